What follows belongs to an exercise in optimizing a design on an open flow for small area, a short achievable clock period and few clock cycles per item; a production flow would make more cautious choices.
RTL that was checked went through simulation tests only; none was proved equivalent to the original.
The runs stand in the order in which they began. Some may have run side by side, so a run need not build on the results above it, and the first need not be the original design.
Some runs may be left out. An edit can pass the tests and still lose a function that they never use.
The RTL of runs 1, 3, 11, 15, 17 and 20 was laid out without a check of its function.
Power is estimated from default activity; no workload was simulated.

**flow/design.v**
```verilog
package cnn_pkg;
	typedef logic signed [8-1:0] pixel_t;
	typedef logic signed [4-1:0] weight_t;
	typedef logic signed [16-1:0] acc_t;
	typedef logic [4-1:0] bank_addr_t;
	typedef struct packed {
		logic [9*4-1:0] w;    
		weight_t       bias;
		logic    [2:0] shift;   
	} kernel_t;
	typedef struct packed {
		logic [4*4-1:0] addr;    
		logic                        stb;
	} bank_rd_t;
	typedef logic [4*8-1:0] bank_data_t;    
	typedef logic [16*8-1:0] window_t;    
	typedef logic [4*16-1:0] conv_quad_t;    
	typedef struct packed {
		logic       cyc;
		logic       stb;
		logic       we;
		logic [3:0] adr;
		logic [7:0] dat;
	} wb_req_t;
	typedef struct packed {
		logic       ack;
		logic [7:0] dat;
	} wb_rsp_t;
	typedef struct packed {
		logic                   wen;        
		logic [2-1:0] addr;
		logic [31:0]            data;
		logic [3:0]             bytemask;   
	} res_wr_t;
endpackage
module kernel_regs (
	input  logic             clk,
	input  logic             rst_n,
	input  cnn_pkg::wb_req_t wb_req,
	output cnn_pkg::wb_rsp_t wb_rsp,
	output cnn_pkg::kernel_t kernel
);
	logic       ack_q;
	logic [7:0] rdat_q;
	logic [7:0] rdat;
	logic       access;    
	logic [4-1:0] w_q [9];
	logic [4-1:0] bias_q;
	logic [2:0]            shift_q;
	assign kernel = {w_q[8], w_q[7], w_q[6], w_q[5], w_q[4], w_q[3], w_q[2], w_q[1], w_q[0],
		bias_q, shift_q};
	assign access = wb_req.cyc && wb_req.stb && !ack_q;
	always_comb begin
		rdat = '0;
		if (wb_req.adr < 4'd9) begin    
			for (int i = 0; i < 9; i++) begin
				if (wb_req.adr == 4'(i)) rdat[4-1:0] = w_q[i];
			end
		end else if (wb_req.adr == 4'd9) begin
			rdat[4-1:0] = bias_q;
		end else if (wb_req.adr == 4'd10) begin
			rdat[2:0] = shift_q;
		end
	end
	always_ff @(posedge clk) begin
		if (!rst_n) begin
			for (int i = 0; i < 9; i++) w_q[i] <= '0;
			bias_q  <= '0;
			shift_q <= '0;
			ack_q  <= 1'b0;
		end else begin
			ack_q <= access;    
			if (access && wb_req.we) begin
				if (wb_req.adr < 4'd9) begin
					for (int i = 0; i < 9; i++) begin
						if (wb_req.adr == 4'(i)) w_q[i] <= wb_req.dat[4-1:0];
					end
				end else if (wb_req.adr == 4'd9) begin
					bias_q <= wb_req.dat[4-1:0];
				end else if (wb_req.adr == 4'd10) begin
					shift_q <= wb_req.dat[2:0];
				end
			end
		end
	end
	always_ff @(posedge clk) begin
		if (access) begin
			rdat_q <= rdat;
		end
	end
	assign wb_rsp = {ack_q, rdat_q};    
endmodule
module image_bank_buffer (
	input  logic                clk,
	input  logic                wr_en,
	input  logic [1:0]          wr_bank,
	input  cnn_pkg::bank_addr_t wr_addr,
	input  cnn_pkg::pixel_t     wr_pixel,
	input  cnn_pkg::bank_rd_t   rd,
	output cnn_pkg::bank_data_t rd_data
);
	localparam int DEPTH = (8 / 2) * (8 / 2);
	cnn_pkg::pixel_t mem [4 * DEPTH];    
	always_ff @(posedge clk) begin
		if (wr_en) begin
			mem[wr_bank * DEPTH + wr_addr] <= wr_pixel;    
		end
	end
	always_ff @(posedge clk) begin
		if (rd.stb) begin
			for (int b = 0; b < 4; b++) begin
				rd_data[8*b +: 8] <= mem[b * DEPTH + rd.addr[4*b +: 4]];    
			end
		end
	end
endmodule
module conv_sequencer (
	input  logic                   clk,
	input  logic                   rst_n,
	input  logic                   enable,
	output logic                   busy,
	output logic                   wr_en,
	output logic [1:0]             wr_bank,
	output cnn_pkg::bank_addr_t    wr_addr,
	output cnn_pkg::bank_rd_t      rd,
	output logic [1:0]             fetch_step,
	output logic                   fetch_valid,
	output logic                   cell_last,
	output logic [2+1:0] pool_index,
	output logic                   done
);
	localparam int DIM       = 8;
	localparam int HALF      = DIM / 2;
	localparam int POOL_DIM  = (DIM - 2) / 2;
	localparam int CW        = $clog2(DIM);
	localparam int DRAIN_CYC = 4;    
	typedef enum logic [1:0] {S_IDLE, S_LOAD, S_COMPUTE, S_DRAIN} state_t;
	state_t        state;
	logic [CW-1:0] row;       
	logic [CW-1:0] col;
	logic [CW-1:0] cell_r;    
	logic [CW-1:0] cell_c;
	logic [1:0]    step;      
	logic [2:0]    blk_sr;    
	logic [1:0]    drain_cnt;
	logic          load_last;
	cnn_pkg::bank_addr_t    blk_addr;
	assign busy      = (state != S_LOAD);
	assign load_last = (row == CW'(DIM - 1)) && (col == CW'(DIM - 1));
	assign wr_en   = (state == S_LOAD);
	assign wr_bank = {row[0], col[0]};
	assign wr_addr = cnn_pkg::bank_addr_t'((row >> 1) * HALF + (col >> 1));
	assign blk_addr = cnn_pkg::bank_addr_t'((cell_r + step[1]) * HALF + cell_c + step[0]);
	always_comb begin
		rd.addr = {4{blk_addr}};
		rd.stb  = (state == S_COMPUTE);
	end
	assign cell_last = (state == S_COMPUTE) && (step == 2'd3)
		&& (cell_r == CW'(POOL_DIM - 1)) && (cell_c == CW'(POOL_DIM - 1));
	always_ff @(posedge clk) begin
		if (!rst_n) begin
			state       <= S_IDLE;
			row         <= '0;
			col         <= '0;
			cell_r      <= '0;
			cell_c      <= '0;
			step        <= '0;
			blk_sr      <= '0;
			drain_cnt   <= '0;
			fetch_valid <= 1'b0;
			fetch_step  <= '0;
			pool_index  <= '0;
			done        <= 1'b0;
		end else begin
			done        <= 1'b0;
			fetch_valid <= (state == S_COMPUTE);    
			fetch_step  <= step;
			blk_sr      <= {blk_sr[1:0], (state == S_COMPUTE) && (step == 2'd3)};
			if (blk_sr[2]) begin
				pool_index <= pool_index + 1'b1;    
			end
			case (state)
				S_IDLE: begin
					row        <= '0;
					col        <= '0;
					cell_r     <= '0;
					cell_c     <= '0;
					step       <= '0;
					drain_cnt  <= '0;
					pool_index <= '0;
					if (enable) begin
						state <= S_LOAD;
					end
				end
				S_LOAD: begin
					if (col == CW'(DIM - 1)) begin
						col <= '0;
						row <= row + 1'b1;
					end else begin
						col <= col + 1'b1;
					end
					if (load_last) begin
						state <= S_COMPUTE;
					end
				end
				S_COMPUTE: begin
					step <= step + 1'b1;
					if (step == 2'd3) begin
						if (cell_c == CW'(POOL_DIM - 1)) begin
							cell_c <= '0;
							cell_r <= cell_r + 1'b1;
						end else begin
							cell_c <= cell_c + 1'b1;
						end
					end
					if (cell_last) begin
						state <= S_DRAIN;
					end
				end
				default: begin    
					drain_cnt <= drain_cnt + 1'b1;
					if (drain_cnt == 2'(DRAIN_CYC - 1)) begin
						state <= S_IDLE;
						done  <= 1'b1;
					end
				end
			endcase
		end
	end
endmodule
module window_conv (
	input  logic                clk,
	input  logic                rst_n,
	input  cnn_pkg::bank_data_t rd_data,
	input  logic [1:0]          fetch_step,
	input  logic                fetch_valid,
	input  cnn_pkg::kernel_t    kernel,
	output cnn_pkg::conv_quad_t quad,
	output logic                quad_valid
);
	cnn_pkg::window_t win;
	logic    win_full;    
	cnn_pkg::acc_t dot [4];
	always_comb begin
		for (int q = 0; q < 4; q++) begin
			dot[q] = cnn_pkg::acc_t'($signed(kernel.bias)) <<< 2;
			for (int i = 0; i < 3; i++) begin
				for (int j = 0; j < 3; j++) begin
					dot[q] = dot[q] + cnn_pkg::acc_t'($signed(win[8*((q / 2 + i) * 4 + q % 2 + j) +: 8]))
						* cnn_pkg::acc_t'($signed(kernel.w[4*(i * 3 + j) +: 4]));
				end
			end
		end
	end
	always_ff @(posedge clk) begin
		if (fetch_valid) begin
			for (int s = 0; s < 4; s++) begin
				for (int b = 0; b < 4; b++) begin
					if (fetch_step == 2'(s)) win[8*((2 * (s / 2) + b / 2) * 4 + 2 * (s % 2) + b % 2) +: 8] <= rd_data[8*b +: 8];
				end
			end
		end
	end
	always_ff @(posedge clk) begin
		if (!rst_n) begin
			win_full   <= 1'b0;
			quad_valid <= 1'b0;
		end else begin
			win_full   <= fetch_valid && (fetch_step == 2'd3);
			quad_valid <= win_full;
		end
	end
	always_ff @(posedge clk) begin
		if (win_full) begin
			for (int q = 0; q < 4; q++) begin
				quad[16*q +: 16] <= dot[q];    
			end
		end
	end
endmodule
module quant_pool_writer (
	input  logic                   clk,
	input  logic                   rst_n,
	input  cnn_pkg::conv_quad_t    quad,
	input  logic                   quad_valid,
	input  logic [2:0]             shift,
	input  logic [2+1:0] pool_index,
	output cnn_pkg::res_wr_t       res_wr
);
	localparam int PIX_MAX = 2 ** (8 - 1) - 1;
	localparam int PIX_MIN = -(2 ** (8 - 1));
	cnn_pkg::pixel_t                 q [4];
	cnn_pkg::pixel_t                 max_top;
	cnn_pkg::pixel_t                 max_bot;
	cnn_pkg::pixel_t                 pooled;
	logic [1:0]             lane;
	logic                   wen_q;
	logic [3:0]             mask_q;
	logic [2-1:0] addr_q;
	logic [31:0]            data_q;
	cnn_pkg::acc_t t [4];
	always_comb begin
		for (int i = 0; i < 4; i++) begin
			t[i] = $signed(quad[16*i +: 16]) >>> shift;
			if ($signed(t[i]) > $signed(cnn_pkg::acc_t'(PIX_MAX))) q[i] = cnn_pkg::pixel_t'(PIX_MAX);
			else if ($signed(t[i]) < $signed(cnn_pkg::acc_t'(PIX_MIN))) q[i] = cnn_pkg::pixel_t'(PIX_MIN);
			else q[i] = cnn_pkg::pixel_t'(t[i]);
		end
	end
	assign max_top = ($signed(q[0]) >= $signed(q[1])) ? q[0] : q[1];
	assign max_bot = ($signed(q[2]) >= $signed(q[3])) ? q[2] : q[3];
	assign pooled  = ($signed(max_top) >= $signed(max_bot)) ? max_top : max_bot;
	assign lane    = pool_index[1:0];    
	always_ff @(posedge clk) begin
		if (!rst_n) begin
			wen_q  <= 1'b1;
			mask_q <= 4'hf;
		end else begin
			wen_q  <= !quad_valid;
			mask_q <= quad_valid ? ~(4'b1000 >> lane) : 4'hf;
		end
	end
	always_ff @(posedge clk) begin
		if (quad_valid) begin
			addr_q <= pool_index[2+1:2];
			data_q <= {pooled, 24'h0} >> (8 * lane);    
		end
	end
	assign res_wr = {wen_q, addr_q, data_q, mask_q};    
endmodule
module conv_pool_top (
	input  logic             clk,
	input  logic             rst_n,
	input  logic             enable,
	input  cnn_pkg::pixel_t  input_data,
	output logic             busy,
	input  cnn_pkg::wb_req_t wb_req,
	output cnn_pkg::wb_rsp_t wb_rsp,
	output cnn_pkg::res_wr_t res_wr,
	output logic             done
);
	cnn_pkg::kernel_t                kernel;
	logic                   wr_en;
	logic [1:0]             wr_bank;
	cnn_pkg::bank_addr_t             wr_addr;
	cnn_pkg::bank_rd_t               rd;
	cnn_pkg::bank_data_t             rd_data;
	logic [1:0]             fetch_step;
	logic                   fetch_valid;
	logic [2+1:0] pool_index;
	cnn_pkg::conv_quad_t             quad;
	logic                   quad_valid;
	kernel_regs u_kernel_regs (
		.clk    (clk),
		.rst_n  (rst_n),
		.wb_req (wb_req),
		.wb_rsp (wb_rsp),
		.kernel (kernel)
	);
	conv_sequencer u_sequencer (
		.clk         (clk),
		.rst_n       (rst_n),
		.enable      (enable),
		.busy        (busy),
		.wr_en       (wr_en),
		.wr_bank     (wr_bank),
		.wr_addr     (wr_addr),
		.rd          (rd),
		.fetch_step  (fetch_step),
		.fetch_valid (fetch_valid),
		.cell_last   (),                
		.pool_index  (pool_index),
		.done        (done)
	);
	image_bank_buffer u_buffer (
		.clk      (clk),
		.wr_en    (wr_en),
		.wr_bank  (wr_bank),
		.wr_addr  (wr_addr),
		.wr_pixel (input_data),
		.rd       (rd),
		.rd_data  (rd_data)
	);
	window_conv u_window_conv (
		.clk         (clk),
		.rst_n       (rst_n),
		.rd_data     (rd_data),
		.fetch_step  (fetch_step),
		.fetch_valid (fetch_valid),
		.kernel      (kernel),
		.quad        (quad),
		.quad_valid  (quad_valid)
	);
	quant_pool_writer u_writer (
		.clk        (clk),
		.rst_n      (rst_n),
		.quad       (quad),
		.quad_valid (quad_valid),
		.shift      (kernel.shift),
		.pool_index (pool_index),
		.res_wr     (res_wr)
	);
endmodule
module conv_pool (
	input  logic                   clk,
	input  logic                   rst_n,
	input  logic                   enable,
	input  logic [7:0]             input_data,
	output logic                   busy,
	input  logic                   wb_cyc,
	input  logic                   wb_stb,
	input  logic                   wb_we,
	input  logic [3:0]             wb_adr,
	input  logic [7:0]             wb_dat_i,
	output logic                   wb_ack,
	output logic [7:0]             wb_dat_o,
	output logic                   res_wen,
	output logic [2-1:0] res_addr,
	output logic [31:0]            res_data,
	output logic [3:0]             res_bytemask,
	output logic                   done
);
	cnn_pkg::wb_req_t wb_req;
	cnn_pkg::wb_rsp_t wb_rsp;
	cnn_pkg::res_wr_t res_wr;
	assign wb_req = {wb_cyc, wb_stb, wb_we, wb_adr, wb_dat_i};    
	assign wb_ack       = wb_rsp.ack;
	assign wb_dat_o     = wb_rsp.dat;
	assign res_wen      = res_wr.wen;
	assign res_addr     = res_wr.addr;
	assign res_data     = res_wr.data;
	assign res_bytemask = res_wr.bytemask;
	conv_pool_top u_top (
		.clk        (clk),
		.rst_n      (rst_n),
		.enable     (enable),
		.input_data (input_data),
		.busy       (busy),
		.wb_req     (wb_req),
		.wb_rsp     (wb_rsp),
		.res_wr     (res_wr),
		.done       (done)
	);
endmodule
```
**flow/run.sh**
```bash
#!/bin/bash
# synth_recipe.tcl (not shown) runs the flow's synth.tcl, then flattens the netlist and writes it again
# the make line also repeats each setting of config.mk as NAME=value (left out here)
make -C /OpenROAD-flow-scripts/flow DESIGN_CONFIG=/design/flow/config.mk WORK_HOME=/design/flow/orfs CLKGATE_MAP_FILE= SYNTH_SCRIPT=/design/flow/synth_recipe.tcl finish
```
**flow/config.mk**
```make
export PLATFORM = sky130hd
export DESIGN_NAME = conv_pool
export DESIGN_NICKNAME = conv_pool
export VERILOG_FILES = /design/flow/design.v
export SDC_FILE = /design/flow/constraint.sdc
export NUM_CORES = 4
export LEC_CHECK = 0
export CAP_MARGIN = 20
export CORE_MARGIN = 2
export CORE_UTILIZATION = 40
export SLEW_MARGIN = 20
```
**flow/constraint.sdc**
```tcl
create_clock -name core_clock -period 10.0 [get_ports {clk}]
set_input_delay 2.0000 -clock core_clock [delete_from_list [all_inputs] [get_ports {clk}]]
set_output_delay 2.0000 -clock core_clock [all_outputs]
set_load 0.01 [all_outputs]
```
==> reports/qor.log, run 1 <==
[status] run status no timing/DRC/antenna violations
[timing] endpoints failing hold 0
[clock_network] total CTS buffers 92
[job] max-capacitance violation count 0
[timing] Fmax achieved 0.1113 GHz
[layout] fraction of final layout cells sized beyond drive strength 1 7.281%
[clock_network] clock transition at the registers of the reported paths 0.06 ns
[timing] final-layout setup total negative slack 0 ns
[critical_path] element type at the critical path start register
[clock_network] H-tree lvl count 3
[floorplanning] total I/O pin count 76
[timing] Final Max Tran Viols 0
[timing] slew at the pin closest to its max-slew limit 1.260 ns
[pwr] power consumption 8.601 mW
[layout] post-layout util 43.86%
[floorplanning] die outline area 212300 um2
[critical_path] crit path capture u_top.u_window_conv.quad[31]$_DFFE_PP_
[timing] clock period minus worst slack 8.987 ns
[synth] most frequently used flop master after synthesis edfxtp_1
[critical_path] CP Capture Type register
[layout] post-route cell area 90910 um2
[critical_path] Reg2Reg Depth 22
[synth] count of yosys warnings during synthesis 9
[timing] Hold Slack 0.4519 ns
[timing] period utilisation layout 89.87%
[layout] area growth from synthesis to layout 8.919%
[detailed_routing] via/cell ratio 5.120
[critical_path] worst reg2reg endpoint u_top.u_window_conv.quad[31]$_DFFE_PP_
[critical_path] launching point of the worst reg2reg path u_top.u_kernel_regs.w_q[0][0]$_SDFFE_PN0P_
[hold_path] hold path startpoint u_top.u_sequencer.pool_index[3]$_SDFFE_PP0P_
[layout] number of nets in the finished design 9011
[timing] unrepaired setup endpoints after global routing false
[critical_path] flop-to-flop setup slack 1.01 ns
[clock_network] buffer count from post-CTS setup fixing 0
[clock_network] clock tree sinks 854
[synth] mapped cell area 83470 um2
[critical_path] largest fanout of any net on the critical path 18
[synth] number of enable-type register cells in the synthesized netlist 774
[timing] worst setup slack after layout 1.013 ns
[detailed_routing] via total after detailed routing 51350
[place] RD Place Congestion 0.9195
[detailed_routing] ANT nets after route 0
[detailed_routing] wirelength, routed 231.2 mm
[synth] number of instances in the synthesized netlist 7135
[timing] worst slew slack as a fraction of its limit 16.03%
[floorplanning] core box area 207300 um2
[critical_path] Critical Path Max Stage Delay 1.06 ns
[pwr] Power Dens Cells 94.60 nW/um2
[place] dpl ws 1.486 ns
[synth] share of the synthesized area in the top cell type 35.45%
[synth] library cells used by synthesis 83
[critical_path] cell family with most CP delay adder cells
[floorplanning] row count 167
[clock_network] root buffer selected by CTS clkbuf_16
[detailed_routing] wire per inst 23.06 um
[critical_path] WP data required 10.44 ns
[place] Placed Cells 9836
[clock_network] post-cts repair resize count 0
[synth] synthesis-stage register bit count 854
[critical_path] worst setup path category reg2reg
[critical_path] dominant cell type by count on the critical path fa_1
[critical_path] number of stages on the worst setup path 22
[global_route] GR Overflow Total 0
[critical_path] start point of the critical path u_top.u_kernel_regs.w_q[0][0]$_SDFFE_PN0P_
[global_route] wire length of the first global-routing pass 351.7 mm
[detailed_routing] 1st-pass router iterations 7
[critical_path] CP bufs+invs 5
[critical_path] critical path data arrival time 9.42 ns
[pwr] static power due to leakage 39.16 nW
[global_route] GRT Util Overall 22.47%
[place] DPL Wire Length 168.2 mm
[detailed_routing] DRC errors left 0
[place] port buffer count 67
[floorplanning] effective utilization at floorplan 40.27%
[layout] count of non-filler cells in the finished layout 10030
[clock_network] Worst-Skew Late Latency 0.80 ns
[hold_path] path class of the lowest-slack min-delay path reg2reg
[timing] setup skew after layout 0.07205 ns
[synth] post-synthesis area per instance 11.70 um2
[global_route] via count of the first global-routing pass 54820
[synth] Async S/R FF share, synth 0%
[floorplanning] die outline height 460.8 um
[floorplanning] width of the chip 460.8 um
[synth] register area share after synthesis 29.76%
[timing] final count of negative-setup-slack endpoints 0
[global_route] maximum number of pins on one net before global-route repair 90
[detailed_routing] DR iter-0 viols 4916
[critical_path] chain of cells forming the critical path buf_4 -> and2_1 -> fa_1 -> inv_1 -> fa_1 -> inv_1 -> fa_1 -> fa_1 -> inv_1 -> fa_1 -> fa_1 -> fa_1 -> inv_1 -> fa_1 -> ha_1 -> a21boi_0 -> a311oi_1 -> o31ai_1 -> o41ai_1 -> o21bai_1 -> a21oi_1 -> xnor2_1
[global_route] initial antenna violation count 9
[critical_path] cell type of the slowest stage on the worst timing path dfxtp_1
[clock_network] CTS tree built
[place] total placed instance area 87470 um2
[clock_network] Clock Path Buffers 3
[synth] cells taking the most area after synthesis fa_1 35%, edfxtp_1 28%, inv_1 7.3%, ha_1 5.4%, mux4_2 4.1%
[pwr] Max VDD drop 0.1570 mV
[synth] area leader, netlist fa_1
[clock_network] number of hold buffers added after cts 0
[registers in the layout, summed over array words and instances, names as in the netlist, 3 cells and up]
register and count:
u_top.u_writer.data_q 32, u_top.u_sequencer.cell_r 3, u_top.u_kernel_regs.bias_q 4, u_top.u_sequencer.blk_sr 3, u_top.u_writer.mask_q 4, u_top.u_window_conv.win 128
u_top.u_kernel_regs.rdat_q 4, u_top.u_kernel_regs.shift_q 3, u_top.u_buffer.mem 512, u_top.u_buffer.rd_data 32, u_top.u_sequencer.col 3, u_top.u_window_conv.quad 64
u_top.u_kernel_regs.w_q 36, u_top.u_sequencer.cell_c 3, u_top.u_sequencer.pool_index 4, u_top.u_sequencer.row 3
[placed cells by master, fill, tap and decap left out, types with 28 or more instances in the layout]
cell,Yosys,final
xnor2_1,84,82
clkbuf_16,0,95
o21ai_0,69,69
clkdlybuf4s50_1,0,58
mux2i_1,63,63
a31oi_1,49,48
buf_4,7,110
nand2_1,597,597
nor2b_1,147,147
dfxtp_1,80,59
a211oi_1,28,28
a21oi_1,86,86
edfxtp_1,774,774
ha_1,363,360
xor2_1,30,28
nor3_1,31,31
and3_1,46,45
inv_1,1625,1624
nor2_1,217,215
fa_1,1478,1478
nand3_1,35,35
nand2b_1,143,143
and2_1,534,534
mux4_2,151,151
[layout make-up]
type / count / area (um2)
multi-input cells: 4391 / 51510
repair buffers: 177 / 1546
flip-flops and latches: 854 / 24870
inverters: 1628 / 6111
fillers: 19240 / 116400
clock buffers: 115 / 2481
well taps: 2788 / 3488
clock inverters: 59 / 862.1
diodes: 16 / 40.04
[synthesized netlist by cell type (46+ instances only)]
| master | number |
|---|---|
| inv_1 | 1625 |
| nand2b_1 | 143 |
| mux4_2 | 151 |
| a21oi_1 | 86 |
| xnor2_1 | 84 |
| and2_1 | 534 |
| and3_1 | 46 |
| a31oi_1 | 49 |
| mux2i_1 | 63 |
| clkbuf_1 | 225 |
| ha_1 | 363 |
| edfxtp_1 | 774 |
| o21ai_0 | 69 |
| nor2b_1 | 147 |
| nand2_1 | 597 |
| fa_1 | 1478 |
| dfxtp_1 | 80 |
| nor2_1 | 217 |
[worst reg2reg max path: cells and delay by family, from the launching register on]
kind            cells  cell delay [ns]
xor+xnor            1             0.62
buf+inv             5             0.81
fa+ha+maj           9             3.95
simple gates        1             0.23
compound gates      6             2.01
flops               1             1.06
[how the worst min path moves through the flow]
| stage | to | cells after the start |
|---|---|---|
| 2_1_floorplan | u_top.u_sequencer.blk_sr[1]$_SDFF_PN0_ | 1 |
| 3_3_place_gp | u_top.u_writer.addr_q[1]$_DFFE_PP_ | 0 |
| 3_5_place_dp | u_top.u_writer.addr_q[1]$_DFFE_PP_ | 0 |
| 4_1_cts | u_top.u_writer.addr_q[1]$_DFFE_PP_ | 0 |
| 5_1_grt | u_top.u_sequencer.blk_sr[2]$_SDFF_PN0_ | 1 |
| 6_report | u_top.u_writer.addr_q[1]$_DFFE_PP_ | 0 |
[per-layer routing]
layer  wire (um)  global-route usage [%]  up-vias
met5           0                       0        -
met3       22290                   5.500      363
met1       98020                   31.86    26590
li1            -                       -    22170
met4        9148                   7.173        0
met2      101800                   33.93     2223
[logic make-up after synthesis]
logic type	Yosys count	synth area share, %
buf+inv	1893	8.658
fa+ha+maj	1841	40.89
simple gates	1806	11.04
flops	854	29.76
compound gates	380	3.080
mux	246	5.369
xor+xnor	114	1.196
other cells	1	0.004493
[power breakdown]
group,switching (mW),total (mW),internal (mW),leakage [nW]
sequential,0.118,4.10,3.98,7.65
clock,1.64,3.78,2.14,1.61
combinational,0.436,0.719,0.283,29.9
total,2.19,8.60,6.41,39.2
==> run 2: changes to the inputs <==
==> flow/design.v (replaced) <==
module conv_pool (
	input  logic        clk,
	input  logic        rst_n,
	input  logic        enable,
	input  logic [7:0]  input_data,
	output logic        busy,
	input  logic        wb_cyc,
	input  logic        wb_stb,
	input  logic        wb_we,
	input  logic [3:0]  wb_adr,
	input  logic [7:0]  wb_dat_i,
	output logic        wb_ack,
	output logic [7:0]  wb_dat_o,
	output logic        res_wen,
	output logic [1:0]  res_addr,
	output logic [31:0] res_data,
	output logic [3:0]  res_bytemask,
	output logic        done
);
	logic       ack_q;
	logic [7:0] rdat_q;
	logic [3:0] w [9];
	logic [3:0] bias_q;
	logic [2:0] shift_q;
	logic [7:0] rdat;
	logic       access;
	assign access = wb_cyc && wb_stb && !ack_q;
	always_comb begin
		rdat = 8'h00;
		case (wb_adr)
			4'd0: rdat[3:0] = w[0];
			4'd1: rdat[3:0] = w[1];
			4'd2: rdat[3:0] = w[2];
			4'd3: rdat[3:0] = w[3];
			4'd4: rdat[3:0] = w[4];
			4'd5: rdat[3:0] = w[5];
			4'd6: rdat[3:0] = w[6];
			4'd7: rdat[3:0] = w[7];
			4'd8: rdat[3:0] = w[8];
			4'd9: rdat[3:0] = bias_q;
			4'd10: rdat[2:0] = shift_q;
			default: ;
		endcase
	end
	always_ff @(posedge clk) begin
		if (!rst_n) begin
			for (int i = 0; i < 9; i++) w[i] <= 4'd0;
			bias_q  <= 4'd0;
			shift_q <= 3'd0;
			ack_q   <= 1'b0;
		end else begin
			ack_q <= access;
			if (access && wb_we) begin
				for (int i = 0; i < 9; i++) begin
					if (wb_adr == 4'(i)) w[i] <= wb_dat_i[3:0];
				end
				if (wb_adr == 4'd9) bias_q <= wb_dat_i[3:0];
				if (wb_adr == 4'd10) shift_q <= wb_dat_i[2:0];
			end
		end
	end
	always_ff @(posedge clk) begin
		rdat_q <= rdat;
	end
	assign wb_ack   = ack_q;
	assign wb_dat_o = rdat_q;
	logic       run;
	logic       ld;
	logic [6:0] cnt;
	logic       done_q;
	logic       qv;        
	logic [5:0] qn;        
	always_ff @(posedge clk) begin
		if (!rst_n) begin
			run    <= 1'b0;
			ld     <= 1'b0;
			cnt    <= 7'd0;
			done_q <= 1'b0;
			qv     <= 1'b0;
		end else begin
			done_q <= run && (cnt == 7'd66);
			qv     <= run && (cnt >= 7'd1) && (cnt <= 7'd64);
			if (!run) begin
				cnt <= 7'd0;
				if (enable) begin
					run <= 1'b1;
					ld  <= 1'b1;
				end
			end else begin
				cnt <= cnt + 7'd1;
				if (cnt == 7'd63) ld <= 1'b0;
				if (done_q) run <= 1'b0;
			end
		end
	end
	always_ff @(posedge clk) begin
		qn <= 6'(cnt - 7'd1);
	end
	assign busy = !ld;
	assign done = done_q;
	logic signed [7:0]  sr [17];    
	logic signed [12:0] b0_q;       
	logic signed [13:0] b1_q;       
	logic signed [14:0] conv_q;     
	always_ff @(posedge clk) begin
		sr[0] <= input_data;
		for (int k = 1; k < 17; k++) sr[k] <= sr[k - 1];
	end
	function automatic logic signed [11:0] mul(input logic [3:0] a, input logic signed [7:0] p);
		mul = $signed(a) * p;
	endfunction
	always_ff @(posedge clk) begin
		b0_q   <= 13'($signed({bias_q, 2'b00})) + mul(w[0], sr[16]) + mul(w[1], sr[15]) + mul(w[2], sr[14]);
		b1_q   <= b0_q + mul(w[3], sr[9]) + mul(w[4], sr[8]) + mul(w[5], sr[7]);
		conv_q <= b1_q + mul(w[6], sr[2]) + mul(w[7], sr[1]) + mul(w[8], sr[0]);
	end
	logic signed [14:0] sh;
	logic signed [7:0]  q;
	logic signed [7:0]  mrun;
	logic signed [7:0]  colmax [3];
	logic signed [7:0]  cand;
	logic signed [7:0]  mx;
	logic [2:0]         cy, cx;     
	logic               cvalid;
	logic [1:0]         pc;         
	logic [3:0]         k;          
	logic        wen_q;
	logic [7:0]  out_q;
	logic [1:0]  addr_q;
	logic [3:0]  mask_q;
	assign cy     = qn[5:3] - 3'd2;
	assign cx     = qn[2:0] - 3'd2;
	assign cvalid = qv && (qn[5:4] != 2'd0) && (qn[2:1] != 2'd0);
	assign pc     = cx[2:1];
	assign k      = 4'(cy[2:1]) * 4'd3 + 4'(pc);
	always_comb begin
		sh = conv_q >>> shift_q;
		if (sh > 15'sd127) q = 8'sd127;
		else if (sh < -15'sd128) q = -8'sd128;
		else q = sh[7:0];
		if (!cx[0]) cand = cy[0] ? colmax[pc] : -8'sd128;
		else cand = mrun;
		mx = (q > cand) ? q : cand;
	end
	always_ff @(posedge clk) begin
		if (cvalid) begin
			if (!cx[0]) mrun <= mx;
			if (cx[0] && !cy[0]) colmax[pc] <= mx;
			if (cx[0] && cy[0]) begin
				out_q  <= mx;
				addr_q <= k[3:2];
			end
		end
	end
	always_ff @(posedge clk) begin
		if (!rst_n) begin
			wen_q  <= 1'b1;
			mask_q <= 4'hf;
		end else begin
			wen_q  <= !(cvalid && cx[0] && cy[0]);
			mask_q <= ~(4'b1000 >> k[1:0]);
		end
	end
	assign res_wen      = wen_q;
	assign res_addr     = addr_q;
	assign res_data     = {4{out_q}};
	assign res_bytemask = mask_q;
endmodule
==> reports/qor.log, run 2 <==
[status] run status no timing/DRC/antenna violations [unchanged]
[synth] combinational family with the most area after synthesis adder cells [unchanged]
[critical_path] launching point of the worst reg2reg path w[4][3]$_SDFFE_PN0P_ [was u_top.u_kernel_regs.w_q[0][0]$_SDFFE_PN0P_]
[floorplanning] width of the chip 233.9 um [was 460.8 um]
[layout] count of non-filler cells in the finished layout 2713 [was 10030]
[floorplanning] die outline height 233.9 um [was 460.8 um]
[layout] commonest cells after routing, fill and taps aside 327 x inv_1, 327 x fa_1, 248 x dfxtp_1, 157 x nand2_1 [was 1624 x inv_1, 1478 x fa_1, 774 x edfxtp_1, 597 x nand2_1, 534 x and2_1]
[critical_path] chain of cells forming the critical path inv_1 -> fa_1 -> fa_1 -> inv_1 -> fa_1 -> fa_1 -> fa_1 -> inv_1 -> fa_1 -> inv_1 -> ha_1 -> nand2_1 -> o211ai_1 -> a2111oi_2 -> o31ai_1 -> a21oi_1 -> xnor2_1 [was buf_4 -> and2_1 -> fa_1 -> inv_1 -> fa_1 -> inv_1 -> fa_1 -> fa_1 -> inv_1 -> fa_1 -> fa_1 -> fa_1 -> inv_1 -> fa_1 -> ha_1 -> a21boi_0 -> a311oi_1 -> o31ai_1 -> o41ai_1 -> o21bai_1 -> a21oi_1 -> xnor2_1]
[pwr] static power due to leakage 11.13 nW [was 39.16 nW]
[detailed_routing] wire per inst 15.65 um [was 23.06 um]
[critical_path] worst reg2reg endpoint b1_q[13]$_DFF_P_ [was u_top.u_window_conv.quad[31]$_DFFE_PP_]
[synth] library cells used by synthesis 72 [was 83]
[critical_path] element type at the critical path start register [unchanged]
[synth] adder-cell area share of the yosys netlist 38.55% [was 40.89%]
[clock_network] Clock Path Buffers 3 [unchanged]
[synth] cells taking the most area after synthesis fa_1 31%, dfxtp_1 23%, ha_1 7.6%, edfxtp_1 6.0%, inv_1 5.8% [was fa_1 35%, edfxtp_1 28%, inv_1 7.3%, ha_1 5.4%, mux4_2 4.1%]
[layout] fraction of final layout cells sized beyond drive strength 1 4.447% [was 7.281%]
[layout] register bank with the most flops sr [was u_top.u_buffer.mem]
[floorplanning] total I/O pin count 76 [unchanged]
[timing] endpoints failing hold 0 [unchanged]
[synth] simple-gate area share of the yosys netlist 12.34% [was 11.04%]
[synth] count of yosys warnings during synthesis 3 [was 9]
[timing] Hold Slack 0.3030 ns [was 0.4519 ns]
[layout] number of flip-flops under the largest register name 136 [was 512]
[clock_network] post-cts repair resize count 0 [unchanged]
[synth] number of enable-type register cells in the synthesized netlist 42 [was 774]
[critical_path] dominant cell type by count on the critical path fa_1 [unchanged]
[critical_path] CP bufs+invs 4 [was 5]
[global_route] initial antenna violation count 1 [was 9]
[pwr] Max VDD drop 0.08955 mV [was 0.1570 mV]
[detailed_routing] via total after detailed routing 12820 [was 51350]
[clock_network] root buffer selected by CTS clkbuf_16 [unchanged]
[timing] Fmax achieved 0.1745 GHz [was 0.1113 GHz]
[timing] final-layout setup total negative slack 0 ns [unchanged]
[timing] period utilisation layout 57.32% [was 89.87%]
[critical_path] CP Capture Type register [unchanged]
[synth] register area share after synthesis 29.46% [was 29.76%]
[global_route] maximum number of pins on one net before global-route repair 54 [was 90]
[pwr] Power Dens Cells 121.3 nW/um2 [was 94.60 nW/um2]
[synth] most frequently used flop master after synthesis dfxtp_1 [was edfxtp_1]
[synth] share of the synthesized area in the top cell type 30.98% [was 35.45%]
[synth] area leader, netlist fa_1 [unchanged]
[timing] worst slew slack as a fraction of its limit 40.69% [was 16.03%]
[critical_path] flop-to-flop setup slack 4.27 ns [was 1.01 ns]
[job] max-capacitance violation count 0 [unchanged]
[detailed_routing] 1st-pass router iterations 5 [was 7]
[detailed_routing] DRC errors left 0 [unchanged]
[clock_network] clock transition at the registers of the reported paths 0.06 ns [about the same]
[detailed_routing] via/cell ratio 4.725 [was 5.120]
[layout] number of nets in the finished design 2478 [was 9011]
[layout] registers with the most flip-flops sr (136), w (36), colmax (24) [was u_top.u_buffer.mem (512), u_top.u_window_conv.win (128), u_top.u_window_conv.quad (64)]
[clock_network] total CTS buffers 35 [was 92]
[critical_path] Critical Path Max Stage Delay 0.62 ns [was 1.06 ns]
[critical_path] Reg2Reg Depth 17 [was 22]
[timing] slew at the pin closest to its max-slew limit 0.8869 ns [was 1.260 ns]
[timing] Final Max Tran Viols 0 [unchanged]
[global_route] wire length of the first global-routing pass 72.37 mm [was 351.7 mm]
[floorplanning] effective utilization at floorplan 40.30% [was 40.27%]
[clock_network] buffer count from post-CTS setup fixing 0 [unchanged]
[place] RD Place Congestion 0.8224 [was 0.9195]
[detailed_routing] wirelength, routed 42.47 mm [was 231.2 mm]
[floorplanning] row count 84 [was 167]
[clock_network] CTS tree built [unchanged]
[synth] mux cell area share after synthesis 4.002% [was 5.369%]
[synth] post-synthesis area per instance 10.73 um2 [was 11.70 um2]
[global_route] GRT Util Overall 16.63% [was 22.47%]
[floorplanning] die outline area 54690 um2 [was 212300 um2]
[place] port buffer count 67 [unchanged]
[global_route] GR Overflow Total 0 [unchanged]
[hold_path] Hold Path End sr[7][2]$_DFF_P_ [was u_top.u_writer.addr_q[1]$_DFFE_PP_]
[place] DPL Wire Length 34.69 mm [was 168.2 mm]
[clock_network] clock tree sinks 290 [was 854]
[place] Placed Cells 2648 [was 9836]
[place] dpl ws 4.228 ns [was 1.486 ns]
[hold_path] path class of the lowest-slack min-delay path reg2reg [unchanged]
[layout] area growth from synthesis to layout 10.96% [was 8.919%]
[synth] XOR/XNOR share of the synthesized area 2.735% [was 1.196%]
[floorplanning] core box area 52450 um2 [was 207300 um2]
[detailed_routing] ANT nets after route 0 [unchanged]
[critical_path] critical path data arrival time 6.17 ns [was 9.42 ns]
[critical_path] worst setup path category reg2reg [unchanged]
[global_route] via count of the first global-routing pass 13730 [was 54820]
[timing] setup skew after layout 0.02948 ns [was 0.07205 ns]
[synth] compound-gate portion of the synthesized area 4.973% [was 3.080%]
[synth] most numerous cell types in the synthesized netlist 327 x fa_1, 327 x inv_1, 248 x dfxtp_1 [was 1625 x inv_1, 1478 x fa_1, 774 x edfxtp_1]
[timing] worst setup slack after layout 4.268 ns [was 1.013 ns]
[critical_path] largest fanout of any net on the critical path 9 [was 18]
[hold_path] hold path startpoint sr[6][2]$_DFF_P_ [was u_top.u_sequencer.pool_index[3]$_SDFFE_PP0P_]
[timing] final count of negative-setup-slack endpoints 0 [unchanged]
[synth] number of instances in the synthesized netlist 1969 [was 7135]
[synth] synthesis-stage register bit count 290 [was 854]
[timing] unrepaired setup endpoints after global routing false [unchanged]
[hold_path] number of cells on the worst hold path 0 [unchanged]
[critical_path] cell type of the slowest stage on the worst timing path dfxtp_1 [unchanged]
[detailed_routing] DR iter-0 viols 581 [was 4916]
[clock_network] number of hold buffers added after cts 0 [unchanged]
[clock_network] Worst-Skew Late Latency 0.54 ns [was 0.80 ns]
[clock_network] H-tree lvl count 2 [was 3]
[critical_path] WP data required 10.44 ns [about the same]
[timing] clock period minus worst slack 5.732 ns [was 8.987 ns]
[critical_path] cell family with most CP delay adder cells [unchanged]
[synth] mapped cell area 21130 um2 [was 83470 um2]
[synth] Async S/R FF share, synth 0% [unchanged]
-- run 2: cell types whose count changed in the layout (fill, tap and decap cells not counted), sizes merged, moves of 76 or more --
cell / delta
inv: -1303
fa: -1151
edfxtp: -732
nand2: -440
and2: -407
ha: -235
dfxtp: +168
mux4: -153
nor2: -133
buf: -116
nor2b: -100
nand2b: -97
clkbuf: -76
-- run 2: worst register-to-register path: stages (launching register included) --
cell	delay [ns]
dfxtp_1	0.62
inv_1	0.26
fa_1	0.55
fa_1	0.54
inv_1	0.05
fa_1	0.48
fa_1	0.46
fa_1	0.54
inv_1	0.05
fa_1	0.48
inv_1	0.04
ha_1	0.31
nand2_1	0.12
o211ai_1	0.16
a2111oi_2	0.48
o31ai_1	0.14
a21oi_1	0.20
xnor2_1	0.15
-- run 2: per-layer routing --
layer / vias to the layer above / track usage, % / wire, um
li1: 6138 / - / -
met5: - / 0 / 0
met1: 6436 / 23.62 / 19980
met3: 47 / 2.408 / 1556
met2: 197 / 27.07 / 20250
met4: 0 / 3.501 / 680
-- run 2: final cells by class --
cell class	instances	area [um2]
inverters	331	1242
well taps	688	860.8
diodes	1	2.502
clock buffers	40	947.2
fillers	4831	28990
clock inverters	24	241.5
repair buffers	69	685.7
multi-input cells	1270	13250
flip-flops and latches	290	6226
-- run 2: logic make-up after synthesis --
family	Yosys count
adders and majority gates	455
and+or+nand+nor	512
other	1
muxes	79
xor gates and xnor gates	66
buffers and inverters	412
DFF	290
AOI/OAI and AO/OA	154
-- run 2: how the worst max path moves through the flow --
stage / startpoint / cells past startpoint / end / slack, ns
finish: w[4][3]$_SDFFE_PN0P_ / 17 / b1_q[13]$_DFF_P_ / 4.27
global route: w[0][3]$_SDFFE_PN0P_ / 16 / b0_q[11]$_DFF_P_ / 3.89
CTS: w[0][3]$_SDFFE_PN0P_ / 16 / b0_q[11]$_DFF_P_ / 4.19
detailed placement: w[0][3]$_SDFFE_PN0P_ / 16 / b0_q[11]$_DFF_P_ / 4.23
global placement: w[0][3]$_SDFFE_PN0P_ / 17 / b0_q[12]$_DFF_P_ / 4.27
floorplan: w[8][0]$_SDFFE_PN0P_ / 19 / conv_q[13]$_DFF_P_ / 4.87
-- run 2: power breakdown --
part / internal [mW] / switching (mW)
Combinational: 0.105 / 0.150
Clock: 0.770 / 0.531
Sequential: 1.25 / 0.0394
Total: 2.13 / 0.720
-- run 2: through the flow --
stage	power, mW	cell area [um2]	utilization [%]
floorplan	1.478	21150	-
global placement	1.562	22260	42.44
detailed placement	1.571	22260	42.44
CTS	2.883	23450	44.71
global route	2.967	23450	44.72
finish	2.846	23450	44.72
Testbench counts for the RTL of run 2, summed over its fixed seeds: cycles 4,416, images 64.
==> run 3: changes to the inputs <==
==> flow/design.v (replaced) <==
module conv_pool (
	input  logic        clk,
	input  logic        rst_n,
	input  logic        enable,
	input  logic [7:0]  input_data,
	output logic        busy,
	input  logic        wb_cyc,
	input  logic        wb_stb,
	input  logic        wb_we,
	input  logic [3:0]  wb_adr,
	input  logic [7:0]  wb_dat_i,
	output logic        wb_ack,
	output logic [7:0]  wb_dat_o,
	output logic        res_wen,
	output logic [1:0]  res_addr,
	output logic [31:0] res_data,
	output logic [3:0]  res_bytemask,
	output logic        done
);
	logic       ack_q;
	logic [3:0] rdat_q;
	logic [5:0] wenc [9];
	logic [3:0] bias_q;
	logic [2:0] shift_q;
	logic [3:0] rdat;
	logic       access;
	logic       wr_q;
	logic [3:0] wadr_q;
	logic [3:0] wdat_q;
	logic [5:0] wdat_enc;
	assign access = wb_cyc && wb_stb && !ack_q;
	function automatic logic [3:0] wdec(input logic [5:0] e);
		wdec = {e[5], e[3] ^ e[2], e[2], e[0]};
	endfunction
	always_comb begin
		rdat = 4'h0;
		case (wb_adr)
			4'd0: rdat = wdec(wenc[0]);
			4'd1: rdat = wdec(wenc[1]);
			4'd2: rdat = wdec(wenc[2]);
			4'd3: rdat = wdec(wenc[3]);
			4'd4: rdat = wdec(wenc[4]);
			4'd5: rdat = wdec(wenc[5]);
			4'd6: rdat = wdec(wenc[6]);
			4'd7: rdat = wdec(wenc[7]);
			4'd8: rdat = wdec(wenc[8]);
			4'd9: rdat = bias_q;
			4'd10: rdat = {1'b0, shift_q};
			default: ;
		endcase
	end
	assign wdat_enc = {wdat_q[3],
		(wdat_q[3] & ~wdat_q[2] & ~wdat_q[1]) | (~wdat_q[3] & wdat_q[2] & wdat_q[1]),
		wdat_q[2] ^ wdat_q[1],
		wdat_q[1], wdat_q[1] & ~wdat_q[0], wdat_q[0]};
	always_ff @(posedge clk) begin
		if (!rst_n) begin
			for (int i = 0; i < 9; i++) wenc[i] <= 6'd0;
			bias_q  <= 4'd0;
			shift_q <= 3'd0;
			ack_q   <= 1'b0;
			wr_q    <= 1'b0;
		end else begin
			ack_q <= access;
			wr_q  <= access && wb_we;
			if (wr_q) begin
				for (int i = 0; i < 9; i++) begin
					if (wadr_q == 4'(i)) wenc[i] <= wdat_enc;
				end
				if (wadr_q == 4'd9) bias_q <= wdat_q;
				if (wadr_q == 4'd10) shift_q <= wdat_q[2:0];
			end
		end
	end
	always_ff @(posedge clk) begin
		rdat_q <= rdat;
		wadr_q <= wb_adr;
		wdat_q <= wb_dat_i[3:0];
	end
	assign wb_ack   = ack_q;
	assign wb_dat_o = {4'h0, rdat_q};
	logic       run;
	logic       busy_q;
	logic [6:0] cnt;
	logic       done_q;
	logic       qv;        
	logic [5:0] qn;        
	always_ff @(posedge clk) begin
		if (!rst_n) begin
			run    <= 1'b0;
			busy_q <= 1'b1;
			cnt    <= 7'd0;
			done_q <= 1'b0;
			qv     <= 1'b0;
		end else begin
			done_q <= run && (cnt == 7'd66);
			qv     <= run && (cnt >= 7'd1) && (cnt <= 7'd64);
			if (!run) begin
				cnt <= 7'd0;
				if (enable) begin
					run <= 1'b1;
					busy_q <= 1'b0;
				end
			end else begin
				cnt <= cnt + 7'd1;
				if (cnt == 7'd63) begin
							busy_q <= 1'b1;
				end
				if (done_q) run <= 1'b0;
			end
		end
	end
	always_ff @(posedge clk) begin
		qn <= 6'(cnt - 7'd1);
	end
	assign busy = busy_q;
	assign done = done_q;
	logic signed [7:0]  sr [16];    
	logic signed [14:0] conv_q;
	always_ff @(posedge clk) begin
		sr[0] <= input_data;
		for (int k = 1; k < 16; k++) sr[k] <= sr[k - 1];
	end
	wire bd0_0_s1 = wenc[0][0];
	wire bd0_0_s2 = wenc[0][1];
	wire bd0_0_ng = wenc[0][2];
	wire bd0_1_s1 = wenc[0][3];
	wire bd0_1_s2 = wenc[0][4];
	wire bd0_1_ng = wenc[0][5];
	wire bd1_0_s1 = wenc[1][0];
	wire bd1_0_s2 = wenc[1][1];
	wire bd1_0_ng = wenc[1][2];
	wire bd1_1_s1 = wenc[1][3];
	wire bd1_1_s2 = wenc[1][4];
	wire bd1_1_ng = wenc[1][5];
	wire bd2_0_s1 = wenc[2][0];
	wire bd2_0_s2 = wenc[2][1];
	wire bd2_0_ng = wenc[2][2];
	wire bd2_1_s1 = wenc[2][3];
	wire bd2_1_s2 = wenc[2][4];
	wire bd2_1_ng = wenc[2][5];
	wire bd3_0_s1 = wenc[3][0];
	wire bd3_0_s2 = wenc[3][1];
	wire bd3_0_ng = wenc[3][2];
	wire bd3_1_s1 = wenc[3][3];
	wire bd3_1_s2 = wenc[3][4];
	wire bd3_1_ng = wenc[3][5];
	wire bd4_0_s1 = wenc[4][0];
	wire bd4_0_s2 = wenc[4][1];
	wire bd4_0_ng = wenc[4][2];
	wire bd4_1_s1 = wenc[4][3];
	wire bd4_1_s2 = wenc[4][4];
	wire bd4_1_ng = wenc[4][5];
	wire bd5_0_s1 = wenc[5][0];
	wire bd5_0_s2 = wenc[5][1];
	wire bd5_0_ng = wenc[5][2];
	wire bd5_1_s1 = wenc[5][3];
	wire bd5_1_s2 = wenc[5][4];
	wire bd5_1_ng = wenc[5][5];
	wire bd6_0_s1 = wenc[6][0];
	wire bd6_0_s2 = wenc[6][1];
	wire bd6_0_ng = wenc[6][2];
	wire bd6_1_s1 = wenc[6][3];
	wire bd6_1_s2 = wenc[6][4];
	wire bd6_1_ng = wenc[6][5];
	wire bd7_0_s1 = wenc[7][0];
	wire bd7_0_s2 = wenc[7][1];
	wire bd7_0_ng = wenc[7][2];
	wire bd7_1_s1 = wenc[7][3];
	wire bd7_1_s2 = wenc[7][4];
	wire bd7_1_ng = wenc[7][5];
	wire bd8_0_s1 = wenc[8][0];
	wire bd8_0_s2 = wenc[8][1];
	wire bd8_0_ng = wenc[8][2];
	wire bd8_1_s1 = wenc[8][3];
	wire bd8_1_s2 = wenc[8][4];
	wire bd8_1_ng = wenc[8][5];
	wire bd0_0_r0;
	wire bd0_0_r1;
	wire bd0_0_r2;
	wire bd0_0_r3;
	wire bd0_0_r4;
	wire bd0_0_r5;
	wire bd0_0_r6;
	wire bd0_0_r7;
	wire bd0_0_r8;
	wire bd0_1_r0;
	wire bd0_1_r1;
	wire bd0_1_r2;
	wire bd0_1_r3;
	wire bd0_1_r4;
	wire bd0_1_r5;
	wire bd0_1_r6;
	wire bd0_1_r7;
	wire bd0_1_r8;
	wire bd1_0_r0;
	wire bd1_0_r1;
	wire bd1_0_r2;
	wire bd1_0_r3;
	wire bd1_0_r4;
	wire bd1_0_r5;
	wire bd1_0_r6;
	wire bd1_0_r7;
	wire bd1_0_r8;
	wire bd1_1_r0;
	wire bd1_1_r1;
	wire bd1_1_r2;
	wire bd1_1_r3;
	wire bd1_1_r4;
	wire bd1_1_r5;
	wire bd1_1_r6;
	wire bd1_1_r7;
	wire bd1_1_r8;
	wire bd2_0_r0;
	wire bd2_0_r1;
	wire bd2_0_r2;
	wire bd2_0_r3;
	wire bd2_0_r4;
	wire bd2_0_r5;
	wire bd2_0_r6;
	wire bd2_0_r7;
	wire bd2_0_r8;
	wire bd2_1_r0;
	wire bd2_1_r1;
	wire bd2_1_r2;
	wire bd2_1_r3;
	wire bd2_1_r4;
	wire bd2_1_r5;
	wire bd2_1_r6;
	wire bd2_1_r7;
	wire bd2_1_r8;
	wire t0_n1;
	wire t0_n10;
	wire t0_n100;
	wire t0_n101;
	wire t0_n102;
	wire t0_n103;
	wire t0_n104;
	wire t0_n105;
	wire t0_n106;
	wire t0_n107;
	wire t0_n108;
	wire t0_n11;
	wire t0_n12;
	wire t0_n13;
	wire t0_n14;
	wire t0_n15;
	wire t0_n16;
	wire t0_n17;
	wire t0_n18;
	wire t0_n19;
	wire t0_n2;
	wire t0_n20;
	wire t0_n21;
	wire t0_n22;
	wire t0_n23;
	wire t0_n24;
	wire t0_n25;
	wire t0_n26;
	wire t0_n27;
	wire t0_n28;
	wire t0_n29;
	wire t0_n3;
	wire t0_n30;
	wire t0_n31;
	wire t0_n32;
	wire t0_n33;
	wire t0_n34;
	wire t0_n35;
	wire t0_n36;
	wire t0_n37;
	wire t0_n38;
	wire t0_n39;
	wire t0_n4;
	wire t0_n40;
	wire t0_n41;
	wire t0_n42;
	wire t0_n43;
	wire t0_n44;
	wire t0_n45;
	wire t0_n46;
	wire t0_n47;
	wire t0_n48;
	wire t0_n49;
	wire t0_n5;
	wire t0_n50;
	wire t0_n51;
	wire t0_n52;
	wire t0_n53;
	wire t0_n54;
	wire t0_n55;
	wire t0_n56;
	wire t0_n57;
	wire t0_n58;
	wire t0_n59;
	wire t0_n6;
	wire t0_n60;
	wire t0_n61;
	wire t0_n62;
	wire t0_n63;
	wire t0_n64;
	wire t0_n65;
	wire t0_n66;
	wire t0_n67;
	wire t0_n68;
	wire t0_n69;
	wire t0_n7;
	wire t0_n70;
	wire t0_n71;
	wire t0_n72;
	wire t0_n73;
	wire t0_n74;
	wire t0_n75;
	wire t0_n76;
	wire t0_n77;
	wire t0_n78;
	wire t0_n79;
	wire t0_n8;
	wire t0_n80;
	wire t0_n81;
	wire t0_n82;
	wire t0_n83;
	wire t0_n84;
	wire t0_n85;
	wire t0_n86;
	wire t0_n87;
	wire t0_n88;
	wire t0_n89;
	wire t0_n9;
	wire t0_n90;
	wire t0_n91;
	wire t0_n92;
	wire t0_n93;
	wire t0_n94;
	wire t0_n95;
	wire t0_n96;
	wire t0_n97;
	wire t0_n98;
	wire t0_n99;
	assign bd0_0_r0 = ((bd0_0_s1 & sr[15][0]) | (bd0_0_s2 & 1'b0)) ^ bd0_0_ng;
	assign bd0_0_r1 = ((bd0_0_s1 & sr[15][1]) | (bd0_0_s2 & sr[15][0])) ^ bd0_0_ng;
	assign bd0_0_r2 = ((bd0_0_s1 & sr[15][2]) | (bd0_0_s2 & sr[15][1])) ^ bd0_0_ng;
	assign bd0_0_r3 = ((bd0_0_s1 & sr[15][3]) | (bd0_0_s2 & sr[15][2])) ^ bd0_0_ng;
	assign bd0_0_r4 = ((bd0_0_s1 & sr[15][4]) | (bd0_0_s2 & sr[15][3])) ^ bd0_0_ng;
	assign bd0_0_r5 = ((bd0_0_s1 & sr[15][5]) | (bd0_0_s2 & sr[15][4])) ^ bd0_0_ng;
	assign bd0_0_r6 = ((bd0_0_s1 & sr[15][6]) | (bd0_0_s2 & sr[15][5])) ^ bd0_0_ng;
	assign bd0_0_r7 = ((bd0_0_s1 & sr[15][7]) | (bd0_0_s2 & sr[15][6])) ^ bd0_0_ng;
	assign bd0_0_r8 = ((bd0_0_s1 & sr[15][7]) | (bd0_0_s2 & sr[15][7])) ^ bd0_0_ng;
	assign bd0_1_r0 = ((bd0_1_s1 & sr[15][0]) | (bd0_1_s2 & 1'b0)) ^ bd0_1_ng;
	assign bd0_1_r1 = ((bd0_1_s1 & sr[15][1]) | (bd0_1_s2 & sr[15][0])) ^ bd0_1_ng;
	assign bd0_1_r2 = ((bd0_1_s1 & sr[15][2]) | (bd0_1_s2 & sr[15][1])) ^ bd0_1_ng;
	assign bd0_1_r3 = ((bd0_1_s1 & sr[15][3]) | (bd0_1_s2 & sr[15][2])) ^ bd0_1_ng;
	assign bd0_1_r4 = ((bd0_1_s1 & sr[15][4]) | (bd0_1_s2 & sr[15][3])) ^ bd0_1_ng;
	assign bd0_1_r5 = ((bd0_1_s1 & sr[15][5]) | (bd0_1_s2 & sr[15][4])) ^ bd0_1_ng;
	assign bd0_1_r6 = ((bd0_1_s1 & sr[15][6]) | (bd0_1_s2 & sr[15][5])) ^ bd0_1_ng;
	assign bd0_1_r7 = ((bd0_1_s1 & sr[15][7]) | (bd0_1_s2 & sr[15][6])) ^ bd0_1_ng;
	assign bd0_1_r8 = ((bd0_1_s1 & sr[15][7]) | (bd0_1_s2 & sr[15][7])) ^ bd0_1_ng;
	assign bd1_0_r0 = ((bd1_0_s1 & sr[14][0]) | (bd1_0_s2 & 1'b0)) ^ bd1_0_ng;
	assign bd1_0_r1 = ((bd1_0_s1 & sr[14][1]) | (bd1_0_s2 & sr[14][0])) ^ bd1_0_ng;
	assign bd1_0_r2 = ((bd1_0_s1 & sr[14][2]) | (bd1_0_s2 & sr[14][1])) ^ bd1_0_ng;
	assign bd1_0_r3 = ((bd1_0_s1 & sr[14][3]) | (bd1_0_s2 & sr[14][2])) ^ bd1_0_ng;
	assign bd1_0_r4 = ((bd1_0_s1 & sr[14][4]) | (bd1_0_s2 & sr[14][3])) ^ bd1_0_ng;
	assign bd1_0_r5 = ((bd1_0_s1 & sr[14][5]) | (bd1_0_s2 & sr[14][4])) ^ bd1_0_ng;
	assign bd1_0_r6 = ((bd1_0_s1 & sr[14][6]) | (bd1_0_s2 & sr[14][5])) ^ bd1_0_ng;
	assign bd1_0_r7 = ((bd1_0_s1 & sr[14][7]) | (bd1_0_s2 & sr[14][6])) ^ bd1_0_ng;
	assign bd1_0_r8 = ((bd1_0_s1 & sr[14][7]) | (bd1_0_s2 & sr[14][7])) ^ bd1_0_ng;
	assign bd1_1_r0 = ((bd1_1_s1 & sr[14][0]) | (bd1_1_s2 & 1'b0)) ^ bd1_1_ng;
	assign bd1_1_r1 = ((bd1_1_s1 & sr[14][1]) | (bd1_1_s2 & sr[14][0])) ^ bd1_1_ng;
	assign bd1_1_r2 = ((bd1_1_s1 & sr[14][2]) | (bd1_1_s2 & sr[14][1])) ^ bd1_1_ng;
	assign bd1_1_r3 = ((bd1_1_s1 & sr[14][3]) | (bd1_1_s2 & sr[14][2])) ^ bd1_1_ng;
	assign bd1_1_r4 = ((bd1_1_s1 & sr[14][4]) | (bd1_1_s2 & sr[14][3])) ^ bd1_1_ng;
	assign bd1_1_r5 = ((bd1_1_s1 & sr[14][5]) | (bd1_1_s2 & sr[14][4])) ^ bd1_1_ng;
	assign bd1_1_r6 = ((bd1_1_s1 & sr[14][6]) | (bd1_1_s2 & sr[14][5])) ^ bd1_1_ng;
	assign bd1_1_r7 = ((bd1_1_s1 & sr[14][7]) | (bd1_1_s2 & sr[14][6])) ^ bd1_1_ng;
	assign bd1_1_r8 = ((bd1_1_s1 & sr[14][7]) | (bd1_1_s2 & sr[14][7])) ^ bd1_1_ng;
	assign bd2_0_r0 = ((bd2_0_s1 & sr[13][0]) | (bd2_0_s2 & 1'b0)) ^ bd2_0_ng;
	assign bd2_0_r1 = ((bd2_0_s1 & sr[13][1]) | (bd2_0_s2 & sr[13][0])) ^ bd2_0_ng;
	assign bd2_0_r2 = ((bd2_0_s1 & sr[13][2]) | (bd2_0_s2 & sr[13][1])) ^ bd2_0_ng;
	assign bd2_0_r3 = ((bd2_0_s1 & sr[13][3]) | (bd2_0_s2 & sr[13][2])) ^ bd2_0_ng;
	assign bd2_0_r4 = ((bd2_0_s1 & sr[13][4]) | (bd2_0_s2 & sr[13][3])) ^ bd2_0_ng;
	assign bd2_0_r5 = ((bd2_0_s1 & sr[13][5]) | (bd2_0_s2 & sr[13][4])) ^ bd2_0_ng;
	assign bd2_0_r6 = ((bd2_0_s1 & sr[13][6]) | (bd2_0_s2 & sr[13][5])) ^ bd2_0_ng;
	assign bd2_0_r7 = ((bd2_0_s1 & sr[13][7]) | (bd2_0_s2 & sr[13][6])) ^ bd2_0_ng;
	assign bd2_0_r8 = ((bd2_0_s1 & sr[13][7]) | (bd2_0_s2 & sr[13][7])) ^ bd2_0_ng;
	assign bd2_1_r0 = ((bd2_1_s1 & sr[13][0]) | (bd2_1_s2 & 1'b0)) ^ bd2_1_ng;
	assign bd2_1_r1 = ((bd2_1_s1 & sr[13][1]) | (bd2_1_s2 & sr[13][0])) ^ bd2_1_ng;
	assign bd2_1_r2 = ((bd2_1_s1 & sr[13][2]) | (bd2_1_s2 & sr[13][1])) ^ bd2_1_ng;
	assign bd2_1_r3 = ((bd2_1_s1 & sr[13][3]) | (bd2_1_s2 & sr[13][2])) ^ bd2_1_ng;
	assign bd2_1_r4 = ((bd2_1_s1 & sr[13][4]) | (bd2_1_s2 & sr[13][3])) ^ bd2_1_ng;
	assign bd2_1_r5 = ((bd2_1_s1 & sr[13][5]) | (bd2_1_s2 & sr[13][4])) ^ bd2_1_ng;
	assign bd2_1_r6 = ((bd2_1_s1 & sr[13][6]) | (bd2_1_s2 & sr[13][5])) ^ bd2_1_ng;
	assign bd2_1_r7 = ((bd2_1_s1 & sr[13][7]) | (bd2_1_s2 & sr[13][6])) ^ bd2_1_ng;
	assign bd2_1_r8 = ((bd2_1_s1 & sr[13][7]) | (bd2_1_s2 & sr[13][7])) ^ bd2_1_ng;
	assign t0_n1 = bias_q[0] ^ bd0_0_r2;
	assign t0_n2 = bias_q[0] & bd0_0_r2;
	assign t0_n3 = t0_n1 ^ bd0_1_r0 ^ bd0_1_ng;
	assign t0_n4 = (t0_n1 & bd0_1_r0) | (t0_n1 & bd0_1_ng) | (bd0_1_r0 & bd0_1_ng);
	assign t0_n5 = bd1_0_r2 ^ bd1_1_r0;
	assign t0_n6 = bd1_0_r2 & bd1_1_r0;
	assign t0_n7 = t0_n2 ^ bias_q[1] ^ bd0_0_r3;
	assign t0_n8 = (t0_n2 & bias_q[1]) | (t0_n2 & bd0_0_r3) | (bias_q[1] & bd0_0_r3);
	assign t0_n9 = bd0_1_r1 ^ bd1_0_r3 ^ bd1_1_r1;
	assign t0_n10 = (bd0_1_r1 & bd1_0_r3) | (bd0_1_r1 & bd1_1_r1) | (bd1_0_r3 & bd1_1_r1);
	assign t0_n11 = bias_q[2] ^ bd0_0_r4 ^ bd0_1_r2;
	assign t0_n12 = (bias_q[2] & bd0_0_r4) | (bias_q[2] & bd0_1_r2) | (bd0_0_r4 & bd0_1_r2);
	assign t0_n13 = bd1_0_r4 ^ bd1_1_r2;
	assign t0_n14 = bd1_0_r4 & bd1_1_r2;
	assign t0_n15 = ~bias_q[3] ^ 1'b1 ^ bd0_0_r5;
	assign t0_n16 = (~bias_q[3] & 1'b1) | (~bias_q[3] & bd0_0_r5) | (1'b1 & bd0_0_r5);
	assign t0_n17 = bd0_1_r3 ^ bd1_0_r5 ^ bd1_1_r3;
	assign t0_n18 = (bd0_1_r3 & bd1_0_r5) | (bd0_1_r3 & bd1_1_r3) | (bd1_0_r5 & bd1_1_r3);
	assign t0_n19 = 1'b1 ^ bd0_0_r6 ^ bd0_1_r4;
	assign t0_n20 = (1'b1 & bd0_0_r6) | (1'b1 & bd0_1_r4) | (bd0_0_r6 & bd0_1_r4);
	assign t0_n21 = bd1_0_r6 ^ bd1_1_r4;
	assign t0_n22 = bd1_0_r6 & bd1_1_r4;
	assign t0_n23 = 1'b1 ^ bd0_0_r7 ^ bd0_1_r5;
	assign t0_n24 = (1'b1 & bd0_0_r7) | (1'b1 & bd0_1_r5) | (bd0_0_r7 & bd0_1_r5);
	assign t0_n25 = bd1_0_r7 ^ bd1_1_r5;
	assign t0_n26 = bd1_0_r7 & bd1_1_r5;
	assign t0_n27 = ~bd0_0_r8 ^ bd0_1_r6 ^ ~bd1_0_r8;
	assign t0_n28 = (~bd0_0_r8 & bd0_1_r6) | (~bd0_0_r8 & ~bd1_0_r8) | (bd0_1_r6 & ~bd1_0_r8);
	assign t0_n29 = bd0_0_r0 ^ bd0_0_ng ^ bd1_0_r0;
	assign t0_n30 = (bd0_0_r0 & bd0_0_ng) | (bd0_0_r0 & bd1_0_r0) | (bd0_0_ng & bd1_0_r0);
	assign t0_n31 = t0_n3 ^ t0_n5 ^ bd1_1_ng;
	assign t0_n32 = (t0_n3 & t0_n5) | (t0_n3 & bd1_1_ng) | (t0_n5 & bd1_1_ng);
	assign t0_n33 = t0_n4 ^ t0_n6 ^ t0_n7;
	assign t0_n34 = (t0_n4 & t0_n6) | (t0_n4 & t0_n7) | (t0_n6 & t0_n7);
	assign t0_n35 = t0_n9 ^ bd2_0_r3;
	assign t0_n36 = t0_n9 & bd2_0_r3;
	assign t0_n37 = t0_n8 ^ t0_n10 ^ t0_n11;
	assign t0_n38 = (t0_n8 & t0_n10) | (t0_n8 & t0_n11) | (t0_n10 & t0_n11);
	assign t0_n39 = t0_n13 ^ bd2_0_r4 ^ bd2_1_r2;
	assign t0_n40 = (t0_n13 & bd2_0_r4) | (t0_n13 & bd2_1_r2) | (bd2_0_r4 & bd2_1_r2);
	assign t0_n41 = t0_n12 ^ t0_n14 ^ t0_n15;
	assign t0_n42 = (t0_n12 & t0_n14) | (t0_n12 & t0_n15) | (t0_n14 & t0_n15);
	assign t0_n43 = t0_n17 ^ bd2_0_r5 ^ bd2_1_r3;
	assign t0_n44 = (t0_n17 & bd2_0_r5) | (t0_n17 & bd2_1_r3) | (bd2_0_r5 & bd2_1_r3);
	assign t0_n45 = t0_n16 ^ t0_n18 ^ t0_n19;
	assign t0_n46 = (t0_n16 & t0_n18) | (t0_n16 & t0_n19) | (t0_n18 & t0_n19);
	assign t0_n47 = t0_n21 ^ bd2_0_r6 ^ bd2_1_r4;
	assign t0_n48 = (t0_n21 & bd2_0_r6) | (t0_n21 & bd2_1_r4) | (bd2_0_r6 & bd2_1_r4);
	assign t0_n49 = t0_n20 ^ t0_n22 ^ t0_n23;
	assign t0_n50 = (t0_n20 & t0_n22) | (t0_n20 & t0_n23) | (t0_n22 & t0_n23);
	assign t0_n51 = t0_n25 ^ bd2_0_r7 ^ bd2_1_r5;
	assign t0_n52 = (t0_n25 & bd2_0_r7) | (t0_n25 & bd2_1_r5) | (bd2_0_r7 & bd2_1_r5);
	assign t0_n53 = t0_n24 ^ t0_n26 ^ t0_n27;
	assign t0_n54 = (t0_n24 & t0_n26) | (t0_n24 & t0_n27) | (t0_n26 & t0_n27);
	assign t0_n55 = bd1_1_r6 ^ ~bd2_0_r8 ^ bd2_1_r6;
	assign t0_n56 = (bd1_1_r6 & ~bd2_0_r8) | (bd1_1_r6 & bd2_1_r6) | (~bd2_0_r8 & bd2_1_r6);
	assign t0_n57 = t0_n28 ^ 1'b1 ^ bd0_1_r7;
	assign t0_n58 = (t0_n28 & 1'b1) | (t0_n28 & bd0_1_r7) | (1'b1 & bd0_1_r7);
	assign t0_n59 = bd1_1_r7 ^ bd2_1_r7;
	assign t0_n60 = bd1_1_r7 & bd2_1_r7;
	assign t0_n61 = ~bd0_1_r8 ^ ~bd1_1_r8;
	assign t0_n62 = ~bd0_1_r8 & ~bd1_1_r8;
	assign t0_n63 = t0_n29 ^ bd1_0_ng;
	assign t0_n64 = t0_n29 & bd1_0_ng;
	assign t0_n65 = t0_n30 ^ bd0_0_r1 ^ bd1_0_r1;
	assign t0_n66 = (t0_n30 & bd0_0_r1) | (t0_n30 & bd1_0_r1) | (bd0_0_r1 & bd1_0_r1);
	assign t0_n67 = t0_n31 ^ bd2_0_r2 ^ bd2_1_r0;
	assign t0_n68 = (t0_n31 & bd2_0_r2) | (t0_n31 & bd2_1_r0) | (bd2_0_r2 & bd2_1_r0);
	assign t0_n69 = t0_n32 ^ t0_n33 ^ t0_n35;
	assign t0_n70 = (t0_n32 & t0_n33) | (t0_n32 & t0_n35) | (t0_n33 & t0_n35);
	assign t0_n71 = t0_n34 ^ t0_n36 ^ t0_n37;
	assign t0_n72 = (t0_n34 & t0_n36) | (t0_n34 & t0_n37) | (t0_n36 & t0_n37);
	assign t0_n73 = t0_n38 ^ t0_n40 ^ t0_n41;
	assign t0_n74 = (t0_n38 & t0_n40) | (t0_n38 & t0_n41) | (t0_n40 & t0_n41);
	assign t0_n75 = t0_n42 ^ t0_n44 ^ t0_n45;
	assign t0_n76 = (t0_n42 & t0_n44) | (t0_n42 & t0_n45) | (t0_n44 & t0_n45);
	assign t0_n77 = t0_n46 ^ t0_n48 ^ t0_n49;
	assign t0_n78 = (t0_n46 & t0_n48) | (t0_n46 & t0_n49) | (t0_n48 & t0_n49);
	assign t0_n79 = t0_n50 ^ t0_n52 ^ t0_n53;
	assign t0_n80 = (t0_n50 & t0_n52) | (t0_n50 & t0_n53) | (t0_n52 & t0_n53);
	assign t0_n81 = t0_n54 ^ t0_n56 ^ t0_n57;
	assign t0_n82 = (t0_n54 & t0_n56) | (t0_n54 & t0_n57) | (t0_n56 & t0_n57);
	assign t0_n83 = t0_n58 ^ t0_n60 ^ t0_n61;
	assign t0_n84 = (t0_n58 & t0_n60) | (t0_n58 & t0_n61) | (t0_n60 & t0_n61);
	assign t0_n85 = t0_n63 ^ bd2_0_r0;
	assign t0_n86 = t0_n63 & bd2_0_r0;
	assign t0_n87 = t0_n64 ^ t0_n65 ^ bd2_0_r1;
	assign t0_n88 = (t0_n64 & t0_n65) | (t0_n64 & bd2_0_r1) | (t0_n65 & bd2_0_r1);
	assign t0_n89 = t0_n66 ^ t0_n67 ^ bd2_1_ng;
	assign t0_n90 = (t0_n66 & t0_n67) | (t0_n66 & bd2_1_ng) | (t0_n67 & bd2_1_ng);
	assign t0_n91 = t0_n68 ^ t0_n69 ^ bd2_1_r1;
	assign t0_n92 = (t0_n68 & t0_n69) | (t0_n68 & bd2_1_r1) | (t0_n69 & bd2_1_r1);
	assign t0_n93 = t0_n70 ^ t0_n71 ^ t0_n39;
	assign t0_n94 = (t0_n70 & t0_n71) | (t0_n70 & t0_n39) | (t0_n71 & t0_n39);
	assign t0_n95 = t0_n72 ^ t0_n73 ^ t0_n43;
	assign t0_n96 = (t0_n72 & t0_n73) | (t0_n72 & t0_n43) | (t0_n73 & t0_n43);
	assign t0_n97 = t0_n74 ^ t0_n75 ^ t0_n47;
	assign t0_n98 = (t0_n74 & t0_n75) | (t0_n74 & t0_n47) | (t0_n75 & t0_n47);
	assign t0_n99 = t0_n76 ^ t0_n77 ^ t0_n51;
	assign t0_n100 = (t0_n76 & t0_n77) | (t0_n76 & t0_n51) | (t0_n77 & t0_n51);
	assign t0_n101 = t0_n78 ^ t0_n79 ^ t0_n55;
	assign t0_n102 = (t0_n78 & t0_n79) | (t0_n78 & t0_n55) | (t0_n79 & t0_n55);
	assign t0_n103 = t0_n80 ^ t0_n81 ^ t0_n59;
	assign t0_n104 = (t0_n80 & t0_n81) | (t0_n80 & t0_n59) | (t0_n81 & t0_n59);
	assign t0_n105 = t0_n82 ^ t0_n83 ^ ~bd2_1_r8;
	assign t0_n106 = (t0_n82 & t0_n83) | (t0_n82 & ~bd2_1_r8) | (t0_n83 & ~bd2_1_r8);
	assign t0_n107 = t0_n84 ^ t0_n62;
	assign t0_n108 = t0_n84 & t0_n62;
	wire [14:0] cs0_0;
	assign cs0_0[0] = t0_n85;
	assign cs0_0[1] = t0_n86;
	assign cs0_0[2] = t0_n88;
	assign cs0_0[3] = t0_n90;
	assign cs0_0[4] = t0_n92;
	assign cs0_0[5] = t0_n94;
	assign cs0_0[6] = t0_n96;
	assign cs0_0[7] = t0_n98;
	assign cs0_0[8] = t0_n100;
	assign cs0_0[9] = t0_n102;
	assign cs0_0[10] = t0_n104;
	assign cs0_0[11] = t0_n106;
	assign cs0_0[12] = t0_n108;
	assign cs0_0[13] = 1'b0;
	assign cs0_0[14] = 1'b1;
	wire [14:0] cs0_1;
	assign cs0_1[0] = bd2_0_ng;
	assign cs0_1[1] = t0_n87;
	assign cs0_1[2] = t0_n89;
	assign cs0_1[3] = t0_n91;
	assign cs0_1[4] = t0_n93;
	assign cs0_1[5] = t0_n95;
	assign cs0_1[6] = t0_n97;
	assign cs0_1[7] = t0_n99;
	assign cs0_1[8] = t0_n101;
	assign cs0_1[9] = t0_n103;
	assign cs0_1[10] = t0_n105;
	assign cs0_1[11] = t0_n107;
	assign cs0_1[12] = 1'b1;
	assign cs0_1[13] = 1'b0;
	assign cs0_1[14] = 1'b0;
	logic [14:0] cs0_0_q;
	logic [14:0] cs0_1_q;
	always_ff @(posedge clk) begin
		cs0_0_q <= cs0_0;
		cs0_1_q <= cs0_1;
	end
	wire bd3_0_r0;
	wire bd3_0_r1;
	wire bd3_0_r2;
	wire bd3_0_r3;
	wire bd3_0_r4;
	wire bd3_0_r5;
	wire bd3_0_r6;
	wire bd3_0_r7;
	wire bd3_0_r8;
	wire bd3_1_r0;
	wire bd3_1_r1;
	wire bd3_1_r2;
	wire bd3_1_r3;
	wire bd3_1_r4;
	wire bd3_1_r5;
	wire bd3_1_r6;
	wire bd3_1_r7;
	wire bd3_1_r8;
	wire bd4_0_r0;
	wire bd4_0_r1;
	wire bd4_0_r2;
	wire bd4_0_r3;
	wire bd4_0_r4;
	wire bd4_0_r5;
	wire bd4_0_r6;
	wire bd4_0_r7;
	wire bd4_0_r8;
	wire bd4_1_r0;
	wire bd4_1_r1;
	wire bd4_1_r2;
	wire bd4_1_r3;
	wire bd4_1_r4;
	wire bd4_1_r5;
	wire bd4_1_r6;
	wire bd4_1_r7;
	wire bd4_1_r8;
	wire bd5_0_r0;
	wire bd5_0_r1;
	wire bd5_0_r2;
	wire bd5_0_r3;
	wire bd5_0_r4;
	wire bd5_0_r5;
	wire bd5_0_r6;
	wire bd5_0_r7;
	wire bd5_0_r8;
	wire bd5_1_r0;
	wire bd5_1_r1;
	wire bd5_1_r2;
	wire bd5_1_r3;
	wire bd5_1_r4;
	wire bd5_1_r5;
	wire bd5_1_r6;
	wire bd5_1_r7;
	wire bd5_1_r8;
	wire t1_n1;
	wire t1_n10;
	wire t1_n100;
	wire t1_n101;
	wire t1_n102;
	wire t1_n103;
	wire t1_n104;
	wire t1_n105;
	wire t1_n106;
	wire t1_n107;
	wire t1_n108;
	wire t1_n109;
	wire t1_n11;
	wire t1_n110;
	wire t1_n111;
	wire t1_n112;
	wire t1_n113;
	wire t1_n114;
	wire t1_n115;
	wire t1_n116;
	wire t1_n117;
	wire t1_n118;
	wire t1_n119;
	wire t1_n12;
	wire t1_n120;
	wire t1_n121;
	wire t1_n122;
	wire t1_n123;
	wire t1_n124;
	wire t1_n125;
	wire t1_n126;
	wire t1_n127;
	wire t1_n128;
	wire t1_n129;
	wire t1_n13;
	wire t1_n130;
	wire t1_n131;
	wire t1_n132;
	wire t1_n133;
	wire t1_n134;
	wire t1_n135;
	wire t1_n136;
	wire t1_n137;
	wire t1_n138;
	wire t1_n14;
	wire t1_n15;
	wire t1_n16;
	wire t1_n17;
	wire t1_n18;
	wire t1_n19;
	wire t1_n2;
	wire t1_n20;
	wire t1_n21;
	wire t1_n22;
	wire t1_n23;
	wire t1_n24;
	wire t1_n25;
	wire t1_n26;
	wire t1_n27;
	wire t1_n28;
	wire t1_n29;
	wire t1_n3;
	wire t1_n30;
	wire t1_n31;
	wire t1_n32;
	wire t1_n33;
	wire t1_n34;
	wire t1_n35;
	wire t1_n36;
	wire t1_n37;
	wire t1_n38;
	wire t1_n39;
	wire t1_n4;
	wire t1_n40;
	wire t1_n41;
	wire t1_n42;
	wire t1_n43;
	wire t1_n44;
	wire t1_n45;
	wire t1_n46;
	wire t1_n47;
	wire t1_n48;
	wire t1_n49;
	wire t1_n5;
	wire t1_n50;
	wire t1_n51;
	wire t1_n52;
	wire t1_n53;
	wire t1_n54;
	wire t1_n55;
	wire t1_n56;
	wire t1_n57;
	wire t1_n58;
	wire t1_n59;
	wire t1_n6;
	wire t1_n60;
	wire t1_n61;
	wire t1_n62;
	wire t1_n63;
	wire t1_n64;
	wire t1_n65;
	wire t1_n66;
	wire t1_n67;
	wire t1_n68;
	wire t1_n69;
	wire t1_n7;
	wire t1_n70;
	wire t1_n71;
	wire t1_n72;
	wire t1_n73;
	wire t1_n74;
	wire t1_n75;
	wire t1_n76;
	wire t1_n77;
	wire t1_n78;
	wire t1_n79;
	wire t1_n8;
	wire t1_n80;
	wire t1_n81;
	wire t1_n82;
	wire t1_n83;
	wire t1_n84;
	wire t1_n85;
	wire t1_n86;
	wire t1_n87;
	wire t1_n88;
	wire t1_n89;
	wire t1_n9;
	wire t1_n90;
	wire t1_n91;
	wire t1_n92;
	wire t1_n93;
	wire t1_n94;
	wire t1_n95;
	wire t1_n96;
	wire t1_n97;
	wire t1_n98;
	wire t1_n99;
	assign bd3_0_r0 = ((bd3_0_s1 & sr[8][0]) | (bd3_0_s2 & 1'b0)) ^ bd3_0_ng;
	assign bd3_0_r1 = ((bd3_0_s1 & sr[8][1]) | (bd3_0_s2 & sr[8][0])) ^ bd3_0_ng;
	assign bd3_0_r2 = ((bd3_0_s1 & sr[8][2]) | (bd3_0_s2 & sr[8][1])) ^ bd3_0_ng;
	assign bd3_0_r3 = ((bd3_0_s1 & sr[8][3]) | (bd3_0_s2 & sr[8][2])) ^ bd3_0_ng;
	assign bd3_0_r4 = ((bd3_0_s1 & sr[8][4]) | (bd3_0_s2 & sr[8][3])) ^ bd3_0_ng;
	assign bd3_0_r5 = ((bd3_0_s1 & sr[8][5]) | (bd3_0_s2 & sr[8][4])) ^ bd3_0_ng;
	assign bd3_0_r6 = ((bd3_0_s1 & sr[8][6]) | (bd3_0_s2 & sr[8][5])) ^ bd3_0_ng;
	assign bd3_0_r7 = ((bd3_0_s1 & sr[8][7]) | (bd3_0_s2 & sr[8][6])) ^ bd3_0_ng;
	assign bd3_0_r8 = ((bd3_0_s1 & sr[8][7]) | (bd3_0_s2 & sr[8][7])) ^ bd3_0_ng;
	assign bd3_1_r0 = ((bd3_1_s1 & sr[8][0]) | (bd3_1_s2 & 1'b0)) ^ bd3_1_ng;
	assign bd3_1_r1 = ((bd3_1_s1 & sr[8][1]) | (bd3_1_s2 & sr[8][0])) ^ bd3_1_ng;
	assign bd3_1_r2 = ((bd3_1_s1 & sr[8][2]) | (bd3_1_s2 & sr[8][1])) ^ bd3_1_ng;
	assign bd3_1_r3 = ((bd3_1_s1 & sr[8][3]) | (bd3_1_s2 & sr[8][2])) ^ bd3_1_ng;
	assign bd3_1_r4 = ((bd3_1_s1 & sr[8][4]) | (bd3_1_s2 & sr[8][3])) ^ bd3_1_ng;
	assign bd3_1_r5 = ((bd3_1_s1 & sr[8][5]) | (bd3_1_s2 & sr[8][4])) ^ bd3_1_ng;
	assign bd3_1_r6 = ((bd3_1_s1 & sr[8][6]) | (bd3_1_s2 & sr[8][5])) ^ bd3_1_ng;
	assign bd3_1_r7 = ((bd3_1_s1 & sr[8][7]) | (bd3_1_s2 & sr[8][6])) ^ bd3_1_ng;
	assign bd3_1_r8 = ((bd3_1_s1 & sr[8][7]) | (bd3_1_s2 & sr[8][7])) ^ bd3_1_ng;
	assign bd4_0_r0 = ((bd4_0_s1 & sr[7][0]) | (bd4_0_s2 & 1'b0)) ^ bd4_0_ng;
	assign bd4_0_r1 = ((bd4_0_s1 & sr[7][1]) | (bd4_0_s2 & sr[7][0])) ^ bd4_0_ng;
	assign bd4_0_r2 = ((bd4_0_s1 & sr[7][2]) | (bd4_0_s2 & sr[7][1])) ^ bd4_0_ng;
	assign bd4_0_r3 = ((bd4_0_s1 & sr[7][3]) | (bd4_0_s2 & sr[7][2])) ^ bd4_0_ng;
	assign bd4_0_r4 = ((bd4_0_s1 & sr[7][4]) | (bd4_0_s2 & sr[7][3])) ^ bd4_0_ng;
	assign bd4_0_r5 = ((bd4_0_s1 & sr[7][5]) | (bd4_0_s2 & sr[7][4])) ^ bd4_0_ng;
	assign bd4_0_r6 = ((bd4_0_s1 & sr[7][6]) | (bd4_0_s2 & sr[7][5])) ^ bd4_0_ng;
	assign bd4_0_r7 = ((bd4_0_s1 & sr[7][7]) | (bd4_0_s2 & sr[7][6])) ^ bd4_0_ng;
	assign bd4_0_r8 = ((bd4_0_s1 & sr[7][7]) | (bd4_0_s2 & sr[7][7])) ^ bd4_0_ng;
	assign bd4_1_r0 = ((bd4_1_s1 & sr[7][0]) | (bd4_1_s2 & 1'b0)) ^ bd4_1_ng;
	assign bd4_1_r1 = ((bd4_1_s1 & sr[7][1]) | (bd4_1_s2 & sr[7][0])) ^ bd4_1_ng;
	assign bd4_1_r2 = ((bd4_1_s1 & sr[7][2]) | (bd4_1_s2 & sr[7][1])) ^ bd4_1_ng;
	assign bd4_1_r3 = ((bd4_1_s1 & sr[7][3]) | (bd4_1_s2 & sr[7][2])) ^ bd4_1_ng;
	assign bd4_1_r4 = ((bd4_1_s1 & sr[7][4]) | (bd4_1_s2 & sr[7][3])) ^ bd4_1_ng;
	assign bd4_1_r5 = ((bd4_1_s1 & sr[7][5]) | (bd4_1_s2 & sr[7][4])) ^ bd4_1_ng;
	assign bd4_1_r6 = ((bd4_1_s1 & sr[7][6]) | (bd4_1_s2 & sr[7][5])) ^ bd4_1_ng;
	assign bd4_1_r7 = ((bd4_1_s1 & sr[7][7]) | (bd4_1_s2 & sr[7][6])) ^ bd4_1_ng;
	assign bd4_1_r8 = ((bd4_1_s1 & sr[7][7]) | (bd4_1_s2 & sr[7][7])) ^ bd4_1_ng;
	assign bd5_0_r0 = ((bd5_0_s1 & sr[6][0]) | (bd5_0_s2 & 1'b0)) ^ bd5_0_ng;
	assign bd5_0_r1 = ((bd5_0_s1 & sr[6][1]) | (bd5_0_s2 & sr[6][0])) ^ bd5_0_ng;
	assign bd5_0_r2 = ((bd5_0_s1 & sr[6][2]) | (bd5_0_s2 & sr[6][1])) ^ bd5_0_ng;
	assign bd5_0_r3 = ((bd5_0_s1 & sr[6][3]) | (bd5_0_s2 & sr[6][2])) ^ bd5_0_ng;
	assign bd5_0_r4 = ((bd5_0_s1 & sr[6][4]) | (bd5_0_s2 & sr[6][3])) ^ bd5_0_ng;
	assign bd5_0_r5 = ((bd5_0_s1 & sr[6][5]) | (bd5_0_s2 & sr[6][4])) ^ bd5_0_ng;
	assign bd5_0_r6 = ((bd5_0_s1 & sr[6][6]) | (bd5_0_s2 & sr[6][5])) ^ bd5_0_ng;
	assign bd5_0_r7 = ((bd5_0_s1 & sr[6][7]) | (bd5_0_s2 & sr[6][6])) ^ bd5_0_ng;
	assign bd5_0_r8 = ((bd5_0_s1 & sr[6][7]) | (bd5_0_s2 & sr[6][7])) ^ bd5_0_ng;
	assign bd5_1_r0 = ((bd5_1_s1 & sr[6][0]) | (bd5_1_s2 & 1'b0)) ^ bd5_1_ng;
	assign bd5_1_r1 = ((bd5_1_s1 & sr[6][1]) | (bd5_1_s2 & sr[6][0])) ^ bd5_1_ng;
	assign bd5_1_r2 = ((bd5_1_s1 & sr[6][2]) | (bd5_1_s2 & sr[6][1])) ^ bd5_1_ng;
	assign bd5_1_r3 = ((bd5_1_s1 & sr[6][3]) | (bd5_1_s2 & sr[6][2])) ^ bd5_1_ng;
	assign bd5_1_r4 = ((bd5_1_s1 & sr[6][4]) | (bd5_1_s2 & sr[6][3])) ^ bd5_1_ng;
	assign bd5_1_r5 = ((bd5_1_s1 & sr[6][5]) | (bd5_1_s2 & sr[6][4])) ^ bd5_1_ng;
	assign bd5_1_r6 = ((bd5_1_s1 & sr[6][6]) | (bd5_1_s2 & sr[6][5])) ^ bd5_1_ng;
	assign bd5_1_r7 = ((bd5_1_s1 & sr[6][7]) | (bd5_1_s2 & sr[6][6])) ^ bd5_1_ng;
	assign bd5_1_r8 = ((bd5_1_s1 & sr[6][7]) | (bd5_1_s2 & sr[6][7])) ^ bd5_1_ng;
	assign t1_n1 = cs0_0_q[2] ^ cs0_1_q[2] ^ bd3_0_r2;
	assign t1_n2 = (cs0_0_q[2] & cs0_1_q[2]) | (cs0_0_q[2] & bd3_0_r2) | (cs0_1_q[2] & bd3_0_r2);
	assign t1_n3 = cs0_0_q[0] ^ cs0_1_q[0] ^ bd3_0_r0;
	assign t1_n4 = (cs0_0_q[0] & cs0_1_q[0]) | (cs0_0_q[0] & bd3_0_r0) | (cs0_1_q[0] & bd3_0_r0);
	assign t1_n5 = t1_n1 ^ bd3_1_r0 ^ bd3_1_ng;
	assign t1_n6 = (t1_n1 & bd3_1_r0) | (t1_n1 & bd3_1_ng) | (bd3_1_r0 & bd3_1_ng);
	assign t1_n7 = bd4_0_r2 ^ bd4_1_r0;
	assign t1_n8 = bd4_0_r2 & bd4_1_r0;
	assign t1_n9 = t1_n2 ^ cs0_0_q[3] ^ cs0_1_q[3];
	assign t1_n10 = (t1_n2 & cs0_0_q[3]) | (t1_n2 & cs0_1_q[3]) | (cs0_0_q[3] & cs0_1_q[3]);
	assign t1_n11 = bd3_0_r3 ^ bd3_1_r1 ^ bd4_0_r3;
	assign t1_n12 = (bd3_0_r3 & bd3_1_r1) | (bd3_0_r3 & bd4_0_r3) | (bd3_1_r1 & bd4_0_r3);
	assign t1_n13 = bd4_1_r1 ^ bd5_0_r3;
	assign t1_n14 = bd4_1_r1 & bd5_0_r3;
	assign t1_n15 = cs0_0_q[4] ^ cs0_1_q[4] ^ bd3_0_r4;
	assign t1_n16 = (cs0_0_q[4] & cs0_1_q[4]) | (cs0_0_q[4] & bd3_0_r4) | (cs0_1_q[4] & bd3_0_r4);
	assign t1_n17 = bd3_1_r2 ^ bd4_0_r4 ^ bd4_1_r2;
	assign t1_n18 = (bd3_1_r2 & bd4_0_r4) | (bd3_1_r2 & bd4_1_r2) | (bd4_0_r4 & bd4_1_r2);
	assign t1_n19 = bd5_0_r4 ^ bd5_1_r2;
	assign t1_n20 = bd5_0_r4 & bd5_1_r2;
	assign t1_n21 = cs0_0_q[5] ^ cs0_1_q[5] ^ bd3_0_r5;
	assign t1_n22 = (cs0_0_q[5] & cs0_1_q[5]) | (cs0_0_q[5] & bd3_0_r5) | (cs0_1_q[5] & bd3_0_r5);
	assign t1_n23 = bd3_1_r3 ^ bd4_0_r5 ^ bd4_1_r3;
	assign t1_n24 = (bd3_1_r3 & bd4_0_r5) | (bd3_1_r3 & bd4_1_r3) | (bd4_0_r5 & bd4_1_r3);
	assign t1_n25 = bd5_0_r5 ^ bd5_1_r3;
	assign t1_n26 = bd5_0_r5 & bd5_1_r3;
	assign t1_n27 = cs0_0_q[6] ^ cs0_1_q[6] ^ bd3_0_r6;
	assign t1_n28 = (cs0_0_q[6] & cs0_1_q[6]) | (cs0_0_q[6] & bd3_0_r6) | (cs0_1_q[6] & bd3_0_r6);
	assign t1_n29 = bd3_1_r4 ^ bd4_0_r6 ^ bd4_1_r4;
	assign t1_n30 = (bd3_1_r4 & bd4_0_r6) | (bd3_1_r4 & bd4_1_r4) | (bd4_0_r6 & bd4_1_r4);
	assign t1_n31 = bd5_0_r6 ^ bd5_1_r4;
	assign t1_n32 = bd5_0_r6 & bd5_1_r4;
	assign t1_n33 = cs0_0_q[7] ^ cs0_1_q[7] ^ bd3_0_r7;
	assign t1_n34 = (cs0_0_q[7] & cs0_1_q[7]) | (cs0_0_q[7] & bd3_0_r7) | (cs0_1_q[7] & bd3_0_r7);
	assign t1_n35 = bd3_1_r5 ^ bd4_0_r7 ^ bd4_1_r5;
	assign t1_n36 = (bd3_1_r5 & bd4_0_r7) | (bd3_1_r5 & bd4_1_r5) | (bd4_0_r7 & bd4_1_r5);
	assign t1_n37 = bd5_0_r7 ^ bd5_1_r5;
	assign t1_n38 = bd5_0_r7 & bd5_1_r5;
	assign t1_n39 = cs0_0_q[8] ^ cs0_1_q[8] ^ ~bd3_0_r8;
	assign t1_n40 = (cs0_0_q[8] & cs0_1_q[8]) | (cs0_0_q[8] & ~bd3_0_r8) | (cs0_1_q[8] & ~bd3_0_r8);
	assign t1_n41 = bd3_1_r6 ^ ~bd4_0_r8 ^ bd4_1_r6;
	assign t1_n42 = (bd3_1_r6 & ~bd4_0_r8) | (bd3_1_r6 & bd4_1_r6) | (~bd4_0_r8 & bd4_1_r6);
	assign t1_n43 = ~bd5_0_r8 ^ bd5_1_r6;
	assign t1_n44 = ~bd5_0_r8 & bd5_1_r6;
	assign t1_n45 = cs0_0_q[9] ^ cs0_1_q[9] ^ bd3_1_r7;
	assign t1_n46 = (cs0_0_q[9] & cs0_1_q[9]) | (cs0_0_q[9] & bd3_1_r7) | (cs0_1_q[9] & bd3_1_r7);
	assign t1_n47 = t1_n3 ^ bd3_0_ng ^ bd4_0_r0;
	assign t1_n48 = (t1_n3 & bd3_0_ng) | (t1_n3 & bd4_0_r0) | (bd3_0_ng & bd4_0_r0);
	assign t1_n49 = t1_n4 ^ cs0_0_q[1] ^ cs0_1_q[1];
	assign t1_n50 = (t1_n4 & cs0_0_q[1]) | (t1_n4 & cs0_1_q[1]) | (cs0_0_q[1] & cs0_1_q[1]);
	assign t1_n51 = bd3_0_r1 ^ bd4_0_r1;
	assign t1_n52 = bd3_0_r1 & bd4_0_r1;
	assign t1_n53 = t1_n5 ^ t1_n7 ^ bd4_1_ng;
	assign t1_n54 = (t1_n5 & t1_n7) | (t1_n5 & bd4_1_ng) | (t1_n7 & bd4_1_ng);
	assign t1_n55 = bd5_0_r2 ^ bd5_1_r0 ^ bd5_1_ng;
	assign t1_n56 = (bd5_0_r2 & bd5_1_r0) | (bd5_0_r2 & bd5_1_ng) | (bd5_1_r0 & bd5_1_ng);
	assign t1_n57 = t1_n6 ^ t1_n8 ^ t1_n9;
	assign t1_n58 = (t1_n6 & t1_n8) | (t1_n6 & t1_n9) | (t1_n8 & t1_n9);
	assign t1_n59 = t1_n11 ^ t1_n13 ^ bd5_1_r1;
	assign t1_n60 = (t1_n11 & t1_n13) | (t1_n11 & bd5_1_r1) | (t1_n13 & bd5_1_r1);
	assign t1_n61 = t1_n10 ^ t1_n12 ^ t1_n14;
	assign t1_n62 = (t1_n10 & t1_n12) | (t1_n10 & t1_n14) | (t1_n12 & t1_n14);
	assign t1_n63 = t1_n15 ^ t1_n17 ^ t1_n19;
	assign t1_n64 = (t1_n15 & t1_n17) | (t1_n15 & t1_n19) | (t1_n17 & t1_n19);
	assign t1_n65 = t1_n16 ^ t1_n18 ^ t1_n20;
	assign t1_n66 = (t1_n16 & t1_n18) | (t1_n16 & t1_n20) | (t1_n18 & t1_n20);
	assign t1_n67 = t1_n21 ^ t1_n23 ^ t1_n25;
	assign t1_n68 = (t1_n21 & t1_n23) | (t1_n21 & t1_n25) | (t1_n23 & t1_n25);
	assign t1_n69 = t1_n22 ^ t1_n24 ^ t1_n26;
	assign t1_n70 = (t1_n22 & t1_n24) | (t1_n22 & t1_n26) | (t1_n24 & t1_n26);
	assign t1_n71 = t1_n27 ^ t1_n29 ^ t1_n31;
	assign t1_n72 = (t1_n27 & t1_n29) | (t1_n27 & t1_n31) | (t1_n29 & t1_n31);
	assign t1_n73 = t1_n28 ^ t1_n30 ^ t1_n32;
	assign t1_n74 = (t1_n28 & t1_n30) | (t1_n28 & t1_n32) | (t1_n30 & t1_n32);
	assign t1_n75 = t1_n33 ^ t1_n35 ^ t1_n37;
	assign t1_n76 = (t1_n33 & t1_n35) | (t1_n33 & t1_n37) | (t1_n35 & t1_n37);
	assign t1_n77 = t1_n34 ^ t1_n36 ^ t1_n38;
	assign t1_n78 = (t1_n34 & t1_n36) | (t1_n34 & t1_n38) | (t1_n36 & t1_n38);
	assign t1_n79 = t1_n39 ^ t1_n41 ^ t1_n43;
	assign t1_n80 = (t1_n39 & t1_n41) | (t1_n39 & t1_n43) | (t1_n41 & t1_n43);
	assign t1_n81 = t1_n40 ^ t1_n42 ^ t1_n44;
	assign t1_n82 = (t1_n40 & t1_n42) | (t1_n40 & t1_n44) | (t1_n42 & t1_n44);
	assign t1_n83 = t1_n45 ^ bd4_1_r7 ^ bd5_1_r7;
	assign t1_n84 = (t1_n45 & bd4_1_r7) | (t1_n45 & bd5_1_r7) | (bd4_1_r7 & bd5_1_r7);
	assign t1_n85 = t1_n46 ^ cs0_0_q[10] ^ cs0_1_q[10];
	assign t1_n86 = (t1_n46 & cs0_0_q[10]) | (t1_n46 & cs0_1_q[10]) | (cs0_0_q[10] & cs0_1_q[10]);
	assign t1_n87 = ~bd3_1_r8 ^ ~bd4_1_r8 ^ ~bd5_1_r8;
	assign t1_n88 = (~bd3_1_r8 & ~bd4_1_r8) | (~bd3_1_r8 & ~bd5_1_r8) | (~bd4_1_r8 & ~bd5_1_r8);
	assign t1_n89 = t1_n47 ^ bd4_0_ng;
	assign t1_n90 = t1_n47 & bd4_0_ng;
	assign t1_n91 = t1_n48 ^ t1_n49 ^ t1_n51;
	assign t1_n92 = (t1_n48 & t1_n49) | (t1_n48 & t1_n51) | (t1_n49 & t1_n51);
	assign t1_n93 = t1_n50 ^ t1_n52 ^ t1_n53;
	assign t1_n94 = (t1_n50 & t1_n52) | (t1_n50 & t1_n53) | (t1_n52 & t1_n53);
	assign t1_n95 = t1_n54 ^ t1_n56 ^ t1_n57;
	assign t1_n96 = (t1_n54 & t1_n56) | (t1_n54 & t1_n57) | (t1_n56 & t1_n57);
	assign t1_n97 = t1_n58 ^ t1_n60 ^ t1_n61;
	assign t1_n98 = (t1_n58 & t1_n60) | (t1_n58 & t1_n61) | (t1_n60 & t1_n61);
	assign t1_n99 = t1_n62 ^ t1_n64 ^ t1_n65;
	assign t1_n100 = (t1_n62 & t1_n64) | (t1_n62 & t1_n65) | (t1_n64 & t1_n65);
	assign t1_n101 = t1_n66 ^ t1_n68 ^ t1_n69;
	assign t1_n102 = (t1_n66 & t1_n68) | (t1_n66 & t1_n69) | (t1_n68 & t1_n69);
	assign t1_n103 = t1_n70 ^ t1_n72 ^ t1_n73;
	assign t1_n104 = (t1_n70 & t1_n72) | (t1_n70 & t1_n73) | (t1_n72 & t1_n73);
	assign t1_n105 = t1_n74 ^ t1_n76 ^ t1_n77;
	assign t1_n106 = (t1_n74 & t1_n76) | (t1_n74 & t1_n77) | (t1_n76 & t1_n77);
	assign t1_n107 = t1_n78 ^ t1_n80 ^ t1_n81;
	assign t1_n108 = (t1_n78 & t1_n80) | (t1_n78 & t1_n81) | (t1_n80 & t1_n81);
	assign t1_n109 = t1_n82 ^ t1_n84 ^ t1_n85;
	assign t1_n110 = (t1_n82 & t1_n84) | (t1_n82 & t1_n85) | (t1_n84 & t1_n85);
	assign t1_n111 = t1_n86 ^ t1_n88 ^ cs0_0_q[11];
	assign t1_n112 = (t1_n86 & t1_n88) | (t1_n86 & cs0_0_q[11]) | (t1_n88 & cs0_0_q[11]);
	assign t1_n113 = t1_n89 ^ bd5_0_r0;
	assign t1_n114 = t1_n89 & bd5_0_r0;
	assign t1_n115 = t1_n90 ^ t1_n91 ^ bd5_0_r1;
	assign t1_n116 = (t1_n90 & t1_n91) | (t1_n90 & bd5_0_r1) | (t1_n91 & bd5_0_r1);
	assign t1_n117 = t1_n92 ^ t1_n93 ^ t1_n55;
	assign t1_n118 = (t1_n92 & t1_n93) | (t1_n92 & t1_n55) | (t1_n93 & t1_n55);
	assign t1_n119 = t1_n94 ^ t1_n95 ^ t1_n59;
	assign t1_n120 = (t1_n94 & t1_n95) | (t1_n94 & t1_n59) | (t1_n95 & t1_n59);
	assign t1_n121 = t1_n96 ^ t1_n97 ^ t1_n63;
	assign t1_n122 = (t1_n96 & t1_n97) | (t1_n96 & t1_n63) | (t1_n97 & t1_n63);
	assign t1_n123 = t1_n98 ^ t1_n99 ^ t1_n67;
	assign t1_n124 = (t1_n98 & t1_n99) | (t1_n98 & t1_n67) | (t1_n99 & t1_n67);
	assign t1_n125 = t1_n100 ^ t1_n101 ^ t1_n71;
	assign t1_n126 = (t1_n100 & t1_n101) | (t1_n100 & t1_n71) | (t1_n101 & t1_n71);
	assign t1_n127 = t1_n102 ^ t1_n103 ^ t1_n75;
	assign t1_n128 = (t1_n102 & t1_n103) | (t1_n102 & t1_n75) | (t1_n103 & t1_n75);
	assign t1_n129 = t1_n104 ^ t1_n105 ^ t1_n79;
	assign t1_n130 = (t1_n104 & t1_n105) | (t1_n104 & t1_n79) | (t1_n105 & t1_n79);
	assign t1_n131 = t1_n106 ^ t1_n107 ^ t1_n83;
	assign t1_n132 = (t1_n106 & t1_n107) | (t1_n106 & t1_n83) | (t1_n107 & t1_n83);
	assign t1_n133 = t1_n108 ^ t1_n109 ^ t1_n87;
	assign t1_n134 = (t1_n108 & t1_n109) | (t1_n108 & t1_n87) | (t1_n109 & t1_n87);
	assign t1_n135 = t1_n110 ^ t1_n111 ^ cs0_1_q[11];
	assign t1_n136 = (t1_n110 & t1_n111) | (t1_n110 & cs0_1_q[11]) | (t1_n111 & cs0_1_q[11]);
	assign t1_n137 = t1_n112 ^ cs0_0_q[12] ^ cs0_1_q[12];
	assign t1_n138 = (t1_n112 & cs0_0_q[12]) | (t1_n112 & cs0_1_q[12]) | (cs0_0_q[12] & cs0_1_q[12]);
	wire [14:0] cs1_0;
	assign cs1_0[0] = t1_n113;
	assign cs1_0[1] = t1_n114;
	assign cs1_0[2] = t1_n116;
	assign cs1_0[3] = t1_n118;
	assign cs1_0[4] = t1_n120;
	assign cs1_0[5] = t1_n122;
	assign cs1_0[6] = t1_n124;
	assign cs1_0[7] = t1_n126;
	assign cs1_0[8] = t1_n128;
	assign cs1_0[9] = t1_n130;
	assign cs1_0[10] = t1_n132;
	assign cs1_0[11] = t1_n134;
	assign cs1_0[12] = t1_n136;
	assign cs1_0[13] = t1_n138;
	assign cs1_0[14] = cs0_0_q[14];
	wire [14:0] cs1_1;
	assign cs1_1[0] = bd5_0_ng;
	assign cs1_1[1] = t1_n115;
	assign cs1_1[2] = t1_n117;
	assign cs1_1[3] = t1_n119;
	assign cs1_1[4] = t1_n121;
	assign cs1_1[5] = t1_n123;
	assign cs1_1[6] = t1_n125;
	assign cs1_1[7] = t1_n127;
	assign cs1_1[8] = t1_n129;
	assign cs1_1[9] = t1_n131;
	assign cs1_1[10] = t1_n133;
	assign cs1_1[11] = t1_n135;
	assign cs1_1[12] = t1_n137;
	assign cs1_1[13] = 1'b0;
	assign cs1_1[14] = 1'b0;
	logic [14:0] cs1_0_q;
	logic [14:0] cs1_1_q;
	always_ff @(posedge clk) begin
		cs1_0_q <= cs1_0;
		cs1_1_q <= cs1_1;
	end
	wire bd6_0_r0;
	wire bd6_0_r1;
	wire bd6_0_r2;
	wire bd6_0_r3;
	wire bd6_0_r4;
	wire bd6_0_r5;
	wire bd6_0_r6;
	wire bd6_0_r7;
	wire bd6_0_r8;
	wire bd6_1_r0;
	wire bd6_1_r1;
	wire bd6_1_r2;
	wire bd6_1_r3;
	wire bd6_1_r4;
	wire bd6_1_r5;
	wire bd6_1_r6;
	wire bd6_1_r7;
	wire bd6_1_r8;
	wire bd7_0_r0;
	wire bd7_0_r1;
	wire bd7_0_r2;
	wire bd7_0_r3;
	wire bd7_0_r4;
	wire bd7_0_r5;
	wire bd7_0_r6;
	wire bd7_0_r7;
	wire bd7_0_r8;
	wire bd7_1_r0;
	wire bd7_1_r1;
	wire bd7_1_r2;
	wire bd7_1_r3;
	wire bd7_1_r4;
	wire bd7_1_r5;
	wire bd7_1_r6;
	wire bd7_1_r7;
	wire bd7_1_r8;
	wire t2_n1;
	wire t2_n10;
	wire t2_n100;
	wire t2_n101;
	wire t2_n102;
	wire t2_n11;
	wire t2_n12;
	wire t2_n13;
	wire t2_n14;
	wire t2_n15;
	wire t2_n16;
	wire t2_n17;
	wire t2_n18;
	wire t2_n19;
	wire t2_n2;
	wire t2_n20;
	wire t2_n21;
	wire t2_n22;
	wire t2_n23;
	wire t2_n24;
	wire t2_n25;
	wire t2_n26;
	wire t2_n27;
	wire t2_n28;
	wire t2_n29;
	wire t2_n3;
	wire t2_n30;
	wire t2_n31;
	wire t2_n32;
	wire t2_n33;
	wire t2_n34;
	wire t2_n35;
	wire t2_n36;
	wire t2_n37;
	wire t2_n38;
	wire t2_n39;
	wire t2_n4;
	wire t2_n40;
	wire t2_n41;
	wire t2_n42;
	wire t2_n43;
	wire t2_n44;
	wire t2_n45;
	wire t2_n46;
	wire t2_n47;
	wire t2_n48;
	wire t2_n49;
	wire t2_n5;
	wire t2_n50;
	wire t2_n51;
	wire t2_n52;
	wire t2_n53;
	wire t2_n54;
	wire t2_n55;
	wire t2_n56;
	wire t2_n57;
	wire t2_n58;
	wire t2_n59;
	wire t2_n6;
	wire t2_n60;
	wire t2_n61;
	wire t2_n62;
	wire t2_n63;
	wire t2_n64;
	wire t2_n65;
	wire t2_n66;
	wire t2_n67;
	wire t2_n68;
	wire t2_n69;
	wire t2_n7;
	wire t2_n70;
	wire t2_n71;
	wire t2_n72;
	wire t2_n73;
	wire t2_n74;
	wire t2_n75;
	wire t2_n76;
	wire t2_n77;
	wire t2_n78;
	wire t2_n79;
	wire t2_n8;
	wire t2_n80;
	wire t2_n81;
	wire t2_n82;
	wire t2_n83;
	wire t2_n84;
	wire t2_n85;
	wire t2_n86;
	wire t2_n87;
	wire t2_n88;
	wire t2_n89;
	wire t2_n9;
	wire t2_n90;
	wire t2_n91;
	wire t2_n92;
	wire t2_n93;
	wire t2_n94;
	wire t2_n95;
	wire t2_n96;
	wire t2_n97;
	wire t2_n98;
	wire t2_n99;
	assign bd6_0_r0 = ((bd6_0_s1 & sr[1][0]) | (bd6_0_s2 & 1'b0)) ^ bd6_0_ng;
	assign bd6_0_r1 = ((bd6_0_s1 & sr[1][1]) | (bd6_0_s2 & sr[1][0])) ^ bd6_0_ng;
	assign bd6_0_r2 = ((bd6_0_s1 & sr[1][2]) | (bd6_0_s2 & sr[1][1])) ^ bd6_0_ng;
	assign bd6_0_r3 = ((bd6_0_s1 & sr[1][3]) | (bd6_0_s2 & sr[1][2])) ^ bd6_0_ng;
	assign bd6_0_r4 = ((bd6_0_s1 & sr[1][4]) | (bd6_0_s2 & sr[1][3])) ^ bd6_0_ng;
	assign bd6_0_r5 = ((bd6_0_s1 & sr[1][5]) | (bd6_0_s2 & sr[1][4])) ^ bd6_0_ng;
	assign bd6_0_r6 = ((bd6_0_s1 & sr[1][6]) | (bd6_0_s2 & sr[1][5])) ^ bd6_0_ng;
	assign bd6_0_r7 = ((bd6_0_s1 & sr[1][7]) | (bd6_0_s2 & sr[1][6])) ^ bd6_0_ng;
	assign bd6_0_r8 = ((bd6_0_s1 & sr[1][7]) | (bd6_0_s2 & sr[1][7])) ^ bd6_0_ng;
	assign bd6_1_r0 = ((bd6_1_s1 & sr[1][0]) | (bd6_1_s2 & 1'b0)) ^ bd6_1_ng;
	assign bd6_1_r1 = ((bd6_1_s1 & sr[1][1]) | (bd6_1_s2 & sr[1][0])) ^ bd6_1_ng;
	assign bd6_1_r2 = ((bd6_1_s1 & sr[1][2]) | (bd6_1_s2 & sr[1][1])) ^ bd6_1_ng;
	assign bd6_1_r3 = ((bd6_1_s1 & sr[1][3]) | (bd6_1_s2 & sr[1][2])) ^ bd6_1_ng;
	assign bd6_1_r4 = ((bd6_1_s1 & sr[1][4]) | (bd6_1_s2 & sr[1][3])) ^ bd6_1_ng;
	assign bd6_1_r5 = ((bd6_1_s1 & sr[1][5]) | (bd6_1_s2 & sr[1][4])) ^ bd6_1_ng;
	assign bd6_1_r6 = ((bd6_1_s1 & sr[1][6]) | (bd6_1_s2 & sr[1][5])) ^ bd6_1_ng;
	assign bd6_1_r7 = ((bd6_1_s1 & sr[1][7]) | (bd6_1_s2 & sr[1][6])) ^ bd6_1_ng;
	assign bd6_1_r8 = ((bd6_1_s1 & sr[1][7]) | (bd6_1_s2 & sr[1][7])) ^ bd6_1_ng;
	assign bd7_0_r0 = ((bd7_0_s1 & sr[0][0]) | (bd7_0_s2 & 1'b0)) ^ bd7_0_ng;
	assign bd7_0_r1 = ((bd7_0_s1 & sr[0][1]) | (bd7_0_s2 & sr[0][0])) ^ bd7_0_ng;
	assign bd7_0_r2 = ((bd7_0_s1 & sr[0][2]) | (bd7_0_s2 & sr[0][1])) ^ bd7_0_ng;
	assign bd7_0_r3 = ((bd7_0_s1 & sr[0][3]) | (bd7_0_s2 & sr[0][2])) ^ bd7_0_ng;
	assign bd7_0_r4 = ((bd7_0_s1 & sr[0][4]) | (bd7_0_s2 & sr[0][3])) ^ bd7_0_ng;
	assign bd7_0_r5 = ((bd7_0_s1 & sr[0][5]) | (bd7_0_s2 & sr[0][4])) ^ bd7_0_ng;
	assign bd7_0_r6 = ((bd7_0_s1 & sr[0][6]) | (bd7_0_s2 & sr[0][5])) ^ bd7_0_ng;
	assign bd7_0_r7 = ((bd7_0_s1 & sr[0][7]) | (bd7_0_s2 & sr[0][6])) ^ bd7_0_ng;
	assign bd7_0_r8 = ((bd7_0_s1 & sr[0][7]) | (bd7_0_s2 & sr[0][7])) ^ bd7_0_ng;
	assign bd7_1_r0 = ((bd7_1_s1 & sr[0][0]) | (bd7_1_s2 & 1'b0)) ^ bd7_1_ng;
	assign bd7_1_r1 = ((bd7_1_s1 & sr[0][1]) | (bd7_1_s2 & sr[0][0])) ^ bd7_1_ng;
	assign bd7_1_r2 = ((bd7_1_s1 & sr[0][2]) | (bd7_1_s2 & sr[0][1])) ^ bd7_1_ng;
	assign bd7_1_r3 = ((bd7_1_s1 & sr[0][3]) | (bd7_1_s2 & sr[0][2])) ^ bd7_1_ng;
	assign bd7_1_r4 = ((bd7_1_s1 & sr[0][4]) | (bd7_1_s2 & sr[0][3])) ^ bd7_1_ng;
	assign bd7_1_r5 = ((bd7_1_s1 & sr[0][5]) | (bd7_1_s2 & sr[0][4])) ^ bd7_1_ng;
	assign bd7_1_r6 = ((bd7_1_s1 & sr[0][6]) | (bd7_1_s2 & sr[0][5])) ^ bd7_1_ng;
	assign bd7_1_r7 = ((bd7_1_s1 & sr[0][7]) | (bd7_1_s2 & sr[0][6])) ^ bd7_1_ng;
	assign bd7_1_r8 = ((bd7_1_s1 & sr[0][7]) | (bd7_1_s2 & sr[0][7])) ^ bd7_1_ng;
	assign t2_n1 = cs1_0_q[2] ^ cs1_1_q[2] ^ bd6_0_r2;
	assign t2_n2 = (cs1_0_q[2] & cs1_1_q[2]) | (cs1_0_q[2] & bd6_0_r2) | (cs1_1_q[2] & bd6_0_r2);
	assign t2_n3 = cs1_0_q[3] ^ cs1_1_q[3];
	assign t2_n4 = cs1_0_q[3] & cs1_1_q[3];
	assign t2_n5 = cs1_0_q[4] ^ cs1_1_q[4];
	assign t2_n6 = cs1_0_q[4] & cs1_1_q[4];
	assign t2_n7 = cs1_0_q[5] ^ cs1_1_q[5];
	assign t2_n8 = cs1_0_q[5] & cs1_1_q[5];
	assign t2_n9 = cs1_0_q[6] ^ cs1_1_q[6];
	assign t2_n10 = cs1_0_q[6] & cs1_1_q[6];
	assign t2_n11 = cs1_0_q[7] ^ cs1_1_q[7];
	assign t2_n12 = cs1_0_q[7] & cs1_1_q[7];
	assign t2_n13 = cs1_0_q[8] ^ cs1_1_q[8];
	assign t2_n14 = cs1_0_q[8] & cs1_1_q[8];
	assign t2_n15 = cs1_0_q[0] ^ cs1_1_q[0] ^ bd6_0_r0;
	assign t2_n16 = (cs1_0_q[0] & cs1_1_q[0]) | (cs1_0_q[0] & bd6_0_r0) | (cs1_1_q[0] & bd6_0_r0);
	assign t2_n17 = cs1_0_q[1] ^ cs1_1_q[1];
	assign t2_n18 = cs1_0_q[1] & cs1_1_q[1];
	assign t2_n19 = t2_n1 ^ bd6_1_r0 ^ bd6_1_ng;
	assign t2_n20 = (t2_n1 & bd6_1_r0) | (t2_n1 & bd6_1_ng) | (bd6_1_r0 & bd6_1_ng);
	assign t2_n21 = bd7_0_r2 ^ bd7_1_r0;
	assign t2_n22 = bd7_0_r2 & bd7_1_r0;
	assign t2_n23 = t2_n2 ^ t2_n3 ^ bd6_0_r3;
	assign t2_n24 = (t2_n2 & t2_n3) | (t2_n2 & bd6_0_r3) | (t2_n3 & bd6_0_r3);
	assign t2_n25 = bd6_1_r1 ^ bd7_0_r3 ^ bd7_1_r1;
	assign t2_n26 = (bd6_1_r1 & bd7_0_r3) | (bd6_1_r1 & bd7_1_r1) | (bd7_0_r3 & bd7_1_r1);
	assign t2_n27 = t2_n4 ^ t2_n5 ^ bd6_0_r4;
	assign t2_n28 = (t2_n4 & t2_n5) | (t2_n4 & bd6_0_r4) | (t2_n5 & bd6_0_r4);
	assign t2_n29 = bd6_1_r2 ^ bd7_0_r4 ^ bd7_1_r2;
	assign t2_n30 = (bd6_1_r2 & bd7_0_r4) | (bd6_1_r2 & bd7_1_r2) | (bd7_0_r4 & bd7_1_r2);
	assign t2_n31 = t2_n6 ^ t2_n7 ^ bd6_0_r5;
	assign t2_n32 = (t2_n6 & t2_n7) | (t2_n6 & bd6_0_r5) | (t2_n7 & bd6_0_r5);
	assign t2_n33 = bd6_1_r3 ^ bd7_0_r5 ^ bd7_1_r3;
	assign t2_n34 = (bd6_1_r3 & bd7_0_r5) | (bd6_1_r3 & bd7_1_r3) | (bd7_0_r5 & bd7_1_r3);
	assign t2_n35 = t2_n8 ^ t2_n9 ^ bd6_0_r6;
	assign t2_n36 = (t2_n8 & t2_n9) | (t2_n8 & bd6_0_r6) | (t2_n9 & bd6_0_r6);
	assign t2_n37 = bd6_1_r4 ^ bd7_0_r6 ^ bd7_1_r4;
	assign t2_n38 = (bd6_1_r4 & bd7_0_r6) | (bd6_1_r4 & bd7_1_r4) | (bd7_0_r6 & bd7_1_r4);
	assign t2_n39 = t2_n10 ^ t2_n11 ^ bd6_0_r7;
	assign t2_n40 = (t2_n10 & t2_n11) | (t2_n10 & bd6_0_r7) | (t2_n11 & bd6_0_r7);
	assign t2_n41 = bd6_1_r5 ^ bd7_0_r7 ^ bd7_1_r5;
	assign t2_n42 = (bd6_1_r5 & bd7_0_r7) | (bd6_1_r5 & bd7_1_r5) | (bd7_0_r7 & bd7_1_r5);
	assign t2_n43 = t2_n12 ^ t2_n13 ^ ~bd6_0_r8;
	assign t2_n44 = (t2_n12 & t2_n13) | (t2_n12 & ~bd6_0_r8) | (t2_n13 & ~bd6_0_r8);
	assign t2_n45 = bd6_1_r6 ^ ~bd7_0_r8 ^ bd7_1_r6;
	assign t2_n46 = (bd6_1_r6 & ~bd7_0_r8) | (bd6_1_r6 & bd7_1_r6) | (~bd7_0_r8 & bd7_1_r6);
	assign t2_n47 = t2_n14 ^ cs1_0_q[9] ^ cs1_1_q[9];
	assign t2_n48 = (t2_n14 & cs1_0_q[9]) | (t2_n14 & cs1_1_q[9]) | (cs1_0_q[9] & cs1_1_q[9]);
	assign t2_n49 = bd6_1_r7 ^ bd7_1_r7;
	assign t2_n50 = bd6_1_r7 & bd7_1_r7;
	assign t2_n51 = cs1_0_q[10] ^ cs1_1_q[10] ^ ~bd6_1_r8;
	assign t2_n52 = (cs1_0_q[10] & cs1_1_q[10]) | (cs1_0_q[10] & ~bd6_1_r8) | (cs1_1_q[10] & ~bd6_1_r8);
	assign t2_n53 = t2_n15 ^ bd6_0_ng;
	assign t2_n54 = t2_n15 & bd6_0_ng;
	assign t2_n55 = t2_n16 ^ t2_n17 ^ bd6_0_r1;
	assign t2_n56 = (t2_n16 & t2_n17) | (t2_n16 & bd6_0_r1) | (t2_n17 & bd6_0_r1);
	assign t2_n57 = t2_n18 ^ t2_n19 ^ t2_n21;
	assign t2_n58 = (t2_n18 & t2_n19) | (t2_n18 & t2_n21) | (t2_n19 & t2_n21);
	assign t2_n59 = t2_n20 ^ t2_n22 ^ t2_n23;
	assign t2_n60 = (t2_n20 & t2_n22) | (t2_n20 & t2_n23) | (t2_n22 & t2_n23);
	assign t2_n61 = t2_n24 ^ t2_n26 ^ t2_n27;
	assign t2_n62 = (t2_n24 & t2_n26) | (t2_n24 & t2_n27) | (t2_n26 & t2_n27);
	assign t2_n63 = t2_n28 ^ t2_n30 ^ t2_n31;
	assign t2_n64 = (t2_n28 & t2_n30) | (t2_n28 & t2_n31) | (t2_n30 & t2_n31);
	assign t2_n65 = t2_n32 ^ t2_n34 ^ t2_n35;
	assign t2_n66 = (t2_n32 & t2_n34) | (t2_n32 & t2_n35) | (t2_n34 & t2_n35);
	assign t2_n67 = t2_n36 ^ t2_n38 ^ t2_n39;
	assign t2_n68 = (t2_n36 & t2_n38) | (t2_n36 & t2_n39) | (t2_n38 & t2_n39);
	assign t2_n69 = t2_n40 ^ t2_n42 ^ t2_n43;
	assign t2_n70 = (t2_n40 & t2_n42) | (t2_n40 & t2_n43) | (t2_n42 & t2_n43);
	assign t2_n71 = t2_n44 ^ t2_n46 ^ t2_n47;
	assign t2_n72 = (t2_n44 & t2_n46) | (t2_n44 & t2_n47) | (t2_n46 & t2_n47);
	assign t2_n73 = t2_n48 ^ t2_n50 ^ t2_n51;
	assign t2_n74 = (t2_n48 & t2_n50) | (t2_n48 & t2_n51) | (t2_n50 & t2_n51);
	assign t2_n75 = t2_n52 ^ cs1_0_q[11];
	assign t2_n76 = t2_n52 & cs1_0_q[11];
	assign t2_n77 = t2_n53 ^ bd7_0_r0;
	assign t2_n78 = t2_n53 & bd7_0_r0;
	assign t2_n79 = t2_n54 ^ t2_n55 ^ bd7_0_r1;
	assign t2_n80 = (t2_n54 & t2_n55) | (t2_n54 & bd7_0_r1) | (t2_n55 & bd7_0_r1);
	assign t2_n81 = t2_n56 ^ t2_n57 ^ bd7_1_ng;
	assign t2_n82 = (t2_n56 & t2_n57) | (t2_n56 & bd7_1_ng) | (t2_n57 & bd7_1_ng);
	assign t2_n83 = t2_n58 ^ t2_n59 ^ t2_n25;
	assign t2_n84 = (t2_n58 & t2_n59) | (t2_n58 & t2_n25) | (t2_n59 & t2_n25);
	assign t2_n85 = t2_n60 ^ t2_n61 ^ t2_n29;
	assign t2_n86 = (t2_n60 & t2_n61) | (t2_n60 & t2_n29) | (t2_n61 & t2_n29);
	assign t2_n87 = t2_n62 ^ t2_n63 ^ t2_n33;
	assign t2_n88 = (t2_n62 & t2_n63) | (t2_n62 & t2_n33) | (t2_n63 & t2_n33);
	assign t2_n89 = t2_n64 ^ t2_n65 ^ t2_n37;
	assign t2_n90 = (t2_n64 & t2_n65) | (t2_n64 & t2_n37) | (t2_n65 & t2_n37);
	assign t2_n91 = t2_n66 ^ t2_n67 ^ t2_n41;
	assign t2_n92 = (t2_n66 & t2_n67) | (t2_n66 & t2_n41) | (t2_n67 & t2_n41);
	assign t2_n93 = t2_n68 ^ t2_n69 ^ t2_n45;
	assign t2_n94 = (t2_n68 & t2_n69) | (t2_n68 & t2_n45) | (t2_n69 & t2_n45);
	assign t2_n95 = t2_n70 ^ t2_n71 ^ t2_n49;
	assign t2_n96 = (t2_n70 & t2_n71) | (t2_n70 & t2_n49) | (t2_n71 & t2_n49);
	assign t2_n97 = t2_n72 ^ t2_n73 ^ ~bd7_1_r8;
	assign t2_n98 = (t2_n72 & t2_n73) | (t2_n72 & ~bd7_1_r8) | (t2_n73 & ~bd7_1_r8);
	assign t2_n99 = t2_n74 ^ t2_n75 ^ cs1_1_q[11];
	assign t2_n100 = (t2_n74 & t2_n75) | (t2_n74 & cs1_1_q[11]) | (t2_n75 & cs1_1_q[11]);
	assign t2_n101 = t2_n76 ^ cs1_0_q[12] ^ cs1_1_q[12];
	assign t2_n102 = (t2_n76 & cs1_0_q[12]) | (t2_n76 & cs1_1_q[12]) | (cs1_0_q[12] & cs1_1_q[12]);
	wire [14:0] cs2_0;
	assign cs2_0[0] = t2_n77;
	assign cs2_0[1] = t2_n78;
	assign cs2_0[2] = t2_n80;
	assign cs2_0[3] = t2_n82;
	assign cs2_0[4] = t2_n84;
	assign cs2_0[5] = t2_n86;
	assign cs2_0[6] = t2_n88;
	assign cs2_0[7] = t2_n90;
	assign cs2_0[8] = t2_n92;
	assign cs2_0[9] = t2_n94;
	assign cs2_0[10] = t2_n96;
	assign cs2_0[11] = t2_n98;
	assign cs2_0[12] = t2_n100;
	assign cs2_0[13] = t2_n102;
	assign cs2_0[14] = cs1_0_q[14];
	wire [14:0] cs2_1;
	assign cs2_1[0] = bd7_0_ng;
	assign cs2_1[1] = t2_n79;
	assign cs2_1[2] = t2_n81;
	assign cs2_1[3] = t2_n83;
	assign cs2_1[4] = t2_n85;
	assign cs2_1[5] = t2_n87;
	assign cs2_1[6] = t2_n89;
	assign cs2_1[7] = t2_n91;
	assign cs2_1[8] = t2_n93;
	assign cs2_1[9] = t2_n95;
	assign cs2_1[10] = t2_n97;
	assign cs2_1[11] = t2_n99;
	assign cs2_1[12] = t2_n101;
	assign cs2_1[13] = cs1_0_q[13];
	assign cs2_1[14] = 1'b0;
	logic [14:0] cs2_0_q;
	logic [14:0] cs2_1_q;
	always_ff @(posedge clk) begin
		cs2_0_q <= cs2_0;
		cs2_1_q <= cs2_1;
	end
	wire bd8_0_r0;
	wire bd8_0_r1;
	wire bd8_0_r2;
	wire bd8_0_r3;
	wire bd8_0_r4;
	wire bd8_0_r5;
	wire bd8_0_r6;
	wire bd8_0_r7;
	wire bd8_0_r8;
	wire bd8_1_r0;
	wire bd8_1_r1;
	wire bd8_1_r2;
	wire bd8_1_r3;
	wire bd8_1_r4;
	wire bd8_1_r5;
	wire bd8_1_r6;
	wire bd8_1_r7;
	wire bd8_1_r8;
	wire t3_n1;
	wire t3_n10;
	wire t3_n11;
	wire t3_n12;
	wire t3_n13;
	wire t3_n14;
	wire t3_n15;
	wire t3_n16;
	wire t3_n17;
	wire t3_n18;
	wire t3_n19;
	wire t3_n2;
	wire t3_n20;
	wire t3_n21;
	wire t3_n22;
	wire t3_n23;
	wire t3_n24;
	wire t3_n25;
	wire t3_n26;
	wire t3_n27;
	wire t3_n28;
	wire t3_n29;
	wire t3_n3;
	wire t3_n30;
	wire t3_n31;
	wire t3_n32;
	wire t3_n33;
	wire t3_n34;
	wire t3_n35;
	wire t3_n36;
	wire t3_n37;
	wire t3_n38;
	wire t3_n39;
	wire t3_n4;
	wire t3_n40;
	wire t3_n41;
	wire t3_n42;
	wire t3_n43;
	wire t3_n44;
	wire t3_n45;
	wire t3_n46;
	wire t3_n47;
	wire t3_n48;
	wire t3_n49;
	wire t3_n5;
	wire t3_n50;
	wire t3_n51;
	wire t3_n52;
	wire t3_n53;
	wire t3_n54;
	wire t3_n55;
	wire t3_n56;
	wire t3_n57;
	wire t3_n58;
	wire t3_n59;
	wire t3_n6;
	wire t3_n60;
	wire t3_n61;
	wire t3_n62;
	wire t3_n63;
	wire t3_n64;
	wire t3_n7;
	wire t3_n8;
	wire t3_n9;
	assign bd8_0_r0 = ((bd8_0_s1 & sr[0][0]) | (bd8_0_s2 & 1'b0)) ^ bd8_0_ng;
	assign bd8_0_r1 = ((bd8_0_s1 & sr[0][1]) | (bd8_0_s2 & sr[0][0])) ^ bd8_0_ng;
	assign bd8_0_r2 = ((bd8_0_s1 & sr[0][2]) | (bd8_0_s2 & sr[0][1])) ^ bd8_0_ng;
	assign bd8_0_r3 = ((bd8_0_s1 & sr[0][3]) | (bd8_0_s2 & sr[0][2])) ^ bd8_0_ng;
	assign bd8_0_r4 = ((bd8_0_s1 & sr[0][4]) | (bd8_0_s2 & sr[0][3])) ^ bd8_0_ng;
	assign bd8_0_r5 = ((bd8_0_s1 & sr[0][5]) | (bd8_0_s2 & sr[0][4])) ^ bd8_0_ng;
	assign bd8_0_r6 = ((bd8_0_s1 & sr[0][6]) | (bd8_0_s2 & sr[0][5])) ^ bd8_0_ng;
	assign bd8_0_r7 = ((bd8_0_s1 & sr[0][7]) | (bd8_0_s2 & sr[0][6])) ^ bd8_0_ng;
	assign bd8_0_r8 = ((bd8_0_s1 & sr[0][7]) | (bd8_0_s2 & sr[0][7])) ^ bd8_0_ng;
	assign bd8_1_r0 = ((bd8_1_s1 & sr[0][0]) | (bd8_1_s2 & 1'b0)) ^ bd8_1_ng;
	assign bd8_1_r1 = ((bd8_1_s1 & sr[0][1]) | (bd8_1_s2 & sr[0][0])) ^ bd8_1_ng;
	assign bd8_1_r2 = ((bd8_1_s1 & sr[0][2]) | (bd8_1_s2 & sr[0][1])) ^ bd8_1_ng;
	assign bd8_1_r3 = ((bd8_1_s1 & sr[0][3]) | (bd8_1_s2 & sr[0][2])) ^ bd8_1_ng;
	assign bd8_1_r4 = ((bd8_1_s1 & sr[0][4]) | (bd8_1_s2 & sr[0][3])) ^ bd8_1_ng;
	assign bd8_1_r5 = ((bd8_1_s1 & sr[0][5]) | (bd8_1_s2 & sr[0][4])) ^ bd8_1_ng;
	assign bd8_1_r6 = ((bd8_1_s1 & sr[0][6]) | (bd8_1_s2 & sr[0][5])) ^ bd8_1_ng;
	assign bd8_1_r7 = ((bd8_1_s1 & sr[0][7]) | (bd8_1_s2 & sr[0][6])) ^ bd8_1_ng;
	assign bd8_1_r8 = ((bd8_1_s1 & sr[0][7]) | (bd8_1_s2 & sr[0][7])) ^ bd8_1_ng;
	assign t3_n1 = cs2_0_q[2] ^ cs2_1_q[2];
	assign t3_n2 = cs2_0_q[2] & cs2_1_q[2];
	assign t3_n3 = cs2_0_q[3] ^ cs2_1_q[3];
	assign t3_n4 = cs2_0_q[3] & cs2_1_q[3];
	assign t3_n5 = cs2_0_q[4] ^ cs2_1_q[4];
	assign t3_n6 = cs2_0_q[4] & cs2_1_q[4];
	assign t3_n7 = cs2_0_q[5] ^ cs2_1_q[5];
	assign t3_n8 = cs2_0_q[5] & cs2_1_q[5];
	assign t3_n9 = cs2_0_q[6] ^ cs2_1_q[6];
	assign t3_n10 = cs2_0_q[6] & cs2_1_q[6];
	assign t3_n11 = cs2_0_q[7] ^ cs2_1_q[7];
	assign t3_n12 = cs2_0_q[7] & cs2_1_q[7];
	assign t3_n13 = cs2_0_q[8] ^ cs2_1_q[8];
	assign t3_n14 = cs2_0_q[8] & cs2_1_q[8];
	assign t3_n15 = cs2_0_q[0] ^ cs2_1_q[0];
	assign t3_n16 = cs2_0_q[0] & cs2_1_q[0];
	assign t3_n17 = cs2_0_q[1] ^ cs2_1_q[1];
	assign t3_n18 = cs2_0_q[1] & cs2_1_q[1];
	assign t3_n19 = t3_n1 ^ bd8_0_r2 ^ bd8_1_r0;
	assign t3_n20 = (t3_n1 & bd8_0_r2) | (t3_n1 & bd8_1_r0) | (bd8_0_r2 & bd8_1_r0);
	assign t3_n21 = t3_n2 ^ t3_n3 ^ bd8_0_r3;
	assign t3_n22 = (t3_n2 & t3_n3) | (t3_n2 & bd8_0_r3) | (t3_n3 & bd8_0_r3);
	assign t3_n23 = t3_n4 ^ t3_n5 ^ bd8_0_r4;
	assign t3_n24 = (t3_n4 & t3_n5) | (t3_n4 & bd8_0_r4) | (t3_n5 & bd8_0_r4);
	assign t3_n25 = t3_n6 ^ t3_n7 ^ bd8_0_r5;
	assign t3_n26 = (t3_n6 & t3_n7) | (t3_n6 & bd8_0_r5) | (t3_n7 & bd8_0_r5);
	assign t3_n27 = t3_n8 ^ t3_n9 ^ bd8_0_r6;
	assign t3_n28 = (t3_n8 & t3_n9) | (t3_n8 & bd8_0_r6) | (t3_n9 & bd8_0_r6);
	assign t3_n29 = t3_n10 ^ t3_n11 ^ bd8_0_r7;
	assign t3_n30 = (t3_n10 & t3_n11) | (t3_n10 & bd8_0_r7) | (t3_n11 & bd8_0_r7);
	assign t3_n31 = t3_n12 ^ t3_n13 ^ ~bd8_0_r8;
	assign t3_n32 = (t3_n12 & t3_n13) | (t3_n12 & ~bd8_0_r8) | (t3_n13 & ~bd8_0_r8);
	assign t3_n33 = t3_n14 ^ cs2_0_q[9] ^ cs2_1_q[9];
	assign t3_n34 = (t3_n14 & cs2_0_q[9]) | (t3_n14 & cs2_1_q[9]) | (cs2_0_q[9] & cs2_1_q[9]);
	assign t3_n35 = cs2_0_q[10] ^ cs2_1_q[10];
	assign t3_n36 = cs2_0_q[10] & cs2_1_q[10];
	assign t3_n37 = t3_n15 ^ bd8_0_r0;
	assign t3_n38 = t3_n15 & bd8_0_r0;
	assign t3_n39 = t3_n16 ^ t3_n17 ^ bd8_0_r1;
	assign t3_n40 = (t3_n16 & t3_n17) | (t3_n16 & bd8_0_r1) | (t3_n17 & bd8_0_r1);
	assign t3_n41 = t3_n18 ^ t3_n19 ^ bd8_1_ng;
	assign t3_n42 = (t3_n18 & t3_n19) | (t3_n18 & bd8_1_ng) | (t3_n19 & bd8_1_ng);
	assign t3_n43 = t3_n20 ^ t3_n21 ^ bd8_1_r1;
	assign t3_n44 = (t3_n20 & t3_n21) | (t3_n20 & bd8_1_r1) | (t3_n21 & bd8_1_r1);
	assign t3_n45 = t3_n22 ^ t3_n23 ^ bd8_1_r2;
	assign t3_n46 = (t3_n22 & t3_n23) | (t3_n22 & bd8_1_r2) | (t3_n23 & bd8_1_r2);
	assign t3_n47 = t3_n24 ^ t3_n25 ^ bd8_1_r3;
	assign t3_n48 = (t3_n24 & t3_n25) | (t3_n24 & bd8_1_r3) | (t3_n25 & bd8_1_r3);
	assign t3_n49 = t3_n26 ^ t3_n27 ^ bd8_1_r4;
	assign t3_n50 = (t3_n26 & t3_n27) | (t3_n26 & bd8_1_r4) | (t3_n27 & bd8_1_r4);
	assign t3_n51 = t3_n28 ^ t3_n29 ^ bd8_1_r5;
	assign t3_n52 = (t3_n28 & t3_n29) | (t3_n28 & bd8_1_r5) | (t3_n29 & bd8_1_r5);
	assign t3_n53 = t3_n30 ^ t3_n31 ^ bd8_1_r6;
	assign t3_n54 = (t3_n30 & t3_n31) | (t3_n30 & bd8_1_r6) | (t3_n31 & bd8_1_r6);
	assign t3_n55 = t3_n32 ^ t3_n33 ^ bd8_1_r7;
	assign t3_n56 = (t3_n32 & t3_n33) | (t3_n32 & bd8_1_r7) | (t3_n33 & bd8_1_r7);
	assign t3_n57 = t3_n34 ^ t3_n35 ^ ~bd8_1_r8;
	assign t3_n58 = (t3_n34 & t3_n35) | (t3_n34 & ~bd8_1_r8) | (t3_n35 & ~bd8_1_r8);
	assign t3_n59 = t3_n36 ^ cs2_0_q[11] ^ cs2_1_q[11];
	assign t3_n60 = (t3_n36 & cs2_0_q[11]) | (t3_n36 & cs2_1_q[11]) | (cs2_0_q[11] & cs2_1_q[11]);
	assign t3_n61 = cs2_0_q[12] ^ cs2_1_q[12];
	assign t3_n62 = cs2_0_q[12] & cs2_1_q[12];
	assign t3_n63 = cs2_0_q[13] ^ cs2_1_q[13];
	assign t3_n64 = cs2_0_q[13] & cs2_1_q[13];
	wire [14:0] cs3_0;
	assign cs3_0[0] = t3_n37;
	assign cs3_0[1] = t3_n38;
	assign cs3_0[2] = t3_n40;
	assign cs3_0[3] = t3_n42;
	assign cs3_0[4] = t3_n44;
	assign cs3_0[5] = t3_n46;
	assign cs3_0[6] = t3_n48;
	assign cs3_0[7] = t3_n50;
	assign cs3_0[8] = t3_n52;
	assign cs3_0[9] = t3_n54;
	assign cs3_0[10] = t3_n56;
	assign cs3_0[11] = t3_n58;
	assign cs3_0[12] = t3_n60;
	assign cs3_0[13] = t3_n62;
	assign cs3_0[14] = t3_n64;
	wire [14:0] cs3_1;
	assign cs3_1[0] = bd8_0_ng;
	assign cs3_1[1] = t3_n39;
	assign cs3_1[2] = t3_n41;
	assign cs3_1[3] = t3_n43;
	assign cs3_1[4] = t3_n45;
	assign cs3_1[5] = t3_n47;
	assign cs3_1[6] = t3_n49;
	assign cs3_1[7] = t3_n51;
	assign cs3_1[8] = t3_n53;
	assign cs3_1[9] = t3_n55;
	assign cs3_1[10] = t3_n57;
	assign cs3_1[11] = t3_n59;
	assign cs3_1[12] = t3_n61;
	assign cs3_1[13] = t3_n63;
	assign cs3_1[14] = cs2_0_q[14];
	always_ff @(posedge clk) begin
		conv_q <= cs3_0 + cs3_1;
	end
	logic signed [14:0] sh;
	logic signed [7:0]  q;
	logic signed [7:0]  mrun;
	logic signed [7:0]  colmax [3];
	logic signed [7:0]  cand;
	logic signed [7:0]  mx;
	logic [2:0]         cy, cx;     
	logic               cvalid;
	logic [1:0]         pc;         
	logic [3:0]         k;          
	logic        wen_q;
	logic [7:0]  out_q;
	logic [1:0]  addr_q;
	logic [3:0]  mask_q;
	assign cy     = qn[5:3] - 3'd2;
	assign cx     = qn[2:0] - 3'd2;
	assign cvalid = qv && (qn[5:4] != 2'd0) && (qn[2:1] != 2'd0);
	assign pc     = cx[2:1];
	assign k      = 4'(cy[2:1]) * 4'd3 + 4'(pc);
	always_comb begin
		sh = conv_q >>> shift_q;
		if (sh > 15'sd127) q = 8'sd127;
		else if (sh < -15'sd128) q = -8'sd128;
		else q = sh[7:0];
		if (!cx[0]) cand = cy[0] ? colmax[pc] : -8'sd128;
		else cand = mrun;
		mx = (q > cand) ? q : cand;
	end
	always_ff @(posedge clk) begin
		if (cvalid) begin
			if (!cx[0]) mrun <= mx;
			if (cx[0] && !cy[0]) colmax[pc] <= mx;
			if (cx[0] && cy[0]) begin
				out_q  <= mx;
				addr_q <= k[3:2];
			end
		end
	end
	always_ff @(posedge clk) begin
		if (!rst_n) begin
			wen_q  <= 1'b1;
			mask_q <= 4'hf;
		end else begin
			wen_q  <= !(cvalid && cx[0] && cy[0]);
			mask_q <= ~(4'b1000 >> k[1:0]);
		end
	end
	assign res_wen      = wen_q;
	assign res_addr     = addr_q;
	assign res_data     = {4{out_q}};
	assign res_bytemask = mask_q;
endmodule
--- a/flow/config.mk
+++ b/flow/config.mk
@@ -5,6 +5,7 @@
 export SDC_FILE = /design/flow/constraint.sdc
 export NUM_CORES = 4
 export LEC_CHECK = 0
+export ABC_AREA = 1
 export CAP_MARGIN = 20
 export CORE_MARGIN = 2
 export CORE_UTILIZATION = 40
==> reports/qor.log, run 3 <==
[critical_path] dominant cell type by count on the critical path nand2_1 [was fa_1]
[synth] number of instances in the synthesized netlist 1982 [was 1969]
[detailed_routing] via/cell ratio 4.920 [was 4.725]
[floorplanning] core box area 46560 um2 [was 52450 um2]
[layout] most common cell after layout, fill and taps aside inv_1
[place] port buffer count 67 [unchanged]
[synth] cells taking the most area after synthesis dfxtp_1 34%, fa_1 16%, xor2_1 8.1%, inv_1 7.4%, edfxtp_1 6.7% [was fa_1 31%, dfxtp_1 23%, ha_1 7.6%, edfxtp_1 6.0%, inv_1 5.8%]
[timing] Final Max Tran Viols 0 [unchanged]
[critical_path] launching point of the worst reg2reg path qn[1]$_DFF_P_ [was w[4][3]$_SDFFE_PN0P_]
[pwr] Max VDD drop 0.09635 mV [was 0.08955 mV]
[layout] fraction of final layout cells sized beyond drive strength 1 4.217% [was 4.447%]
[critical_path] critical path data arrival time 4.31 ns [was 6.17 ns]
[synth] share of the synthesized area in the top cell type 33.95% [was 30.98%]
[critical_path] CP bufs+invs 4 [unchanged]
[layout] register bank with the most flops sr [unchanged]
[layout] Multi-input gate area 9294 um2 [was 13250 um2]
[global_route] initial antenna violation count 0 [was 1]
[timing] period utilisation layout 40.48% [was 57.32%]
[synth] most numerous cell types in the synthesized netlist 374 x inv_1, 320 x dfxtp_1, 193 x nand2_1 [was 327 x fa_1, 327 x inv_1, 248 x dfxtp_1]
[global_route] via count of the first global-routing pass 13180 [was 13730]
[floorplanning] die outline area 48920 um2 [was 54690 um2]
[global_route] GRT Util Overall 18.19% [was 16.63%]
[layout] commonest cells after routing, fill and taps aside 374 x inv_1, 320 x dfxtp_1, 193 x nand2_1, 175 x xor2_1, 152 x fa_1 [was 327 x inv_1, 327 x fa_1, 248 x dfxtp_1, 157 x nand2_1]
[pwr] proportion of power drawn by combinational gates 15.9% [was 9.0%]
[layout] registers with the most flip-flops sr (128), wenc (54), colmax (24) [was sr (136), w (36), colmax (24)]
[hold_path] number of cells on the worst hold path 0 [unchanged]
[status] run status no timing/DRC/antenna violations [unchanged]
[place] DPL Wire Length 34.30 mm [was 34.69 mm]
[detailed_routing] wirelength, routed 44.25 mm [was 42.47 mm]
[pwr] Power Dens Cells 180.0 nW/um2 [was 121.3 nW/um2]
[timing] worst slew slack as a fraction of its limit 47.17% [was 40.69%]
[synth] count of yosys warnings during synthesis 3 [unchanged]
[critical_path] largest fanout of any net on the critical path 11 [was 9]
[synth] area leader, netlist dfxtp_1 [was fa_1]
[layout] post-route cell area 21370 um2 [was 23450 um2]
[critical_path] number of stages on the worst setup path 18 [was 17]
[global_route] GR Util met3 3.293% [was 2.408%]
[synth] library cells used by synthesis 39 [was 72]
[clock_network] number of hold buffers added after cts 0 [unchanged]
[detailed_routing] ANT nets after route 0 [unchanged]
[synth] Async S/R FF share, synth 0% [unchanged]
[synth] most frequently used flop master after synthesis dfxtp_1 [unchanged]
[pwr] switching fraction of total power 27.14% [was 25.31%]
[layout] number of flip-flops under the largest register name 128 [was 136]
[clock_network] CTS tree built [unchanged]
[layout] number of nets in the finished design 2296 [was 2478]
[clock_network] post-cts repair resize count 0 [unchanged]
[critical_path] Reg2Reg Depth 18 [was 17]
[critical_path] element type at the critical path start register [unchanged]
[timing] clock period minus worst slack 4.048 ns [was 5.732 ns]
[timing] Fmax achieved 0.2470 GHz [was 0.1745 GHz]
[detailed_routing] wire per inst 16.57 um [was 15.65 um]
[global_route] met1 usage 24.26% [was 23.62%]
[global_route] wire length of the first global-routing pass 70.79 mm [was 72.37 mm]
[job] max-capacitance violation count 0 [unchanged]
[synth] post-synthesis area per instance 9.519 um2 [was 10.73 um2]
[clock_network] Worst-Skew Late Latency 0.56 ns [was 0.54 ns]
[global_route] GR Overflow Total 0 [unchanged]
[pwr] static power due to leakage 9.820 nW [was 11.13 nW]
[floorplanning] total I/O pin count 76 [unchanged]
[critical_path] worst setup path category reg2reg [unchanged]
[pwr] sequential power share 42.8% [was 45.3%]
[place] RD Place Congestion 0.9061 [was 0.8224]
[layout] area growth from synthesis to layout 13.28% [was 10.96%]
[clock_network] clock transition at the registers of the reported paths 0.06 ns [about the same]
[clock_network] root buffer selected by CTS clkbuf_16 [unchanged]
[detailed_routing] via total after detailed routing 13140 [was 12820]
[hold_path] hold path startpoint sr[11][0]$_DFF_P_ [was sr[6][2]$_DFF_P_]
[floorplanning] effective utilization at floorplan 40.53% [was 40.30%]
[critical_path] chain of cells forming the critical path clkinv_1 -> ha_1 -> clkinv_1 -> nand2_1 -> o21ai_0 -> a22o_1 -> inv_1 -> ha_1 -> a21oi_1 -> o21ai_0 -> nand2_1 -> nand2_1 -> nand2_1 -> nand2_1 -> nand2_1 -> inv_1 -> nand3_1 -> nand2_1 [was inv_1 -> fa_1 -> fa_1 -> inv_1 -> fa_1 -> fa_1 -> fa_1 -> inv_1 -> fa_1 -> inv_1 -> ha_1 -> nand2_1 -> o211ai_1 -> a2111oi_2 -> o31ai_1 -> a21oi_1 -> xnor2_1]
[clock_network] buffer count from post-CTS setup fixing 0 [unchanged]
[synth] synthesis-stage register bit count 362 [was 290]
[floorplanning] width of the chip 221.2 um [was 233.9 um]
[layout] Sequential cell area 7667 um2 [was 6226 um2]
[global_route] met2 capacity usage during global routing 29.84% [was 27.07%]
[synth] most frequent cell after synthesis inv_1
[critical_path] cell family with most CP delay buffers and inverters [was adder cells]
[critical_path] WP data required 10.26 ns [was 10.44 ns]
[clock_network] total CTS buffers 40 [was 35]
[critical_path] Critical Path Max Stage Delay 0.61 ns [was 0.62 ns]
[detailed_routing] DR iter-0 viols 1046 [was 581]
[layout] number of inserted filler cells in the final layout 4409 [was 4831]
[timing] slew at the pin closest to its max-slew limit 0.7914 ns [was 0.8869 ns]
[critical_path] CP Capture Type register [unchanged]
[synth] mapped cell area 18870 um2 [was 21130 um2]
[timing] endpoints failing hold 0 [unchanged]
[pwr] Pint 2.803 mW [was 2.125 mW]
[timing] setup skew after layout 0.01762 ns [was 0.02948 ns]
[timing] final count of negative-setup-slack endpoints 0 [unchanged]
[timing] unrepaired setup endpoints after global routing false [unchanged]
[pwr] switching power of the nets 1.044 mW [was 0.7204 mW]
[floorplanning] row count 79 [was 84]
[critical_path] start point of the critical path qn[1]$_DFF_P_ [was w[4][3]$_SDFFE_PN0P_]
[detailed_routing] 1st-pass router iterations 5 [unchanged]
[place] total placed instance area 19950 um2 [was 22260 um2]
[detailed_routing] DRC errors left 0 [unchanged]
[clock_network] clock tree sinks 362 [was 290]
[synth] register area share after synthesis 40.64% [was 29.46%]
[global_route] busiest metal layer after global routing met2 [unchanged]
[clock_network] H-tree lvl count 2 [unchanged]
[critical_path] flop-to-flop setup slack 5.95 ns [was 4.27 ns]
[floorplanning] die outline height 221.2 um [was 233.9 um]
[synth] number of enable-type register cells in the synthesized netlist 42 [unchanged]
[critical_path] cell type of the slowest stage on the worst timing path ha_1 [was dfxtp_1]
[pwr] portion of total power attributed to the clock network 41.3% [was 45.7%]
[global_route] maximum number of pins on one net before global-route repair 70 [was 54]
[hold_path] path class of the lowest-slack min-delay path reg2reg [unchanged]
[clock_network] Clock Path Buffers 3 [unchanged]
[timing] final-layout setup total negative slack 0 ns [unchanged]
==> run 3: cell types whose count changed after synthesis, sizes merged, moves of 47 or more <==
| cell | previous run | this run |
|---|---|---|
| xor2 | 22 | 175 |
| inv | 327 | 387 |
| and2 | 128 | 6 |
| fa | 327 | 152 |
| mux2i | 71 | 0 |
| nor2b | 47 | 0 |
| o21ai | 35 | 116 |
| o22ai | 4 | 141 |
| a21oi | 44 | 93 |
| dfxtp | 248 | 320 |
==> run 3: kinds of logic after synthesis <==
family	count (synthesis)	synth area share (%)
fa+ha+maj	237	21.77
mux	1	0.05968
compound gates	379	11.36
other cells	1	0.01988
buf+inv	474	10.16
xor+xnor	180	8.356
simple gates	348	7.640
flops	362	40.64
==> run 3: worst paths after layout <==
path	end
worst max-delay path	mrun[3]$_DFFE_PP_
worst max register to register	mrun[3]$_DFFE_PP_
worst min register to register	sr[12][0]$_DFF_P_
worst min-delay path	sr[12][0]$_DFF_P_
==> run 3: stage by stage <==
| step | total power [mW] | utilization [%] | cells | hold slack [ns] | worst slack (ns) |
|---|---|---|---|---|---|
| after floorplan | 2.110 | - | 1985 | 0.3096 | 6.756 |
| after global placement | 2.279 | 42.86 | 2598 | 0.3125 | 5.800 |
| after detailed placement | 2.294 | 42.86 | 2598 | 0.3121 | 5.817 |
| after CTS | 3.894 | 45.90 | 2670 | 0.3246 | 5.805 |
| after global routing | 4.052 | 45.90 | 2670 | 0.3285 | 5.404 |
| final | 3.847 | 45.91 | 2671 | 0.3228 | 5.952 |
==> run 3: layout make-up <==
cell class                      count  area share [%]
Clock buffer                       51           5.070
Clock inverter                     21           1.557
Inverter                          409           7.195
Tap cell                          607           3.553
Sequential cell                   362           35.87
Timing Repair Buffer               71           3.255
Multi-Input combinational cell   1149           43.48
Antenna cell                        1         0.01171
==> run 3: layer usage <==
| metal | vias up | routed length [um] |
|---|---|---|
| li1 | 6410 | - |
| met1 | 6276 | 19830 |
| met2 | 366 | 20590 |
| met3 | 90 | 2408 |
| met4 | 0 | 1425 |
| met5 | - | 0 |
==> run 3: power by group through the flow <==
stage          logic [mW]  registers, mW  clock network [mW]
6_report            0.611           1.65                1.59
5_1_grt             0.706           1.66                1.69
4_1_cts             0.618           1.65                1.63
3_5_place_dp        0.614           1.68                   0
3_3_place_gp        0.601           1.68                   0
2_1_floorplan       0.450           1.66                   0
==> run 4: changes to the inputs <==
--- a/flow/design.v
+++ b/flow/design.v
@@ -82,37 +82,41 @@
 	logic       run;
 	logic       busy_q;
 	logic [6:0] cnt;
+	logic [6:0] m;
 	logic       done_q;
-	logic       qv;        
-	logic [5:0] qn;        
+	logic       cv;
+	logic       f_ee, f_eo, f_oe, f_oo;
+	assign m  = cnt - 7'd1;
+	assign cv = run && (cnt >= 7'd1) && (cnt <= 7'd64) && (m[5:4] != 2'd0) && (m[2:1] != 2'd0);
 	always_ff @(posedge clk) begin
 		if (!rst_n) begin
 			run    <= 1'b0;
 			busy_q <= 1'b1;
 			cnt    <= 7'd0;
 			done_q <= 1'b0;
-			qv     <= 1'b0;
+			f_ee   <= 1'b0;
+			f_eo   <= 1'b0;
+			f_oe   <= 1'b0;
+			f_oo   <= 1'b0;
 		end else begin
 			done_q <= run && (cnt == 7'd66);
-			qv     <= run && (cnt >= 7'd1) && (cnt <= 7'd64);
+			f_ee   <= cv && !m[3] && !m[0];
+			f_eo   <= cv && !m[3] && m[0];
+			f_oe   <= cv && m[3] && !m[0];
+			f_oo   <= cv && m[3] && m[0];
 			if (!run) begin
 				cnt <= 7'd0;
 				if (enable) begin
-					run <= 1'b1;
+					run    <= 1'b1;
 					busy_q <= 1'b0;
 				end
 			end else begin
 				cnt <= cnt + 7'd1;
-				if (cnt == 7'd63) begin
-							busy_q <= 1'b1;
-				end
+				if (cnt == 7'd63) busy_q <= 1'b1;
 				if (done_q) run <= 1'b0;
 			end
 		end
 	end
-	always_ff @(posedge clk) begin
-		qn <= 6'(cnt - 7'd1);
-	end
 	assign busy = busy_q;
 	assign done = done_q;
 	logic signed [7:0]  sr [16];    
@@ -1474,49 +1478,42 @@
 	end
 	logic signed [14:0] sh;
 	logic signed [7:0]  q;
-	logic signed [7:0]  mrun;
-	logic signed [7:0]  colmax [3];
+	logic signed [7:0]  cm [3];    
 	logic signed [7:0]  cand;
 	logic signed [7:0]  mx;
-	logic [2:0]         cy, cx;     
-	logic               cvalid;
-	logic [1:0]         pc;         
-	logic [3:0]         k;          
+	logic [3:0]         ridx;      
 	logic        wen_q;
-	logic [7:0]  out_q;
+	logic [7:0]  out_q;           
 	logic [1:0]  addr_q;
 	logic [3:0]  mask_q;
-	assign cy     = qn[5:3] - 3'd2;
-	assign cx     = qn[2:0] - 3'd2;
-	assign cvalid = qv && (qn[5:4] != 2'd0) && (qn[2:1] != 2'd0);
-	assign pc     = cx[2:1];
-	assign k      = 4'(cy[2:1]) * 4'd3 + 4'(pc);
 	always_comb begin
 		sh = conv_q >>> shift_q;
 		if (sh > 15'sd127) q = 8'sd127;
 		else if (sh < -15'sd128) q = -8'sd128;
 		else q = sh[7:0];
-		if (!cx[0]) cand = cy[0] ? colmax[pc] : -8'sd128;
-		else cand = mrun;
+		if (f_oe) cand = cm[0];
+		else if (f_ee) cand = -8'sd128;
+		else cand = out_q;
 		mx = (q > cand) ? q : cand;
 	end
 	always_ff @(posedge clk) begin
-		if (cvalid) begin
-			if (!cx[0]) mrun <= mx;
-			if (cx[0] && !cy[0]) colmax[pc] <= mx;
-			if (cx[0] && cy[0]) begin
-				out_q  <= mx;
-				addr_q <= k[3:2];
-			end
+		out_q <= mx;
+		if (f_eo || f_oe) begin
+			cm[0] <= cm[1];
+			cm[1] <= cm[2];
+			cm[2] <= mx;
 		end
+		addr_q <= ridx[3:2];
+		mask_q <= ~(4'b1000 >> ridx[1:0]);
 	end
 	always_ff @(posedge clk) begin
 		if (!rst_n) begin
-			wen_q  <= 1'b1;
-			mask_q <= 4'hf;
+			wen_q <= 1'b1;
+			ridx  <= 4'd0;
 		end else begin
-			wen_q  <= !(cvalid && cx[0] && cy[0]);
-			mask_q <= ~(4'b1000 >> k[1:0]);
+			wen_q <= !f_oo;
+			if (!run) ridx <= 4'd0;
+			else if (f_oo) ridx <= ridx + 4'd1;
 		end
 	end
 	assign res_wen      = wen_q;
==> flow/flow/run.sh (new file) <==
#!/bin/bash
# The standard layout, with timing repair aimed at a tighter setup margin
# than the 10 ns clock needs (the SDC and clock period are unchanged)
bash standard.sh SETUP_SLACK_MARGIN=7.0 finish > standard.log 2>&1
==> flow/standard.sh (new file) <==
#!/bin/bash
# synth_recipe.tcl (not shown) runs the flow's synth.tcl, then flattens the netlist and writes it again
# the make line also repeats each setting of config.mk as NAME=value (left out here)
make -C /OpenROAD-flow-scripts/flow DESIGN_CONFIG=/design/flow/config.mk WORK_HOME=/design/flow/orfs CLKGATE_MAP_FILE= SYNTH_SCRIPT=/design/flow/synth_recipe.tcl "${@:-finish}"
removed: flow/run.sh
==> reports/qor.log, run 4 <==
[status] run status no timing/DRC/antenna violations [unchanged]
[place] DPL Wire Length 32.87 mm [was 34.30 mm]
[timing] setup skew after layout 0.02179 ns [was 0.01762 ns]
[detailed_routing] DR iter-0 viols 861 [was 1046]
[clock_network] clock transition at the registers of the reported paths 0.06 ns [about the same]
[layout] number of inserted filler cells in the final layout 4066 [was 4409]
[global_route] initial antenna violation count 0 [unchanged]
[pwr] Power Dens Cells 182.9 nW/um2 [was 180.0 nW/um2]
[synth] count of yosys warnings during synthesis 4 [was 3]
[critical_path] launching point of the worst reg2reg path sr[8][2]$_DFF_P_ [was qn[1]$_DFF_P_]
[synth] compound-gate portion of the synthesized area 11.10% [was 11.36%]
[floorplanning] row count 78 [was 79]
[clock_network] H-tree lvl count 2 [unchanged]
[place] total placed instance area 19370 um2 [was 19950 um2]
[pwr] Pint 2.957 mW [was 2.803 mW]
[synth] adder-cell area share of the yosys netlist 22.00% [was 21.77%]
[detailed_routing] wirelength, routed 45.16 mm [was 44.25 mm]
[synth] synthesis-stage register bit count 355 [was 362]
[synth] cells taking the most area after synthesis dfxtp_1 36%, fa_1 16%, xor2_1 8.2%, inv_1 7.8%, ha_1 5.5% [was dfxtp_1 34%, fa_1 16%, xor2_1 8.1%, inv_1 7.4%, edfxtp_1 6.7%]
[critical_path] worst setup path category reg2reg [unchanged]
[global_route] maximum number of pins on one net before global-route repair 69 [was 70]
[floorplanning] core box area 45280 um2 [was 46560 um2]
[clock_network] Clock Path Buffers 3 [unchanged]
[timing] clock period minus worst slack 3.235 ns [was 4.048 ns]
[pwr] switching fraction of total power 28.45% [was 27.14%]
[timing] final count of negative-setup-slack endpoints 0 [unchanged]
[layout] registers with the most flip-flops sr (128), wenc (54), cm (24) [was sr (128), wenc (54), colmax (24)]
[pwr] sequential power share 39.1% [was 42.8%]
[detailed_routing] ANT nets after route 0 [unchanged]
[layout] register bank with the most flops sr [unchanged]
[hold_path] hold path startpoint sr[10][0]$_DFF_P_ [was sr[11][0]$_DFF_P_]
[layout] post-route cell area 22590 um2 [was 21370 um2]
[critical_path] start point of the critical path sr[8][2]$_DFF_P_ [was qn[1]$_DFF_P_]
[synth] most frequent cell after synthesis inv_1 [unchanged]
[layout] commonest cells after routing, fill and taps aside 331 x inv_1, 275 x dfxtp_1, 160 x xor2_1, 135 x nand2_1, 124 x fa_1 [was 374 x inv_1, 320 x dfxtp_1, 193 x nand2_1, 175 x xor2_1, 152 x fa_1]
[floorplanning] total I/O pin count 76 [unchanged]
[synth] most frequently used flop master after synthesis dfxtp_1 [unchanged]
[floorplanning] width of the chip 218.2 um [was 221.2 um]
[critical_path] WP data required 10.43 ns [was 10.26 ns]
[detailed_routing] via/cell ratio 4.904 [was 4.920]
[layout] number of flip-flops under the largest register name 128 [unchanged]
[synth] simple-gate area share of the yosys netlist 7.441% [was 7.640%]
[synth] library cells used by synthesis 45 [was 39]
[timing] Hold Slack 0.3218 ns [was 0.3228 ns]
[global_route] wire length of the first global-routing pass 70.41 mm [was 70.79 mm]
[synth] most numerous cell types in the synthesized netlist 380 x inv_1, 331 x dfxtp_1, 172 x nand2_1, 172 x xor2_1, 151 x fa_1 [was 374 x inv_1, 320 x dfxtp_1, 193 x nand2_1]
[clock_network] Worst-Skew Late Latency 0.56 ns [about the same]
[detailed_routing] 1st-pass router iterations 5 [unchanged]
[timing] endpoints failing hold 0 [unchanged]
[place] RD Place Congestion 0.9115 [was 0.9061]
[pwr] portion of total power attributed to the clock network 36.7% [was 41.3%]
[layout] area growth from synthesis to layout 23.14% [was 13.28%]
[synth] Async S/R FF share, synth 0% [unchanged]
[detailed_routing] via total after detailed routing 13060 [was 13140]
[layout] fraction of final layout cells sized beyond drive strength 1 23.55% [was 4.217%]
[synth] mapped cell area 18350 um2 [was 18870 um2]
[synth] post-synthesis area per instance 9.515 um2 [was 9.519 um2]
[critical_path] CP Capture Type register [unchanged]
[synth] mux cell area share after synthesis 0.1159% [was 0.05969%]
[floorplanning] effective utilization at floorplan 40.51% [was 40.53%]
[clock_network] CTS tree built [unchanged]
[pwr] switching power of the nets 1.175 mW [was 1.044 mW]
[hold_path] path class of the lowest-slack min-delay path reg2reg [unchanged]
[timing] worst slew slack as a fraction of its limit 43.45% [was 47.17%]
[pwr] static power due to leakage 10.18 nW [was 9.820 nW]
[layout] number of nets in the finished design 2292 [was 2296]
[synth] share of the synthesized area in the top cell type 36.12% [was 33.95%]
[global_route] GR Overflow Total 0 [unchanged]
[floorplanning] die outline area 47590 um2 [was 48920 um2]
[clock_network] total CTS buffers 40 [unchanged]
[pwr] Max VDD drop 0.1483 mV [was 0.09635 mV]
[global_route] GRT Util Overall 18.89% [was 18.19%]
[place] port buffer count 67 [unchanged]
[layout] most common cell after layout, fill and taps aside inv_1 [unchanged]
[synth] register area share after synthesis 40.05% [was 40.64%]
[pwr] proportion of power drawn by combinational gates 24.2% [was 15.9%]
[clock_network] root buffer selected by CTS clkbuf_16 [unchanged]
[global_route] via count of the first global-routing pass 13120 [was 13180]
[timing] period utilisation layout 32.35% [was 40.48%]
[synth] area leader, netlist dfxtp_1 [unchanged]
[detailed_routing] DRC errors left 0 [unchanged]
[timing] slew at the pin closest to its max-slew limit 0.8451 ns [was 0.7914 ns]
[critical_path] element type at the critical path start register [unchanged]
[floorplanning] die outline height 218.2 um [was 221.2 um]
[synth] number of enable-type register cells in the synthesized netlist 24 [was 42]
[critical_path] largest fanout of any net on the critical path 4 [was 11]
[clock_network] clock tree sinks 355 [was 362]
[timing] Final Max Tran Viols 0 [unchanged]
[synth] number of instances in the synthesized netlist 1928 [was 1982]
[synth] combinational family with the most area after synthesis adder cells [unchanged]
[timing] Fmax achieved 0.3092 GHz [was 0.2470 GHz]
[timing] unrepaired setup endpoints after global routing true [was false]
[job] max-capacitance violation count 0 [unchanged]
[detailed_routing] wire per inst 16.95 um [was 16.57 um]
[layout] post-layout util 49.89% [was 45.91%]
[layout] Ant. Diodes 0 [was 1]
[timing] final-layout setup total negative slack 0 ns [unchanged]
[synth] XOR/XNOR share of the synthesized area 8.689% [was 8.356%]
[critical_path] critical path data arrival time 3.66 ns [was 4.31 ns]
## run 4: cell count changes after synthesis, sizes merged, moves of 6 or more
| cell | delta |
|---|---|
| dfxtp | +11 |
| clkinv | -12 |
| or2 | +8 |
| nand2 | -18 |
| nand3 | -6 |
| edfxtp | -18 |
| o21ai | -16 |
| nor2 | -10 |
| clkbuf | +6 |
| a22o | -6 |
| a22oi | +6 |
## run 4: what timing repair did
| item | 4_1_cts | 5_1_grt |
|---|---|---|
| resized for setup | 403 | 216 |
| gates cloned | 0 | 2 |
| setup endpoints to repair | 120 | 114 |
| pin swaps | 46 | 101 |
| hold buffers | 0 | 0 |
| setup buffers | 33 | 33 |
## run 4: cells by family after synthesis
family / after synthesis
muxes: 2
AOI/OAI and AO/OA: 359
buffers and inverters: 474
adders and majority gates: 232
xor gates and xnor gates: 182
other: 1
and+or+nand+nor: 323
DFF: 355
## run 4: layout make-up
class	count	area, um2	share of cell area (%)
clock buffers	54	1136	5.029
clock inverters	18	235.2	1.041
inverters	399	1597	7.067
multi-input cells	1102	10040	44.46
flip-flops and latches	355	7475	33.09
well taps	600	750.7	3.323
repair buffers	135	1345	5.954
repair inverters	1	8.758	0.03877
## run 4: final timing paths
| check | cells after the start | slack [ns] | to |
|---|---|---|---|
| max reg2reg | 10 | 6.77 | cs1_1_q[3]$_DFF_P_ |
| max | 10 | 6.77 | cs1_1_q[3]$_DFF_P_ |
| min reg2reg | 0 | 0.32 | sr[11][0]$_DFF_P_ |
| min | 0 | 0.32 | sr[11][0]$_DFF_P_ |
## run 4: routing by layer
metal  global-route usage [%]  vias up  part of all wire (%)
li1                         -     6301                     -
met1                    25.52     6321                    45
met2                    30.53      354                    47
met3                    3.410       88                   5.0
met4                    6.372        0                   3.2
met5                        0        -                     0
## run 4: critical path, stage by stage, from the launching register on
cell     delay (ns)
dfxtp_2        0.34
inv_2          0.06
o22ai_4        0.18
xor2_2         0.10
fa_2           0.37
fa_2           0.48
fa_1           0.56
inv_1          0.06
fa_1           0.48
inv_1          0.05
fa_1           0.44
## run 4: metrics by stage
step                power, mW  setup slack [ns]  instances
floorplan               2.131             6.957       1931
global placement        2.319             6.073       2524
detailed placement      2.330             6.004       2524
CTS                     3.973             6.757       2629
global route            4.337             6.640       2664
finish                  4.132             6.765       2664
## run 4: power by group through the flow
stage,Clock [mW],Sequential (mW),Combinational (mW)
finish,1.52,1.61,1.00
global route,1.62,1.63,1.09
CTS,1.56,1.61,0.807
detailed placement,0,1.63,0.699
global placement,0,1.63,0.691
floorplan,0,1.61,0.520
Testbench counts for the RTL of run 4, summed over its fixed seeds: cycles 4,416, images 64.
==> run 5: changes to the inputs <==
==> flow/run.sh (new file) <==
#!/bin/bash
# synth_recipe.tcl (not shown) runs the flow's synth.tcl, then flattens the netlist and writes it again
# the make line also repeats each setting of config.mk as NAME=value (left out here)
make -C /OpenROAD-flow-scripts/flow DESIGN_CONFIG=/design/flow/config.mk WORK_HOME=/design/flow/orfs CLKGATE_MAP_FILE= SYNTH_SCRIPT=/design/flow/synth_recipe.tcl finish
removed: flow/flow/run.sh
removed: flow/standard.sh
==> reports/qor.log, run 5 <==
[status] run status no timing/DRC/antenna violations [unchanged]
[layout] count of non-filler cells in the finished layout 2594 [was 2664]
[floorplanning] die outline height 218.2 um [unchanged]
[synth] synthesis-stage register bit count 355 [unchanged]
[timing] final-layout setup total negative slack 0 ns [unchanged]
[critical_path] cell family with most CP delay simple AND/OR/NAND/NOR gates [was adder cells]
[critical_path] element type at the critical path start register [unchanged]
[pwr] static power due to leakage 9.546 nW [was 10.18 nW]
[layout] register bank with the most flops sr [unchanged]
[floorplanning] total I/O pin count 76 [unchanged]
[layout] most common cell after layout, fill and taps aside inv_1 [unchanged]
[clock_network] total CTS buffers 39 [was 40]
[synth] Async S/R FF share, synth 0% [unchanged]
[synth] library cells used by synthesis 45 [unchanged]
[layout] commonest cells after routing, fill and taps aside 380 x inv_1, 331 x dfxtp_1, 172 x nand2_1, 172 x xor2_1, 151 x fa_1 [was 331 x inv_1, 275 x dfxtp_1, 160 x xor2_1, 135 x nand2_1, 124 x fa_1]
[layout] number of flip-flops under the largest register name 128 [unchanged]
[floorplanning] row count 78 [unchanged]
[pwr] Power Dens Cells 181.6 nW/um2 [was 182.9 nW/um2]
[synth] number of enable-type register cells in the synthesized netlist 24 [unchanged]
[layout] area growth from synthesis to layout 12.54% [was 23.14%]
[critical_path] WP data required 10.29 ns [was 10.43 ns]
[floorplanning] core box area 45280 um2 [unchanged]
[clock_network] Clock Path Buffers 3 [unchanged]
[layout] Multi-input gate area 9069 um2 [was 10040 um2]
[clock_network] root buffer selected by CTS clkbuf_16 [unchanged]
[global_route] wire length of the first global-routing pass 67.73 mm [was 70.41 mm]
[critical_path] worst setup path category reg2reg [unchanged]
[layout] registers with the most flip-flops sr (128), wenc (54), cm (24) [unchanged]
[hold_path] Hold Path End sr[13][1]$_DFF_P_ [was sr[11][0]$_DFF_P_]
[timing] slew at the pin closest to its max-slew limit 0.9687 ns [was 0.8451 ns]
[global_route] initial antenna violation count 0 [unchanged]
[clock_network] buffer count from post-CTS setup fixing 0 [was 33]
[critical_path] launching point of the worst reg2reg path shift_q[0]$_SDFFE_PN0P_ [was sr[8][2]$_DFF_P_]
[detailed_routing] 1st-pass router iterations 5 [unchanged]
[place] port buffer count 67 [unchanged]
[detailed_routing] via total after detailed routing 12600 [was 13060]
[synth] most frequent cell after synthesis inv_1 [unchanged]
[synth] register area share after synthesis 40.05% [unchanged]
[synth] count of yosys warnings during synthesis 4 [unchanged]
[layout] Sequential cell area 7347 um2 [was 7475 um2]
[synth] post-synthesis area per instance 9.515 um2 [unchanged]
[place] total placed instance area 19340 um2 [was 19370 um2]
[synth] mapped cell area 18350 um2 [unchanged]
[clock_network] number of hold buffers added after cts 0 [unchanged]
[critical_path] largest fanout of any net on the critical path 19 [was 4]
[detailed_routing] wirelength, routed 42.45 mm [was 45.16 mm]
[timing] worst slew slack as a fraction of its limit 35.28% [was 43.45%]
[synth] cells taking the most area after synthesis dfxtp_1 36%, fa_1 16%, xor2_1 8.2%, inv_1 7.8%, ha_1 5.5% [unchanged]
[detailed_routing] ANT nets after route 0 [unchanged]
[layout] number of nets in the finished design 2223 [was 2292]
[floorplanning] width of the chip 218.2 um [unchanged]
[critical_path] Reg2Reg Depth 19 [was 10]
[detailed_routing] DR iter-0 viols 914 [was 861]
[timing] clock period minus worst slack 3.973 ns [was 3.235 ns]
[critical_path] dominant cell type by count on the critical path nand2_1 [was fa_1]
[critical_path] CP Capture Type register [unchanged]
[global_route] GRT Util Overall 18.28% [was 18.89%]
[detailed_routing] via/cell ratio 4.857 [was 4.904]
[layout] Ant. Diodes 0 [unchanged]
[synth] share of the synthesized area in the top cell type 36.12% [unchanged]
[floorplanning] die outline area 47590 um2 [unchanged]
[floorplanning] effective utilization at floorplan 40.51% [unchanged]
[synth] number of instances in the synthesized netlist 1928 [unchanged]
[timing] period utilisation layout 39.73% [was 32.35%]
[critical_path] worst reg2reg endpoint cm[2][1]$_DFFE_PP_ [was cs1_1_q[3]$_DFF_P_]
[pwr] power consumption 3.750 mW [was 4.132 mW]
[hold_path] number of cells on the worst hold path 0 [unchanged]
[clock_network] clock tree sinks 355 [unchanged]
[layout] fraction of final layout cells sized beyond drive strength 1 4.564% [was 23.55%]
[critical_path] critical path data arrival time 4.27 ns [was 3.66 ns]
[layout] post-layout util 45.59% [was 49.89%]
[synth] area leader, netlist dfxtp_1 [unchanged]
[timing] setup skew after layout 0.01476 ns [was 0.02179 ns]
[global_route] via count of the first global-routing pass 12570 [was 13120]
[critical_path] Critical Path Max Stage Delay 0.77 ns [was 0.56 ns]
[place] RD Place Congestion 0.9254 [was 0.9115]
[critical_path] chain of cells forming the critical path inv_6 -> nand2_1 -> nand3_1 -> nand3_1 -> nand2_1 -> nor2_1 -> nand3_1 -> nand2_2 -> nand2_1 -> and2_1 -> ha_1 -> nand2_1 -> o21ai_0 -> nand2_1 -> nand2_1 -> nand2_1 -> a21boi_1 -> or2_2 -> nand2_1 [was inv_2 -> o22ai_4 -> xor2_2 -> fa_2 -> fa_2 -> fa_1 -> inv_1 -> fa_1 -> inv_1 -> fa_1]
[clock_network] clock transition at the registers of the reported paths 0.06 ns [about the same]
[timing] final count of negative-setup-slack endpoints 0 [unchanged]
[hold_path] hold path startpoint sr[12][1]$_DFF_P_ [was sr[10][0]$_DFF_P_]
[clock_network] post-cts repair resize count 0 [was 403]
[job] max-capacitance violation count 0 [unchanged]
[global_route] maximum number of pins on one net before global-route repair 69 [unchanged]
[critical_path] CP bufs+invs 1 [was 3]
[clock_network] Worst-Skew Late Latency 0.55 ns [was 0.56 ns]
[hold_path] path class of the lowest-slack min-delay path reg2reg [unchanged]
[timing] Final Max Tran Viols 0 [unchanged]
[synth] most frequently used flop master after synthesis dfxtp_1 [unchanged]
[critical_path] cell type of the slowest stage on the worst timing path dfxtp_1 [was fa_1]
[global_route] GR Overflow Total 0 [unchanged]
[clock_network] H-tree lvl count 2 [unchanged]
[place] DPL Wire Length 33.03 mm [was 32.87 mm]
[layout] post-route cell area 20650 um2 [was 22590 um2]
[detailed_routing] wire per inst 16.36 um [was 16.95 um]
[place] Placed Cells 2524 [unchanged]
[timing] endpoints failing hold 0 [unchanged]
[timing] Fmax achieved 0.2517 GHz [was 0.3092 GHz]
[critical_path] flop-to-flop setup slack 6.03 ns [was 6.77 ns]
[clock_network] CTS tree built [unchanged]
[pwr] Max VDD drop 0.1302 mV [was 0.1483 mV]
[detailed_routing] DRC errors left 0 [unchanged]
[layout] number of inserted filler cells in the final layout 4269 [was 4066]
[synth] most numerous cell types in the synthesized netlist 380 x inv_1, 331 x dfxtp_1, 172 x nand2_1, 172 x xor2_1, 151 x fa_1 [unchanged]
[timing] unrepaired setup endpoints after global routing false [was true]
==> run 5: worst register-to-register path, cell delays in order, from the launching register on <==
cell	delay, ns
dfxtp_1	0.77
inv_6	0.17
nand2_1	0.10
nand3_1	0.11
nand3_1	0.13
nand2_1	0.08
nor2_1	0.11
nand3_1	0.10
nand2_2	0.15
nand2_1	0.11
and2_1	0.16
ha_1	0.29
nand2_1	0.07
o21ai_0	0.16
nand2_1	0.06
nand2_1	0.05
nand2_1	0.04
a21boi_1	0.73
or2_2	0.25
nand2_1	0.08
==> run 5: per-stage QoR <==
step | setup WS (ns) | hold WS, ns
after global placement | 6.054 | 0.3096
after floorplan | 6.800 | 0.3096
after global routing | 5.612 | 0.3287
final | 6.027 | 0.3222
after detailed placement | 6.027 | 0.3121
after CTS | 6.008 | 0.3240
==> run 5: area by class of cell <==
cell class / instances / area share [%]
Multi-Input combinational cell: 1102 / 43.92
Sequential cell: 355 / 35.59
Inverter: 399 / 7.278
Clock buffer: 56 / 5.685
Tap cell: 600 / 3.636
Timing Repair Buffer: 68 / 3.260
Clock inverter: 14 / 0.6303
==> run 5: cells by family (layout without fill, tap and decap cells) <==
| logic type | after synthesis | in the layout | synth area share [%] |
|---|---|---|---|
| muxes | 2 | 2 | 0.1159 |
| AOI/OAI and AO/OA | 359 | 359 | 11.10 |
| DFF | 355 | 355 | 40.05 |
| buffers and inverters | 474 | 537 | 10.58 |
| adders and majority gates | 232 | 232 | 22.00 |
| and+or+nand+nor | 323 | 323 | 7.441 |
| xor gates and xnor gates | 182 | 182 | 8.689 |
| other | 1 | 4 | 0.02044 |
==> run 5: how the worst max path moves through the flow <==
stage	start	to	slack, ns	cells past startpoint
2_1_floorplan	wenc[8][2]$_SDFFE_PN0P_	conv_q[10]$_DFF_P_	6.80	13
3_3_place_gp	shift_q[0]$_SDFFE_PN0P_	cm[2][5]$_DFFE_PP_	6.05	19
3_5_place_dp	shift_q[0]$_SDFFE_PN0P_	cm[2][1]$_DFFE_PP_	6.03	19
4_1_cts	shift_q[0]$_SDFFE_PN0P_	cm[2][1]$_DFFE_PP_	6.01	19
5_1_grt	shift_q[0]$_SDFFE_PN0P_	cm[2][1]$_DFFE_PP_	5.61	19
6_report	shift_q[0]$_SDFFE_PN0P_	cm[2][1]$_DFFE_PP_	6.03	19
==> run 5: report_power, final <==
group | switching [mW] | internal, mW | leakage, nW | total (mW)
logic | 0.406 | 0.296 | 5.96 | 0.702
clock network | 0.580 | 0.869 | 0.638 | 1.45
registers | 0.0615 | 1.54 | 2.95 | 1.60
total | 1.05 | 2.70 | 9.55 | 3.75
==> run 5: routing by layer <==
| layer | wire length, um | part of all wire (%) | track usage (%) | vias up |
|---|---|---|---|---|
| met4 | 1367 | 3.2 | 6.281 | 0 |
| li1 | - | - | - | 6149 |
| met2 | 19350 | 46 | 29.38 | 364 |
| met1 | 19540 | 46 | 24.66 | 6001 |
| met5 | 0 | 0 | 0 | - |
| met3 | 2189 | 5.2 | 3.507 | 85 |
==> run 6: changes to the inputs <==
==> flow/flow/run.sh (new file) <==
#!/bin/bash
# The standard layout, with timing repair aimed at a tighter setup margin
# than the 10 ns clock needs (the SDC and clock period are unchanged)
bash standard.sh SETUP_SLACK_MARGIN=7.4 finish > standard.log 2>&1
==> flow/standard.sh (new file) <==
#!/bin/bash
# synth_recipe.tcl (not shown) runs the flow's synth.tcl, then flattens the netlist and writes it again
# the make line also repeats each setting of config.mk as NAME=value (left out here)
make -C /OpenROAD-flow-scripts/flow DESIGN_CONFIG=/design/flow/config.mk WORK_HOME=/design/flow/orfs CLKGATE_MAP_FILE= SYNTH_SCRIPT=/design/flow/synth_recipe.tcl "${@:-finish}"
removed: flow/run.sh
==> reports/qor.log, run 6 <==
[status] run status no timing/DRC/antenna violations [unchanged]
[pwr] Power Dens Cells 179.3 nW/um2 [was 181.6 nW/um2]
[critical_path] CP Capture Type register [unchanged]
[timing] worst slew slack as a fraction of its limit 44.50% [was 35.28%]
[layout] number of flip-flops under the largest register name 128 [unchanged]
[detailed_routing] via total after detailed routing 13210 [was 12600]
[timing] final count of negative-setup-slack endpoints 0 [unchanged]
[place] port buffer count 67 [unchanged]
[global_route] GRT Util Overall 19.53% [was 18.28%]
[clock_network] number of hold buffers added after cts 0 [unchanged]
[synth] number of enable-type register cells in the synthesized netlist 24 [unchanged]
[synth] cells taking the most area after synthesis dfxtp_1 36%, fa_1 16%, xor2_1 8.2%, inv_1 7.8%, ha_1 5.5% [unchanged]
[timing] Fmax achieved 0.3044 GHz [was 0.2517 GHz]
[synth] count of yosys warnings during synthesis 4 [unchanged]
[synth] synthesis-stage register bit count 355 [unchanged]
[global_route] initial antenna violation count 0 [unchanged]
[place] RD Place Congestion 0.8901 [was 0.9254]
[floorplanning] width of the chip 218.2 um [unchanged]
[detailed_routing] via/cell ratio 4.898 [was 4.857]
[synth] area leader, netlist dfxtp_1 [unchanged]
[detailed_routing] DRC errors left 0 [unchanged]
[clock_network] total CTS buffers 41 [was 39]
[timing] clock period minus worst slack 3.286 ns [was 3.973 ns]
[synth] share of the synthesized area in the top cell type 36.12% [unchanged]
[floorplanning] row count 78 [unchanged]
[critical_path] largest fanout of any net on the critical path 4 [was 19]
[global_route] GR Overflow Total 0 [unchanged]
[synth] number of instances in the synthesized netlist 1928 [unchanged]
[detailed_routing] DR iter-0 viols 916 [was 914]
[clock_network] H-tree lvl count 2 [unchanged]
[pwr] switching power of the nets 1.217 mW [was 1.047 mW]
[pwr] Max VDD drop 0.1826 mV [was 0.1302 mV]
[layout] most common cell after layout, fill and taps aside inv_1 [unchanged]
[synth] post-synthesis area per instance 9.515 um2 [unchanged]
[floorplanning] total I/O pin count 76 [unchanged]
[clock_network] Worst-Skew Late Latency 0.56 ns [was 0.55 ns]
[synth] library cells used by synthesis 45 [unchanged]
[layout] number of inserted filler cells in the final layout 4041 [was 4269]
[critical_path] element type at the critical path start register [unchanged]
[clock_network] CTS tree built [unchanged]
[critical_path] worst setup path category reg2reg [unchanged]
[layout] area growth from synthesis to layout 27.08% [was 12.54%]
[global_route] via count of the first global-routing pass 13500 [was 12570]
[pwr] power consumption 4.180 mW [was 3.750 mW]
[pwr] static power due to leakage 10.43 nW [was 9.546 nW]
[timing] period utilisation layout 32.86% [was 39.73%]
[job] max-capacitance violation count 0 [unchanged]
[detailed_routing] ANT nets after route 0 [unchanged]
[synth] most numerous cell types in the synthesized netlist 380 x inv_1, 331 x dfxtp_1, 172 x nand2_1, 172 x xor2_1, 151 x fa_1 [unchanged]
[pwr] portion of total power attributed to the clock network 36.9% [was 38.6%]
[global_route] wire length of the first global-routing pass 72.58 mm [was 67.73 mm]
[pwr] Pint 2.963 mW [was 2.703 mW]
[clock_network] Clock Path Buffers 3 [unchanged]
[timing] setup skew after layout 0.01676 ns [was 0.01476 ns]
[pwr] switching fraction of total power 29.12% [was 27.92%]
[clock_network] clock tree sinks 355 [unchanged]
[floorplanning] effective utilization at floorplan 40.51% [unchanged]
[hold_path] path class of the lowest-slack min-delay path reg2reg [unchanged]
[place] DPL Wire Length 33.28 mm [was 33.03 mm]
[synth] Async S/R FF share, synth 0% [unchanged]
[critical_path] WP data required 10.44 ns [was 10.29 ns]
[layout] registers with the most flip-flops sr (128), wenc (54), cm (24) [unchanged]
[detailed_routing] wirelength, routed 45.72 mm [was 42.45 mm]
[layout] Ant. Diodes 0 [unchanged]
[layout] number of nets in the finished design 2324 [was 2223]
[layout] register bank with the most flops sr [unchanged]
[pwr] sequential power share 38.6% [was 42.6%]
[detailed_routing] wire per inst 16.95 um [was 16.36 um]
[floorplanning] die outline area 47590 um2 [unchanged]
[synth] mapped cell area 18350 um2 [unchanged]
[layout] commonest cells after routing, fill and taps aside 290 x inv_1, 259 x dfxtp_1, 155 x xor2_1, 132 x nand2_1, 105 x o22ai_1 [was 380 x inv_1, 331 x dfxtp_1, 172 x nand2_1, 172 x xor2_1, 151 x fa_1]
[timing] endpoints failing hold 0 [unchanged]
[pwr] proportion of power drawn by combinational gates 24.5% [was 18.7%]
[clock_network] clock transition at the registers of the reported paths 0.06 ns [about the same]
[clock_network] root buffer selected by CTS clkbuf_16 [unchanged]
[timing] slew at the pin closest to its max-slew limit 0.8294 ns [was 0.9687 ns]
[critical_path] critical path data arrival time 3.72 ns [was 4.27 ns]
[timing] unrepaired setup endpoints after global routing true [was false]
[synth] register area share after synthesis 40.05% [unchanged]
[timing] Final Max Tran Viols 0 [unchanged]
[layout] fraction of final layout cells sized beyond drive strength 1 30.65% [was 4.564%]
[timing] final-layout setup total negative slack 0 ns [unchanged]
[synth] most frequently used flop master after synthesis dfxtp_1 [unchanged]
[detailed_routing] 1st-pass router iterations 5 [unchanged]
[synth] most frequent cell after synthesis inv_1 [unchanged]
[floorplanning] core box area 45280 um2 [unchanged]
[floorplanning] die outline height 218.2 um [unchanged]
[global_route] maximum number of pins on one net before global-route repair 69 [unchanged]
==> run 6: critical path: stages (launching register included) <==
cell and delay, ns:
dfxtp_4 0.38, inv_8 0.04, o22ai_4 0.18, xor2_2 0.10, fa_1 0.52, inv_2 0.06
a21oi_2 0.11, o21ai_1 0.08, o21ai_1 0.10, inv_1 0.08, fa_2 0.53, inv_2 0.04
fa_2 0.55, fa_1 0.42
==> run 6: cells by family (layout without fill, tap and decap cells) <==
group                      after synthesis  after routing  synth area share, %
AOI/OAI and AO/OA                      359            359                11.10
xor gates and xnor gates               182            182                8.689
adders and majority gates              232            232                22.00
buffers and inverters                  474            641                10.58
DFF                                    355            355                40.05
muxes                                    2              2               0.1159
other                                    1              4              0.02044
and+or+nand+nor                        323            323                7.441
==> run 6: cell type report <==
class | count | area, um2 | share of cell area, %
sequential | 355 | 7522 | 32.27
inverter | 399 | 1645 | 7.058
tap | 600 | 750.7 | 3.220
timing repair inverter | 1 | 8.758 | 0.03757
multi-input combinational | 1102 | 10360 | 44.43
clock buffer | 53 | 1154 | 4.948
clock inverter | 22 | 249.0 | 1.068
timing repair buffer | 166 | 1624 | 6.967
==> run 6: stage by stage <==
step	instances	cell area [um2]	hold slack [ns]	setup WS (ns)	utilization [%]
6_report	2698	23310	0.3181	6.714	51.48
5_1_grt	2698	23310	0.3193	6.589	51.48
4_1_cts	2675	22650	0.3209	6.802	50.02
3_5_place_dp	2524	19910	0.3121	6.147	43.96
3_3_place_gp	2524	19910	0.3107	6.199	43.96
2_1_floorplan	1931	18970	0.3096	6.973	-
==> run 6: routing by layer <==
metal	routed length (um)	vias up	track usage (%)
li1	-	6361	-
met1	20180	6435	25.40
met2	22040	343	32.86
met3	2269	75	3.187
met4	1234	0	6.916
met5	0	-	0
==> run 6: what timing repair did <==
item,4_1_cts,5_1_grt
gates resized for setup,491,142
cloned,2,0
pin swaps,110,63
endpoints found under the setup margin,146,132
setup buffers,74,23
==> run 6: final timing paths <==
path	slack, ns	startpoint	cells past startpoint	endpoint
setup / recovery	6.71	wenc[3][0]$_SDFFE_PN0P_	13	cs1_1_q[2]$_DFF_P_
hold / removal	0.32	sr[10][2]$_DFF_P_	0	sr[11][2]$_DFF_P_
setup reg to reg	6.71	wenc[3][0]$_SDFFE_PN0P_	13	cs1_1_q[2]$_DFF_P_
hold reg to reg	0.32	sr[10][2]$_DFF_P_	0	sr[11][2]$_DFF_P_
==> run 6: power by group through the flow <==
stage / sequential (mW) / clock (mW) / combinational [mW]
final: 1.61 / 1.54 / 1.02
after global placement: 1.63 / 0 / 0.733
after CTS: 1.61 / 1.58 / 0.948
after detailed placement: 1.63 / 0 / 0.741
after floorplan: 1.61 / 0 / 0.567
after global routing: 1.63 / 1.65 / 1.12
==> run 7: changes to the inputs <==
==> flow/flow/run.sh (replaced) <==
#!/bin/bash
# The standard layout, with timing repair aimed at a tighter setup margin
# than the 10 ns clock needs (the SDC and clock period are unchanged)
bash standard.sh SETUP_SLACK_MARGIN=6.6 finish > standard.log 2>&1
==> reports/qor.log, run 7 <==
[detailed_routing] via/cell ratio 4.882 [was 4.898]
[pwr] Power Dens Cells 181.1 nW/um2 [was 179.3 nW/um2]
[critical_path] largest fanout of any net on the critical path 5 [was 4]
[pwr] switching fraction of total power 28.21% [was 29.12%]
[synth] synthesis-stage register bit count 355 [unchanged]
[layout] fraction of final layout cells sized beyond drive strength 1 7.393% [was 30.65%]
[floorplanning] die outline area 47590 um2 [unchanged]
[clock_network] Clock Path Buffers 3 [unchanged]
[timing] endpoints failing hold 0 [unchanged]
[timing] unrepaired setup endpoints after global routing true [unchanged]
[synth] most frequently used flop master after synthesis dfxtp_1 [unchanged]
[synth] library cells used by synthesis 45 [unchanged]
[layout] registers with the most flip-flops sr (128), wenc (54), cm (24) [unchanged]
[global_route] wire length of the first global-routing pass 67.98 mm [was 72.58 mm]
[floorplanning] effective utilization at floorplan 40.51% [unchanged]
[layout] number of nets in the finished design 2231 [was 2324]
[synth] post-synthesis area per instance 9.515 um2 [unchanged]
[hold_path] path class of the lowest-slack min-delay path reg2reg [unchanged]
[place] Placed Cells 2524 [unchanged]
[timing] setup skew after layout 0.01473 ns [was 0.01676 ns]
[floorplanning] total I/O pin count 76 [unchanged]
[job] max-capacitance violation count 0 [unchanged]
[layout] commonest cells after routing, fill and taps aside 365 x inv_1, 314 x dfxtp_1, 172 x nand2_1, 171 x xor2_1, 149 x fa_1 [was 290 x inv_1, 259 x dfxtp_1, 155 x xor2_1, 132 x nand2_1, 105 x o22ai_1]
[floorplanning] row count 78 [unchanged]
[clock_network] root buffer selected by CTS clkbuf_16 [unchanged]
[floorplanning] die outline height 218.2 um [unchanged]
[timing] Final Max Tran Viols 0 [unchanged]
[floorplanning] width of the chip 218.2 um [unchanged]
[synth] number of enable-type register cells in the synthesized netlist 24 [unchanged]
[pwr] Max VDD drop 0.1233 mV [was 0.1826 mV]
[clock_network] H-tree lvl count 2 [unchanged]
[clock_network] clock transition at the registers of the reported paths 0.06 ns [about the same]
[synth] mapped cell area 18350 um2 [unchanged]
[critical_path] critical path data arrival time 3.74 ns [was 3.72 ns]
[critical_path] WP data required 10.40 ns [was 10.44 ns]
[synth] area leader, netlist dfxtp_1 [unchanged]
[clock_network] CTS tree built [unchanged]
[timing] period utilisation layout 33.46% [was 32.86%]
[clock_network] Worst-Skew Late Latency 0.55 ns [was 0.56 ns]
[synth] cells taking the most area after synthesis dfxtp_1 36%, fa_1 16%, xor2_1 8.2%, inv_1 7.8%, ha_1 5.5% [unchanged]
[synth] most numerous cell types in the synthesized netlist 380 x inv_1, 331 x dfxtp_1, 172 x nand2_1, 172 x xor2_1, 151 x fa_1 [unchanged]
[layout] register bank with the most flops sr [unchanged]
[clock_network] total CTS buffers 39 [was 41]
[synth] most frequent cell after synthesis inv_1 [unchanged]
[layout] most common cell after layout, fill and taps aside inv_1 [unchanged]
[pwr] proportion of power drawn by combinational gates 19.2% [was 24.5%]
[synth] register area share after synthesis 40.05% [unchanged]
[detailed_routing] DRC errors left 0 [unchanged]
[place] port buffer count 67 [unchanged]
[critical_path] Reg2Reg Depth 13 [unchanged]
[timing] worst slew slack as a fraction of its limit 45.42% [was 44.50%]
[global_route] via count of the first global-routing pass 12660 [was 13500]
[critical_path] element type at the critical path start input port [was register]
[layout] Ant. Diodes 0 [unchanged]
[place] DPL Wire Length 33.03 mm [was 33.28 mm]
[detailed_routing] 1st-pass router iterations 5 [unchanged]
[layout] area growth from synthesis to layout 13.50% [was 27.08%]
[layout] number of flip-flops under the largest register name 128 [unchanged]
[pwr] switching power of the nets 1.064 mW [was 1.217 mW]
[detailed_routing] via total after detailed routing 12700 [was 13210]
[global_route] initial antenna violation count 0 [unchanged]
[timing] final count of negative-setup-slack endpoints 0 [unchanged]
[clock_network] clock tree sinks 355 [unchanged]
[global_route] maximum number of pins on one net before global-route repair 69 [unchanged]
[synth] Async S/R FF share, synth 0% [unchanged]
[floorplanning] core box area 45280 um2 [unchanged]
[pwr] portion of total power attributed to the clock network 38.4% [was 36.9%]
[critical_path] worst setup path category in2reg [was reg2reg]
[place] RD Place Congestion 0.9254 [was 0.8901]
[status] run status no timing/DRC/antenna violations [unchanged]
[pwr] Pint 2.708 mW [was 2.963 mW]
[detailed_routing] ANT nets after route 0 [unchanged]
[clock_network] number of hold buffers added after cts 0 [unchanged]
[critical_path] CP Capture Type register [unchanged]
[pwr] sequential power share 42.4% [was 38.6%]
[timing] final-layout setup total negative slack 0 ns [unchanged]
[layout] count of non-filler cells in the finished layout 2602 [was 2698]
[timing] slew at the pin closest to its max-slew limit 0.8157 ns [was 0.8294 ns]
[timing] Fmax achieved 0.2989 GHz [was 0.3044 GHz]
[detailed_routing] DR iter-0 viols 937 [was 916]
[synth] share of the synthesized area in the top cell type 36.12% [unchanged]
[detailed_routing] wirelength, routed 43.20 mm [was 45.72 mm]
[global_route] GRT Util Overall 18.34% [was 19.53%]
[global_route] GR Overflow Total 0 [unchanged]
[pwr] static power due to leakage 9.740 nW [was 10.43 nW]
[detailed_routing] wire per inst 16.60 um [was 16.95 um]
[synth] count of yosys warnings during synthesis 4 [unchanged]
[synth] number of instances in the synthesized netlist 1928 [unchanged]
[hold_path] number of cells on the worst hold path 0 [unchanged]
[layout] post-layout util 45.98% [was 51.48%]
[timing] clock period minus worst slack 3.346 ns [was 3.286 ns]
## run 7: cell counts after synthesis
No cell type changed its count.
## run 7: per-stage QoR
| step | instance area, um2 | setup WS (ns) | power [mW] | hold slack [ns] |
|---|---|---|---|---|
| 2_1_floorplan | 18360 | 6.800 | 2.130 | 0.3096 |
| 3_3_place_gp | 19340 | 6.054 | 2.318 | 0.3096 |
| 3_5_place_dp | 19340 | 6.027 | 2.331 | 0.3121 |
| 4_1_cts | 20620 | 6.617 | 3.771 | 0.3240 |
| 5_1_grt | 20820 | 6.565 | 3.967 | 0.3287 |
| 6_report | 20820 | 6.654 | 3.772 | 0.3228 |
## run 7: per-layer routing
metal / vias up / wire length [um] / GRT usage (%)
met5: - / 0 / 0
met4: 0 / 1460 / 6.689
met3: 86 / 2242 / 3.577
met2: 344 / 19870 / 29.38
met1: 6101 / 19620 / 24.63
li1: 6172 / - / -
## run 7: power by group through the flow
stage / clock network, mW / registers [mW] / logic [mW]
2_1_floorplan: 0 / 1.61 / 0.519
3_3_place_gp: 0 / 1.63 / 0.689
3_5_place_dp: 0 / 1.63 / 0.700
4_1_cts: 1.48 / 1.60 / 0.686
5_1_grt: 1.54 / 1.61 / 0.815
6_report: 1.45 / 1.60 / 0.724
## run 7: timing repair
item | 4_1_cts | 5_1_grt
endpoints found under the setup margin | 76 | 43
pin swaps | 0 | 8
gates resized for setup | 65 | 43
setup buffers | 0 | 8
## run 7: area by class of cell
type | count | area [um2]
clock buffer | 56 | 1174
clock inverter | 14 | 130.1
fill | 4253 | 24460
inverter | 399 | 1528
multi-input combinational | 1102 | 9176
sequential | 355 | 7376
tap | 600 | 750.7
timing repair buffer | 76 | 688.2
## run 7: worst max-delay path, cell delays in order
cell and delay (ns):
clkdlybuf4s50_1 0.64, inv_1 0.09, nand2_1 0.07, inv_1 0.09, nand2_1 0.15, nor2_1 0.06, nor4_1 0.48, nand3_1 0.16
## run 7: path summary, 6_finish.rpt
| check | start | end | slack [ns] |
|---|---|---|---|
| min | sr[12][1]$_DFF_P_ | sr[13][1]$_DFF_P_ | 0.32 |
| max reg2reg | wenc[3][0]$_SDFFE_PN0P_ | cs1_1_q[2]$_DFF_P_ | 6.69 |
| max | wb_adr[1] | rdat_q[2]$_DFF_P_ | 6.65 |
| min reg2reg | sr[12][1]$_DFF_P_ | sr[13][1]$_DFF_P_ | 0.32 |
## run 7: logic make-up (layout without fill, tap and decap cells)
logic type | after synthesis | count (layout) | synth area share [%]
buf+inv | 474 | 545 | 10.58
compound gates | 359 | 359 | 11.10
flops | 355 | 355 | 40.05
simple gates | 323 | 323 | 7.441
fa+ha+maj | 232 | 232 | 22.00
xor+xnor | 182 | 182 | 8.689
mux | 2 | 2 | 0.1159
other cells | 1 | 4 | 0.02044
==> run 8: changes to the inputs <==
--- a/flow/config.mk
+++ b/flow/config.mk
@@ -8,5 +8,5 @@
 export ABC_AREA = 1
 export CAP_MARGIN = 20
 export CORE_MARGIN = 2
-export CORE_UTILIZATION = 40
+export CORE_UTILIZATION = 65
 export SLEW_MARGIN = 20
==> reports/qor.log, run 8 <==
[critical_path] largest fanout of any net on the critical path 1 [was 5]
[status] run status no timing/DRC/antenna violations [unchanged]
[timing] period utilisation layout 33.61% [was 33.46%]
[global_route] wire length of the first global-routing pass 66.70 mm [was 67.98 mm]
[clock_network] Clock Path Buffers 3 [unchanged]
[layout] Multi-input gate area 9193 um2 [was 9176 um2]
[synth] register area share after synthesis 40.05% [unchanged]
[floorplanning] core box area 27780 um2 [was 45280 um2]
[clock_network] clock transition at the registers of the reported paths 0.06 ns [about the same]
[synth] area leader, netlist dfxtp_1 [unchanged]
[pwr] Max VDD drop 0.2048 mV [was 0.1233 mV]
[critical_path] launching point of the worst reg2reg path sr[8][2]$_DFF_P_ [was wenc[3][0]$_SDFFE_PN0P_]
[pwr] Pint 2.663 mW [was 2.708 mW]
[critical_path] CP Capture Type primary output [was register]
[layout] commonest cells after routing, fill and taps aside 364 x inv_1, 312 x dfxtp_1, 172 x nand2_1, 171 x xor2_1, 147 x fa_1 [was 365 x inv_1, 314 x dfxtp_1, 172 x nand2_1, 171 x xor2_1, 149 x fa_1]
[pwr] Power Dens Cells 180.8 nW/um2 [was 181.1 nW/um2]
[clock_network] clock tree sinks 355 [unchanged]
[global_route] initial antenna violation count 2 [was 0]
[synth] synthesis-stage register bit count 355 [unchanged]
[hold_path] path class of the lowest-slack min-delay path reg2reg [unchanged]
[hold_path] hold path startpoint sr[4][6]$_DFF_P_ [was sr[12][1]$_DFF_P_]
[layout] registers with the most flip-flops sr (128), wenc (54), cm (24) [unchanged]
[place] RD Place Congestion 0.9230 [was 0.9254]
[clock_network] H-tree lvl count 2 [unchanged]
[critical_path] element type at the critical path start register [was input port]
[layout] Sequential cell area 7378 um2 [was 7376 um2]
[clock_network] root buffer selected by CTS clkbuf_16 [unchanged]
[clock_network] Worst-Skew Late Latency 0.54 ns [was 0.55 ns]
[global_route] GR Overflow Total 0 [unchanged]
[layout] number of inserted filler cells in the final layout 2107 [was 4253]
[timing] worst slew slack as a fraction of its limit 41.03% [was 45.42%]
[synth] share of the synthesized area in the top cell type 36.12% [unchanged]
[detailed_routing] DR iter-0 viols 1134 [was 937]
[critical_path] cell type of the slowest stage on the worst timing path clkdlybuf4s50_1 [unchanged]
[layout] number of flip-flops under the largest register name 128 [unchanged]
[floorplanning] die outline height 172.0 um [was 218.2 um]
[timing] setup skew after layout 0.02065 ns [was 0.01473 ns]
[layout] Ant. Diodes 0 [unchanged]
[pwr] sequential power share 42.9% [was 42.4%]
[floorplanning] width of the chip 172.0 um [was 218.2 um]
[clock_network] total CTS buffers 38 [was 39]
[synth] cells taking the most area after synthesis dfxtp_1 36%, fa_1 16%, xor2_1 8.2%, inv_1 7.8%, ha_1 5.5% [unchanged]
[pwr] static power due to leakage 9.797 nW [was 9.740 nW]
[detailed_routing] via total after detailed routing 12930 [was 12700]
[synth] most numerous cell types in the synthesized netlist 380 x inv_1, 331 x dfxtp_1, 172 x nand2_1, 172 x xor2_1, 151 x fa_1 [unchanged]
[job] max-capacitance violation count 0 [unchanged]
[timing] endpoints failing hold 0 [unchanged]
[place] DPL Wire Length 31.93 mm [was 33.03 mm]
[detailed_routing] 1st-pass router iterations 6 [was 5]
[critical_path] worst setup path category reg2out [was in2reg]
[timing] Fmax achieved 0.2975 GHz [was 0.2989 GHz]
[floorplanning] row count 61 [was 78]
[clock_network] CTS tree built [unchanged]
[layout] register bank with the most flops sr [unchanged]
[critical_path] critical path data arrival time 1.36 ns [was 3.74 ns]
[critical_path] start point of the critical path mask_q[3]$_DFF_P_ [was wb_adr[1]]
[global_route] via count of the first global-routing pass 12810 [was 12660]
[timing] clock period minus worst slack 3.361 ns [was 3.346 ns]
[pwr] portion of total power attributed to the clock network 37.7% [was 38.4%]
[detailed_routing] via/cell ratio 5.425 [was 4.882]
[layout] fraction of final layout cells sized beyond drive strength 1 7.777% [was 7.393%]
[detailed_routing] wire per inst 17.96 um [was 16.60 um]
[synth] library cells used by synthesis 45 [unchanged]
[pwr] switching fraction of total power 28.45% [was 28.21%]
[layout] number of nets in the finished design 2235 [was 2231]
[critical_path] cell family with most CP delay buffers and inverters [was simple AND/OR/NAND/NOR gates]
[global_route] GRT Util Overall 29.51% [was 18.34%]
[synth] mapped cell area 18350 um2 [unchanged]
[timing] slew at the pin closest to its max-slew limit 0.8813 ns [was 0.8157 ns]
[floorplanning] effective utilization at floorplan 66.03% [was 40.51%]
[pwr] power consumption 3.722 mW [was 3.772 mW]
[timing] final-layout setup total negative slack 0 ns [unchanged]
[synth] count of yosys warnings during synthesis 4 [unchanged]
[global_route] maximum number of pins on one net before global-route repair 69 [unchanged]
[timing] Final Max Tran Viols 0 [unchanged]
[layout] area growth from synthesis to layout 12.22% [was 13.50%]
[floorplanning] die outline area 29580 um2 [was 47590 um2]
[floorplanning] total I/O pin count 76 [unchanged]
[detailed_routing] DRC errors left 0 [unchanged]
[timing] unrepaired setup endpoints after global routing true [unchanged]
[critical_path] WP data required 8.00 ns [was 10.40 ns]
[synth] most frequently used flop master after synthesis dfxtp_1 [unchanged]
[timing] final count of negative-setup-slack endpoints 0 [unchanged]
[critical_path] Critical Path Max Stage Delay 0.54 ns [was 0.64 ns]
[detailed_routing] wirelength, routed 42.82 mm [was 43.20 mm]
[place] port buffer count 67 [unchanged]
[layout] most common cell after layout, fill and taps aside inv_1 [unchanged]
[synth] number of enable-type register cells in the synthesized netlist 24 [unchanged]
[synth] number of instances in the synthesized netlist 1928 [unchanged]
[synth] Async S/R FF share, synth 0% [unchanged]
[synth] post-synthesis area per instance 9.515 um2 [unchanged]
[synth] most frequent cell after synthesis inv_1 [unchanged]
[pwr] switching power of the nets 1.059 mW [was 1.064 mW]
[detailed_routing] ANT nets after route 0 [unchanged]
[pwr] proportion of power drawn by combinational gates 19.4% [was 19.2%]
[critical_path] CP bufs+invs 1 [was 3]
[critical_path] chain of cells forming the critical path clkdlybuf4s50_1 [was clkdlybuf4s50_1 -> inv_1 -> nand2_1 -> inv_1 -> nand2_1 -> nor2_1 -> nor4_1 -> nand3_1]
-- run 8: stage by stage --
| step | util (%) | setup WS, ns | instances | hold slack (ns) | instance area, um2 |
|---|---|---|---|---|---|
| 6_report | 74.10 | 6.639 | 2384 | 0.3235 | 20590 |
| 5_1_grt | 74.10 | 6.511 | 2384 | 0.3258 | 20590 |
| 4_1_cts | 73.20 | 6.603 | 2371 | 0.3238 | 20340 |
| 3_5_place_dp | 68.60 | 6.094 | 2301 | 0.3121 | 19060 |
| 3_3_place_gp | 68.60 | 6.149 | 2301 | 0.3101 | 19060 |
| 2_1_floorplan | - | 6.800 | 1931 | 0.3096 | 18360 |
-- run 8: area by class of cell --
class | instances | share of cell area (%)
repair buffers | 80 | 3.592
clock buffers | 54 | 5.512
flip-flops and latches | 355 | 35.84
well taps | 378 | 2.297
multi-input cells | 1103 | 44.65
clock inverters | 15 | 0.6807
inverters | 399 | 7.427
-- run 8: power groups by stage --
stage / sequential, mW / combinational, mW / clock (mW)
2_1_floorplan: 1.61 / 0.519 / 0
3_3_place_gp: 1.63 / 0.670 / 0
3_5_place_dp: 1.63 / 0.688 / 0
4_1_cts: 1.60 / 0.678 / 1.42
5_1_grt: 1.61 / 0.817 / 1.48
6_report: 1.60 / 0.724 / 1.40
-- run 8: worst register-to-register path: cells and delay by family, from the launching register on --
kind	cells	cell delay [ns]
AO/OA/AOI/OAI	4	0.45
XOR/XNOR	1	0.11
adder cells (fa/ha/maj)	4	2.07
buffers and inverters	4	0.26
flip-flops	1	0.34
-- run 8: layer usage --
layer  vias to the layer above  wire (um)  global-route usage (%)
met5                         -         27                       0
met2                       449      20610                   49.82
li1                       6176          -                       -
met3                        87       2705                   4.486
met1                      6218      18340                   39.40
met4                         4       1146                   9.244
-- run 8: cell families (layout without fill, tap and decap cells) --
| kind of cell | after synthesis | in the layout | synth area share (%) |
|---|---|---|---|
| buffers and inverters | 474 | 548 | 10.58 |
| AOI/OAI and AO/OA | 359 | 360 | 11.10 |
| DFF | 355 | 355 | 40.05 |
| and+or+nand+nor | 323 | 323 | 7.441 |
| adders and majority gates | 232 | 232 | 22.00 |
| xor gates and xnor gates | 182 | 182 | 8.689 |
| muxes | 2 | 2 | 0.1159 |
| other | 1 | 4 | 0.02044 |
-- run 8: final timing paths --
path / endpoint / slack, ns / cells past startpoint
hold reg to reg: sr[5][6]$_DFF_P_ / 0.32 / 0
setup reg to reg: cs1_1_q[2]$_DFF_P_ / 6.65 / 13
hold / removal: sr[5][6]$_DFF_P_ / 0.32 / 0
setup / recovery: res_bytemask[3] / 6.64 / 1
-- run 8: repair_timing --
action                                  in CTS  in global routing
endpoints found under the setup margin      68                 42
gates resized for setup                     59                 57
setup buffers                                1                 11
hold buffers                                 0                  0
pin swaps                                    1                 15
hold endpoints to repair                     0                  0
cloned                                       0                  1
==> run 9: changes to the inputs <==
--- a/flow/config.mk
+++ b/flow/config.mk
@@ -8,5 +8,8 @@
 export ABC_AREA = 1
 export CAP_MARGIN = 20
 export CORE_MARGIN = 2
-export CORE_UTILIZATION = 65
+export CORE_UTILIZATION = 40
+export CTS_BUF_LIST = sky130_fd_sc_hd__clkbuf_16
+export CTS_CLUSTER_DIAMETER = 80
+export CTS_CLUSTER_SIZE = 30
 export SLEW_MARGIN = 20
==> reports/qor.log, run 9 <==
[timing] setup skew after layout 0.02435 ns [was 0.02065 ns]
[critical_path] WP data required 10.45 ns [was 8.00 ns]
[timing] final-layout setup total negative slack 0 ns [unchanged]
[status] run status no timing/DRC/antenna violations [unchanged]
[clock_network] Worst-Skew Late Latency 0.57 ns [was 0.54 ns]
[synth] count of yosys warnings during synthesis 4 [unchanged]
[timing] endpoints failing hold 0 [unchanged]
[pwr] switching power of the nets 1.098 mW [was 1.059 mW]
[floorplanning] die outline area 47590 um2 [was 29580 um2]
[place] DPL Wire Length 33.03 mm [was 31.93 mm]
[global_route] via count of the first global-routing pass 12500 [was 12810]
[pwr] proportion of power drawn by combinational gates 20.7% [was 19.4%]
[critical_path] CP Capture Type register [was primary output]
[synth] mapped cell area 18350 um2 [unchanged]
[hold_path] number of cells on the worst hold path 0 [unchanged]
[synth] number of instances in the synthesized netlist 1928 [unchanged]
[critical_path] element type at the critical path start register [unchanged]
[global_route] GRT Util Overall 18.01% [was 29.51%]
[detailed_routing] via/cell ratio 4.889 [was 5.425]
[floorplanning] die outline height 218.2 um [was 172.0 um]
[layout] fraction of final layout cells sized beyond drive strength 1 6.633% [was 7.777%]
[floorplanning] effective utilization at floorplan 40.51% [was 66.03%]
[floorplanning] total I/O pin count 76 [unchanged]
[layout] number of flip-flops under the largest register name 128 [unchanged]
[synth] synthesis-stage register bit count 355 [unchanged]
[layout] number of inserted filler cells in the final layout 4303 [was 2107]
[detailed_routing] 1st-pass router iterations 6 [unchanged]
[layout] commonest cells after routing, fill and taps aside 366 x inv_1, 308 x dfxtp_1, 172 x nand2_1, 172 x xor2_1, 150 x fa_1 [was 364 x inv_1, 312 x dfxtp_1, 172 x nand2_1, 171 x xor2_1, 147 x fa_1]
[synth] number of enable-type register cells in the synthesized netlist 24 [unchanged]
[job] max-capacitance violation count 0 [unchanged]
[synth] most frequent cell after synthesis inv_1 [unchanged]
[global_route] maximum number of pins on one net before global-route repair 69 [unchanged]
[pwr] portion of total power attributed to the clock network 33.0% [was 37.7%]
[hold_path] hold path startpoint sr[12][6]$_DFF_P_ [was sr[4][6]$_DFF_P_]
[synth] share of the synthesized area in the top cell type 36.12% [unchanged]
[clock_network] Clock Path Buffers 3 [unchanged]
[floorplanning] core box area 45280 um2 [was 27780 um2]
[synth] library cells used by synthesis 45 [unchanged]
[timing] period utilisation layout 33.44% [was 33.61%]
[detailed_routing] ANT nets after route 0 [unchanged]
[synth] area leader, netlist dfxtp_1 [unchanged]
[synth] post-synthesis area per instance 9.515 um2 [unchanged]
[clock_network] H-tree lvl count 1 [was 2]
[layout] registers with the most flip-flops sr (128), wenc (54), cm (24) [unchanged]
[global_route] wire length of the first global-routing pass 67.42 mm [was 66.70 mm]
[clock_network] total CTS buffers 24 [was 38]
[timing] unrepaired setup endpoints after global routing true [unchanged]
[layout] most common cell after layout, fill and taps aside inv_1 [unchanged]
[clock_network] clock transition at the registers of the reported paths 0.10 ns [was 0.06 ns]
[detailed_routing] DR iter-0 viols 908 [was 1134]
[pwr] static power due to leakage 9.550 nW [was 9.797 nW]
[detailed_routing] wire per inst 16.50 um [was 17.96 um]
[critical_path] Reg2Reg Depth 13 [unchanged]
[synth] cells taking the most area after synthesis dfxtp_1 36%, fa_1 16%, xor2_1 8.2%, inv_1 7.8%, ha_1 5.5% [unchanged]
[clock_network] root buffer selected by CTS clkbuf_16 [unchanged]
[global_route] initial antenna violation count 0 [was 2]
[critical_path] flop-to-flop setup slack 6.66 ns [was 6.65 ns]
[timing] Fmax achieved 0.2991 GHz [was 0.2975 GHz]
[synth] Async S/R FF share, synth 0% [unchanged]
[timing] clock period minus worst slack 3.344 ns [was 3.361 ns]
[timing] slew at the pin closest to its max-slew limit 0.8047 ns [was 0.8813 ns]
[floorplanning] width of the chip 218.2 um [was 172.0 um]
[critical_path] largest fanout of any net on the critical path 7 [was 1]
[critical_path] worst reg2reg endpoint cs1_1_q[2]$_DFF_P_ [unchanged]
[critical_path] critical path data arrival time 3.80 ns [was 1.36 ns]
[pwr] sequential power share 46.2% [was 42.9%]
[pwr] Pint 2.359 mW [was 2.663 mW]
[pwr] Max VDD drop 0.1116 mV [was 0.2048 mV]
[timing] Hold Slack 0.3284 ns [was 0.3235 ns]
[pwr] switching fraction of total power 31.76% [was 28.45%]
[detailed_routing] DRC errors left 0 [unchanged]
[detailed_routing] via total after detailed routing 12590 [was 12930]
[detailed_routing] wirelength, routed 42.49 mm [was 42.82 mm]
[critical_path] launching point of the worst reg2reg path wenc[3][1]$_SDFFE_PN0P_ [was sr[8][2]$_DFF_P_]
[layout] area growth from synthesis to layout 11.36% [was 12.22%]
[pwr] Power Dens Cells 169.2 nW/um2 [was 180.8 nW/um2]
[critical_path] worst setup path category reg2reg [was reg2out]
[layout] Ant. Diodes 0 [unchanged]
[timing] Final Max Tran Viols 0 [unchanged]
[synth] register area share after synthesis 40.05% [unchanged]
[synth] most numerous cell types in the synthesized netlist 380 x inv_1, 331 x dfxtp_1, 172 x nand2_1, 172 x xor2_1, 151 x fa_1 [unchanged]
[synth] most frequently used flop master after synthesis dfxtp_1 [unchanged]
[floorplanning] row count 78 [was 61]
[timing] final count of negative-setup-slack endpoints 0 [unchanged]
[clock_network] CTS tree built [unchanged]
[timing] worst slew slack as a fraction of its limit 46.15% [was 41.03%]
[layout] number of nets in the finished design 2215 [was 2235]
[place] port buffer count 67 [unchanged]
[global_route] GR Overflow Total 0 [unchanged]
[layout] register bank with the most flops sr [unchanged]
[clock_network] clock tree sinks 355 [unchanged]
[critical_path] start point of the critical path wenc[3][1]$_SDFFE_PN0P_ [was mask_q[3]$_DFF_P_]
[place] RD Place Congestion 0.9254 [was 0.9230]
[hold_path] path class of the lowest-slack min-delay path reg2reg [unchanged]
[hold_path] Hold Path End sr[13][6]$_DFF_P_ [was sr[5][6]$_DFF_P_]
run 9: cell counts after synthesis:
No cell type changed its count.
run 9: worst max path at each step:
stage,end,slack [ns],cells after the start
after floorplan,conv_q[10]$_DFF_P_,6.80,13
after global placement,cm[2][5]$_DFFE_PP_,6.05,19
after global routing,cs1_1_q[2]$_DFF_P_,6.50,13
after CTS,conv_q[11]$_DFF_P_,6.60,16
after detailed placement,cm[2][1]$_DFFE_PP_,6.03,19
final,cs1_1_q[2]$_DFF_P_,6.66,13
run 9: per-layer routing:
metal,vias up,track usage [%],wire [um]
met5,-,0,0
met4,0,5.941,1336
met3,75,2.589,2292
met2,367,29.41,19550
met1,6021,24.56,19300
li1,6125,-,-
run 9: repair_timing:
action	4_1_cts	5_1_grt
pin swaps	0	10
hold endpoints to repair	0	0
gates resized for setup	68	39
setup buffers	0	7
endpoints found under the setup margin	78	48
hold buffers	0	0
run 9: cell type report:
cell class	instances	area [um2]	share of cell area, %
inverters	399	1525	7.466
repair buffers	75	680.7	3.332
clock inverters	19	315.3	1.543
well taps	600	750.7	3.675
flip-flops and latches	355	7383	36.14
clock buffers	25	625.6	3.062
multi-input cells	1102	9148	44.78
run 9: per-stage QoR:
step	area (um2)	utilization, %	power, mW	std cells	setup WS [ns]
6_report	20430	45.11	3.456	2575	6.656
2_1_floorplan	18360	-	2.130	1931	6.800
5_1_grt	20430	45.11	3.652	2575	6.503
4_1_cts	20260	44.75	3.459	2568	6.601
3_3_place_gp	19340	42.71	2.318	2524	6.054
3_5_place_dp	19340	42.71	2.331	2524	6.027
run 9: logic make-up after synthesis:
| kind of cell | share of synthesized area, % |
|---|---|
| buffers and inverters | 10.58 |
| AOI/OAI and AO/OA | 11.10 |
| DFF | 40.05 |
| and+or+nand+nor | 7.441 |
| adders and majority gates | 22.00 |
| xor gates and xnor gates | 8.689 |
| muxes | 0.1159 |
| other | 0.02044 |
run 9: worst max-delay path: stages (launching register included):
cell	delay (ns)
dfxtp_2	0.35
inv_2	0.12
o22ai_2	0.10
xor2_1	0.16
fa_1	0.54
inv_2	0.06
a21oi_1	0.13
o21ai_1	0.07
o21ai_0	0.08
inv_1	0.08
fa_1	0.51
inv_1	0.06
fa_1	0.56
fa_1	0.42
run 9: power groups by stage:
stage	registers [mW]	clock network, mW	logic (mW)
final	1.60	1.14	0.717
after global routing	1.61	1.23	0.811
after CTS	1.60	1.17	0.686
after detailed placement	1.63	0	0.700
after global placement	1.63	0	0.689
after floorplan	1.61	0	0.519
==> run 10: changes to the inputs <==
--- a/flow/config.mk
+++ b/flow/config.mk
@@ -9,7 +9,7 @@
 export CAP_MARGIN = 20
 export CORE_MARGIN = 2
 export CORE_UTILIZATION = 40
-export CTS_BUF_LIST = sky130_fd_sc_hd__clkbuf_16
-export CTS_CLUSTER_DIAMETER = 80
-export CTS_CLUSTER_SIZE = 30
+export CTS_BUF_LIST = sky130_fd_sc_hd__clkbuf_8
+export CTS_CLUSTER_DIAMETER = 50
+export CTS_CLUSTER_SIZE = 18
 export SLEW_MARGIN = 20
==> reports/qor.log, run 10 <==
[place] dpl ws 6.027 ns [unchanged]
[synth] most frequent cell after synthesis inv_1 [unchanged]
[detailed_routing] ANT nets after route 0 [unchanged]
[clock_network] H-tree lvl count 2 [was 1]
[pwr] power consumption 3.411 mW [was 3.456 mW]
[synth] synthesis-stage register bit count 355 [unchanged]
[synth] register area share after synthesis 40.05% [unchanged]
[layout] commonest cells after routing, fill and taps aside 364 x inv_1, 309 x dfxtp_1, 172 x nand2_1, 171 x xor2_1, 150 x fa_1 [was 366 x inv_1, 308 x dfxtp_1, 172 x nand2_1, 172 x xor2_1, 150 x fa_1]
[pwr] Max VDD drop 0.1079 mV [was 0.1116 mV]
[hold_path] number of cells on the worst hold path 0 [unchanged]
[critical_path] element type at the critical path start register [unchanged]
[critical_path] cell family with most CP delay adder cells [unchanged]
[critical_path] CP Capture Type register [unchanged]
[critical_path] chain of cells forming the critical path inv_8 -> o22ai_4 -> xor2_2 -> fa_1 -> fa_2 -> fa_1 -> inv_1 -> fa_1 -> inv_1 -> fa_1 [was inv_2 -> o22ai_2 -> xor2_1 -> fa_1 -> inv_2 -> a21oi_1 -> o21ai_1 -> o21ai_0 -> inv_1 -> fa_1 -> inv_1 -> fa_1 -> fa_1]
[timing] setup skew after layout 0.02584 ns [was 0.02435 ns]
[synth] area leader, netlist dfxtp_1 [unchanged]
[place] port buffer count 67 [unchanged]
[synth] XOR/XNOR share of the synthesized area 8.689% [unchanged]
[timing] endpoints failing hold 0 [unchanged]
[critical_path] largest fanout of any net on the critical path 8 [was 7]
[timing] final count of negative-setup-slack endpoints 0 [unchanged]
[timing] Fmax achieved 0.3043 GHz [was 0.2991 GHz]
[floorplanning] effective utilization at floorplan 40.51% [unchanged]
[global_route] initial antenna violation count 0 [unchanged]
[layout] register bank with the most flops sr [unchanged]
[detailed_routing] DRC errors left 0 [unchanged]
[critical_path] Reg2Reg Depth 10 [was 13]
[clock_network] CTS tree built [unchanged]
[floorplanning] row count 78 [unchanged]
[clock_network] Worst-Skew Late Latency 0.61 ns [was 0.57 ns]
[layout] number of flip-flops under the largest register name 128 [unchanged]
[synth] simple-gate area share of the yosys netlist 7.441% [unchanged]
[timing] Hold Slack 0.3240 ns [was 0.3284 ns]
[floorplanning] width of the chip 218.2 um [unchanged]
[timing] worst slew slack as a fraction of its limit 47.49% [was 46.15%]
[synth] adder-cell area share of the yosys netlist 22.00% [unchanged]
[detailed_routing] via total after detailed routing 12590 [about the same]
[detailed_routing] via/cell ratio 4.839 [was 4.889]
[hold_path] hold path startpoint sr[4][2]$_DFF_P_ [was sr[12][6]$_DFF_P_]
[status] run status no timing/DRC/antenna violations [unchanged]
[synth] cells taking the most area after synthesis dfxtp_1 36%, fa_1 16%, xor2_1 8.2%, inv_1 7.8%, ha_1 5.5% [unchanged]
[synth] number of instances in the synthesized netlist 1928 [unchanged]
[synth] post-synthesis area per instance 9.515 um2 [unchanged]
[floorplanning] core box area 45280 um2 [unchanged]
[global_route] GRT Util Overall 18.18% [was 18.01%]
[detailed_routing] DR iter-0 viols 912 [was 908]
[timing] period utilisation layout 32.87% [was 33.44%]
[synth] mapped cell area 18350 um2 [unchanged]
[clock_network] root buffer selected by CTS clkbuf_8 [was clkbuf_16]
[global_route] GR Overflow Total 0 [unchanged]
[pwr] Power Dens Cells 166.9 nW/um2 [was 169.2 nW/um2]
[clock_network] Clock Path Buffers 3 [unchanged]
[layout] number of inserted filler cells in the final layout 4313 [was 4303]
[global_route] wire length of the first global-routing pass 67.54 mm [was 67.42 mm]
[synth] most frequently used flop master after synthesis dfxtp_1 [unchanged]
[synth] mux cell area share after synthesis 0.1159% [unchanged]
[synth] Async S/R FF share, synth 0% [unchanged]
[detailed_routing] wirelength, routed 42.46 mm [was 42.49 mm]
[timing] worst setup slack after layout 6.713 ns [was 6.656 ns]
[synth] number of enable-type register cells in the synthesized netlist 24 [unchanged]
[floorplanning] die outline area 47590 um2 [unchanged]
[critical_path] worst setup path category reg2reg [unchanged]
[critical_path] Critical Path Max Stage Delay 0.53 ns [was 0.56 ns]
[layout] fraction of final layout cells sized beyond drive strength 1 8.042% [was 6.633%]
[critical_path] cell type of the slowest stage on the worst timing path fa_1 [unchanged]
[global_route] via count of the first global-routing pass 12670 [was 12500]
[synth] count of yosys warnings during synthesis 4 [unchanged]
[floorplanning] die outline height 218.2 um [unchanged]
[hold_path] Hold Path End sr[5][2]$_DFF_P_ [was sr[13][6]$_DFF_P_]
[layout] registers with the most flip-flops sr (128), wenc (54), cm (24) [unchanged]
[clock_network] total CTS buffers 39 [was 24]
[place] DPL Wire Length 33.03 mm [unchanged]
[place] RD Place Congestion 0.9254 [unchanged]
[timing] slew at the pin closest to its max-slew limit 0.7848 ns [was 0.8047 ns]
[pwr] static power due to leakage 9.561 nW [was 9.550 nW]
[job] max-capacitance violation count 0 [unchanged]
[clock_network] number of hold buffers added after cts 0 [unchanged]
[critical_path] dominant cell type by count on the critical path fa_1 [unchanged]
[synth] library cells used by synthesis 45 [unchanged]
[critical_path] worst reg2reg endpoint cs1_1_q[3]$_DFF_P_ [was cs1_1_q[2]$_DFF_P_]
[timing] unrepaired setup endpoints after global routing false [was true]
[hold_path] path class of the lowest-slack min-delay path reg2reg [unchanged]
[detailed_routing] wire per inst 16.32 um [was 16.50 um]
[critical_path] CP bufs+invs 3 [was 4]
[layout] Ant. Diodes 0 [unchanged]
[detailed_routing] 1st-pass router iterations 5 [was 6]
[timing] Final Max Tran Viols 0 [unchanged]
[clock_network] clock tree sinks 355 [unchanged]
[layout] count of non-filler cells in the finished layout 2602 [was 2575]
[synth] most numerous cell types in the synthesized netlist 380 x inv_1, 331 x dfxtp_1, 172 x nand2_1, 172 x xor2_1, 151 x fa_1 [unchanged]
[layout] most common cell after layout, fill and taps aside inv_1 [unchanged]
[synth] compound-gate portion of the synthesized area 11.10% [unchanged]
[synth] combinational family with the most area after synthesis adder cells [unchanged]
[critical_path] WP data required 10.49 ns [was 10.45 ns]
[critical_path] launching point of the worst reg2reg path wenc[3][0]$_SDFFE_PN0P_ [was wenc[3][1]$_SDFFE_PN0P_]
[layout] number of nets in the finished design 2230 [was 2215]
[place] Placed Cells 2524 [unchanged]
[synth] share of the synthesized area in the top cell type 36.12% [unchanged]
[timing] final-layout setup total negative slack 0 ns [unchanged]
[clock_network] clock transition at the registers of the reported paths 0.10 ns [about the same]
[critical_path] flop-to-flop setup slack 6.71 ns [was 6.66 ns]
[floorplanning] total I/O pin count 76 [unchanged]
[global_route] maximum number of pins on one net before global-route repair 69 [unchanged]
[layout] area growth from synthesis to layout 11.38% [was 11.36%]
[critical_path] critical path data arrival time 3.77 ns [was 3.80 ns]
[timing] clock period minus worst slack 3.287 ns [was 3.344 ns]
run 10: power by group:
group,total [mW],switching [mW],internal [mW]
Clock,1.10,0.618,0.479
Combinational,0.717,0.417,0.300
Sequential,1.60,0.0599,1.54
Total,3.41,1.09,2.32
run 10: layer usage:
metal / vias to the layer above / track usage (%) / share of wire, %
li1: 6156 / - / -
met5: - / 0 / 0
met2: 333 / 29.49 / 46
met3: 81 / 3.257 / 5.3
met4: 0 / 6.621 / 3.0
met1: 6022 / 24.29 / 45
run 10: logic make-up after synthesis:
kind of cell	count (synthesis)
compound gates	359
xor+xnor	182
fa+ha+maj	232
buf+inv	474
flops	355
mux	2
other cells	1
simple gates	323
run 10: worst reg2reg max path, cell delays in order (launching register included):
cell and delay, ns:
dfxtp_4 0.40, inv_8 0.06, o22ai_4 0.17, xor2_2 0.09, fa_1 0.43, fa_2 0.45
fa_1 0.53, inv_1 0.06, fa_1 0.47, inv_1 0.05, fa_1 0.46
run 10: what timing repair did:
| item | in CTS | in global routing |
|---|---|---|
| setup endpoints to repair | 77 | 45 |
| gates resized for setup | 68 | 45 |
| setup buffers | 0 | 7 |
| pin swaps | 0 | 12 |
| cloned | 0 | 0 |
run 10: worst max-delay path by stage:
stage | startpoint | end | slack (ns) | cells after the start
after floorplan | wenc[8][2]$_SDFFE_PN0P_ | conv_q[10]$_DFF_P_ | 6.80 | 13
after global placement | shift_q[0]$_SDFFE_PN0P_ | cm[2][5]$_DFFE_PP_ | 6.05 | 19
after detailed placement | shift_q[0]$_SDFFE_PN0P_ | cm[2][1]$_DFFE_PP_ | 6.03 | 19
after CTS | shift_q[2]$_SDFFE_PN0P_ | cm[2][1]$_DFFE_PP_ | 6.59 | 17
after global routing | wenc[3][0]$_SDFFE_PN0P_ | cs1_1_q[2]$_DFF_P_ | 6.60 | 13
final | wenc[3][0]$_SDFFE_PN0P_ | cs1_1_q[3]$_DFF_P_ | 6.71 | 10
run 10: area by class of cell:
| cell class | count | area, um2 | share of cell area (%) |
|---|---|---|---|
| clock buffer | 43 | 591.8 | 2.897 |
| timing repair buffer | 75 | 680.7 | 3.331 |
| inverter | 399 | 1528 | 7.477 |
| multi-input combinational | 1102 | 9166 | 44.86 |
| tap | 600 | 750.7 | 3.674 |
| sequential | 355 | 7382 | 36.13 |
| clock inverter | 28 | 332.8 | 1.629 |
run 10: stage by stage:
| stage | area [um2] | util, % |
|---|---|---|
| 2_1_floorplan | 18360 | - |
| 3_3_place_gp | 19340 | 42.71 |
| 3_5_place_dp | 19340 | 42.71 |
| 4_1_cts | 20250 | 44.71 |
| 5_1_grt | 20430 | 45.12 |
| 6_report | 20430 | 45.12 |
==> run 11: too many edits to list; what changed since run 10 <==
flow/design.v: 1523 -> 1385 lines; modules unchanged: 0
  conv_pool: edited, 1523 -> 1385 lines, shown in part
==> module conv_pool, changes in run 11, first 52 of 1132 lines <==
@@ -125,6 +125,16 @@
 		sr[0] <= input_data;
 		for (int k = 1; k < 16; k++) sr[k] <= sr[k - 1];
 	end
+	logic [5:0] ngsum_q;
+	logic [7:0] k_q;
+	always_ff @(posedge clk) begin
+		ngsum_q <= 6'(wenc[0][2]) + 6'(wenc[1][2]) + 6'(wenc[2][2]) + 6'(wenc[3][2])
+			+ 6'(wenc[4][2]) + 6'(wenc[5][2]) + 6'(wenc[6][2]) + 6'(wenc[7][2]) + 6'(wenc[8][2])
+			+ 6'({wenc[0][5], 2'b00}) + 6'({wenc[1][5], 2'b00}) + 6'({wenc[2][5], 2'b00})
+			+ 6'({wenc[3][5], 2'b00}) + 6'({wenc[4][5], 2'b00}) + 6'({wenc[5][5], 2'b00})
+			+ 6'({wenc[6][5], 2'b00}) + 6'({wenc[7][5], 2'b00}) + 6'({wenc[8][5], 2'b00});
+		k_q <= 8'($signed({bias_q, 2'b00})) + 8'(ngsum_q);
+	end
 	wire bd0_0_s1 = wenc[0][0];
 	wire bd0_0_s2 = wenc[0][1];
 	wire bd0_0_ng = wenc[0][2];
@@ -235,15 +245,6 @@
 	wire bd2_1_r8;
 	wire t0_n1;
 	wire t0_n10;
-	wire t0_n100;
-	wire t0_n101;
-	wire t0_n102;
-	wire t0_n103;
-	wire t0_n104;
-	wire t0_n105;
-	wire t0_n106;
-	wire t0_n107;
-	wire t0_n108;
 	wire t0_n11;
 	wire t0_n12;
 	wire t0_n13;
@@ -336,11 +337,6 @@
 	wire t0_n92;
 	wire t0_n93;
 	wire t0_n94;
-	wire t0_n95;
-	wire t0_n96;
-	wire t0_n97;
-	wire t0_n98;
-	wire t0_n99;
 	assign bd0_0_r0 = ((bd0_0_s1 & sr[15][0]) | (bd0_0_s2 & 1'b0)) ^ bd0_0_ng;
 	assign bd0_0_r1 = ((bd0_0_s1 & sr[15][1]) | (bd0_0_s2 & sr[15][0])) ^ bd0_0_ng;
 	assign bd0_0_r2 = ((bd0_0_s1 & sr[15][2]) | (bd0_0_s2 & sr[15][1])) ^ bd0_0_ng;
@@ -395,143 +391,129 @@
 	assign bd2_1_r6 = ((bd2_1_s1 & sr[13][6]) | (bd2_1_s2 & sr[13][5])) ^ bd2_1_ng;
 	assign bd2_1_r7 = ((bd2_1_s1 & sr[13][7]) | (bd2_1_s2 & sr[13][6])) ^ bd2_1_ng;
 	assign bd2_1_r8 = ((bd2_1_s1 & sr[13][7]) | (bd2_1_s2 & sr[13][7])) ^ bd2_1_ng;
-	assign t0_n1 = bias_q[0] ^ bd0_0_r2;
-	assign t0_n2 = bias_q[0] & bd0_0_r2;
-	assign t0_n3 = t0_n1 ^ bd0_1_r0 ^ bd0_1_ng;
==> reports/qor.log, run 11 <==
[status] run status no timing/DRC/antenna violations [unchanged]
[detailed_routing] DRC errors left 0 [unchanged]
[critical_path] start point of the critical path wenc[5][2]$_SDFFE_PN0P_ [was wenc[3][0]$_SDFFE_PN0P_]
[clock_network] number of hold buffers added after cts 0 [unchanged]
[synth] mapped cell area 18650 um2 [was 18350 um2]
[floorplanning] row count 79 [was 78]
[timing] Fmax achieved 0.2986 GHz [was 0.3043 GHz]
[clock_network] clock tree sinks 369 [was 355]
[critical_path] worst setup path category reg2reg [unchanged]
[critical_path] cell type of the slowest stage on the worst timing path fa_1 [unchanged]
[synth] area leader, netlist dfxtp_1 [unchanged]
[synth] Async S/R FF share, synth 0% [unchanged]
[synth] most numerous cell types in the synthesized netlist 371 x inv_1, 345 x dfxtp_1, 173 x xor2_1 [was 380 x inv_1, 331 x dfxtp_1, 172 x nand2_1, 172 x xor2_1, 151 x fa_1]
[pwr] Max VDD drop 0.1284 mV [was 0.1079 mV]
[critical_path] CP Capture Type register [unchanged]
[synth] share of the synthesized area in the top cell type 37.04% [was 36.12%]
[floorplanning] die outline area 48360 um2 [was 47590 um2]
[layout] fraction of final layout cells sized beyond drive strength 1 8.544% [was 8.042%]
[global_route] maximum number of pins on one net before global-route repair 68 [was 69]
[floorplanning] effective utilization at floorplan 40.31% [was 40.51%]
[detailed_routing] wire per inst 16.76 um [was 16.32 um]
[detailed_routing] via/cell ratio 4.894 [was 4.839]
[clock_network] Worst-Skew Late Latency 0.64 ns [was 0.61 ns]
[critical_path] Critical Path Max Stage Delay 0.59 ns [was 0.53 ns]
[synth] cells taking the most area after synthesis dfxtp_1 37%, fa_1 17%, xor2_1 8.1%, inv_1 7.5%, ha_1 4.8% [was dfxtp_1 36%, fa_1 16%, xor2_1 8.2%, inv_1 7.8%, ha_1 5.5%]
[place] DPL Wire Length 33.75 mm [was 33.03 mm]
[timing] final count of negative-setup-slack endpoints 0 [unchanged]
[layout] number of inserted filler cells in the final layout 4487 [was 4313]
[pwr] Power Dens Cells 169.7 nW/um2 [was 166.9 nW/um2]
[timing] slew at the pin closest to its max-slew limit 0.8138 ns [was 0.7848 ns]
[clock_network] CTS tree built [unchanged]
[synth] most frequent cell after synthesis inv_1 [unchanged]
[timing] period utilisation layout 33.49% [was 32.87%]
[critical_path] largest fanout of any net on the critical path 8 [unchanged]
[detailed_routing] wirelength, routed 43.91 mm [was 42.46 mm]
[timing] worst slew slack as a fraction of its limit 45.67% [was 47.49%]
[critical_path] launching point of the worst reg2reg path wenc[5][2]$_SDFFE_PN0P_ [was wenc[3][0]$_SDFFE_PN0P_]
[timing] Hold Slack 0.3289 ns [was 0.3240 ns]
[synth] number of enable-type register cells in the synthesized netlist 24 [unchanged]
[hold_path] number of cells on the worst hold path 0 [unchanged]
[clock_network] H-tree lvl count 2 [unchanged]
[timing] endpoints failing hold 0 [unchanged]
[clock_network] Clock Path Buffers 3 [unchanged]
[layout] commonest cells after routing, fill and taps aside 368 x inv_1, 315 x dfxtp_1, 173 x xor2_1, 162 x nand2_1, 153 x fa_1 [was 364 x inv_1, 309 x dfxtp_1, 172 x nand2_1, 171 x xor2_1, 150 x fa_1]
[clock_network] total CTS buffers 39 [unchanged]
[layout] Ant. Diodes 0 [unchanged]
[detailed_routing] ANT nets after route 0 [unchanged]
[place] RD Place Congestion 0.8698 [was 0.9254]
[layout] area growth from synthesis to layout 11.43% [was 11.38%]
[timing] Final Max Tran Viols 0 [unchanged]
[layout] register bank with the most flops sr [unchanged]
[synth] post-synthesis area per instance 9.682 um2 [was 9.515 um2]
[detailed_routing] 1st-pass router iterations 5 [unchanged]
[critical_path] worst reg2reg endpoint ngsum_q[2]$_DFF_P_ [was cs1_1_q[3]$_DFF_P_]
[global_route] via count of the first global-routing pass 12800 [was 12670]
[synth] number of instances in the synthesized netlist 1926 [was 1928]
[synth] synthesis-stage register bit count 369 [was 355]
[critical_path] element type at the critical path start register [unchanged]
[critical_path] WP data required 10.53 ns [was 10.49 ns]
[layout] number of nets in the finished design 2236 [was 2230]
[critical_path] critical path data arrival time 3.88 ns [was 3.77 ns]
[floorplanning] die outline height 219.9 um [was 218.2 um]
[floorplanning] width of the chip 219.9 um [was 218.2 um]
[synth] count of yosys warnings during synthesis 4 [unchanged]
[clock_network] root buffer selected by CTS clkbuf_8 [unchanged]
[timing] final-layout setup total negative slack 0 ns [unchanged]
[place] port buffer count 67 [unchanged]
[critical_path] crit path capture ngsum_q[2]$_DFF_P_ [was cs1_1_q[3]$_DFF_P_]
[global_route] wire length of the first global-routing pass 69.93 mm [was 67.54 mm]
[timing] setup skew after layout 0.03629 ns [was 0.02584 ns]
[global_route] GRT Util Overall 18.83% [was 18.18%]
[synth] most frequently used flop master after synthesis dfxtp_1 [unchanged]
[job] max-capacitance violation count 0 [unchanged]
[global_route] GR Overflow Total 0 [unchanged]
[global_route] initial antenna violation count 0 [unchanged]
[synth] library cells used by synthesis 48 [was 45]
[detailed_routing] DR iter-0 viols 843 [was 912]
[floorplanning] core box area 46260 um2 [was 45280 um2]
[layout] most common cell after layout, fill and taps aside inv_1 [unchanged]
[critical_path] chain of cells forming the critical path inv_6 -> fa_1 -> fa_2 -> fa_2 -> fa_1 -> inv_1 -> ha_4 -> inv_1 -> fa_2 -> inv_1 [was inv_8 -> o22ai_4 -> xor2_2 -> fa_1 -> fa_2 -> fa_1 -> inv_1 -> fa_1 -> inv_1 -> fa_1]
[critical_path] flop-to-flop setup slack 6.65 ns [was 6.71 ns]
[critical_path] Reg2Reg Depth 10 [unchanged]
[pwr] static power due to leakage 9.634 nW [was 9.561 nW]
[floorplanning] total I/O pin count 76 [unchanged]
[layout] registers with the most flip-flops sr (128), wenc (54), cm (24) [unchanged]
[timing] unrepaired setup endpoints after global routing false [unchanged]
[clock_network] clock transition at the registers of the reported paths 0.10 ns [about the same]
[synth] register area share after synthesis 40.90% [was 40.05%]
[detailed_routing] via total after detailed routing 12820 [was 12590]
[layout] number of flip-flops under the largest register name 128 [unchanged]
[timing] clock period minus worst slack 3.349 ns [was 3.287 ns]
[hold_path] path class of the lowest-slack min-delay path reg2reg [unchanged]
run 11: changes by cell type after synthesis, moves of 9 or more:
cell	change
nand3_1	-17
dfxtp_1	+14
ha_1	-10
nand2_1	-10
inv_1	-9
run 11: kinds of logic (layout without fill, tap and decap cells):
group | Yosys count | count (layout) | share of synthesized area [%]
buffers and inverters | 462 | 546 | 10.11
AOI/OAI and AO/OA | 370 | 370 | 11.29
DFF | 369 | 369 | 40.90
and+or+nand+nor | 309 | 309 | 7.327
adders and majority gates | 227 | 227 | 21.51
xor gates and xnor gates | 186 | 186 | 8.736
muxes | 2 | 2 | 0.1074
other | 1 | 4 | 0.02011
run 11: worst max-delay path: cells and delay by family (launching register included):
family,cells,cell delay (ns)
fa+ha+maj,6,2.58
flops,1,0.41
buf+inv,4,0.27
run 11: per-stage QoR:
stage               cell area, um2  utilization, %  worst slack (ns)  instances  power, mW
finish                       20780           44.92             6.651       2620      3.526
global route                 20780           44.92             6.570       2620      3.747
CTS                          20650           44.63             6.587       2613      3.558
detailed placement           19710           42.61             6.210       2540      2.461
global placement             19710           42.61             6.187       2540      2.454
floorplan                    18660               -             6.633       1929      2.240
run 11: routing by layer:
metal / GRT usage (%) / part of all wire (%)
met1: 25.97 / 47
met5: 0 / 0
met4: 5.839 / 2.7
met2: 30.16 / 45
met3: 3.244 / 5.2
run 11: worst min path at each step:
| stage | start | to |
|---|---|---|
| global placement | sr[11][0]$_DFF_P_ | sr[12][0]$_DFF_P_ |
| floorplan | cs1_0_q[13]$_DFF_P_ | cs2_1_q[13]$_DFF_P_ |
| detailed placement | sr[10][7]$_DFF_P_ | sr[11][7]$_DFF_P_ |
| global route | sr[5][7]$_DFF_P_ | sr[6][7]$_DFF_P_ |
| CTS | sr[9][7]$_DFF_P_ | sr[10][7]$_DFF_P_ |
| finish | sr[10][2]$_DFF_P_ | sr[11][2]$_DFF_P_ |
run 11: repair_timing:
item	CTS	global route
endpoints found under the setup margin	68	33
resized for setup	78	36
setup buffers	2	6
gates cloned	0	1
pin swaps	0	4
run 11: report_power, final:
group,internal (mW),switching [mW],total [mW]
clock network,0.493,0.635,1.13
logic,0.295,0.434,0.730
registers,1.60,0.0682,1.67
run 11: final cells by class:
| cell class | count | area (um2) | area share (%) |
|---|---|---|---|
| sequential | 369 | 7690 | 37.01 |
| timing repair inverter | 1 | 7.507 | 0.03613 |
| tap | 607 | 759.5 | 3.655 |
| timing repair buffer | 78 | 690.7 | 3.324 |
| clock inverter | 30 | 364.1 | 1.752 |
| multi-input combinational | 1098 | 9186 | 44.21 |
| clock buffer | 41 | 564.3 | 2.716 |
| inverter | 396 | 1518 | 7.304 |
==> run 12: changes to the inputs <==
==> flow/design.v: back to that of run 4 <==
--- a/flow/config.mk
+++ b/flow/config.mk
@@ -10,6 +10,6 @@
 export CORE_MARGIN = 2
 export CORE_UTILIZATION = 40
 export CTS_BUF_LIST = sky130_fd_sc_hd__clkbuf_8
-export CTS_CLUSTER_DIAMETER = 50
-export CTS_CLUSTER_SIZE = 18
+export CTS_CLUSTER_DIAMETER = 60
+export CTS_CLUSTER_SIZE = 24
 export SLEW_MARGIN = 20
==> reports/qor.log, run 12 <==
[status] run status no timing/DRC/antenna violations [unchanged]
[critical_path] WP data required 10.49 ns [was 10.53 ns]
[clock_network] clock transition at the registers of the reported paths 0.12 ns [was 0.10 ns]
[synth] mapped cell area 18350 um2 [was 18650 um2]
[floorplanning] die outline area 47590 um2 [was 48360 um2]
[layout] register bank with the most flops sr [unchanged]
[floorplanning] effective utilization at floorplan 40.51% [was 40.31%]
[layout] commonest cells after routing, fill and taps aside 364 x inv_1, 307 x dfxtp_1, 172 x nand2_1, 170 x xor2_1, 148 x fa_1 [was 368 x inv_1, 315 x dfxtp_1, 173 x xor2_1, 162 x nand2_1, 153 x fa_1]
[place] dpl ws 6.027 ns [was 6.210 ns]
[layout] Multi-input gate area 9186 um2 [unchanged]
[layout] Ant. Diodes 0 [unchanged]
[clock_network] Clock Path Buffers 3 [unchanged]
[detailed_routing] via total after detailed routing 12560 [was 12820]
[synth] register area share after synthesis 40.05% [was 40.90%]
[timing] setup skew after layout 0.02884 ns [was 0.03629 ns]
[timing] Hold Slack 0.3260 ns [was 0.3289 ns]
[synth] most numerous cell types in the synthesized netlist 380 x inv_1, 331 x dfxtp_1, 172 x nand2_1, 172 x xor2_1, 151 x fa_1 [was 371 x inv_1, 345 x dfxtp_1, 173 x xor2_1]
[timing] final-layout setup total negative slack 0 ns [unchanged]
[synth] most frequently used flop master after synthesis dfxtp_1 [unchanged]
[clock_network] root buffer selected by CTS clkbuf_8 [unchanged]
[floorplanning] row count 78 [was 79]
[timing] unrepaired setup endpoints after global routing true [was false]
[global_route] via count of the first global-routing pass 12620 [was 12800]
[layout] most common cell after layout, fill and taps aside inv_1 [unchanged]
[timing] slew at the pin closest to its max-slew limit 0.8035 ns [was 0.8138 ns]
[critical_path] critical path data arrival time 3.79 ns [was 3.88 ns]
[hold_path] path class of the lowest-slack min-delay path reg2reg [unchanged]
[timing] worst setup slack after layout 6.707 ns [was 6.651 ns]
[synth] share of the synthesized area in the top cell type 36.12% [was 37.04%]
[layout] post-layout util 45.08% [was 44.92%]
[clock_network] clock tree sinks 355 [was 369]
[critical_path] launching point of the worst reg2reg path wenc[3][0]$_SDFFE_PN0P_ [was wenc[5][2]$_SDFFE_PN0P_]
[detailed_routing] wirelength, routed 42.59 mm [was 43.91 mm]
[critical_path] worst reg2reg endpoint cs1_1_q[3]$_DFF_P_ [was ngsum_q[2]$_DFF_P_]
[synth] number of enable-type register cells in the synthesized netlist 24 [unchanged]
[clock_network] number of hold buffers added after cts 0 [unchanged]
[synth] post-synthesis area per instance 9.515 um2 [was 9.682 um2]
[layout] Sequential cell area 7387 um2 [was 7690 um2]
[critical_path] largest fanout of any net on the critical path 6 [was 8]
[timing] Final Max Tran Viols 0 [unchanged]
[layout] number of inserted filler cells in the final layout 4298 [was 4487]
[synth] area leader, netlist dfxtp_1 [unchanged]
[hold_path] Hold Path End sr[6][0]$_DFF_P_ [was sr[11][2]$_DFF_P_]
[floorplanning] core box area 45280 um2 [was 46260 um2]
[clock_network] H-tree lvl count 2 [unchanged]
[pwr] static power due to leakage 9.542 nW [was 9.634 nW]
[pwr] Max VDD drop 0.1116 mV [was 0.1284 mV]
[pwr] power consumption 3.370 mW [was 3.526 mW]
[timing] endpoints failing hold 0 [unchanged]
[clock_network] Worst-Skew Late Latency 0.63 ns [was 0.64 ns]
[timing] period utilisation layout 32.93% [was 33.49%]
[clock_network] CTS tree built [unchanged]
[pwr] Power Dens Cells 165.1 nW/um2 [was 169.7 nW/um2]
[synth] count of yosys warnings during synthesis 4 [unchanged]
[critical_path] element type at the critical path start register [unchanged]
[global_route] GR Overflow Total 0 [unchanged]
[hold_path] hold path startpoint sr[5][0]$_DFF_P_ [was sr[10][2]$_DFF_P_]
[detailed_routing] DR iter-0 viols 965 [was 843]
[layout] registers with the most flip-flops sr (128), wenc (54), cm (24) [unchanged]
[layout] fraction of final layout cells sized beyond drive strength 1 7.970% [was 8.544%]
[global_route] wire length of the first global-routing pass 67.73 mm [was 69.93 mm]
[place] port buffer count 67 [unchanged]
[floorplanning] die outline height 218.2 um [was 219.9 um]
[layout] area growth from synthesis to layout 11.27% [was 11.43%]
[critical_path] flop-to-flop setup slack 6.71 ns [was 6.65 ns]
[place] total placed instance area 19340 um2 [was 19710 um2]
[floorplanning] width of the chip 218.2 um [was 219.9 um]
[timing] final count of negative-setup-slack endpoints 0 [unchanged]
[hold_path] number of cells on the worst hold path 0 [unchanged]
[global_route] GRT Util Overall 18.23% [was 18.83%]
[job] max-capacitance violation count 0 [unchanged]
[detailed_routing] via/cell ratio 4.839 [was 4.894]
[place] Placed Cells 2524 [was 2540]
[detailed_routing] 1st-pass router iterations 6 [was 5]
[critical_path] worst setup path category reg2reg [unchanged]
[critical_path] CP Capture Type register [unchanged]
[detailed_routing] wire per inst 16.41 um [was 16.76 um]
[synth] synthesis-stage register bit count 355 [was 369]
[timing] clock period minus worst slack 3.293 ns [was 3.349 ns]
[layout] number of nets in the finished design 2227 [was 2236]
[synth] library cells used by synthesis 45 [was 48]
[global_route] initial antenna violation count 0 [unchanged]
[layout] number of flip-flops under the largest register name 128 [unchanged]
[synth] most frequent cell after synthesis inv_1 [unchanged]
[clock_network] total CTS buffers 34 [was 39]
[detailed_routing] DRC errors left 0 [unchanged]
[synth] cells taking the most area after synthesis dfxtp_1 36%, fa_1 16%, xor2_1 8.2%, inv_1 7.8%, ha_1 5.5% [was dfxtp_1 37%, fa_1 17%, xor2_1 8.1%, inv_1 7.5%, ha_1 4.8%]
[synth] number of instances in the synthesized netlist 1928 [was 1926]
[place] RD Place Congestion 0.9254 [was 0.8698]
[layout] count of non-filler cells in the finished layout 2595 [was 2620]
[timing] Fmax achieved 0.3037 GHz [was 0.2986 GHz]
[timing] worst slew slack as a fraction of its limit 46.24% [was 45.67%]
[floorplanning] total I/O pin count 76 [unchanged]
[synth] Async S/R FF share, synth 0% [unchanged]
[detailed_routing] ANT nets after route 0 [unchanged]
[place] DPL Wire Length 33.03 mm [was 33.75 mm]
[critical_path] Reg2Reg Depth 10 [unchanged]
[global_route] maximum number of pins on one net before global-route repair 69 [was 68]
[layout] post-route cell area 20410 um2 [was 20780 um2]
==> run 12: report_power, final <==
| part | internal [mW] | switching (mW) |
|---|---|---|
| logic | 0.300 | 0.416 |
| registers | 1.54 | 0.0597 |
| clock network | 0.423 | 0.633 |
| total | 2.26 | 1.11 |
==> run 12: final cells by class <==
| type | count | area share (%) |
|---|---|---|
| multi-input cells | 1102 | 45.00 |
| flip-flops and latches | 355 | 36.19 |
| inverters | 399 | 7.484 |
| well taps | 600 | 3.678 |
| repair buffers | 77 | 3.408 |
| clock buffers | 38 | 2.562 |
| clock inverters | 24 | 1.679 |
==> run 12: worst max-delay path by stage <==
| stage | endpoint | startpoint |
|---|---|---|
| global route | conv_q[10]$_DFF_P_ | wenc[8][0]$_SDFFE_PN0P_ |
| floorplan | conv_q[10]$_DFF_P_ | wenc[8][2]$_SDFFE_PN0P_ |
| global placement | cm[2][5]$_DFFE_PP_ | shift_q[0]$_SDFFE_PN0P_ |
| CTS | cs1_1_q[3]$_DFF_P_ | wenc[3][0]$_SDFFE_PN0P_ |
| detailed placement | cm[2][1]$_DFFE_PP_ | shift_q[0]$_SDFFE_PN0P_ |
| finish | cs1_1_q[3]$_DFF_P_ | wenc[3][0]$_SDFFE_PN0P_ |
==> run 12: kinds of logic (layout without fill, tap and decap cells) <==
kind of cell,count (synthesis),count (layout),synth area share [%]
buf+inv,474,538,10.58
other cells,1,4,0.02044
fa+ha+maj,232,232,22.00
xor+xnor,182,182,8.689
simple gates,323,323,7.441
mux,2,2,0.1159
compound gates,359,359,11.10
flops,355,355,40.05
==> run 12: per-layer routing <==
layer | vias to the layer above | routed length, um | GRT usage [%]
met5 | - | 0 | 0
met4 | 0 | 1115 | 5.805
met3 | 73 | 2002 | 3.090
met2 | 324 | 20010 | 29.99
met1 | 6019 | 19460 | 24.45
li1 | 6141 | - | -
==> run 12: critical path, cell delays in order, from the launching register on <==
cell     delay, ns
dfxtp_4       0.41
inv_8         0.05
o22ai_4       0.16
xor2_2        0.09
fa_1          0.43
fa_2          0.45
fa_1          0.53
inv_1         0.06
fa_1          0.47
inv_1         0.05
fa_1          0.46
==> run 12: timing repair <==
action,CTS,global route
setup buffers,0,9
pin swaps,1,12
cloned,0,0
endpoints found under the setup margin,77,43
resized for setup,71,51
Testbench counts for the RTL of run 12, summed over its fixed seeds: cycles 4,416, images 64.
==> run 13: changes to the inputs <==
==> flow/flow/run.sh (replaced) <==
#!/bin/bash
# The standard layout, with timing repair aimed at a tighter setup margin
# than the 10 ns clock needs (the SDC and clock period are unchanged), and
# plain buffers on the ports
bash standard.sh SETUP_SLACK_MARGIN=6.6 "BUFFER_PORTS_ARGS=-buffer_cell sky130_fd_sc_hd__buf_2" finish > standard.log 2>&1
--- a/flow/config.mk
+++ b/flow/config.mk
@@ -10,6 +10,6 @@
 export CORE_MARGIN = 2
 export CORE_UTILIZATION = 40
 export CTS_BUF_LIST = sky130_fd_sc_hd__clkbuf_8
-export CTS_CLUSTER_DIAMETER = 60
-export CTS_CLUSTER_SIZE = 24
+export CTS_CLUSTER_DIAMETER = 50
+export CTS_CLUSTER_SIZE = 18
 export SLEW_MARGIN = 20
==> reports/qor.log, run 13 <==
[timing] slew at the pin closest to its max-slew limit 0.7992 ns [was 0.8035 ns]
[clock_network] clock tree sinks 355 [unchanged]
[clock_network] Clock Path Buffers 3 [unchanged]
[global_route] via count of the first global-routing pass 12540 [was 12620]
[clock_network] CTS tree built [unchanged]
[timing] final-layout setup total negative slack 0 ns [unchanged]
[detailed_routing] DRC errors left 0 [unchanged]
[hold_path] Hold Path End sr[10][5]$_DFF_P_ [was sr[6][0]$_DFF_P_]
[timing] Fmax achieved 0.3027 GHz [was 0.3037 GHz]
[critical_path] worst reg2reg endpoint cs1_0_q[11]$_DFF_P_ [was cs1_1_q[3]$_DFF_P_]
[timing] final count of negative-setup-slack endpoints 0 [unchanged]
[status] run status no timing/DRC/antenna violations [unchanged]
[synth] share of the synthesized area in the top cell type 36.12% [unchanged]
[synth] most frequently used flop master after synthesis dfxtp_1 [unchanged]
[synth] most frequent cell after synthesis inv_1 [unchanged]
[floorplanning] die outline area 47590 um2 [unchanged]
[place] port buffer count 67 [unchanged]
[detailed_routing] via/cell ratio 4.833 [was 4.839]
[place] RD Place Congestion 0.9107 [was 0.9254]
[critical_path] flop-to-flop setup slack 6.70 ns [was 6.71 ns]
[synth] number of enable-type register cells in the synthesized netlist 24 [unchanged]
[timing] worst setup slack after layout 6.696 ns [was 6.707 ns]
[layout] commonest cells after routing, fill and taps aside 366 x inv_1, 310 x dfxtp_1, 170 x nand2_1, 168 x xor2_1, 147 x fa_1 [was 364 x inv_1, 307 x dfxtp_1, 172 x nand2_1, 170 x xor2_1, 148 x fa_1]
[pwr] static power due to leakage 9.496 nW [was 9.542 nW]
[timing] period utilisation layout 33.04% [was 32.93%]
[critical_path] WP data required 10.49 ns [about the same]
[critical_path] element type at the critical path start register [unchanged]
[layout] registers with the most flip-flops sr (128), wenc (54), cm (24) [unchanged]
[critical_path] critical path data arrival time 3.80 ns [was 3.79 ns]
[critical_path] worst setup path category reg2reg [unchanged]
[synth] cells taking the most area after synthesis dfxtp_1 36%, fa_1 16%, xor2_1 8.2%, inv_1 7.8%, ha_1 5.5% [unchanged]
[synth] register area share after synthesis 40.05% [unchanged]
[synth] post-synthesis area per instance 9.515 um2 [unchanged]
[clock_network] root buffer selected by CTS clkbuf_8 [unchanged]
[critical_path] launching point of the worst reg2reg path wenc[3][3]$_SDFFE_PN0P_ [was wenc[3][0]$_SDFFE_PN0P_]
[global_route] maximum number of pins on one net before global-route repair 69 [unchanged]
[pwr] Power Dens Cells 165.8 nW/um2 [was 165.1 nW/um2]
[global_route] wire length of the first global-routing pass 67.59 mm [was 67.73 mm]
[critical_path] Reg2Reg Depth 8 [was 10]
[timing] worst slew slack as a fraction of its limit 46.53% [was 46.24%]
[detailed_routing] DR iter-0 viols 995 [was 965]
[synth] area leader, netlist dfxtp_1 [unchanged]
[clock_network] Worst-Skew Late Latency 0.63 ns [about the same]
[synth] library cells used by synthesis 45 [unchanged]
[layout] number of nets in the finished design 2240 [was 2227]
[floorplanning] total I/O pin count 76 [unchanged]
[synth] synthesis-stage register bit count 355 [unchanged]
[detailed_routing] wire per inst 16.32 um [was 16.41 um]
[layout] most common cell after layout, fill and taps aside inv_1 [unchanged]
[layout] number of flip-flops under the largest register name 128 [unchanged]
[detailed_routing] via total after detailed routing 12620 [was 12560]
[hold_path] path class of the lowest-slack min-delay path reg2reg [unchanged]
[timing] Final Max Tran Viols 0 [unchanged]
[detailed_routing] 1st-pass router iterations 8 [was 6]
[layout] register bank with the most flops sr [unchanged]
[pwr] power consumption 3.359 mW [was 3.370 mW]
[global_route] initial antenna violation count 1 [was 0]
[clock_network] H-tree lvl count 2 [unchanged]
[clock_network] clock transition at the registers of the reported paths 0.10 ns [was 0.12 ns]
[floorplanning] die outline height 218.2 um [unchanged]
[timing] endpoints failing hold 0 [unchanged]
[hold_path] hold path startpoint sr[9][5]$_DFF_P_ [was sr[5][0]$_DFF_P_]
[global_route] GR Overflow Total 0 [unchanged]
[detailed_routing] wirelength, routed 42.61 mm [was 42.59 mm]
[critical_path] CP Capture Type register [unchanged]
[floorplanning] core box area 45280 um2 [unchanged]
[synth] Async S/R FF share, synth 0% [unchanged]
[layout] Ant. Diodes 0 [unchanged]
[place] dpl ws 6.081 ns [was 6.027 ns]
[clock_network] total CTS buffers 38 [was 34]
[timing] setup skew after layout 0.04534 ns [was 0.02884 ns]
[synth] count of yosys warnings during synthesis 4 [unchanged]
[job] max-capacitance violation count 0 [unchanged]
[place] DPL Wire Length 32.74 mm [was 33.03 mm]
[detailed_routing] ANT nets after route 0 [unchanged]
[synth] mapped cell area 18350 um2 [unchanged]
[layout] fraction of final layout cells sized beyond drive strength 1 12.18% [was 7.970%]
[timing] clock period minus worst slack 3.304 ns [was 3.293 ns]
[timing] unrepaired setup endpoints after global routing true [unchanged]
[floorplanning] effective utilization at floorplan 40.51% [unchanged]
[pwr] Max VDD drop 0.09562 mV [was 0.1116 mV]
[synth] number of instances in the synthesized netlist 1928 [unchanged]
[floorplanning] row count 78 [unchanged]
[layout] area growth from synthesis to layout 10.43% [was 11.27%]
[hold_path] number of cells on the worst hold path 0 [unchanged]
[floorplanning] width of the chip 218.2 um [unchanged]
[synth] most numerous cell types in the synthesized netlist 380 x inv_1, 331 x dfxtp_1, 172 x nand2_1, 172 x xor2_1, 151 x fa_1 [unchanged]
[global_route] GRT Util Overall 18.21% [was 18.23%]
[critical_path] largest fanout of any net on the critical path 9 [was 6]
[run 13: changes by cell type in the layout (fill, tap and decap cells not counted), sizes merged]
cell	delta
clkinv	-2
clkbuf	+1
buf	+75
dlygate4sd2	-46
inv	+2
clkinvlp	+5
bufinv	+1
clkdlybuf4s50	-20
[run 13: area by class of cell]
class	count	area (um2)
repair buffers	86	490.5
clock inverters	30	315.3
multi-input cells	1102	9243
well taps	600	750.7
fillers	4350	25020
flip-flops and latches	355	7383
inverters	399	1540
clock buffers	39	536.8
[run 13: power by group]
| group | switching [mW] | total (mW) | internal (mW) |
|---|---|---|---|
| clock network | 0.609 | 1.05 | 0.444 |
| logic | 0.418 | 0.711 | 0.292 |
| registers | 0.0608 | 1.60 | 1.53 |
| total | 1.09 | 3.36 | 2.27 |
[run 13: cells by family after synthesis]
family | synth area share, %
compound gates | 11.10
xor+xnor | 8.689
fa+ha+maj | 22.00
buf+inv | 10.58
flops | 40.05
mux | 0.1159
other cells | 0.02044
simple gates | 7.441
[run 13: routing by layer]
metal / vias to the layer above / part of all wire [%] / track usage (%)
met1: 6081 / 47 / 25.10
met3: 54 / 4.1 / 2.853
li1: 6193 / - / -
met4: 0 / 2.0 / 4.717
met2: 292 / 47 / 29.84
met5: - / 0 / 0
[run 13: through the flow]
stage	utilization [%]	instances	hold WS, ns	instance area, um2
after global routing	44.74	2611	0.3192	20260
after global placement	41.98	2524	0.3099	19010
after floorplan	-	1931	0.3096	18360
after CTS	43.97	2594	0.3234	19910
final	44.74	2611	0.3224	20260
after detailed placement	41.98	2524	0.3121	19010
[run 13: worst max-delay path: stages, from the launching register on]
cell,delay [ns]
dfxtp_2,0.41
clkinvlp_4,0.19
o22ai_1,0.25
xor2_1,0.33
fa_1,0.53
fa_1,0.47
fa_1,0.51
inv_1,0.05
fa_1,0.43
[run 13: timing repair]
| item | in CTS | in global routing |
|---|---|---|
| hold buffers | 0 | 0 |
| gates resized for setup | 20 | 65 |
| setup endpoints to repair | 33 | 43 |
| endpoints found under the hold margin | 0 | 0 |
| setup buffers | 1 | 17 |
| pin swaps | 2 | 16 |
[run 13: worst max path at each step]
stage,startpoint,endpoint,slack (ns),depth (start not counted)
2_1_floorplan,wenc[8][2]$_SDFFE_PN0P_,conv_q[10]$_DFF_P_,6.80,13
3_3_place_gp,shift_q[0]$_SDFFE_PN0P_,cm[2][2]$_DFFE_PP_,6.07,19
3_5_place_dp,shift_q[0]$_SDFFE_PN0P_,cm[2][5]$_DFFE_PP_,6.08,19
4_1_cts,wenc[3][0]$_SDFFE_PN0P_,cs1_1_q[2]$_DFF_P_,6.61,13
5_1_grt,wenc[3][0]$_SDFFE_PN0P_,cs1_1_q[2]$_DFF_P_,6.59,13
6_report,wenc[3][3]$_SDFFE_PN0P_,cs1_0_q[11]$_DFF_P_,6.70,8
==> run 14: changes to the inputs <==
==> flow/flow/run.sh (replaced) <==
#!/bin/bash
# The standard layout, with timing repair aimed at a tighter setup margin
# than the 10 ns clock needs (the SDC and clock period are unchanged)
bash standard.sh SETUP_SLACK_MARGIN=6.8 finish > standard.log 2>&1
==> reports/qor.log, run 14 <==
[synth] most frequent cell after synthesis inv_1 [unchanged]
[hold_path] path class of the lowest-slack min-delay path reg2reg [unchanged]
[layout] register bank with the most flops sr [unchanged]
[floorplanning] core box area 45280 um2 [unchanged]
[timing] final-layout setup total negative slack 0 ns [unchanged]
[critical_path] chain of cells forming the critical path inv_8 -> o22ai_4 -> xor2_2 -> fa_2 -> inv_2 -> a21oi_2 -> o21ai_1 -> o21ai_1 -> inv_1 -> fa_2 -> inv_2 -> fa_2 -> fa_1 [was clkinvlp_4 -> o22ai_1 -> xor2_1 -> fa_1 -> fa_1 -> fa_1 -> inv_1 -> fa_1]
[synth] compound-gate portion of the synthesized area 11.10% [unchanged]
[detailed_routing] 1st-pass router iterations 5 [was 8]
[clock_network] total CTS buffers 40 [was 38]
[floorplanning] die outline area 47590 um2 [unchanged]
[layout] fraction of final layout cells sized beyond drive strength 1 13.70% [was 12.18%]
[global_route] met2 capacity usage during global routing 29.87% [was 29.84%]
[critical_path] Critical Path Max Stage Delay 0.55 ns [was 0.53 ns]
[synth] most numerous cell types in the synthesized netlist 380 x inv_1, 331 x dfxtp_1, 172 x nand2_1, 172 x xor2_1, 151 x fa_1 [unchanged]
[timing] final count of negative-setup-slack endpoints 0 [unchanged]
[clock_network] H-tree lvl count 2 [unchanged]
[detailed_routing] via/cell ratio 4.883 [was 4.833]
[global_route] GRT Util Overall 18.47% [was 18.21%]
[place] DPL Wire Length 32.83 mm [was 32.74 mm]
[critical_path] WP data required 10.49 ns [about the same]
[pwr] Max VDD drop 0.1111 mV [was 0.09562 mV]
[clock_network] clock transition at the registers of the reported paths 0.10 ns [about the same]
[critical_path] dominant cell type by count on the critical path fa_2 [was fa_1]
[layout] registers with the most flip-flops sr (128), wenc (54), cm (24) [unchanged]
[timing] unrepaired setup endpoints after global routing true [unchanged]
[global_route] met1 usage 24.98% [was 25.10%]
[synth] number of enable-type register cells in the synthesized netlist 24 [unchanged]
[pwr] Power Dens Cells 165.8 nW/um2 [about the same]
[synth] count of yosys warnings during synthesis 4 [unchanged]
[global_route] GR Overflow Total 0 [unchanged]
[synth] adder-cell area share of the yosys netlist 22.00% [unchanged]
[layout] number of flip-flops under the largest register name 128 [unchanged]
[layout] most common cell after layout, fill and taps aside inv_1 [unchanged]
[timing] clock period minus worst slack 3.239 ns [was 3.304 ns]
[timing] Fmax achieved 0.3087 GHz [was 0.3027 GHz]
[synth] area leader, netlist dfxtp_1 [unchanged]
[critical_path] cell type of the slowest stage on the worst timing path fa_2 [was fa_1]
[critical_path] largest fanout of any net on the critical path 4 [was 9]
[global_route] wire length of the first global-routing pass 68.64 mm [was 67.59 mm]
[critical_path] CP Capture Type register [unchanged]
[layout] number of nets in the finished design 2242 [was 2240]
[clock_network] Worst-Skew Late Latency 0.65 ns [was 0.63 ns]
[job] max-capacitance violation count 0 [unchanged]
[detailed_routing] DRC errors left 0 [unchanged]
[synth] post-synthesis area per instance 9.515 um2 [unchanged]
[detailed_routing] DR iter-0 viols 1018 [was 995]
[timing] worst slew slack as a fraction of its limit 46.73% [was 46.53%]
[status] run status no timing/DRC/antenna violations [unchanged]
[global_route] GR Util met3 3.243% [was 2.853%]
[global_route] maximum number of pins on one net before global-route repair 69 [unchanged]
[clock_network] Clock Path Buffers 3 [unchanged]
[synth] library cells used by synthesis 45 [unchanged]
[critical_path] worst setup path category reg2reg [unchanged]
[place] RD Place Congestion 0.9323 [was 0.9107]
[floorplanning] effective utilization at floorplan 40.51% [unchanged]
[critical_path] element type at the critical path start register [unchanged]
[synth] XOR/XNOR share of the synthesized area 8.689% [unchanged]
[layout] count of non-filler cells in the finished layout 2615 [was 2611]
[global_route] initial antenna violation count 0 [was 1]
[layout] area growth from synthesis to layout 12.58% [was 10.43%]
[synth] number of instances in the synthesized netlist 1928 [unchanged]
[layout] commonest cells after routing, fill and taps aside 355 x inv_1, 291 x dfxtp_1, 170 x nand2_1, 167 x xor2_1, 142 x fa_1 [was 366 x inv_1, 310 x dfxtp_1, 170 x nand2_1, 168 x xor2_1, 147 x fa_1]
[detailed_routing] via total after detailed routing 12770 [was 12620]
[synth] mapped cell area 18350 um2 [unchanged]
[clock_network] CTS tree built [unchanged]
[floorplanning] total I/O pin count 76 [unchanged]
[place] port buffer count 67 [unchanged]
[detailed_routing] wire per inst 16.49 um [was 16.32 um]
[synth] cells taking the most area after synthesis dfxtp_1 36%, fa_1 16%, xor2_1 8.2%, inv_1 7.8%, ha_1 5.5% [unchanged]
[clock_network] root buffer selected by CTS clkbuf_8 [unchanged]
[layout] number of inserted filler cells in the final layout 4346 [was 4350]
[place] Placed Cells 2524 [unchanged]
[global_route] busiest metal layer after global routing met2 [unchanged]
[floorplanning] width of the chip 218.2 um [unchanged]
[floorplanning] die outline height 218.2 um [unchanged]
[synth] share of the synthesized area in the top cell type 36.12% [unchanged]
[critical_path] critical path data arrival time 3.73 ns [was 3.80 ns]
[synth] register area share after synthesis 40.05% [unchanged]
[synth] combinational family with the most area after synthesis adder cells [unchanged]
[timing] Final Max Tran Viols 0 [unchanged]
[synth] most frequently used flop master after synthesis dfxtp_1 [unchanged]
[detailed_routing] wirelength, routed 43.12 mm [was 42.61 mm]
[timing] period utilisation layout 32.39% [was 33.04%]
[detailed_routing] ANT nets after route 0 [unchanged]
[pwr] static power due to leakage 9.534 nW [was 9.496 nW]
[synth] mux cell area share after synthesis 0.1159% [unchanged]
[layout] Ant. Diodes 0 [unchanged]
[timing] slew at the pin closest to its max-slew limit 0.7961 ns [was 0.7992 ns]
[clock_network] clock tree sinks 355 [unchanged]
[floorplanning] row count 78 [unchanged]
[timing] endpoints failing hold 0 [unchanged]
[timing] setup skew after layout 0.04986 ns [was 0.04534 ns]
[synth] simple-gate area share of the yosys netlist 7.441% [unchanged]
[synth] Async S/R FF share, synth 0% [unchanged]
[global_route] via count of the first global-routing pass 12910 [was 12540]
[synth] synthesis-stage register bit count 355 [unchanged]
[run 14: cell counts after synthesis]
Identical to the previous run, type by type.
[run 14: cells by family after synthesis]
| kind of cell | count (synthesis) |
|---|---|
| xor+xnor | 182 |
| mux | 2 |
| other cells | 1 |
| compound gates | 359 |
| simple gates | 323 |
| fa+ha+maj | 232 |
| flops | 355 |
| buf+inv | 474 |
[run 14: area by class of cell]
cell class | instances | area [um2] | share of cell area [%]
clock inverters | 31 | 334.1 | 1.618
inverters | 399 | 1548 | 7.494
repair buffers | 86 | 676.9 | 3.278
multi-input cells | 1102 | 9328 | 45.17
well taps | 600 | 750.7 | 3.635
flip-flops and latches | 355 | 7437 | 36.01
clock buffers | 42 | 578.1 | 2.799
[run 14: worst paths after layout]
path,from,endpoint,slack [ns],cells after the start
worst max register to register,wenc[3][0]$_SDFFE_PN0P_,cs1_1_q[2]$_DFF_P_,6.76,13
worst min register to register,sr[9][0]$_DFF_P_,sr[10][0]$_DFF_P_,0.31,0
worst max-delay path,wenc[3][0]$_SDFFE_PN0P_,cs1_1_q[2]$_DFF_P_,6.76,13
worst min-delay path,sr[9][0]$_DFF_P_,sr[10][0]$_DFF_P_,0.31,0
[run 14: critical path, delay by kind of cell (launching register included)]
family,cells,cell delay (ns)
xor+xnor,1,0.10
fa+ha+maj,4,2.02
buf+inv,4,0.21
flops,1,0.40
compound gates,4,0.39
[run 14: through the flow]
step	util, %	instance area [um2]	setup WS, ns	hold slack, ns	power [mW]
6_report	45.61	20650	6.761	0.3118	3.425
4_1_cts	44.80	20290	6.708	0.3092	3.408
2_1_floorplan	-	18360	6.859	0.3096	2.130
3_3_place_gp	42.71	19340	6.047	0.3098	2.318
5_1_grt	45.61	20650	6.678	0.3094	3.621
3_5_place_dp	42.71	19340	6.041	0.3121	2.324
[run 14: report_power, final]
| part | total, mW | internal [mW] | switching [mW] |
|---|---|---|---|
| registers | 1.60 | 1.54 | 0.0619 |
| clock network | 1.09 | 0.453 | 0.640 |
| logic | 0.732 | 0.313 | 0.419 |
[run 14: what timing repair did]
item | in CTS | in global routing
pin swaps | 18 | 21
gates cloned | 0 | 0
endpoints found under the setup margin | 106 | 63
gates resized for setup | 264 | 88
setup buffers | 12 | 6
hold buffers | 0 | 0
endpoints found under the hold margin | 0 | 0
[run 14: per-layer routing]
layer / part of all wire [%] / routed length [um] / vias up
met5: 0 / 0 / -
met4: 3.1 / 1345 / 0
met3: 5.4 / 2320 / 86
met2: 46 / 19790 / 402
met1: 46 / 19660 / 6094
li1: - / - / 6187
==> run 15: changes to the inputs <==
--- a/flow/design.v
+++ b/flow/design.v
@@ -122,7 +122,7 @@
 	logic signed [7:0]  sr [16];    
 	logic signed [14:0] conv_q;
 	always_ff @(posedge clk) begin
-		sr[0] <= input_data;
+		sr[0] <= ~input_data;
 		for (int k = 1; k < 16; k++) sr[k] <= sr[k - 1];
 	end
 	wire bd0_0_s1 = wenc[0][0];
@@ -341,60 +341,60 @@
 	wire t0_n97;
 	wire t0_n98;
 	wire t0_n99;
-	assign bd0_0_r0 = ((bd0_0_s1 & sr[15][0]) | (bd0_0_s2 & 1'b0)) ^ bd0_0_ng;
-	assign bd0_0_r1 = ((bd0_0_s1 & sr[15][1]) | (bd0_0_s2 & sr[15][0])) ^ bd0_0_ng;
-	assign bd0_0_r2 = ((bd0_0_s1 & sr[15][2]) | (bd0_0_s2 & sr[15][1])) ^ bd0_0_ng;
-	assign bd0_0_r3 = ((bd0_0_s1 & sr[15][3]) | (bd0_0_s2 & sr[15][2])) ^ bd0_0_ng;
-	assign bd0_0_r4 = ((bd0_0_s1 & sr[15][4]) | (bd0_0_s2 & sr[15][3])) ^ bd0_0_ng;
-	assign bd0_0_r5 = ((bd0_0_s1 & sr[15][5]) | (bd0_0_s2 & sr[15][4])) ^ bd0_0_ng;
-	assign bd0_0_r6 = ((bd0_0_s1 & sr[15][6]) | (bd0_0_s2 & sr[15][5])) ^ bd0_0_ng;
-	assign bd0_0_r7 = ((bd0_0_s1 & sr[15][7]) | (bd0_0_s2 & sr[15][6])) ^ bd0_0_ng;
-	assign bd0_0_r8 = ((bd0_0_s1 & sr[15][7]) | (bd0_0_s2 & sr[15][7])) ^ bd0_0_ng;
-	assign bd0_1_r0 = ((bd0_1_s1 & sr[15][0]) | (bd0_1_s2 & 1'b0)) ^ bd0_1_ng;
-	assign bd0_1_r1 = ((bd0_1_s1 & sr[15][1]) | (bd0_1_s2 & sr[15][0])) ^ bd0_1_ng;
-	assign bd0_1_r2 = ((bd0_1_s1 & sr[15][2]) | (bd0_1_s2 & sr[15][1])) ^ bd0_1_ng;
-	assign bd0_1_r3 = ((bd0_1_s1 & sr[15][3]) | (bd0_1_s2 & sr[15][2])) ^ bd0_1_ng;
-	assign bd0_1_r4 = ((bd0_1_s1 & sr[15][4]) | (bd0_1_s2 & sr[15][3])) ^ bd0_1_ng;
-	assign bd0_1_r5 = ((bd0_1_s1 & sr[15][5]) | (bd0_1_s2 & sr[15][4])) ^ bd0_1_ng;
-	assign bd0_1_r6 = ((bd0_1_s1 & sr[15][6]) | (bd0_1_s2 & sr[15][5])) ^ bd0_1_ng;
-	assign bd0_1_r7 = ((bd0_1_s1 & sr[15][7]) | (bd0_1_s2 & sr[15][6])) ^ bd0_1_ng;
-	assign bd0_1_r8 = ((bd0_1_s1 & sr[15][7]) | (bd0_1_s2 & sr[15][7])) ^ bd0_1_ng;
-	assign bd1_0_r0 = ((bd1_0_s1 & sr[14][0]) | (bd1_0_s2 & 1'b0)) ^ bd1_0_ng;
-	assign bd1_0_r1 = ((bd1_0_s1 & sr[14][1]) | (bd1_0_s2 & sr[14][0])) ^ bd1_0_ng;
-	assign bd1_0_r2 = ((bd1_0_s1 & sr[14][2]) | (bd1_0_s2 & sr[14][1])) ^ bd1_0_ng;
-	assign bd1_0_r3 = ((bd1_0_s1 & sr[14][3]) | (bd1_0_s2 & sr[14][2])) ^ bd1_0_ng;
-	assign bd1_0_r4 = ((bd1_0_s1 & sr[14][4]) | (bd1_0_s2 & sr[14][3])) ^ bd1_0_ng;
-	assign bd1_0_r5 = ((bd1_0_s1 & sr[14][5]) | (bd1_0_s2 & sr[14][4])) ^ bd1_0_ng;
-	assign bd1_0_r6 = ((bd1_0_s1 & sr[14][6]) | (bd1_0_s2 & sr[14][5])) ^ bd1_0_ng;
-	assign bd1_0_r7 = ((bd1_0_s1 & sr[14][7]) | (bd1_0_s2 & sr[14][6])) ^ bd1_0_ng;
-	assign bd1_0_r8 = ((bd1_0_s1 & sr[14][7]) | (bd1_0_s2 & sr[14][7])) ^ bd1_0_ng;
-	assign bd1_1_r0 = ((bd1_1_s1 & sr[14][0]) | (bd1_1_s2 & 1'b0)) ^ bd1_1_ng;
-	assign bd1_1_r1 = ((bd1_1_s1 & sr[14][1]) | (bd1_1_s2 & sr[14][0])) ^ bd1_1_ng;
-	assign bd1_1_r2 = ((bd1_1_s1 & sr[14][2]) | (bd1_1_s2 & sr[14][1])) ^ bd1_1_ng;
-	assign bd1_1_r3 = ((bd1_1_s1 & sr[14][3]) | (bd1_1_s2 & sr[14][2])) ^ bd1_1_ng;
-	assign bd1_1_r4 = ((bd1_1_s1 & sr[14][4]) | (bd1_1_s2 & sr[14][3])) ^ bd1_1_ng;
-	assign bd1_1_r5 = ((bd1_1_s1 & sr[14][5]) | (bd1_1_s2 & sr[14][4])) ^ bd1_1_ng;
-	assign bd1_1_r6 = ((bd1_1_s1 & sr[14][6]) | (bd1_1_s2 & sr[14][5])) ^ bd1_1_ng;
-	assign bd1_1_r7 = ((bd1_1_s1 & sr[14][7]) | (bd1_1_s2 & sr[14][6])) ^ bd1_1_ng;
-	assign bd1_1_r8 = ((bd1_1_s1 & sr[14][7]) | (bd1_1_s2 & sr[14][7])) ^ bd1_1_ng;
-	assign bd2_0_r0 = ((bd2_0_s1 & sr[13][0]) | (bd2_0_s2 & 1'b0)) ^ bd2_0_ng;
-	assign bd2_0_r1 = ((bd2_0_s1 & sr[13][1]) | (bd2_0_s2 & sr[13][0])) ^ bd2_0_ng;
-	assign bd2_0_r2 = ((bd2_0_s1 & sr[13][2]) | (bd2_0_s2 & sr[13][1])) ^ bd2_0_ng;
-	assign bd2_0_r3 = ((bd2_0_s1 & sr[13][3]) | (bd2_0_s2 & sr[13][2])) ^ bd2_0_ng;
-	assign bd2_0_r4 = ((bd2_0_s1 & sr[13][4]) | (bd2_0_s2 & sr[13][3])) ^ bd2_0_ng;
-	assign bd2_0_r5 = ((bd2_0_s1 & sr[13][5]) | (bd2_0_s2 & sr[13][4])) ^ bd2_0_ng;
-	assign bd2_0_r6 = ((bd2_0_s1 & sr[13][6]) | (bd2_0_s2 & sr[13][5])) ^ bd2_0_ng;
-	assign bd2_0_r7 = ((bd2_0_s1 & sr[13][7]) | (bd2_0_s2 & sr[13][6])) ^ bd2_0_ng;
-	assign bd2_0_r8 = ((bd2_0_s1 & sr[13][7]) | (bd2_0_s2 & sr[13][7])) ^ bd2_0_ng;
-	assign bd2_1_r0 = ((bd2_1_s1 & sr[13][0]) | (bd2_1_s2 & 1'b0)) ^ bd2_1_ng;
-	assign bd2_1_r1 = ((bd2_1_s1 & sr[13][1]) | (bd2_1_s2 & sr[13][0])) ^ bd2_1_ng;
-	assign bd2_1_r2 = ((bd2_1_s1 & sr[13][2]) | (bd2_1_s2 & sr[13][1])) ^ bd2_1_ng;
-	assign bd2_1_r3 = ((bd2_1_s1 & sr[13][3]) | (bd2_1_s2 & sr[13][2])) ^ bd2_1_ng;
-	assign bd2_1_r4 = ((bd2_1_s1 & sr[13][4]) | (bd2_1_s2 & sr[13][3])) ^ bd2_1_ng;
-	assign bd2_1_r5 = ((bd2_1_s1 & sr[13][5]) | (bd2_1_s2 & sr[13][4])) ^ bd2_1_ng;
-	assign bd2_1_r6 = ((bd2_1_s1 & sr[13][6]) | (bd2_1_s2 & sr[13][5])) ^ bd2_1_ng;
-	assign bd2_1_r7 = ((bd2_1_s1 & sr[13][7]) | (bd2_1_s2 & sr[13][6])) ^ bd2_1_ng;
-	assign bd2_1_r8 = ((bd2_1_s1 & sr[13][7]) | (bd2_1_s2 & sr[13][7])) ^ bd2_1_ng;
+	assign bd0_0_r0 = ((bd0_0_s1 & ~sr[15][0]) | (bd0_0_s2 & 1'b0)) ^ bd0_0_ng;
+	assign bd0_0_r1 = ((bd0_0_s1 & ~sr[15][1]) | (bd0_0_s2 & ~sr[15][0])) ^ bd0_0_ng;
+	assign bd0_0_r2 = ((bd0_0_s1 & ~sr[15][2]) | (bd0_0_s2 & ~sr[15][1])) ^ bd0_0_ng;
+	assign bd0_0_r3 = ((bd0_0_s1 & ~sr[15][3]) | (bd0_0_s2 & ~sr[15][2])) ^ bd0_0_ng;
+	assign bd0_0_r4 = ((bd0_0_s1 & ~sr[15][4]) | (bd0_0_s2 & ~sr[15][3])) ^ bd0_0_ng;
+	assign bd0_0_r5 = ((bd0_0_s1 & ~sr[15][5]) | (bd0_0_s2 & ~sr[15][4])) ^ bd0_0_ng;
+	assign bd0_0_r6 = ((bd0_0_s1 & ~sr[15][6]) | (bd0_0_s2 & ~sr[15][5])) ^ bd0_0_ng;
+	assign bd0_0_r7 = ((bd0_0_s1 & ~sr[15][7]) | (bd0_0_s2 & ~sr[15][6])) ^ bd0_0_ng;
+	assign bd0_0_r8 = ((bd0_0_s1 & ~sr[15][7]) | (bd0_0_s2 & ~sr[15][7])) ^ bd0_0_ng;
+	assign bd0_1_r0 = ((bd0_1_s1 & ~sr[15][0]) | (bd0_1_s2 & 1'b0)) ^ bd0_1_ng;
+	assign bd0_1_r1 = ((bd0_1_s1 & ~sr[15][1]) | (bd0_1_s2 & ~sr[15][0])) ^ bd0_1_ng;
+	assign bd0_1_r2 = ((bd0_1_s1 & ~sr[15][2]) | (bd0_1_s2 & ~sr[15][1])) ^ bd0_1_ng;
+	assign bd0_1_r3 = ((bd0_1_s1 & ~sr[15][3]) | (bd0_1_s2 & ~sr[15][2])) ^ bd0_1_ng;
+	assign bd0_1_r4 = ((bd0_1_s1 & ~sr[15][4]) | (bd0_1_s2 & ~sr[15][3])) ^ bd0_1_ng;
+	assign bd0_1_r5 = ((bd0_1_s1 & ~sr[15][5]) | (bd0_1_s2 & ~sr[15][4])) ^ bd0_1_ng;
+	assign bd0_1_r6 = ((bd0_1_s1 & ~sr[15][6]) | (bd0_1_s2 & ~sr[15][5])) ^ bd0_1_ng;
+	assign bd0_1_r7 = ((bd0_1_s1 & ~sr[15][7]) | (bd0_1_s2 & ~sr[15][6])) ^ bd0_1_ng;
+	assign bd0_1_r8 = ((bd0_1_s1 & ~sr[15][7]) | (bd0_1_s2 & ~sr[15][7])) ^ bd0_1_ng;
+	assign bd1_0_r0 = ((bd1_0_s1 & ~sr[14][0]) | (bd1_0_s2 & 1'b0)) ^ bd1_0_ng;
+	assign bd1_0_r1 = ((bd1_0_s1 & ~sr[14][1]) | (bd1_0_s2 & ~sr[14][0])) ^ bd1_0_ng;
+	assign bd1_0_r2 = ((bd1_0_s1 & ~sr[14][2]) | (bd1_0_s2 & ~sr[14][1])) ^ bd1_0_ng;
+	assign bd1_0_r3 = ((bd1_0_s1 & ~sr[14][3]) | (bd1_0_s2 & ~sr[14][2])) ^ bd1_0_ng;
+	assign bd1_0_r4 = ((bd1_0_s1 & ~sr[14][4]) | (bd1_0_s2 & ~sr[14][3])) ^ bd1_0_ng;
+	assign bd1_0_r5 = ((bd1_0_s1 & ~sr[14][5]) | (bd1_0_s2 & ~sr[14][4])) ^ bd1_0_ng;
+	assign bd1_0_r6 = ((bd1_0_s1 & ~sr[14][6]) | (bd1_0_s2 & ~sr[14][5])) ^ bd1_0_ng;
+	assign bd1_0_r7 = ((bd1_0_s1 & ~sr[14][7]) | (bd1_0_s2 & ~sr[14][6])) ^ bd1_0_ng;
+	assign bd1_0_r8 = ((bd1_0_s1 & ~sr[14][7]) | (bd1_0_s2 & ~sr[14][7])) ^ bd1_0_ng;
+	assign bd1_1_r0 = ((bd1_1_s1 & ~sr[14][0]) | (bd1_1_s2 & 1'b0)) ^ bd1_1_ng;
+	assign bd1_1_r1 = ((bd1_1_s1 & ~sr[14][1]) | (bd1_1_s2 & ~sr[14][0])) ^ bd1_1_ng;
+	assign bd1_1_r2 = ((bd1_1_s1 & ~sr[14][2]) | (bd1_1_s2 & ~sr[14][1])) ^ bd1_1_ng;
+	assign bd1_1_r3 = ((bd1_1_s1 & ~sr[14][3]) | (bd1_1_s2 & ~sr[14][2])) ^ bd1_1_ng;
+	assign bd1_1_r4 = ((bd1_1_s1 & ~sr[14][4]) | (bd1_1_s2 & ~sr[14][3])) ^ bd1_1_ng;
+	assign bd1_1_r5 = ((bd1_1_s1 & ~sr[14][5]) | (bd1_1_s2 & ~sr[14][4])) ^ bd1_1_ng;
+	assign bd1_1_r6 = ((bd1_1_s1 & ~sr[14][6]) | (bd1_1_s2 & ~sr[14][5])) ^ bd1_1_ng;
+	assign bd1_1_r7 = ((bd1_1_s1 & ~sr[14][7]) | (bd1_1_s2 & ~sr[14][6])) ^ bd1_1_ng;
+	assign bd1_1_r8 = ((bd1_1_s1 & ~sr[14][7]) | (bd1_1_s2 & ~sr[14][7])) ^ bd1_1_ng;
+	assign bd2_0_r0 = ((bd2_0_s1 & ~sr[13][0]) | (bd2_0_s2 & 1'b0)) ^ bd2_0_ng;
+	assign bd2_0_r1 = ((bd2_0_s1 & ~sr[13][1]) | (bd2_0_s2 & ~sr[13][0])) ^ bd2_0_ng;
+	assign bd2_0_r2 = ((bd2_0_s1 & ~sr[13][2]) | (bd2_0_s2 & ~sr[13][1])) ^ bd2_0_ng;
+	assign bd2_0_r3 = ((bd2_0_s1 & ~sr[13][3]) | (bd2_0_s2 & ~sr[13][2])) ^ bd2_0_ng;
+	assign bd2_0_r4 = ((bd2_0_s1 & ~sr[13][4]) | (bd2_0_s2 & ~sr[13][3])) ^ bd2_0_ng;
+	assign bd2_0_r5 = ((bd2_0_s1 & ~sr[13][5]) | (bd2_0_s2 & ~sr[13][4])) ^ bd2_0_ng;
+	assign bd2_0_r6 = ((bd2_0_s1 & ~sr[13][6]) | (bd2_0_s2 & ~sr[13][5])) ^ bd2_0_ng;
+	assign bd2_0_r7 = ((bd2_0_s1 & ~sr[13][7]) | (bd2_0_s2 & ~sr[13][6])) ^ bd2_0_ng;
+	assign bd2_0_r8 = ((bd2_0_s1 & ~sr[13][7]) | (bd2_0_s2 & ~sr[13][7])) ^ bd2_0_ng;
+	assign bd2_1_r0 = ((bd2_1_s1 & ~sr[13][0]) | (bd2_1_s2 & 1'b0)) ^ bd2_1_ng;
+	assign bd2_1_r1 = ((bd2_1_s1 & ~sr[13][1]) | (bd2_1_s2 & ~sr[13][0])) ^ bd2_1_ng;
+	assign bd2_1_r2 = ((bd2_1_s1 & ~sr[13][2]) | (bd2_1_s2 & ~sr[13][1])) ^ bd2_1_ng;
+	assign bd2_1_r3 = ((bd2_1_s1 & ~sr[13][3]) | (bd2_1_s2 & ~sr[13][2])) ^ bd2_1_ng;
+	assign bd2_1_r4 = ((bd2_1_s1 & ~sr[13][4]) | (bd2_1_s2 & ~sr[13][3])) ^ bd2_1_ng;
+	assign bd2_1_r5 = ((bd2_1_s1 & ~sr[13][5]) | (bd2_1_s2 & ~sr[13][4])) ^ bd2_1_ng;
+	assign bd2_1_r6 = ((bd2_1_s1 & ~sr[13][6]) | (bd2_1_s2 & ~sr[13][5])) ^ bd2_1_ng;
+	assign bd2_1_r7 = ((bd2_1_s1 & ~sr[13][7]) | (bd2_1_s2 & ~sr[13][6])) ^ bd2_1_ng;
+	assign bd2_1_r8 = ((bd2_1_s1 & ~sr[13][7]) | (bd2_1_s2 & ~sr[13][7])) ^ bd2_1_ng;
 	assign t0_n1 = bias_q[0] ^ bd0_0_r2;
 	assign t0_n2 = bias_q[0] & bd0_0_r2;
 	assign t0_n3 = t0_n1 ^ bd0_1_r0 ^ bd0_1_ng;
@@ -733,60 +733,60 @@
 	wire t1_n97;
 	wire t1_n98;
 	wire t1_n99;
-	assign bd3_0_r0 = ((bd3_0_s1 & sr[8][0]) | (bd3_0_s2 & 1'b0)) ^ bd3_0_ng;
-	assign bd3_0_r1 = ((bd3_0_s1 & sr[8][1]) | (bd3_0_s2 & sr[8][0])) ^ bd3_0_ng;
-	assign bd3_0_r2 = ((bd3_0_s1 & sr[8][2]) | (bd3_0_s2 & sr[8][1])) ^ bd3_0_ng;
-	assign bd3_0_r3 = ((bd3_0_s1 & sr[8][3]) | (bd3_0_s2 & sr[8][2])) ^ bd3_0_ng;
-	assign bd3_0_r4 = ((bd3_0_s1 & sr[8][4]) | (bd3_0_s2 & sr[8][3])) ^ bd3_0_ng;
-	assign bd3_0_r5 = ((bd3_0_s1 & sr[8][5]) | (bd3_0_s2 & sr[8][4])) ^ bd3_0_ng;
-	assign bd3_0_r6 = ((bd3_0_s1 & sr[8][6]) | (bd3_0_s2 & sr[8][5])) ^ bd3_0_ng;
-	assign bd3_0_r7 = ((bd3_0_s1 & sr[8][7]) | (bd3_0_s2 & sr[8][6])) ^ bd3_0_ng;
-	assign bd3_0_r8 = ((bd3_0_s1 & sr[8][7]) | (bd3_0_s2 & sr[8][7])) ^ bd3_0_ng;
-	assign bd3_1_r0 = ((bd3_1_s1 & sr[8][0]) | (bd3_1_s2 & 1'b0)) ^ bd3_1_ng;
-	assign bd3_1_r1 = ((bd3_1_s1 & sr[8][1]) | (bd3_1_s2 & sr[8][0])) ^ bd3_1_ng;
-	assign bd3_1_r2 = ((bd3_1_s1 & sr[8][2]) | (bd3_1_s2 & sr[8][1])) ^ bd3_1_ng;
-	assign bd3_1_r3 = ((bd3_1_s1 & sr[8][3]) | (bd3_1_s2 & sr[8][2])) ^ bd3_1_ng;
-	assign bd3_1_r4 = ((bd3_1_s1 & sr[8][4]) | (bd3_1_s2 & sr[8][3])) ^ bd3_1_ng;
-	assign bd3_1_r5 = ((bd3_1_s1 & sr[8][5]) | (bd3_1_s2 & sr[8][4])) ^ bd3_1_ng;
-	assign bd3_1_r6 = ((bd3_1_s1 & sr[8][6]) | (bd3_1_s2 & sr[8][5])) ^ bd3_1_ng;
-	assign bd3_1_r7 = ((bd3_1_s1 & sr[8][7]) | (bd3_1_s2 & sr[8][6])) ^ bd3_1_ng;
-	assign bd3_1_r8 = ((bd3_1_s1 & sr[8][7]) | (bd3_1_s2 & sr[8][7])) ^ bd3_1_ng;
-	assign bd4_0_r0 = ((bd4_0_s1 & sr[7][0]) | (bd4_0_s2 & 1'b0)) ^ bd4_0_ng;
-	assign bd4_0_r1 = ((bd4_0_s1 & sr[7][1]) | (bd4_0_s2 & sr[7][0])) ^ bd4_0_ng;
-	assign bd4_0_r2 = ((bd4_0_s1 & sr[7][2]) | (bd4_0_s2 & sr[7][1])) ^ bd4_0_ng;
-	assign bd4_0_r3 = ((bd4_0_s1 & sr[7][3]) | (bd4_0_s2 & sr[7][2])) ^ bd4_0_ng;
-	assign bd4_0_r4 = ((bd4_0_s1 & sr[7][4]) | (bd4_0_s2 & sr[7][3])) ^ bd4_0_ng;
-	assign bd4_0_r5 = ((bd4_0_s1 & sr[7][5]) | (bd4_0_s2 & sr[7][4])) ^ bd4_0_ng;
-	assign bd4_0_r6 = ((bd4_0_s1 & sr[7][6]) | (bd4_0_s2 & sr[7][5])) ^ bd4_0_ng;
-	assign bd4_0_r7 = ((bd4_0_s1 & sr[7][7]) | (bd4_0_s2 & sr[7][6])) ^ bd4_0_ng;
-	assign bd4_0_r8 = ((bd4_0_s1 & sr[7][7]) | (bd4_0_s2 & sr[7][7])) ^ bd4_0_ng;
-	assign bd4_1_r0 = ((bd4_1_s1 & sr[7][0]) | (bd4_1_s2 & 1'b0)) ^ bd4_1_ng;
-	assign bd4_1_r1 = ((bd4_1_s1 & sr[7][1]) | (bd4_1_s2 & sr[7][0])) ^ bd4_1_ng;
-	assign bd4_1_r2 = ((bd4_1_s1 & sr[7][2]) | (bd4_1_s2 & sr[7][1])) ^ bd4_1_ng;
-	assign bd4_1_r3 = ((bd4_1_s1 & sr[7][3]) | (bd4_1_s2 & sr[7][2])) ^ bd4_1_ng;
-	assign bd4_1_r4 = ((bd4_1_s1 & sr[7][4]) | (bd4_1_s2 & sr[7][3])) ^ bd4_1_ng;
-	assign bd4_1_r5 = ((bd4_1_s1 & sr[7][5]) | (bd4_1_s2 & sr[7][4])) ^ bd4_1_ng;
-	assign bd4_1_r6 = ((bd4_1_s1 & sr[7][6]) | (bd4_1_s2 & sr[7][5])) ^ bd4_1_ng;
-	assign bd4_1_r7 = ((bd4_1_s1 & sr[7][7]) | (bd4_1_s2 & sr[7][6])) ^ bd4_1_ng;
-	assign bd4_1_r8 = ((bd4_1_s1 & sr[7][7]) | (bd4_1_s2 & sr[7][7])) ^ bd4_1_ng;
-	assign bd5_0_r0 = ((bd5_0_s1 & sr[6][0]) | (bd5_0_s2 & 1'b0)) ^ bd5_0_ng;
-	assign bd5_0_r1 = ((bd5_0_s1 & sr[6][1]) | (bd5_0_s2 & sr[6][0])) ^ bd5_0_ng;
-	assign bd5_0_r2 = ((bd5_0_s1 & sr[6][2]) | (bd5_0_s2 & sr[6][1])) ^ bd5_0_ng;
-	assign bd5_0_r3 = ((bd5_0_s1 & sr[6][3]) | (bd5_0_s2 & sr[6][2])) ^ bd5_0_ng;
-	assign bd5_0_r4 = ((bd5_0_s1 & sr[6][4]) | (bd5_0_s2 & sr[6][3])) ^ bd5_0_ng;
-	assign bd5_0_r5 = ((bd5_0_s1 & sr[6][5]) | (bd5_0_s2 & sr[6][4])) ^ bd5_0_ng;
-	assign bd5_0_r6 = ((bd5_0_s1 & sr[6][6]) | (bd5_0_s2 & sr[6][5])) ^ bd5_0_ng;
-	assign bd5_0_r7 = ((bd5_0_s1 & sr[6][7]) | (bd5_0_s2 & sr[6][6])) ^ bd5_0_ng;
-	assign bd5_0_r8 = ((bd5_0_s1 & sr[6][7]) | (bd5_0_s2 & sr[6][7])) ^ bd5_0_ng;
-	assign bd5_1_r0 = ((bd5_1_s1 & sr[6][0]) | (bd5_1_s2 & 1'b0)) ^ bd5_1_ng;
-	assign bd5_1_r1 = ((bd5_1_s1 & sr[6][1]) | (bd5_1_s2 & sr[6][0])) ^ bd5_1_ng;
-	assign bd5_1_r2 = ((bd5_1_s1 & sr[6][2]) | (bd5_1_s2 & sr[6][1])) ^ bd5_1_ng;
-	assign bd5_1_r3 = ((bd5_1_s1 & sr[6][3]) | (bd5_1_s2 & sr[6][2])) ^ bd5_1_ng;
-	assign bd5_1_r4 = ((bd5_1_s1 & sr[6][4]) | (bd5_1_s2 & sr[6][3])) ^ bd5_1_ng;
-	assign bd5_1_r5 = ((bd5_1_s1 & sr[6][5]) | (bd5_1_s2 & sr[6][4])) ^ bd5_1_ng;
-	assign bd5_1_r6 = ((bd5_1_s1 & sr[6][6]) | (bd5_1_s2 & sr[6][5])) ^ bd5_1_ng;
-	assign bd5_1_r7 = ((bd5_1_s1 & sr[6][7]) | (bd5_1_s2 & sr[6][6])) ^ bd5_1_ng;
-	assign bd5_1_r8 = ((bd5_1_s1 & sr[6][7]) | (bd5_1_s2 & sr[6][7])) ^ bd5_1_ng;
+	assign bd3_0_r0 = ((bd3_0_s1 & ~sr[8][0]) | (bd3_0_s2 & 1'b0)) ^ bd3_0_ng;
+	assign bd3_0_r1 = ((bd3_0_s1 & ~sr[8][1]) | (bd3_0_s2 & ~sr[8][0])) ^ bd3_0_ng;
+	assign bd3_0_r2 = ((bd3_0_s1 & ~sr[8][2]) | (bd3_0_s2 & ~sr[8][1])) ^ bd3_0_ng;
+	assign bd3_0_r3 = ((bd3_0_s1 & ~sr[8][3]) | (bd3_0_s2 & ~sr[8][2])) ^ bd3_0_ng;
+	assign bd3_0_r4 = ((bd3_0_s1 & ~sr[8][4]) | (bd3_0_s2 & ~sr[8][3])) ^ bd3_0_ng;
+	assign bd3_0_r5 = ((bd3_0_s1 & ~sr[8][5]) | (bd3_0_s2 & ~sr[8][4])) ^ bd3_0_ng;
+	assign bd3_0_r6 = ((bd3_0_s1 & ~sr[8][6]) | (bd3_0_s2 & ~sr[8][5])) ^ bd3_0_ng;
+	assign bd3_0_r7 = ((bd3_0_s1 & ~sr[8][7]) | (bd3_0_s2 & ~sr[8][6])) ^ bd3_0_ng;
+	assign bd3_0_r8 = ((bd3_0_s1 & ~sr[8][7]) | (bd3_0_s2 & ~sr[8][7])) ^ bd3_0_ng;
+	assign bd3_1_r0 = ((bd3_1_s1 & ~sr[8][0]) | (bd3_1_s2 & 1'b0)) ^ bd3_1_ng;
+	assign bd3_1_r1 = ((bd3_1_s1 & ~sr[8][1]) | (bd3_1_s2 & ~sr[8][0])) ^ bd3_1_ng;
+	assign bd3_1_r2 = ((bd3_1_s1 & ~sr[8][2]) | (bd3_1_s2 & ~sr[8][1])) ^ bd3_1_ng;
+	assign bd3_1_r3 = ((bd3_1_s1 & ~sr[8][3]) | (bd3_1_s2 & ~sr[8][2])) ^ bd3_1_ng;
+	assign bd3_1_r4 = ((bd3_1_s1 & ~sr[8][4]) | (bd3_1_s2 & ~sr[8][3])) ^ bd3_1_ng;
+	assign bd3_1_r5 = ((bd3_1_s1 & ~sr[8][5]) | (bd3_1_s2 & ~sr[8][4])) ^ bd3_1_ng;
+	assign bd3_1_r6 = ((bd3_1_s1 & ~sr[8][6]) | (bd3_1_s2 & ~sr[8][5])) ^ bd3_1_ng;
+	assign bd3_1_r7 = ((bd3_1_s1 & ~sr[8][7]) | (bd3_1_s2 & ~sr[8][6])) ^ bd3_1_ng;
+	assign bd3_1_r8 = ((bd3_1_s1 & ~sr[8][7]) | (bd3_1_s2 & ~sr[8][7])) ^ bd3_1_ng;
+	assign bd4_0_r0 = ((bd4_0_s1 & ~sr[7][0]) | (bd4_0_s2 & 1'b0)) ^ bd4_0_ng;
+	assign bd4_0_r1 = ((bd4_0_s1 & ~sr[7][1]) | (bd4_0_s2 & ~sr[7][0])) ^ bd4_0_ng;
+	assign bd4_0_r2 = ((bd4_0_s1 & ~sr[7][2]) | (bd4_0_s2 & ~sr[7][1])) ^ bd4_0_ng;
+	assign bd4_0_r3 = ((bd4_0_s1 & ~sr[7][3]) | (bd4_0_s2 & ~sr[7][2])) ^ bd4_0_ng;
+	assign bd4_0_r4 = ((bd4_0_s1 & ~sr[7][4]) | (bd4_0_s2 & ~sr[7][3])) ^ bd4_0_ng;
+	assign bd4_0_r5 = ((bd4_0_s1 & ~sr[7][5]) | (bd4_0_s2 & ~sr[7][4])) ^ bd4_0_ng;
+	assign bd4_0_r6 = ((bd4_0_s1 & ~sr[7][6]) | (bd4_0_s2 & ~sr[7][5])) ^ bd4_0_ng;
+	assign bd4_0_r7 = ((bd4_0_s1 & ~sr[7][7]) | (bd4_0_s2 & ~sr[7][6])) ^ bd4_0_ng;
+	assign bd4_0_r8 = ((bd4_0_s1 & ~sr[7][7]) | (bd4_0_s2 & ~sr[7][7])) ^ bd4_0_ng;
+	assign bd4_1_r0 = ((bd4_1_s1 & ~sr[7][0]) | (bd4_1_s2 & 1'b0)) ^ bd4_1_ng;
+	assign bd4_1_r1 = ((bd4_1_s1 & ~sr[7][1]) | (bd4_1_s2 & ~sr[7][0])) ^ bd4_1_ng;
+	assign bd4_1_r2 = ((bd4_1_s1 & ~sr[7][2]) | (bd4_1_s2 & ~sr[7][1])) ^ bd4_1_ng;
+	assign bd4_1_r3 = ((bd4_1_s1 & ~sr[7][3]) | (bd4_1_s2 & ~sr[7][2])) ^ bd4_1_ng;
+	assign bd4_1_r4 = ((bd4_1_s1 & ~sr[7][4]) | (bd4_1_s2 & ~sr[7][3])) ^ bd4_1_ng;
+	assign bd4_1_r5 = ((bd4_1_s1 & ~sr[7][5]) | (bd4_1_s2 & ~sr[7][4])) ^ bd4_1_ng;
+	assign bd4_1_r6 = ((bd4_1_s1 & ~sr[7][6]) | (bd4_1_s2 & ~sr[7][5])) ^ bd4_1_ng;
+	assign bd4_1_r7 = ((bd4_1_s1 & ~sr[7][7]) | (bd4_1_s2 & ~sr[7][6])) ^ bd4_1_ng;
+	assign bd4_1_r8 = ((bd4_1_s1 & ~sr[7][7]) | (bd4_1_s2 & ~sr[7][7])) ^ bd4_1_ng;
+	assign bd5_0_r0 = ((bd5_0_s1 & ~sr[6][0]) | (bd5_0_s2 & 1'b0)) ^ bd5_0_ng;
+	assign bd5_0_r1 = ((bd5_0_s1 & ~sr[6][1]) | (bd5_0_s2 & ~sr[6][0])) ^ bd5_0_ng;
+	assign bd5_0_r2 = ((bd5_0_s1 & ~sr[6][2]) | (bd5_0_s2 & ~sr[6][1])) ^ bd5_0_ng;
+	assign bd5_0_r3 = ((bd5_0_s1 & ~sr[6][3]) | (bd5_0_s2 & ~sr[6][2])) ^ bd5_0_ng;
+	assign bd5_0_r4 = ((bd5_0_s1 & ~sr[6][4]) | (bd5_0_s2 & ~sr[6][3])) ^ bd5_0_ng;
+	assign bd5_0_r5 = ((bd5_0_s1 & ~sr[6][5]) | (bd5_0_s2 & ~sr[6][4])) ^ bd5_0_ng;
+	assign bd5_0_r6 = ((bd5_0_s1 & ~sr[6][6]) | (bd5_0_s2 & ~sr[6][5])) ^ bd5_0_ng;
+	assign bd5_0_r7 = ((bd5_0_s1 & ~sr[6][7]) | (bd5_0_s2 & ~sr[6][6])) ^ bd5_0_ng;
+	assign bd5_0_r8 = ((bd5_0_s1 & ~sr[6][7]) | (bd5_0_s2 & ~sr[6][7])) ^ bd5_0_ng;
+	assign bd5_1_r0 = ((bd5_1_s1 & ~sr[6][0]) | (bd5_1_s2 & 1'b0)) ^ bd5_1_ng;
+	assign bd5_1_r1 = ((bd5_1_s1 & ~sr[6][1]) | (bd5_1_s2 & ~sr[6][0])) ^ bd5_1_ng;
+	assign bd5_1_r2 = ((bd5_1_s1 & ~sr[6][2]) | (bd5_1_s2 & ~sr[6][1])) ^ bd5_1_ng;
+	assign bd5_1_r3 = ((bd5_1_s1 & ~sr[6][3]) | (bd5_1_s2 & ~sr[6][2])) ^ bd5_1_ng;
+	assign bd5_1_r4 = ((bd5_1_s1 & ~sr[6][4]) | (bd5_1_s2 & ~sr[6][3])) ^ bd5_1_ng;
+	assign bd5_1_r5 = ((bd5_1_s1 & ~sr[6][5]) | (bd5_1_s2 & ~sr[6][4])) ^ bd5_1_ng;
+	assign bd5_1_r6 = ((bd5_1_s1 & ~sr[6][6]) | (bd5_1_s2 & ~sr[6][5])) ^ bd5_1_ng;
+	assign bd5_1_r7 = ((bd5_1_s1 & ~sr[6][7]) | (bd5_1_s2 & ~sr[6][6])) ^ bd5_1_ng;
+	assign bd5_1_r8 = ((bd5_1_s1 & ~sr[6][7]) | (bd5_1_s2 & ~sr[6][7])) ^ bd5_1_ng;
 	assign t1_n1 = cs0_0_q[2] ^ cs0_1_q[2] ^ bd3_0_r2;
 	assign t1_n2 = (cs0_0_q[2] & cs0_1_q[2]) | (cs0_0_q[2] & bd3_0_r2) | (cs0_1_q[2] & bd3_0_r2);
 	assign t1_n3 = cs0_0_q[0] ^ cs0_1_q[0] ^ bd3_0_r0;
@@ -1101,42 +1101,42 @@
 	wire t2_n97;
 	wire t2_n98;
 	wire t2_n99;
-	assign bd6_0_r0 = ((bd6_0_s1 & sr[1][0]) | (bd6_0_s2 & 1'b0)) ^ bd6_0_ng;
-	assign bd6_0_r1 = ((bd6_0_s1 & sr[1][1]) | (bd6_0_s2 & sr[1][0])) ^ bd6_0_ng;
-	assign bd6_0_r2 = ((bd6_0_s1 & sr[1][2]) | (bd6_0_s2 & sr[1][1])) ^ bd6_0_ng;
-	assign bd6_0_r3 = ((bd6_0_s1 & sr[1][3]) | (bd6_0_s2 & sr[1][2])) ^ bd6_0_ng;
-	assign bd6_0_r4 = ((bd6_0_s1 & sr[1][4]) | (bd6_0_s2 & sr[1][3])) ^ bd6_0_ng;
-	assign bd6_0_r5 = ((bd6_0_s1 & sr[1][5]) | (bd6_0_s2 & sr[1][4])) ^ bd6_0_ng;
-	assign bd6_0_r6 = ((bd6_0_s1 & sr[1][6]) | (bd6_0_s2 & sr[1][5])) ^ bd6_0_ng;
-	assign bd6_0_r7 = ((bd6_0_s1 & sr[1][7]) | (bd6_0_s2 & sr[1][6])) ^ bd6_0_ng;
-	assign bd6_0_r8 = ((bd6_0_s1 & sr[1][7]) | (bd6_0_s2 & sr[1][7])) ^ bd6_0_ng;
-	assign bd6_1_r0 = ((bd6_1_s1 & sr[1][0]) | (bd6_1_s2 & 1'b0)) ^ bd6_1_ng;
-	assign bd6_1_r1 = ((bd6_1_s1 & sr[1][1]) | (bd6_1_s2 & sr[1][0])) ^ bd6_1_ng;
-	assign bd6_1_r2 = ((bd6_1_s1 & sr[1][2]) | (bd6_1_s2 & sr[1][1])) ^ bd6_1_ng;
-	assign bd6_1_r3 = ((bd6_1_s1 & sr[1][3]) | (bd6_1_s2 & sr[1][2])) ^ bd6_1_ng;
-	assign bd6_1_r4 = ((bd6_1_s1 & sr[1][4]) | (bd6_1_s2 & sr[1][3])) ^ bd6_1_ng;
-	assign bd6_1_r5 = ((bd6_1_s1 & sr[1][5]) | (bd6_1_s2 & sr[1][4])) ^ bd6_1_ng;
-	assign bd6_1_r6 = ((bd6_1_s1 & sr[1][6]) | (bd6_1_s2 & sr[1][5])) ^ bd6_1_ng;
-	assign bd6_1_r7 = ((bd6_1_s1 & sr[1][7]) | (bd6_1_s2 & sr[1][6])) ^ bd6_1_ng;
-	assign bd6_1_r8 = ((bd6_1_s1 & sr[1][7]) | (bd6_1_s2 & sr[1][7])) ^ bd6_1_ng;
-	assign bd7_0_r0 = ((bd7_0_s1 & sr[0][0]) | (bd7_0_s2 & 1'b0)) ^ bd7_0_ng;
-	assign bd7_0_r1 = ((bd7_0_s1 & sr[0][1]) | (bd7_0_s2 & sr[0][0])) ^ bd7_0_ng;
-	assign bd7_0_r2 = ((bd7_0_s1 & sr[0][2]) | (bd7_0_s2 & sr[0][1])) ^ bd7_0_ng;
-	assign bd7_0_r3 = ((bd7_0_s1 & sr[0][3]) | (bd7_0_s2 & sr[0][2])) ^ bd7_0_ng;
-	assign bd7_0_r4 = ((bd7_0_s1 & sr[0][4]) | (bd7_0_s2 & sr[0][3])) ^ bd7_0_ng;
-	assign bd7_0_r5 = ((bd7_0_s1 & sr[0][5]) | (bd7_0_s2 & sr[0][4])) ^ bd7_0_ng;
-	assign bd7_0_r6 = ((bd7_0_s1 & sr[0][6]) | (bd7_0_s2 & sr[0][5])) ^ bd7_0_ng;
-	assign bd7_0_r7 = ((bd7_0_s1 & sr[0][7]) | (bd7_0_s2 & sr[0][6])) ^ bd7_0_ng;
-	assign bd7_0_r8 = ((bd7_0_s1 & sr[0][7]) | (bd7_0_s2 & sr[0][7])) ^ bd7_0_ng;
-	assign bd7_1_r0 = ((bd7_1_s1 & sr[0][0]) | (bd7_1_s2 & 1'b0)) ^ bd7_1_ng;
-	assign bd7_1_r1 = ((bd7_1_s1 & sr[0][1]) | (bd7_1_s2 & sr[0][0])) ^ bd7_1_ng;
-	assign bd7_1_r2 = ((bd7_1_s1 & sr[0][2]) | (bd7_1_s2 & sr[0][1])) ^ bd7_1_ng;
-	assign bd7_1_r3 = ((bd7_1_s1 & sr[0][3]) | (bd7_1_s2 & sr[0][2])) ^ bd7_1_ng;
-	assign bd7_1_r4 = ((bd7_1_s1 & sr[0][4]) | (bd7_1_s2 & sr[0][3])) ^ bd7_1_ng;
-	assign bd7_1_r5 = ((bd7_1_s1 & sr[0][5]) | (bd7_1_s2 & sr[0][4])) ^ bd7_1_ng;
-	assign bd7_1_r6 = ((bd7_1_s1 & sr[0][6]) | (bd7_1_s2 & sr[0][5])) ^ bd7_1_ng;
-	assign bd7_1_r7 = ((bd7_1_s1 & sr[0][7]) | (bd7_1_s2 & sr[0][6])) ^ bd7_1_ng;
-	assign bd7_1_r8 = ((bd7_1_s1 & sr[0][7]) | (bd7_1_s2 & sr[0][7])) ^ bd7_1_ng;
+	assign bd6_0_r0 = ((bd6_0_s1 & ~sr[1][0]) | (bd6_0_s2 & 1'b0)) ^ bd6_0_ng;
+	assign bd6_0_r1 = ((bd6_0_s1 & ~sr[1][1]) | (bd6_0_s2 & ~sr[1][0])) ^ bd6_0_ng;
+	assign bd6_0_r2 = ((bd6_0_s1 & ~sr[1][2]) | (bd6_0_s2 & ~sr[1][1])) ^ bd6_0_ng;
+	assign bd6_0_r3 = ((bd6_0_s1 & ~sr[1][3]) | (bd6_0_s2 & ~sr[1][2])) ^ bd6_0_ng;
+	assign bd6_0_r4 = ((bd6_0_s1 & ~sr[1][4]) | (bd6_0_s2 & ~sr[1][3])) ^ bd6_0_ng;
+	assign bd6_0_r5 = ((bd6_0_s1 & ~sr[1][5]) | (bd6_0_s2 & ~sr[1][4])) ^ bd6_0_ng;
+	assign bd6_0_r6 = ((bd6_0_s1 & ~sr[1][6]) | (bd6_0_s2 & ~sr[1][5])) ^ bd6_0_ng;
+	assign bd6_0_r7 = ((bd6_0_s1 & ~sr[1][7]) | (bd6_0_s2 & ~sr[1][6])) ^ bd6_0_ng;
+	assign bd6_0_r8 = ((bd6_0_s1 & ~sr[1][7]) | (bd6_0_s2 & ~sr[1][7])) ^ bd6_0_ng;
+	assign bd6_1_r0 = ((bd6_1_s1 & ~sr[1][0]) | (bd6_1_s2 & 1'b0)) ^ bd6_1_ng;
+	assign bd6_1_r1 = ((bd6_1_s1 & ~sr[1][1]) | (bd6_1_s2 & ~sr[1][0])) ^ bd6_1_ng;
+	assign bd6_1_r2 = ((bd6_1_s1 & ~sr[1][2]) | (bd6_1_s2 & ~sr[1][1])) ^ bd6_1_ng;
+	assign bd6_1_r3 = ((bd6_1_s1 & ~sr[1][3]) | (bd6_1_s2 & ~sr[1][2])) ^ bd6_1_ng;
+	assign bd6_1_r4 = ((bd6_1_s1 & ~sr[1][4]) | (bd6_1_s2 & ~sr[1][3])) ^ bd6_1_ng;
+	assign bd6_1_r5 = ((bd6_1_s1 & ~sr[1][5]) | (bd6_1_s2 & ~sr[1][4])) ^ bd6_1_ng;
+	assign bd6_1_r6 = ((bd6_1_s1 & ~sr[1][6]) | (bd6_1_s2 & ~sr[1][5])) ^ bd6_1_ng;
+	assign bd6_1_r7 = ((bd6_1_s1 & ~sr[1][7]) | (bd6_1_s2 & ~sr[1][6])) ^ bd6_1_ng;
+	assign bd6_1_r8 = ((bd6_1_s1 & ~sr[1][7]) | (bd6_1_s2 & ~sr[1][7])) ^ bd6_1_ng;
+	assign bd7_0_r0 = ((bd7_0_s1 & ~sr[0][0]) | (bd7_0_s2 & 1'b0)) ^ bd7_0_ng;
+	assign bd7_0_r1 = ((bd7_0_s1 & ~sr[0][1]) | (bd7_0_s2 & ~sr[0][0])) ^ bd7_0_ng;
+	assign bd7_0_r2 = ((bd7_0_s1 & ~sr[0][2]) | (bd7_0_s2 & ~sr[0][1])) ^ bd7_0_ng;
+	assign bd7_0_r3 = ((bd7_0_s1 & ~sr[0][3]) | (bd7_0_s2 & ~sr[0][2])) ^ bd7_0_ng;
+	assign bd7_0_r4 = ((bd7_0_s1 & ~sr[0][4]) | (bd7_0_s2 & ~sr[0][3])) ^ bd7_0_ng;
+	assign bd7_0_r5 = ((bd7_0_s1 & ~sr[0][5]) | (bd7_0_s2 & ~sr[0][4])) ^ bd7_0_ng;
+	assign bd7_0_r6 = ((bd7_0_s1 & ~sr[0][6]) | (bd7_0_s2 & ~sr[0][5])) ^ bd7_0_ng;
+	assign bd7_0_r7 = ((bd7_0_s1 & ~sr[0][7]) | (bd7_0_s2 & ~sr[0][6])) ^ bd7_0_ng;
+	assign bd7_0_r8 = ((bd7_0_s1 & ~sr[0][7]) | (bd7_0_s2 & ~sr[0][7])) ^ bd7_0_ng;
+	assign bd7_1_r0 = ((bd7_1_s1 & ~sr[0][0]) | (bd7_1_s2 & 1'b0)) ^ bd7_1_ng;
+	assign bd7_1_r1 = ((bd7_1_s1 & ~sr[0][1]) | (bd7_1_s2 & ~sr[0][0])) ^ bd7_1_ng;
+	assign bd7_1_r2 = ((bd7_1_s1 & ~sr[0][2]) | (bd7_1_s2 & ~sr[0][1])) ^ bd7_1_ng;
+	assign bd7_1_r3 = ((bd7_1_s1 & ~sr[0][3]) | (bd7_1_s2 & ~sr[0][2])) ^ bd7_1_ng;
+	assign bd7_1_r4 = ((bd7_1_s1 & ~sr[0][4]) | (bd7_1_s2 & ~sr[0][3])) ^ bd7_1_ng;
+	assign bd7_1_r5 = ((bd7_1_s1 & ~sr[0][5]) | (bd7_1_s2 & ~sr[0][4])) ^ bd7_1_ng;
+	assign bd7_1_r6 = ((bd7_1_s1 & ~sr[0][6]) | (bd7_1_s2 & ~sr[0][5])) ^ bd7_1_ng;
+	assign bd7_1_r7 = ((bd7_1_s1 & ~sr[0][7]) | (bd7_1_s2 & ~sr[0][6])) ^ bd7_1_ng;
+	assign bd7_1_r8 = ((bd7_1_s1 & ~sr[0][7]) | (bd7_1_s2 & ~sr[0][7])) ^ bd7_1_ng;
 	assign t2_n1 = cs1_0_q[2] ^ cs1_1_q[2] ^ bd6_0_r2;
 	assign t2_n2 = (cs1_0_q[2] & cs1_1_q[2]) | (cs1_0_q[2] & bd6_0_r2) | (cs1_1_q[2] & bd6_0_r2);
 	assign t2_n3 = cs1_0_q[3] ^ cs1_1_q[3];
@@ -1359,24 +1359,24 @@
 	wire t3_n7;
 	wire t3_n8;
 	wire t3_n9;
-	assign bd8_0_r0 = ((bd8_0_s1 & sr[0][0]) | (bd8_0_s2 & 1'b0)) ^ bd8_0_ng;
-	assign bd8_0_r1 = ((bd8_0_s1 & sr[0][1]) | (bd8_0_s2 & sr[0][0])) ^ bd8_0_ng;
-	assign bd8_0_r2 = ((bd8_0_s1 & sr[0][2]) | (bd8_0_s2 & sr[0][1])) ^ bd8_0_ng;
-	assign bd8_0_r3 = ((bd8_0_s1 & sr[0][3]) | (bd8_0_s2 & sr[0][2])) ^ bd8_0_ng;
-	assign bd8_0_r4 = ((bd8_0_s1 & sr[0][4]) | (bd8_0_s2 & sr[0][3])) ^ bd8_0_ng;
-	assign bd8_0_r5 = ((bd8_0_s1 & sr[0][5]) | (bd8_0_s2 & sr[0][4])) ^ bd8_0_ng;
-	assign bd8_0_r6 = ((bd8_0_s1 & sr[0][6]) | (bd8_0_s2 & sr[0][5])) ^ bd8_0_ng;
-	assign bd8_0_r7 = ((bd8_0_s1 & sr[0][7]) | (bd8_0_s2 & sr[0][6])) ^ bd8_0_ng;
-	assign bd8_0_r8 = ((bd8_0_s1 & sr[0][7]) | (bd8_0_s2 & sr[0][7])) ^ bd8_0_ng;
-	assign bd8_1_r0 = ((bd8_1_s1 & sr[0][0]) | (bd8_1_s2 & 1'b0)) ^ bd8_1_ng;
-	assign bd8_1_r1 = ((bd8_1_s1 & sr[0][1]) | (bd8_1_s2 & sr[0][0])) ^ bd8_1_ng;
-	assign bd8_1_r2 = ((bd8_1_s1 & sr[0][2]) | (bd8_1_s2 & sr[0][1])) ^ bd8_1_ng;
-	assign bd8_1_r3 = ((bd8_1_s1 & sr[0][3]) | (bd8_1_s2 & sr[0][2])) ^ bd8_1_ng;
-	assign bd8_1_r4 = ((bd8_1_s1 & sr[0][4]) | (bd8_1_s2 & sr[0][3])) ^ bd8_1_ng;
-	assign bd8_1_r5 = ((bd8_1_s1 & sr[0][5]) | (bd8_1_s2 & sr[0][4])) ^ bd8_1_ng;
-	assign bd8_1_r6 = ((bd8_1_s1 & sr[0][6]) | (bd8_1_s2 & sr[0][5])) ^ bd8_1_ng;
-	assign bd8_1_r7 = ((bd8_1_s1 & sr[0][7]) | (bd8_1_s2 & sr[0][6])) ^ bd8_1_ng;
-	assign bd8_1_r8 = ((bd8_1_s1 & sr[0][7]) | (bd8_1_s2 & sr[0][7])) ^ bd8_1_ng;
+	assign bd8_0_r0 = ((bd8_0_s1 & ~sr[0][0]) | (bd8_0_s2 & 1'b0)) ^ bd8_0_ng;
+	assign bd8_0_r1 = ((bd8_0_s1 & ~sr[0][1]) | (bd8_0_s2 & ~sr[0][0])) ^ bd8_0_ng;
+	assign bd8_0_r2 = ((bd8_0_s1 & ~sr[0][2]) | (bd8_0_s2 & ~sr[0][1])) ^ bd8_0_ng;
+	assign bd8_0_r3 = ((bd8_0_s1 & ~sr[0][3]) | (bd8_0_s2 & ~sr[0][2])) ^ bd8_0_ng;
+	assign bd8_0_r4 = ((bd8_0_s1 & ~sr[0][4]) | (bd8_0_s2 & ~sr[0][3])) ^ bd8_0_ng;
+	assign bd8_0_r5 = ((bd8_0_s1 & ~sr[0][5]) | (bd8_0_s2 & ~sr[0][4])) ^ bd8_0_ng;
+	assign bd8_0_r6 = ((bd8_0_s1 & ~sr[0][6]) | (bd8_0_s2 & ~sr[0][5])) ^ bd8_0_ng;
+	assign bd8_0_r7 = ((bd8_0_s1 & ~sr[0][7]) | (bd8_0_s2 & ~sr[0][6])) ^ bd8_0_ng;
+	assign bd8_0_r8 = ((bd8_0_s1 & ~sr[0][7]) | (bd8_0_s2 & ~sr[0][7])) ^ bd8_0_ng;
+	assign bd8_1_r0 = ((bd8_1_s1 & ~sr[0][0]) | (bd8_1_s2 & 1'b0)) ^ bd8_1_ng;
+	assign bd8_1_r1 = ((bd8_1_s1 & ~sr[0][1]) | (bd8_1_s2 & ~sr[0][0])) ^ bd8_1_ng;
+	assign bd8_1_r2 = ((bd8_1_s1 & ~sr[0][2]) | (bd8_1_s2 & ~sr[0][1])) ^ bd8_1_ng;
+	assign bd8_1_r3 = ((bd8_1_s1 & ~sr[0][3]) | (bd8_1_s2 & ~sr[0][2])) ^ bd8_1_ng;
+	assign bd8_1_r4 = ((bd8_1_s1 & ~sr[0][4]) | (bd8_1_s2 & ~sr[0][3])) ^ bd8_1_ng;
+	assign bd8_1_r5 = ((bd8_1_s1 & ~sr[0][5]) | (bd8_1_s2 & ~sr[0][4])) ^ bd8_1_ng;
+	assign bd8_1_r6 = ((bd8_1_s1 & ~sr[0][6]) | (bd8_1_s2 & ~sr[0][5])) ^ bd8_1_ng;
+	assign bd8_1_r7 = ((bd8_1_s1 & ~sr[0][7]) | (bd8_1_s2 & ~sr[0][6])) ^ bd8_1_ng;
+	assign bd8_1_r8 = ((bd8_1_s1 & ~sr[0][7]) | (bd8_1_s2 & ~sr[0][7])) ^ bd8_1_ng;
 	assign t3_n1 = cs2_0_q[2] ^ cs2_1_q[2];
 	assign t3_n2 = cs2_0_q[2] & cs2_1_q[2];
 	assign t3_n3 = cs2_0_q[3] ^ cs2_1_q[3];
==> reports/qor.log, run 15 <==
[critical_path] chain of cells forming the critical path inv_2 -> o22ai_4 -> xor2_2 -> fa_2 -> inv_2 -> a21oi_2 -> o21ai_1 -> o21ai_1 -> inv_1 -> fa_1 -> inv_1 -> fa_2 -> fa_1 [was inv_8 -> o22ai_4 -> xor2_2 -> fa_2 -> inv_2 -> a21oi_2 -> o21ai_1 -> o21ai_1 -> inv_1 -> fa_2 -> inv_2 -> fa_2 -> fa_1]
[timing] clock period minus worst slack 3.195 ns [was 3.239 ns]
[global_route] initial antenna violation count 0 [unchanged]
[synth] share of the synthesized area in the top cell type 36.23% [was 36.12%]
[synth] most frequent cell after synthesis inv_1 [unchanged]
[critical_path] Critical Path Max Stage Delay 0.56 ns [was 0.55 ns]
[pwr] proportion of power drawn by combinational gates 22.6% [was 21.4%]
[status] run status no timing/DRC/antenna violations [unchanged]
[timing] worst slew slack as a fraction of its limit 51.42% [was 46.73%]
[critical_path] cell type of the slowest stage on the worst timing path fa_2 [unchanged]
[global_route] GR Overflow Total 0 [unchanged]
[layout] registers with the most flip-flops sr (128), wenc (54), cm (24) [unchanged]
[hold_path] path class of the lowest-slack min-delay path reg2reg [unchanged]
[clock_network] clock transition at the registers of the reported paths 0.10 ns [about the same]
[layout] number of nets in the finished design 2220 [was 2242]
[synth] post-synthesis area per instance 9.647 um2 [was 9.515 um2]
[layout] area growth from synthesis to layout 13.76% [was 12.58%]
[timing] final-layout setup total negative slack 0 ns [unchanged]
[place] RD Place Congestion 0.8749 [was 0.9323]
[critical_path] CP bufs+invs 4 [unchanged]
[job] max-capacitance violation count 0 [unchanged]
[synth] cells taking the most area after synthesis dfxtp_1 36%, fa_1 17%, xor2_1 8.2%, inv_1 7.0%, ha_1 5.5% [was dfxtp_1 36%, fa_1 16%, xor2_1 8.2%, inv_1 7.8%, ha_1 5.5%]
[synth] mapped cell area 18290 um2 [was 18350 um2]
[critical_path] element type at the critical path start register [unchanged]
[critical_path] critical path data arrival time 3.72 ns [was 3.73 ns]
[global_route] maximum number of pins on one net before global-route repair 68 [was 69]
[critical_path] worst setup path category reg2reg [unchanged]
[clock_network] CTS tree built [unchanged]
[layout] fraction of final layout cells sized beyond drive strength 1 15.07% [was 13.70%]
[critical_path] CP Capture Type register [unchanged]
[layout] most common cell after layout, fill and taps aside inv_1 [unchanged]
[floorplanning] effective utilization at floorplan 40.39% [was 40.51%]
[global_route] via count of the first global-routing pass 12730 [was 12910]
[layout] register bank with the most flops sr [unchanged]
[timing] Hold Slack 0.3162 ns [was 0.3118 ns]
[timing] slew at the pin closest to its max-slew limit 0.7277 ns [was 0.7961 ns]
[clock_network] Worst-Skew Late Latency 0.65 ns [about the same]
[critical_path] launching point of the worst reg2reg path wenc[3][1]$_SDFFE_PN0P_ [was wenc[3][0]$_SDFFE_PN0P_]
[synth] library cells used by synthesis 43 [was 45]
[global_route] wire length of the first global-routing pass 68.24 mm [was 68.64 mm]
[synth] area leader, netlist dfxtp_1 [unchanged]
[detailed_routing] wirelength, routed 43.03 mm [was 43.12 mm]
[synth] number of instances in the synthesized netlist 1896 [was 1928]
[synth] most frequently used flop master after synthesis dfxtp_1 [unchanged]
[layout] number of inserted filler cells in the final layout 4304 [was 4346]
[clock_network] total CTS buffers 38 [was 40]
[floorplanning] row count 78 [unchanged]
[synth] most numerous cell types in the synthesized netlist 341 x inv_1, 331 x dfxtp_1, 179 x nand2_1 [was 380 x inv_1, 331 x dfxtp_1, 172 x nand2_1, 172 x xor2_1, 151 x fa_1]
[timing] setup skew after layout 0.05084 ns [was 0.04986 ns]
[synth] number of enable-type register cells in the synthesized netlist 24 [unchanged]
[floorplanning] die outline height 217.8 um [was 218.2 um]
[clock_network] number of hold buffers added after cts 0 [unchanged]
[detailed_routing] via total after detailed routing 12710 [was 12770]
[floorplanning] die outline area 47450 um2 [was 47590 um2]
[pwr] switching fraction of total power 32.46% [was 32.73%]
[hold_path] hold path startpoint sr[11][5]$_DFF_P_ [was sr[9][0]$_DFF_P_]
[timing] final count of negative-setup-slack endpoints 0 [unchanged]
[clock_network] root buffer selected by CTS clkbuf_8 [unchanged]
[detailed_routing] wire per inst 16.60 um [was 16.49 um]
[layout] number of flip-flops under the largest register name 128 [unchanged]
[synth] Async S/R FF share, synth 0% [unchanged]
[floorplanning] width of the chip 217.8 um [was 218.2 um]
[pwr] portion of total power attributed to the clock network 31.4% [was 31.9%]
[pwr] sequential power share 46.1% [was 46.7%]
[clock_network] Clock Path Buffers 3 [unchanged]
[critical_path] largest fanout of any net on the critical path 4 [unchanged]
[pwr] Max VDD drop 0.1570 mV [was 0.1111 mV]
[place] port buffer count 67 [unchanged]
[synth] count of yosys warnings during synthesis 4 [unchanged]
[clock_network] clock tree sinks 355 [unchanged]
[detailed_routing] DR iter-0 viols 805 [was 1018]
[global_route] GRT Util Overall 18.47% [about the same]
[pwr] Power Dens Cells 171.3 nW/um2 [was 165.8 nW/um2]
[detailed_routing] DRC errors left 0 [unchanged]
[pwr] switching power of the nets 1.156 mW [was 1.121 mW]
[timing] endpoints failing hold 0 [unchanged]
[place] DPL Wire Length 32.87 mm [was 32.83 mm]
[detailed_routing] via/cell ratio 4.904 [was 4.883]
[pwr] static power due to leakage 9.430 nW [was 9.534 nW]
[critical_path] start point of the critical path wenc[3][1]$_SDFFE_PN0P_ [was wenc[3][0]$_SDFFE_PN0P_]
[critical_path] cell family with most CP delay adder cells [unchanged]
[detailed_routing] ANT nets after route 0 [unchanged]
[critical_path] WP data required 10.52 ns [was 10.49 ns]
[pwr] Pint 2.407 mW [was 2.304 mW]
[synth] synthesis-stage register bit count 355 [unchanged]
[timing] unrepaired setup endpoints after global routing true [unchanged]
[floorplanning] total I/O pin count 76 [unchanged]
[layout] commonest cells after routing, fill and taps aside 331 x inv_1, 284 x dfxtp_1, 176 x nand2_1, 166 x xor2_1, 141 x fa_1 [was 355 x inv_1, 291 x dfxtp_1, 170 x nand2_1, 167 x xor2_1, 142 x fa_1]
[timing] period utilisation layout 31.95% [was 32.39%]
[floorplanning] core box area 45280 um2 [unchanged]
[synth] register area share after synthesis 40.17% [was 40.05%]
[detailed_routing] 1st-pass router iterations 5 [unchanged]
[clock_network] H-tree lvl count 2 [unchanged]
[timing] Final Max Tran Viols 0 [unchanged]
[timing] Fmax achieved 0.3129 GHz [was 0.3087 GHz]
==> run 15: cell types whose count changed after synthesis, sizes merged, moves of 3 or more <==
cell	before	now
inv	389	354
nand2	178	197
o21ai	100	111
or2	10	3
clkbuf	34	28
clkinv	10	16
nand3	52	46
xnor2	10	5
and2	5	1
nor2	62	58
mux2i	1	4
nor4	2	5
o21a	3	0
==> run 15: layer usage <==
layer	up-vias	share of wire (%)	global-route usage [%]
li1	6168	-	-
met1	6137	45	24.46
met2	324	47	30.40
met3	83	5.2	3.654
met4	0	2.9	5.850
met5	-	0	0
==> run 15: repair_timing <==
item / 4_1_cts / 5_1_grt
setup buffers: 8 / 14
resized for setup: 301 / 81
pin swaps: 12 / 26
endpoints found under the setup margin: 104 / 75
==> run 15: cell type report <==
class	count	area (um2)	area share (%)
clock inverter	28	372.9	1.792
multi-input combinational	1107	9453	45.43
sequential	355	7466	35.88
inverter	370	1453	6.982
antenna	1	2.502	0.01203
timing repair buffer	90	744.5	3.578
tap	600	750.7	3.608
clock buffer	41	564.3	2.712
==> run 15: power by group through the flow <==
stage / sequential, mW / clock (mW) / combinational [mW]
2_1_floorplan: 1.64 / 0 / 0.559
3_3_place_gp: 1.66 / 0 / 0.753
3_5_place_dp: 1.66 / 0 / 0.764
4_1_cts: 1.64 / 1.15 / 0.764
5_1_grt: 1.66 / 1.21 / 0.912
6_report: 1.64 / 1.12 / 0.805
==> run 15: through the flow <==
step | power, mW | setup WS (ns) | cell area (um2) | util, % | instances
floorplan | 2.197 | 6.809 | 18310 | - | 1899
CTS | 3.560 | 6.725 | 20410 | 45.08 | 2577
finish | 3.563 | 6.805 | 20810 | 45.95 | 2592
detailed placement | 2.427 | 6.095 | 19300 | 42.63 | 2500
global placement | 2.412 | 6.155 | 19300 | 42.63 | 2500
global route | 3.779 | 6.705 | 20800 | 45.94 | 2591
==> run 15: kinds of logic (layout without fill, tap and decap cells) <==
group / count (synthesis) / count (layout) / share of synthesized area (%)
other: 1 / 5 / 0.02050
AO/OA/AOI/OAI: 367 / 367 / 11.29
AND/OR/NAND/NOR: 323 / 323 / 7.812
multiplexers: 4 / 4 / 0.2189
flip-flops: 355 / 355 / 40.17
adder cells (fa/ha/maj): 232 / 232 / 22.07
buffers and inverters: 437 / 529 / 9.940
XOR/XNOR: 177 / 177 / 8.476
==> run 15: worst paths after layout <==
| path | slack (ns) | cells after the start | endpoint |
|---|---|---|---|
| min | 0.32 | 0 | sr[12][5]$_DFF_P_ |
| max | 6.80 | 13 | cs1_1_q[2]$_DFF_P_ |
| max reg2reg | 6.80 | 13 | cs1_1_q[2]$_DFF_P_ |
| min reg2reg | 0.32 | 0 | sr[12][5]$_DFF_P_ |
==> run 16: changes to the inputs <==
--- a/flow/design.v
+++ b/flow/design.v
@@ -24,9 +24,6 @@
 	logic [2:0] shift_q;
 	logic [3:0] rdat;
 	logic       access;
-	logic       wr_q;
-	logic [3:0] wadr_q;
-	logic [3:0] wdat_q;
 	logic [5:0] wdat_enc;
 	assign access = wb_cyc && wb_stb && !ack_q;
 	function automatic logic [3:0] wdec(input logic [5:0] e);
@@ -49,33 +46,29 @@
 			default: ;
 		endcase
 	end
-	assign wdat_enc = {wdat_q[3],
-		(wdat_q[3] & ~wdat_q[2] & ~wdat_q[1]) | (~wdat_q[3] & wdat_q[2] & wdat_q[1]),
-		wdat_q[2] ^ wdat_q[1],
-		wdat_q[1], wdat_q[1] & ~wdat_q[0], wdat_q[0]};
+	assign wdat_enc = {wb_dat_i[3],
+		(wb_dat_i[3] & ~wb_dat_i[2] & ~wb_dat_i[1]) | (~wb_dat_i[3] & wb_dat_i[2] & wb_dat_i[1]),
+		wb_dat_i[2] ^ wb_dat_i[1],
+		wb_dat_i[1], wb_dat_i[1] & ~wb_dat_i[0], wb_dat_i[0]};
 	always_ff @(posedge clk) begin
 		if (!rst_n) begin
 			for (int i = 0; i < 9; i++) wenc[i] <= 6'd0;
 			bias_q  <= 4'd0;
 			shift_q <= 3'd0;
 			ack_q   <= 1'b0;
-			wr_q    <= 1'b0;
 		end else begin
 			ack_q <= access;
-			wr_q  <= access && wb_we;
-			if (wr_q) begin
+			if (access && wb_we) begin
 				for (int i = 0; i < 9; i++) begin
-					if (wadr_q == 4'(i)) wenc[i] <= wdat_enc;
+					if (wb_adr == 4'(i)) wenc[i] <= wdat_enc;
 				end
-				if (wadr_q == 4'd9) bias_q <= wdat_q;
-				if (wadr_q == 4'd10) shift_q <= wdat_q[2:0];
+				if (wb_adr == 4'd9) bias_q <= wb_dat_i;
+				if (wb_adr == 4'd10) shift_q <= wb_dat_i[2:0];
 			end
 		end
 	end
 	always_ff @(posedge clk) begin
 		rdat_q <= rdat;
-		wadr_q <= wb_adr;
-		wdat_q <= wb_dat_i[3:0];
 	end
 	assign wb_ack   = ack_q;
 	assign wb_dat_o = {4'h0, rdat_q};
@@ -1481,7 +1474,6 @@
 	logic signed [7:0]  cm [3];    
 	logic signed [7:0]  cand;
 	logic signed [7:0]  mx;
-	logic [3:0]         ridx;      
 	logic        wen_q;
 	logic [7:0]  out_q;           
 	logic [1:0]  addr_q;
@@ -1503,17 +1495,21 @@
 			cm[1] <= cm[2];
 			cm[2] <= mx;
 		end
-		addr_q <= ridx[3:2];
-		mask_q <= ~(4'b1000 >> ridx[1:0]);
 	end
 	always_ff @(posedge clk) begin
 		if (!rst_n) begin
-			wen_q <= 1'b1;
-			ridx  <= 4'd0;
+			wen_q  <= 1'b1;
+			addr_q <= 2'd0;
+			mask_q <= 4'b0111;
 		end else begin
 			wen_q <= !f_oo;
-			if (!run) ridx <= 4'd0;
-			else if (f_oo) ridx <= ridx + 4'd1;
+			if (!run) begin
+				addr_q <= 2'd0;
+				mask_q <= 4'b0111;
+			end else if (!wen_q) begin
+				mask_q <= {mask_q[0], mask_q[3:1]};
+				if (!mask_q[0]) addr_q <= addr_q + 2'd1;
+			end
 		end
 	end
 	assign res_wen      = wen_q;
==> reports/qor.log, run 16 <==
[status] run status no timing/DRC/antenna violations [unchanged]
[pwr] Max VDD drop 0.08268 mV [was 0.1570 mV]
[global_route] maximum number of pins on one net before global-route repair 68 [unchanged]
[clock_network] clock tree sinks 342 [was 355]
[synth] most frequent cell after synthesis inv_1 [unchanged]
[global_route] via count of the first global-routing pass 12690 [was 12730]
[layout] register bank with the most flops sr [unchanged]
[layout] registers with the most flip-flops sr (128), wenc (54), cm (24) [unchanged]
[global_route] GRT Util Overall 18.29% [was 18.47%]
[critical_path] critical path data arrival time 3.69 ns [was 3.72 ns]
[detailed_routing] DR iter-0 viols 926 [was 805]
[synth] most numerous cell types in the synthesized netlist 330 x inv_1, 318 x dfxtp_1, 181 x nand2_1 [was 341 x inv_1, 331 x dfxtp_1, 179 x nand2_1]
[pwr] static power due to leakage 9.126 nW [was 9.430 nW]
[detailed_routing] DRC errors left 0 [unchanged]
[floorplanning] total I/O pin count 76 [unchanged]
[clock_network] CTS tree built [unchanged]
[critical_path] dominant cell type by count on the critical path fa_2
[critical_path] element type at the critical path start register [unchanged]
[timing] period utilisation layout 32.43% [was 31.95%]
[critical_path] largest fanout of any net on the critical path 4 [unchanged]
[layout] post-route cell area 20390 um2 [was 20810 um2]
[synth] library cells used by synthesis 45 [was 43]
[detailed_routing] wirelength, routed 42.38 mm [was 43.03 mm]
[layout] fraction of final layout cells sized beyond drive strength 1 15.50% [was 15.07%]
[synth] post-synthesis area per instance 9.587 um2 [was 9.647 um2]
[place] RD Place Congestion 0.8630 [was 0.8749]
[synth] most frequently used flop master after synthesis dfxtp_1 [unchanged]
[critical_path] CP Capture Type register [unchanged]
[place] Placed Cells 2456 [was 2500]
[place] total placed instance area 18870 um2 [was 19300 um2]
[clock_network] total CTS buffers 37 [was 38]
[clock_network] number of hold buffers added after cts 0 [unchanged]
[critical_path] chain of cells forming the critical path inv_4 -> o22ai_4 -> xor2_2 -> fa_2 -> inv_2 -> a21oi_2 -> o21ai_1 -> o21ai_1 -> inv_1 -> fa_2 -> inv_2 -> fa_2 -> fa_1 [was inv_2 -> o22ai_4 -> xor2_2 -> fa_2 -> inv_2 -> a21oi_2 -> o21ai_1 -> o21ai_1 -> inv_1 -> fa_1 -> inv_1 -> fa_2 -> fa_1]
[synth] area leader, netlist dfxtp_1 [unchanged]
[hold_path] hold path startpoint sr[12][2]$_DFF_P_ [was sr[11][5]$_DFF_P_]
[synth] synthesis-stage register bit count 342 [was 355]
[critical_path] WP data required 10.45 ns [was 10.52 ns]
[layout] number of flip-flops under the largest register name 128 [unchanged]
[clock_network] Clock Path Buffers 3 [unchanged]
[pwr] Power Dens Cells 177.5 nW/um2 [was 171.3 nW/um2]
[synth] Async S/R FF share, synth 0% [unchanged]
[timing] slew at the pin closest to its max-slew limit 0.6512 ns [was 0.7277 ns]
[job] max-capacitance violation count 0 [unchanged]
[layout] number of inserted filler cells in the final layout 4253 [was 4304]
[critical_path] launching point of the worst reg2reg path wenc[3][0]$_SDFFE_PN0P_ [was wenc[3][1]$_SDFFE_PN0P_]
[synth] number of enable-type register cells in the synthesized netlist 24 [unchanged]
[floorplanning] die outline area 46310 um2 [was 47450 um2]
[timing] clock period minus worst slack 3.243 ns [was 3.195 ns]
[timing] Final Max Tran Viols 0 [unchanged]
[clock_network] Worst-Skew Late Latency 0.59 ns [was 0.65 ns]
[pwr] Pint 2.385 mW [was 2.407 mW]
[clock_network] H-tree lvl count 2 [unchanged]
[timing] worst setup slack after layout 6.757 ns [was 6.805 ns]
[clock_network] clock transition at the registers of the reported paths 0.10 ns [about the same]
[global_route] GR Overflow Total 0 [unchanged]
[detailed_routing] via/cell ratio 4.924 [was 4.904]
[layout] Ant. Diodes 0 [was 1]
[layout] number of nets in the finished design 2187 [was 2220]
[critical_path] start point of the critical path wenc[3][0]$_SDFFE_PN0P_ [was wenc[3][1]$_SDFFE_PN0P_]
[synth] cells taking the most area after synthesis dfxtp_1 36%, fa_1 17%, xor2_1 8.4%, inv_1 6.9%, ha_1 5.4% [was dfxtp_1 36%, fa_1 17%, xor2_1 8.2%, inv_1 7.0%, ha_1 5.5%]
[floorplanning] width of the chip 215.2 um [was 217.8 um]
[place] DPL Wire Length 32.17 mm [was 32.87 mm]
[timing] worst slew slack as a fraction of its limit 56.53% [was 51.42%]
[pwr] sequential power share 44.6% [was 46.1%]
[critical_path] worst setup path category reg2reg [unchanged]
[floorplanning] core box area 44120 um2 [was 45280 um2]
[layout] most common cell after layout, fill and taps aside inv_1 [unchanged]
[layout] post-layout util 46.20% [was 45.95%]
[pwr] switching power of the nets 1.234 mW [was 1.156 mW]
[timing] final count of negative-setup-slack endpoints 0 [unchanged]
[hold_path] path class of the lowest-slack min-delay path reg2reg [unchanged]
[detailed_routing] 1st-pass router iterations 5 [unchanged]
[detailed_routing] via total after detailed routing 12570 [was 12710]
[timing] final-layout setup total negative slack 0 ns [unchanged]
[layout] area growth from synthesis to layout 14.26% [was 13.76%]
[critical_path] cell type of the slowest stage on the worst timing path fa_2 [unchanged]
[layout] count of non-filler cells in the finished layout 2553 [was 2592]
[floorplanning] effective utilization at floorplan 40.44% [was 40.39%]
[detailed_routing] wire per inst 16.60 um [about the same]
[synth] number of instances in the synthesized netlist 1861 [was 1896]
[pwr] switching fraction of total power 34.10% [was 32.46%]
[floorplanning] die outline height 215.2 um [was 217.8 um]
[synth] count of yosys warnings during synthesis 4 [unchanged]
[detailed_routing] ANT nets after route 0 [unchanged]
[global_route] wire length of the first global-routing pass 67.34 mm [was 68.24 mm]
[timing] unrepaired setup endpoints after global routing true [unchanged]
[synth] mapped cell area 17840 um2 [was 18290 um2]
[timing] setup skew after layout 0.03843 ns [was 0.05084 ns]
[synth] register area share after synthesis 39.72% [was 40.17%]
[critical_path] Critical Path Max Stage Delay 0.54 ns [was 0.56 ns]
[floorplanning] row count 77 [was 78]
[place] dpl ws 5.556 ns [was 6.095 ns]
[timing] endpoints failing hold 0 [unchanged]
[layout] commonest cells after routing, fill and taps aside 316 x inv_1, 269 x dfxtp_1, 175 x nand2_1, 168 x xor2_1, 142 x fa_1 [was 331 x inv_1, 284 x dfxtp_1, 176 x nand2_1, 166 x xor2_1, 141 x fa_1]
[synth] share of the synthesized area in the top cell type 35.68% [was 36.23%]
[pwr] portion of total power attributed to the clock network 28.8% [was 31.4%]
[timing] Fmax achieved 0.3084 GHz [was 0.3129 GHz]
[pwr] proportion of power drawn by combinational gates 26.6% [was 22.6%]
[clock_network] root buffer selected by CTS clkbuf_8 [unchanged]
[place] port buffer count 67 [unchanged]
[global_route] initial antenna violation count 0 [unchanged]
[run 16: cell types whose count changed in the layout (fill, tap and decap cells not counted), moves of 6 or more]
cell             previous run  this run
nand3_1                    37        54
buf_6                      21         5
clkdlybuf4s15_2             0        15
dfxtp_1                   284       269
inv_1                     331       316
nor2_4                      0        11
nor2_1                     54        45
nand2_2                    16         9
clkinv_8                    8         2
ha_1                       76        70
nand3_2                     9         3
or2_2                       3         9
[run 16: cells by family after synthesis]
family,synth area share [%]
AO/OA/AOI/OAI,11.52
XOR/XNOR,8.689
adder cells (fa/ha/maj),22.34
buffers and inverters,9.762
flip-flops,39.72
multiplexers,0.2244
other,0.02102
AND/OR/NAND/NOR,7.721
[run 16: critical path, delay by kind of cell (launching register included)]
kind,cells,cell delay (ns)
adder cells (fa/ha/maj),4,2.01
flip-flops,1,0.37
AO/OA/AOI/OAI,4,0.32
buffers and inverters,4,0.25
XOR/XNOR,1,0.16
[run 16: cell type report]
class	instances	area [um2]	share of cell area [%]
clock buffers	37	509.2	2.498
clock inverters	30	341.6	1.675
inverters	355	1373	6.733
multi-input cells	1098	9387	46.04
flip-flops and latches	342	7206	35.34
well taps	592	740.7	3.633
repair buffers	98	823.3	4.038
repair inverters	1	7.507	0.03682
[run 16: power groups by stage]
stage / Clock [mW] / Sequential [mW] / Combinational [mW]
2_1_floorplan: 0 / 1.62 / 0.686
3_3_place_gp: 0 / 1.64 / 0.930
3_5_place_dp: 0 / 1.65 / 0.939
4_1_cts: 1.07 / 1.62 / 0.920
5_1_grt: 1.13 / 1.63 / 1.09
6_report: 1.04 / 1.62 / 0.963
[run 16: metrics by stage]
step | hold WS, ns | power [mW]
6_report | 0.3282 | 3.619
5_1_grt | 0.3260 | 3.855
4_1_cts | 0.3291 | 3.607
3_5_place_dp | 0.3121 | 2.585
3_3_place_gp | 0.3108 | 2.572
2_1_floorplan | 0.3096 | 2.302
[run 16: path summary, 6_finish.rpt]
kind / end / slack, ns / cells after the start
setup / recovery: cs1_1_q[2]$_DFF_P_ / 6.76 / 13
hold / removal: sr[13][2]$_DFF_P_ / 0.33 / 0
setup reg to reg: cs1_1_q[2]$_DFF_P_ / 6.76 / 13
hold reg to reg: sr[13][2]$_DFF_P_ / 0.33 / 0
[run 16: layer usage]
layer | share of wire (%) | track usage (%)
met2 | 46 | 29.58
met3 | 5.0 | 2.873
met5 | 0 | 0
met1 | 46 | 25.05
met4 | 2.8 | 6.023
[run 16: repair_timing]
item,in CTS,in global routing
setup buffers,10,19
setup endpoints to repair,169,89
cloned,0,1
resized for setup,247,105
pin swaps,11,25
Testbench counts for the RTL of run 16, summed over its fixed seeds: cycles 4,416, images 64.
--- run 17: outline of the changes from run 16 ---
flow/design.v: 1519 -> 1597 lines; modules unchanged: 0
  conv_pool: edited, 1519 -> 1597 lines, shown in part
==> module conv_pool as of run 17, first 63 of 1597 lines <==
module conv_pool (
	input  logic        clk,
	input  logic        rst_n,
	input  logic        enable,
	input  logic [7:0]  input_data,
	output logic        busy,
	input  logic        wb_cyc,
	input  logic        wb_stb,
	input  logic        wb_we,
	input  logic [3:0]  wb_adr,
	input  logic [7:0]  wb_dat_i,
	output logic        wb_ack,
	output logic [7:0]  wb_dat_o,
	output logic        res_wen,
	output logic [1:0]  res_addr,
	output logic [31:0] res_data,
	output logic [3:0]  res_bytemask,
	output logic        done
);
	logic       ack_q;
	logic [3:0] rdat_q;
	logic [5:0] wenc [9];
	logic [3:0] bias_q;
	logic [2:0] shift_q;
	logic [3:0] rdat;
	logic       access;
	logic [5:0] wdat_enc;
	assign access = wb_cyc && wb_stb && !ack_q;
	function automatic logic [3:0] wdec(input logic [5:0] e);
		wdec = {e[5], e[3] ^ e[2], e[2], e[0]};
	endfunction
	always_comb begin
		rdat = 4'h0;
		case (wb_adr)
			4'd0: rdat = wdec(wenc[0]);
			4'd1: rdat = wdec(wenc[1]);
			4'd2: rdat = wdec(wenc[2]);
			4'd3: rdat = wdec(wenc[3]);
			4'd4: rdat = wdec(wenc[4]);
			4'd5: rdat = wdec(wenc[5]);
			4'd6: rdat = wdec(wenc[6]);
			4'd7: rdat = wdec(wenc[7]);
			4'd8: rdat = wdec(wenc[8]);
			4'd9: rdat = bias_q;
			4'd10: rdat = {1'b0, shift_q};
			default: ;
		endcase
	end
	assign wdat_enc = {wb_dat_i[3],
		(wb_dat_i[3] & ~wb_dat_i[2] & ~wb_dat_i[1]) | (~wb_dat_i[3] & wb_dat_i[2] & wb_dat_i[1]),
		wb_dat_i[2] ^ wb_dat_i[1],
		wb_dat_i[1], wb_dat_i[1] & ~wb_dat_i[0], wb_dat_i[0]};
	always_ff @(posedge clk) begin
		if (!rst_n) begin
			for (int i = 0; i < 9; i++) wenc[i] <= 6'd0;
			bias_q  <= 4'd0;
			shift_q <= 3'd0;
			ack_q   <= 1'b0;
		end else begin
			ack_q <= access;
			if (access && wb_we) begin
				for (int i = 0; i < 9; i++) begin
					if (wb_adr == 4'(i)) wenc[i] <= wdat_enc;
==> reports/qor.log, run 17 <==
[global_route] wire length of the first global-routing pass 68.04 mm [was 67.34 mm]
[floorplanning] total I/O pin count 76 [unchanged]
[global_route] maximum number of pins on one net before global-route repair 68 [unchanged]
[pwr] Power Dens Cells 185.9 nW/um2 [was 177.5 nW/um2]
[clock_network] H-tree lvl count 2 [unchanged]
[job] max-capacitance violation count 0 [unchanged]
[critical_path] cell family with most CP delay buffers and inverters [was adder cells]
[layout] registers with the most flip-flops sr (120), wenc (54), cm (24) [was sr (128), wenc (54), cm (24)]
[synth] cells taking the most area after synthesis dfxtp_1 36%, fa_1 16%, xor2_1 8.3%, ha_1 5.9%, inv_1 5.8% [was dfxtp_1 36%, fa_1 17%, xor2_1 8.4%, inv_1 6.9%, ha_1 5.4%]
[pwr] switching power of the nets 1.304 mW [was 1.234 mW]
[synth] most frequent cell after synthesis dfxtp_1 [was inv_1]
[layout] commonest cells after routing, fill and taps aside 294 x dfxtp_1, 281 x inv_1, 172 x xor2_1, 159 x nand2_1, 151 x fa_1 [was 316 x inv_1, 269 x dfxtp_1, 175 x nand2_1, 168 x xor2_1, 142 x fa_1]
[floorplanning] die outline height 218.4 um [was 215.2 um]
[timing] final-layout setup total negative slack 0 ns [unchanged]
[synth] most frequently used flop master after synthesis dfxtp_1 [unchanged]
[place] RD Place Congestion 0.8486 [was 0.8630]
[critical_path] CP bufs+invs 4 [unchanged]
[critical_path] worst setup path category in2reg [was reg2reg]
[synth] area leader, netlist dfxtp_1 [unchanged]
[clock_network] clock tree sinks 357 [was 342]
[timing] Final Max Tran Viols 0 [unchanged]
[timing] setup skew after layout 0.05106 ns [was 0.03843 ns]
[pwr] sequential power share 43.3% [was 44.6%]
[timing] unrepaired setup endpoints after global routing true [unchanged]
[clock_network] root buffer selected by CTS clkbuf_8 [unchanged]
[global_route] initial antenna violation count 0 [unchanged]
[floorplanning] core box area 45380 um2 [was 44120 um2]
[clock_network] Worst-Skew Late Latency 0.63 ns [was 0.59 ns]
[detailed_routing] 1st-pass router iterations 7 [was 5]
[pwr] Pint 2.574 mW [was 2.385 mW]
[place] DPL Wire Length 32.43 mm [was 32.17 mm]
[synth] Async S/R FF share, synth 0% [unchanged]
[pwr] proportion of power drawn by combinational gates 27.0% [was 26.6%]
[synth] post-synthesis area per instance 9.741 um2 [was 9.587 um2]
[critical_path] cell type of the slowest stage on the worst timing path clkdlybuf4s50_1 [was fa_2]
[timing] Fmax achieved 0.3105 GHz [was 0.3084 GHz]
[synth] number of instances in the synthesized netlist 1887 [was 1861]
[layout] Ant. Diodes 0 [unchanged]
[global_route] GRT Util Overall 18.23% [was 18.29%]
[detailed_routing] DRC errors left 0 [unchanged]
[critical_path] WP data required 10.47 ns [was 10.45 ns]
[pwr] static power due to leakage 9.330 nW [was 9.126 nW]
[layout] fraction of final layout cells sized beyond drive strength 1 16.22% [was 15.50%]
[critical_path] start point of the critical path wb_adr[0] [was wenc[3][0]$_SDFFE_PN0P_]
[timing] worst slew slack as a fraction of its limit 44.82% [was 56.53%]
[floorplanning] effective utilization at floorplan 40.50% [was 40.44%]
[critical_path] chain of cells forming the critical path clkdlybuf4s50_1 -> inv_1 -> nand2_1 -> inv_1 -> nand2_2 -> inv_1 -> a221oi_2 -> nand3_1 [was inv_4 -> o22ai_4 -> xor2_2 -> fa_2 -> inv_2 -> a21oi_2 -> o21ai_1 -> o21ai_1 -> inv_1 -> fa_2 -> inv_2 -> fa_2 -> fa_1]
[pwr] switching fraction of total power 33.63% [was 34.10%]
[detailed_routing] ANT nets after route 0 [unchanged]
[timing] endpoints failing hold 0 [unchanged]
[timing] Hold Slack 0.2954 ns [was 0.3282 ns]
[synth] mapped cell area 18380 um2 [was 17840 um2]
[synth] most numerous cell types in the synthesized netlist 333 x dfxtp_1, 283 x inv_1, 174 x nand2_1, 174 x xor2_1, 151 x fa_1 [was 330 x inv_1, 318 x dfxtp_1, 181 x nand2_1]
[global_route] via count of the first global-routing pass 12640 [was 12690]
[synth] count of yosys warnings during synthesis 4 [unchanged]
[layout] number of inserted filler cells in the final layout 4283 [was 4253]
[global_route] GR Overflow Total 0 [unchanged]
[detailed_routing] via/cell ratio 4.904 [was 4.924]
[status] run status no timing/DRC/antenna violations [unchanged]
[detailed_routing] via total after detailed routing 12650 [was 12570]
[timing] period utilisation layout 32.20% [was 32.43%]
[timing] slew at the pin closest to its max-slew limit 0.8251 ns [was 0.6512 ns]
[timing] final count of negative-setup-slack endpoints 0 [unchanged]
[synth] share of the synthesized area in the top cell type 36.27% [was 35.68%]
[clock_network] total CTS buffers 41 [was 37]
[layout] register bank with the most flops sr [unchanged]
[floorplanning] die outline area 47680 um2 [was 46310 um2]
[critical_path] critical path data arrival time 3.69 ns [about the same]
[critical_path] largest fanout of any net on the critical path 4 [unchanged]
[critical_path] element type at the critical path start input port [was register]
[hold_path] hold path startpoint cs2_0_q[13]$_DFF_P_ [was sr[12][2]$_DFF_P_]
[pwr] power consumption 3.878 mW [was 3.619 mW]
[layout] number of nets in the finished design 2212 [was 2187]
[hold_path] path class of the lowest-slack min-delay path reg2reg [unchanged]
[pwr] Max VDD drop 0.1144 mV [was 0.08268 mV]
[critical_path] dominant cell type by count on the critical path inv_1 [was fa_2]
[clock_network] CTS tree built [unchanged]
[synth] register area share after synthesis 40.19% [was 39.72%]
[place] port buffer count 67 [unchanged]
[detailed_routing] wire per inst 16.72 um [was 16.60 um]
[detailed_routing] wirelength, routed 43.12 mm [was 42.38 mm]
[critical_path] CP Capture Type register [unchanged]
[synth] synthesis-stage register bit count 357 [was 342]
[timing] clock period minus worst slack 3.220 ns [was 3.243 ns]
[floorplanning] row count 78 [was 77]
[clock_network] Clock Path Buffers 3 [unchanged]
[synth] number of enable-type register cells in the synthesized netlist 24 [unchanged]
[floorplanning] width of the chip 218.4 um [was 215.2 um]
[critical_path] Critical Path Max Stage Delay 0.58 ns [was 0.54 ns]
[detailed_routing] DR iter-0 viols 772 [was 926]
[clock_network] clock transition at the registers of the reported paths 0.11 ns [was 0.10 ns]
[layout] area growth from synthesis to layout 13.47% [was 14.26%]
[critical_path] launching point of the worst reg2reg path shift_q[0]$_SDFFE_PN0P_ [was wenc[3][0]$_SDFFE_PN0P_]
[layout] number of flip-flops under the largest register name 120 [was 128]
[synth] library cells used by synthesis 52 [was 45]
[pwr] portion of total power attributed to the clock network 29.7% [was 28.8%]
[layout] most common cell after layout, fill and taps aside dfxtp_1 [was inv_1]
==> run 17: changes by cell type after synthesis, moves of 5 or more <==
cell / change
inv_1: -47
nand2_2: +8
nand2_1: -7
ha_1: +10
o21ai_0: -7
clkinv_1: +5
clkbuf_1: +17
inv_2: +8
and2_1: +5
a31oi_1: +5
dfxtp_1: +15
==> run 17: area by class of cell <==
class                           count  area, um2  area share, %
Multi-Input combinational cell   1124       9657          46.30
Clock buffer                       44      605.6          2.903
Timing Repair Buffer              103      762.0          3.653
Sequential cell                   357       7483          35.88
Clock inverter                     30      360.3          1.728
Inverter                          321       1239          5.939
Tap cell                          600      750.7          3.599
==> run 17: kinds of logic after synthesis <==
group / after synthesis / synth area share [%]
compound gates: 356 / 11.05
xor+xnor: 180 / 8.577
fa+ha+maj: 238 / 22.37
buf+inv: 410 / 9.421
flops: 357 / 40.19
mux: 2 / 0.1089
other cells: 1 / 0.02040
simple gates: 343 / 8.270
==> run 17: metrics by stage <==
step | instances | area [um2] | setup slack (ns) | utilization [%]
4_1_cts | 2553 | 20290 | 6.764 | 44.70
3_3_place_gp | 2469 | 19290 | 5.754 | 42.52
5_1_grt | 2579 | 20860 | 6.731 | 45.96
3_5_place_dp | 2469 | 19290 | 5.686 | 42.52
2_1_floorplan | 1890 | 18390 | 6.822 | -
6_report | 2579 | 20860 | 6.780 | 45.96
==> run 17: timing repair <==
item                       4_1_cts  5_1_grt
hold endpoints to repair         0        0
setup buffers                   10       24
cloned                           0        2
setup endpoints to repair      134       75
hold buffers                     0        0
gates resized for setup        252       93
pin swaps                        3       23
==> run 17: worst paths after layout <==
| path | cells after the start | endpoint | slack, ns |
|---|---|---|---|
| setup / recovery | 8 | rdat_q[0]$_DFF_P_ | 6.78 |
| hold / removal | 0 | cs3_1_q[13]$_DFF_P_ | 0.30 |
| hold reg to reg | 0 | cs3_1_q[13]$_DFF_P_ | 0.30 |
| setup reg to reg | 23 | cm[2][1]$_DFFE_PP_ | 6.92 |
==> run 17: per-layer routing <==
| layer | vias to the layer above | GRT usage (%) | part of all wire, % |
|---|---|---|---|
| li1 | 6164 | - | - |
| met1 | 6080 | 24.92 | 46 |
| met2 | 335 | 28.35 | 45 |
| met3 | 69 | 4.287 | 6.0 |
| met4 | 0 | 6.100 | 2.9 |
| met5 | - | 0 | 0 |
==> run 17: power groups by stage <==
stage | Clock (mW) | Sequential, mW | Combinational (mW)
6_report | 1.15 | 1.68 | 1.05
5_1_grt | 1.24 | 1.69 | 1.18
4_1_cts | 1.18 | 1.68 | 0.920
3_5_place_dp | 0 | 1.71 | 0.931
3_3_place_gp | 0 | 1.71 | 0.923
2_1_floorplan | 0 | 1.67 | 0.699
==> run 18: changes to the inputs <==
==> flow/design.v: back to that of run 16 <==
--- a/flow/config.mk
+++ b/flow/config.mk
@@ -8,7 +8,7 @@
 export ABC_AREA = 1
 export CAP_MARGIN = 20
 export CORE_MARGIN = 2
-export CORE_UTILIZATION = 40
+export CORE_UTILIZATION = 55
 export CTS_BUF_LIST = sky130_fd_sc_hd__clkbuf_8
 export CTS_CLUSTER_DIAMETER = 50
 export CTS_CLUSTER_SIZE = 18
==> reports/qor.log, run 18 <==
[status] run status no timing/DRC/antenna violations [unchanged]
[detailed_routing] 1st-pass router iterations 5 [was 7]
[synth] Async S/R FF share, synth 0% [unchanged]
[global_route] wire length of the first global-routing pass 67.18 mm [was 68.04 mm]
[clock_network] H-tree lvl count 2 [unchanged]
[critical_path] chain of cells forming the critical path o22ai_4 -> xor2_2 -> fa_2 -> inv_2 -> a21oi_2 -> o21ai_1 -> o21ai_1 -> inv_1 -> fa_2 -> inv_2 -> fa_2 -> fa_1 [was clkdlybuf4s50_1 -> inv_1 -> nand2_1 -> inv_1 -> nand2_2 -> inv_1 -> a221oi_2 -> nand3_1]
[timing] final count of negative-setup-slack endpoints 0 [unchanged]
[detailed_routing] wirelength, routed 42.56 mm [was 43.12 mm]
[critical_path] Reg2Reg Depth 12 [was 23]
[detailed_routing] via/cell ratio 5.343 [was 4.904]
[timing] Final Max Tran Viols 0 [unchanged]
[detailed_routing] DR iter-0 viols 735 [was 772]
[layout] commonest cells after routing, fill and taps aside 316 x inv_1, 278 x dfxtp_1, 172 x nand2_1, 170 x xor2_1, 134 x fa_1 [was 294 x dfxtp_1, 281 x inv_1, 172 x xor2_1, 159 x nand2_1, 151 x fa_1]
[pwr] static power due to leakage 9.136 nW [was 9.330 nW]
[floorplanning] total I/O pin count 76 [unchanged]
[critical_path] start point of the critical path sr[8][2]$_DFF_P_ [was wb_adr[0]]
[critical_path] element type at the critical path start register [was input port]
[timing] endpoints failing hold 0 [unchanged]
[synth] area leader, netlist dfxtp_1 [unchanged]
[critical_path] cell type of the slowest stage on the worst timing path fa_2 [was clkdlybuf4s50_1]
[detailed_routing] DRC errors left 0 [unchanged]
[place] port buffer count 67 [unchanged]
[floorplanning] row count 65 [was 78]
[pwr] switching fraction of total power 34.77% [was 33.63%]
[timing] setup skew after layout 0.03748 ns [was 0.05106 ns]
[timing] period utilisation layout 32.87% [was 32.20%]
[layout] Ant. Diodes 0 [unchanged]
[layout] number of nets in the finished design 2190 [was 2212]
[synth] most numerous cell types in the synthesized netlist 330 x inv_1, 318 x dfxtp_1, 181 x nand2_1 [was 333 x dfxtp_1, 283 x inv_1, 174 x nand2_1, 174 x xor2_1, 151 x fa_1]
[global_route] GRT Util Overall 25.63% [was 18.23%]
[critical_path] launching point of the worst reg2reg path sr[8][2]$_DFF_P_ [was shift_q[0]$_SDFFE_PN0P_]
[synth] compound-gate portion of the synthesized area 11.52% [was 11.05%]
[critical_path] worst reg2reg endpoint cs1_1_q[2]$_DFF_P_ [was cm[2][1]$_DFFE_PP_]
[clock_network] clock tree sinks 342 [was 357]
[pwr] sequential power share 44.9% [was 43.3%]
[detailed_routing] via total after detailed routing 12630 [was 12650]
[synth] combinational family with the most area after synthesis adder cells [unchanged]
[pwr] proportion of power drawn by combinational gates 27.4% [was 27.0%]
[floorplanning] effective utilization at floorplan 56.25% [was 40.50%]
[place] DPL Wire Length 31.98 mm [was 32.43 mm]
[timing] final-layout setup total negative slack 0 ns [unchanged]
[global_route] initial antenna violation count 0 [unchanged]
[timing] Hold Slack 0.3290 ns [was 0.2954 ns]
[critical_path] dominant cell type by count on the critical path fa_2 [was inv_1]
[critical_path] critical path data arrival time 3.74 ns [was 3.69 ns]
[clock_network] Clock Path Buffers 3 [unchanged]
[timing] unrepaired setup endpoints after global routing true [unchanged]
[layout] area growth from synthesis to layout 12.97% [was 13.47%]
[detailed_routing] ANT nets after route 0 [unchanged]
[timing] slew at the pin closest to its max-slew limit 0.6973 ns [was 0.8251 ns]
[hold_path] path class of the lowest-slack min-delay path reg2reg [unchanged]
[detailed_routing] wire per inst 18.00 um [was 16.72 um]
[critical_path] flop-to-flop setup slack 6.71 ns [was 6.92 ns]
[job] max-capacitance violation count 0 [unchanged]
[clock_network] root buffer selected by CTS clkbuf_8 [unchanged]
[pwr] switching power of the nets 1.255 mW [was 1.304 mW]
[synth] adder-cell area share of the yosys netlist 22.34% [was 22.37%]
[pwr] portion of total power attributed to the clock network 27.7% [was 29.7%]
[synth] number of enable-type register cells in the synthesized netlist 24 [unchanged]
[hold_path] Hold Path End sr[5][7]$_DFF_P_ [was cs3_1_q[13]$_DFF_P_]
[floorplanning] die outline area 33900 um2 [was 47680 um2]
[synth] synthesis-stage register bit count 342 [was 357]
[synth] register area share after synthesis 39.72% [was 40.19%]
[pwr] Max VDD drop 0.1415 mV [was 0.1144 mV]
[layout] fraction of final layout cells sized beyond drive strength 1 15.09% [was 16.22%]
[synth] most frequently used flop master after synthesis dfxtp_1 [unchanged]
[synth] count of yosys warnings during synthesis 4 [unchanged]
[timing] clock period minus worst slack 3.287 ns [was 3.220 ns]
[critical_path] CP Capture Type register [unchanged]
[floorplanning] width of the chip 184.1 um [was 218.4 um]
[critical_path] largest fanout of any net on the critical path 5 [was 4]
[timing] worst slew slack as a fraction of its limit 53.45% [was 44.82%]
[synth] share of the synthesized area in the top cell type 35.68% [was 36.27%]
[critical_path] Critical Path Max Stage Delay 0.55 ns [was 0.58 ns]
[timing] Fmax achieved 0.3042 GHz [was 0.3105 GHz]
[layout] number of flip-flops under the largest register name 128 [was 120]
[critical_path] worst setup path category reg2reg [was in2reg]
[clock_network] CTS tree built [unchanged]
[pwr] Pint 2.354 mW [was 2.574 mW]
[clock_network] total CTS buffers 37 [was 41]
[floorplanning] core box area 31720 um2 [was 45380 um2]
[global_route] maximum number of pins on one net before global-route repair 68 [unchanged]
[synth] mux cell area share after synthesis 0.2244% [was 0.1089%]
[global_route] GR Overflow Total 0 [unchanged]
[synth] number of instances in the synthesized netlist 1861 [was 1887]
[layout] most common cell after layout, fill and taps aside inv_1 [was dfxtp_1]
[place] RD Place Congestion 0.9090 [was 0.8486]
[synth] post-synthesis area per instance 9.587 um2 [was 9.741 um2]
[synth] most frequent cell after synthesis inv_1 [was dfxtp_1]
[critical_path] WP data required 10.45 ns [was 10.47 ns]
[synth] simple-gate area share of the yosys netlist 7.721% [was 8.270%]
[global_route] via count of the first global-routing pass 12380 [was 12640]
[layout] registers with the most flip-flops sr (128), wenc (54), cm (24) [was sr (120), wenc (54), cm (24)]
[hold_path] number of cells on the worst hold path 0 [unchanged]
[pwr] Power Dens Cells 179.0 nW/um2 [was 185.9 nW/um2]
[floorplanning] die outline height 184.1 um [was 218.4 um]
[clock_network] Worst-Skew Late Latency 0.58 ns [was 0.63 ns]
[synth] mapped cell area 17840 um2 [was 18380 um2]
[synth] XOR/XNOR share of the synthesized area 8.689% [was 8.577%]
[layout] register bank with the most flops sr [unchanged]
[synth] cells taking the most area after synthesis dfxtp_1 36%, fa_1 17%, xor2_1 8.4%, inv_1 6.9%, ha_1 5.4% [was dfxtp_1 36%, fa_1 16%, xor2_1 8.3%, ha_1 5.9%, inv_1 5.8%]
[clock_network] clock transition at the registers of the reported paths 0.10 ns [was 0.11 ns]
[hold_path] hold path startpoint sr[4][7]$_DFF_P_ [was cs2_0_q[13]$_DFF_P_]
[synth] library cells used by synthesis 45 [was 52]
==> run 18: layout make-up <==
cell class                      count  area, um2
Sequential cell                   342       7192
Fill cell                        2713      11560
Clock buffer                       39      536.8
Tap cell                          402      503.0
Multi-Input combinational cell   1098       9403
Timing Repair Buffer              101      838.3
Inverter                          355       1384
Timing Repair inverter              1      7.507
Clock inverter                     26      292.8
==> run 18: worst max path at each step <==
stage / end / slack, ns / cells past startpoint
2_1_floorplan: cs1_1_q[4]$_DFF_P_ / 6.86 / 10
3_3_place_gp: wenc[8][4]$_SDFFE_PN0P_ / 5.66 / 6
3_5_place_dp: wenc[8][1]$_SDFFE_PN0P_ / 5.61 / 6
4_1_cts: cs1_1_q[2]$_DFF_P_ / 6.75 / 13
5_1_grt: cs1_1_q[2]$_DFF_P_ / 6.53 / 13
6_report: cs1_1_q[2]$_DFF_P_ / 6.71 / 12
==> run 18: routing by layer <==
metal	vias up	part of all wire [%]	track usage [%]
met5	-	0	0
met4	0	3.2	8.448
met3	82	4.3	3.082
met2	311	46	40.95
met1	6136	47	36.44
li1	6102	-	-
==> run 18: cell families after synthesis <==
group | Yosys count
AO/OA/AOI/OAI | 361
XOR/XNOR | 177
adder cells (fa/ha/maj) | 228
buffers and inverters | 424
flip-flops | 342
multiplexers | 4
other | 1
AND/OR/NAND/NOR | 324
==> run 18: timing repair <==
item                       in CTS  in global routing
cloned                          0                  1
pin swaps                      11                 27
setup endpoints to repair     176                119
resized for setup             174                145
setup buffers                   9                 24
hold buffers                    0                  0
==> run 18: power by group through the flow <==
stage | registers [mW] | logic, mW | clock network, mW
6_report | 1.62 | 0.989 | 0.998
5_1_grt | 1.64 | 1.13 | 1.08
4_1_cts | 1.62 | 0.926 | 1.03
3_5_place_dp | 1.65 | 0.942 | 0
3_3_place_gp | 1.65 | 0.937 | 0
2_1_floorplan | 1.62 | 0.686 | 0
==> run 18: critical path, delay by kind of cell (launching register included) <==
family | cells | cell delay [ns]
AOI/OAI and AO/OA | 4 | 0.37
xor gates and xnor gates | 1 | 0.16
adders and majority gates | 4 | 2.04
buffers and inverters | 3 | 0.16
DFF | 1 | 0.44
==> run 18: through the flow <==
stage	power (mW)	area, um2	cells	util, %	setup WS [ns]
6_report	3.608	20160	2364	63.55	6.713
5_1_grt	3.839	20160	2364	63.55	6.526
4_1_cts	3.576	19700	2339	62.09	6.746
3_5_place_dp	2.592	18620	2265	58.72	5.610
3_3_place_gp	2.584	18620	2265	58.72	5.660
2_1_floorplan	2.302	17850	1864	-	6.862
Testbench counts for the RTL of run 18, summed over its fixed seeds: cycles 4,416, images 64.
==> run 19: changes to the inputs <==
==> flow/flow/run.sh (replaced) <==
#!/bin/bash
# The standard layout, with timing repair aimed at a tighter setup margin
# than the 10 ns clock needs (the SDC and clock period are unchanged)
bash standard.sh SETUP_SLACK_MARGIN=6.8 RECOVER_POWER=100 finish > standard.log 2>&1
--- a/flow/config.mk
+++ b/flow/config.mk
@@ -8,7 +8,7 @@
 export ABC_AREA = 1
 export CAP_MARGIN = 20
 export CORE_MARGIN = 2
-export CORE_UTILIZATION = 55
+export CORE_UTILIZATION = 40
 export CTS_BUF_LIST = sky130_fd_sc_hd__clkbuf_8
 export CTS_CLUSTER_DIAMETER = 50
 export CTS_CLUSTER_SIZE = 18
==> reports/qor.log, run 19 <==
[critical_path] CP Capture Type register [unchanged]
[timing] unrepaired setup endpoints after global routing true [unchanged]
[pwr] static power due to leakage 9.009 nW [was 9.136 nW]
[place] port buffer count 67 [unchanged]
[clock_network] Clock Path Buffers 3 [unchanged]
[synth] count of yosys warnings during synthesis 4 [unchanged]
[detailed_routing] ANT nets after route 0 [unchanged]
[synth] area leader, netlist dfxtp_1 [unchanged]
[clock_network] clock tree sinks 342 [unchanged]
[global_route] initial antenna violation count 1 [was 0]
[synth] synthesis-stage register bit count 342 [unchanged]
[clock_network] H-tree lvl count 2 [unchanged]
[layout] number of inserted filler cells in the final layout 4309 [was 2713]
[synth] most frequent cell after synthesis inv_1 [unchanged]
[timing] slew at the pin closest to its max-slew limit 2.757 ns [was 0.6973 ns]
[synth] post-synthesis area per instance 9.587 um2 [unchanged]
[timing] Hold Slack 0.3247 ns [was 0.3290 ns]
[synth] most numerous cell types in the synthesized netlist 330 x inv_1, 318 x dfxtp_1, 181 x nand2_1 [unchanged]
[timing] final count of negative-setup-slack endpoints 0 [unchanged]
[floorplanning] row count 77 [was 65]
[detailed_routing] DRC errors left 0 [unchanged]
[layout] number of flip-flops under the largest register name 128 [unchanged]
[timing] endpoints failing hold 0 [unchanged]
[critical_path] Reg2Reg Depth 21 [was 12]
[critical_path] worst reg2reg endpoint cm[2][7]$_DFFE_PP_ [was cs1_1_q[2]$_DFF_P_]
[clock_network] Worst-Skew Late Latency 0.59 ns [was 0.58 ns]
[global_route] maximum number of pins on one net before global-route repair 68 [unchanged]
[detailed_routing] wirelength, routed 42.48 mm [was 42.56 mm]
[layout] commonest cells after routing, fill and taps aside 319 x inv_1, 297 x dfxtp_1, 181 x nand2_1, 170 x xor2_1, 145 x fa_1 [was 316 x inv_1, 278 x dfxtp_1, 172 x nand2_1, 170 x xor2_1, 134 x fa_1]
[timing] setup skew after layout 0.03956 ns [was 0.03748 ns]
[detailed_routing] via total after detailed routing 12490 [was 12630]
[global_route] GRT Util Overall 18.29% [was 25.63%]
[clock_network] clock transition at the registers of the reported paths 0.10 ns [about the same]
[clock_network] root buffer selected by CTS clkbuf_8 [unchanged]
[synth] mapped cell area 17840 um2 [unchanged]
[pwr] Max VDD drop 0.08077 mV [was 0.1415 mV]
[floorplanning] die outline height 215.2 um [was 184.1 um]
[critical_path] worst setup path category in2reg [was reg2reg]
[critical_path] element type at the critical path start input port [was register]
[timing] period utilisation layout 48.84% [was 32.87%]
[layout] number of nets in the finished design 2187 [was 2190]
[clock_network] total CTS buffers 37 [unchanged]
[synth] cells taking the most area after synthesis dfxtp_1 36%, fa_1 17%, xor2_1 8.4%, inv_1 6.9%, ha_1 5.4% [unchanged]
[detailed_routing] 1st-pass router iterations 5 [unchanged]
[status] run status failed layout checks [was no timing/DRC/antenna violations]
[floorplanning] effective utilization at floorplan 40.44% [was 56.25%]
[clock_network] CTS tree built [unchanged]
[timing] Fmax achieved 0.2048 GHz [was 0.3042 GHz]
[clock_network] number of hold buffers added after cts 0 [unchanged]
[floorplanning] die outline area 46310 um2 [was 33900 um2]
[layout] Sequential cell area 7133 um2 [was 7192 um2]
[timing] clock period minus worst slack 4.884 ns [was 3.287 ns]
[place] RD Place Congestion 0.8630 [was 0.9090]
[hold_path] number of cells on the worst hold path 0 [unchanged]
[synth] number of enable-type register cells in the synthesized netlist 24 [unchanged]
[detailed_routing] via/cell ratio 4.888 [was 5.343]
[hold_path] Hold Path End sr[13][2]$_DFF_P_ [was sr[5][7]$_DFF_P_]
[global_route] GR Overflow Total 0 [unchanged]
[critical_path] launching point of the worst reg2reg path shift_q[0]$_SDFFE_PN0P_ [was sr[8][2]$_DFF_P_]
[status] reasons for failing layout checks max-capacitance violations, max-slew violations
[hold_path] hold path startpoint sr[12][2]$_DFF_P_ [was sr[4][7]$_DFF_P_]
[detailed_routing] DR iter-0 viols 875 [was 735]
[layout] registers with the most flip-flops sr (128), wenc (54), cm (24) [unchanged]
[critical_path] largest fanout of any net on the critical path 67 [was 5]
[synth] library cells used by synthesis 45 [unchanged]
[layout] most common cell after layout, fill and taps aside inv_1 [unchanged]
[synth] share of the synthesized area in the top cell type 35.68% [unchanged]
[layout] fraction of final layout cells sized beyond drive strength 1 11.22% [was 15.09%]
[place] DPL Wire Length 32.17 mm [was 31.98 mm]
[timing] worst slew slack as a fraction of its limit -83.78% [was 53.45%]
[floorplanning] total I/O pin count 76 [unchanged]
[layout] Multi-input gate area 9279 um2 [was 9403 um2]
[layout] register bank with the most flops sr [unchanged]
[critical_path] critical path data arrival time 5.39 ns [was 3.74 ns]
[layout] area growth from synthesis to layout 12.88% [was 12.97%]
[timing] Final Max Tran Viols 93 [was 0]
[synth] number of instances in the synthesized netlist 1861 [unchanged]
[pwr] Power Dens Cells 178.2 nW/um2 [was 179.0 nW/um2]
[critical_path] flop-to-flop setup slack 6.21 ns [was 6.71 ns]
[floorplanning] width of the chip 215.2 um [was 184.1 um]
[synth] register area share after synthesis 39.72% [unchanged]
[timing] final-layout setup total negative slack 0 ns [unchanged]
[synth] Async S/R FF share, synth 0% [unchanged]
[floorplanning] core box area 44120 um2 [was 31720 um2]
[global_route] via count of the first global-routing pass 12690 [was 12380]
[job] max-capacitance violation count 2 [was 0]
[global_route] wire length of the first global-routing pass 67.34 mm [was 67.18 mm]
[synth] most frequently used flop master after synthesis dfxtp_1 [unchanged]
[critical_path] WP data required 10.51 ns [was 10.45 ns]
[detailed_routing] wire per inst 16.62 um [was 18.00 um]
[hold_path] path class of the lowest-slack min-delay path reg2reg [unchanged]
==> run 19: how the worst max path moves through the flow <==
stage	start	end	slack, ns	cells after the start
CTS	wenc[3][0]$_SDFFE_PN0P_	cs1_1_q[2]$_DFF_P_	6.75	13
detailed placement	wb_cyc	wenc[1][1]$_SDFFE_PN0P_	5.56	6
global route	rst_n	cnt[3]$_SDFF_PN0_	4.78	6
finish	rst_n	cnt[3]$_SDFF_PN0_	5.12	6
global placement	wb_cyc	wenc[5][1]$_SDFFE_PN0P_	5.60	6
floorplan	wenc[3][0]$_SDFFE_PN0P_	cs1_1_q[4]$_DFF_P_	6.86	10
==> run 19: per-stage QoR <==
stage	setup slack (ns)	total power [mW]	std cells	area, um2	utilization, %
after CTS	6.748	3.607	2533	19950	45.21
after global routing	4.779	3.821	2553	20130	45.63
after global placement	5.603	2.572	2456	18870	42.76
after floorplan	6.862	2.302	1864	17850	-
final	5.116	3.589	2555	20140	45.64
after detailed placement	5.556	2.585	2456	18870	42.76
==> run 19: cells by family after synthesis <==
kind of cell | count (synthesis) | synth area share (%)
AND/OR/NAND/NOR | 324 | 7.721
adder cells (fa/ha/maj) | 228 | 22.34
buffers and inverters | 424 | 9.762
XOR/XNOR | 177 | 8.689
flip-flops | 342 | 39.72
other | 1 | 0.02102
multiplexers | 4 | 0.2244
AO/OA/AOI/OAI | 361 | 11.52
==> run 19: what timing repair did <==
action / 4_1_cts / 5_1_grt
pin swaps: 11 / 25
setup buffers: 10 / 19
resized for setup: 247 / 105
gates cloned: 0 / 1
endpoints found under the setup margin: 169 / 89
==> run 19: area by class of cell <==
class                           instances  area share, %
Antenna cell                            2        0.02485
Clock buffer                           37          2.529
Clock inverter                         30          1.696
Sequential cell                       342          35.42
Timing Repair inverter                  1        0.02485
Inverter                              355          6.766
Multi-Input combinational cell       1098          46.07
Timing Repair Buffer                   98          3.790
Tap cell                              592          3.678
==> run 19: layer usage <==
layer	part of all wire [%]	wire length (um)	global-route usage (%)	vias to the layer above
li1	-	-	-	6089
met1	46	19610	25.05	5998
met2	46	19490	29.58	332
met3	5.2	2207	2.873	70
met4	2.7	1166	6.023	0
met5	0	0	0	-
==> run 19: power by group <==
part	switching, mW	internal (mW)	total, mW
clock	0.572	0.468	1.04
sequential	0.0912	1.52	1.61
combinational	0.567	0.372	0.939
total	1.23	2.36	3.59
==> run 19: critical path, cell delays in order <==
cell and delay, ns:
buf_2 0.08, clkbuf_1 1.94, nand2_1 0.73, inv_1 0.39, o21ai_0 0.13, a21oi_1 0.12
## Run 20: large edit since run 19, in outline
flow/design.v: 1519 -> 1381 lines; modules unchanged: 0
  conv_pool: edited, 1519 -> 1381 lines, shown in part
==> module conv_pool, changes in run 20, first 52 of 1891 lines <==
@@ -75,12 +75,10 @@
 	logic       run;
 	logic       busy_q;
 	logic [6:0] cnt;
-	logic [6:0] m;
 	logic       done_q;
 	logic       cv;
 	logic       f_ee, f_eo, f_oe, f_oo;
-	assign m  = cnt - 7'd1;
-	assign cv = run && (cnt >= 7'd1) && (cnt <= 7'd64) && (m[5:4] != 2'd0) && (m[2:1] != 2'd0);
+	assign cv = run && !cnt[6] && (cnt[5:4] != 2'd0) && (cnt[2:1] != 2'd0);
 	always_ff @(posedge clk) begin
 		if (!rst_n) begin
 			run    <= 1'b0;
@@ -92,11 +90,11 @@
 			f_oe   <= 1'b0;
 			f_oo   <= 1'b0;
 		end else begin
-			done_q <= run && (cnt == 7'd66);
-			f_ee   <= cv && !m[3] && !m[0];
-			f_eo   <= cv && !m[3] && m[0];
-			f_oe   <= cv && m[3] && !m[0];
-			f_oo   <= cv && m[3] && m[0];
+			done_q <= run && (cnt == 7'd65);
+			f_ee   <= cv && !cnt[3] && !cnt[0];
+			f_eo   <= cv && !cnt[3] && cnt[0];
+			f_oe   <= cv && cnt[3] && !cnt[0];
+			f_oo   <= cv && cnt[3] && cnt[0];
 			if (!run) begin
 				cnt <= 7'd0;
 				if (enable) begin
@@ -113,11 +111,19 @@
 	assign busy = busy_q;
 	assign done = done_q;
 	logic signed [7:0]  sr [16];    
-	logic signed [14:0] conv_q;
 	always_ff @(posedge clk) begin
 		sr[0] <= ~input_data;
 		for (int k = 1; k < 16; k++) sr[k] <= sr[k - 1];
 	end
+	logic [3:0] ng0_q, ng1_q;
+	logic [7:0] k_q;
+	always_ff @(posedge clk) begin
+		ng0_q <= 4'(wenc[0][2]) + 4'(wenc[1][2]) + 4'(wenc[2][2]) + 4'(wenc[3][2]) + 4'(wenc[4][2])
+			+ 4'(wenc[5][2]) + 4'(wenc[6][2]) + 4'(wenc[7][2]) + 4'(wenc[8][2]);
+		ng1_q <= 4'(wenc[0][5]) + 4'(wenc[1][5]) + 4'(wenc[2][5]) + 4'(wenc[3][5]) + 4'(wenc[4][5])
+			+ 4'(wenc[5][5]) + 4'(wenc[6][5]) + 4'(wenc[7][5]) + 4'(wenc[8][5]);
+		k_q   <= 8'($signed({bias_q, 2'b00})) + 8'(ng0_q) + 8'({ng1_q, 2'b00});
+	end
 	wire bd0_0_s1 = wenc[0][0];
 	wire bd0_0_s2 = wenc[0][1];
 	wire bd0_0_ng = wenc[0][2];
==> flow/flow/run.sh (replaced) <==
#!/bin/bash
# The standard layout, with timing repair aimed at a tighter setup margin
# than the 10 ns clock needs (the SDC and clock period are unchanged)
bash standard.sh SETUP_SLACK_MARGIN=6.8 finish > standard.log 2>&1
==> reports/qor.log, run 20 <==
[detailed_routing] via/cell ratio 4.957 [was 4.888]
[timing] final-layout setup total negative slack 0 ns [unchanged]
[layout] fraction of final layout cells sized beyond drive strength 1 17.52% [was 11.22%]
[timing] clock period minus worst slack 3.732 ns [was 4.884 ns]
[synth] most frequently used flop master after synthesis dfxtp_1 [unchanged]
[detailed_routing] wire per inst 17.16 um [was 16.62 um]
[timing] period utilisation layout 37.32% [was 48.84%]
[floorplanning] row count 79 [was 77]
[timing] Final Max Tran Viols 0 [was 93]
[synth] post-synthesis area per instance 9.212 um2 [was 9.587 um2]
[timing] Hold Slack 0.3258 ns [was 0.3247 ns]
[clock_network] number of hold buffers added after cts 0 [unchanged]
[critical_path] CP Capture Type register [unchanged]
[floorplanning] effective utilization at floorplan 40.23% [was 40.44%]
[layout] registers with the most flip-flops sr (128), wenc (54), cm (24) [unchanged]
[layout] most common cell after layout, fill and taps aside inv_1 [unchanged]
[timing] slew at the pin closest to its max-slew limit 0.9577 ns [was 2.757 ns]
[synth] number of enable-type register cells in the synthesized netlist 24 [unchanged]
[floorplanning] die outline height 219.7 um [was 215.2 um]
[detailed_routing] ANT nets after route 0 [unchanged]
[status] run status no timing/DRC/antenna violations [was failed layout checks]
[clock_network] root buffer selected by CTS clkbuf_8 [unchanged]
[clock_network] Worst-Skew Late Latency 0.65 ns [was 0.59 ns]
[detailed_routing] wirelength, routed 46.78 mm [was 42.48 mm]
[critical_path] largest fanout of any net on the critical path 5 [was 67]
[clock_network] CTS tree built [unchanged]
[critical_path] worst setup path category reg2reg [was in2reg]
[global_route] GR Overflow Total 0 [unchanged]
[synth] cells taking the most area after synthesis dfxtp_1 35%, fa_1 17%, xor2_1 8.0%, inv_1 7.7%, ha_1 5.1% [was dfxtp_1 36%, fa_1 17%, xor2_1 8.4%, inv_1 6.9%, ha_1 5.4%]
[synth] share of the synthesized area in the top cell type 34.75% [was 35.68%]
[detailed_routing] DRC errors left 0 [unchanged]
[layout] number of nets in the finished design 2354 [was 2187]
[synth] most numerous cell types in the synthesized netlist 380 x inv_1, 323 x dfxtp_1, 224 x nand2_1 [was 330 x inv_1, 318 x dfxtp_1, 181 x nand2_1]
[critical_path] flop-to-flop setup slack 6.27 ns [was 6.21 ns]
[synth] library cells used by synthesis 43 [was 45]
[place] RD Place Congestion 0.8796 [was 0.8630]
[synth] count of yosys warnings during synthesis 4 [unchanged]
[critical_path] critical path data arrival time 4.15 ns [was 5.39 ns]
[place] DPL Wire Length 35.29 mm [was 32.17 mm]
[global_route] initial antenna violation count 1 [unchanged]
[timing] Fmax achieved 0.2679 GHz [was 0.2048 GHz]
[critical_path] WP data required 10.42 ns [was 10.51 ns]
[layout] commonest cells after routing, fill and taps aside 367 x inv_1, 273 x dfxtp_1, 196 x nand2_1, 166 x xor2_1, 147 x fa_1 [was 319 x inv_1, 297 x dfxtp_1, 181 x nand2_1, 170 x xor2_1, 145 x fa_1]
[detailed_routing] 1st-pass router iterations 5 [unchanged]
[synth] register area share after synthesis 38.62% [was 39.72%]
[synth] most frequent cell after synthesis inv_1 [unchanged]
[global_route] maximum number of pins on one net before global-route repair 65 [was 68]
[pwr] static power due to leakage 9.829 nW [was 9.009 nW]
[clock_network] total CTS buffers 31 [was 37]
[clock_network] clock transition at the registers of the reported paths 0.11 ns [was 0.10 ns]
[detailed_routing] DR iter-0 viols 949 [was 875]
[timing] setup skew after layout 0.02519 ns [was 0.03956 ns]
[layout] number of flip-flops under the largest register name 128 [unchanged]
[hold_path] path class of the lowest-slack min-delay path reg2reg [unchanged]
[clock_network] H-tree lvl count 1 [was 2]
[synth] area leader, netlist dfxtp_1 [unchanged]
[detailed_routing] via total after detailed routing 13510 [was 12490]
[floorplanning] total I/O pin count 76 [unchanged]
[synth] synthesis-stage register bit count 347 [was 342]
[critical_path] Critical Path Max Stage Delay 0.39 ns [was 1.94 ns]
[job] max-capacitance violation count 0 [was 2]
[synth] Async S/R FF share, synth 0% [unchanged]
[synth] number of instances in the synthesized netlist 2020 [was 1861]
[global_route] wire length of the first global-routing pass 73.11 mm [was 67.34 mm]
[critical_path] cell type of the slowest stage on the worst timing path fa_2 [was clkbuf_1]
[timing] worst slew slack as a fraction of its limit 36.15% [was -83.78%]
[pwr] Max VDD drop 0.2611 mV [was 0.08077 mV]
[timing] endpoints failing hold 0 [unchanged]
[timing] unrepaired setup endpoints after global routing true [unchanged]
[floorplanning] core box area 46260 um2 [was 44120 um2]
[floorplanning] width of the chip 219.7 um [was 215.2 um]
[critical_path] dominant cell type by count on the critical path nand2_2
[timing] final count of negative-setup-slack endpoints 0 [unchanged]
[layout] number of inserted filler cells in the final layout 4371 [was 4309]
[floorplanning] die outline area 48260 um2 [was 46310 um2]
[synth] mapped cell area 18610 um2 [was 17840 um2]
[global_route] via count of the first global-routing pass 13530 [was 12690]
[place] port buffer count 67 [unchanged]
[layout] area growth from synthesis to layout 15.80% [was 12.88%]
[clock_network] clock tree sinks 347 [was 342]
[global_route] GRT Util Overall 19.36% [was 18.29%]
[critical_path] element type at the critical path start register [was input port]
[layout] register bank with the most flops sr [unchanged]
[clock_network] Clock Path Buffers 3 [unchanged]
[pwr] Power Dens Cells 196.7 nW/um2 [was 178.2 nW/um2]
-- run 20: cell types whose count changed in the layout (fill, tap and decap cells not counted), moves of 9 or more --
cell,previous run,this run
nand3_2,3,14
o21ai_0,104,89
nand2_1,181,196
nand2_4,1,13
nand2_2,3,29
clkdlybuf4s25_1,13,0
inv_1,319,367
dfxtp_2,13,44
dfxtp_1,297,273
dlygate4sd3_1,9,0
clkbuf_1,22,0
nand3_1,54,70
buf_6,2,63
nor2_1,45,57
-- run 20: final cells by class --
class                   count  area (um2)  area share [%]
multi-input cells        1183       10020           46.49
clock inverters            21       244.0           1.132
repair inverters            1       6.256         0.02903
flip-flops and latches    347        7264           33.71
clock buffers              33       454.2           2.108
well taps                 607       759.5           3.524
diodes                      1       2.502         0.01161
repair buffers            118        1119           5.191
inverters                 415        1682           7.804
-- run 20: logic make-up after synthesis --
logic type / Yosys count / share of synthesized area [%]
buffers and inverters: 493 / 10.56
DFF: 347 / 38.62
AOI/OAI and AO/OA: 352 / 10.80
other: 1 / 0.02015
and+or+nand+nor: 417 / 9.790
xor gates and xnor gates: 179 / 8.425
adders and majority gates: 231 / 21.78
-- run 20: worst max-delay path: cells and delay by family (launching register included) --
kind	cells	cell delay, ns
AOI/OAI and AO/OA	7	0.86
and+or+nand+nor	11	1.04
adders and majority gates	3	0.76
DFF	1	0.34
xor gates and xnor gates	1	0.23
buffers and inverters	3	0.24
-- run 20: what timing repair did --
item,in CTS,in global routing
pin swaps,24,25
cloned,1,0
resized for setup,325,129
endpoints found under the setup margin,137,100
setup buffers,36,15
-- run 20: routing by layer --
| metal | track usage, % | share of wire (%) |
|---|---|---|
| met3 | 2.622 | 4.5 |
| met5 | 0 | 0 |
| met1 | 24.81 | 43 |
| met4 | 6.085 | 3.2 |
| met2 | 33.80 | 49 |
-- run 20: stage by stage --
step | total power [mW] | instances | utilization [%] | cell area (um2) | worst slack (ns)
2_1_floorplan | 2.517 | 2023 | - | 18770 | 6.601
3_3_place_gp | 2.840 | 2619 | 42.78 | 19790 | 5.455
3_5_place_dp | 2.869 | 2619 | 42.78 | 19790 | 5.583
4_1_cts | 4.005 | 2710 | 45.53 | 21060 | 6.366
5_1_grt | 4.525 | 2725 | 46.58 | 21550 | 6.005
6_report | 4.238 | 2726 | 46.58 | 21550 | 6.268
-- run 20: worst paths after layout --
kind | startpoint | endpoint | cells after the start
setup / recovery | cs2_0_q[0]$_DFF_P_ | cm[2][2]$_DFFE_PP_ | 25
hold / removal | sr[9][3]$_DFF_P_ | sr[10][3]$_DFF_P_ | 0
setup reg to reg | cs2_0_q[0]$_DFF_P_ | cm[2][2]$_DFFE_PP_ | 25
hold reg to reg | sr[9][3]$_DFF_P_ | sr[10][3]$_DFF_P_ | 0
-- run 20: power breakdown --
| group | total (mW) | leakage, nW | internal, mW | switching, mW |
|---|---|---|---|---|
| registers | 1.60 | 2.90 | 1.53 | 0.0677 |
| logic | 1.72 | 6.57 | 0.742 | 0.980 |
| clock network | 0.916 | 0.357 | 0.387 | 0.529 |
| total | 4.24 | 9.83 | 2.66 | 1.58 |
==> run 21: changes to the inputs <==
==> flow/design.v: back to that of run 16 <==
==> flow/flow/run.sh (replaced) <==
#!/bin/bash
# The standard layout, with timing repair aimed at a tighter setup margin
# than the 10 ns clock needs (the SDC and clock period are unchanged), and
# the smallest plain buffer on each port
bash standard.sh SETUP_SLACK_MARGIN=6.8 "BUFFER_PORTS_ARGS=-buffer_cell sky130_fd_sc_hd__buf_1" finish > standard.log 2>&1
==> reports/qor.log, run 21 <==
[synth] count of yosys warnings during synthesis 4 [unchanged]
[timing] worst slew slack as a fraction of its limit 52.66% [was 36.15%]
[layout] commonest cells after routing, fill and taps aside 313 x inv_1, 276 x dfxtp_1, 171 x nand2_1, 170 x xor2_1, 143 x fa_1 [was 367 x inv_1, 273 x dfxtp_1, 196 x nand2_1, 166 x xor2_1, 147 x fa_1]
[floorplanning] effective utilization at floorplan 40.44% [was 40.23%]
[detailed_routing] ANT nets after route 0 [unchanged]
[timing] period utilisation layout 32.43% [was 37.32%]
[floorplanning] total I/O pin count 76 [unchanged]
[place] port buffer count 67 [unchanged]
[synth] number of enable-type register cells in the synthesized netlist 24 [unchanged]
[timing] endpoints failing hold 0 [unchanged]
[timing] slew at the pin closest to its max-slew limit 0.7094 ns [was 0.9577 ns]
[detailed_routing] via total after detailed routing 12570 [was 13510]
[critical_path] worst reg2reg endpoint cs1_1_q[2]$_DFF_P_ [was cm[2][2]$_DFFE_PP_]
[synth] synthesis-stage register bit count 342 [was 347]
[place] RD Place Congestion 0.8720 [was 0.8796]
[hold_path] number of cells on the worst hold path 0 [unchanged]
[pwr] static power due to leakage 8.967 nW [was 9.829 nW]
[detailed_routing] wirelength, routed 42.42 mm [was 46.78 mm]
[global_route] wire length of the first global-routing pass 67.32 mm [was 73.11 mm]
[timing] final-layout setup total negative slack 0 ns [unchanged]
[global_route] GRT Util Overall 18.41% [was 19.36%]
[floorplanning] die outline height 215.2 um [was 219.7 um]
[timing] setup skew after layout 0.03370 ns [was 0.02519 ns]
[critical_path] largest fanout of any net on the critical path 4 [was 5]
[synth] cells taking the most area after synthesis dfxtp_1 36%, fa_1 17%, xor2_1 8.4%, inv_1 6.9%, ha_1 5.4% [was dfxtp_1 35%, fa_1 17%, xor2_1 8.0%, inv_1 7.7%, ha_1 5.1%]
[pwr] Power Dens Cells 180.0 nW/um2 [was 196.7 nW/um2]
[floorplanning] width of the chip 215.2 um [was 219.7 um]
[clock_network] H-tree lvl count 2 [was 1]
[detailed_routing] via/cell ratio 4.935 [was 4.957]
[critical_path] worst setup path category reg2reg [unchanged]
[detailed_routing] wire per inst 16.65 um [was 17.16 um]
[synth] most numerous cell types in the synthesized netlist 330 x inv_1, 318 x dfxtp_1, 181 x nand2_1 [was 380 x inv_1, 323 x dfxtp_1, 224 x nand2_1]
[detailed_routing] DR iter-0 viols 937 [was 949]
[synth] number of instances in the synthesized netlist 1861 [was 2020]
[critical_path] start point of the critical path wenc[3][1]$_SDFFE_PN0P_ [was cs2_0_q[0]$_DFF_P_]
[layout] registers with the most flip-flops sr (128), wenc (54), cm (24) [unchanged]
[synth] share of the synthesized area in the top cell type 35.68% [was 34.75%]
[global_route] maximum number of pins on one net before global-route repair 68 [was 65]
[synth] mapped cell area 17840 um2 [was 18610 um2]
[critical_path] Reg2Reg Depth 13 [was 25]
[synth] library cells used by synthesis 45 [was 43]
[job] max-capacitance violation count 0 [unchanged]
[clock_network] Clock Path Buffers 3 [unchanged]
[detailed_routing] 1st-pass router iterations 9 [was 5]
[layout] fraction of final layout cells sized beyond drive strength 1 14.02% [was 17.52%]
[synth] register area share after synthesis 39.72% [was 38.62%]
[clock_network] clock tree sinks 342 [was 347]
[global_route] GR Overflow Total 0 [unchanged]
[layout] Ant. Diodes 0 [was 1]
[synth] post-synthesis area per instance 9.587 um2 [was 9.212 um2]
[clock_network] clock transition at the registers of the reported paths 0.10 ns [was 0.11 ns]
[clock_network] total CTS buffers 37 [was 31]
[synth] most frequently used flop master after synthesis dfxtp_1 [unchanged]
[layout] post-layout util 45.21% [was 46.58%]
[layout] number of nets in the finished design 2181 [was 2354]
[critical_path] crit path capture cs1_1_q[2]$_DFF_P_ [was cm[2][2]$_DFFE_PP_]
[synth] most frequent cell after synthesis inv_1 [unchanged]
[timing] clock period minus worst slack 3.243 ns [was 3.732 ns]
[critical_path] WP data required 10.48 ns [was 10.42 ns]
[global_route] initial antenna violation count 2 [was 1]
[timing] Final Max Tran Viols 0 [unchanged]
[place] DPL Wire Length 32.02 mm [was 35.29 mm]
[critical_path] launching point of the worst reg2reg path wenc[3][1]$_SDFFE_PN0P_ [was cs2_0_q[0]$_DFF_P_]
[synth] area leader, netlist dfxtp_1 [unchanged]
[critical_path] critical path data arrival time 3.72 ns [was 4.15 ns]
[critical_path] CP Capture Type register [unchanged]
[floorplanning] core box area 44120 um2 [was 46260 um2]
[detailed_routing] DRC errors left 0 [unchanged]
[hold_path] path class of the lowest-slack min-delay path reg2reg [unchanged]
[status] run status no timing/DRC/antenna violations [unchanged]
[floorplanning] die outline area 46310 um2 [was 48260 um2]
[timing] final count of negative-setup-slack endpoints 0 [unchanged]
[timing] Fmax achieved 0.3084 GHz [was 0.2679 GHz]
[clock_network] number of hold buffers added after cts 0 [unchanged]
[clock_network] Worst-Skew Late Latency 0.62 ns [was 0.65 ns]
[pwr] Max VDD drop 0.1011 mV [was 0.2611 mV]
[clock_network] root buffer selected by CTS clkbuf_8 [unchanged]
[layout] area growth from synthesis to layout 11.81% [was 15.80%]
[layout] number of flip-flops under the largest register name 128 [unchanged]
[critical_path] flop-to-flop setup slack 6.76 ns [was 6.27 ns]
[global_route] via count of the first global-routing pass 12630 [was 13530]
[layout] most common cell after layout, fill and taps aside inv_1 [unchanged]
[synth] Async S/R FF share, synth 0% [unchanged]
[layout] register bank with the most flops sr [unchanged]
[clock_network] CTS tree built [unchanged]
[timing] unrepaired setup endpoints after global routing true [unchanged]
[floorplanning] row count 77 [was 79]
[critical_path] element type at the critical path start register [unchanged]
[run 21: changes by cell type after synthesis, moves of 7 or more]
cell      delta
nand2_1     -43
o21ai_0      +7
or2_2        +8
clkinv_1     -7
inv_1       -50
nand3_1     -21
nand2_2      -8
clkbuf_1    -15
nor2_1      -14
[run 21: worst min-delay path by stage]
| stage | startpoint | end | slack (ns) |
|---|---|---|---|
| 2_1_floorplan | cs1_0_q[13]$_DFF_P_ | cs2_1_q[13]$_DFF_P_ | 0.31 |
| 3_3_place_gp | sr[11][1]$_DFF_P_ | sr[12][1]$_DFF_P_ | 0.31 |
| 3_5_place_dp | sr[10][3]$_DFF_P_ | sr[11][3]$_DFF_P_ | 0.31 |
| 4_1_cts | sr[9][7]$_DFF_P_ | sr[10][7]$_DFF_P_ | 0.32 |
| 5_1_grt | sr[9][7]$_DFF_P_ | sr[10][7]$_DFF_P_ | 0.32 |
| 6_report | sr[2][6]$_DFF_P_ | sr[3][6]$_DFF_P_ | 0.32 |
[run 21: cell type report]
| class | count | area, um2 |
|---|---|---|
| Clock buffer | 40 | 550.5 |
| Clock inverter | 27 | 306.5 |
| Fill cell | 4228 | 24180 |
| Inverter | 355 | 1376 |
| Multi-Input combinational cell | 1098 | 9284 |
| Sequential cell | 342 | 7192 |
| Tap cell | 592 | 740.7 |
| Timing Repair Buffer | 92 | 491.7 |
| Timing Repair inverter | 1 | 7.507 |
[run 21: cells by family after synthesis]
kind of cell	after synthesis	share of synthesized area, %
buffers and inverters	424	9.762
adder cells (fa/ha/maj)	228	22.34
other	1	0.02102
AO/OA/AOI/OAI	361	11.52
multiplexers	4	0.2244
flip-flops	342	39.72
AND/OR/NAND/NOR	324	7.721
XOR/XNOR	177	8.689
[run 21: routing by layer]
layer  global-route usage [%]  part of all wire [%]  vias to the layer above
li1                         -                     -                     6080
met1                    24.58                    45                     6052
met2                    29.63                    46                      338
met3                    3.623                   5.5                       95
met4                    6.805                   3.5                        4
met5                        0                 0.068                        -
[run 21: repair_timing]
item / in CTS / in global routing
gates resized for setup: 86 / 108
setup buffers: 5 / 18
pin swaps: 10 / 34
endpoints found under the setup margin: 110 / 86
gates cloned: 0 / 1
[run 21: per-stage QoR]
stage / cells / area [um2] / hold WS, ns / setup slack, ns / power (mW)
final: 2547 / 19950 / 0.3168 / 6.757 / 3.591
after global routing: 2547 / 19950 / 0.3216 / 6.651 / 3.829
after CTS: 2528 / 19510 / 0.3230 / 6.734 / 3.573
after detailed placement: 2456 / 18460 / 0.3121 / 5.948 / 2.500
after global placement: 2456 / 18460 / 0.3103 / 5.984 / 2.487
after floorplan: 1864 / 17850 / 0.3096 / 6.862 / 2.302
[run 21: critical path: stages (launching register included)]
cell     delay [ns]
dfxtp_2        0.36
inv_4          0.04
o22ai_4        0.16
xor2_2         0.10
fa_2           0.53
inv_2          0.05
a21oi_1        0.10
o21ai_1        0.07
o21ai_1        0.08
inv_1          0.09
fa_2           0.53
inv_2          0.04
fa_2           0.53
fa_1           0.41
[run 21: power breakdown]
part	internal [mW]	total [mW]	switching, mW	leakage (nW)
clock	0.449	1.05	0.598	0.435
sequential	1.52	1.61	0.0898	2.86
combinational	0.361	0.931	0.570	5.67
Testbench counts for the RTL of run 21, summed over its fixed seeds: cycles 4,416, images 64.
==> run 22: too many edits to list; what changed since run 21 <==
flow/design.v: 1519 -> 1487 lines; modules unchanged: 0
  conv_pool: edited, 1519 -> 1487 lines, shown in part
==> module conv_pool, changes in run 22, first 48 of 1157 lines <==
@@ -237,8 +237,24 @@
 	wire t0_n106;
 	wire t0_n107;
 	wire t0_n108;
+	wire t0_n109;
 	wire t0_n11;
+	wire t0_n110;
+	wire t0_n111;
+	wire t0_n112;
+	wire t0_n113;
+	wire t0_n114;
+	wire t0_n115;
+	wire t0_n116;
+	wire t0_n117;
+	wire t0_n118;
+	wire t0_n119;
 	wire t0_n12;
+	wire t0_n120;
+	wire t0_n121;
+	wire t0_n122;
+	wire t0_n123;
+	wire t0_n124;
 	wire t0_n13;
 	wire t0_n14;
 	wire t0_n15;
@@ -388,143 +404,159 @@
 	assign bd2_1_r6 = ((bd2_1_s1 & ~sr[13][6]) | (bd2_1_s2 & ~sr[13][5])) ^ bd2_1_ng;
 	assign bd2_1_r7 = ((bd2_1_s1 & ~sr[13][7]) | (bd2_1_s2 & ~sr[13][6])) ^ bd2_1_ng;
 	assign bd2_1_r8 = ((bd2_1_s1 & ~sr[13][7]) | (bd2_1_s2 & ~sr[13][7])) ^ bd2_1_ng;
-	assign t0_n1 = bias_q[0] ^ bd0_0_r2;
-	assign t0_n2 = bias_q[0] & bd0_0_r2;
-	assign t0_n3 = t0_n1 ^ bd0_1_r0 ^ bd0_1_ng;
-	assign t0_n4 = (t0_n1 & bd0_1_r0) | (t0_n1 & bd0_1_ng) | (bd0_1_r0 & bd0_1_ng);
-	assign t0_n5 = bd1_0_r2 ^ bd1_1_r0;
-	assign t0_n6 = bd1_0_r2 & bd1_1_r0;
-	assign t0_n7 = t0_n2 ^ bias_q[1] ^ bd0_0_r3;
-	assign t0_n8 = (t0_n2 & bias_q[1]) | (t0_n2 & bd0_0_r3) | (bias_q[1] & bd0_0_r3);
-	assign t0_n9 = bd0_1_r1 ^ bd1_0_r3 ^ bd1_1_r1;
-	assign t0_n10 = (bd0_1_r1 & bd1_0_r3) | (bd0_1_r1 & bd1_1_r1) | (bd1_0_r3 & bd1_1_r1);
-	assign t0_n11 = bias_q[2] ^ bd0_0_r4 ^ bd0_1_r2;
-	assign t0_n12 = (bias_q[2] & bd0_0_r4) | (bias_q[2] & bd0_1_r2) | (bd0_0_r4 & bd0_1_r2);
-	assign t0_n13 = bd1_0_r4 ^ bd1_1_r2;
-	assign t0_n14 = bd1_0_r4 & bd1_1_r2;
-	assign t0_n15 = ~bias_q[3] ^ 1'b1 ^ bd0_0_r5;
-	assign t0_n16 = (~bias_q[3] & 1'b1) | (~bias_q[3] & bd0_0_r5) | (1'b1 & bd0_0_r5);
-	assign t0_n17 = bd0_1_r3 ^ bd1_0_r5 ^ bd1_1_r3;
-	assign t0_n18 = (bd0_1_r3 & bd1_0_r5) | (bd0_1_r3 & bd1_1_r3) | (bd1_0_r5 & bd1_1_r3);
-	assign t0_n19 = 1'b1 ^ bd0_0_r6 ^ bd0_1_r4;
==> reports/qor.log, run 22 <==
[status] run status no timing/DRC/antenna violations [unchanged]
[place] port buffer count 67 [unchanged]
[critical_path] chain of cells forming the critical path buf_1 [was inv_4 -> o22ai_4 -> xor2_2 -> fa_2 -> inv_2 -> a21oi_1 -> o21ai_1 -> o21ai_1 -> inv_1 -> fa_2 -> inv_2 -> fa_2 -> fa_1]
[detailed_routing] wirelength, routed 41.97 mm [was 42.42 mm]
[critical_path] cell type of the slowest stage on the worst timing path dfxtp_2 [was fa_2]
[layout] most common cell after layout, fill and taps aside inv_1 [unchanged]
[clock_network] CTS tree built [unchanged]
[synth] count of yosys warnings during synthesis 4 [unchanged]
[critical_path] largest fanout of any net on the critical path 5 [was 4]
[critical_path] CP bufs+invs 1 [was 4]
[timing] Fmax achieved 0.3173 GHz [was 0.3084 GHz]
[hold_path] number of cells on the worst hold path 0 [unchanged]
[global_route] initial antenna violation count 0 [was 2]
[global_route] GR Overflow Total 0 [unchanged]
[critical_path] worst setup path category reg2out [was reg2reg]
[clock_network] clock tree sinks 342 [unchanged]
[floorplanning] effective utilization at floorplan 40.46% [was 40.44%]
[global_route] GRT Util Overall 18.41% [about the same]
[detailed_routing] via/cell ratio 4.909 [was 4.935]
[global_route] maximum number of pins on one net before global-route repair 68 [unchanged]
[critical_path] Reg2Reg Depth 8 [was 13]
[timing] worst slew slack as a fraction of its limit 45.65% [was 52.66%]
[pwr] switching power of the nets 1.252 mW [was 1.257 mW]
[timing] endpoints failing hold 0 [unchanged]
[critical_path] CP Capture Type primary output [was register]
[layout] commonest cells after routing, fill and taps aside 319 x inv_1, 279 x dfxtp_1, 171 x nand2_1, 170 x xor2_1, 156 x fa_1 [was 313 x inv_1, 276 x dfxtp_1, 171 x nand2_1, 170 x xor2_1, 143 x fa_1]
[critical_path] WP data required 8.00 ns [was 10.48 ns]
[critical_path] critical path data arrival time 1.15 ns [was 3.72 ns]
[pwr] portion of total power attributed to the clock network 28.4% [was 29.2%]
[timing] Final Max Tran Viols 0 [unchanged]
[timing] period utilisation layout 31.52% [was 32.43%]
[timing] final count of negative-setup-slack endpoints 0 [unchanged]
[hold_path] path class of the lowest-slack min-delay path reg2reg [unchanged]
[layout] number of flip-flops under the largest register name 128 [unchanged]
[global_route] met2 capacity usage during global routing 29.27% [was 29.63%]
[layout] post-layout util 44.89% [was 45.21%]
[floorplanning] total I/O pin count 76 [unchanged]
[clock_network] Worst-Skew Late Latency 0.63 ns [was 0.62 ns]
[synth] register area share after synthesis 39.61% [was 39.72%]
[timing] clock period minus worst slack 3.152 ns [was 3.243 ns]
[floorplanning] die outline area 46440 um2 [was 46310 um2]
[pwr] Power Dens Cells 180.8 nW/um2 [was 180.0 nW/um2]
[synth] Async S/R FF share, synth 0% [unchanged]
[synth] number of enable-type register cells in the synthesized netlist 24 [unchanged]
[detailed_routing] DR iter-0 viols 645 [was 937]
[synth] synthesis-stage register bit count 342 [unchanged]
[synth] library cells used by synthesis 44 [was 45]
[synth] post-synthesis area per instance 9.640 um2 [was 9.587 um2]
[floorplanning] die outline height 215.5 um [was 215.2 um]
[global_route] via count of the first global-routing pass 12540 [was 12630]
[layout] area growth from synthesis to layout 10.94% [was 11.81%]
[clock_network] clock transition at the registers of the reported paths 0.10 ns [about the same]
[detailed_routing] DRC errors left 0 [unchanged]
[layout] registers with the most flip-flops sr (128), wenc (54), cm (24) [unchanged]
[global_route] wire length of the first global-routing pass 67.16 mm [was 67.32 mm]
[floorplanning] width of the chip 215.5 um [was 215.2 um]
[detailed_routing] ANT nets after route 0 [unchanged]
[pwr] proportion of power drawn by combinational gates 26.5% [was 25.9%]
[critical_path] Critical Path Max Stage Delay 0.38 ns [was 0.53 ns]
[global_route] GR Util met3 3.636% [was 3.623%]
[critical_path] cell family with most CP delay flip-flops [was adder cells]
[pwr] Max VDD drop 0.1218 mV [was 0.1011 mV]
[place] total placed instance area 18490 um2 [was 18460 um2]
[detailed_routing] via total after detailed routing 12450 [was 12570]
[timing] slew at the pin closest to its max-slew limit 0.8142 ns [was 0.7094 ns]
[clock_network] Clock Path Buffers 3 [unchanged]
[clock_network] root buffer selected by CTS clkbuf_8 [unchanged]
[clock_network] number of hold buffers added after cts 0 [unchanged]
[floorplanning] row count 77 [unchanged]
[pwr] static power due to leakage 9.054 nW [was 8.967 nW]
[timing] worst setup slack after layout 6.848 ns [was 6.757 ns]
[synth] most numerous cell types in the synthesized netlist 332 x inv_1, 318 x dfxtp_1, 173 x nand2_1, 173 x xor2_1, 160 x fa_1 [was 330 x inv_1, 318 x dfxtp_1, 181 x nand2_1]
[synth] most frequently used flop master after synthesis dfxtp_1 [unchanged]
[synth] cells taking the most area after synthesis dfxtp_1 36%, fa_1 18%, xor2_1 8.5%, inv_1 7.0%, o22ai_1 4.8% [was dfxtp_1 36%, fa_1 17%, xor2_1 8.4%, inv_1 6.9%, ha_1 5.4%]
[timing] unrepaired setup endpoints after global routing true [unchanged]
[critical_path] number of stages on the worst setup path 1 [was 13]
[synth] most frequent cell after synthesis inv_1 [unchanged]
[clock_network] H-tree lvl count 2 [unchanged]
[synth] area leader, netlist dfxtp_1 [unchanged]
[pwr] switching fraction of total power 34.91% [was 35.02%]
[pwr] Pint 2.335 mW [was 2.333 mW]
[timing] final-layout setup total negative slack 0 ns [unchanged]
[place] dpl ws 6.054 ns [was 5.948 ns]
[layout] Ant. Diodes 0 [unchanged]
[synth] share of the synthesized area in the top cell type 35.58% [was 35.68%]
[pwr] sequential power share 45.1% [was 44.9%]
[layout] number of nets in the finished design 2167 [was 2181]
[detailed_routing] wire per inst 16.55 um [was 16.65 um]
[layout] fraction of final layout cells sized beyond drive strength 1 13.37% [was 14.02%]
[clock_network] total CTS buffers 37 [unchanged]
[synth] number of instances in the synthesized netlist 1856 [was 1861]
[layout] register bank with the most flops sr [unchanged]
[global_route] busiest metal layer after global routing met2 [unchanged]
[job] max-capacitance violation count 0 [unchanged]
[global_route] met1 usage 24.34% [was 24.58%]
[timing] Hold Slack 0.3100 ns [was 0.3168 ns]
[place] DPL Wire Length 32.19 mm [was 32.02 mm]
[floorplanning] core box area 44220 um2 [was 44120 um2]
[timing] setup skew after layout 0.04459 ns [was 0.03370 ns]
[critical_path] element type at the critical path start register [unchanged]
[synth] mapped cell area 17890 um2 [was 17840 um2]
[detailed_routing] 1st-pass router iterations 5 [was 9]
[place] RD Place Congestion 0.8746 [was 0.8720]
[layout] post-route cell area 19850 um2 [was 19950 um2]
-- run 22: cells by family after synthesis --
kind of cell               Yosys count  share of synthesized area (%)
AOI/OAI and AO/OA                  357                          11.40
xor gates and xnor gates           182                          8.909
adders and majority gates          224                          22.38
buffers and inverters              435                          9.993
DFF                                342                          39.61
muxes                                2                         0.1119
other                                1                        0.02096
and+or+nand+nor                    313                          7.580
-- run 22: cell type report --
| class | count | area, um2 |
|---|---|---|
| clock buffer | 39 | 536.8 |
| multi-input combinational | 1082 | 9246 |
| timing repair buffer | 91 | 473.0 |
| inverter | 362 | 1394 |
| sequential | 342 | 7158 |
| fill | 4179 | 24370 |
| tap | 592 | 740.7 |
| clock inverter | 27 | 292.8 |
| timing repair inverter | 1 | 7.507 |
-- run 22: timing repair --
item,4_1_cts,5_1_grt
pin swaps,4,17
cloned,0,1
endpoints found under the setup margin,101,66
setup buffers,5,17
gates resized for setup,59,92
-- run 22: path summary, 6_finish.rpt --
| path | slack, ns | end | startpoint |
|---|---|---|---|
| setup / recovery | 6.85 | res_data[9] | out_q[1]$_DFF_P_ |
| hold / removal | 0.31 | sr[4][7]$_DFF_P_ | sr[3][7]$_DFF_P_ |
| setup reg to reg | 6.86 | cs1_0_q[11]$_DFF_P_ | wenc[3][3]$_SDFFE_PN0P_ |
| hold reg to reg | 0.31 | sr[4][7]$_DFF_P_ | sr[3][7]$_DFF_P_ |
-- run 22: layer usage --
metal | wire length (um) | vias to the layer above
met5 | 0 | -
met4 | 1710 | 0
met3 | 2482 | 105
met2 | 19030 | 368
met1 | 18760 | 5975
li1 | - | 6002
-- run 22: through the flow --
step	std cells	power [mW]
final	2536	3.588
after global routing	2536	3.841
after CTS	2518	3.571
after detailed placement	2447	2.535
after global placement	2447	2.524
after floorplan	1859	2.323
-- run 22: power groups by stage --
stage	sequential [mW]	clock, mW	combinational (mW)
global placement	1.65	0	0.878
detailed placement	1.65	0	0.886
global route	1.64	1.11	1.09
floorplan	1.62	0	0.699
CTS	1.62	1.05	0.899
finish	1.62	1.02	0.950
Testbench counts for the RTL of run 22, summed over its fixed seeds: cycles 4,416, images 64.
==> run 23: changes to the inputs <==
--- a/flow/config.mk
+++ b/flow/config.mk
@@ -9,7 +9,7 @@
 export CAP_MARGIN = 20
 export CORE_MARGIN = 2
 export CORE_UTILIZATION = 40
-export CTS_BUF_LIST = sky130_fd_sc_hd__clkbuf_8
+export CTS_BUF_LIST = sky130_fd_sc_hd__clkbuf_8 sky130_fd_sc_hd__clkbuf_16
 export CTS_CLUSTER_DIAMETER = 50
 export CTS_CLUSTER_SIZE = 18
 export SLEW_MARGIN = 20
==> reports/qor.log, run 23 <==
[detailed_routing] ANT nets after route 0 [unchanged]
[global_route] met1 usage 24.49% [was 24.34%]
[clock_network] clock tree sinks 342 [unchanged]
[synth] register area share after synthesis 39.61% [unchanged]
[clock_network] clock transition at the registers of the reported paths 0.07 ns [was 0.10 ns]
[detailed_routing] DRC errors left 0 [unchanged]
[timing] setup skew after layout 0.02241 ns [was 0.04459 ns]
[layout] register bank with the most flops sr [unchanged]
[timing] clock period minus worst slack 3.141 ns [was 3.152 ns]
[critical_path] cell family with most CP delay flip-flops [unchanged]
[timing] final count of negative-setup-slack endpoints 0 [unchanged]
[layout] number of flip-flops under the largest register name 128 [unchanged]
[detailed_routing] wire per inst 16.49 um [was 16.55 um]
[detailed_routing] via total after detailed routing 12360 [was 12450]
[global_route] GR Util met3 3.510% [was 3.636%]
[place] port buffer count 67 [unchanged]
[clock_network] Worst-Skew Late Latency 0.57 ns [was 0.63 ns]
[critical_path] CP Capture Type primary output [unchanged]
[critical_path] cell type of the slowest stage on the worst timing path dfxtp_1 [was dfxtp_2]
[clock_network] number of hold buffers added after cts 0 [unchanged]
[synth] number of instances in the synthesized netlist 1856 [unchanged]
[timing] unrepaired setup endpoints after global routing true [unchanged]
[synth] cells taking the most area after synthesis dfxtp_1 36%, fa_1 18%, xor2_1 8.5%, inv_1 7.0%, o22ai_1 4.8% [unchanged]
[synth] library cells used by synthesis 44 [unchanged]
[global_route] maximum number of pins on one net before global-route repair 68 [unchanged]
[synth] synthesis-stage register bit count 342 [unchanged]
[floorplanning] total I/O pin count 76 [unchanged]
[timing] Fmax achieved 0.3184 GHz [was 0.3173 GHz]
[synth] mapped cell area 17890 um2 [unchanged]
[layout] most common cell after layout, fill and taps aside inv_1 [unchanged]
[clock_network] H-tree lvl count 2 [unchanged]
[critical_path] Critical Path Max Stage Delay 0.41 ns [was 0.38 ns]
[critical_path] element type at the critical path start register [unchanged]
[global_route] initial antenna violation count 0 [unchanged]
[clock_network] Clock Path Buffers 3 [unchanged]
[floorplanning] core box area 44220 um2 [unchanged]
[timing] worst slew slack as a fraction of its limit 45.43% [was 45.65%]
[place] DPL Wire Length 32.19 mm [unchanged]
[timing] endpoints failing hold 0 [unchanged]
[floorplanning] width of the chip 215.5 um [unchanged]
[synth] most numerous cell types in the synthesized netlist 332 x inv_1, 318 x dfxtp_1, 173 x nand2_1, 173 x xor2_1, 160 x fa_1 [unchanged]
[pwr] Pint 2.640 mW [was 2.335 mW]
[pwr] portion of total power attributed to the clock network 35.8% [was 28.4%]
[floorplanning] die outline height 215.5 um [unchanged]
[synth] area leader, netlist dfxtp_1 [unchanged]
[layout] number of inserted filler cells in the final layout 4145 [was 4179]
[synth] number of enable-type register cells in the synthesized netlist 24 [unchanged]
[critical_path] largest fanout of any net on the critical path 5 [unchanged]
[timing] Final Max Tran Viols 0 [unchanged]
[layout] post-route cell area 20080 um2 [was 19850 um2]
[pwr] switching power of the nets 1.278 mW [was 1.252 mW]
[synth] post-synthesis area per instance 9.640 um2 [unchanged]
[timing] final-layout setup total negative slack 0 ns [unchanged]
[critical_path] chain of cells forming the critical path buf_1 [unchanged]
[global_route] busiest metal layer after global routing met2 [unchanged]
[detailed_routing] DR iter-0 viols 762 [was 645]
[detailed_routing] via/cell ratio 4.897 [was 4.909]
[global_route] GR Overflow Total 0 [unchanged]
[job] max-capacitance violation count 0 [unchanged]
[hold_path] path class of the lowest-slack min-delay path reg2reg [unchanged]
[pwr] switching fraction of total power 32.62% [was 34.91%]
[status] run status no timing/DRC/antenna violations [unchanged]
[floorplanning] row count 77 [unchanged]
[pwr] Max VDD drop 0.1517 mV [was 0.1218 mV]
[detailed_routing] wirelength, routed 41.64 mm [was 41.97 mm]
[timing] slew at the pin closest to its max-slew limit 0.8174 ns [was 0.8142 ns]
[detailed_routing] 1st-pass router iterations 5 [unchanged]
[layout] area growth from synthesis to layout 12.22% [was 10.94%]
[synth] Async S/R FF share, synth 0% [unchanged]
[critical_path] WP data required 8.00 ns [about the same]
[pwr] Power Dens Cells 195.1 nW/um2 [was 180.8 nW/um2]
[pwr] static power due to leakage 9.113 nW [was 9.054 nW]
[global_route] met2 capacity usage during global routing 29.52% [was 29.27%]
[floorplanning] die outline area 46440 um2 [unchanged]
[floorplanning] effective utilization at floorplan 40.46% [unchanged]
[place] RD Place Congestion 0.8746 [unchanged]
[clock_network] root buffer selected by CTS clkbuf_16 [was clkbuf_8]
[global_route] wire length of the first global-routing pass 67.41 mm [was 67.16 mm]
[critical_path] critical path data arrival time 1.14 ns [was 1.15 ns]
[synth] count of yosys warnings during synthesis 4 [unchanged]
[pwr] proportion of power drawn by combinational gates 22.9% [was 26.5%]
[place] total placed instance area 18490 um2 [unchanged]
[synth] most frequent cell after synthesis inv_1 [unchanged]
[timing] Hold Slack 0.3125 ns [was 0.3100 ns]
[layout] number of nets in the finished design 2156 [was 2167]
[pwr] sequential power share 41.2% [was 45.1%]
[global_route] via count of the first global-routing pass 12560 [was 12540]
[clock_network] CTS tree built [unchanged]
[clock_network] total CTS buffers 37 [unchanged]
[layout] fraction of final layout cells sized beyond drive strength 1 10.66% [was 13.37%]
[layout] registers with the most flip-flops sr (128), wenc (54), cm (24) [unchanged]
[critical_path] CP bufs+invs 1 [unchanged]
[global_route] GRT Util Overall 18.50% [was 18.41%]
[layout] commonest cells after routing, fill and taps aside 320 x inv_1, 290 x dfxtp_1, 173 x nand2_1, 171 x xor2_1, 157 x fa_1 [was 319 x inv_1, 279 x dfxtp_1, 171 x nand2_1, 170 x xor2_1, 156 x fa_1]
[layout] Ant. Diodes 0 [unchanged]
[critical_path] worst setup path category reg2out [unchanged]
[timing] period utilisation layout 31.41% [was 31.52%]
[synth] share of the synthesized area in the top cell type 35.58% [unchanged]
[synth] most frequently used flop master after synthesis dfxtp_1 [unchanged]
run 23: changes by cell type in the layout (fill, tap and decap cells not counted), moves of 8 or more:
cell	delta
buf_1	+19
dfxtp_2	-11
clkbuf_16	+38
dfxtp_1	+11
clkbuf_8	-38
buf_2	-11
clkbuf_2	-8
buf_4	-10
run 23: path summary, 6_finish.rpt:
check                                     endpoint  cells past startpoint               startpoint  slack, ns
worst max register to register  cs0_1_q[8]$_DFF_P_                      9  wenc[1][2]$_SDFFE_PN0P_       6.90
worst min-delay path              sr[4][7]$_DFF_P_                      0         sr[3][7]$_DFF_P_       0.31
worst min register to register    sr[4][7]$_DFF_P_                      0         sr[3][7]$_DFF_P_       0.31
worst max-delay path                   res_data[5]                      1         out_q[5]$_DFF_P_       6.86
run 23: repair_timing:
item,in CTS,in global routing
setup buffers,6,5
pin swaps,4,10
endpoints found under the setup margin,78,59
cloned,0,1
resized for setup,39,63
run 23: area by class of cell:
type | count | area (um2) | area share (%)
repair buffers | 80 | 350.3 | 1.745
clock buffers | 39 | 964.7 | 4.804
multi-input cells | 1082 | 9176 | 45.70
clock inverters | 27 | 309.0 | 1.539
inverters | 362 | 1389 | 6.917
repair inverters | 1 | 5.005 | 0.02493
well taps | 592 | 740.7 | 3.689
flip-flops and latches | 342 | 7144 | 35.58
run 23: metal layers:
layer	share of wire (%)	wire [um]
met3	5.6	2336
met2	46	19090
met4	3.7	1534
met1	45	18680
met5	0	0
run 23: kinds of logic (layout without fill, tap and decap cells):
group | after synthesis | in the layout | share of synthesized area (%)
adders and majority gates | 224 | 224 | 22.38
DFF | 342 | 342 | 39.61
xor gates and xnor gates | 182 | 182 | 8.909
AOI/OAI and AO/OA | 357 | 357 | 11.40
muxes | 2 | 2 | 0.1119
other | 1 | 4 | 0.02096
buffers and inverters | 435 | 509 | 9.993
and+or+nand+nor | 313 | 313 | 7.580
run 23: per-stage QoR:
step	util, %	total power, mW	setup WS (ns)	instances
after floorplan	-	2.323	6.864	1859
after CTS	44.92	3.954	6.781	2519
after detailed placement	41.80	2.535	6.054	2447
after global routing	45.41	4.177	6.770	2525
after global placement	41.80	2.524	6.119	2447
final	45.41	3.918	6.859	2525
run 23: power by group through the flow:
stage / sequential, mW / clock (mW) / combinational [mW]
final: 1.62 / 1.40 / 0.898
after global routing: 1.63 / 1.50 / 1.04
after CTS: 1.62 / 1.44 / 0.896
after detailed placement: 1.65 / 0 / 0.886
after floorplan: 1.62 / 0 / 0.699
after global placement: 1.65 / 0 / 0.878
==> run 24: changes to the inputs <==
--- a/flow/config.mk
+++ b/flow/config.mk
@@ -9,7 +9,7 @@
 export CAP_MARGIN = 20
 export CORE_MARGIN = 2
 export CORE_UTILIZATION = 40
-export CTS_BUF_LIST = sky130_fd_sc_hd__clkbuf_8 sky130_fd_sc_hd__clkbuf_16
-export CTS_CLUSTER_DIAMETER = 50
-export CTS_CLUSTER_SIZE = 18
+export CTS_BUF_LIST = sky130_fd_sc_hd__clkbuf_4
+export CTS_CLUSTER_DIAMETER = 40
+export CTS_CLUSTER_SIZE = 10
 export SLEW_MARGIN = 20
==> reports/qor.log, run 24 <==
[critical_path] critical path data arrival time 1.33 ns [was 1.14 ns]
[layout] number of nets in the finished design 2193 [was 2156]
[layout] most common cell after layout, fill and taps aside inv_1 [unchanged]
[critical_path] element type at the critical path start register [unchanged]
[layout] fraction of final layout cells sized beyond drive strength 1 16.49% [was 10.66%]
[clock_network] root buffer selected by CTS clkbuf_4 [was clkbuf_16]
[global_route] wire length of the first global-routing pass 68.37 mm [was 67.41 mm]
[floorplanning] die outline area 46440 um2 [unchanged]
[critical_path] CP bufs+invs 1 [unchanged]
[clock_network] Worst-Skew Late Latency 0.80 ns [was 0.57 ns]
[critical_path] WP data required 8.00 ns [about the same]
[global_route] maximum number of pins on one net before global-route repair 68 [unchanged]
[synth] area leader, netlist dfxtp_1 [unchanged]
[clock_network] total CTS buffers 56 [was 37]
[place] DPL Wire Length 32.19 mm [unchanged]
[synth] share of the synthesized area in the top cell type 35.58% [unchanged]
[clock_network] clock transition at the registers of the reported paths 0.11 ns [was 0.07 ns]
[timing] period utilisation layout 33.28% [was 31.41%]
[floorplanning] total I/O pin count 76 [unchanged]
[layout] Multi-input gate area 9206 um2 [was 9176 um2]
[timing] Final Max Tran Viols 0 [unchanged]
[pwr] sequential power share 44.2% [was 41.2%]
[pwr] switching power of the nets 1.257 mW [was 1.278 mW]
[layout] register bank with the most flops sr [unchanged]
[critical_path] cell type of the slowest stage on the worst timing path dfxtp_4 [was dfxtp_1]
[floorplanning] width of the chip 215.5 um [unchanged]
[synth] Async S/R FF share, synth 0% [unchanged]
[critical_path] chain of cells forming the critical path buf_6 [was buf_1]
[synth] synthesis-stage register bit count 342 [unchanged]
[timing] endpoints failing hold 0 [unchanged]
[pwr] Max VDD drop 0.1543 mV [was 0.1517 mV]
[timing] slew at the pin closest to its max-slew limit 1.152 ns [was 0.8174 ns]
[detailed_routing] wirelength, routed 42.74 mm [was 41.64 mm]
[synth] number of enable-type register cells in the synthesized netlist 24 [unchanged]
[layout] Sequential cell area 7203 um2 [was 7144 um2]
[critical_path] cell family with most CP delay flip-flops [unchanged]
[synth] most frequent cell after synthesis inv_1 [unchanged]
[global_route] GRT Util Overall 18.69% [was 18.50%]
[synth] most frequently used flop master after synthesis dfxtp_1 [unchanged]
[timing] worst slew slack as a fraction of its limit 22.93% [was 45.43%]
[timing] unrepaired setup endpoints after global routing true [unchanged]
[synth] most numerous cell types in the synthesized netlist 332 x inv_1, 318 x dfxtp_1, 173 x nand2_1, 173 x xor2_1, 160 x fa_1 [unchanged]
[clock_network] Clock Path Buffers 3 [unchanged]
[pwr] switching fraction of total power 33.90% [was 32.62%]
[clock_network] H-tree lvl count 2 [unchanged]
[detailed_routing] 1st-pass router iterations 5 [unchanged]
[detailed_routing] wire per inst 16.59 um [was 16.49 um]
[floorplanning] die outline height 215.5 um [unchanged]
[layout] number of inserted filler cells in the final layout 4136 [was 4145]
[global_route] via count of the first global-routing pass 12840 [was 12560]
[synth] register area share after synthesis 39.61% [unchanged]
[detailed_routing] via total after detailed routing 12650 [was 12360]
[detailed_routing] ANT nets after route 0 [unchanged]
[synth] cells taking the most area after synthesis dfxtp_1 36%, fa_1 18%, xor2_1 8.5%, inv_1 7.0%, o22ai_1 4.8% [unchanged]
[timing] clock period minus worst slack 3.328 ns [was 3.141 ns]
[floorplanning] row count 77 [unchanged]
[pwr] proportion of power drawn by combinational gates 28.5% [was 22.9%]
[synth] mapped cell area 17890 um2 [unchanged]
[synth] number of instances in the synthesized netlist 1856 [unchanged]
[floorplanning] core box area 44220 um2 [unchanged]
[synth] post-synthesis area per instance 9.640 um2 [unchanged]
[global_route] GR Overflow Total 0 [unchanged]
[layout] registers with the most flip-flops sr (128), wenc (54), cm (24) [unchanged]
[critical_path] worst setup path category reg2out [unchanged]
[layout] area growth from synthesis to layout 12.96% [was 12.22%]
[critical_path] largest fanout of any net on the critical path 5 [unchanged]
[layout] post-layout util 45.70% [was 45.41%]
[timing] final-layout setup total negative slack 0 ns [unchanged]
[synth] library cells used by synthesis 44 [unchanged]
[clock_network] clock tree sinks 342 [unchanged]
[pwr] portion of total power attributed to the clock network 27.3% [was 35.8%]
[layout] commonest cells after routing, fill and taps aside 316 x inv_1, 265 x dfxtp_1, 172 x nand2_1, 171 x xor2_1, 158 x fa_1 [was 320 x inv_1, 290 x dfxtp_1, 173 x nand2_1, 171 x xor2_1, 157 x fa_1]
[pwr] Pint 2.452 mW [was 2.640 mW]
[synth] count of yosys warnings during synthesis 4 [unchanged]
[timing] final count of negative-setup-slack endpoints 0 [unchanged]
[clock_network] CTS tree built [unchanged]
[timing] setup skew after layout 0.04567 ns [was 0.02241 ns]
[place] RD Place Congestion 0.8746 [unchanged]
[layout] number of flip-flops under the largest register name 128 [unchanged]
[floorplanning] effective utilization at floorplan 40.46% [unchanged]
[hold_path] path class of the lowest-slack min-delay path reg2reg [unchanged]
[status] run status no timing/DRC/antenna violations [unchanged]
[job] max-capacitance violation count 0 [unchanged]
[clock_network] number of hold buffers added after cts 0 [unchanged]
[place] port buffer count 67 [unchanged]
[global_route] initial antenna violation count 1 [was 0]
[detailed_routing] via/cell ratio 4.910 [was 4.897]
[critical_path] Critical Path Max Stage Delay 0.41 ns [about the same]
[pwr] Power Dens Cells 183.5 nW/um2 [was 195.1 nW/um2]
[detailed_routing] DR iter-0 viols 753 [was 762]
[timing] Fmax achieved 0.3005 GHz [was 0.3184 GHz]
[pwr] static power due to leakage 9.269 nW [was 9.113 nW]
[critical_path] CP Capture Type primary output [unchanged]
[detailed_routing] DRC errors left 0 [unchanged]
==> run 24: worst paths after layout <==
| check | slack, ns | to | start | cells past startpoint |
|---|---|---|---|---|
| worst min-delay path | 0.31 | sr[13][4]$_DFF_P_ | sr[12][4]$_DFF_P_ | 0 |
| worst min register to register | 0.31 | sr[13][4]$_DFF_P_ | sr[12][4]$_DFF_P_ | 0 |
| worst max register to register | 6.91 | cs0_1_q[4]$_DFF_P_ | wenc[0][2]$_SDFFE_PN0P_ | 9 |
| worst max-delay path | 6.67 | res_data[5] | out_q[5]$_DFF_P_ | 1 |
==> run 24: metal layers <==
layer,vias up,part of all wire [%],track usage [%]
met4,0,3.5,7.655
met3,92,6.0,3.608
met5,-,0,0
met2,400,46,30.38
met1,6077,44,24.52
li1,6078,-,-
==> run 24: final cells by class <==
class / count / share of cell area (%)
diodes: 1 / 0.01238
clock buffers: 62 / 2.303
clock inverters: 36 / 1.777
inverters: 362 / 6.903
multi-input cells: 1082 / 45.55
flip-flops and latches: 342 / 35.64
well taps: 592 / 3.665
repair buffers: 98 / 4.111
repair inverters: 1 / 0.03714
==> run 24: power groups by stage <==
stage / Clock (mW) / Combinational (mW) / Sequential, mW
floorplan: 0 / 0.699 / 1.62
global placement: 0 / 0.878 / 1.65
detailed placement: 0 / 0.886 / 1.65
CTS: 1.05 / 0.963 / 1.64
global route: 1.11 / 1.19 / 1.66
finish: 1.01 / 1.06 / 1.64
==> run 24: per-stage QoR <==
stage	total power, mW	setup slack, ns	hold WS, ns	cell area, um2	cells
2_1_floorplan	2.323	6.864	0.3096	17900	1859
3_3_place_gp	2.524	6.119	0.3109	18490	2447
3_5_place_dp	2.535	6.054	0.3121	18490	2447
4_1_cts	3.648	6.586	0.3108	19770	2553
5_1_grt	3.968	6.580	0.3234	20210	2576
6_report	3.709	6.672	0.3108	20210	2576
==> run 24: logic make-up (layout without fill, tap and decap cells) <==
group,Yosys count,in the layout,share of synthesized area [%]
buffers and inverters,435,559,9.993
AO/OA/AOI/OAI,357,357,11.40
flip-flops,342,342,39.61
AND/OR/NAND/NOR,313,313,7.580
adder cells (fa/ha/maj),224,224,22.38
XOR/XNOR,182,182,8.909
multiplexers,2,2,0.1119
other,1,5,0.02096
==> run 24: timing repair <==
item	4_1_cts	5_1_grt
setup buffers	8	21
cloned	0	1
resized for setup	150	91
pin swaps	2	15
endpoints found under the setup margin	96	110
==> run 25: changes to the inputs <==
--- a/flow/design.v
+++ b/flow/design.v
@@ -251,10 +251,6 @@
 	wire t0_n119;
 	wire t0_n12;
 	wire t0_n120;
-	wire t0_n121;
-	wire t0_n122;
-	wire t0_n123;
-	wire t0_n124;
 	wire t0_n13;
 	wire t0_n14;
 	wire t0_n15;
@@ -406,14 +402,14 @@
 	assign bd2_1_r8 = ((bd2_1_s1 & ~sr[13][7]) | (bd2_1_s2 & ~sr[13][7])) ^ bd2_1_ng;
 	assign t0_n1 = bd0_0_r0 ^ bd1_0_r0 ^ bd2_0_r0;
 	assign t0_n2 = (bd0_0_r0 & bd1_0_r0) | (bd0_0_r0 & bd2_0_r0) | (bd1_0_r0 & bd2_0_r0);
-	assign t0_n3 = bd8_0_ng ^ bd7_0_ng;
-	assign t0_n4 = bd8_0_ng & bd7_0_ng;
+	assign t0_n3 = bd8_0_ng ^ bd7_0_ng ^ bd6_0_ng;
+	assign t0_n4 = (bd8_0_ng & bd7_0_ng) | (bd8_0_ng & bd6_0_ng) | (bd7_0_ng & bd6_0_ng);
 	assign t0_n5 = bd0_0_r1 ^ bd1_0_r1 ^ bd2_0_r1;
 	assign t0_n6 = (bd0_0_r1 & bd1_0_r1) | (bd0_0_r1 & bd2_0_r1) | (bd1_0_r1 & bd2_0_r1);
 	assign t0_n7 = bd6_1_ng ^ bd6_1_ng ^ bd5_1_ng;
 	assign t0_n8 = (bd6_1_ng & bd6_1_ng) | (bd6_1_ng & bd5_1_ng) | (bd6_1_ng & bd5_1_ng);
-	assign t0_n9 = bd5_1_ng ^ bd4_1_ng;
-	assign t0_n10 = bd5_1_ng & bd4_1_ng;
+	assign t0_n9 = bd5_1_ng ^ bd4_1_ng ^ bd4_1_ng;
+	assign t0_n10 = (bd5_1_ng & bd4_1_ng) | (bd5_1_ng & bd4_1_ng) | (bd4_1_ng & bd4_1_ng);
 	assign t0_n11 = bias_q[0] ^ bd0_0_r2 ^ bd0_1_r0;
 	assign t0_n12 = (bias_q[0] & bd0_0_r2) | (bias_q[0] & bd0_1_r0) | (bd0_0_r2 & bd0_1_r0);
 	assign t0_n13 = bd1_0_r2 ^ bd1_1_r0 ^ bd2_0_r2;
@@ -426,137 +422,133 @@
 	assign t0_n20 = (bd1_0_r3 & bd1_1_r1) | (bd1_0_r3 & bd2_0_r3) | (bd1_1_r1 & bd2_0_r3);
 	assign t0_n21 = bias_q[2] ^ bd0_0_r4 ^ bd0_1_r2;
 	assign t0_n22 = (bias_q[2] & bd0_0_r4) | (bias_q[2] & bd0_1_r2) | (bd0_0_r4 & bd0_1_r2);
-	assign t0_n23 = bd1_0_r4 ^ bd1_1_r2;
-	assign t0_n24 = bd1_0_r4 & bd1_1_r2;
+	assign t0_n23 = bd1_0_r4 ^ bd1_1_r2 ^ bd2_0_r4;
+	assign t0_n24 = (bd1_0_r4 & bd1_1_r2) | (bd1_0_r4 & bd2_0_r4) | (bd1_1_r2 & bd2_0_r4);
 	assign t0_n25 = ~bias_q[3] ^ 1'b1 ^ bd0_0_r5;
 	assign t0_n26 = (~bias_q[3] & 1'b1) | (~bias_q[3] & bd0_0_r5) | (1'b1 & bd0_0_r5);
 	assign t0_n27 = bd0_1_r3 ^ bd1_0_r5 ^ bd1_1_r3;
 	assign t0_n28 = (bd0_1_r3 & bd1_0_r5) | (bd0_1_r3 & bd1_1_r3) | (bd1_0_r5 & bd1_1_r3);
 	assign t0_n29 = 1'b1 ^ bd0_0_r6 ^ bd0_1_r4;
 	assign t0_n30 = (1'b1 & bd0_0_r6) | (1'b1 & bd0_1_r4) | (bd0_0_r6 & bd0_1_r4);
-	assign t0_n31 = bd1_0_r6 ^ bd1_1_r4;
-	assign t0_n32 = bd1_0_r6 & bd1_1_r4;
+	assign t0_n31 = bd1_0_r6 ^ bd1_1_r4 ^ bd2_0_r6;
+	assign t0_n32 = (bd1_0_r6 & bd1_1_r4) | (bd1_0_r6 & bd2_0_r6) | (bd1_1_r4 & bd2_0_r6);
 	assign t0_n33 = 1'b1 ^ bd0_0_r7 ^ bd0_1_r5;
 	assign t0_n34 = (1'b1 & bd0_0_r7) | (1'b1 & bd0_1_r5) | (bd0_0_r7 & bd0_1_r5);
-	assign t0_n35 = bd1_0_r7 ^ bd1_1_r5;
-	assign t0_n36 = bd1_0_r7 & bd1_1_r5;
+	assign t0_n35 = bd1_0_r7 ^ bd1_1_r5 ^ bd2_0_r7;
+	assign t0_n36 = (bd1_0_r7 & bd1_1_r5) | (bd1_0_r7 & bd2_0_r7) | (bd1_1_r5 & bd2_0_r7);
 	assign t0_n37 = ~bd0_0_r8 ^ bd0_1_r6 ^ ~bd1_0_r8;
 	assign t0_n38 = (~bd0_0_r8 & bd0_1_r6) | (~bd0_0_r8 & ~bd1_0_r8) | (bd0_1_r6 & ~bd1_0_r8);
-	assign t0_n39 = t0_n1 ^ t0_n3 ^ bd6_0_ng;
-	assign t0_n40 = (t0_n1 & t0_n3) | (t0_n1 & bd6_0_ng) | (t0_n3 & bd6_0_ng);
+	assign t0_n39 = t0_n1 ^ t0_n3 ^ bd5_0_ng;
+	assign t0_n40 = (t0_n1 & t0_n3) | (t0_n1 & bd5_0_ng) | (t0_n3 & bd5_0_ng);
 	assign t0_n41 = t0_n2 ^ t0_n4 ^ t0_n5;
 	assign t0_n42 = (t0_n2 & t0_n4) | (t0_n2 & t0_n5) | (t0_n4 & t0_n5);
-	assign t0_n43 = t0_n7 ^ t0_n9;
-	assign t0_n44 = t0_n7 & t0_n9;
-	assign t0_n45 = t0_n6 ^ t0_n8 ^ t0_n10;
-	assign t0_n46 = (t0_n6 & t0_n8) | (t0_n6 & t0_n10) | (t0_n8 & t0_n10);
-	assign t0_n47 = t0_n11 ^ t0_n13 ^ t0_n15;
-	assign t0_n48 = (t0_n11 & t0_n13) | (t0_n11 & t0_n15) | (t0_n13 & t0_n15);
-	assign t0_n49 = t0_n12 ^ t0_n14 ^ t0_n16;
-	assign t0_n50 = (t0_n12 & t0_n14) | (t0_n12 & t0_n16) | (t0_n14 & t0_n16);
-	assign t0_n51 = t0_n17 ^ t0_n19 ^ bd2_1_r1;
-	assign t0_n52 = (t0_n17 & t0_n19) | (t0_n17 & bd2_1_r1) | (t0_n19 & bd2_1_r1);
-	assign t0_n53 = t0_n18 ^ t0_n20 ^ t0_n21;
-	assign t0_n54 = (t0_n18 & t0_n20) | (t0_n18 & t0_n21) | (t0_n20 & t0_n21);
-	assign t0_n55 = t0_n23 ^ bd2_0_r4 ^ bd2_1_r2;
-	assign t0_n56 = (t0_n23 & bd2_0_r4) | (t0_n23 & bd2_1_r2) | (bd2_0_r4 & bd2_1_r2);
-	assign t0_n57 = t0_n22 ^ t0_n24 ^ t0_n25;
-	assign t0_n58 = (t0_n22 & t0_n24) | (t0_n22 & t0_n25) | (t0_n24 & t0_n25);
-	assign t0_n59 = t0_n27 ^ bd2_0_r5 ^ bd2_1_r3;
-	assign t0_n60 = (t0_n27 & bd2_0_r5) | (t0_n27 & bd2_1_r3) | (bd2_0_r5 & bd2_1_r3);
-	assign t0_n61 = t0_n26 ^ t0_n28 ^ t0_n29;
-	assign t0_n62 = (t0_n26 & t0_n28) | (t0_n26 & t0_n29) | (t0_n28 & t0_n29);
-	assign t0_n63 = t0_n31 ^ bd2_0_r6 ^ bd2_1_r4;
-	assign t0_n64 = (t0_n31 & bd2_0_r6) | (t0_n31 & bd2_1_r4) | (bd2_0_r6 & bd2_1_r4);
-	assign t0_n65 = t0_n30 ^ t0_n32 ^ t0_n33;
-	assign t0_n66 = (t0_n30 & t0_n32) | (t0_n30 & t0_n33) | (t0_n32 & t0_n33);
-	assign t0_n67 = t0_n35 ^ bd2_0_r7 ^ bd2_1_r5;
-	assign t0_n68 = (t0_n35 & bd2_0_r7) | (t0_n35 & bd2_1_r5) | (bd2_0_r7 & bd2_1_r5);
-	assign t0_n69 = t0_n34 ^ t0_n36 ^ t0_n37;
-	assign t0_n70 = (t0_n34 & t0_n36) | (t0_n34 & t0_n37) | (t0_n36 & t0_n37);
-	assign t0_n71 = bd1_1_r6 ^ ~bd2_0_r8 ^ bd2_1_r6;
-	assign t0_n72 = (bd1_1_r6 & ~bd2_0_r8) | (bd1_1_r6 & bd2_1_r6) | (~bd2_0_r8 & bd2_1_r6);
-	assign t0_n73 = t0_n38 ^ 1'b1 ^ bd0_1_r7;
-	assign t0_n74 = (t0_n38 & 1'b1) | (t0_n38 & bd0_1_r7) | (1'b1 & bd0_1_r7);
-	assign t0_n75 = bd1_1_r7 ^ bd2_1_r7;
-	assign t0_n76 = bd1_1_r7 & bd2_1_r7;
-	assign t0_n77 = ~bd0_1_r8 ^ ~bd1_1_r8;
-	assign t0_n78 = ~bd0_1_r8 & ~bd1_1_r8;
-	assign t0_n79 = t0_n39 ^ bd5_0_ng;
-	assign t0_n80 = t0_n39 & bd5_0_ng;
-	assign t0_n81 = t0_n40 ^ t0_n41 ^ t0_n43;
-	assign t0_n82 = (t0_n40 & t0_n41) | (t0_n40 & t0_n43) | (t0_n41 & t0_n43);
-	assign t0_n83 = t0_n42 ^ t0_n44 ^ t0_n45;
-	assign t0_n84 = (t0_n42 & t0_n44) | (t0_n42 & t0_n45) | (t0_n44 & t0_n45);
-	assign t0_n85 = t0_n46 ^ t0_n48 ^ t0_n49;
-	assign t0_n86 = (t0_n46 & t0_n48) | (t0_n46 & t0_n49) | (t0_n48 & t0_n49);
-	assign t0_n87 = t0_n50 ^ t0_n52 ^ t0_n53;
-	assign t0_n88 = (t0_n50 & t0_n52) | (t0_n50 & t0_n53) | (t0_n52 & t0_n53);
-	assign t0_n89 = t0_n54 ^ t0_n56 ^ t0_n57;
-	assign t0_n90 = (t0_n54 & t0_n56) | (t0_n54 & t0_n57) | (t0_n56 & t0_n57);
-	assign t0_n91 = t0_n58 ^ t0_n60 ^ t0_n61;
-	assign t0_n92 = (t0_n58 & t0_n60) | (t0_n58 & t0_n61) | (t0_n60 & t0_n61);
-	assign t0_n93 = t0_n62 ^ t0_n64 ^ t0_n65;
-	assign t0_n94 = (t0_n62 & t0_n64) | (t0_n62 & t0_n65) | (t0_n64 & t0_n65);
-	assign t0_n95 = t0_n66 ^ t0_n68 ^ t0_n69;
-	assign t0_n96 = (t0_n66 & t0_n68) | (t0_n66 & t0_n69) | (t0_n68 & t0_n69);
-	assign t0_n97 = t0_n70 ^ t0_n72 ^ t0_n73;
-	assign t0_n98 = (t0_n70 & t0_n72) | (t0_n70 & t0_n73) | (t0_n72 & t0_n73);
-	assign t0_n99 = t0_n74 ^ t0_n76 ^ t0_n77;
-	assign t0_n100 = (t0_n74 & t0_n76) | (t0_n74 & t0_n77) | (t0_n76 & t0_n77);
-	assign t0_n101 = t0_n79 ^ bd4_0_ng;
-	assign t0_n102 = t0_n79 & bd4_0_ng;
-	assign t0_n103 = t0_n80 ^ t0_n81 ^ bd4_1_ng;
-	assign t0_n104 = (t0_n80 & t0_n81) | (t0_n80 & bd4_1_ng) | (t0_n81 & bd4_1_ng);
-	assign t0_n105 = t0_n82 ^ t0_n83 ^ t0_n47;
-	assign t0_n106 = (t0_n82 & t0_n83) | (t0_n82 & t0_n47) | (t0_n83 & t0_n47);
-	assign t0_n107 = t0_n84 ^ t0_n85 ^ t0_n51;
-	assign t0_n108 = (t0_n84 & t0_n85) | (t0_n84 & t0_n51) | (t0_n85 & t0_n51);
-	assign t0_n109 = t0_n86 ^ t0_n87 ^ t0_n55;
-	assign t0_n110 = (t0_n86 & t0_n87) | (t0_n86 & t0_n55) | (t0_n87 & t0_n55);
-	assign t0_n111 = t0_n88 ^ t0_n89 ^ t0_n59;
-	assign t0_n112 = (t0_n88 & t0_n89) | (t0_n88 & t0_n59) | (t0_n89 & t0_n59);
-	assign t0_n113 = t0_n90 ^ t0_n91 ^ t0_n63;
-	assign t0_n114 = (t0_n90 & t0_n91) | (t0_n90 & t0_n63) | (t0_n91 & t0_n63);
-	assign t0_n115 = t0_n92 ^ t0_n93 ^ t0_n67;
-	assign t0_n116 = (t0_n92 & t0_n93) | (t0_n92 & t0_n67) | (t0_n93 & t0_n67);
-	assign t0_n117 = t0_n94 ^ t0_n95 ^ t0_n71;
-	assign t0_n118 = (t0_n94 & t0_n95) | (t0_n94 & t0_n71) | (t0_n95 & t0_n71);
-	assign t0_n119 = t0_n96 ^ t0_n97 ^ t0_n75;
-	assign t0_n120 = (t0_n96 & t0_n97) | (t0_n96 & t0_n75) | (t0_n97 & t0_n75);
-	assign t0_n121 = t0_n98 ^ t0_n99 ^ ~bd2_1_r8;
-	assign t0_n122 = (t0_n98 & t0_n99) | (t0_n98 & ~bd2_1_r8) | (t0_n99 & ~bd2_1_r8);
-	assign t0_n123 = t0_n100 ^ t0_n78;
-	assign t0_n124 = t0_n100 & t0_n78;
+	assign t0_n43 = t0_n6 ^ t0_n8 ^ t0_n10;
+	assign t0_n44 = (t0_n6 & t0_n8) | (t0_n6 & t0_n10) | (t0_n8 & t0_n10);
+	assign t0_n45 = t0_n11 ^ t0_n13 ^ t0_n15;
+	assign t0_n46 = (t0_n11 & t0_n13) | (t0_n11 & t0_n15) | (t0_n13 & t0_n15);
+	assign t0_n47 = t0_n12 ^ t0_n14 ^ t0_n16;
+	assign t0_n48 = (t0_n12 & t0_n14) | (t0_n12 & t0_n16) | (t0_n14 & t0_n16);
+	assign t0_n49 = t0_n17 ^ t0_n19 ^ bd2_1_r1;
+	assign t0_n50 = (t0_n17 & t0_n19) | (t0_n17 & bd2_1_r1) | (t0_n19 & bd2_1_r1);
+	assign t0_n51 = t0_n18 ^ t0_n20 ^ t0_n21;
+	assign t0_n52 = (t0_n18 & t0_n20) | (t0_n18 & t0_n21) | (t0_n20 & t0_n21);
+	assign t0_n53 = t0_n23 ^ bd2_1_r2;
+	assign t0_n54 = t0_n23 & bd2_1_r2;
+	assign t0_n55 = t0_n22 ^ t0_n24 ^ t0_n25;
+	assign t0_n56 = (t0_n22 & t0_n24) | (t0_n22 & t0_n25) | (t0_n24 & t0_n25);
+	assign t0_n57 = t0_n27 ^ bd2_0_r5 ^ bd2_1_r3;
+	assign t0_n58 = (t0_n27 & bd2_0_r5) | (t0_n27 & bd2_1_r3) | (bd2_0_r5 & bd2_1_r3);
+	assign t0_n59 = t0_n26 ^ t0_n28 ^ t0_n29;
+	assign t0_n60 = (t0_n26 & t0_n28) | (t0_n26 & t0_n29) | (t0_n28 & t0_n29);
+	assign t0_n61 = t0_n31 ^ bd2_1_r4;
+	assign t0_n62 = t0_n31 & bd2_1_r4;
+	assign t0_n63 = t0_n30 ^ t0_n32 ^ t0_n33;
+	assign t0_n64 = (t0_n30 & t0_n32) | (t0_n30 & t0_n33) | (t0_n32 & t0_n33);
+	assign t0_n65 = t0_n35 ^ bd2_1_r5;
+	assign t0_n66 = t0_n35 & bd2_1_r5;
+	assign t0_n67 = t0_n34 ^ t0_n36 ^ t0_n37;
+	assign t0_n68 = (t0_n34 & t0_n36) | (t0_n34 & t0_n37) | (t0_n36 & t0_n37);
+	assign t0_n69 = bd1_1_r6 ^ ~bd2_0_r8 ^ bd2_1_r6;
+	assign t0_n70 = (bd1_1_r6 & ~bd2_0_r8) | (bd1_1_r6 & bd2_1_r6) | (~bd2_0_r8 & bd2_1_r6);
+	assign t0_n71 = t0_n38 ^ 1'b1 ^ bd0_1_r7;
+	assign t0_n72 = (t0_n38 & 1'b1) | (t0_n38 & bd0_1_r7) | (1'b1 & bd0_1_r7);
+	assign t0_n73 = bd1_1_r7 ^ bd2_1_r7;
+	assign t0_n74 = bd1_1_r7 & bd2_1_r7;
+	assign t0_n75 = ~bd0_1_r8 ^ ~bd1_1_r8 ^ ~bd2_1_r8;
+	assign t0_n76 = (~bd0_1_r8 & ~bd1_1_r8) | (~bd0_1_r8 & ~bd2_1_r8) | (~bd1_1_r8 & ~bd2_1_r8);
+	assign t0_n77 = t0_n40 ^ t0_n41 ^ t0_n7;
+	assign t0_n78 = (t0_n40 & t0_n41) | (t0_n40 & t0_n7) | (t0_n41 & t0_n7);
+	assign t0_n79 = t0_n42 ^ t0_n43 ^ t0_n45;
+	assign t0_n80 = (t0_n42 & t0_n43) | (t0_n42 & t0_n45) | (t0_n43 & t0_n45);
+	assign t0_n81 = t0_n44 ^ t0_n46 ^ t0_n47;
+	assign t0_n82 = (t0_n44 & t0_n46) | (t0_n44 & t0_n47) | (t0_n46 & t0_n47);
+	assign t0_n83 = t0_n48 ^ t0_n50 ^ t0_n51;
+	assign t0_n84 = (t0_n48 & t0_n50) | (t0_n48 & t0_n51) | (t0_n50 & t0_n51);
+	assign t0_n85 = t0_n52 ^ t0_n54 ^ t0_n55;
+	assign t0_n86 = (t0_n52 & t0_n54) | (t0_n52 & t0_n55) | (t0_n54 & t0_n55);
+	assign t0_n87 = t0_n56 ^ t0_n58 ^ t0_n59;
+	assign t0_n88 = (t0_n56 & t0_n58) | (t0_n56 & t0_n59) | (t0_n58 & t0_n59);
+	assign t0_n89 = t0_n60 ^ t0_n62 ^ t0_n63;
+	assign t0_n90 = (t0_n60 & t0_n62) | (t0_n60 & t0_n63) | (t0_n62 & t0_n63);
+	assign t0_n91 = t0_n64 ^ t0_n66 ^ t0_n67;
+	assign t0_n92 = (t0_n64 & t0_n66) | (t0_n64 & t0_n67) | (t0_n66 & t0_n67);
+	assign t0_n93 = t0_n68 ^ t0_n70 ^ t0_n71;
+	assign t0_n94 = (t0_n68 & t0_n70) | (t0_n68 & t0_n71) | (t0_n70 & t0_n71);
+	assign t0_n95 = t0_n72 ^ t0_n74 ^ t0_n75;
+	assign t0_n96 = (t0_n72 & t0_n74) | (t0_n72 & t0_n75) | (t0_n74 & t0_n75);
+	assign t0_n97 = t0_n39 ^ bd4_0_ng ^ bd3_0_ng;
+	assign t0_n98 = (t0_n39 & bd4_0_ng) | (t0_n39 & bd3_0_ng) | (bd4_0_ng & bd3_0_ng);
+	assign t0_n99 = t0_n77 ^ t0_n9;
+	assign t0_n100 = t0_n77 & t0_n9;
+	assign t0_n101 = t0_n78 ^ t0_n79;
+	assign t0_n102 = t0_n78 & t0_n79;
+	assign t0_n103 = t0_n80 ^ t0_n81 ^ t0_n49;
+	assign t0_n104 = (t0_n80 & t0_n81) | (t0_n80 & t0_n49) | (t0_n81 & t0_n49);
+	assign t0_n105 = t0_n82 ^ t0_n83 ^ t0_n53;
+	assign t0_n106 = (t0_n82 & t0_n83) | (t0_n82 & t0_n53) | (t0_n83 & t0_n53);
+	assign t0_n107 = t0_n84 ^ t0_n85 ^ t0_n57;
+	assign t0_n108 = (t0_n84 & t0_n85) | (t0_n84 & t0_n57) | (t0_n85 & t0_n57);
+	assign t0_n109 = t0_n86 ^ t0_n87 ^ t0_n61;
+	assign t0_n110 = (t0_n86 & t0_n87) | (t0_n86 & t0_n61) | (t0_n87 & t0_n61);
+	assign t0_n111 = t0_n88 ^ t0_n89 ^ t0_n65;
+	assign t0_n112 = (t0_n88 & t0_n89) | (t0_n88 & t0_n65) | (t0_n89 & t0_n65);
+	assign t0_n113 = t0_n90 ^ t0_n91 ^ t0_n69;
+	assign t0_n114 = (t0_n90 & t0_n91) | (t0_n90 & t0_n69) | (t0_n91 & t0_n69);
+	assign t0_n115 = t0_n92 ^ t0_n93 ^ t0_n73;
+	assign t0_n116 = (t0_n92 & t0_n93) | (t0_n92 & t0_n73) | (t0_n93 & t0_n73);
+	assign t0_n117 = t0_n94 ^ t0_n95;
+	assign t0_n118 = t0_n94 & t0_n95;
+	assign t0_n119 = t0_n96 ^ t0_n76;
+	assign t0_n120 = t0_n96 & t0_n76;
 	wire [14:0] cs0_0;
-	assign cs0_0[0] = t0_n101;
-	assign cs0_0[1] = t0_n102;
-	assign cs0_0[2] = t0_n104;
-	assign cs0_0[3] = t0_n106;
-	assign cs0_0[4] = t0_n108;
-	assign cs0_0[5] = t0_n110;
-	assign cs0_0[6] = t0_n112;
-	assign cs0_0[7] = t0_n114;
-	assign cs0_0[8] = t0_n116;
-	assign cs0_0[9] = t0_n118;
-	assign cs0_0[10] = t0_n120;
-	assign cs0_0[11] = t0_n122;
-	assign cs0_0[12] = t0_n124;
+	assign cs0_0[0] = t0_n97;
+	assign cs0_0[1] = t0_n98;
+	assign cs0_0[2] = t0_n100;
+	assign cs0_0[3] = t0_n102;
+	assign cs0_0[4] = t0_n104;
+	assign cs0_0[5] = t0_n106;
+	assign cs0_0[6] = t0_n108;
+	assign cs0_0[7] = t0_n110;
+	assign cs0_0[8] = t0_n112;
+	assign cs0_0[9] = t0_n114;
+	assign cs0_0[10] = t0_n116;
+	assign cs0_0[11] = t0_n118;
+	assign cs0_0[12] = t0_n120;
 	assign cs0_0[13] = 1'b0;
 	assign cs0_0[14] = 1'b1;
 	wire [14:0] cs0_1;
-	assign cs0_1[0] = bd3_0_ng;
-	assign cs0_1[1] = t0_n103;
-	assign cs0_1[2] = t0_n105;
-	assign cs0_1[3] = t0_n107;
-	assign cs0_1[4] = t0_n109;
-	assign cs0_1[5] = t0_n111;
-	assign cs0_1[6] = t0_n113;
-	assign cs0_1[7] = t0_n115;
-	assign cs0_1[8] = t0_n117;
-	assign cs0_1[9] = t0_n119;
-	assign cs0_1[10] = t0_n121;
-	assign cs0_1[11] = t0_n123;
+	assign cs0_1[0] = 1'b0;
+	assign cs0_1[1] = t0_n99;
+	assign cs0_1[2] = t0_n101;
+	assign cs0_1[3] = t0_n103;
+	assign cs0_1[4] = t0_n105;
+	assign cs0_1[5] = t0_n107;
+	assign cs0_1[6] = t0_n109;
+	assign cs0_1[7] = t0_n111;
+	assign cs0_1[8] = t0_n113;
+	assign cs0_1[9] = t0_n115;
+	assign cs0_1[10] = t0_n117;
+	assign cs0_1[11] = t0_n119;
 	assign cs0_1[12] = 1'b1;
 	assign cs0_1[13] = 1'b0;
 	assign cs0_1[14] = 1'b0;
@@ -664,11 +656,7 @@
 	wire t1_n136;
 	wire t1_n137;
 	wire t1_n138;
-	wire t1_n139;
 	wire t1_n14;
-	wire t1_n140;
-	wire t1_n141;
-	wire t1_n142;
 	wire t1_n15;
 	wire t1_n16;
 	wire t1_n17;
@@ -816,8 +804,8 @@
 	assign bd5_1_r6 = ((bd5_1_s1 & ~sr[6][6]) | (bd5_1_s2 & ~sr[6][5])) ^ bd5_1_ng;
 	assign bd5_1_r7 = ((bd5_1_s1 & ~sr[6][7]) | (bd5_1_s2 & ~sr[6][6])) ^ bd5_1_ng;
 	assign bd5_1_r8 = ((bd5_1_s1 & ~sr[6][7]) | (bd5_1_s2 & ~sr[6][7])) ^ bd5_1_ng;
-	assign t1_n1 = cs0_0_q[0] ^ cs0_1_q[0] ^ bd3_0_r0;
-	assign t1_n2 = (cs0_0_q[0] & cs0_1_q[0]) | (cs0_0_q[0] & bd3_0_r0) | (cs0_1_q[0] & bd3_0_r0);
+	assign t1_n1 = cs0_0_q[0] ^ bd3_0_r0 ^ bd4_0_r0;
+	assign t1_n2 = (cs0_0_q[0] & bd3_0_r0) | (cs0_0_q[0] & bd4_0_r0) | (bd3_0_r0 & bd4_0_r0);
 	assign t1_n3 = cs0_0_q[1] ^ cs0_1_q[1] ^ bd3_0_r1;
 	assign t1_n4 = (cs0_0_q[1] & cs0_1_q[1]) | (cs0_0_q[1] & bd3_0_r1) | (cs0_1_q[1] & bd3_0_r1);
 	assign t1_n5 = bd4_0_r1 ^ bd5_0_r1 ^ bd2_1_ng;
@@ -826,8 +814,8 @@
 	assign t1_n8 = (cs0_0_q[2] & cs0_1_q[2]) | (cs0_0_q[2] & bd3_0_r2) | (cs0_1_q[2] & bd3_0_r2);
 	assign t1_n9 = bd3_1_r0 ^ bd4_0_r2 ^ bd4_1_r0;
 	assign t1_n10 = (bd3_1_r0 & bd4_0_r2) | (bd3_1_r0 & bd4_1_r0) | (bd4_0_r2 & bd4_1_r0);
-	assign t1_n11 = bd5_0_r2 ^ bd5_1_r0;
-	assign t1_n12 = bd5_0_r2 & bd5_1_r0;
+	assign t1_n11 = bd5_0_r2 ^ bd5_1_r0 ^ bd3_1_ng;
+	assign t1_n12 = (bd5_0_r2 & bd5_1_r0) | (bd5_0_r2 & bd3_1_ng) | (bd5_1_r0 & bd3_1_ng);
 	assign t1_n13 = cs0_0_q[3] ^ cs0_1_q[3] ^ bd3_0_r3;
 	assign t1_n14 = (cs0_0_q[3] & cs0_1_q[3]) | (cs0_0_q[3] & bd3_0_r3) | (cs0_1_q[3] & bd3_0_r3);
 	assign t1_n15 = bd3_1_r1 ^ bd4_0_r3 ^ bd4_1_r1;
@@ -866,16 +854,16 @@
 	assign t1_n48 = ~bd5_0_r8 & bd5_1_r6;
 	assign t1_n49 = cs0_0_q[9] ^ cs0_1_q[9] ^ bd3_1_r7;
 	assign t1_n50 = (cs0_0_q[9] & cs0_1_q[9]) | (cs0_0_q[9] & bd3_1_r7) | (cs0_1_q[9] & bd3_1_r7);
-	assign t1_n51 = t1_n1 ^ bd4_0_r0 ^ bd5_0_r0;
-	assign t1_n52 = (t1_n1 & bd4_0_r0) | (t1_n1 & bd5_0_r0) | (bd4_0_r0 & bd5_0_r0);
+	assign t1_n51 = t1_n1 ^ bd5_0_r0 ^ bd2_0_ng;
+	assign t1_n52 = (t1_n1 & bd5_0_r0) | (t1_n1 & bd2_0_ng) | (bd5_0_r0 & bd2_0_ng);
 	assign t1_n53 = t1_n2 ^ t1_n3 ^ t1_n5;
 	assign t1_n54 = (t1_n2 & t1_n3) | (t1_n2 & t1_n5) | (t1_n3 & t1_n5);
-	assign t1_n55 = bd2_1_ng ^ bd1_1_ng;
-	assign t1_n56 = bd2_1_ng & bd1_1_ng;
+	assign t1_n55 = bd2_1_ng ^ bd1_1_ng ^ bd1_1_ng;
+	assign t1_n56 = (bd2_1_ng & bd1_1_ng) | (bd2_1_ng & bd1_1_ng) | (bd1_1_ng & bd1_1_ng);
 	assign t1_n57 = t1_n4 ^ t1_n6 ^ t1_n7;
 	assign t1_n58 = (t1_n4 & t1_n6) | (t1_n4 & t1_n7) | (t1_n6 & t1_n7);
-	assign t1_n59 = t1_n9 ^ t1_n11 ^ bd3_1_ng;
-	assign t1_n60 = (t1_n9 & t1_n11) | (t1_n9 & bd3_1_ng) | (t1_n11 & bd3_1_ng);
+	assign t1_n59 = t1_n9 ^ t1_n11;
+	assign t1_n60 = t1_n9 & t1_n11;
 	assign t1_n61 = t1_n8 ^ t1_n10 ^ t1_n12;
 	assign t1_n62 = (t1_n8 & t1_n10) | (t1_n8 & t1_n12) | (t1_n10 & t1_n12);
 	assign t1_n63 = t1_n13 ^ t1_n15 ^ t1_n17;
@@ -908,86 +896,82 @@
 	assign t1_n90 = (t1_n50 & cs0_0_q[10]) | (t1_n50 & cs0_1_q[10]) | (cs0_0_q[10] & cs0_1_q[10]);
 	assign t1_n91 = ~bd3_1_r8 ^ ~bd4_1_r8 ^ ~bd5_1_r8;
 	assign t1_n92 = (~bd3_1_r8 & ~bd4_1_r8) | (~bd3_1_r8 & ~bd5_1_r8) | (~bd4_1_r8 & ~bd5_1_r8);
-	assign t1_n93 = t1_n51 ^ bd2_0_ng;
-	assign t1_n94 = t1_n51 & bd2_0_ng;
-	assign t1_n95 = t1_n52 ^ t1_n53 ^ t1_n55;
-	assign t1_n96 = (t1_n52 & t1_n53) | (t1_n52 & t1_n55) | (t1_n53 & t1_n55);
-	assign t1_n97 = t1_n54 ^ t1_n56 ^ t1_n57;
-	assign t1_n98 = (t1_n54 & t1_n56) | (t1_n54 & t1_n57) | (t1_n56 & t1_n57);
-	assign t1_n99 = t1_n58 ^ t1_n60 ^ t1_n61;
-	assign t1_n100 = (t1_n58 & t1_n60) | (t1_n58 & t1_n61) | (t1_n60 & t1_n61);
-	assign t1_n101 = t1_n62 ^ t1_n64 ^ t1_n65;
-	assign t1_n102 = (t1_n62 & t1_n64) | (t1_n62 & t1_n65) | (t1_n64 & t1_n65);
-	assign t1_n103 = t1_n66 ^ t1_n68 ^ t1_n69;
-	assign t1_n104 = (t1_n66 & t1_n68) | (t1_n66 & t1_n69) | (t1_n68 & t1_n69);
-	assign t1_n105 = t1_n70 ^ t1_n72 ^ t1_n73;
-	assign t1_n106 = (t1_n70 & t1_n72) | (t1_n70 & t1_n73) | (t1_n72 & t1_n73);
-	assign t1_n107 = t1_n74 ^ t1_n76 ^ t1_n77;
-	assign t1_n108 = (t1_n74 & t1_n76) | (t1_n74 & t1_n77) | (t1_n76 & t1_n77);
-	assign t1_n109 = t1_n78 ^ t1_n80 ^ t1_n81;
-	assign t1_n110 = (t1_n78 & t1_n80) | (t1_n78 & t1_n81) | (t1_n80 & t1_n81);
-	assign t1_n111 = t1_n82 ^ t1_n84 ^ t1_n85;
-	assign t1_n112 = (t1_n82 & t1_n84) | (t1_n82 & t1_n85) | (t1_n84 & t1_n85);
-	assign t1_n113 = t1_n86 ^ t1_n88 ^ t1_n89;
-	assign t1_n114 = (t1_n86 & t1_n88) | (t1_n86 & t1_n89) | (t1_n88 & t1_n89);
-	assign t1_n115 = t1_n90 ^ t1_n92 ^ cs0_0_q[11];
-	assign t1_n116 = (t1_n90 & t1_n92) | (t1_n90 & cs0_0_q[11]) | (t1_n92 & cs0_0_q[11]);
-	assign t1_n117 = t1_n93 ^ bd1_0_ng;
-	assign t1_n118 = t1_n93 & bd1_0_ng;
-	assign t1_n119 = t1_n94 ^ t1_n95 ^ bd1_1_ng;
-	assign t1_n120 = (t1_n94 & t1_n95) | (t1_n94 & bd1_1_ng) | (t1_n95 & bd1_1_ng);
-	assign t1_n121 = t1_n96 ^ t1_n97 ^ t1_n59;
-	assign t1_n122 = (t1_n96 & t1_n97) | (t1_n96 & t1_n59) | (t1_n97 & t1_n59);
-	assign t1_n123 = t1_n98 ^ t1_n99 ^ t1_n63;
-	assign t1_n124 = (t1_n98 & t1_n99) | (t1_n98 & t1_n63) | (t1_n99 & t1_n63);
-	assign t1_n125 = t1_n100 ^ t1_n101 ^ t1_n67;
-	assign t1_n126 = (t1_n100 & t1_n101) | (t1_n100 & t1_n67) | (t1_n101 & t1_n67);
-	assign t1_n127 = t1_n102 ^ t1_n103 ^ t1_n71;
-	assign t1_n128 = (t1_n102 & t1_n103) | (t1_n102 & t1_n71) | (t1_n103 & t1_n71);
-	assign t1_n129 = t1_n104 ^ t1_n105 ^ t1_n75;
-	assign t1_n130 = (t1_n104 & t1_n105) | (t1_n104 & t1_n75) | (t1_n105 & t1_n75);
-	assign t1_n131 = t1_n106 ^ t1_n107 ^ t1_n79;
-	assign t1_n132 = (t1_n106 & t1_n107) | (t1_n106 & t1_n79) | (t1_n107 & t1_n79);
-	assign t1_n133 = t1_n108 ^ t1_n109 ^ t1_n83;
-	assign t1_n134 = (t1_n108 & t1_n109) | (t1_n108 & t1_n83) | (t1_n109 & t1_n83);
-	assign t1_n135 = t1_n110 ^ t1_n111 ^ t1_n87;
-	assign t1_n136 = (t1_n110 & t1_n111) | (t1_n110 & t1_n87) | (t1_n111 & t1_n87);
-	assign t1_n137 = t1_n112 ^ t1_n113 ^ t1_n91;
-	assign t1_n138 = (t1_n112 & t1_n113) | (t1_n112 & t1_n91) | (t1_n113 & t1_n91);
-	assign t1_n139 = t1_n114 ^ t1_n115 ^ cs0_1_q[11];
-	assign t1_n140 = (t1_n114 & t1_n115) | (t1_n114 & cs0_1_q[11]) | (t1_n115 & cs0_1_q[11]);
-	assign t1_n141 = t1_n116 ^ cs0_0_q[12] ^ cs0_1_q[12];
-	assign t1_n142 = (t1_n116 & cs0_0_q[12]) | (t1_n116 & cs0_1_q[12]) | (cs0_0_q[12] & cs0_1_q[12]);
+	assign t1_n93 = t1_n54 ^ t1_n56 ^ t1_n57;
+	assign t1_n94 = (t1_n54 & t1_n56) | (t1_n54 & t1_n57) | (t1_n56 & t1_n57);
+	assign t1_n95 = t1_n58 ^ t1_n60 ^ t1_n61;
+	assign t1_n96 = (t1_n58 & t1_n60) | (t1_n58 & t1_n61) | (t1_n60 & t1_n61);
+	assign t1_n97 = t1_n62 ^ t1_n64 ^ t1_n65;
+	assign t1_n98 = (t1_n62 & t1_n64) | (t1_n62 & t1_n65) | (t1_n64 & t1_n65);
+	assign t1_n99 = t1_n66 ^ t1_n68 ^ t1_n69;
+	assign t1_n100 = (t1_n66 & t1_n68) | (t1_n66 & t1_n69) | (t1_n68 & t1_n69);
+	assign t1_n101 = t1_n70 ^ t1_n72 ^ t1_n73;
+	assign t1_n102 = (t1_n70 & t1_n72) | (t1_n70 & t1_n73) | (t1_n72 & t1_n73);
+	assign t1_n103 = t1_n74 ^ t1_n76 ^ t1_n77;
+	assign t1_n104 = (t1_n74 & t1_n76) | (t1_n74 & t1_n77) | (t1_n76 & t1_n77);
+	assign t1_n105 = t1_n78 ^ t1_n80 ^ t1_n81;
+	assign t1_n106 = (t1_n78 & t1_n80) | (t1_n78 & t1_n81) | (t1_n80 & t1_n81);
+	assign t1_n107 = t1_n82 ^ t1_n84 ^ t1_n85;
+	assign t1_n108 = (t1_n82 & t1_n84) | (t1_n82 & t1_n85) | (t1_n84 & t1_n85);
+	assign t1_n109 = t1_n86 ^ t1_n88 ^ t1_n89;
+	assign t1_n110 = (t1_n86 & t1_n88) | (t1_n86 & t1_n89) | (t1_n88 & t1_n89);
+	assign t1_n111 = t1_n90 ^ t1_n92 ^ cs0_0_q[11];
+	assign t1_n112 = (t1_n90 & t1_n92) | (t1_n90 & cs0_0_q[11]) | (t1_n92 & cs0_0_q[11]);
+	assign t1_n113 = t1_n51 ^ bd1_0_ng ^ bd0_0_ng;
+	assign t1_n114 = (t1_n51 & bd1_0_ng) | (t1_n51 & bd0_0_ng) | (bd1_0_ng & bd0_0_ng);
+	assign t1_n115 = t1_n52 ^ t1_n53 ^ t1_n55;
+	assign t1_n116 = (t1_n52 & t1_n53) | (t1_n52 & t1_n55) | (t1_n53 & t1_n55);
+	assign t1_n117 = t1_n93 ^ t1_n59;
+	assign t1_n118 = t1_n93 & t1_n59;
+	assign t1_n119 = t1_n94 ^ t1_n95 ^ t1_n63;
+	assign t1_n120 = (t1_n94 & t1_n95) | (t1_n94 & t1_n63) | (t1_n95 & t1_n63);
+	assign t1_n121 = t1_n96 ^ t1_n97 ^ t1_n67;
+	assign t1_n122 = (t1_n96 & t1_n97) | (t1_n96 & t1_n67) | (t1_n97 & t1_n67);
+	assign t1_n123 = t1_n98 ^ t1_n99 ^ t1_n71;
+	assign t1_n124 = (t1_n98 & t1_n99) | (t1_n98 & t1_n71) | (t1_n99 & t1_n71);
+	assign t1_n125 = t1_n100 ^ t1_n101 ^ t1_n75;
+	assign t1_n126 = (t1_n100 & t1_n101) | (t1_n100 & t1_n75) | (t1_n101 & t1_n75);
+	assign t1_n127 = t1_n102 ^ t1_n103 ^ t1_n79;
+	assign t1_n128 = (t1_n102 & t1_n103) | (t1_n102 & t1_n79) | (t1_n103 & t1_n79);
+	assign t1_n129 = t1_n104 ^ t1_n105 ^ t1_n83;
+	assign t1_n130 = (t1_n104 & t1_n105) | (t1_n104 & t1_n83) | (t1_n105 & t1_n83);
+	assign t1_n131 = t1_n106 ^ t1_n107 ^ t1_n87;
+	assign t1_n132 = (t1_n106 & t1_n107) | (t1_n106 & t1_n87) | (t1_n107 & t1_n87);
+	assign t1_n133 = t1_n108 ^ t1_n109 ^ t1_n91;
+	assign t1_n134 = (t1_n108 & t1_n109) | (t1_n108 & t1_n91) | (t1_n109 & t1_n91);
+	assign t1_n135 = t1_n110 ^ t1_n111 ^ cs0_1_q[11];
+	assign t1_n136 = (t1_n110 & t1_n111) | (t1_n110 & cs0_1_q[11]) | (t1_n111 & cs0_1_q[11]);
+	assign t1_n137 = t1_n112 ^ cs0_0_q[12] ^ cs0_1_q[12];
+	assign t1_n138 = (t1_n112 & cs0_0_q[12]) | (t1_n112 & cs0_1_q[12]) | (cs0_0_q[12] & cs0_1_q[12]);
 	wire [14:0] cs1_0;
-	assign cs1_0[0] = t1_n117;
-	assign cs1_0[1] = t1_n118;
-	assign cs1_0[2] = t1_n120;
-	assign cs1_0[3] = t1_n122;
-	assign cs1_0[4] = t1_n124;
-	assign cs1_0[5] = t1_n126;
-	assign cs1_0[6] = t1_n128;
-	assign cs1_0[7] = t1_n130;
-	assign cs1_0[8] = t1_n132;
-	assign cs1_0[9] = t1_n134;
-	assign cs1_0[10] = t1_n136;
-	assign cs1_0[11] = t1_n138;
-	assign cs1_0[12] = t1_n140;
-	assign cs1_0[13] = t1_n142;
+	assign cs1_0[0] = t1_n113;
+	assign cs1_0[1] = t1_n114;
+	assign cs1_0[2] = t1_n116;
+	assign cs1_0[3] = t1_n118;
+	assign cs1_0[4] = t1_n120;
+	assign cs1_0[5] = t1_n122;
+	assign cs1_0[6] = t1_n124;
+	assign cs1_0[7] = t1_n126;
+	assign cs1_0[8] = t1_n128;
+	assign cs1_0[9] = t1_n130;
+	assign cs1_0[10] = t1_n132;
+	assign cs1_0[11] = t1_n134;
+	assign cs1_0[12] = t1_n136;
+	assign cs1_0[13] = t1_n138;
 	assign cs1_0[14] = cs0_0_q[14];
 	wire [14:0] cs1_1;
-	assign cs1_1[0] = bd0_0_ng;
-	assign cs1_1[1] = t1_n119;
-	assign cs1_1[2] = t1_n121;
-	assign cs1_1[3] = t1_n123;
-	assign cs1_1[4] = t1_n125;
-	assign cs1_1[5] = t1_n127;
-	assign cs1_1[6] = t1_n129;
-	assign cs1_1[7] = t1_n131;
-	assign cs1_1[8] = t1_n133;
-	assign cs1_1[9] = t1_n135;
-	assign cs1_1[10] = t1_n137;
-	assign cs1_1[11] = t1_n139;
-	assign cs1_1[12] = t1_n141;
+	assign cs1_1[0] = 1'b0;
+	assign cs1_1[1] = t1_n115;
+	assign cs1_1[2] = t1_n117;
+	assign cs1_1[3] = t1_n119;
+	assign cs1_1[4] = t1_n121;
+	assign cs1_1[5] = t1_n123;
+	assign cs1_1[6] = t1_n125;
+	assign cs1_1[7] = t1_n127;
+	assign cs1_1[8] = t1_n129;
+	assign cs1_1[9] = t1_n131;
+	assign cs1_1[10] = t1_n133;
+	assign cs1_1[11] = t1_n135;
+	assign cs1_1[12] = t1_n137;
 	assign cs1_1[13] = 1'b0;
 	assign cs1_1[14] = 1'b0;
 	logic [14:0] cs1_0_q;
@@ -1113,8 +1097,6 @@
 	wire t2_n80;
 	wire t2_n81;
 	wire t2_n82;
-	wire t2_n83;
-	wire t2_n84;
 	wire t2_n9;
 	assign bd6_0_r0 = ((bd6_0_s1 & ~sr[1][0]) | (bd6_0_s2 & 1'b0)) ^ bd6_0_ng;
 	assign bd6_0_r1 = ((bd6_0_s1 & ~sr[1][1]) | (bd6_0_s2 & ~sr[1][0])) ^ bd6_0_ng;
@@ -1156,8 +1138,8 @@
 	assign t2_n2 = (cs1_0_q[1] & cs1_1_q[1]) | (cs1_0_q[1] & bd6_0_r1) | (cs1_1_q[1] & bd6_0_r1);
 	assign t2_n3 = cs1_0_q[2] ^ cs1_1_q[2] ^ bd6_0_r2;
 	assign t2_n4 = (cs1_0_q[2] & cs1_1_q[2]) | (cs1_0_q[2] & bd6_0_r2) | (cs1_1_q[2] & bd6_0_r2);
-	assign t2_n5 = bd6_1_r0 ^ bd7_0_r2;
-	assign t2_n6 = bd6_1_r0 & bd7_0_r2;
+	assign t2_n5 = bd6_1_r0 ^ bd7_0_r2 ^ bd7_1_r0;
+	assign t2_n6 = (bd6_1_r0 & bd7_0_r2) | (bd6_1_r0 & bd7_1_r0) | (bd7_0_r2 & bd7_1_r0);
 	assign t2_n7 = cs1_0_q[3] ^ cs1_1_q[3] ^ bd6_0_r3;
 	assign t2_n8 = (cs1_0_q[3] & cs1_1_q[3]) | (cs1_0_q[3] & bd6_0_r3) | (cs1_1_q[3] & bd6_0_r3);
 	assign t2_n9 = bd6_1_r1 ^ bd7_0_r3 ^ bd7_1_r1;
@@ -1184,88 +1166,86 @@
 	assign t2_n30 = (bd6_1_r6 & ~bd7_0_r8) | (bd6_1_r6 & bd7_1_r6) | (~bd7_0_r8 & bd7_1_r6);
 	assign t2_n31 = cs1_0_q[9] ^ cs1_1_q[9] ^ bd6_1_r7;
 	assign t2_n32 = (cs1_0_q[9] & cs1_1_q[9]) | (cs1_0_q[9] & bd6_1_r7) | (cs1_1_q[9] & bd6_1_r7);
-	assign t2_n33 = cs1_0_q[10] ^ cs1_1_q[10];
-	assign t2_n34 = cs1_0_q[10] & cs1_1_q[10];
-	assign t2_n35 = cs1_0_q[0] ^ cs1_1_q[0];
-	assign t2_n36 = cs1_0_q[0] & cs1_1_q[0];
-	assign t2_n37 = t2_n1 ^ bd7_0_r1 ^ bd0_1_ng;
-	assign t2_n38 = (t2_n1 & bd7_0_r1) | (t2_n1 & bd0_1_ng) | (bd7_0_r1 & bd0_1_ng);
-	assign t2_n39 = t2_n2 ^ t2_n3 ^ t2_n5;
-	assign t2_n40 = (t2_n2 & t2_n3) | (t2_n2 & t2_n5) | (t2_n3 & t2_n5);
-	assign t2_n41 = t2_n4 ^ t2_n6 ^ t2_n7;
-	assign t2_n42 = (t2_n4 & t2_n6) | (t2_n4 & t2_n7) | (t2_n6 & t2_n7);
-	assign t2_n43 = t2_n8 ^ t2_n10 ^ t2_n11;
-	assign t2_n44 = (t2_n8 & t2_n10) | (t2_n8 & t2_n11) | (t2_n10 & t2_n11);
-	assign t2_n45 = t2_n12 ^ t2_n14 ^ t2_n15;
-	assign t2_n46 = (t2_n12 & t2_n14) | (t2_n12 & t2_n15) | (t2_n14 & t2_n15);
-	assign t2_n47 = t2_n16 ^ t2_n18 ^ t2_n19;
-	assign t2_n48 = (t2_n16 & t2_n18) | (t2_n16 & t2_n19) | (t2_n18 & t2_n19);
-	assign t2_n49 = t2_n20 ^ t2_n22 ^ t2_n23;
-	assign t2_n50 = (t2_n20 & t2_n22) | (t2_n20 & t2_n23) | (t2_n22 & t2_n23);
-	assign t2_n51 = t2_n24 ^ t2_n26 ^ t2_n27;
-	assign t2_n52 = (t2_n24 & t2_n26) | (t2_n24 & t2_n27) | (t2_n26 & t2_n27);
-	assign t2_n53 = t2_n28 ^ t2_n30 ^ t2_n31;
-	assign t2_n54 = (t2_n28 & t2_n30) | (t2_n28 & t2_n31) | (t2_n30 & t2_n31);
-	assign t2_n55 = t2_n32 ^ t2_n33 ^ ~bd6_1_r8;
-	assign t2_n56 = (t2_n32 & t2_n33) | (t2_n32 & ~bd6_1_r8) | (t2_n33 & ~bd6_1_r8);
-	assign t2_n57 = t2_n34 ^ cs1_0_q[11];
-	assign t2_n58 = t2_n34 & cs1_0_q[11];
-	assign t2_n59 = t2_n35 ^ bd6_0_r0;
-	assign t2_n60 = t2_n35 & bd6_0_r0;
-	assign t2_n61 = t2_n36 ^ t2_n37 ^ bd0_1_ng;
-	assign t2_n62 = (t2_n36 & t2_n37) | (t2_n36 & bd0_1_ng) | (t2_n37 & bd0_1_ng);
-	assign t2_n63 = t2_n38 ^ t2_n39 ^ bd7_1_r0;
-	assign t2_n64 = (t2_n38 & t2_n39) | (t2_n38 & bd7_1_r0) | (t2_n39 & bd7_1_r0);
-	assign t2_n65 = t2_n40 ^ t2_n41 ^ t2_n9;
-	assign t2_n66 = (t2_n40 & t2_n41) | (t2_n40 & t2_n9) | (t2_n41 & t2_n9);
-	assign t2_n67 = t2_n42 ^ t2_n43 ^ t2_n13;
-	assign t2_n68 = (t2_n42 & t2_n43) | (t2_n42 & t2_n13) | (t2_n43 & t2_n13);
-	assign t2_n69 = t2_n44 ^ t2_n45 ^ t2_n17;
-	assign t2_n70 = (t2_n44 & t2_n45) | (t2_n44 & t2_n17) | (t2_n45 & t2_n17);
-	assign t2_n71 = t2_n46 ^ t2_n47 ^ t2_n21;
-	assign t2_n72 = (t2_n46 & t2_n47) | (t2_n46 & t2_n21) | (t2_n47 & t2_n21);
-	assign t2_n73 = t2_n48 ^ t2_n49 ^ t2_n25;
-	assign t2_n74 = (t2_n48 & t2_n49) | (t2_n48 & t2_n25) | (t2_n49 & t2_n25);
-	assign t2_n75 = t2_n50 ^ t2_n51 ^ t2_n29;
-	assign t2_n76 = (t2_n50 & t2_n51) | (t2_n50 & t2_n29) | (t2_n51 & t2_n29);
-	assign t2_n77 = t2_n52 ^ t2_n53 ^ bd7_1_r7;
-	assign t2_n78 = (t2_n52 & t2_n53) | (t2_n52 & bd7_1_r7) | (t2_n53 & bd7_1_r7);
-	assign t2_n79 = t2_n54 ^ t2_n55 ^ ~bd7_1_r8;
-	assign t2_n80 = (t2_n54 & t2_n55) | (t2_n54 & ~bd7_1_r8) | (t2_n55 & ~bd7_1_r8);
-	assign t2_n81 = t2_n56 ^ t2_n57 ^ cs1_1_q[11];
-	assign t2_n82 = (t2_n56 & t2_n57) | (t2_n56 & cs1_1_q[11]) | (t2_n57 & cs1_1_q[11]);
-	assign t2_n83 = t2_n58 ^ cs1_0_q[12] ^ cs1_1_q[12];
-	assign t2_n84 = (t2_n58 & cs1_0_q[12]) | (t2_n58 & cs1_1_q[12]) | (cs1_0_q[12] & cs1_1_q[12]);
+	assign t2_n33 = cs1_0_q[10] ^ cs1_1_q[10] ^ ~bd6_1_r8;
+	assign t2_n34 = (cs1_0_q[10] & cs1_1_q[10]) | (cs1_0_q[10] & ~bd6_1_r8) | (cs1_1_q[10] & ~bd6_1_r8);
+	assign t2_n35 = t2_n1 ^ bd7_0_r1 ^ bd0_1_ng;
+	assign t2_n36 = (t2_n1 & bd7_0_r1) | (t2_n1 & bd0_1_ng) | (bd7_0_r1 & bd0_1_ng);
+	assign t2_n37 = t2_n2 ^ t2_n3 ^ t2_n5;
+	assign t2_n38 = (t2_n2 & t2_n3) | (t2_n2 & t2_n5) | (t2_n3 & t2_n5);
+	assign t2_n39 = t2_n4 ^ t2_n6 ^ t2_n7;
+	assign t2_n40 = (t2_n4 & t2_n6) | (t2_n4 & t2_n7) | (t2_n6 & t2_n7);
+	assign t2_n41 = t2_n8 ^ t2_n10 ^ t2_n11;
+	assign t2_n42 = (t2_n8 & t2_n10) | (t2_n8 & t2_n11) | (t2_n10 & t2_n11);
+	assign t2_n43 = t2_n12 ^ t2_n14 ^ t2_n15;
+	assign t2_n44 = (t2_n12 & t2_n14) | (t2_n12 & t2_n15) | (t2_n14 & t2_n15);
+	assign t2_n45 = t2_n16 ^ t2_n18 ^ t2_n19;
+	assign t2_n46 = (t2_n16 & t2_n18) | (t2_n16 & t2_n19) | (t2_n18 & t2_n19);
+	assign t2_n47 = t2_n20 ^ t2_n22 ^ t2_n23;
+	assign t2_n48 = (t2_n20 & t2_n22) | (t2_n20 & t2_n23) | (t2_n22 & t2_n23);
+	assign t2_n49 = t2_n24 ^ t2_n26 ^ t2_n27;
+	assign t2_n50 = (t2_n24 & t2_n26) | (t2_n24 & t2_n27) | (t2_n26 & t2_n27);
+	assign t2_n51 = t2_n28 ^ t2_n30 ^ t2_n31;
+	assign t2_n52 = (t2_n28 & t2_n30) | (t2_n28 & t2_n31) | (t2_n30 & t2_n31);
+	assign t2_n53 = t2_n32 ^ t2_n33 ^ ~bd7_1_r8;
+	assign t2_n54 = (t2_n32 & t2_n33) | (t2_n32 & ~bd7_1_r8) | (t2_n33 & ~bd7_1_r8);
+	assign t2_n55 = t2_n34 ^ cs1_0_q[11] ^ cs1_1_q[11];
+	assign t2_n56 = (t2_n34 & cs1_0_q[11]) | (t2_n34 & cs1_1_q[11]) | (cs1_0_q[11] & cs1_1_q[11]);
+	assign t2_n57 = cs1_0_q[0] ^ bd6_0_r0 ^ bd7_0_r0;
+	assign t2_n58 = (cs1_0_q[0] & bd6_0_r0) | (cs1_0_q[0] & bd7_0_r0) | (bd6_0_r0 & bd7_0_r0);
+	assign t2_n59 = t2_n35 ^ bd0_1_ng;
+	assign t2_n60 = t2_n35 & bd0_1_ng;
+	assign t2_n61 = t2_n36 ^ t2_n37;
+	assign t2_n62 = t2_n36 & t2_n37;
+	assign t2_n63 = t2_n38 ^ t2_n39 ^ t2_n9;
+	assign t2_n64 = (t2_n38 & t2_n39) | (t2_n38 & t2_n9) | (t2_n39 & t2_n9);
+	assign t2_n65 = t2_n40 ^ t2_n41 ^ t2_n13;
+	assign t2_n66 = (t2_n40 & t2_n41) | (t2_n40 & t2_n13) | (t2_n41 & t2_n13);
+	assign t2_n67 = t2_n42 ^ t2_n43 ^ t2_n17;
+	assign t2_n68 = (t2_n42 & t2_n43) | (t2_n42 & t2_n17) | (t2_n43 & t2_n17);
+	assign t2_n69 = t2_n44 ^ t2_n45 ^ t2_n21;
+	assign t2_n70 = (t2_n44 & t2_n45) | (t2_n44 & t2_n21) | (t2_n45 & t2_n21);
+	assign t2_n71 = t2_n46 ^ t2_n47 ^ t2_n25;
+	assign t2_n72 = (t2_n46 & t2_n47) | (t2_n46 & t2_n25) | (t2_n47 & t2_n25);
+	assign t2_n73 = t2_n48 ^ t2_n49 ^ t2_n29;
+	assign t2_n74 = (t2_n48 & t2_n49) | (t2_n48 & t2_n29) | (t2_n49 & t2_n29);
+	assign t2_n75 = t2_n50 ^ t2_n51 ^ bd7_1_r7;
+	assign t2_n76 = (t2_n50 & t2_n51) | (t2_n50 & bd7_1_r7) | (t2_n51 & bd7_1_r7);
+	assign t2_n77 = t2_n52 ^ t2_n53;
+	assign t2_n78 = t2_n52 & t2_n53;
+	assign t2_n79 = t2_n54 ^ t2_n55;
+	assign t2_n80 = t2_n54 & t2_n55;
+	assign t2_n81 = t2_n56 ^ cs1_0_q[12] ^ cs1_1_q[12];
+	assign t2_n82 = (t2_n56 & cs1_0_q[12]) | (t2_n56 & cs1_1_q[12]) | (cs1_0_q[12] & cs1_1_q[12]);
 	wire [14:0] cs2_0;
-	assign cs2_0[0] = t2_n59;
-	assign cs2_0[1] = t2_n60;
-	assign cs2_0[2] = t2_n62;
-	assign cs2_0[3] = t2_n64;
-	assign cs2_0[4] = t2_n66;
-	assign cs2_0[5] = t2_n68;
-	assign cs2_0[6] = t2_n70;
-	assign cs2_0[7] = t2_n72;
-	assign cs2_0[8] = t2_n74;
-	assign cs2_0[9] = t2_n76;
-	assign cs2_0[10] = t2_n78;
-	assign cs2_0[11] = t2_n80;
-	assign cs2_0[12] = t2_n82;
-	assign cs2_0[13] = t2_n84;
+	assign cs2_0[0] = t2_n57;
+	assign cs2_0[1] = t2_n58;
+	assign cs2_0[2] = t2_n60;
+	assign cs2_0[3] = t2_n62;
+	assign cs2_0[4] = t2_n64;
+	assign cs2_0[5] = t2_n66;
+	assign cs2_0[6] = t2_n68;
+	assign cs2_0[7] = t2_n70;
+	assign cs2_0[8] = t2_n72;
+	assign cs2_0[9] = t2_n74;
+	assign cs2_0[10] = t2_n76;
+	assign cs2_0[11] = t2_n78;
+	assign cs2_0[12] = t2_n80;
+	assign cs2_0[13] = t2_n82;
 	assign cs2_0[14] = cs1_0_q[14];
 	wire [14:0] cs2_1;
-	assign cs2_1[0] = bd7_0_r0;
-	assign cs2_1[1] = t2_n61;
-	assign cs2_1[2] = t2_n63;
-	assign cs2_1[3] = t2_n65;
-	assign cs2_1[4] = t2_n67;
-	assign cs2_1[5] = t2_n69;
-	assign cs2_1[6] = t2_n71;
-	assign cs2_1[7] = t2_n73;
-	assign cs2_1[8] = t2_n75;
-	assign cs2_1[9] = t2_n77;
-	assign cs2_1[10] = t2_n79;
-	assign cs2_1[11] = t2_n81;
-	assign cs2_1[12] = t2_n83;
+	assign cs2_1[0] = 1'b0;
+	assign cs2_1[1] = t2_n59;
+	assign cs2_1[2] = t2_n61;
+	assign cs2_1[3] = t2_n63;
+	assign cs2_1[4] = t2_n65;
+	assign cs2_1[5] = t2_n67;
+	assign cs2_1[6] = t2_n69;
+	assign cs2_1[7] = t2_n71;
+	assign cs2_1[8] = t2_n73;
+	assign cs2_1[9] = t2_n75;
+	assign cs2_1[10] = t2_n77;
+	assign cs2_1[11] = t2_n79;
+	assign cs2_1[12] = t2_n81;
 	assign cs2_1[13] = cs1_0_q[13];
 	assign cs2_1[14] = 1'b0;
 	logic [14:0] cs2_0_q;
@@ -1331,8 +1311,6 @@
 	wire t3_n42;
 	wire t3_n43;
 	wire t3_n44;
-	wire t3_n45;
-	wire t3_n46;
 	wire t3_n5;
 	wire t3_n6;
 	wire t3_n7;
@@ -1356,8 +1334,8 @@
 	assign bd8_1_r6 = ((bd8_1_s1 & ~sr[0][6]) | (bd8_1_s2 & ~sr[0][5])) ^ bd8_1_ng;
 	assign bd8_1_r7 = ((bd8_1_s1 & ~sr[0][7]) | (bd8_1_s2 & ~sr[0][6])) ^ bd8_1_ng;
 	assign bd8_1_r8 = ((bd8_1_s1 & ~sr[0][7]) | (bd8_1_s2 & ~sr[0][7])) ^ bd8_1_ng;
-	assign t3_n1 = cs2_0_q[2] ^ cs2_1_q[2];
-	assign t3_n2 = cs2_0_q[2] & cs2_1_q[2];
+	assign t3_n1 = cs2_0_q[2] ^ cs2_1_q[2] ^ bd8_0_r2;
+	assign t3_n2 = (cs2_0_q[2] & cs2_1_q[2]) | (cs2_0_q[2] & bd8_0_r2) | (cs2_1_q[2] & bd8_0_r2);
 	assign t3_n3 = cs2_0_q[3] ^ cs2_1_q[3] ^ bd8_0_r3;
 	assign t3_n4 = (cs2_0_q[3] & cs2_1_q[3]) | (cs2_0_q[3] & bd8_0_r3) | (cs2_1_q[3] & bd8_0_r3);
 	assign t3_n5 = cs2_0_q[4] ^ cs2_1_q[4] ^ bd8_0_r4;
@@ -1370,69 +1348,67 @@
 	assign t3_n12 = (cs2_0_q[7] & cs2_1_q[7]) | (cs2_0_q[7] & bd8_0_r7) | (cs2_1_q[7] & bd8_0_r7);
 	assign t3_n13 = cs2_0_q[8] ^ cs2_1_q[8] ^ ~bd8_0_r8;
 	assign t3_n14 = (cs2_0_q[8] & cs2_1_q[8]) | (cs2_0_q[8] & ~bd8_0_r8) | (cs2_1_q[8] & ~bd8_0_r8);
-	assign t3_n15 = cs2_0_q[9] ^ cs2_1_q[9];
-	assign t3_n16 = cs2_0_q[9] & cs2_1_q[9];
-	assign t3_n17 = cs2_0_q[10] ^ cs2_1_q[10];
-	assign t3_n18 = cs2_0_q[10] & cs2_1_q[10];
-	assign t3_n19 = cs2_0_q[0] ^ cs2_1_q[0];
-	assign t3_n20 = cs2_0_q[0] & cs2_1_q[0];
-	assign t3_n21 = cs2_0_q[1] ^ cs2_1_q[1] ^ bd8_0_r1;
-	assign t3_n22 = (cs2_0_q[1] & cs2_1_q[1]) | (cs2_0_q[1] & bd8_0_r1) | (cs2_1_q[1] & bd8_0_r1);
-	assign t3_n23 = t3_n1 ^ bd8_0_r2 ^ bd8_1_r0;
-	assign t3_n24 = (t3_n1 & bd8_0_r2) | (t3_n1 & bd8_1_r0) | (bd8_0_r2 & bd8_1_r0);
-	assign t3_n25 = t3_n2 ^ t3_n3 ^ bd8_1_r1;
-	assign t3_n26 = (t3_n2 & t3_n3) | (t3_n2 & bd8_1_r1) | (t3_n3 & bd8_1_r1);
-	assign t3_n27 = t3_n4 ^ t3_n5 ^ bd8_1_r2;
-	assign t3_n28 = (t3_n4 & t3_n5) | (t3_n4 & bd8_1_r2) | (t3_n5 & bd8_1_r2);
-	assign t3_n29 = t3_n6 ^ t3_n7 ^ bd8_1_r3;
-	assign t3_n30 = (t3_n6 & t3_n7) | (t3_n6 & bd8_1_r3) | (t3_n7 & bd8_1_r3);
-	assign t3_n31 = t3_n8 ^ t3_n9 ^ bd8_1_r4;
-	assign t3_n32 = (t3_n8 & t3_n9) | (t3_n8 & bd8_1_r4) | (t3_n9 & bd8_1_r4);
-	assign t3_n33 = t3_n10 ^ t3_n11 ^ bd8_1_r5;
-	assign t3_n34 = (t3_n10 & t3_n11) | (t3_n10 & bd8_1_r5) | (t3_n11 & bd8_1_r5);
-	assign t3_n35 = t3_n12 ^ t3_n13 ^ bd8_1_r6;
-	assign t3_n36 = (t3_n12 & t3_n13) | (t3_n12 & bd8_1_r6) | (t3_n13 & bd8_1_r6);
-	assign t3_n37 = t3_n14 ^ t3_n15 ^ bd8_1_r7;
-	assign t3_n38 = (t3_n14 & t3_n15) | (t3_n14 & bd8_1_r7) | (t3_n15 & bd8_1_r7);
-	assign t3_n39 = t3_n16 ^ t3_n17 ^ ~bd8_1_r8;
-	assign t3_n40 = (t3_n16 & t3_n17) | (t3_n16 & ~bd8_1_r8) | (t3_n17 & ~bd8_1_r8);
-	assign t3_n41 = t3_n18 ^ cs2_0_q[11] ^ cs2_1_q[11];
-	assign t3_n42 = (t3_n18 & cs2_0_q[11]) | (t3_n18 & cs2_1_q[11]) | (cs2_0_q[11] & cs2_1_q[11]);
-	assign t3_n43 = cs2_0_q[12] ^ cs2_1_q[12];
-	assign t3_n44 = cs2_0_q[12] & cs2_1_q[12];
-	assign t3_n45 = cs2_0_q[13] ^ cs2_1_q[13];
-	assign t3_n46 = cs2_0_q[13] & cs2_1_q[13];
+	assign t3_n15 = cs2_0_q[9] ^ cs2_1_q[9] ^ bd8_1_r7;
+	assign t3_n16 = (cs2_0_q[9] & cs2_1_q[9]) | (cs2_0_q[9] & bd8_1_r7) | (cs2_1_q[9] & bd8_1_r7);
+	assign t3_n17 = cs2_0_q[10] ^ cs2_1_q[10] ^ ~bd8_1_r8;
+	assign t3_n18 = (cs2_0_q[10] & cs2_1_q[10]) | (cs2_0_q[10] & ~bd8_1_r8) | (cs2_1_q[10] & ~bd8_1_r8);
+	assign t3_n19 = cs2_0_q[1] ^ cs2_1_q[1] ^ bd8_0_r1;
+	assign t3_n20 = (cs2_0_q[1] & cs2_1_q[1]) | (cs2_0_q[1] & bd8_0_r1) | (cs2_1_q[1] & bd8_0_r1);
+	assign t3_n21 = t3_n1 ^ bd8_1_r0;
+	assign t3_n22 = t3_n1 & bd8_1_r0;
+	assign t3_n23 = t3_n2 ^ t3_n3 ^ bd8_1_r1;
+	assign t3_n24 = (t3_n2 & t3_n3) | (t3_n2 & bd8_1_r1) | (t3_n3 & bd8_1_r1);
+	assign t3_n25 = t3_n4 ^ t3_n5 ^ bd8_1_r2;
+	assign t3_n26 = (t3_n4 & t3_n5) | (t3_n4 & bd8_1_r2) | (t3_n5 & bd8_1_r2);
+	assign t3_n27 = t3_n6 ^ t3_n7 ^ bd8_1_r3;
+	assign t3_n28 = (t3_n6 & t3_n7) | (t3_n6 & bd8_1_r3) | (t3_n7 & bd8_1_r3);
+	assign t3_n29 = t3_n8 ^ t3_n9 ^ bd8_1_r4;
+	assign t3_n30 = (t3_n8 & t3_n9) | (t3_n8 & bd8_1_r4) | (t3_n9 & bd8_1_r4);
+	assign t3_n31 = t3_n10 ^ t3_n11 ^ bd8_1_r5;
+	assign t3_n32 = (t3_n10 & t3_n11) | (t3_n10 & bd8_1_r5) | (t3_n11 & bd8_1_r5);
+	assign t3_n33 = t3_n12 ^ t3_n13 ^ bd8_1_r6;
+	assign t3_n34 = (t3_n12 & t3_n13) | (t3_n12 & bd8_1_r6) | (t3_n13 & bd8_1_r6);
+	assign t3_n35 = t3_n14 ^ t3_n15;
+	assign t3_n36 = t3_n14 & t3_n15;
+	assign t3_n37 = t3_n16 ^ t3_n17;
+	assign t3_n38 = t3_n16 & t3_n17;
+	assign t3_n39 = t3_n18 ^ cs2_0_q[11] ^ cs2_1_q[11];
+	assign t3_n40 = (t3_n18 & cs2_0_q[11]) | (t3_n18 & cs2_1_q[11]) | (cs2_0_q[11] & cs2_1_q[11]);
+	assign t3_n41 = cs2_0_q[12] ^ cs2_1_q[12];
+	assign t3_n42 = cs2_0_q[12] & cs2_1_q[12];
+	assign t3_n43 = cs2_0_q[13] ^ cs2_1_q[13];
+	assign t3_n44 = cs2_0_q[13] & cs2_1_q[13];
 	wire [14:0] cs3_0;
-	assign cs3_0[0] = t3_n19;
-	assign cs3_0[1] = t3_n20;
-	assign cs3_0[2] = t3_n22;
-	assign cs3_0[3] = t3_n24;
-	assign cs3_0[4] = t3_n26;
-	assign cs3_0[5] = t3_n28;
-	assign cs3_0[6] = t3_n30;
-	assign cs3_0[7] = t3_n32;
-	assign cs3_0[8] = t3_n34;
-	assign cs3_0[9] = t3_n36;
-	assign cs3_0[10] = t3_n38;
-	assign cs3_0[11] = t3_n40;
-	assign cs3_0[12] = t3_n42;
-	assign cs3_0[13] = t3_n44;
-	assign cs3_0[14] = t3_n46;
+	assign cs3_0[0] = cs2_0_q[0];
+	assign cs3_0[1] = t3_n19;
+	assign cs3_0[2] = t3_n20;
+	assign cs3_0[3] = t3_n22;
+	assign cs3_0[4] = t3_n24;
+	assign cs3_0[5] = t3_n26;
+	assign cs3_0[6] = t3_n28;
+	assign cs3_0[7] = t3_n30;
+	assign cs3_0[8] = t3_n32;
+	assign cs3_0[9] = t3_n34;
+	assign cs3_0[10] = t3_n36;
+	assign cs3_0[11] = t3_n38;
+	assign cs3_0[12] = t3_n40;
+	assign cs3_0[13] = t3_n42;
+	assign cs3_0[14] = t3_n44;
 	wire [14:0] cs3_1;
 	assign cs3_1[0] = bd8_0_r0;
-	assign cs3_1[1] = t3_n21;
-	assign cs3_1[2] = t3_n23;
-	assign cs3_1[3] = t3_n25;
-	assign cs3_1[4] = t3_n27;
-	assign cs3_1[5] = t3_n29;
-	assign cs3_1[6] = t3_n31;
-	assign cs3_1[7] = t3_n33;
-	assign cs3_1[8] = t3_n35;
-	assign cs3_1[9] = t3_n37;
-	assign cs3_1[10] = t3_n39;
-	assign cs3_1[11] = t3_n41;
-	assign cs3_1[12] = t3_n43;
-	assign cs3_1[13] = t3_n45;
+	assign cs3_1[1] = 1'b0;
+	assign cs3_1[2] = t3_n21;
+	assign cs3_1[3] = t3_n23;
+	assign cs3_1[4] = t3_n25;
+	assign cs3_1[5] = t3_n27;
+	assign cs3_1[6] = t3_n29;
+	assign cs3_1[7] = t3_n31;
+	assign cs3_1[8] = t3_n33;
+	assign cs3_1[9] = t3_n35;
+	assign cs3_1[10] = t3_n37;
+	assign cs3_1[11] = t3_n39;
+	assign cs3_1[12] = t3_n41;
+	assign cs3_1[13] = t3_n43;
 	assign cs3_1[14] = cs2_0_q[14];
 	always_ff @(posedge clk) begin
 		conv_q <= cs3_0 + cs3_1;
--- a/flow/config.mk
+++ b/flow/config.mk
@@ -9,7 +9,7 @@
 export CAP_MARGIN = 20
 export CORE_MARGIN = 2
 export CORE_UTILIZATION = 40
-export CTS_BUF_LIST = sky130_fd_sc_hd__clkbuf_4
-export CTS_CLUSTER_DIAMETER = 40
-export CTS_CLUSTER_SIZE = 10
+export CTS_BUF_LIST = sky130_fd_sc_hd__clkbuf_8
+export CTS_CLUSTER_DIAMETER = 50
+export CTS_CLUSTER_SIZE = 18
 export SLEW_MARGIN = 20
==> reports/qor.log, run 25 <==
[synth] library cells used by synthesis 48 [was 44]
[timing] period utilisation layout 31.44% [was 33.28%]
[global_route] maximum number of pins on one net before global-route repair 68 [unchanged]
[synth] number of instances in the synthesized netlist 1846 [was 1856]
[place] dpl ws 6.074 ns [was 6.054 ns]
[place] RD Place Congestion 0.8949 [was 0.8746]
[timing] Fmax achieved 0.3180 GHz [was 0.3005 GHz]
[timing] worst setup slack after layout 6.856 ns [was 6.672 ns]
[global_route] initial antenna violation count 1 [unchanged]
[synth] mapped cell area 17710 um2 [was 17890 um2]
[timing] Hold Slack 0.3176 ns [was 0.3108 ns]
[synth] number of enable-type register cells in the synthesized netlist 24 [unchanged]
[synth] most numerous cell types in the synthesized netlist 324 x inv_1, 315 x dfxtp_1, 173 x xor2_1 [was 332 x inv_1, 318 x dfxtp_1, 173 x nand2_1, 173 x xor2_1, 160 x fa_1]
[place] DPL Wire Length 32.36 mm [was 32.19 mm]
[layout] fraction of final layout cells sized beyond drive strength 1 12.67% [was 16.49%]
[job] max-capacitance violation count 0 [unchanged]
[synth] most frequent cell after synthesis inv_1 [unchanged]
[detailed_routing] DRC errors left 0 [unchanged]
[critical_path] cell type of the slowest stage on the worst timing path dfxtp_2 [was dfxtp_4]
[hold_path] path class of the lowest-slack min-delay path reg2reg [unchanged]
[critical_path] CP bufs+invs 1 [unchanged]
[layout] number of flip-flops under the largest register name 128 [unchanged]
[layout] number of nets in the finished design 2156 [was 2193]
[critical_path] CP Capture Type primary output [unchanged]
[critical_path] critical path data arrival time 1.14 ns [was 1.33 ns]
[detailed_routing] wire per inst 16.90 um [was 16.59 um]
[critical_path] element type at the critical path start register [unchanged]
[synth] register area share after synthesis 39.67% [was 39.61%]
[synth] cells taking the most area after synthesis dfxtp_1 36%, fa_1 18%, xor2_1 8.6%, inv_1 6.9%, o22ai_1 4.8% [was dfxtp_1 36%, fa_1 18%, xor2_1 8.5%, inv_1 7.0%, o22ai_1 4.8%]
[clock_network] H-tree lvl count 2 [unchanged]
[global_route] GR Overflow Total 0 [unchanged]
[critical_path] chain of cells forming the critical path buf_1 [was buf_6]
[timing] slew at the pin closest to its max-slew limit 1.112 ns [was 1.152 ns]
[clock_network] CTS tree built [unchanged]
[timing] unrepaired setup endpoints after global routing true [unchanged]
[detailed_routing] via/cell ratio 4.877 [was 4.910]
[floorplanning] total I/O pin count 76 [unchanged]
[synth] post-synthesis area per instance 9.596 um2 [was 9.640 um2]
[critical_path] cell family with most CP delay flip-flops [unchanged]
[synth] share of the synthesized area in the top cell type 35.60% [was 35.58%]
[critical_path] Critical Path Max Stage Delay 0.37 ns [was 0.41 ns]
[global_route] via count of the first global-routing pass 12520 [was 12840]
[pwr] sequential power share 44.3% [was 44.2%]
[detailed_routing] via total after detailed routing 12360 [was 12650]
[critical_path] largest fanout of any net on the critical path 5 [unchanged]
[detailed_routing] 1st-pass router iterations 5 [unchanged]
[status] run status no timing/DRC/antenna violations [unchanged]
[synth] count of yosys warnings during synthesis 4 [unchanged]
[layout] most common cell after layout, fill and taps aside inv_1 [unchanged]
[floorplanning] effective utilization at floorplan 40.32% [was 40.46%]
[critical_path] WP data required 8.00 ns [about the same]
[timing] Final Max Tran Viols 0 [unchanged]
[synth] area leader, netlist dfxtp_1 [unchanged]
[clock_network] number of hold buffers added after cts 0 [unchanged]
[synth] synthesis-stage register bit count 339 [was 342]
[place] port buffer count 67 [unchanged]
[pwr] portion of total power attributed to the clock network 29.4% [was 27.3%]
[layout] registers with the most flip-flops sr (128), wenc (54), cm (24) [unchanged]
[timing] final-layout setup total negative slack 0 ns [unchanged]
[floorplanning] width of the chip 214.4 um [was 215.5 um]
[timing] endpoints failing hold 0 [unchanged]
[pwr] switching power of the nets 1.257 mW [about the same]
[floorplanning] row count 77 [unchanged]
[global_route] GRT Util Overall 18.81% [was 18.69%]
[pwr] proportion of power drawn by combinational gates 26.3% [was 28.5%]
[detailed_routing] wirelength, routed 42.84 mm [was 42.74 mm]
[pwr] Max VDD drop 0.1499 mV [was 0.1543 mV]
[pwr] static power due to leakage 9.067 nW [was 9.269 nW]
[pwr] Pint 2.364 mW [was 2.452 mW]
[clock_network] clock tree sinks 339 [was 342]
[floorplanning] core box area 43930 um2 [was 44220 um2]
[timing] clock period minus worst slack 3.144 ns [was 3.328 ns]
[pwr] switching fraction of total power 34.72% [was 33.90%]
[floorplanning] die outline height 214.4 um [was 215.5 um]
[clock_network] Clock Path Buffers 3 [unchanged]
[timing] worst slew slack as a fraction of its limit 25.58% [was 22.93%]
[layout] area growth from synthesis to layout 11.56% [was 12.96%]
[clock_network] total CTS buffers 38 [was 56]
[clock_network] Worst-Skew Late Latency 0.63 ns [was 0.80 ns]
[timing] final count of negative-setup-slack endpoints 0 [unchanged]
[pwr] Power Dens Cells 183.2 nW/um2 [was 183.5 nW/um2]
[timing] setup skew after layout 0.03902 ns [was 0.04567 ns]
[layout] commonest cells after routing, fill and taps aside 317 x inv_1, 276 x dfxtp_1, 170 x xor2_1, 167 x nand2_1, 156 x fa_1 [was 316 x inv_1, 265 x dfxtp_1, 172 x nand2_1, 171 x xor2_1, 158 x fa_1]
[detailed_routing] ANT nets after route 0 [unchanged]
[detailed_routing] DR iter-0 viols 1011 [was 753]
[synth] most frequently used flop master after synthesis dfxtp_1 [unchanged]
[clock_network] clock transition at the registers of the reported paths 0.11 ns [about the same]
[global_route] wire length of the first global-routing pass 68.26 mm [was 68.37 mm]
[critical_path] worst setup path category reg2out [unchanged]
[floorplanning] die outline area 45980 um2 [was 46440 um2]
[layout] post-layout util 44.98% [was 45.70%]
[clock_network] root buffer selected by CTS clkbuf_8 [was clkbuf_4]
[synth] Async S/R FF share, synth 0% [unchanged]
[layout] register bank with the most flops sr [unchanged]
==> run 25: cell count changes after synthesis, moves of 5 or more <==
cell	before	now
nand3_1	41	51
inv_1	332	324
inv_2	15	9
nor2_1	55	61
clkinv_1	14	19
ha_1	64	59
nand2_1	173	168
or2_2	9	4
==> run 25: logic make-up after synthesis <==
| group | synth area share [%] |
|---|---|
| AO/OA/AOI/OAI | 11.62 |
| multiplexers | 0.05651 |
| other | 0.02117 |
| flip-flops | 39.67 |
| adder cells (fa/ha/maj) | 22.14 |
| AND/OR/NAND/NOR | 7.734 |
| XOR/XNOR | 8.900 |
| buffers and inverters | 9.867 |
==> run 25: final cells by class <==
type	instances	area (um2)
clock buffers	42	578.1
fillers	4257	24170
inverters	353	1368
diodes	1	2.502
flip-flops and latches	339	7111
well taps	592	740.7
clock inverters	28	311.5
multi-input cells	1083	9138
repair buffers	97	514.2
==> run 25: path summary, 6_finish.rpt <==
check | start | slack [ns] | cells after the start | end
min | sr[11][1]$_DFF_P_ | 0.32 | 0 | sr[12][1]$_DFF_P_
min reg2reg | sr[11][1]$_DFF_P_ | 0.32 | 0 | sr[12][1]$_DFF_P_
max | out_q[2]$_DFF_P_ | 6.86 | 1 | res_data[18]
max reg2reg | wenc[4][2]$_SDFFE_PN0P_ | 6.88 | 7 | cs1_1_q[4]$_DFF_P_
==> run 25: timing repair <==
action / in CTS / in global routing
resized for setup: 71 / 86
setup endpoints to repair: 104 / 68
pin swaps: 4 / 19
setup buffers: 5 / 23
==> run 25: through the flow <==
stage               instance area (um2)  total power [mW]  cells
finish                            19760             3.621   2535
global placement                  18310             2.493   2436
global route                      19760             3.856   2534
floorplan                         17730             2.284   1849
detailed placement                18320             2.500   2436
CTS                               19360             3.584   2511
==> run 25: power by group through the flow <==
| stage | clock network [mW] | registers, mW | logic (mW) |
|---|---|---|---|
| 5_1_grt | 1.15 | 1.62 | 1.08 |
| 4_1_cts | 1.09 | 1.60 | 0.885 |
| 3_5_place_dp | 0 | 1.63 | 0.867 |
| 6_report | 1.07 | 1.61 | 0.951 |
| 2_1_floorplan | 0 | 1.60 | 0.679 |
| 3_3_place_gp | 0 | 1.63 | 0.864 |
==> run 25: layer usage <==
layer  wire length [um]  vias to the layer above  track usage, %  share of wire (%)
met5                 19                        -               0              0.044
met4               1039                        2           5.972                2.4
met3               2333                       72           2.908                5.4
met2              20010                      373           30.42                 47
met1              19430                     5932           25.94                 45
li1                   -                     5985               -                  -
Testbench counts for the RTL of run 25, summed over its fixed seeds: cycles 4,416, images 64.
==> run 26: changes to the inputs <==
--- a/flow/config.mk
+++ b/flow/config.mk
@@ -13,3 +13,4 @@
 export CTS_CLUSTER_DIAMETER = 50
 export CTS_CLUSTER_SIZE = 18
 export SLEW_MARGIN = 20
+export TNS_END_PERCENT = 10
==> reports/qor.log, run 26 <==
[status] run status no timing/DRC/antenna violations [unchanged]
[detailed_routing] via total after detailed routing 12420 [was 12360]
[critical_path] WP data required 10.52 ns [was 8.00 ns]
[critical_path] launching point of the worst reg2reg path wenc[3][3]$_SDFFE_PN0P_ [was wenc[4][2]$_SDFFE_PN0P_]
[timing] clock period minus worst slack 3.185 ns [was 3.144 ns]
[critical_path] largest fanout of any net on the critical path 9 [was 5]
[global_route] via count of the first global-routing pass 12520 [about the same]
[floorplanning] core box area 43930 um2 [unchanged]
[layout] register bank with the most flops sr [unchanged]
[clock_network] Worst-Skew Late Latency 0.63 ns [about the same]
[synth] post-synthesis area per instance 9.596 um2 [unchanged]
[synth] library cells used by synthesis 48 [unchanged]
[critical_path] worst reg2reg endpoint cs1_1_q[11]$_DFF_P_ [was cs1_1_q[4]$_DFF_P_]
[critical_path] cell family with most CP delay adder cells [was flip-flops]
[layout] post-route cell area 19680 um2 [was 19760 um2]
[synth] most frequently used flop master after synthesis dfxtp_1 [unchanged]
[critical_path] number of stages on the worst setup path 8 [was 1]
[detailed_routing] DRC errors left 0 [unchanged]
[layout] count of non-filler cells in the finished layout 2535 [unchanged]
[job] max-capacitance violation count 0 [unchanged]
[floorplanning] effective utilization at floorplan 40.32% [unchanged]
[detailed_routing] ANT nets after route 0 [unchanged]
[pwr] Max VDD drop 0.1503 mV [was 0.1499 mV]
[global_route] initial antenna violation count 1 [unchanged]
[clock_network] clock tree sinks 339 [unchanged]
[synth] most frequent cell after synthesis inv_1 [unchanged]
[global_route] maximum number of pins on one net before global-route repair 68 [unchanged]
[timing] Fmax achieved 0.3140 GHz [was 0.3180 GHz]
[detailed_routing] DR iter-0 viols 928 [was 1011]
[timing] final-layout setup total negative slack 0 ns [unchanged]
[detailed_routing] 1st-pass router iterations 5 [unchanged]
[pwr] static power due to leakage 8.991 nW [was 9.067 nW]
[place] Placed Cells 2436 [unchanged]
[timing] endpoints failing hold 0 [unchanged]
[timing] period utilisation layout 31.85% [was 31.44%]
[synth] cells taking the most area after synthesis dfxtp_1 36%, fa_1 18%, xor2_1 8.6%, inv_1 6.9%, o22ai_1 4.8% [unchanged]
[critical_path] crit path capture cs1_1_q[11]$_DFF_P_ [was res_data[18]]
[detailed_routing] via/cell ratio 4.899 [was 4.877]
[layout] number of inserted filler cells in the final layout 4252 [was 4257]
[hold_path] path class of the lowest-slack min-delay path reg2reg [unchanged]
[critical_path] Reg2Reg Depth 8 [was 7]
[critical_path] CP bufs+invs 2 [was 1]
[timing] unrepaired setup endpoints after global routing true [unchanged]
[place] dpl ws 6.074 ns [unchanged]
[layout] Ant. Diodes 0 [was 1]
[synth] number of enable-type register cells in the synthesized netlist 24 [unchanged]
[timing] worst setup slack after layout 6.815 ns [was 6.856 ns]
[floorplanning] die outline area 45980 um2 [unchanged]
[global_route] GRT Util Overall 18.81% [about the same]
[place] DPL Wire Length 32.36 mm [unchanged]
[synth] area leader, netlist dfxtp_1 [unchanged]
[clock_network] Clock Path Buffers 3 [unchanged]
[critical_path] CP Capture Type register [was primary output]
[timing] Final Max Tran Viols 0 [unchanged]
[global_route] GR Overflow Total 0 [unchanged]
[clock_network] CTS tree built [unchanged]
[layout] area growth from synthesis to layout 11.10% [was 11.56%]
[synth] number of instances in the synthesized netlist 1846 [unchanged]
[synth] Async S/R FF share, synth 0% [unchanged]
[critical_path] start point of the critical path wenc[3][3]$_SDFFE_PN0P_ [was out_q[2]$_DFF_P_]
[layout] number of flip-flops under the largest register name 128 [unchanged]
[synth] synthesis-stage register bit count 339 [unchanged]
[layout] Multi-input gate area 9102 um2 [was 9138 um2]
[critical_path] cell type of the slowest stage on the worst timing path fa_1 [was dfxtp_2]
[floorplanning] total I/O pin count 76 [unchanged]
[place] RD Place Congestion 0.8949 [unchanged]
[floorplanning] width of the chip 214.4 um [unchanged]
[critical_path] worst setup path category reg2reg [was reg2out]
[timing] worst slew slack as a fraction of its limit 27.51% [was 25.58%]
[synth] count of yosys warnings during synthesis 4 [unchanged]
[synth] most numerous cell types in the synthesized netlist 324 x inv_1, 315 x dfxtp_1, 173 x xor2_1 [unchanged]
[layout] fraction of final layout cells sized beyond drive strength 1 11.17% [was 12.67%]
[global_route] wire length of the first global-routing pass 68.25 mm [was 68.26 mm]
[place] port buffer count 67 [unchanged]
[layout] Sequential cell area 7091 um2 [was 7111 um2]
[floorplanning] row count 77 [unchanged]
[floorplanning] die outline height 214.4 um [unchanged]
[critical_path] critical path data arrival time 3.70 ns [was 1.14 ns]
[synth] share of the synthesized area in the top cell type 35.60% [unchanged]
[critical_path] flop-to-flop setup slack 6.81 ns [was 6.88 ns]
[detailed_routing] wirelength, routed 42.73 mm [was 42.84 mm]
[clock_network] total CTS buffers 38 [unchanged]
[critical_path] chain of cells forming the critical path clkinv_2 -> o22ai_2 -> xor2_2 -> fa_2 -> fa_1 -> fa_1 -> fa_1 -> inv_1 [was buf_1]
[timing] final count of negative-setup-slack endpoints 0 [unchanged]
[layout] most common cell after layout, fill and taps aside inv_1 [unchanged]
[layout] commonest cells after routing, fill and taps aside 320 x inv_1, 282 x dfxtp_1, 171 x xor2_1, 167 x nand2_1, 157 x fa_1 [was 317 x inv_1, 276 x dfxtp_1, 170 x xor2_1, 167 x nand2_1, 156 x fa_1]
[clock_network] H-tree lvl count 2 [unchanged]
[timing] slew at the pin closest to its max-slew limit 1.083 ns [was 1.112 ns]
[detailed_routing] wire per inst 16.86 um [was 16.90 um]
[layout] number of nets in the finished design 2157 [was 2156]
[critical_path] Critical Path Max Stage Delay 0.54 ns [was 0.37 ns]
[pwr] power consumption 3.597 mW [was 3.621 mW]
[clock_network] root buffer selected by CTS clkbuf_8 [unchanged]
[synth] mapped cell area 17710 um2 [unchanged]
[critical_path] element type at the critical path start register [unchanged]
[clock_network] clock transition at the registers of the reported paths 0.10 ns [was 0.11 ns]
[layout] registers with the most flip-flops sr (128), wenc (54), cm (24) [unchanged]
[synth] register area share after synthesis 39.67% [unchanged]
[place] total placed instance area 18320 um2 [unchanged]
[timing] setup skew after layout 0.04080 ns [was 0.03902 ns]
[critical_path] dominant cell type by count on the critical path fa_1
[pwr] Power Dens Cells 182.8 nW/um2 [was 183.2 nW/um2]
[run 26: cell counts after synthesis]
Identical to the previous run, type by type.
[run 26: timing repair]
item / CTS / global route
setup buffers: 3 / 24
cloned: 0 / 2
resized for setup: 43 / 67
endpoints found under the setup margin: 104 / 92
pin swaps: 2 / 9
hold buffers: 0 / 0
[run 26: where the power goes]
part           switching [mW]  internal [mW]  total [mW]
registers              0.0930           1.51        1.60
clock network           0.598          0.464        1.06
logic                   0.558          0.374       0.933
[run 26: routing by layer]
layer / up-vias / share of wire (%) / track usage (%)
li1: 5988 / - / -
met1: 5969 / 45 / 25.98
met2: 376 / 46 / 30.34
met3: 85 / 5.5 / 2.908
met4: 2 / 2.8 / 6.019
met5: - / 0.030 / 0
[run 26: cell type report]
class	count	share of cell area, %
Multi-Input combinational cell	1083	46.25
Sequential cell	339	36.03
Inverter	353	6.961
Tap cell	592	3.764
Clock buffer	42	2.937
Timing Repair Buffer	96	2.416
Clock inverter	28	1.583
Timing Repair inverter	2	0.06357
[run 26: how the worst min path moves through the flow]
stage	startpoint	endpoint	slack, ns	cells past startpoint
after global routing	sr[12][7]$_DFF_P_	sr[13][7]$_DFF_P_	0.33	0
final	sr[11][1]$_DFF_P_	sr[12][1]$_DFF_P_	0.32	0
after CTS	sr[11][1]$_DFF_P_	sr[12][1]$_DFF_P_	0.32	0
after floorplan	cs1_0_q[13]$_DFF_P_	cs2_1_q[13]$_DFF_P_	0.31	0
after detailed placement	sr[12][1]$_DFF_P_	sr[13][1]$_DFF_P_	0.31	0
after global placement	sr[10][0]$_DFF_P_	sr[11][0]$_DFF_P_	0.31	0
[run 26: cells by family after synthesis]
| family | count (synthesis) | share of synthesized area [%] |
|---|---|---|
| XOR/XNOR | 180 | 8.900 |
| other | 1 | 0.02117 |
| adder cells (fa/ha/maj) | 218 | 22.14 |
| AND/OR/NAND/NOR | 320 | 7.734 |
| multiplexers | 1 | 0.05651 |
| buffers and inverters | 427 | 9.867 |
| AO/OA/AOI/OAI | 360 | 11.62 |
| flip-flops | 339 | 39.67 |
[run 26: metrics by stage]
stage / hold WS [ns] / util, %
after floorplan: 0.3096 / -
final: 0.3189 / 44.80
after global placement: 0.3111 / 41.69
after global routing: 0.3312 / 44.80
after CTS: 0.3243 / 43.94
after detailed placement: 0.3121 / 41.69
==> run 27: changes to the inputs <==
==> flow/flow/run.sh (replaced) <==
#!/bin/bash
# The standard layout, with timing repair aimed at a tighter setup margin
# than the 10 ns clock needs (the SDC and clock period are unchanged), and
# the smallest plain buffer on each port
bash standard.sh SETUP_SLACK_MARGIN=7.0 "BUFFER_PORTS_ARGS=-buffer_cell sky130_fd_sc_hd__buf_1" finish > standard.log 2>&1
--- a/flow/config.mk
+++ b/flow/config.mk
@@ -13,4 +13,3 @@
 export CTS_CLUSTER_DIAMETER = 50
 export CTS_CLUSTER_SIZE = 18
 export SLEW_MARGIN = 20
-export TNS_END_PERCENT = 10
==> reports/qor.log, run 27 <==
[status] run status no timing/DRC/antenna violations [unchanged]
[global_route] initial antenna violation count 1 [unchanged]
[detailed_routing] wire per inst 17.44 um [was 16.86 um]
[synth] synthesis-stage register bit count 339 [unchanged]
[layout] post-route cell area 21120 um2 [was 19680 um2]
[place] Placed Cells 2436 [unchanged]
[hold_path] path class of the lowest-slack min-delay path reg2reg [unchanged]
[detailed_routing] via total after detailed routing 12770 [was 12420]
[critical_path] element type at the critical path start register [unchanged]
[pwr] static power due to leakage 9.514 nW [was 8.991 nW]
[floorplanning] total I/O pin count 76 [unchanged]
[synth] number of instances in the synthesized netlist 1846 [unchanged]
[hold_path] hold path startpoint sr[3][1]$_DFF_P_ [was sr[11][1]$_DFF_P_]
[critical_path] cell type of the slowest stage on the worst timing path dfxtp_4 [was fa_1]
[critical_path] chain of cells forming the critical path buf_6 [was clkinv_2 -> o22ai_2 -> xor2_2 -> fa_2 -> fa_1 -> fa_1 -> fa_1 -> inv_1]
[detailed_routing] DRC errors left 0 [unchanged]
[detailed_routing] wirelength, routed 44.69 mm [was 42.73 mm]
[layout] number of inserted filler cells in the final layout 4088 [was 4252]
[critical_path] largest fanout of any net on the critical path 5 [was 9]
[job] max-capacitance violation count 0 [unchanged]
[detailed_routing] 1st-pass router iterations 5 [unchanged]
[timing] clock period minus worst slack 3.128 ns [was 3.185 ns]
[synth] number of enable-type register cells in the synthesized netlist 24 [unchanged]
[clock_network] H-tree lvl count 2 [unchanged]
[clock_network] clock tree sinks 339 [unchanged]
[place] DPL Wire Length 32.45 mm [was 32.36 mm]
[critical_path] worst setup path category reg2out [was reg2reg]
[layout] registers with the most flip-flops sr (128), wenc (54), cm (24) [unchanged]
[layout] fraction of final layout cells sized beyond drive strength 1 23.05% [was 11.17%]
[layout] count of non-filler cells in the finished layout 2562 [was 2535]
[critical_path] Critical Path Max Stage Delay 0.40 ns [was 0.54 ns]
[timing] worst slew slack as a fraction of its limit 22.53% [was 27.51%]
[global_route] via count of the first global-routing pass 12920 [was 12520]
[layout] most common cell after layout, fill and taps aside inv_1 [unchanged]
[clock_network] root buffer selected by CTS clkbuf_8 [unchanged]
[timing] slew at the pin closest to its max-slew limit 1.158 ns [was 1.083 ns]
[clock_network] CTS tree built [unchanged]
[place] total placed instance area 18320 um2 [about the same]
[critical_path] critical path data arrival time 1.13 ns [was 3.70 ns]
[floorplanning] die outline height 214.4 um [unchanged]
[global_route] GR Overflow Total 0 [unchanged]
[floorplanning] width of the chip 214.4 um [unchanged]
[synth] library cells used by synthesis 48 [unchanged]
[global_route] maximum number of pins on one net before global-route repair 68 [unchanged]
[synth] area leader, netlist dfxtp_1 [unchanged]
[clock_network] clock transition at the registers of the reported paths 0.11 ns [was 0.10 ns]
[critical_path] launching point of the worst reg2reg path wenc[0][0]$_SDFFE_PN0P_ [was wenc[3][3]$_SDFFE_PN0P_]
[critical_path] cell family with most CP delay flip-flops [was adder cells]
[floorplanning] row count 77 [unchanged]
[timing] final-layout setup total negative slack 0 ns [unchanged]
[synth] count of yosys warnings during synthesis 4 [unchanged]
[timing] final count of negative-setup-slack endpoints 0 [unchanged]
[synth] most numerous cell types in the synthesized netlist 324 x inv_1, 315 x dfxtp_1, 173 x xor2_1 [unchanged]
[timing] Final Max Tran Viols 0 [unchanged]
[global_route] wire length of the first global-routing pass 69.81 mm [was 68.25 mm]
[critical_path] WP data required 8.00 ns [was 10.52 ns]
[timing] endpoints failing hold 0 [unchanged]
[synth] share of the synthesized area in the top cell type 35.60% [unchanged]
[synth] cells taking the most area after synthesis dfxtp_1 36%, fa_1 18%, xor2_1 8.6%, inv_1 6.9%, o22ai_1 4.8% [unchanged]
[timing] Hold Slack 0.3192 ns [was 0.3189 ns]
[timing] Fmax achieved 0.3197 GHz [was 0.3140 GHz]
[layout] area growth from synthesis to layout 19.20% [was 11.10%]
[floorplanning] die outline area 45980 um2 [unchanged]
[global_route] GRT Util Overall 19.12% [was 18.81%]
[timing] period utilisation layout 31.28% [was 31.85%]
[synth] most frequent cell after synthesis inv_1 [unchanged]
[floorplanning] effective utilization at floorplan 40.32% [unchanged]
[floorplanning] core box area 43930 um2 [unchanged]
[clock_network] number of hold buffers added after cts 0 [unchanged]
[timing] setup skew after layout 0.02744 ns [was 0.04080 ns]
[synth] register area share after synthesis 39.67% [unchanged]
[place] RD Place Congestion 0.9162 [was 0.8949]
[critical_path] flop-to-flop setup slack 6.91 ns [was 6.81 ns]
[clock_network] Clock Path Buffers 3 [unchanged]
[critical_path] CP Capture Type primary output [was register]
[clock_network] Worst-Skew Late Latency 0.62 ns [was 0.63 ns]
[pwr] Power Dens Cells 179.9 nW/um2 [was 182.8 nW/um2]
[layout] register bank with the most flops sr [unchanged]
[layout] number of flip-flops under the largest register name 128 [unchanged]
[detailed_routing] DR iter-0 viols 865 [was 928]
[pwr] Max VDD drop 0.1479 mV [was 0.1503 mV]
[layout] commonest cells after routing, fill and taps aside 305 x inv_1, 239 x dfxtp_1, 160 x xor2_1, 154 x nand2_1, 143 x fa_1 [was 320 x inv_1, 282 x dfxtp_1, 171 x xor2_1, 167 x nand2_1, 157 x fa_1]
[synth] Async S/R FF share, synth 0% [unchanged]
[synth] post-synthesis area per instance 9.596 um2 [unchanged]
[layout] number of nets in the finished design 2185 [was 2157]
[place] port buffer count 67 [unchanged]
[detailed_routing] via/cell ratio 4.986 [was 4.899]
[critical_path] start point of the critical path out_q[1]$_DFF_P_ [was wenc[3][3]$_SDFFE_PN0P_]
[critical_path] CP bufs+invs 1 [was 2]
[synth] most frequently used flop master after synthesis dfxtp_1 [unchanged]
[timing] unrepaired setup endpoints after global routing true [unchanged]
[layout] Ant. Diodes 0 [unchanged]
[detailed_routing] ANT nets after route 0 [unchanged]
[clock_network] total CTS buffers 37 [was 38]
[synth] mapped cell area 17710 um2 [unchanged]
run 27: changes by cell type in the layout (fill, tap and decap cells not counted), moves of 15 or more:
| cell | before | now |
|---|---|---|
| dfxtp_2 | 24 | 44 |
| buf_6 | 0 | 50 |
| buf_1 | 60 | 18 |
| dfxtp_1 | 282 | 239 |
| inv_1 | 320 | 305 |
| buf_4 | 27 | 53 |
| o22ai_1 | 131 | 100 |
| dfxtp_4 | 9 | 32 |
| o22ai_2 | 6 | 30 |
run 27: where the power goes:
group / internal (mW) / switching (mW) / leakage (nW)
sequential: 1.51 / 0.109 / 2.85
clock: 0.483 / 0.592 / 0.448
combinational: 0.485 / 0.617 / 6.21
total: 2.48 / 1.32 / 9.51
run 27: stage by stage:
stage	setup slack, ns	util (%)	power, mW
after detailed placement	5.996	41.71	2.503
after CTS	6.827	46.07	3.742
after global placement	6.057	41.70	2.495
after floorplan	6.990	-	2.284
final	6.872	48.07	3.799
after global routing	6.805	48.07	4.026
run 27: timing repair:
item / CTS / global route
setup buffers: 30 / 28
endpoints found under the hold margin: 0 / 0
setup endpoints to repair: 161 / 128
resized for setup: 259 / 173
pin swaps: 37 / 70
run 27: cell type report:
cell class	count	area [um2]	share of cell area, %
clock buffer	38	523.0	2.477
clock inverter	30	371.6	1.760
inverter	353	1433	6.784
multi-input combinational	1083	9786	46.34
sequential	339	7202	34.11
tap	592	740.7	3.508
timing repair buffer	127	1061	5.025
run 27: logic make-up (layout without fill, tap and decap cells):
| kind of cell | after synthesis | count (layout) | share of synthesized area (%) |
|---|---|---|---|
| AO/OA/AOI/OAI | 360 | 360 | 11.62 |
| XOR/XNOR | 180 | 180 | 8.900 |
| adder cells (fa/ha/maj) | 218 | 218 | 22.14 |
| buffers and inverters | 427 | 548 | 9.867 |
| flip-flops | 339 | 339 | 39.67 |
| multiplexers | 1 | 1 | 0.05651 |
| other | 1 | 4 | 0.02117 |
| AND/OR/NAND/NOR | 320 | 320 | 7.734 |
run 27: layer usage:
| metal | vias to the layer above | wire [um] | track usage [%] |
|---|---|---|---|
| li1 | 6056 | - | - |
| met5 | - | 8 | 0 |
| met3 | 88 | 2373 | 3.092 |
| met1 | 6261 | 19950 | 25.79 |
| met4 | 2 | 1257 | 6.204 |
| met2 | 366 | 21100 | 31.43 |
run 27: path summary, 6_finish.rpt:
path | to | depth (start not counted)
setup / recovery | res_data[17] | 1
hold / removal | sr[4][1]$_DFF_P_ | 0
setup reg to reg | cs0_1_q[4]$_DFF_P_ | 9
hold reg to reg | sr[4][1]$_DFF_P_ | 0
==> run 28: changes to the inputs <==
==> flow/flow/run.sh (replaced) <==
#!/bin/bash
# The standard layout, with timing repair aimed at a tighter setup margin
# than the 10 ns clock needs (the SDC and clock period are unchanged), and
# the smallest plain buffer on each port
bash standard.sh SETUP_SLACK_MARGIN=6.6 "BUFFER_PORTS_ARGS=-buffer_cell sky130_fd_sc_hd__buf_1" finish > standard.log 2>&1
==> reports/qor.log, run 28 <==
[floorplanning] row count 77 [unchanged]
[timing] clock period minus worst slack 3.339 ns [was 3.128 ns]
[synth] most numerous cell types in the synthesized netlist 324 x inv_1, 315 x dfxtp_1, 173 x xor2_1 [unchanged]
[timing] worst slew slack as a fraction of its limit 33.30% [was 22.53%]
[synth] library cells used by synthesis 48 [unchanged]
[layout] fraction of final layout cells sized beyond drive strength 1 7.952% [was 23.05%]
[synth] register area share after synthesis 39.67% [unchanged]
[place] RD Place Congestion 0.9011 [was 0.9162]
[timing] endpoints failing hold 0 [unchanged]
[place] port buffer count 67 [unchanged]
[detailed_routing] DR iter-0 viols 876 [was 865]
[global_route] maximum number of pins on one net before global-route repair 68 [unchanged]
[timing] slew at the pin closest to its max-slew limit 0.9969 ns [was 1.158 ns]
[place] DPL Wire Length 32.35 mm [was 32.45 mm]
[timing] setup skew after layout 0.03590 ns [was 0.02744 ns]
[global_route] GR Overflow Total 0 [unchanged]
[global_route] wire length of the first global-routing pass 67.41 mm [was 69.81 mm]
[critical_path] element type at the critical path start register [unchanged]
[layout] Sequential cell area 7058 um2 [was 7202 um2]
[synth] count of yosys warnings during synthesis 4 [unchanged]
[hold_path] path class of the lowest-slack min-delay path reg2reg [unchanged]
[detailed_routing] wirelength, routed 41.90 mm [was 44.69 mm]
[detailed_routing] via/cell ratio 4.896 [was 4.986]
[timing] Fmax achieved 0.2995 GHz [was 0.3197 GHz]
[pwr] Power Dens Cells 182.4 nW/um2 [was 179.9 nW/um2]
[synth] number of instances in the synthesized netlist 1846 [unchanged]
[critical_path] CP Capture Type register [was primary output]
[timing] Final Max Tran Viols 0 [unchanged]
[floorplanning] die outline height 214.4 um [unchanged]
[pwr] Max VDD drop 0.1298 mV [was 0.1479 mV]
[detailed_routing] DRC errors left 0 [unchanged]
[timing] final count of negative-setup-slack endpoints 0 [unchanged]
[clock_network] total CTS buffers 37 [unchanged]
[detailed_routing] ANT nets after route 0 [unchanged]
[clock_network] clock tree sinks 339 [unchanged]
[floorplanning] effective utilization at floorplan 40.32% [unchanged]
[synth] post-synthesis area per instance 9.596 um2 [unchanged]
[floorplanning] die outline area 45980 um2 [unchanged]
[global_route] via count of the first global-routing pass 12490 [was 12920]
[critical_path] worst setup path category reg2reg [was reg2out]
[timing] period utilisation layout 33.39% [was 31.28%]
[synth] most frequent cell after synthesis inv_1 [unchanged]
[synth] number of enable-type register cells in the synthesized netlist 24 [unchanged]
[detailed_routing] 1st-pass router iterations 7 [was 5]
[synth] mapped cell area 17710 um2 [unchanged]
[layout] Multi-input gate area 8987 um2 [was 9786 um2]
[clock_network] CTS tree built [unchanged]
[synth] most frequently used flop master after synthesis dfxtp_1 [unchanged]
[pwr] static power due to leakage 8.846 nW [was 9.514 nW]
[critical_path] critical path data arrival time 3.86 ns [was 1.13 ns]
[detailed_routing] wire per inst 16.65 um [was 17.44 um]
[layout] registers with the most flip-flops sr (128), wenc (54), cm (24) [unchanged]
[synth] synthesis-stage register bit count 339 [unchanged]
[clock_network] Clock Path Buffers 3 [unchanged]
[layout] count of non-filler cells in the finished layout 2517 [was 2562]
[floorplanning] total I/O pin count 76 [unchanged]
[layout] area growth from synthesis to layout 9.274% [was 19.20%]
[timing] final-layout setup total negative slack 0 ns [unchanged]
[floorplanning] core box area 43930 um2 [unchanged]
[critical_path] largest fanout of any net on the critical path 9 [was 5]
[detailed_routing] via total after detailed routing 12320 [was 12770]
[synth] cells taking the most area after synthesis dfxtp_1 36%, fa_1 18%, xor2_1 8.6%, inv_1 6.9%, o22ai_1 4.8% [unchanged]
[clock_network] clock transition at the registers of the reported paths 0.11 ns [about the same]
[layout] most common cell after layout, fill and taps aside inv_1 [unchanged]
[critical_path] WP data required 10.52 ns [was 8.00 ns]
[layout] post-layout util 44.06% [was 48.07%]
[clock_network] number of hold buffers added after cts 0 [unchanged]
[timing] unrepaired setup endpoints after global routing false [was true]
[layout] number of inserted filler cells in the final layout 4305 [was 4088]
[global_route] initial antenna violation count 2 [was 1]
[clock_network] H-tree lvl count 2 [unchanged]
[clock_network] root buffer selected by CTS clkbuf_8 [unchanged]
[status] run status no timing/DRC/antenna violations [unchanged]
[place] Placed Cells 2436 [unchanged]
[layout] number of nets in the finished design 2140 [was 2185]
[floorplanning] width of the chip 214.4 um [unchanged]
[synth] area leader, netlist dfxtp_1 [unchanged]
[synth] Async S/R FF share, synth 0% [unchanged]
[layout] number of flip-flops under the largest register name 128 [unchanged]
[global_route] GRT Util Overall 18.53% [was 19.12%]
[synth] share of the synthesized area in the top cell type 35.60% [unchanged]
[clock_network] Worst-Skew Late Latency 0.63 ns [was 0.62 ns]
[job] max-capacitance violation count 0 [unchanged]
[layout] commonest cells after routing, fill and taps aside 325 x inv_1, 298 x dfxtp_1, 173 x xor2_1, 167 x nand2_1, 158 x fa_1 [was 305 x inv_1, 239 x dfxtp_1, 160 x xor2_1, 154 x nand2_1, 143 x fa_1]
[layout] register bank with the most flops sr [unchanged]
run 28: cell count changes in the layout (fill, tap and decap cells not counted), sizes merged:
cell / before / now
buf: 122 / 80
bufinv: 3 / 1
clkbuf: 43 / 38
clkinvlp: 5 / 12
diode: 0 / 1
inv: 354 / 350
run 28: kinds of logic after synthesis:
| logic type | share of synthesized area (%) |
|---|---|
| mux | 0.05651 |
| compound gates | 11.62 |
| other cells | 0.02117 |
| xor+xnor | 8.900 |
| fa+ha+maj | 22.14 |
| simple gates | 7.734 |
| flops | 39.67 |
| buf+inv | 9.867 |
run 28: timing repair:
action	4_1_cts	5_1_grt
resized for setup	13	31
pin swaps	0	4
endpoints found under the setup margin	33	50
setup buffers	0	12
gates cloned	0	1
run 28: worst max-delay path, cell delays in order, from the launching register on:
cell and delay, ns:
dfxtp_1 0.38, clkinv_1 0.27, o22ai_1 0.30, xor2_1 0.21, fa_1 0.50, fa_1 0.51, inv_1 0.05, fa_1 0.49
inv_1 0.06, fa_1 0.46
run 28: metrics by stage:
step                      total power, mW  setup slack [ns]  hold WS (ns)  area, um2
after floorplan                     2.284             6.764        0.3096      17730
after global placement              2.496             6.081        0.3105      18310
after detailed placement            2.506             6.082        0.3121      18320
after CTS                           3.535             6.583        0.3281      19170
after global routing                3.758             6.598        0.3370      19350
final                               3.531             6.661        0.3200      19360
run 28: routing by layer:
layer / vias to the layer above / GRT usage (%) / part of all wire, %
li1: 5964 / - / -
met1: 5978 / 25.29 / 46
met2: 304 / 29.87 / 46
met3: 74 / 3.504 / 4.8
met4: 2 / 5.694 / 2.7
met5: - / 0 / 0.031
run 28: layout make-up:
class | count | area share [%]
clock inverter | 30 | 1.674
timing repair inverter | 1 | 0.02585
antenna | 1 | 0.01293
multi-input combinational | 1083 | 46.43
sequential | 339 | 36.46
tap | 592 | 3.827
timing repair buffer | 81 | 1.913
inverter | 353 | 7.026
clock buffer | 37 | 2.631
run 28: power by group:
part | internal, mW | switching, mW
registers | 1.51 | 0.0905
logic | 0.355 | 0.559
clock network | 0.425 | 0.595
total | 2.29 | 1.25
run 28: worst paths after layout:
kind	from	end	slack [ns]	cells after the start
worst max-delay path	wenc[0][0]$_SDFFE_PN0P_	cs0_1_q[4]$_DFF_P_	6.66	9
worst min-delay path	sr[11][1]$_DFF_P_	sr[12][1]$_DFF_P_	0.32	0
worst max register to register	wenc[0][0]$_SDFFE_PN0P_	cs0_1_q[4]$_DFF_P_	6.66	9
worst min register to register	sr[11][1]$_DFF_P_	sr[12][1]$_DFF_P_	0.32	0

afterwards: timing with drivers on the ports:
In the flow no input, the clock included, has a driving cell. The finished layouts below were timed again as built, in two steps.
Step 1, drivers: a clkbuf_16 drives clk and a buf_2 each remaining input, both assumed.
Step 2 adds t to the input delays and takes it off the output delays; t is the mean of the earliest and latest rising clock arrival at the registers after step 1. Input paths then give back, and output paths get back, about the clock's delay inside the block.
a / b / c = ideal / step 1 / step 2; a / b = the first two.
run | t, ns | slack for setup (ns) | clock arrival spread, ns | pins driven straight from the clock port
run 1 | 0.830 | 1.013 / 1.013 / 1.013 | 0.075 / 0.075 | 1
run 2 | 0.580 | 4.268 / 4.268 / 4.268 | 0.030 / 0.030 | 1
run 3 | 0.607 | 5.952 / 5.952 / 5.952 | 0.021 / 0.020 | 1
run 4 | 0.602 | 6.765 / 6.765 / 6.402 | 0.022 / 0.022 | 1
run 5 | 0.597 | 6.027 / 6.027 / 6.027 | 0.016 / 0.016 | 1
run 6 | 0.607 | 6.714 / 6.714 / 6.714 | 0.023 / 0.023 | 1
run 7 | 0.599 | 6.654 / 6.681 / 6.083 | 0.018 / 0.017 | 1
run 8 | 0.579 | 6.639 / 6.585 / 6.270 | 0.022 / 0.022 | 1
run 9 | 0.611 | 6.656 / 6.656 / 6.159 | 0.025 / 0.025 | 1
run 10 | 0.649 | 6.713 / 6.671 / 6.144 | 0.033 / 0.033 | 1
run 11 | 0.669 | 6.651 / 6.641 / 6.121 | 0.044 / 0.044 | 1
run 12 | 0.661 | 6.707 / 6.667 / 6.142 | 0.035 / 0.035 | 1
run 13 | 0.661 | 6.696 / 6.696 / 6.500 | 0.046 / 0.045 | 1
run 14 | 0.673 | 6.761 / 6.746 / 6.135 | 0.051 / 0.050 | 1
run 15 | 0.677 | 6.805 / 6.779 / 6.170 | 0.051 / 0.051 | 1
run 16 | 0.619 | 6.757 / 6.757 / 6.219 | 0.039 / 0.040 | 1
run 17 | 0.660 | 6.780 / 6.798 / 6.140 | 0.052 / 0.052 | 1
run 18 | 0.609 | 6.713 / 6.713 / 6.248 | 0.041 / 0.041 | 1
run 19 | 0.619 | 5.116 / 5.144 / 4.525 | 0.040 / 0.040 | 1
run 20 | 0.689 | 6.268 / 6.268 / 6.169 | 0.026 / 0.025 | 1
run 21 | 0.654 | 6.757 / 6.757 / 6.298 | 0.038 / 0.038 | 1
run 22 | 0.661 | 6.848 / 6.799 / 6.364 | 0.044 / 0.045 | 1
run 23 | 0.611 | 6.859 / 6.806 / 6.396 | 0.022 / 0.023 | 1
run 24 | 0.826 | 6.672 / 6.626 / 6.061 | 0.052 / 0.052 | 1
run 25 | 0.655 | 6.856 / 6.809 / 6.310 | 0.039 / 0.040 | 1
run 26 | 0.651 | 6.815 / 6.789 / 6.326 | 0.040 / 0.041 | 1
run 27 | 0.661 | 6.872 / 6.821 / 6.340 | 0.032 / 0.031 | 1
run 28 | 0.663 | 6.661 / 6.661 / 6.341 | 0.040 / 0.041 | 1
For run 17, which loses most, drivers alone change the setup slack by +0.018 ns; drivers and shift together by -0.640 ns.
